From an optimization exercise on the open Yosys and OpenROAD flow, aimed at a short achievable clock period and few clock cycles; shortcuts taken in it are not production practice.
RTL that was checked went through simulation tests only; none was proved equivalent to the original.
Runs are listed by start time; runs that overlapped did not see each other's results, and the first one shown may already differ from the original design.
Not every run is shown, and edits may drop behaviour that the tests do not exercise.
For runs 2 to 4, only the layout was checked, not whether the RTL still works.
Power figures rest on the tool's default switching activity, not on a simulated workload.

## flow/run.sh

```bash
#!/bin/bash
# synth_recipe.tcl (not shown) runs the flow's synth.tcl, then flattens the netlist and writes it again
# the make line also repeats each setting of config.mk as NAME=value (left out here)
make -C /OpenROAD-flow-scripts/flow DESIGN_CONFIG=/design/flow/config.mk WORK_HOME=/design/flow/orfs CLKGATE_MAP_FILE= SYNTH_SCRIPT=/design/flow/synth_recipe.tcl finish
```

## flow/config.mk

```make
export PLATFORM = sky130hd
export DESIGN_NAME = rv32i_core
export DESIGN_NICKNAME = rv32i_core
export VERILOG_FILES = /design/flow/design.v
export SDC_FILE = /design/flow/constraint.sdc
export NUM_CORES = 4
export LEC_CHECK = 0
export CAP_MARGIN = 20
export CORE_MARGIN = 2
export CORE_UTILIZATION = 40
export SLEW_MARGIN = 20
```

## flow/constraint.sdc

```tcl
create_clock -name core_clock -period 8.5 [get_ports {clk}]
set_input_delay 1.7000 -clock core_clock [delete_from_list [all_inputs] [get_ports {clk}]]
set_output_delay 1.7000 -clock core_clock [all_outputs]
set_load 0.01 [all_outputs]
```

## flow/design.v

```verilog
`default_nettype none
package rv32_pkg;
    typedef logic [31:0] xlen_t;
    typedef logic [31:0] instr_t;
    typedef logic [4:0]  reg_addr_t;
    typedef logic [3:0]  alu_op_t;
    localparam logic [6:0] OPC_OP     = 7'b0110011;
    localparam logic [6:0] OPC_OP_IMM = 7'b0010011;
    localparam logic [6:0] OPC_LUI    = 7'b0110111;
    localparam logic [6:0] OPC_AUIPC  = 7'b0010111;
    localparam logic [6:0] OPC_BRANCH = 7'b1100011;
    localparam logic [6:0] OPC_JAL    = 7'b1101111;
    localparam logic [6:0] OPC_JALR   = 7'b1100111;
    localparam alu_op_t ALU_ADD    = 4'd0;
    localparam alu_op_t ALU_SUB    = 4'd1;
    localparam alu_op_t ALU_AND    = 4'd2;
    localparam alu_op_t ALU_OR     = 4'd3;
    localparam alu_op_t ALU_XOR    = 4'd4;
    localparam alu_op_t ALU_SLL    = 4'd5;
    localparam alu_op_t ALU_SRL    = 4'd6;
    localparam alu_op_t ALU_SRA    = 4'd7;
    localparam alu_op_t ALU_SLT    = 4'd8;
    localparam alu_op_t ALU_SLTU   = 4'd9;
    localparam alu_op_t ALU_PASS_B = 4'd10;
    localparam instr_t NOP_INSTR = 32'h0000_0013;
    typedef struct packed {
        logic      valid;
        xlen_t     pc;
        reg_addr_t rs1;
        reg_addr_t rs2;
        xlen_t     rs1_data;
        xlen_t     rs2_data;
        xlen_t     imm;
        reg_addr_t rd;
        logic      reg_write;
        alu_op_t   alu_op;
        logic      use_imm;
        logic      use_pc;
        logic      is_branch;
        logic      is_jal;
        logic      is_jalr;
        logic [2:0] funct3;
    } id_ex_t;
    typedef struct packed {
        logic      valid;
        reg_addr_t rd;
        xlen_t     data;
    } wb_t;
    typedef struct packed {
        logic  valid;
        xlen_t target;
    } redirect_t;
endpackage
`default_nettype wire
`timescale 1ns/1ns
`default_nettype none
module alu (
    input  rv32_pkg::alu_op_t alu_op,
    input  rv32_pkg::xlen_t   a,
    input  rv32_pkg::xlen_t   b,
    output rv32_pkg::xlen_t   result
);
    logic [4:0] shamt;
    assign shamt = b[4:0];
    always_comb begin
        case (alu_op)
            rv32_pkg::ALU_ADD:    result = a + b;
            rv32_pkg::ALU_SUB:    result = a - b;
            rv32_pkg::ALU_AND:    result = a & b;
            rv32_pkg::ALU_OR:     result = a | b;
            rv32_pkg::ALU_XOR:    result = a ^ b;
            rv32_pkg::ALU_SLL:    result = a << shamt;
            rv32_pkg::ALU_SRL:    result = a >> shamt;
            rv32_pkg::ALU_SRA:    result = $signed(a) >>> shamt;
            rv32_pkg::ALU_SLT:    result = {31'b0, $signed(a) < $signed(b)};
            rv32_pkg::ALU_SLTU:   result = {31'b0, a < b};
            rv32_pkg::ALU_PASS_B: result = b;
            default:    result = '0;
        endcase
    end
endmodule
`default_nettype wire
`timescale 1ns/1ns
`default_nettype none
module fetch_unit #(
    parameter rv32_pkg::xlen_t RESET_PC = '0
) (
    input  logic                clk,
    input  logic                rst,
    output rv32_pkg::xlen_t     imem_addr,
    input  rv32_pkg::instr_t    imem_data,
    input  rv32_pkg::redirect_t redirect,
    output logic                if_valid,
    output rv32_pkg::xlen_t     if_pc,
    output rv32_pkg::instr_t    if_instr
);
    rv32_pkg::xlen_t pc;
    rv32_pkg::xlen_t pc_next;
    always_comb begin
        if (rst) begin
            pc_next = RESET_PC;
        end else if (redirect.valid) begin
            pc_next = redirect.target;
        end else begin
            pc_next = pc + 32'd4;
        end
    end
    always_ff @(posedge clk) begin
        pc <= pc_next;
    end
    assign imem_addr = pc_next;
    always_ff @(posedge clk) begin
        if_pc <= pc;
        if (rst || redirect.valid) begin
            if_valid <= 1'b0;
            if_instr <= rv32_pkg::NOP_INSTR;
        end else begin
            if_valid <= 1'b1;
            if_instr <= imem_data;
        end
    end
endmodule
`default_nettype wire
`timescale 1ns/1ns
`default_nettype none
module decode_unit (
    input  logic                clk,
    input  logic                rst,
    input  logic                if_valid,
    input  rv32_pkg::xlen_t     if_pc,
    input  rv32_pkg::instr_t    if_instr,
    input  rv32_pkg::redirect_t redirect,
    output rv32_pkg::reg_addr_t rs1_addr,
    output rv32_pkg::reg_addr_t rs2_addr,
    input  rv32_pkg::xlen_t     rs1_data,
    input  rv32_pkg::xlen_t     rs2_data,
    output rv32_pkg::id_ex_t    id_ex
);
    logic [6:0] opcode;
    logic [2:0] funct3;
    logic [6:0] funct7;
    rv32_pkg::reg_addr_t  rd;
    rv32_pkg::xlen_t      imm_i;
    rv32_pkg::xlen_t      imm_u;
    rv32_pkg::xlen_t      imm_b;
    rv32_pkg::xlen_t      imm_j;
    rv32_pkg::id_ex_t     id_ex_d;
    assign opcode   = if_instr[6:0];
    assign rd       = if_instr[11:7];
    assign funct3   = if_instr[14:12];
    assign rs1_addr = if_instr[19:15];
    assign rs2_addr = if_instr[24:20];
    assign funct7   = if_instr[31:25];
    assign imm_i = {{20{if_instr[31]}}, if_instr[31:20]};
    assign imm_u = {if_instr[31:12], 12'b0};
    assign imm_b = {{19{if_instr[31]}}, if_instr[31], if_instr[7],
                    if_instr[30:25], if_instr[11:8], 1'b0};
    assign imm_j = {{11{if_instr[31]}}, if_instr[31], if_instr[19:12],
                    if_instr[20], if_instr[30:21], 1'b0};
    function automatic rv32_pkg::alu_op_t alu_decode(input logic [2:0] f3, input logic alt,
                                           input logic is_reg);
        logic [3:0] op;
        case (f3)
            3'b000:  op = (alt && is_reg) ? rv32_pkg::ALU_SUB : rv32_pkg::ALU_ADD;
            3'b001:  op = rv32_pkg::ALU_SLL;
            3'b010:  op = rv32_pkg::ALU_SLT;
            3'b011:  op = rv32_pkg::ALU_SLTU;
            3'b100:  op = rv32_pkg::ALU_XOR;
            3'b101:  op = alt ? rv32_pkg::ALU_SRA : rv32_pkg::ALU_SRL;
            3'b110:  op = rv32_pkg::ALU_OR;
            default: op = rv32_pkg::ALU_AND;
        endcase
        alu_decode = op;
    endfunction
    always_comb begin
        id_ex_d           = '0;
        id_ex_d.valid     = if_valid;
        id_ex_d.pc        = if_pc;
        id_ex_d.rs1       = rs1_addr;
        id_ex_d.rs2       = rs2_addr;
        id_ex_d.rs1_data  = rs1_data;
        id_ex_d.rs2_data  = rs2_data;
        id_ex_d.rd        = rd;
        id_ex_d.funct3    = funct3;
        id_ex_d.imm       = imm_i;
        id_ex_d.alu_op    = rv32_pkg::ALU_ADD;
        case (opcode)
            rv32_pkg::OPC_OP: begin
                id_ex_d.reg_write = 1'b1;
                id_ex_d.alu_op    = alu_decode(funct3, funct7[5], 1'b1);
            end
            rv32_pkg::OPC_OP_IMM: begin
                id_ex_d.reg_write = 1'b1;
                id_ex_d.use_imm   = 1'b1;
                id_ex_d.alu_op    = alu_decode(funct3, funct7[5], 1'b0);
            end
            rv32_pkg::OPC_LUI: begin
                id_ex_d.reg_write = 1'b1;
                id_ex_d.use_imm   = 1'b1;
                id_ex_d.imm       = imm_u;
                id_ex_d.alu_op    = rv32_pkg::ALU_PASS_B;
            end
            rv32_pkg::OPC_AUIPC: begin
                id_ex_d.reg_write = 1'b1;
                id_ex_d.use_imm   = 1'b1;
                id_ex_d.use_pc    = 1'b1;
                id_ex_d.imm       = imm_u;
            end
            rv32_pkg::OPC_BRANCH: begin
                id_ex_d.is_branch = 1'b1;
                id_ex_d.imm       = imm_b;
            end
            rv32_pkg::OPC_JAL: begin
                id_ex_d.reg_write = 1'b1;
                id_ex_d.is_jal    = 1'b1;
                id_ex_d.imm       = imm_j;
            end
            rv32_pkg::OPC_JALR: begin
                id_ex_d.reg_write = 1'b1;
                id_ex_d.is_jalr   = 1'b1;
            end
            default: ;
        endcase
    end
    always_ff @(posedge clk) begin
        id_ex <= id_ex_d;
        if (rst || redirect.valid) begin
            id_ex.valid <= 1'b0;
        end
    end
endmodule
`default_nettype wire
`timescale 1ns/1ns
`default_nettype none
module register_file (
    input  logic                clk,
    input  logic                rst,
    input  rv32_pkg::reg_addr_t rs1_addr,
    input  rv32_pkg::reg_addr_t rs2_addr,
    output rv32_pkg::xlen_t     rs1_data,
    output rv32_pkg::xlen_t     rs2_data,
    input  rv32_pkg::wb_t       wb
);
    rv32_pkg::xlen_t regs [1:31];
    always_ff @(posedge clk) begin
        if (rst) begin
            for (int i = 1; i < 32; i++) begin
                regs[i] <= '0;
            end
        end else if (wb.valid && wb.rd != '0) begin
            regs[wb.rd] <= wb.data;
        end
    end
    function automatic rv32_pkg::xlen_t read_port(input rv32_pkg::reg_addr_t addr);
        logic [31:0] value;
        if (addr == '0) begin
            value = '0;
        end else if (wb.valid && wb.rd == addr) begin
            value = wb.data;
        end else begin
            value = regs[addr];
        end
        read_port = value;
    endfunction
    always_comb begin
        rs1_data = read_port(rs1_addr);
        rs2_data = read_port(rs2_addr);
    end
endmodule
`default_nettype wire
`timescale 1ns/1ns
`default_nettype none
module execute_unit (
    input  logic                clk,
    input  logic                rst,
    input  rv32_pkg::id_ex_t    id_ex,
    output rv32_pkg::redirect_t redirect,
    output rv32_pkg::wb_t       wb
);
    logic  fwd_rs1;
    logic  fwd_rs2;
    logic  cond;
    logic  take;
    logic  is_jump;
    rv32_pkg::xlen_t op_rs1;
    rv32_pkg::xlen_t op_rs2;
    rv32_pkg::xlen_t alu_a;
    rv32_pkg::xlen_t alu_b;
    rv32_pkg::xlen_t alu_result;
    rv32_pkg::xlen_t pc_plus4;
    rv32_pkg::xlen_t target;
    rv32_pkg::xlen_t result;
    assign fwd_rs1 = wb.valid && wb.rd != '0 && wb.rd == id_ex.rs1;
    assign fwd_rs2 = wb.valid && wb.rd != '0 && wb.rd == id_ex.rs2;
    assign op_rs1 = fwd_rs1 ? wb.data : id_ex.rs1_data;
    assign op_rs2 = fwd_rs2 ? wb.data : id_ex.rs2_data;
    assign alu_a = id_ex.use_pc ? id_ex.pc : op_rs1;
    assign alu_b = id_ex.use_imm ? id_ex.imm : op_rs2;
    alu u_alu (
        .alu_op (id_ex.alu_op),
        .a      (alu_a),
        .b      (alu_b),
        .result (alu_result)
    );
    always_comb begin
        case (id_ex.funct3)
            3'b000:  cond = op_rs1 == op_rs2;
            3'b001:  cond = op_rs1 != op_rs2;
            3'b100:  cond = $signed(op_rs1) < $signed(op_rs2);
            3'b101:  cond = $signed(op_rs1) >= $signed(op_rs2);
            3'b110:  cond = op_rs1 < op_rs2;
            3'b111:  cond = op_rs1 >= op_rs2;
            default: cond = 1'b0;
        endcase
    end
    assign is_jump = id_ex.is_jal || id_ex.is_jalr;
    assign take    = id_ex.valid && ((id_ex.is_branch && cond) || is_jump);
    assign target = id_ex.is_jalr ? ((op_rs1 + id_ex.imm) & ~32'd1)
                                  : (id_ex.pc + id_ex.imm);
    assign redirect.valid  = take;
    assign redirect.target = target;
    assign pc_plus4 = id_ex.pc + 32'd4;
    assign result   = is_jump ? pc_plus4 : alu_result;
    always_ff @(posedge clk) begin
        if (rst) begin
            wb.valid <= 1'b0;
        end else begin
            wb.valid <= id_ex.valid && id_ex.reg_write && id_ex.rd != '0;
        end
        wb.rd   <= id_ex.rd;
        wb.data <= result;
    end
endmodule
`default_nettype wire
`timescale 1ns/1ns
`default_nettype none
module rv32i_core #(
    parameter rv32_pkg::xlen_t RESET_PC = '0
) (
    input  logic             clk,
    input  logic             rst,
    output logic [31:0]      imem_addr,
    input  logic [31:0]      imem_data,
    output logic             wb_valid,
    output logic [4:0]       wb_rd,
    output logic [31:0]      wb_data
);
    rv32_pkg::wb_t       wb;
    assign wb_valid = wb.valid;
    assign wb_rd    = wb.rd;
    assign wb_data  = wb.data;
    logic      if_valid;
    rv32_pkg::xlen_t     if_pc;
    rv32_pkg::instr_t    if_instr;
    rv32_pkg::reg_addr_t rs1_addr;
    rv32_pkg::reg_addr_t rs2_addr;
    rv32_pkg::xlen_t     rs1_data;
    rv32_pkg::xlen_t     rs2_data;
    rv32_pkg::id_ex_t    id_ex;
    rv32_pkg::redirect_t redirect;
    fetch_unit #(
        .RESET_PC (RESET_PC)
    ) u_fetch (
        .clk       (clk),
        .rst       (rst),
        .imem_addr (imem_addr),
        .imem_data (imem_data),
        .redirect  (redirect),
        .if_valid  (if_valid),
        .if_pc     (if_pc),
        .if_instr  (if_instr)
    );
    decode_unit u_decode (
        .clk      (clk),
        .rst      (rst),
        .if_valid (if_valid),
        .if_pc    (if_pc),
        .if_instr (if_instr),
        .redirect (redirect),
        .rs1_addr (rs1_addr),
        .rs2_addr (rs2_addr),
        .rs1_data (rs1_data),
        .rs2_data (rs2_data),
        .id_ex    (id_ex)
    );
    register_file u_regfile (
        .clk      (clk),
        .rst      (rst),
        .rs1_addr (rs1_addr),
        .rs2_addr (rs2_addr),
        .rs1_data (rs1_data),
        .rs2_data (rs2_data),
        .wb       (wb)
    );
    execute_unit u_execute (
        .clk      (clk),
        .rst      (rst),
        .id_ex    (id_ex),
        .redirect (redirect),
        .wb       (wb)
    );
endmodule
`default_nettype wire
```

==> report_table.html, run 1 <==
<table>
<tr><th>Metric</th><th>Value</th></tr>
<tr><th colspan="2">Floorplanning</th></tr>
<tr><td>Chip width</td><td>449 um</td></tr>
<tr><td>Die area</td><td>201000 um2</td></tr>
<tr><td>Number of top-level design ports</td><td>104</td></tr>
<tr><td>Core ar.</td><td>197000 um2</td></tr>
<tr><td>Chip Height</td><td>449 um</td></tr>
<tr><td>Initial cell density of the core</td><td>40.1%</td></tr>
<tr><td>Number of rows created at floorplan</td><td>163</td></tr>
<tr><th colspan="2">STA</th></tr>
<tr><td>Period minus WS final</td><td>8.29 ns</td></tr>
<tr><td>Worst slew pin tran</td><td>1.19 ns</td></tr>
<tr><td>Final setup violation count</td><td>0</td></tr>
<tr><td>Crit share post-route</td><td>97.5%</td></tr>
<tr><td>Number of endpoints with negative hold slack in the final report</td><td>0</td></tr>
<tr><td>Summed negative setup slack over all endpoints</td><td>0 ns</td></tr>
<tr><td>Fmax</td><td>0.121 GHz</td></tr>
<tr><td>Final worst slack</td><td>0.212 ns</td></tr>
<tr><td>Relative slew slack</td><td>19.8%</td></tr>
<tr><td>Setup clock skew after layout</td><td>0.0587 ns</td></tr>
<tr><td>Final count of pins violating max slew</td><td>0</td></tr>
<tr><th colspan="2">Power</th></tr>
<tr><td>Sequential fraction of design power</td><td>37.4%</td></tr>
<tr><td>NetSw</td><td>7540 uW</td></tr>
<tr><td>Net Sw Frac</td><td>36.7%</td></tr>
<tr><td>Gate power share</td><td>30.2%</td></tr>
<tr><td>Internal power consumption</td><td>13000 uW</td></tr>
<tr><td>Worst ir drop on vdd</td><td>0.216 mV</td></tr>
<tr><td>Portion of total power attributed to the clock network</td><td>32.4%</td></tr>
<tr><td>Total leakage power</td><td>0.0321 uW</td></tr>
<tr><td>Pwr Density</td><td>231 nW/um2</td></tr>
<tr><th colspan="2">Finish</th></tr>
<tr><td>Commonest non-fill, non-tap cells in the layout</td><td>sky130_fd_sc_hd__and2_1, sky130_fd_sc_hd__edfxtp_1, sky130_fd_sc_hd__mux4_2</td></tr>
<tr><td>Final design area excluding fillers</td><td>89100 um2</td></tr>
<tr><td>Area grow syn2layout</td><td>12.6%</td></tr>
<tr><td>Most common library cell in the layout ignoring fill and taps</td><td>sky130_fd_sc_hd__and2_1</td></tr>
<tr><td>Final Non-Filler Cells</td><td>9153</td></tr>
<tr><td>Fill cells</td><td>17.7k</td></tr>
<tr><td>Nets@finish</td><td>6602</td></tr>
<tr><td>Fraction of final layout cells with drive strength greater than 1</td><td>20.5%</td></tr>
<tr><td>Utilization after layout</td><td>45.2%</td></tr>
<tr><th colspan="2">Logic synthesis</th></tr>
<tr><td>Syn. warnings</td><td>5</td></tr>
<tr><td>Number of enable flip-flop cells after synthesis</td><td>1024</td></tr>
<tr><td>Synth unique cells</td><td>97</td></tr>
<tr><td>Post-synthesis async set-or-reset flop share</td><td>0%</td></tr>
<tr><td>Synthesized instance count</td><td>6413</td></tr>
<tr><td>Most frequently used flop master after synthesis</td><td>sky130_fd_sc_hd__edfxtp_1</td></tr>
<tr><td>Post-Syn Area</td><td>79100 um2</td></tr>
<tr><td>Flip-flop and latch count after synthesis</td><td>1316</td></tr>
<tr><td>Register area share after synthesis</td><td>46.3%</td></tr>
<tr><td>Synthesized area divided by synthesized cell count</td><td>12.3 um2</td></tr>
<tr><th colspan="2">Detailed routing</th></tr>
<tr><td>Drt via density</td><td>6.51</td></tr>
<tr><td>Number of antenna-violating nets in the routed design</td><td>0</td></tr>
<tr><td>Via count</td><td>59.6k</td></tr>
<tr><td>Drt first pass iters</td><td>8</td></tr>
<tr><td>Iteration-0 DRC count of the detailed router</td><td>9393</td></tr>
<tr><td>Overall routed net length</td><td>335000 um</td></tr>
<tr><td>Post-detailed-route DRC marker count</td><td>0</td></tr>
<tr><td>Routed length per placed instance</td><td>36.6 um</td></tr>
<tr><th colspan="2">Global route</th></tr>
<tr><td>Maximum number of pins on one net before global-route repair</td><td>124</td></tr>
<tr><td>Gr ovfl total</td><td>0</td></tr>
<tr><td>Total global-route track usage</td><td>32.6%</td></tr>
<tr><td>Antenna violations before repair</td><td>28</td></tr>
<tr><td>First-pass GRT wire length</td><td>463000 um</td></tr>
<tr><td>Via count of the first global-routing pass</td><td>57.4k</td></tr>
<tr><th colspan="2">Critical path</th></tr>
<tr><td>Kind of launch point of the worst setup path</td><td>register</td></tr>
<tr><td>Type of element capturing the critical path</td><td>primary output</td></tr>
<tr><td>Kind of critical path</td><td>reg -&gt; out</td></tr>
<tr><td>Data arrival at the endpoint of the critical path</td><td>6.59 ns</td></tr>
<tr><td>Maximum net fanout on the critical path</td><td>11</td></tr>
<tr><td>Worst EP required</td><td>6.80 ns</td></tr>
<tr><th colspan="2">Placement</th></tr>
<tr><td>Port buffer count</td><td>103</td></tr>
<tr><td>Final GP Congestion</td><td>1.08</td></tr>
<tr><td>Half-perimeter wire length after placement</td><td>221000 um</td></tr>
<tr><td>Placed Cells incl. Taps</td><td>8848</td></tr>
<tr><td>Standard cell area after detailed placement</td><td>83900 um2</td></tr>
<tr><td>Worst slack at placement</td><td>0.298 ns</td></tr>
<tr><th colspan="2">Clocking</th></tr>
<tr><td>CTS tree</td><td>built</td></tr>
<tr><td>Clock-pin slew on the worst setup and hold paths</td><td>0.06 ns</td></tr>
<tr><td>Clock H-tree levels</td><td>4</td></tr>
<tr><td>Worst-case clock buffer depth</td><td>3</td></tr>
<tr><td>Worst-Skew Late Latency</td><td>0.83 ns</td></tr>
<tr><td>Total CTS buffers</td><td>152</td></tr>
<tr><td>Clock Sinks</td><td>1316</td></tr>
<tr><td>Cell at the root of the clock tree</td><td>sky130_fd_sc_hd__clkbuf_16</td></tr>
<tr><th colspan="2">Run status</th></tr>
<tr><td>Run status</td><td>no timing/DRC/antenna violations</td></tr>
<tr><th colspan="2">Flow run</th></tr>
<tr><td>Total of max-cap violations</td><td>0</td></tr>
<tr><th colspan="2">Hold path</th></tr>
<tr><td>Hold WC Path Type</td><td>reg -&gt; reg</td></tr>
</table>
## cells in the mapped netlist, types with 30 or more instances
| master | n | area, um2 |
|---|---|---|
| sky130_fd_sc_hd__and2_1 | 1047 | 6550 |
| sky130_fd_sc_hd__edfxtp_1 | 1024 | 30700 |
| sky130_fd_sc_hd__mux4_2 | 648 | 14600 |
| sky130_fd_sc_hd__clkbuf_1 | 443 | 1660 |
| sky130_fd_sc_hd__nor2_1 | 345 | 1290 |
| sky130_fd_sc_hd__nand2_1 | 314 | 1180 |
| sky130_fd_sc_hd__dfxtp_1 | 292 | 5850 |
| sky130_fd_sc_hd__mux2i_1 | 212 | 2120 |
| sky130_fd_sc_hd__o21ai_0 | 207 | 1040 |
| sky130_fd_sc_hd__a21oi_1 | 202 | 1010 |
| sky130_fd_sc_hd__ha_1 | 192 | 2400 |
| sky130_fd_sc_hd__inv_1 | 141 | 529 |
| sky130_fd_sc_hd__a211oi_1 | 115 | 863 |
| sky130_fd_sc_hd__nand3_1 | 73 | 365 |
| sky130_fd_sc_hd__xnor2_1 | 72 | 631 |
| sky130_fd_sc_hd__a21o_1 | 64 | 480 |
| sky130_fd_sc_hd__buf_1 | 64 | 240 |
| sky130_fd_sc_hd__xor2_1 | 55 | 482 |
| sky130_fd_sc_hd__nor3_1 | 50 | 250 |
| sky130_fd_sc_hd__o211ai_1 | 45 | 338 |
| sky130_fd_sc_hd__o22ai_1 | 45 | 282 |
| sky130_fd_sc_hd__a31oi_1 | 44 | 275 |
| sky130_fd_sc_hd__buf_2 | 43 | 215 |
| sky130_fd_sc_hd__a22oi_1 | 42 | 315 |
| sky130_fd_sc_hd__nand4_1 | 36 | 225 |
| sky130_fd_sc_hd__nor2b_1 | 33 | 206 |
| sky130_fd_sc_hd__o221ai_1 | 32 | 280 |
| sky130_fd_sc_hd__nand4b_1 | 31 | 272 |
| sky130_fd_sc_hd__and3_1 | 30 | 188 |
## sequential cells by signal (all words and copies together) (netlist names)
| name | cells |
|---|---|
| u_fetch.if_instr | 32 |
| u_fetch.pc | 32 |
| u_execute.wb | 38 |
| u_fetch.if_valid | 1 |
| u_fetch.if_pc | 32 |
| u_regfile.regs | 1024 |
| u_decode.id_ex | 157 |
## layout make-up
cell class / instances / area (um2) / share of cell area [%]
Sequential cell: 1316 / 36600 / 41.1
Inverter: 157 / 592 / 0.664
Timing Repair Buffer: 354 / 3080 / 3.46
Antenna cell: 14 / 35.0 / 0.0393
Multi-Input combinational cell: 4391 / 40400 / 45.4
Clock inverter: 87 / 958 / 1.08
Clock buffer: 194 / 4050 / 4.55
Tap cell: 2640 / 3300 / 3.71
## metal layers
layer / vias up / global-route usage [%] / part of all wire (%)
met2: 3960 / 47.5 / 43
met4: 10 / 17.6 / 6.3
met3: 797 / 9.10 / 12
li1: 24300 / - / -
met1: 30500 / 44.1 / 39
met5: - / 0 / 0.019
## per-stage QoR
stage,hold WS (ns),total power (uW)
2_1_floorplan,0.310,11100
3_3_place_gp,0.310,13800
3_5_place_dp,0.314,13800
4_1_cts,0.324,20400
5_1_grt,0.324,21100
6_report,0.324,20600
## power groups by stage
| stage | combinational [uW] | clock (uW) | sequential [uW] |
|---|---|---|---|
| final | 6200 | 6660 | 7690 |
| after global routing | 6370 | 6970 | 7710 |
| after CTS | 5970 | 6710 | 7680 |
| after detailed placement | 5950 | 0 | 7810 |
| after global placement | 5950 | 0 | 7800 |
| after floorplan | 3450 | 0 | 7640 |
## worst paths after layout
kind	to	from	depth (start not counted)	slack (ns)
worst max-delay path	imem_addr[24]	u_execute.wb[36]	21	0.21
worst min-delay path	u_decode.id_ex[128]	u_fetch.if_pc[4]	0	0.32
worst max register to register	u_execute.wb[30]	u_execute.wb[36]	19	1.52
worst min register to register	u_decode.id_ex[128]	u_fetch.if_pc[4]	0	0.32
## cells by family (layout without fill, tap and decap cells)
| kind of cell | count (synthesis) | after routing | synth area share (%) |
|---|---|---|---|
| AND/OR/NAND/NOR | 2094 | 2095 | 14.5 |
| flip-flops | 1316 | 1316 | 46.3 |
| AO/OA/AOI/OAI | 1062 | 1062 | 9.51 |
| multiplexers | 879 | 879 | 21.4 |
| buffers and inverters | 738 | 792 | 3.74 |
| adder cells (fa/ha/maj) | 196 | 196 | 3.14 |
| XOR/XNOR | 127 | 127 | 1.41 |
| other | 1 | 46 | 0.00474 |
## critical path, stage by stage (launching register included)
cell and delay (ns):
sky130_fd_sc_hd__dfxtp_1 0.35, sky130_fd_sc_hd__buf_4 0.19, sky130_fd_sc_hd__or3_4 0.40, sky130_fd_sc_hd__o311ai_2 0.26, sky130_fd_sc_hd__buf_4 0.22, sky130_fd_sc_hd__nor2_4 0.10
sky130_fd_sc_hd__buf_4 0.18, sky130_fd_sc_hd__buf_4 0.16, sky130_fd_sc_hd__o21ai_0 0.45, sky130_fd_sc_hd__ha_1 0.20, sky130_fd_sc_hd__and3_1 0.15, sky130_fd_sc_hd__nand3_1 0.13
sky130_fd_sc_hd__nor4b_1 0.66, sky130_fd_sc_hd__a21oi_1 0.16, sky130_fd_sc_hd__o21ai_0 0.25, sky130_fd_sc_hd__a2111oi_2 0.10, sky130_fd_sc_hd__buf_4 0.19, sky130_fd_sc_hd__o31ai_2 0.61
sky130_fd_sc_hd__buf_4 0.29, sky130_fd_sc_hd__inv_1 0.07, sky130_fd_sc_hd__a21o_1 0.17, sky130_fd_sc_hd__clkdlybuf4s50_1 0.48
## repair_timing
action | in CTS | in global routing
gates resized for setup | 7 | 17
setup buffers | 6 | 3
cloned | 1 | 0
setup endpoints to repair | 32 | 32
hold buffers | 0 | 0
pin swaps | 2 | 4
Testbench counts, summed over its fixed seeds: cycles 73,583.
==> run 2: changes to the inputs <==
==> flow/design.v (replaced) <==
`default_nettype none
package rv32_pkg;
    typedef logic [31:0] xlen_t;
    typedef logic [31:0] instr_t;
    typedef logic [4:0]  reg_addr_t;
    localparam logic [6:0] OPC_OP     = 7'b0110011;
    localparam logic [6:0] OPC_OP_IMM = 7'b0010011;
    localparam logic [6:0] OPC_LUI    = 7'b0110111;
    localparam logic [6:0] OPC_AUIPC  = 7'b0010111;
    localparam logic [6:0] OPC_BRANCH = 7'b1100011;
    localparam logic [6:0] OPC_JAL    = 7'b1101111;
    localparam logic [6:0] OPC_JALR   = 7'b1100111;
    localparam int RS_ADD  = 0;
    localparam int RS_SLL  = 1;
    localparam int RS_SLT  = 2;
    localparam int RS_SLTU = 3;
    localparam int RS_XOR  = 4;
    localparam int RS_SR   = 5;
    localparam int RS_OR   = 6;
    localparam int RS_AND  = 7;
    localparam int RS_LINK = 8;
    localparam int RS_N    = 9;
    localparam int BR_N = 6;
    localparam int BTB_IDX = 5;
    localparam int BTB_TAG = 7;
endpackage
`default_nettype wire
`timescale 1ns/1ns
`default_nettype none
module alu (
    input  logic [rv32_pkg::RS_N-1:0] sel,
    input  logic                      sub,
    input  logic                      sra,
    input  logic [31:0]               a,
    input  logic [31:0]               b,
    input  logic [31:0]               link,
    output logic [31:0]               result
);
    logic [31:0] sum;
    logic [31:0] sll;
    logic [31:0] srl;
    logic        slt;
    logic        sltu;
    assign sum  = sub ? (a - b) : (a + b);
    assign sll  = a << b[4:0];
    assign srl  = sra ? 32'($signed(a) >>> b[4:0]) : (a >> b[4:0]);
    assign slt  = $signed(a) < $signed(b);
    assign sltu = a < b;
    assign result = ({32{sel[rv32_pkg::RS_ADD]}}  & sum)
                  | ({32{sel[rv32_pkg::RS_SLL]}}  & sll)
                  | ({32{sel[rv32_pkg::RS_SLT]}}  & {31'b0, slt})
                  | ({32{sel[rv32_pkg::RS_SLTU]}} & {31'b0, sltu})
                  | ({32{sel[rv32_pkg::RS_XOR]}}  & (a ^ b))
                  | ({32{sel[rv32_pkg::RS_SR]}}   & srl)
                  | ({32{sel[rv32_pkg::RS_OR]}}   & (a | b))
                  | ({32{sel[rv32_pkg::RS_AND]}}  & (a & b))
                  | ({32{sel[rv32_pkg::RS_LINK]}} & link);
endmodule
`default_nettype wire
`timescale 1ns/1ns
`default_nettype none
module fetch_unit (
    input  logic                        clk,
    input  logic                        rst,
    output logic [31:0]                 imem_addr,
    input  logic                        redirect_valid,
    input  logic [31:1]                 redirect_target,
    input  logic                        upd_valid,
    input  logic [rv32_pkg::BTB_IDX-1:0] upd_idx,
    input  logic [rv32_pkg::BTB_TAG-1:0] upd_tag,
    input  logic [31:1]                 upd_target,
    output logic [31:1]                 pc_f,
    output logic                        m_valid,
    output logic [31:1]                 pc_m
);
    localparam int NE = 1 << rv32_pkg::BTB_IDX;
    localparam int IL = 2;
    localparam int IH = rv32_pkg::BTB_IDX + 1;
    localparam int TL = rv32_pkg::BTB_IDX + 2;
    localparam int TH = rv32_pkg::BTB_IDX + rv32_pkg::BTB_TAG + 1;
    logic                        rst_q;
    logic [NE-1:0]               btb_v;
    logic [rv32_pkg::BTB_TAG-1:0] btb_tag [0:NE-1];
    logic [31:1]                 btb_tgt [0:NE-1];
    logic [rv32_pkg::BTB_IDX-1:0] idx;
    logic                        hit;
    logic                        pc_f_zero;
    assign imem_addr = {pc_f, 1'b0};
    assign idx       = pc_f[IH:IL];
    assign hit       = btb_v[idx] && (btb_tag[idx] == pc_f[TH:TL]);
    assign pc_f_zero = (pc_f == '0);
    always_ff @(posedge clk) begin
        rst_q <= rst;
        pc_m  <= pc_f;
        if (rst) begin
            pc_f    <= (rst_q && pc_f_zero) ? 31'd2 : 31'd0;
            m_valid <= pc_f_zero;
        end else begin
            m_valid <= !redirect_valid;
            if (redirect_valid)  pc_f <= redirect_target;
            else if (hit)        pc_f <= btb_tgt[idx];
            else                 pc_f <= pc_f + 31'd2;
        end
    end
    always_ff @(posedge clk) begin
        if (rst) begin
            btb_v <= '0;
        end else if (upd_valid) begin
            btb_v[upd_idx] <= 1'b1;
        end
        if (upd_valid) begin
            btb_tag[upd_idx] <= upd_tag;
            btb_tgt[upd_idx] <= upd_target;
        end
    end
endmodule
`default_nettype wire
`timescale 1ns/1ns
`default_nettype none
module decode_unit (
    input  logic                      clk,
    input  logic                      rst,
    input  logic [31:0]               instr,
    input  logic                      m_valid,
    input  logic [31:1]               pc_m,
    input  logic [31:1]               pc_f,
    input  logic                      kill,
    output logic [4:0]                rs1_addr,
    output logic [4:0]                rs2_addr,
    input  logic [31:0]               rs1_data,
    input  logic [31:0]               rs2_data,
    output logic                      e_valid,
    output logic [31:1]               e_pc,
    output logic [31:1]               e_link,
    output logic [31:1]               e_pnpc,
    output logic                      e_seq_ok,
    output logic [31:0]               e_a,
    output logic [31:0]               e_b,
    output logic                      e_fa,
    output logic                      e_fb,
    output logic [31:0]               e_imm,
    output logic [rv32_pkg::RS_N-1:0] e_sel,
    output logic                      e_sub,
    output logic                      e_sra,
    output logic [rv32_pkg::BR_N-1:0] e_br,
    output logic                      e_jal,
    output logic                      e_jalr,
    output logic                      e_wr,
    output logic [4:0]                e_rd
);
    logic [6:0]  opcode;
    logic [2:0]  funct3;
    logic [4:0]  rd;
    logic [31:0] imm_i;
    logic [31:0] imm_u;
    logic [31:0] imm_b;
    logic [31:0] imm_j;
    logic [31:1] link;
    logic is_op, is_opi, is_lui, is_auipc, is_br, is_jal, is_jalr;
    logic use1, use2;
    logic [rv32_pkg::RS_N-1:0] sel;
    logic [rv32_pkg::BR_N-1:0] br;
    logic [31:0] a;
    logic [31:0] b;
    logic [31:0] imm;
    logic        wr;
    assign opcode   = instr[6:0];
    assign rd       = instr[11:7];
    assign funct3   = instr[14:12];
    assign rs1_addr = instr[19:15];
    assign rs2_addr = instr[24:20];
    assign imm_i = {{20{instr[31]}}, instr[31:20]};
    assign imm_u = {instr[31:12], 12'b0};
    assign imm_b = {{19{instr[31]}}, instr[31], instr[7], instr[30:25], instr[11:8], 1'b0};
    assign imm_j = {{11{instr[31]}}, instr[31], instr[19:12], instr[20], instr[30:21], 1'b0};
    assign is_op    = opcode == rv32_pkg::OPC_OP;
    assign is_opi   = opcode == rv32_pkg::OPC_OP_IMM;
    assign is_lui   = opcode == rv32_pkg::OPC_LUI;
    assign is_auipc = opcode == rv32_pkg::OPC_AUIPC;
    assign is_br    = opcode == rv32_pkg::OPC_BRANCH;
    assign is_jal   = opcode == rv32_pkg::OPC_JAL;
    assign is_jalr  = opcode == rv32_pkg::OPC_JALR;
    assign use1 = is_op || is_opi || is_jalr || is_br;
    assign use2 = is_op || is_br;
    assign link = pc_m + 31'd2;
    always_comb begin
        sel = '0;
        if (is_op || is_opi) begin
            sel[funct3 == 3'b000 ? rv32_pkg::RS_ADD  :
                funct3 == 3'b001 ? rv32_pkg::RS_SLL  :
                funct3 == 3'b010 ? rv32_pkg::RS_SLT  :
                funct3 == 3'b011 ? rv32_pkg::RS_SLTU :
                funct3 == 3'b100 ? rv32_pkg::RS_XOR  :
                funct3 == 3'b101 ? rv32_pkg::RS_SR   :
                funct3 == 3'b110 ? rv32_pkg::RS_OR   : rv32_pkg::RS_AND] = 1'b1;
        end
        if (is_lui || is_auipc) sel[rv32_pkg::RS_ADD]  = 1'b1;
        if (is_jal || is_jalr)  sel[rv32_pkg::RS_LINK] = 1'b1;
    end
    always_comb begin
        br = '0;
        if (is_br) begin
            case (funct3)
                3'b000:  br[0] = 1'b1;
                3'b001:  br[1] = 1'b1;
                3'b100:  br[2] = 1'b1;
                3'b101:  br[3] = 1'b1;
                3'b110:  br[4] = 1'b1;
                3'b111:  br[5] = 1'b1;
                default: ;
            endcase
        end
    end
    assign wr = (is_op || is_opi || is_lui || is_auipc || is_jal || is_jalr) && rd != '0;
    assign a   = use1 ? rs1_data : (is_auipc ? {pc_m, 1'b0} : 32'd0);
    assign b   = use2 ? rs2_data : (is_opi ? imm_i : imm_u);
    assign imm = is_br ? imm_b : (is_jal ? imm_j : imm_i);
    always_ff @(posedge clk) begin
        e_valid  <= m_valid && !kill && !rst;
        e_pc     <= pc_m;
        e_link   <= link;
        e_pnpc   <= pc_f;
        e_seq_ok <= pc_f == link;
        e_a      <= a;
        e_b      <= b;
        e_fa     <= use1 && e_valid && e_wr && rs1_addr == e_rd;
        e_fb     <= use2 && e_valid && e_wr && rs2_addr == e_rd;
        e_imm    <= imm;
        e_sel    <= sel;
        e_sub    <= is_op && instr[30];
        e_sra    <= instr[30];
        e_br     <= br;
        e_jal    <= is_jal;
        e_jalr   <= is_jalr;
        e_wr     <= wr;
        e_rd     <= rd;
    end
endmodule
`default_nettype wire
`timescale 1ns/1ns
`default_nettype none
module register_file (
    input  logic        clk,
    input  logic        rst,
    input  logic [4:0]  rs1_addr,
    input  logic [4:0]  rs2_addr,
    output logic [31:0] rs1_data,
    output logic [31:0] rs2_data,
    input  logic        wb_valid,
    input  logic [4:0]  wb_rd,
    input  logic [31:0] wb_data
);
    logic [31:0] regs [1:31];
    always_ff @(posedge clk) begin
        if (rst) begin
            for (int i = 1; i < 32; i++) begin
                regs[i] <= '0;
            end
        end else if (wb_valid) begin
            regs[wb_rd] <= wb_data;
        end
    end
    always_comb begin
        if (rs1_addr == '0)                      rs1_data = '0;
        else if (wb_valid && wb_rd == rs1_addr)  rs1_data = wb_data;
        else                                     rs1_data = regs[rs1_addr];
        if (rs2_addr == '0)                      rs2_data = '0;
        else if (wb_valid && wb_rd == rs2_addr)  rs2_data = wb_data;
        else                                     rs2_data = regs[rs2_addr];
    end
endmodule
`default_nettype wire
`timescale 1ns/1ns
`default_nettype none
module execute_unit (
    input  logic                         clk,
    input  logic                         rst,
    input  logic                         e_valid,
    input  logic [31:1]                  e_pc,
    input  logic [31:1]                  e_link,
    input  logic [31:1]                  e_pnpc,
    input  logic                         e_seq_ok,
    input  logic [31:0]                  e_a,
    input  logic [31:0]                  e_b,
    input  logic                         e_fa,
    input  logic                         e_fb,
    input  logic [31:0]                  e_imm,
    input  logic [rv32_pkg::RS_N-1:0]    e_sel,
    input  logic                         e_sub,
    input  logic                         e_sra,
    input  logic [rv32_pkg::BR_N-1:0]    e_br,
    input  logic                         e_jal,
    input  logic                         e_jalr,
    input  logic                         e_wr,
    input  logic [4:0]                   e_rd,
    output logic                         redirect_valid,
    output logic [31:1]                  redirect_target,
    output logic                         upd_valid,
    output logic [rv32_pkg::BTB_IDX-1:0] upd_idx,
    output logic [rv32_pkg::BTB_TAG-1:0] upd_tag,
    output logic [31:1]                  upd_target,
    output logic                         wb_valid,
    output logic [4:0]                   wb_rd,
    output logic [31:0]                  wb_data
);
    logic [31:0] op_a;
    logic [31:0] op_b;
    logic [31:0] result;
    logic        eq, lt, ltu, taken;
    logic [31:0] br_sum;
    logic [31:0] jr_sum;
    logic        br_ok, jr_ok, ok;
    logic [31:1] npc;
    assign op_a = e_fa ? wb_data : e_a;
    assign op_b = e_fb ? wb_data : e_b;
    alu u_alu (
        .sel    (e_sel),
        .sub    (e_sub),
        .sra    (e_sra),
        .a      (op_a),
        .b      (op_b),
        .link   ({e_link, 1'b0}),
        .result (result)
    );
    assign eq    = op_a == op_b;
    assign lt    = $signed(op_a) < $signed(op_b);
    assign ltu   = op_a < op_b;
    assign taken = |(e_br & {!ltu, ltu, !lt, lt, !eq, eq});
    assign br_sum = {e_pc, 1'b0} + e_imm;
    assign jr_sum = op_a + e_imm;
    always_comb begin
        logic [31:1] cb;
        logic [31:1] cj;
        br_ok = 1'b1;
        jr_ok = 1'b1;
        cb[1] = 1'b0;
        cj[1] = op_a[0] & e_imm[0];
        for (int i = 2; i < 32; i++) begin
            cb[i] = (e_pc[i-1] & e_imm[i-1]) | ((e_pc[i-1] ^ e_imm[i-1]) & ~e_pnpc[i-1]);
            cj[i] = (op_a[i-1] & e_imm[i-1]) | ((op_a[i-1] ^ e_imm[i-1]) & ~e_pnpc[i-1]);
        end
        for (int i = 1; i < 32; i++) begin
            br_ok = br_ok & ~(e_pc[i] ^ e_imm[i] ^ e_pnpc[i] ^ cb[i]);
            jr_ok = jr_ok & ~(op_a[i] ^ e_imm[i] ^ e_pnpc[i] ^ cj[i]);
        end
    end
    assign ok  = e_jalr ? jr_ok : ((e_jal || taken) ? br_ok : e_seq_ok);
    assign npc = e_jalr ? jr_sum[31:1] : ((e_jal || taken) ? br_sum[31:1] : e_link);
    assign redirect_valid  = e_valid && !ok;
    assign redirect_target = npc;
    always_ff @(posedge clk) begin
        upd_valid  <= redirect_valid && !rst;
        upd_idx    <= e_pc[rv32_pkg::BTB_IDX+1:2];
        upd_tag    <= e_pc[rv32_pkg::BTB_IDX+rv32_pkg::BTB_TAG+1:rv32_pkg::BTB_IDX+2];
        upd_target <= npc;
    end
    always_ff @(posedge clk) begin
        wb_valid <= e_valid && e_wr && !rst;
        wb_rd    <= e_rd;
        wb_data  <= result;
    end
endmodule
`default_nettype wire
`timescale 1ns/1ns
`default_nettype none
module rv32i_core (
    input  logic             clk,
    input  logic             rst,
    output logic [31:0]      imem_addr,
    input  logic [31:0]      imem_data,
    output logic             wb_valid,
    output logic [4:0]       wb_rd,
    output logic [31:0]      wb_data
);
    logic        redirect_valid;
    logic [31:1] redirect_target;
    logic        upd_valid;
    logic [rv32_pkg::BTB_IDX-1:0] upd_idx;
    logic [rv32_pkg::BTB_TAG-1:0] upd_tag;
    logic [31:1] upd_target;
    logic [31:1] pc_f;
    logic        m_valid;
    logic [31:1] pc_m;
    logic [4:0]  rs1_addr;
    logic [4:0]  rs2_addr;
    logic [31:0] rs1_data;
    logic [31:0] rs2_data;
    logic                      e_valid;
    logic [31:1]               e_pc;
    logic [31:1]               e_link;
    logic [31:1]               e_pnpc;
    logic                      e_seq_ok;
    logic [31:0]               e_a;
    logic [31:0]               e_b;
    logic                      e_fa;
    logic                      e_fb;
    logic [31:0]               e_imm;
    logic [rv32_pkg::RS_N-1:0] e_sel;
    logic                      e_sub;
    logic                      e_sra;
    logic [rv32_pkg::BR_N-1:0] e_br;
    logic                      e_jal;
    logic                      e_jalr;
    logic                      e_wr;
    logic [4:0]                e_rd;
    fetch_unit u_fetch (
        .clk             (clk),
        .rst             (rst),
        .imem_addr       (imem_addr),
        .redirect_valid  (redirect_valid),
        .redirect_target (redirect_target),
        .upd_valid       (upd_valid),
        .upd_idx         (upd_idx),
        .upd_tag         (upd_tag),
        .upd_target      (upd_target),
        .pc_f            (pc_f),
        .m_valid         (m_valid),
        .pc_m            (pc_m)
    );
    decode_unit u_decode (
        .clk      (clk),
        .rst      (rst),
        .instr    (imem_data),
        .m_valid  (m_valid),
        .pc_m     (pc_m),
        .pc_f     (pc_f),
        .kill     (redirect_valid),
        .rs1_addr (rs1_addr),
        .rs2_addr (rs2_addr),
        .rs1_data (rs1_data),
        .rs2_data (rs2_data),
        .e_valid  (e_valid),
        .e_pc     (e_pc),
        .e_link   (e_link),
        .e_pnpc   (e_pnpc),
        .e_seq_ok (e_seq_ok),
        .e_a      (e_a),
        .e_b      (e_b),
        .e_fa     (e_fa),
        .e_fb     (e_fb),
        .e_imm    (e_imm),
        .e_sel    (e_sel),
        .e_sub    (e_sub),
        .e_sra    (e_sra),
        .e_br     (e_br),
        .e_jal    (e_jal),
        .e_jalr   (e_jalr),
        .e_wr     (e_wr),
        .e_rd     (e_rd)
    );
    register_file u_regfile (
        .clk      (clk),
        .rst      (rst),
        .rs1_addr (rs1_addr),
        .rs2_addr (rs2_addr),
        .rs1_data (rs1_data),
        .rs2_data (rs2_data),
        .wb_valid (wb_valid),
        .wb_rd    (wb_rd),
        .wb_data  (wb_data)
    );
    execute_unit u_execute (
        .clk             (clk),
        .rst             (rst),
        .e_valid         (e_valid),
        .e_pc            (e_pc),
        .e_link          (e_link),
        .e_pnpc          (e_pnpc),
        .e_seq_ok        (e_seq_ok),
        .e_a             (e_a),
        .e_b             (e_b),
        .e_fa            (e_fa),
        .e_fb            (e_fb),
        .e_imm           (e_imm),
        .e_sel           (e_sel),
        .e_sub           (e_sub),
        .e_sra           (e_sra),
        .e_br            (e_br),
        .e_jal           (e_jal),
        .e_jalr          (e_jalr),
        .e_wr            (e_wr),
        .e_rd            (e_rd),
        .redirect_valid  (redirect_valid),
        .redirect_target (redirect_target),
        .upd_valid       (upd_valid),
        .upd_idx         (upd_idx),
        .upd_tag         (upd_tag),
        .upd_target      (upd_target),
        .wb_valid        (wb_valid),
        .wb_rd           (wb_rd),
        .wb_data         (wb_data)
    );
endmodule
`default_nettype wire
==> report_table.html, run 2 <==
<table>
<tr><th>Metric</th><th>Value</th></tr>
<tr><th colspan="2">Finish</th></tr>
<tr><td>Flip-flop count of the largest register, all copies and words added</td><td>1024 (unchanged)</td></tr>
<tr><td>Area grow syn2layout</td><td>12.5% (was 12.6%)</td></tr>
<tr><td>Utilization after layout</td><td>45.2% (about the same)</td></tr>
<tr><td>Biggest register</td><td>u_regfile.regs (unchanged)</td></tr>
<tr><td>Most common library cell in the layout ignoring fill and taps</td><td>sky130_fd_sc_hd__edfxtp_1 (was sky130_fd_sc_hd__and2_1)</td></tr>
<tr><td>Fill cells</td><td>27.4k (was 17.7k)</td></tr>
<tr><td>Nets@finish</td><td>8762 (was 6602)</td></tr>
<tr><td>Commonest non-fill, non-tap cells in the layout</td><td>sky130_fd_sc_hd__edfxtp_1, sky130_fd_sc_hd__and2_1, sky130_fd_sc_hd__mux4_2 (was sky130_fd_sc_hd__and2_1, sky130_fd_sc_hd__edfxtp_1, sky130_fd_sc_hd__mux4_2)</td></tr>
<tr><td>Fraction of final layout cells with drive strength greater than 1</td><td>20.7% (was 20.5%)</td></tr>
<tr><td>Largest registers</td><td>u_regfile.regs x1024, u_fetch.btb_tgt x992, u_fetch.btb_tag x224 (was u_regfile.regs x1024, u_decode.id_ex x157, u_execute.wb x38)</td></tr>
<tr><th colspan="2">STA</th></tr>
<tr><td>Period minus WS final</td><td>7.30 ns (was 8.29 ns)</td></tr>
<tr><td>Setup clock skew after layout</td><td>0.0726 ns (was 0.0587 ns)</td></tr>
<tr><td>Number of endpoints with negative hold slack in the final report</td><td>0 (unchanged)</td></tr>
<tr><td>Final setup violation count</td><td>0 (unchanged)</td></tr>
<tr><td>Summed negative setup slack over all endpoints</td><td>0 ns (unchanged)</td></tr>
<tr><td>Final count of pins violating max slew</td><td>0 (unchanged)</td></tr>
<tr><td>Crit share post-route</td><td>85.8% (was 97.5%)</td></tr>
<tr><td>Final worst slack</td><td>1.20 ns (was 0.212 ns)</td></tr>
<tr><td>Relative slew slack</td><td>18.0% (was 19.8%)</td></tr>
<tr><td>Worst slew pin tran</td><td>1.22 ns (was 1.19 ns)</td></tr>
<tr><td>Fmax</td><td>0.137 GHz (was 0.121 GHz)</td></tr>
<tr><td>Unrepaired setup endpoints after global routing</td><td>no</td></tr>
<tr><td>Final hold slack</td><td>0.397 ns (was 0.324 ns)</td></tr>
<tr><th colspan="2">Logic synthesis</th></tr>
<tr><td>Register area share after synthesis</td><td>58.8% (was 46.3%)</td></tr>
<tr><td>Leading area contributor after synthesis</td><td>sky130_fd_sc_hd__edfxtp_1 (unchanged)</td></tr>
<tr><td>Synth unique cells</td><td>90 (was 97)</td></tr>
<tr><td>Synthesized area divided by synthesized cell count</td><td>14.8 um2 (was 12.3 um2)</td></tr>
<tr><td>Top cells by count, synth</td><td>sky130_fd_sc_hd__edfxtp_1, sky130_fd_sc_hd__and2_1, sky130_fd_sc_hd__mux4_2, sky130_fd_sc_hd__clkbuf_1, sky130_fd_sc_hd__nor2_1 (was sky130_fd_sc_hd__and2_1, sky130_fd_sc_hd__edfxtp_1, sky130_fd_sc_hd__mux4_2, sky130_fd_sc_hd__clkbuf_1, sky130_fd_sc_hd__nor2_1)</td></tr>
<tr><td>Post-synthesis async set-or-reset flop share</td><td>0% (unchanged)</td></tr>
<tr><td>Flip-flop and latch count after synthesis</td><td>2592 (was 1316)</td></tr>
<tr><td>Number of enable flip-flop cells after synthesis</td><td>2241 (was 1024)</td></tr>
<tr><td>Most frequently used flop master after synthesis</td><td>sky130_fd_sc_hd__edfxtp_1 (unchanged)</td></tr>
<tr><td>Most frequent cell after synthesis</td><td>sky130_fd_sc_hd__edfxtp_1 (was sky130_fd_sc_hd__and2_1)</td></tr>
<tr><td>Main area contributors after synthesis</td><td>sky130_fd_sc_hd__edfxtp_1, sky130_fd_sc_hd__mux4_2, sky130_fd_sc_hd__dfxtp_1, sky130_fd_sc_hd__and2_1, sky130_fd_sc_hd__mux2i_1 (was sky130_fd_sc_hd__edfxtp_1, sky130_fd_sc_hd__mux4_2, sky130_fd_sc_hd__and2_1, sky130_fd_sc_hd__dfxtp_1, sky130_fd_sc_hd__ha_1)</td></tr>
<tr><td>Post-Syn Area</td><td>127000 um2 (was 79100 um2)</td></tr>
<tr><td>Synthesized instance count</td><td>8521 (was 6413)</td></tr>
<tr><td>Synth top area share</td><td>53.2% (was 38.9%)</td></tr>
<tr><td>Syn. warnings</td><td>4 (was 5)</td></tr>
<tr><th colspan="2">Critical path</th></tr>
<tr><td>Critical-path top delay cell</td><td>sky130_fd_sc_hd__dfxtp_2 (was sky130_fd_sc_hd__nor4b_1)</td></tr>
<tr><td>Worst EP required</td><td>9.29 ns (was 6.80 ns)</td></tr>
<tr><td>Most repeated library cell on the critical path</td><td>sky130_fd_sc_hd__mux2i_1 (was sky130_fd_sc_hd__buf_4)</td></tr>
<tr><td>Endpoint of the lowest-slack register-to-register path</td><td>u_fetch.pc_f[2] (was u_execute.wb[30])</td></tr>
<tr><td>Number of cells traversed by the worst register-to-register path</td><td>13 (was 19)</td></tr>
<tr><td>Type of element capturing the critical path</td><td>register (was primary output)</td></tr>
<tr><td>Kind of critical path</td><td>reg -&gt; reg (was reg -&gt; out)</td></tr>
<tr><td>Data arrival at the endpoint of the critical path</td><td>8.09 ns (was 6.59 ns)</td></tr>
<tr><td>CP peak stage delay</td><td>1.02 ns (was 0.66 ns)</td></tr>
<tr><td>Cell chain of the critical path</td><td>mux2i_1, ha_1, nor4_1, nand4_1, nor4_1, mux2_2, a2111oi_2, o21ai_1, nor2_4, buf_4, mux2i_1, mux2i_1, a211o_1 (was buf_4, or3_4, o311ai_2, buf_4, nor2_4, buf_4, buf_4, o21ai_0, ha_1, and3_1, nand3_1, nor4b_1, a21oi_1, o21ai_0, a2111oi_2, buf_4, o31ai_2, buf_4, inv_1, a21o_1, clkdlybuf4s50_1)</td></tr>
<tr><td>Kind of launch point of the worst setup path</td><td>register (unchanged)</td></tr>
<tr><td>Worst setup path end</td><td>u_fetch.pc_f[2] (was imem_addr[24])</td></tr>
<tr><td>Maximum net fanout on the critical path</td><td>22 (was 11)</td></tr>
<tr><td>Crit Reg-Reg Startpoint</td><td>u_decode.e_fa (was u_execute.wb[36])</td></tr>
<tr><td>Start point of the critical path</td><td>u_decode.e_fa (was u_execute.wb[36])</td></tr>
<tr><td>Register-to-register setup slack</td><td>1.20 ns (was 1.52 ns)</td></tr>
<tr><th colspan="2">Clocking</th></tr>
<tr><td>Total CTS buffers</td><td>292 (was 152)</td></tr>
<tr><td># hold bufs at CTS</td><td>0 (unchanged)</td></tr>
<tr><td>Clock-pin slew on the worst setup and hold paths</td><td>0.06 ns (about the same)</td></tr>
<tr><td>Clock Sinks</td><td>2592 (was 1316)</td></tr>
<tr><td># resized after CTS</td><td>0 (was 7)</td></tr>
<tr><td>Worst-Skew Late Latency</td><td>0.95 ns (was 0.83 ns)</td></tr>
<tr><td>Clock H-tree levels</td><td>5 (was 4)</td></tr>
<tr><td>Worst-case clock buffer depth</td><td>4 (was 3)</td></tr>
<tr><td>CTS tree</td><td>built (unchanged)</td></tr>
<tr><td>Postcts setup bufs</td><td>0 (was 6)</td></tr>
<tr><td>Cell at the root of the clock tree</td><td>sky130_fd_sc_hd__clkbuf_16 (unchanged)</td></tr>
<tr><th colspan="2">Floorplanning</th></tr>
<tr><td>Number of top-level design ports</td><td>104 (unchanged)</td></tr>
<tr><td>Chip width</td><td>566 um (was 449 um)</td></tr>
<tr><td>Number of rows created at floorplan</td><td>206 (was 163)</td></tr>
<tr><td>Chip Height</td><td>566 um (was 449 um)</td></tr>
<tr><td>Initial cell density of the core</td><td>40.2% (was 40.1%)</td></tr>
<tr><td>Die area</td><td>321000 um2 (was 201000 um2)</td></tr>
<tr><td>Core ar.</td><td>315000 um2 (was 197000 um2)</td></tr>
<tr><th colspan="2">Global route</th></tr>
<tr><td>Via count of the first global-routing pass</td><td>80.8k (was 57.4k)</td></tr>
<tr><td>Gr ovfl total</td><td>0 (unchanged)</td></tr>
<tr><td>First-pass GRT wire length</td><td>634000 um (was 463000 um)</td></tr>
<tr><td>Maximum number of pins on one net before global-route repair</td><td>119 (was 124)</td></tr>
<tr><td>Antenna violations before repair</td><td>31 (was 28)</td></tr>
<tr><td>Total global-route track usage</td><td>28.0% (was 32.6%)</td></tr>
<tr><th colspan="2">Detailed routing</th></tr>
<tr><td>Routed length per placed instance</td><td>35.5 um (was 36.6 um)</td></tr>
<tr><td>Number of antenna-violating nets in the routed design</td><td>0 (unchanged)</td></tr>
<tr><td>Overall routed net length</td><td>459000 um (was 335000 um)</td></tr>
<tr><td>Iteration-0 DRC count of the detailed router</td><td>11.1k (was 9393)</td></tr>
<tr><td>Via count</td><td>81.0k (was 59.6k)</td></tr>
<tr><td>Drt via density</td><td>6.27 (was 6.51)</td></tr>
<tr><td>Post-detailed-route DRC marker count</td><td>0 (unchanged)</td></tr>
<tr><td>Drt first pass iters</td><td>6 (was 8)</td></tr>
<tr><th colspan="2">Power</th></tr>
<tr><td>Net Sw Frac</td><td>26.2% (was 36.7%)</td></tr>
<tr><td>Internal power consumption</td><td>23400 uW (was 13000 uW)</td></tr>
<tr><td>NetSw</td><td>8320 uW (was 7540 uW)</td></tr>
<tr><td>Portion of total power attributed to the clock network</td><td>39.7% (was 32.4%)</td></tr>
<tr><td>Worst ir drop on vdd</td><td>0.243 mV (was 0.216 mV)</td></tr>
<tr><td>Total leakage power</td><td>0.0489 uW (was 0.0321 uW)</td></tr>
<tr><td>Gate power share</td><td>14.7% (was 30.2%)</td></tr>
<tr><td>Sequential fraction of design power</td><td>45.7% (was 37.4%)</td></tr>
<tr><td>Pwr Density</td><td>223 nW/um2 (was 231 nW/um2)</td></tr>
<tr><td>Tot Pwr</td><td>31700 uW (was 20600 uW)</td></tr>
<tr><th colspan="2">Run status</th></tr>
<tr><td>Run status</td><td>no timing/DRC/antenna violations (unchanged)</td></tr>
<tr><th colspan="2">Placement</th></tr>
<tr><td>Half-perimeter wire length after placement</td><td>282000 um (was 221000 um)</td></tr>
<tr><td>Final GP Congestion</td><td>0.987 (was 1.08)</td></tr>
<tr><td>Worst slack at placement</td><td>1.52 ns (was 0.298 ns)</td></tr>
<tr><td>Port buffer count</td><td>102 (was 103)</td></tr>
<tr><th colspan="2">Hold path</th></tr>
<tr><td>Hold WC Path Type</td><td>reg -&gt; reg (unchanged)</td></tr>
<tr><th colspan="2">Flow run</th></tr>
<tr><td>Total of max-cap violations</td><td>0 (unchanged)</td></tr>
</table>
==> run 2: cell count changes after synthesis, sizes merged, moves of 80 or more <==
cell and change:
a211oi -80, a21oi +103, nor2 +105, mux4 +264, xnor2 +93, mux2i +108, a221oi +95, edfxtp +1217
==> run 2: routing by layer <==
layer / global-route usage [%] / vias to the layer above / share of wire [%]
met3: 4.47 / 983 / 8.6
met1: 37.1 / 42500 / 39
met4: 14.9 / 4 / 6.1
met5: 0 / - / 0.0044
met2: 44.4 / 4547 / 47
li1: - / 33000 / -
==> run 2: power by group through the flow <==
stage / clock [uW] / sequential [uW] / combinational (uW)
5_1_grt: 13200 / 14500 / 4890
3_3_place_gp: 0 / 14700 / 4640
6_report: 12600 / 14500 / 4650
3_5_place_dp: 0 / 14800 / 4650
2_1_floorplan: 0 / 14500 / 3320
4_1_cts: 12700 / 14500 / 4660
==> run 2: how the worst min path moves through the flow <==
stage,startpoint,to,slack [ns],depth (start not counted)
4_1_cts,u_decode.e_pnpc[11],u_decode.e_pc[11],0.40,0
5_1_grt,u_decode.e_pnpc[11],u_decode.e_pc[11],0.42,0
6_report,u_decode.e_pnpc[11],u_decode.e_pc[11],0.40,0
3_3_place_gp,u_decode.e_pnpc[11],u_decode.e_pc[11],0.40,0
3_5_place_dp,u_decode.e_pnpc[11],u_decode.e_pc[11],0.39,0
2_1_floorplan,u_decode.e_pnpc[4],u_decode.e_pc[4],0.33,0
==> run 2: cell type report <==
type	count	area, um2	share of cell area, %
diodes	22	55.1	0.0387
clock buffers	378	8040	5.65
clock inverters	151	1390	0.975
inverters	150	566	0.397
multi-input cells	5108	49600	34.9
flip-flops and latches	2592	74400	52.3
well taps	4160	5200	3.66
repair buffers	355	3030	2.13
==> run 2: worst max-delay path, delay by kind of cell, from the launching register on <==
family | cells | cell delay [ns]
adder cells (fa/ha/maj) | 1 | 0.48
buffers and inverters | 1 | 0.28
AND/OR/NAND/NOR | 4 | 2.32
multiplexers | 4 | 1.45
AO/OA/AOI/OAI | 3 | 1.56
flip-flops | 1 | 1.02
==> run 2: logic make-up after synthesis <==
logic type	count (synthesis)	synth area share, %
multiplexers	1255	19.0
AO/OA/AOI/OAI	1155	6.06
flip-flops	2592	58.8
adder cells (fa/ha/maj)	229	2.64
AND/OR/NAND/NOR	2219	9.32
other	1	0.00296
XOR/XNOR	249	1.72
buffers and inverters	821	2.52
==> run 2: metrics by stage <==
stage                     std cells  area [um2]
after floorplan                8521      127000
after global placement        12400      133000
after detailed placement      12400      133000
after CTS                     12900      142000
after global routing          12900      142000
final                         12900      142000
==> run 3: changes to the inputs <==
--- a/flow/design.v
+++ b/flow/design.v
@@ -29,27 +29,23 @@
 `default_nettype none
 module alu (
     input  logic [rv32_pkg::RS_N-1:0] sel,
-    input  logic                      sub,
     input  logic                      sra,
+    input  logic [31:0]               sum,
+    input  logic                      lt,
+    input  logic                      ltu,
     input  logic [31:0]               a,
     input  logic [31:0]               b,
     input  logic [31:0]               link,
     output logic [31:0]               result
 );
-    logic [31:0] sum;
     logic [31:0] sll;
     logic [31:0] srl;
-    logic        slt;
-    logic        sltu;
-    assign sum  = sub ? (a - b) : (a + b);
     assign sll  = a << b[4:0];
     assign srl  = sra ? 32'($signed(a) >>> b[4:0]) : (a >> b[4:0]);
-    assign slt  = $signed(a) < $signed(b);
-    assign sltu = a < b;
     assign result = ({32{sel[rv32_pkg::RS_ADD]}}  & sum)
                   | ({32{sel[rv32_pkg::RS_SLL]}}  & sll)
-                  | ({32{sel[rv32_pkg::RS_SLT]}}  & {31'b0, slt})
-                  | ({32{sel[rv32_pkg::RS_SLTU]}} & {31'b0, sltu})
+                  | ({32{sel[rv32_pkg::RS_SLT]}}  & {31'b0, lt})
+                  | ({32{sel[rv32_pkg::RS_SLTU]}} & {31'b0, ltu})
                   | ({32{sel[rv32_pkg::RS_XOR]}}  & (a ^ b))
                   | ({32{sel[rv32_pkg::RS_SR]}}   & srl)
                   | ({32{sel[rv32_pkg::RS_OR]}}   & (a | b))
@@ -65,6 +61,11 @@
     output logic [31:0]                 imem_addr,
     input  logic                        redirect_valid,
     input  logic [31:1]                 redirect_target,
+    input  logic                        redirect_taken,
+    input  logic                        redirect_kill_t,
+    input  logic                        redirect_kill_n,
+    input  logic [31:1]                 redirect_tgt_t,
+    input  logic [31:1]                 redirect_tgt_n,
     input  logic                        upd_valid,
     input  logic [rv32_pkg::BTB_IDX-1:0] upd_idx,
     input  logic [rv32_pkg::BTB_TAG-1:0] upd_tag,
@@ -85,10 +86,16 @@
     logic [rv32_pkg::BTB_IDX-1:0] idx;
     logic                        hit;
     logic                        pc_f_zero;
+    logic [31:1]                 pred;
+    logic [31:1]                 next_t;
+    logic [31:1]                 next_n;
     assign imem_addr = {pc_f, 1'b0};
     assign idx       = pc_f[IH:IL];
     assign hit       = btb_v[idx] && (btb_tag[idx] == pc_f[TH:TL]);
     assign pc_f_zero = (pc_f == '0);
+    assign pred      = hit ? btb_tgt[idx] : (pc_f + 31'd2);
+    assign next_t    = redirect_kill_t ? redirect_tgt_t : pred;
+    assign next_n    = redirect_kill_n ? redirect_tgt_n : pred;
     always_ff @(posedge clk) begin
         rst_q <= rst;
         pc_m  <= pc_f;
@@ -97,9 +104,7 @@
             m_valid <= pc_f_zero;
         end else begin
             m_valid <= !redirect_valid;
-            if (redirect_valid)  pc_f <= redirect_target;
-            else if (hit)        pc_f <= btb_tgt[idx];
-            else                 pc_f <= pc_f + 31'd2;
+            pc_f    <= redirect_taken ? next_t : next_n;
         end
     end
     always_ff @(posedge clk) begin
@@ -295,6 +300,11 @@
     input  logic [4:0]                   e_rd,
     output logic                         redirect_valid,
     output logic [31:1]                  redirect_target,
+    output logic                         redirect_taken,
+    output logic                         redirect_kill_t,
+    output logic                         redirect_kill_n,
+    output logic [31:1]                  redirect_tgt_t,
+    output logic [31:1]                  redirect_tgt_n,
     output logic                         upd_valid,
     output logic [rv32_pkg::BTB_IDX-1:0] upd_idx,
     output logic [rv32_pkg::BTB_TAG-1:0] upd_tag,
@@ -306,28 +316,48 @@
     logic [31:0] op_a;
     logic [31:0] op_b;
     logic [31:0] result;
-    logic        eq, lt, ltu, taken;
+    logic [31:0] sum;
+    logic        lt, ltu;
+    logic [31:0] sum_p [0:3];
+    logic [3:0]  lt_p, ltu_p, tk_p;
+    logic        taken;
     logic [31:0] br_sum;
     logic [31:0] jr_sum;
-    logic        br_ok, jr_ok, ok;
-    logic [31:1] npc;
+    logic        br_ok, jr_ok;
+    logic        kill_t, kill_n;
+    logic [31:1] tgt_t, tgt_n;
     assign op_a = e_fa ? wb_data : e_a;
     assign op_b = e_fb ? wb_data : e_b;
+    always_comb begin
+        logic [31:0] pa, pb;
+        logic        peq;
+        for (int p = 0; p < 4; p++) begin
+            pa = p[0] ? wb_data : e_a;
+            pb = p[1] ? wb_data : e_b;
+            sum_p[p] = pa + (pb ^ {32{e_sub}}) + {31'b0, e_sub};
+            peq      = pa == pb;
+            lt_p[p]  = $signed(pa) < $signed(pb);
+            ltu_p[p] = pa < pb;
+            tk_p[p]  = |(e_br & {!ltu_p[p], ltu_p[p], !lt_p[p], lt_p[p], !peq, peq});
+        end
+    end
+    assign sum   = sum_p[{e_fb, e_fa}];
+    assign lt    = lt_p[{e_fb, e_fa}];
+    assign ltu   = ltu_p[{e_fb, e_fa}];
+    assign taken = tk_p[{e_fb, e_fa}];
     alu u_alu (
         .sel    (e_sel),
-        .sub    (e_sub),
         .sra    (e_sra),
+        .sum    (sum),
+        .lt     (lt),
+        .ltu    (ltu),
         .a      (op_a),
         .b      (op_b),
         .link   ({e_link, 1'b0}),
         .result (result)
     );
-    assign eq    = op_a == op_b;
-    assign lt    = $signed(op_a) < $signed(op_b);
-    assign ltu   = op_a < op_b;
-    assign taken = |(e_br & {!ltu, ltu, !lt, lt, !eq, eq});
     assign br_sum = {e_pc, 1'b0} + e_imm;
-    assign jr_sum = op_a + e_imm;
+    assign jr_sum = e_fa ? (wb_data + e_imm) : (e_a + e_imm);
     always_comb begin
         logic [31:1] cb;
         logic [31:1] cj;
@@ -344,15 +374,22 @@
             jr_ok = jr_ok & ~(op_a[i] ^ e_imm[i] ^ e_pnpc[i] ^ cj[i]);
         end
     end
-    assign ok  = e_jalr ? jr_ok : ((e_jal || taken) ? br_ok : e_seq_ok);
-    assign npc = e_jalr ? jr_sum[31:1] : ((e_jal || taken) ? br_sum[31:1] : e_link);
-    assign redirect_valid  = e_valid && !ok;
-    assign redirect_target = npc;
+    assign kill_t = e_valid && (e_jalr ? !jr_ok : !br_ok);
+    assign tgt_t  = e_jalr ? jr_sum[31:1] : br_sum[31:1];
+    assign kill_n = e_valid && (e_jalr ? !jr_ok : (e_jal ? !br_ok : !e_seq_ok));
+    assign tgt_n  = e_jalr ? jr_sum[31:1] : (e_jal ? br_sum[31:1] : e_link);
+    assign redirect_taken  = taken;
+    assign redirect_kill_t = kill_t;
+    assign redirect_kill_n = kill_n;
+    assign redirect_tgt_t  = tgt_t;
+    assign redirect_tgt_n  = tgt_n;
+    assign redirect_valid  = taken ? kill_t : kill_n;
+    assign redirect_target = taken ? tgt_t : tgt_n;
     always_ff @(posedge clk) begin
         upd_valid  <= redirect_valid && !rst;
         upd_idx    <= e_pc[rv32_pkg::BTB_IDX+1:2];
         upd_tag    <= e_pc[rv32_pkg::BTB_IDX+rv32_pkg::BTB_TAG+1:rv32_pkg::BTB_IDX+2];
-        upd_target <= npc;
+        upd_target <= redirect_target;
     end
     always_ff @(posedge clk) begin
         wb_valid <= e_valid && e_wr && !rst;
@@ -374,6 +411,11 @@
 );
     logic        redirect_valid;
     logic [31:1] redirect_target;
+    logic        redirect_taken;
+    logic        redirect_kill_t;
+    logic        redirect_kill_n;
+    logic [31:1] redirect_tgt_t;
+    logic [31:1] redirect_tgt_n;
     logic        upd_valid;
     logic [rv32_pkg::BTB_IDX-1:0] upd_idx;
     logic [rv32_pkg::BTB_TAG-1:0] upd_tag;
@@ -409,6 +451,11 @@
         .imem_addr       (imem_addr),
         .redirect_valid  (redirect_valid),
         .redirect_target (redirect_target),
+        .redirect_taken  (redirect_taken),
+        .redirect_kill_t (redirect_kill_t),
+        .redirect_kill_n (redirect_kill_n),
+        .redirect_tgt_t  (redirect_tgt_t),
+        .redirect_tgt_n  (redirect_tgt_n),
         .upd_valid       (upd_valid),
         .upd_idx         (upd_idx),
         .upd_tag         (upd_tag),
@@ -482,6 +529,11 @@
         .e_rd            (e_rd),
         .redirect_valid  (redirect_valid),
         .redirect_target (redirect_target),
+        .redirect_taken  (redirect_taken),
+        .redirect_kill_t (redirect_kill_t),
+        .redirect_kill_n (redirect_kill_n),
+        .redirect_tgt_t  (redirect_tgt_t),
+        .redirect_tgt_n  (redirect_tgt_n),
         .upd_valid       (upd_valid),
         .upd_idx         (upd_idx),
         .upd_tag         (upd_tag),
--- a/flow/config.mk
+++ b/flow/config.mk
@@ -5,7 +5,9 @@
 export SDC_FILE = /design/flow/constraint.sdc
 export NUM_CORES = 4
 export LEC_CHECK = 0
+export ABC_CLOCK_PERIOD_IN_PS = 3000
 export CAP_MARGIN = 20
 export CORE_MARGIN = 2
 export CORE_UTILIZATION = 40
+export SETUP_SLACK_MARGIN = 5
 export SLEW_MARGIN = 20
==> report_table.html, run 3 <==
<table>
<tr><th>Metric</th><th>Value</th></tr>
<tr><th colspan="2">Floorplanning</th></tr>
<tr><td>Core ar.</td><td>333000 um2 (was 315000 um2)</td></tr>
<tr><td>Initial cell density of the core</td><td>40.2% (about the same)</td></tr>
<tr><td>Number of rows created at floorplan</td><td>212 (was 206)</td></tr>
<tr><td>Chip width</td><td>583 um (was 566 um)</td></tr>
<tr><td>Number of top-level design ports</td><td>104 (unchanged)</td></tr>
<tr><td>Die area</td><td>339000 um2 (was 321000 um2)</td></tr>
<tr><td>Chip Height</td><td>583 um (was 566 um)</td></tr>
<tr><th colspan="2">Clocking</th></tr>
<tr><td>Clock-pin slew on the worst setup and hold paths</td><td>0.06 ns (about the same)</td></tr>
<tr><td>Worst-case clock buffer depth</td><td>4 (unchanged)</td></tr>
<tr><td>Total CTS buffers</td><td>290 (was 292)</td></tr>
<tr><td>Clock H-tree levels</td><td>5 (unchanged)</td></tr>
<tr><td>Clock Sinks</td><td>2592 (unchanged)</td></tr>
<tr><td>CTS tree</td><td>built (unchanged)</td></tr>
<tr><td># hold bufs at CTS</td><td>0 (unchanged)</td></tr>
<tr><td>Worst-Skew Late Latency</td><td>0.93 ns (was 0.95 ns)</td></tr>
<tr><td>Cell at the root of the clock tree</td><td>sky130_fd_sc_hd__clkbuf_16 (unchanged)</td></tr>
<tr><th colspan="2">Detailed routing</th></tr>
<tr><td>Iteration-0 DRC count of the detailed router</td><td>13.3k (was 11.1k)</td></tr>
<tr><td>Via count</td><td>96.4k (was 81.0k)</td></tr>
<tr><td>Drt first pass iters</td><td>8 (was 6)</td></tr>
<tr><td>Routed length per placed instance</td><td>34.9 um (was 35.5 um)</td></tr>
<tr><td>Overall routed net length</td><td>512000 um (was 459000 um)</td></tr>
<tr><td>Drt via density</td><td>6.56 (was 6.27)</td></tr>
<tr><td>Number of antenna-violating nets in the routed design</td><td>0 (unchanged)</td></tr>
<tr><td>Post-detailed-route DRC marker count</td><td>0 (unchanged)</td></tr>
<tr><th colspan="2">STA</th></tr>
<tr><td>Crit share post-route</td><td>47.9% (was 85.8%)</td></tr>
<tr><td>Summed negative setup slack over all endpoints</td><td>0 ns (unchanged)</td></tr>
<tr><td>Relative slew slack</td><td>21.6% (was 18.0%)</td></tr>
<tr><td>Unrepaired setup endpoints after global routing</td><td>yes (was no)</td></tr>
<tr><td>Period minus WS final</td><td>4.07 ns (was 7.30 ns)</td></tr>
<tr><td>Setup clock skew after layout</td><td>0.0566 ns (was 0.0726 ns)</td></tr>
<tr><td>Worst slew pin tran</td><td>1.18 ns (was 1.22 ns)</td></tr>
<tr><td>Number of endpoints with negative hold slack in the final report</td><td>0 (unchanged)</td></tr>
<tr><td>Final count of pins violating max slew</td><td>0 (unchanged)</td></tr>
<tr><td>Fmax</td><td>0.246 GHz (was 0.137 GHz)</td></tr>
<tr><td>Final setup violation count</td><td>0 (unchanged)</td></tr>
<tr><th colspan="2">Flow run</th></tr>
<tr><td>Total of max-cap violations</td><td>0 (unchanged)</td></tr>
<tr><th colspan="2">Critical path</th></tr>
<tr><td>Number of cells traversed by the worst register-to-register path</td><td>17 (was 13)</td></tr>
<tr><td>Kind of critical path</td><td>reg -&gt; reg (unchanged)</td></tr>
<tr><td>Critical-path top delay cell</td><td>sky130_fd_sc_hd__fa_2 (was sky130_fd_sc_hd__dfxtp_2)</td></tr>
<tr><td>Maximum net fanout on the critical path</td><td>6 (was 22)</td></tr>
<tr><td>Kind of launch point of the worst setup path</td><td>register (unchanged)</td></tr>
<tr><td>Data arrival at the endpoint of the critical path</td><td>4.81 ns (was 8.09 ns)</td></tr>
<tr><td>CP peak stage delay</td><td>0.63 ns (was 1.02 ns)</td></tr>
<tr><td>Worst EP required</td><td>9.24 ns (was 9.29 ns)</td></tr>
<tr><td>Cell chain of the critical path</td><td>buf_12, buf_12, mux2i_4, inv_4, fa_2, xor2_4, nand4_1, nor4_2, nand4_1, nand2_2, a311o_1, a21oi_4, nor2_4, buf_6, buf_6, mux2i_2, a211oi_2 (was mux2i_1, ha_1, nor4_1, nand4_1, nor4_1, mux2_2, a2111oi_2, o21ai_1, nor2_4, buf_4, mux2i_1, mux2i_1, a211o_1)</td></tr>
<tr><td>Type of element capturing the critical path</td><td>register (unchanged)</td></tr>
<tr><th colspan="2">Global route</th></tr>
<tr><td>Maximum number of pins on one net before global-route repair</td><td>148 (was 119)</td></tr>
<tr><td>Total global-route track usage</td><td>29.3% (was 28.0%)</td></tr>
<tr><td>Gr ovfl total</td><td>0 (unchanged)</td></tr>
<tr><td>Antenna violations before repair</td><td>26 (was 31)</td></tr>
<tr><td>Via count of the first global-routing pass</td><td>93.6k (was 80.8k)</td></tr>
<tr><td>First-pass GRT wire length</td><td>712000 um (was 634000 um)</td></tr>
<tr><th colspan="2">Finish</th></tr>
<tr><td>Biggest register</td><td>u_regfile.regs (unchanged)</td></tr>
<tr><td>Nets@finish</td><td>10.5k (was 8762)</td></tr>
<tr><td>Largest registers</td><td>u_regfile.regs x1024, u_fetch.btb_tgt x992, u_fetch.btb_tag x224 (unchanged)</td></tr>
<tr><td>Final design area excluding fillers</td><td>159000 um2 (was 142000 um2)</td></tr>
<tr><td>Flip-flop count of the largest register, all copies and words added</td><td>1024 (unchanged)</td></tr>
<tr><td>Area grow syn2layout</td><td>19.0% (was 12.5%)</td></tr>
<tr><td>Fraction of final layout cells with drive strength greater than 1</td><td>27.9% (was 20.7%)</td></tr>
<tr><td>Commonest non-fill, non-tap cells in the layout</td><td>sky130_fd_sc_hd__edfxtp_1, sky130_fd_sc_hd__nor3_1, sky130_fd_sc_hd__mux4_2 (was sky130_fd_sc_hd__edfxtp_1, sky130_fd_sc_hd__and2_1, sky130_fd_sc_hd__mux4_2)</td></tr>
<tr><td>Most common library cell in the layout ignoring fill and taps</td><td>sky130_fd_sc_hd__edfxtp_1 (unchanged)</td></tr>
<tr><th colspan="2">Logic synthesis</th></tr>
<tr><td>Leading area contributor after synthesis</td><td>sky130_fd_sc_hd__edfxtp_1 (unchanged)</td></tr>
<tr><td>Top cells by count, synth</td><td>sky130_fd_sc_hd__edfxtp_1, sky130_fd_sc_hd__nor3_1, sky130_fd_sc_hd__mux4_2, sky130_fd_sc_hd__clkbuf_1, sky130_fd_sc_hd__nor2_1 (was sky130_fd_sc_hd__edfxtp_1, sky130_fd_sc_hd__and2_1, sky130_fd_sc_hd__mux4_2, sky130_fd_sc_hd__clkbuf_1, sky130_fd_sc_hd__nor2_1)</td></tr>
<tr><td>Post-synthesis async set-or-reset flop share</td><td>0% (unchanged)</td></tr>
<tr><td>Post-synthesis share of cell area spent on full adders, half adders and majority gates</td><td>4.23% (was 2.64%)</td></tr>
<tr><td>Register area share after synthesis</td><td>55.5% (was 58.8%)</td></tr>
<tr><td>Synth top area share</td><td>50.2% (was 53.2%)</td></tr>
<tr><td>Most frequent cell after synthesis</td><td>sky130_fd_sc_hd__edfxtp_1 (unchanged)</td></tr>
<tr><td>Share of cell area taken by muxes after synthesis</td><td>18.2% (was 19.0%)</td></tr>
<tr><td>Most frequently used flop master after synthesis</td><td>sky130_fd_sc_hd__edfxtp_1 (unchanged)</td></tr>
<tr><td>Synthesized instance count</td><td>9795 (was 8521)</td></tr>
<tr><td>Flip-flop and latch count after synthesis</td><td>2592 (unchanged)</td></tr>
<tr><td>Synth unique cells</td><td>101 (was 90)</td></tr>
<tr><td>Synthesized area divided by synthesized cell count</td><td>13.7 um2 (was 14.8 um2)</td></tr>
<tr><td>Synthesized-area fraction occupied by ao, oa, aoi and oai cells</td><td>7.67% (was 6.06%)</td></tr>
<tr><td>Syn. warnings</td><td>5 (was 4)</td></tr>
<tr><td>Xor and xnor area share after synthesis</td><td>2.68% (was 1.72%)</td></tr>
<tr><td>Main area contributors after synthesis</td><td>sky130_fd_sc_hd__edfxtp_1, sky130_fd_sc_hd__mux4_2, sky130_fd_sc_hd__dfxtp_1, sky130_fd_sc_hd__nor3_1, sky130_fd_sc_hd__ha_1 (was sky130_fd_sc_hd__edfxtp_1, sky130_fd_sc_hd__mux4_2, sky130_fd_sc_hd__dfxtp_1, sky130_fd_sc_hd__and2_1, sky130_fd_sc_hd__mux2i_1)</td></tr>
<tr><td>Post-Syn Area</td><td>134000 um2 (was 127000 um2)</td></tr>
<tr><td>Number of enable flip-flop cells after synthesis</td><td>2240 (was 2241)</td></tr>
<tr><td>Simple-gate portion of the synthesized area</td><td>8.60% (was 9.32%)</td></tr>
<tr><td>Main combinational cell family by area after synthesis</td><td>multiplexers (unchanged)</td></tr>
<tr><th colspan="2">Power</th></tr>
<tr><td>NetSw</td><td>8170 uW (was 8320 uW)</td></tr>
<tr><td>Gate power share</td><td>13.4% (was 14.7%)</td></tr>
<tr><td>Net Sw Frac</td><td>26.0% (was 26.2%)</td></tr>
<tr><td>Internal power consumption</td><td>23300 uW (was 23400 uW)</td></tr>
<tr><td>Portion of total power attributed to the clock network</td><td>40.2% (was 39.7%)</td></tr>
<tr><td>Pwr Density</td><td>197 nW/um2 (was 223 nW/um2)</td></tr>
<tr><td>Sequential fraction of design power</td><td>46.4% (was 45.7%)</td></tr>
<tr><td>Worst ir drop on vdd</td><td>0.247 mV (was 0.243 mV)</td></tr>
<tr><td>Total leakage power</td><td>0.0544 uW (was 0.0489 uW)</td></tr>
<tr><th colspan="2">Hold path</th></tr>
<tr><td>Hold WC Path Type</td><td>reg -&gt; reg (unchanged)</td></tr>
<tr><td>Min-Delay Path Depth</td><td>0 (unchanged)</td></tr>
<tr><th colspan="2">Placement</th></tr>
<tr><td>Final GP Congestion</td><td>1.01 (was 0.987)</td></tr>
<tr><td>Standard cell area after detailed placement</td><td>140000 um2 (was 133000 um2)</td></tr>
<tr><td>Port buffer count</td><td>102 (unchanged)</td></tr>
<tr><td>Half-perimeter wire length after placement</td><td>304000 um (was 282000 um)</td></tr>
<tr><th colspan="2">Run status</th></tr>
<tr><td>Run status</td><td>no timing/DRC/antenna violations (unchanged)</td></tr>
</table>
## run 3: cell types whose count changed in the layout (fill, tap and decap cells not counted), sizes merged, moves of 90 or more
cell / before / now
a21oi: 305 / 443
inv: 168 / 262
o21ai: 251 / 348
nor3: 54 / 1066
and2: 1012 / 17
buf: 264 / 681
xor2: 84 / 174
ha: 165 / 349
## run 3: final cells by class
class	instances	area [um2]
Tap cell	4387	5490
Inverter	259	1080
Fill cell	28600	174000
Sequential cell	2592	74600
Antenna cell	13	32.5
Clock inverter	142	1540
Multi-Input combinational cell	6116	59900
Timing Repair inverter	7	53.8
Timing Repair Buffer	776	8820
Clock buffer	385	7860
## run 3: power by group through the flow
| stage | Clock, uW | Combinational [uW] | Sequential, uW |
|---|---|---|---|
| 3_5_place_dp | 0 | 3680 | 14900 |
| 2_1_floorplan | 0 | 2600 | 14600 |
| 5_1_grt | 13200 | 4400 | 14600 |
| 6_report | 12600 | 4220 | 14600 |
| 3_3_place_gp | 0 | 3650 | 14900 |
| 4_1_cts | 12800 | 4090 | 14600 |
## run 3: kinds of logic after synthesis
logic type      Yosys count
compound gates         1575
flops                  2592
simple gates           2437
other cells               1
xor+xnor                404
buf+inv                1096
fa+ha+maj               414
mux                    1276
## run 3: final timing paths
kind	start	end	slack, ns
max	u_decode.e_fa	u_fetch.pc_f[9]	4.43
min	u_decode.e_rd[0]	u_execute.wb_rd[0]	0.39
max reg2reg	u_decode.e_fa	u_fetch.pc_f[9]	4.43
min reg2reg	u_decode.e_rd[0]	u_execute.wb_rd[0]	0.39
## run 3: timing repair
action                      CTS  global route
resized for setup          1042           340
gates cloned                 45             8
setup buffers               319            78
setup endpoints to repair  1023           337
pin swaps                   139           161
## run 3: critical path: cells and delay by family, from the launching register on
family / cells / cell delay, ns
compound gates: 3 / 0.37
buf+inv: 5 / 0.63
mux: 2 / 0.51
xor+xnor: 1 / 0.24
flops: 1 / 0.38
simple gates: 5 / 1.16
fa+ha+maj: 1 / 0.63
## run 3: stage by stage
step / setup WS (ns) / hold WS, ns / utilization, % / std cells / power [uW]
after floorplan: 4.39 / 0.351 / - / 9795 / 17200
after global placement: 2.77 / 0.377 / 42.0 / 13700 / 18500
after detailed placement: 2.68 / 0.390 / 42.0 / 13700 / 18600
after CTS: 4.39 / 0.389 / 47.1 / 14600 / 31400
after global routing: 4.24 / 0.404 / 47.8 / 14700 / 32200
final: 4.43 / 0.393 / 47.8 / 14700 / 31500
## run 3: routing by layer
layer | global-route usage (%) | routed length [um] | part of all wire, % | vias up
li1 | - | - | - | 39100
met1 | 39.1 | 192000 | 38 | 49800
met2 | 44.1 | 227000 | 44 | 6188
met3 | 6.38 | 57500 | 11 | 1287
met4 | 17.1 | 34800 | 6.8 | 12
met5 | 0 | 74 | 0.014 | -
==> run 4: changes to the inputs <==
--- a/flow/design.v
+++ b/flow/design.v
@@ -23,6 +23,7 @@
     localparam int BR_N = 6;
     localparam int BTB_IDX = 5;
     localparam int BTB_TAG = 7;
+    localparam int BTB_TGT = 13;
 endpackage
 `default_nettype wire
 `timescale 1ns/1ns
@@ -69,7 +70,11 @@
     input  logic                        upd_valid,
     input  logic [rv32_pkg::BTB_IDX-1:0] upd_idx,
     input  logic [rv32_pkg::BTB_TAG-1:0] upd_tag,
-    input  logic [31:1]                 upd_target,
+    input  logic [rv32_pkg::BTB_TGT:1]  upd_target,
+    input  logic                        upd_retc,
+    input  logic                        ras_push,
+    input  logic                        ras_pop,
+    input  logic [rv32_pkg::BTB_TGT:1]  ras_link,
     output logic [31:1]                 pc_f,
     output logic                        m_valid,
     output logic [31:1]                 pc_m
@@ -82,18 +87,36 @@
     logic                        rst_q;
     logic [NE-1:0]               btb_v;
     logic [rv32_pkg::BTB_TAG-1:0] btb_tag [0:NE-1];
-    logic [31:1]                 btb_tgt [0:NE-1];
+    logic [rv32_pkg::BTB_TGT:1]  btb_tgt [0:NE-1];
+    logic [NE-1:0]               btb_ret;
+    logic [rv32_pkg::BTB_TGT:1]  ras [0:3];
+    logic [1:0]                  ras_ptr;
+    logic [rv32_pkg::BTB_TGT:1]  ras_top;
+    logic [rv32_pkg::BTB_TGT:1]  last_pop;
     logic [rv32_pkg::BTB_IDX-1:0] idx;
     logic                        hit;
     logic                        pc_f_zero;
     logic [31:1]                 pred;
+    logic [rv32_pkg::BTB_TGT:1]  hit_tgt;
     logic [31:1]                 next_t;
     logic [31:1]                 next_n;
     assign imem_addr = {pc_f, 1'b0};
     assign idx       = pc_f[IH:IL];
-    assign hit       = btb_v[idx] && (btb_tag[idx] == pc_f[TH:TL]);
     assign pc_f_zero = (pc_f == '0);
-    assign pred      = hit ? btb_tgt[idx] : (pc_f + 31'd2);
+    assign ras_top   = ras_push ? ras_link : ras[ras_ptr];
+    always_comb begin
+        logic [rv32_pkg::BTB_TGT:1] t;
+        hit = 1'b0;
+        t   = '0;
+        for (int i = 0; i < NE; i++) begin
+            if (btb_v[i] && idx == i && btb_tag[i] == pc_f[TH:TL]) begin
+                hit = 1'b1;
+            end
+            t = t | ({rv32_pkg::BTB_TGT{idx == i}} & (btb_ret[i] ? ras_top : btb_tgt[i]));
+        end
+        hit_tgt = t;
+    end
+    assign pred      = hit ? {pc_f[31:rv32_pkg::BTB_TGT+1], hit_tgt} : (pc_f + 31'd2);
     assign next_t    = redirect_kill_t ? redirect_tgt_t : pred;
     assign next_n    = redirect_kill_n ? redirect_tgt_n : pred;
     always_ff @(posedge clk) begin
@@ -116,6 +139,22 @@
         if (upd_valid) begin
             btb_tag[upd_idx] <= upd_tag;
             btb_tgt[upd_idx] <= upd_target;
+            btb_ret[upd_idx] <= upd_retc && (upd_target == last_pop);
+        end
+    end
+    always_ff @(posedge clk) begin
+        if (rst) begin
+            ras_ptr  <= '0;
+            last_pop <= '0;
+            for (int i = 0; i < 4; i++) begin
+                ras[i] <= '0;
+            end
+        end else if (ras_push) begin
+            ras_ptr           <= ras_ptr + 2'd1;
+            ras[ras_ptr + 2'd1] <= ras_link;
+        end else if (ras_pop) begin
+            ras_ptr  <= ras_ptr - 2'd1;
+            last_pop <= ras[ras_ptr];
         end
     end
 endmodule
@@ -150,6 +189,8 @@
     output logic [rv32_pkg::BR_N-1:0] e_br,
     output logic                      e_jal,
     output logic                      e_jalr,
+    output logic                      e_push,
+    output logic                      e_pop,
     output logic                      e_wr,
     output logic [4:0]                e_rd
 );
@@ -237,6 +278,8 @@
         e_br     <= br;
         e_jal    <= is_jal;
         e_jalr   <= is_jalr;
+        e_push   <= (is_jal || is_jalr) && rd != '0;
+        e_pop    <= is_jalr && rd == '0;
         e_wr     <= wr;
         e_rd     <= rd;
     end
@@ -266,12 +309,15 @@
         end
     end
     always_comb begin
-        if (rs1_addr == '0)                      rs1_data = '0;
-        else if (wb_valid && wb_rd == rs1_addr)  rs1_data = wb_data;
-        else                                     rs1_data = regs[rs1_addr];
-        if (rs2_addr == '0)                      rs2_data = '0;
-        else if (wb_valid && wb_rd == rs2_addr)  rs2_data = wb_data;
-        else                                     rs2_data = regs[rs2_addr];
+        logic [31:0] r1, r2;
+        r1 = '0;
+        r2 = '0;
+        for (int i = 1; i < 32; i++) begin
+            r1 = r1 | ({32{rs1_addr == i}} & regs[i]);
+            r2 = r2 | ({32{rs2_addr == i}} & regs[i]);
+        end
+        rs1_data = (wb_valid && wb_rd == rs1_addr) ? wb_data : r1;
+        rs2_data = (wb_valid && wb_rd == rs2_addr) ? wb_data : r2;
     end
 endmodule
 `default_nettype wire
@@ -296,6 +342,8 @@
     input  logic [rv32_pkg::BR_N-1:0]    e_br,
     input  logic                         e_jal,
     input  logic                         e_jalr,
+    input  logic                         e_push,
+    input  logic                         e_pop,
     input  logic                         e_wr,
     input  logic [4:0]                   e_rd,
     output logic                         redirect_valid,
@@ -308,7 +356,11 @@
     output logic                         upd_valid,
     output logic [rv32_pkg::BTB_IDX-1:0] upd_idx,
     output logic [rv32_pkg::BTB_TAG-1:0] upd_tag,
-    output logic [31:1]                  upd_target,
+    output logic [rv32_pkg::BTB_TGT:1]   upd_target,
+    output logic                         upd_retc,
+    output logic                         ras_push,
+    output logic                         ras_pop,
+    output logic [rv32_pkg::BTB_TGT:1]   ras_link,
     output logic                         wb_valid,
     output logic [4:0]                   wb_rd,
     output logic [31:0]                  wb_data
@@ -361,18 +413,25 @@
     always_comb begin
         logic [31:1] cb;
         logic [31:1] cj;
+        logic [31:1] cw;
+        logic        ja, jw;
         br_ok = 1'b1;
-        jr_ok = 1'b1;
+        ja    = 1'b1;
+        jw    = 1'b1;
         cb[1] = 1'b0;
-        cj[1] = op_a[0] & e_imm[0];
+        cj[1] = e_a[0] & e_imm[0];
+        cw[1] = wb_data[0] & e_imm[0];
         for (int i = 2; i < 32; i++) begin
             cb[i] = (e_pc[i-1] & e_imm[i-1]) | ((e_pc[i-1] ^ e_imm[i-1]) & ~e_pnpc[i-1]);
-            cj[i] = (op_a[i-1] & e_imm[i-1]) | ((op_a[i-1] ^ e_imm[i-1]) & ~e_pnpc[i-1]);
+            cj[i] = (e_a[i-1] & e_imm[i-1]) | ((e_a[i-1] ^ e_imm[i-1]) & ~e_pnpc[i-1]);
+            cw[i] = (wb_data[i-1] & e_imm[i-1]) | ((wb_data[i-1] ^ e_imm[i-1]) & ~e_pnpc[i-1]);
         end
         for (int i = 1; i < 32; i++) begin
             br_ok = br_ok & ~(e_pc[i] ^ e_imm[i] ^ e_pnpc[i] ^ cb[i]);
-            jr_ok = jr_ok & ~(op_a[i] ^ e_imm[i] ^ e_pnpc[i] ^ cj[i]);
+            ja    = ja & ~(e_a[i] ^ e_imm[i] ^ e_pnpc[i] ^ cj[i]);
+            jw    = jw & ~(wb_data[i] ^ e_imm[i] ^ e_pnpc[i] ^ cw[i]);
         end
+        jr_ok = e_fa ? jw : ja;
     end
     assign kill_t = e_valid && (e_jalr ? !jr_ok : !br_ok);
     assign tgt_t  = e_jalr ? jr_sum[31:1] : br_sum[31:1];
@@ -385,11 +444,15 @@
     assign redirect_tgt_n  = tgt_n;
     assign redirect_valid  = taken ? kill_t : kill_n;
     assign redirect_target = taken ? tgt_t : tgt_n;
+    assign ras_push = e_valid && e_push;
+    assign ras_pop  = e_valid && e_pop;
+    assign ras_link = e_link[rv32_pkg::BTB_TGT:1];
     always_ff @(posedge clk) begin
         upd_valid  <= redirect_valid && !rst;
         upd_idx    <= e_pc[rv32_pkg::BTB_IDX+1:2];
         upd_tag    <= e_pc[rv32_pkg::BTB_IDX+rv32_pkg::BTB_TAG+1:rv32_pkg::BTB_IDX+2];
-        upd_target <= redirect_target;
+        upd_target <= redirect_target[rv32_pkg::BTB_TGT:1];
+        upd_retc   <= e_pop;
     end
     always_ff @(posedge clk) begin
         wb_valid <= e_valid && e_wr && !rst;
@@ -419,7 +482,13 @@
     logic        upd_valid;
     logic [rv32_pkg::BTB_IDX-1:0] upd_idx;
     logic [rv32_pkg::BTB_TAG-1:0] upd_tag;
-    logic [31:1] upd_target;
+    logic [rv32_pkg::BTB_TGT:1] upd_target;
+    logic        upd_retc;
+    logic        ras_push;
+    logic        ras_pop;
+    logic [rv32_pkg::BTB_TGT:1] ras_link;
+    logic        e_push;
+    logic        e_pop;
     logic [31:1] pc_f;
     logic        m_valid;
     logic [31:1] pc_m;
@@ -460,6 +529,10 @@
         .upd_idx         (upd_idx),
         .upd_tag         (upd_tag),
         .upd_target      (upd_target),
+        .upd_retc        (upd_retc),
+        .ras_push        (ras_push),
+        .ras_pop         (ras_pop),
+        .ras_link        (ras_link),
         .pc_f            (pc_f),
         .m_valid         (m_valid),
         .pc_m            (pc_m)
@@ -492,6 +565,8 @@
         .e_br     (e_br),
         .e_jal    (e_jal),
         .e_jalr   (e_jalr),
+        .e_push   (e_push),
+        .e_pop    (e_pop),
         .e_wr     (e_wr),
         .e_rd     (e_rd)
     );
@@ -525,6 +600,8 @@
         .e_br            (e_br),
         .e_jal           (e_jal),
         .e_jalr          (e_jalr),
+        .e_push          (e_push),
+        .e_pop           (e_pop),
         .e_wr            (e_wr),
         .e_rd            (e_rd),
         .redirect_valid  (redirect_valid),
@@ -538,6 +615,10 @@
         .upd_idx         (upd_idx),
         .upd_tag         (upd_tag),
         .upd_target      (upd_target),
+        .upd_retc        (upd_retc),
+        .ras_push        (ras_push),
+        .ras_pop         (ras_pop),
+        .ras_link        (ras_link),
         .wb_valid        (wb_valid),
         .wb_rd           (wb_rd),
         .wb_data         (wb_data)
==> report_table.html, run 4 <==
<table>
<tr><th>Metric</th><th>Value</th></tr>
<tr><th colspan="2">Clocking</th></tr>
<tr><td>Total CTS buffers</td><td>231 (was 290)</td></tr>
<tr><td>Clock H-tree levels</td><td>4 (was 5)</td></tr>
<tr><td>Clock Sinks</td><td>2070 (was 2592)</td></tr>
<tr><td>Worst-Skew Late Latency</td><td>0.95 ns (was 0.93 ns)</td></tr>
<tr><td>Cell at the root of the clock tree</td><td>sky130_fd_sc_hd__clkbuf_16 (unchanged)</td></tr>
<tr><td># hold bufs at CTS</td><td>0 (unchanged)</td></tr>
<tr><td>Clock-pin slew on the worst setup and hold paths</td><td>0.07 ns (was 0.06 ns)</td></tr>
<tr><td>CTS tree</td><td>built (unchanged)</td></tr>
<tr><td>Worst-case clock buffer depth</td><td>4 (unchanged)</td></tr>
<tr><th colspan="2">Power</th></tr>
<tr><td>Total leakage power</td><td>0.0491 uW (was 0.0544 uW)</td></tr>
<tr><td>Tot Pwr</td><td>26100 uW (was 31500 uW)</td></tr>
<tr><td>Pwr Density</td><td>187 nW/um2 (was 197 nW/um2)</td></tr>
<tr><td>Worst ir drop on vdd</td><td>0.181 mV (was 0.247 mV)</td></tr>
<tr><th colspan="2">Finish</th></tr>
<tr><td>Final Non-Filler Cells</td><td>15.2k (was 14.7k)</td></tr>
<tr><td>Nets@finish</td><td>11.7k (was 10.5k)</td></tr>
<tr><td>Flip-flop count of the largest register, all copies and words added</td><td>992 (was 1024)</td></tr>
<tr><td>Fraction of final layout cells with drive strength greater than 1</td><td>20.0% (was 27.9%)</td></tr>
<tr><td>Commonest non-fill, non-tap cells in the layout</td><td>sky130_fd_sc_hd__edfxtp_1, sky130_fd_sc_hd__nor3_1, sky130_fd_sc_hd__nand2_1 (was sky130_fd_sc_hd__edfxtp_1, sky130_fd_sc_hd__nor3_1, sky130_fd_sc_hd__mux4_2)</td></tr>
<tr><td>Most common library cell in the layout ignoring fill and taps</td><td>sky130_fd_sc_hd__edfxtp_1 (unchanged)</td></tr>
<tr><td>Utilization after layout</td><td>49.5% (was 47.8%)</td></tr>
<tr><td>Largest registers</td><td>u_regfile.regs x992, u_fetch.btb_tgt x416, u_fetch.btb_tag x224 (was u_regfile.regs x1024, u_fetch.btb_tgt x992, u_fetch.btb_tag x224)</td></tr>
<tr><td>Area grow syn2layout</td><td>23.2% (was 19.0%)</td></tr>
<tr><td>Biggest register</td><td>u_regfile.regs (unchanged)</td></tr>
<tr><th colspan="2">Critical path</th></tr>
<tr><td>Cell chain of the critical path</td><td>buf_4, buf_16, buf_16, buf_4, nor2_1, o211ai_1, or4bb_4, nor4bb_4, buf_6, buf_6, buf_8, a221o_1, a221oi_2 (was buf_12, buf_12, mux2i_4, inv_4, fa_2, xor2_4, nand4_1, nor4_2, nand4_1, nand2_2, a311o_1, a21oi_4, nor2_4, buf_6, buf_6, mux2i_2, a211oi_2)</td></tr>
<tr><td>Register-to-register setup slack</td><td>4.14 ns (was 4.43 ns)</td></tr>
<tr><td>Number of cells traversed by the worst register-to-register path</td><td>13 (was 17)</td></tr>
<tr><td>Data arrival at the endpoint of the critical path</td><td>5.20 ns (was 4.81 ns)</td></tr>
<tr><td>CP peak stage delay</td><td>0.81 ns (was 0.63 ns)</td></tr>
<tr><td>Endpoint of the lowest-slack register-to-register path</td><td>u_fetch.pc_f[31] (was u_fetch.pc_f[9])</td></tr>
<tr><td>Critical-path top delay cell</td><td>sky130_fd_sc_hd__nor2_1 (was sky130_fd_sc_hd__fa_2)</td></tr>
<tr><td>Crit Reg-Reg Startpoint</td><td>u_decode.e_fa (unchanged)</td></tr>
<tr><td>Worst EP required</td><td>9.34 ns (was 9.24 ns)</td></tr>
<tr><td>WP buf/inv</td><td>7 (was 5)</td></tr>
<tr><td>Maximum net fanout on the critical path</td><td>10 (was 6)</td></tr>
<tr><td>Kind of launch point of the worst setup path</td><td>register (unchanged)</td></tr>
<tr><td>Type of element capturing the critical path</td><td>register (unchanged)</td></tr>
<tr><td>Kind of critical path</td><td>reg -&gt; reg (unchanged)</td></tr>
<tr><td>Category of cells accounting for the largest share of critical-path delay</td><td>simple AND/OR/NAND/NOR gates (unchanged)</td></tr>
<tr><th colspan="2">Global route</th></tr>
<tr><td>First-pass GRT wire length</td><td>879000 um (was 712000 um)</td></tr>
<tr><td>Gr ovfl total</td><td>0 (unchanged)</td></tr>
<tr><td>Via count of the first global-routing pass</td><td>102k (was 93.6k)</td></tr>
<tr><td>Antenna violations before repair</td><td>60 (was 26)</td></tr>
<tr><td>Total global-route track usage</td><td>44.3% (was 29.3%)</td></tr>
<tr><td>Maximum number of pins on one net before global-route repair</td><td>148 (unchanged)</td></tr>
<tr><th colspan="2">STA</th></tr>
<tr><td>Period minus WS final</td><td>4.36 ns (was 4.07 ns)</td></tr>
<tr><td>Summed negative setup slack over all endpoints</td><td>0 ns (unchanged)</td></tr>
<tr><td>Fmax</td><td>0.229 GHz (was 0.246 GHz)</td></tr>
<tr><td>Final count of pins violating max slew</td><td>0 (unchanged)</td></tr>
<tr><td>Final hold slack</td><td>0.397 ns (was 0.393 ns)</td></tr>
<tr><td>Final setup violation count</td><td>0 (unchanged)</td></tr>
<tr><td>Setup clock skew after layout</td><td>0.0744 ns (was 0.0566 ns)</td></tr>
<tr><td>Number of endpoints with negative hold slack in the final report</td><td>0 (unchanged)</td></tr>
<tr><td>Unrepaired setup endpoints after global routing</td><td>yes (unchanged)</td></tr>
<tr><td>Relative slew slack</td><td>14.5% (was 21.6%)</td></tr>
<tr><td>Crit share post-route</td><td>51.3% (was 47.9%)</td></tr>
<tr><td>Worst slew pin tran</td><td>1.27 ns (was 1.18 ns)</td></tr>
<tr><th colspan="2">Detailed routing</th></tr>
<tr><td>Drt via density</td><td>7.35 (was 6.56)</td></tr>
<tr><td>Iteration-0 DRC count of the detailed router</td><td>22.6k (was 13.3k)</td></tr>
<tr><td>Post-detailed-route DRC marker count</td><td>0 (unchanged)</td></tr>
<tr><td>Via count</td><td>112k (was 96.4k)</td></tr>
<tr><td>Routed length per placed instance</td><td>43.7 um (was 34.9 um)</td></tr>
<tr><td>Drt first pass iters</td><td>13 (was 8)</td></tr>
<tr><td>Number of antenna-violating nets in the routed design</td><td>0 (unchanged)</td></tr>
<tr><td>Overall routed net length</td><td>663000 um (was 512000 um)</td></tr>
<tr><th colspan="2">Logic synthesis</th></tr>
<tr><td>Synth top area share</td><td>45.4% (was 50.2%)</td></tr>
<tr><td>Main area contributors after synthesis</td><td>sky130_fd_sc_hd__edfxtp_1, sky130_fd_sc_hd__dfxtp_1, sky130_fd_sc_hd__nor3_1, sky130_fd_sc_hd__ha_1, sky130_fd_sc_hd__o21ai_0 (was sky130_fd_sc_hd__edfxtp_1, sky130_fd_sc_hd__mux4_2, sky130_fd_sc_hd__dfxtp_1, sky130_fd_sc_hd__nor3_1, sky130_fd_sc_hd__ha_1)</td></tr>
<tr><td>Leading area contributor after synthesis</td><td>sky130_fd_sc_hd__edfxtp_1 (unchanged)</td></tr>
<tr><td>Register area share after synthesis</td><td>51.7% (was 55.5%)</td></tr>
<tr><td>Synthesized instance count</td><td>10.8k (was 9795)</td></tr>
<tr><td>Post-synthesis async set-or-reset flop share</td><td>0% (unchanged)</td></tr>
<tr><td>Top cells by count, synth</td><td>sky130_fd_sc_hd__edfxtp_1, sky130_fd_sc_hd__nor3_1, sky130_fd_sc_hd__clkbuf_1, sky130_fd_sc_hd__o21ai_0, sky130_fd_sc_hd__nand2_1 (was sky130_fd_sc_hd__edfxtp_1, sky130_fd_sc_hd__nor3_1, sky130_fd_sc_hd__mux4_2, sky130_fd_sc_hd__clkbuf_1, sky130_fd_sc_hd__nor2_1)</td></tr>
<tr><td>Synth unique cells</td><td>100 (was 101)</td></tr>
<tr><td>Post-Syn Area</td><td>113000 um2 (was 134000 um2)</td></tr>
<tr><td>Synthesized area divided by synthesized cell count</td><td>10.5 um2 (was 13.7 um2)</td></tr>
<tr><td>Syn. warnings</td><td>5 (unchanged)</td></tr>
<tr><td>Number of enable flip-flop cells after synthesis</td><td>1716 (was 2240)</td></tr>
<tr><td>Most frequently used flop master after synthesis</td><td>sky130_fd_sc_hd__edfxtp_1 (unchanged)</td></tr>
<tr><td>Flip-flop and latch count after synthesis</td><td>2070 (was 2592)</td></tr>
<tr><td>Most frequent cell after synthesis</td><td>sky130_fd_sc_hd__edfxtp_1 (unchanged)</td></tr>
<tr><th colspan="2">Placement</th></tr>
<tr><td>Port buffer count</td><td>102 (unchanged)</td></tr>
<tr><td>Final GP Congestion</td><td>1.05 (was 1.01)</td></tr>
<tr><td>Placed Cells incl. Taps</td><td>14.1k (was 13.7k)</td></tr>
<tr><td>Half-perimeter wire length after placement</td><td>396000 um (was 304000 um)</td></tr>
<tr><th colspan="2">Hold path</th></tr>
<tr><td>Hold WC Path Type</td><td>reg -&gt; reg (unchanged)</td></tr>
<tr><td>Source of the worst hold timing path</td><td>u_decode.e_pnpc[16] (was u_decode.e_rd[0])</td></tr>
<tr><td>Min-Delay Path Depth</td><td>0 (unchanged)</td></tr>
<tr><td>Endpoint, Worst Hold</td><td>u_decode.e_pc[16] (was u_execute.wb_rd[0])</td></tr>
<tr><th colspan="2">Floorplanning</th></tr>
<tr><td>Chip width</td><td>537 um (was 583 um)</td></tr>
<tr><td>Number of top-level design ports</td><td>104 (unchanged)</td></tr>
<tr><td>Initial cell density of the core</td><td>40.2% (about the same)</td></tr>
<tr><td>Core ar.</td><td>282000 um2 (was 333000 um2)</td></tr>
<tr><td>Number of rows created at floorplan</td><td>195 (was 212)</td></tr>
<tr><td>Die area</td><td>288000 um2 (was 339000 um2)</td></tr>
<tr><td>Chip Height</td><td>537 um (was 583 um)</td></tr>
<tr><th colspan="2">Run status</th></tr>
<tr><td>Run status</td><td>no timing/DRC/antenna violations (unchanged)</td></tr>
<tr><th colspan="2">Flow run</th></tr>
<tr><td>Total of max-cap violations</td><td>0 (unchanged)</td></tr>
</table>
==> run 4: cell types whose count changed in the layout (fill, tap and decap cells not counted), moves of 126 or more <==
cell | before | now
sky130_fd_sc_hd__mux4_2 | 918 | 26
sky130_fd_sc_hd__edfxtp_1 | 2240 | 1716
sky130_fd_sc_hd__o21ai_0 | 220 | 716
sky130_fd_sc_hd__nand2_1 | 418 | 740
sky130_fd_sc_hd__a22o_1 | 20 | 324
sky130_fd_sc_hd__a22oi_1 | 29 | 278
sky130_fd_sc_hd__buf_4 | 417 | 661
sky130_fd_sc_hd__a221oi_1 | 112 | 331
sky130_fd_sc_hd__mux2i_1 | 270 | 56
sky130_fd_sc_hd__xnor2_1 | 214 | 404
sky130_fd_sc_hd__nand4_1 | 62 | 236
sky130_fd_sc_hd__o22ai_1 | 10 | 136
==> run 4: what timing repair did <==
item / CTS / global route
gates resized for setup: 1209 / 270
gates cloned: 38 / 5
setup buffers: 440 / 80
endpoints found under the setup margin: 2061 / 517
pin swaps: 206 / 122
==> run 4: layout make-up <==
type / count / area [um2]
Timing Repair Buffer: 1093 / 11800
Inverter: 270 / 1150
Clock buffer: 293 / 6290
Tap cell: 3743 / 4680
Multi-Input combinational cell: 7520 / 55400
Fill cell: 25000 / 143000
Sequential cell: 2070 / 59000
Timing Repair inverter: 1 / 16.3
Clock inverter: 134 / 1350
Antenna cell: 39 / 97.6
==> run 4: kinds of logic after synthesis <==
kind of cell    after synthesis  share of synthesized area [%]
xor+xnor                    658                           5.08
fa+ha+maj                   441                           5.49
flops                      2070                           51.7
buf+inv                    1213                           4.10
mux                         147                           1.61
compound gates             3054                           18.4
simple gates               3208                           13.7
other cells                   1                        0.00330
==> run 4: per-layer routing <==
metal	global-route usage (%)	wire length (um)	vias to the layer above
li1	-	-	42300
met5	0.493	515	-
met4	30.6	59800	40
met2	60.5	259000	11300
met3	18.3	108000	3158
met1	56.6	236000	54700
==> run 4: where the power goes <==
group	total (uW)	internal, uW	switching, uW	leakage (uW)
sequential	11900	11400	515	0.0199
combinational	3700	1140	2550	0.0255
clock	10500	5930	4560	0.00374
==> run 4: worst register-to-register path, stage by stage, from the launching register on <==
cell and delay, ns:
sky130_fd_sc_hd__dfxtp_4 0.41, sky130_fd_sc_hd__buf_4 0.17, sky130_fd_sc_hd__buf_16 0.18, sky130_fd_sc_hd__buf_16 0.19, sky130_fd_sc_hd__buf_4 0.21, sky130_fd_sc_hd__nor2_1 0.81, sky130_fd_sc_hd__o211ai_1 0.36, sky130_fd_sc_hd__or4bb_4 0.72
sky130_fd_sc_hd__nor4bb_4 0.22, sky130_fd_sc_hd__buf_6 0.14, sky130_fd_sc_hd__buf_6 0.11, sky130_fd_sc_hd__buf_8 0.13, sky130_fd_sc_hd__a221o_1 0.37, sky130_fd_sc_hd__a221oi_2 0.26
==> run 4: how the worst max path moves through the flow <==
stage / to / slack, ns / cells after the start / startpoint
after global placement: u_decode.e_b[16] / 1.29 / 10 / imem_data[21]
final: u_fetch.pc_f[31] / 4.14 / 13 / u_decode.e_fa
after global routing: u_fetch.pc_f[4] / 4.13 / 17 / u_execute.wb_data[30]
after floorplan: u_execute.wb_data[26] / 4.52 / 19 / u_decode.e_sub
after CTS: u_fetch.pc_f[4] / 4.43 / 18 / u_execute.wb_data[7]
after detailed placement: u_decode.e_b[21] / 2.34 / 10 / imem_data[20]
==> run 4: metrics by stage <==
step,setup slack (ns),area (um2)
final,4.14,140000
after global routing,4.13,140000
after CTS,4.43,138000
after detailed placement,2.34,121000
after global placement,1.29,121000
after floorplan,4.52,115000
==> run 5: changes to the inputs <==
--- a/flow/design.v
+++ b/flow/design.v
@@ -24,6 +24,8 @@
     localparam int BTB_IDX = 5;
     localparam int BTB_TAG = 7;
     localparam int BTB_TGT = 13;
+    localparam int LP_IDX = 4;
+    localparam int LP_CNT = 4;
 endpackage
 `default_nettype wire
 `timescale 1ns/1ns
@@ -72,6 +74,10 @@
     input  logic [rv32_pkg::BTB_TAG-1:0] upd_tag,
     input  logic [rv32_pkg::BTB_TGT:1]  upd_target,
     input  logic                        upd_retc,
+    input  logic                        upd_bwd,
+    input  logic                        lpu_valid,
+    input  logic [rv32_pkg::LP_IDX-1:0] lpu_idx,
+    input  logic                        lpu_taken,
     input  logic                        ras_push,
     input  logic                        ras_pop,
     input  logic [rv32_pkg::BTB_TGT:1]  ras_link,
@@ -89,6 +95,12 @@
     logic [rv32_pkg::BTB_TAG-1:0] btb_tag [0:NE-1];
     logic [rv32_pkg::BTB_TGT:1]  btb_tgt [0:NE-1];
     logic [NE-1:0]               btb_ret;
+    logic [NE-1:0]               btb_bwd;
+    localparam int NL = 1 << rv32_pkg::LP_IDX;
+    logic [NL-1:0]               lp_v;
+    logic [rv32_pkg::LP_CNT-1:0] lp_trip [0:NL-1];
+    logic [rv32_pkg::LP_CNT-1:0] lp_cnt  [0:NL-1];
+    logic [NL-1:0]               lp_exit;
     logic [rv32_pkg::BTB_TGT:1]  ras [0:3];
     logic [1:0]                  ras_ptr;
     logic [rv32_pkg::BTB_TGT:1]  ras_top;
@@ -105,11 +117,17 @@
     assign pc_f_zero = (pc_f == '0);
     assign ras_top   = ras_push ? ras_link : ras[ras_ptr];
     always_comb begin
+        for (int j = 0; j < NL; j++) begin
+            lp_exit[j] = lp_v[j] && (lp_cnt[j] == lp_trip[j]);
+        end
+    end
+    always_comb begin
         logic [rv32_pkg::BTB_TGT:1] t;
         hit = 1'b0;
         t   = '0;
         for (int i = 0; i < NE; i++) begin
-            if (btb_v[i] && idx == i && btb_tag[i] == pc_f[TH:TL]) begin
+            if (btb_v[i] && idx == i && btb_tag[i] == pc_f[TH:TL] &&
+                !(btb_bwd[i] && lp_exit[i % NL])) begin
                 hit = 1'b1;
             end
             t = t | ({rv32_pkg::BTB_TGT{idx == i}} & (btb_ret[i] ? ras_top : btb_tgt[i]));
@@ -140,6 +158,26 @@
             btb_tag[upd_idx] <= upd_tag;
             btb_tgt[upd_idx] <= upd_target;
             btb_ret[upd_idx] <= upd_retc && (upd_target == last_pop);
+            btb_bwd[upd_idx] <= upd_bwd;
+        end
+    end
+    always_ff @(posedge clk) begin
+        if (rst) begin
+            lp_v <= '0;
+            for (int j = 0; j < NL; j++) begin
+                lp_cnt[j]  <= '0;
+                lp_trip[j] <= '0;
+            end
+        end else if (lpu_valid) begin
+            if (lpu_taken) begin
+                if (lp_cnt[lpu_idx] != '1) begin
+                    lp_cnt[lpu_idx] <= lp_cnt[lpu_idx] + 1'b1;
+                end
+            end else begin
+                lp_v[lpu_idx]    <= 1'b1;
+                lp_trip[lpu_idx] <= lp_cnt[lpu_idx];
+                lp_cnt[lpu_idx]  <= '0;
+            end
         end
     end
     always_ff @(posedge clk) begin
@@ -191,6 +229,7 @@
     output logic                      e_jalr,
     output logic                      e_push,
     output logic                      e_pop,
+    output logic                      e_bwd,
     output logic                      e_wr,
     output logic [4:0]                e_rd
 );
@@ -280,6 +319,7 @@
         e_jalr   <= is_jalr;
         e_push   <= (is_jal || is_jalr) && rd != '0;
         e_pop    <= is_jalr && rd == '0;
+        e_bwd    <= (br != '0) && instr[31];
         e_wr     <= wr;
         e_rd     <= rd;
     end
@@ -344,6 +384,7 @@
     input  logic                         e_jalr,
     input  logic                         e_push,
     input  logic                         e_pop,
+    input  logic                         e_bwd,
     input  logic                         e_wr,
     input  logic [4:0]                   e_rd,
     output logic                         redirect_valid,
@@ -358,6 +399,10 @@
     output logic [rv32_pkg::BTB_TAG-1:0] upd_tag,
     output logic [rv32_pkg::BTB_TGT:1]   upd_target,
     output logic                         upd_retc,
+    output logic                         upd_bwd,
+    output logic                         lpu_valid,
+    output logic [rv32_pkg::LP_IDX-1:0]  lpu_idx,
+    output logic                         lpu_taken,
     output logic                         ras_push,
     output logic                         ras_pop,
     output logic [rv32_pkg::BTB_TGT:1]   ras_link,
@@ -448,7 +493,11 @@
     assign ras_pop  = e_valid && e_pop;
     assign ras_link = e_link[rv32_pkg::BTB_TGT:1];
     always_ff @(posedge clk) begin
-        upd_valid  <= redirect_valid && !rst;
+        upd_valid  <= redirect_valid && !(e_bwd && !taken) && !rst;
+        upd_bwd    <= e_bwd;
+        lpu_valid  <= e_valid && e_bwd && !rst;
+        lpu_idx    <= e_pc[rv32_pkg::LP_IDX+1:2];
+        lpu_taken  <= taken;
         upd_idx    <= e_pc[rv32_pkg::BTB_IDX+1:2];
         upd_tag    <= e_pc[rv32_pkg::BTB_IDX+rv32_pkg::BTB_TAG+1:rv32_pkg::BTB_IDX+2];
         upd_target <= redirect_target[rv32_pkg::BTB_TGT:1];
@@ -484,6 +533,11 @@
     logic [rv32_pkg::BTB_TAG-1:0] upd_tag;
     logic [rv32_pkg::BTB_TGT:1] upd_target;
     logic        upd_retc;
+    logic        upd_bwd;
+    logic        lpu_valid;
+    logic [rv32_pkg::LP_IDX-1:0] lpu_idx;
+    logic        lpu_taken;
+    logic        e_bwd;
     logic        ras_push;
     logic        ras_pop;
     logic [rv32_pkg::BTB_TGT:1] ras_link;
@@ -530,6 +584,10 @@
         .upd_tag         (upd_tag),
         .upd_target      (upd_target),
         .upd_retc        (upd_retc),
+        .upd_bwd         (upd_bwd),
+        .lpu_valid       (lpu_valid),
+        .lpu_idx         (lpu_idx),
+        .lpu_taken       (lpu_taken),
         .ras_push        (ras_push),
         .ras_pop         (ras_pop),
         .ras_link        (ras_link),
@@ -567,6 +625,7 @@
         .e_jalr   (e_jalr),
         .e_push   (e_push),
         .e_pop    (e_pop),
+        .e_bwd    (e_bwd),
         .e_wr     (e_wr),
         .e_rd     (e_rd)
     );
@@ -602,6 +661,7 @@
         .e_jalr          (e_jalr),
         .e_push          (e_push),
         .e_pop           (e_pop),
+        .e_bwd           (e_bwd),
         .e_wr            (e_wr),
         .e_rd            (e_rd),
         .redirect_valid  (redirect_valid),
@@ -616,6 +676,10 @@
         .upd_tag         (upd_tag),
         .upd_target      (upd_target),
         .upd_retc        (upd_retc),
+        .upd_bwd         (upd_bwd),
+        .lpu_valid       (lpu_valid),
+        .lpu_idx         (lpu_idx),
+        .lpu_taken       (lpu_taken),
         .ras_push        (ras_push),
         .ras_pop         (ras_pop),
         .ras_link        (ras_link),
--- a/flow/config.mk
+++ b/flow/config.mk
@@ -6,8 +6,8 @@
 export NUM_CORES = 4
 export LEC_CHECK = 0
 export ABC_CLOCK_PERIOD_IN_PS = 3000
-export CAP_MARGIN = 20
+export CAP_MARGIN = 40
 export CORE_MARGIN = 2
 export CORE_UTILIZATION = 40
 export SETUP_SLACK_MARGIN = 5
-export SLEW_MARGIN = 20
+export SLEW_MARGIN = 40
==> report_table.html, run 5 <==
<table>
<tr><th>Metric</th><th>Value</th></tr>
<tr><th colspan="2">Run status</th></tr>
<tr><td>Run status</td><td>no timing/DRC/antenna violations (unchanged)</td></tr>
<tr><th colspan="2">Clocking</th></tr>
<tr><td>Clock Sinks</td><td>2250 (was 2070)</td></tr>
<tr><td>CTS tree</td><td>built (unchanged)</td></tr>
<tr><td># hold bufs at CTS</td><td>0 (unchanged)</td></tr>
<tr><td>Worst-Skew Late Latency</td><td>0.94 ns (was 0.95 ns)</td></tr>
<tr><td>Clock-pin slew on the worst setup and hold paths</td><td>0.08 ns (was 0.07 ns)</td></tr>
<tr><td>Clock H-tree levels</td><td>5 (was 4)</td></tr>
<tr><td>Total CTS buffers</td><td>262 (was 231)</td></tr>
<tr><td>Cell at the root of the clock tree</td><td>sky130_fd_sc_hd__clkbuf_16 (unchanged)</td></tr>
<tr><td>Worst-case clock buffer depth</td><td>4 (unchanged)</td></tr>
<tr><th colspan="2">Logic synthesis</th></tr>
<tr><td>Main combinational cell family by area after synthesis</td><td>compound AO/OA/AOI/OAI gates (unchanged)</td></tr>
<tr><td>Register area share after synthesis</td><td>52.4% (was 51.7%)</td></tr>
<tr><td>Synth unique cells</td><td>98 (was 100)</td></tr>
<tr><td>Post-Syn Area</td><td>122000 um2 (was 113000 um2)</td></tr>
<tr><td>Synth top area share</td><td>46.3% (was 45.4%)</td></tr>
<tr><td>Syn. warnings</td><td>5 (unchanged)</td></tr>
<tr><td>Simple-gate portion of the synthesized area</td><td>14.3% (was 13.7%)</td></tr>
<tr><td>Synthesized-area fraction occupied by ao, oa, aoi and oai cells</td><td>16.8% (was 18.4%)</td></tr>
<tr><td>Synthesized instance count</td><td>11.5k (was 10.8k)</td></tr>
<tr><td>Leading area contributor after synthesis</td><td>sky130_fd_sc_hd__edfxtp_1 (unchanged)</td></tr>
<tr><td>Post-synthesis share of cell area spent on full adders, half adders and majority gates</td><td>5.15% (was 5.49%)</td></tr>
<tr><td>Share of cell area taken by muxes after synthesis</td><td>2.10% (was 1.61%)</td></tr>
<tr><td>Post-synthesis async set-or-reset flop share</td><td>0% (unchanged)</td></tr>
<tr><td>Flip-flop and latch count after synthesis</td><td>2250 (was 2070)</td></tr>
<tr><td>Main area contributors after synthesis</td><td>sky130_fd_sc_hd__edfxtp_1, sky130_fd_sc_hd__dfxtp_1, sky130_fd_sc_hd__nor3_1, sky130_fd_sc_hd__ha_1, sky130_fd_sc_hd__o21ai_0 (unchanged)</td></tr>
<tr><td>Synthesized area divided by synthesized cell count</td><td>10.6 um2 (was 10.5 um2)</td></tr>
<tr><td>Most frequently used flop master after synthesis</td><td>sky130_fd_sc_hd__edfxtp_1 (unchanged)</td></tr>
<tr><td>Top cells by count, synth</td><td>sky130_fd_sc_hd__edfxtp_1, sky130_fd_sc_hd__nor3_1, sky130_fd_sc_hd__nand2_1, sky130_fd_sc_hd__clkbuf_1, sky130_fd_sc_hd__o21ai_0 (was sky130_fd_sc_hd__edfxtp_1, sky130_fd_sc_hd__nor3_1, sky130_fd_sc_hd__clkbuf_1, sky130_fd_sc_hd__o21ai_0, sky130_fd_sc_hd__nand2_1)</td></tr>
<tr><td>Number of enable flip-flop cells after synthesis</td><td>1876 (was 1716)</td></tr>
<tr><td>Most frequent cell after synthesis</td><td>sky130_fd_sc_hd__edfxtp_1 (unchanged)</td></tr>
<tr><td>Xor and xnor area share after synthesis</td><td>5.26% (was 5.08%)</td></tr>
<tr><th colspan="2">Finish</th></tr>
<tr><td>Area grow syn2layout</td><td>22.2% (was 23.2%)</td></tr>
<tr><td>Biggest register</td><td>u_regfile.regs (unchanged)</td></tr>
<tr><td>Fill cells</td><td>27.0k (was 25.0k)</td></tr>
<tr><td>Most common library cell in the layout ignoring fill and taps</td><td>sky130_fd_sc_hd__edfxtp_1 (unchanged)</td></tr>
<tr><td>Largest registers</td><td>u_regfile.regs x992, u_fetch.btb_tgt x416, u_fetch.btb_tag x224 (unchanged)</td></tr>
<tr><td>Final design area excluding fillers</td><td>149000 um2 (was 140000 um2)</td></tr>
<tr><td>Flip-flop count of the largest register, all copies and words added</td><td>992 (unchanged)</td></tr>
<tr><td>Fraction of final layout cells with drive strength greater than 1</td><td>19.5% (was 20.0%)</td></tr>
<tr><td>Area of all sequential standard cells</td><td>64200 um2 (was 59000 um2)</td></tr>
<tr><td>Nets@finish</td><td>12.3k (was 11.7k)</td></tr>
<tr><td>Area of combinational cells with multiple inputs</td><td>58100 um2 (was 55400 um2)</td></tr>
<tr><td>Commonest non-fill, non-tap cells in the layout</td><td>sky130_fd_sc_hd__edfxtp_1, sky130_fd_sc_hd__nor3_1, sky130_fd_sc_hd__nand2_1 (unchanged)</td></tr>
<tr><th colspan="2">STA</th></tr>
<tr><td>Setup clock skew after layout</td><td>0.0628 ns (was 0.0744 ns)</td></tr>
<tr><td>Final setup violation count</td><td>0 (unchanged)</td></tr>
<tr><td>Relative slew slack</td><td>33.0% (was 14.5%)</td></tr>
<tr><td>Summed negative setup slack over all endpoints</td><td>0 ns (unchanged)</td></tr>
<tr><td>Final worst slack</td><td>4.06 ns (was 4.14 ns)</td></tr>
<tr><td>Fmax</td><td>0.225 GHz (was 0.229 GHz)</td></tr>
<tr><td>Final hold slack</td><td>0.379 ns (was 0.397 ns)</td></tr>
<tr><td>Final count of pins violating max slew</td><td>0 (unchanged)</td></tr>
<tr><td>Number of endpoints with negative hold slack in the final report</td><td>0 (unchanged)</td></tr>
<tr><td>Worst slew pin tran</td><td>1.00 ns (was 1.27 ns)</td></tr>
<tr><td>Crit share post-route</td><td>52.3% (was 51.3%)</td></tr>
<tr><td>Period minus WS final</td><td>4.44 ns (was 4.36 ns)</td></tr>
<tr><td>Unrepaired setup endpoints after global routing</td><td>yes (unchanged)</td></tr>
<tr><th colspan="2">Detailed routing</th></tr>
<tr><td>Drt via density</td><td>7.21 (was 7.35)</td></tr>
<tr><td>Routed length per placed instance</td><td>42.9 um (was 43.7 um)</td></tr>
<tr><td>Routed length on met1</td><td>248000 um (was 236000 um)</td></tr>
<tr><td>Sum of met2 wire segment lengths after detailed routing</td><td>278000 um (was 259000 um)</td></tr>
<tr><td>Overall routed net length</td><td>690000 um (was 663000 um)</td></tr>
<tr><td>Iteration-0 DRC count of the detailed router</td><td>22.6k (about the same)</td></tr>
<tr><td>Via count</td><td>116k (was 112k)</td></tr>
<tr><td>Met3 WL</td><td>104000 um (was 108000 um)</td></tr>
<tr><td>Drt first pass iters</td><td>13 (unchanged)</td></tr>
<tr><td>Uppermost metal layer occupied by signal nets</td><td>met5 (unchanged)</td></tr>
<tr><td>Number of antenna-violating nets in the routed design</td><td>0 (unchanged)</td></tr>
<tr><td>Post-detailed-route DRC marker count</td><td>0 (unchanged)</td></tr>
<tr><th colspan="2">Critical path</th></tr>
<tr><td>Start point of the critical path</td><td>u_execute.wb_data[22] (was u_decode.e_fa)</td></tr>
<tr><td>Type of element capturing the critical path</td><td>register (unchanged)</td></tr>
<tr><td>Register-to-register setup slack</td><td>4.06 ns (was 4.14 ns)</td></tr>
<tr><td>Crit Reg-Reg Startpoint</td><td>u_execute.wb_data[22] (was u_decode.e_fa)</td></tr>
<tr><td>Maximum net fanout on the critical path</td><td>16 (was 10)</td></tr>
<tr><td>Endpoint of the lowest-slack register-to-register path</td><td>u_fetch.pc_f[6] (was u_fetch.pc_f[31])</td></tr>
<tr><td>Kind of launch point of the worst setup path</td><td>register (unchanged)</td></tr>
<tr><td>Data arrival at the endpoint of the critical path</td><td>5.26 ns (was 5.20 ns)</td></tr>
<tr><td>Number of cells traversed by the worst register-to-register path</td><td>16 (was 13)</td></tr>
<tr><td>Worst EP required</td><td>9.31 ns (was 9.34 ns)</td></tr>
<tr><td>Kind of critical path</td><td>reg -&gt; reg (unchanged)</td></tr>
<tr><th colspan="2">Power</th></tr>
<tr><td>Worst ir drop on vdd</td><td>0.147 mV (was 0.181 mV)</td></tr>
<tr><td>Internal power consumption</td><td>19900 uW (was 18500 uW)</td></tr>
<tr><td>Sequential fraction of design power</td><td>45.4% (was 45.6%)</td></tr>
<tr><td>Portion of total power attributed to the clock network</td><td>42.1% (was 40.2%)</td></tr>
<tr><td>Tot Pwr</td><td>27800 uW (was 26100 uW)</td></tr>
<tr><td>Pwr Density</td><td>187 nW/um2 (about the same)</td></tr>
<tr><td>Net Sw Frac</td><td>28.5% (was 29.2%)</td></tr>
<tr><td>Total leakage power</td><td>0.0526 uW (was 0.0491 uW)</td></tr>
<tr><td>NetSw</td><td>7940 uW (was 7630 uW)</td></tr>
<tr><td>Gate power share</td><td>12.4% (was 14.2%)</td></tr>
<tr><th colspan="2">Floorplanning</th></tr>
<tr><td>Die area</td><td>309000 um2 (was 288000 um2)</td></tr>
<tr><td>Core ar.</td><td>303000 um2 (was 282000 um2)</td></tr>
<tr><td>Chip Height</td><td>556 um (was 537 um)</td></tr>
<tr><td>Number of top-level design ports</td><td>104 (unchanged)</td></tr>
<tr><td>Number of rows created at floorplan</td><td>202 (was 195)</td></tr>
<tr><td>Chip width</td><td>556 um (was 537 um)</td></tr>
<tr><td>Initial cell density of the core</td><td>40.2% (about the same)</td></tr>
<tr><th colspan="2">Placement</th></tr>
<tr><td>Final GP Congestion</td><td>1.06 (was 1.05)</td></tr>
<tr><td>Port buffer count</td><td>102 (unchanged)</td></tr>
<tr><td>Standard cell area after detailed placement</td><td>131000 um2 (was 121000 um2)</td></tr>
<tr><td>Half-perimeter wire length after placement</td><td>433000 um (was 396000 um)</td></tr>
<tr><td>Worst slack at placement</td><td>2.38 ns (was 2.34 ns)</td></tr>
<tr><th colspan="2">Hold path</th></tr>
<tr><td>Hold WC Path Type</td><td>reg -&gt; reg (unchanged)</td></tr>
<tr><td>Source of the worst hold timing path</td><td>u_decode.e_rd[0] (was u_decode.e_pnpc[16])</td></tr>
<tr><td>Endpoint, Worst Hold</td><td>u_execute.wb_rd[0] (was u_decode.e_pc[16])</td></tr>
<tr><td>Min-Delay Path Depth</td><td>0 (unchanged)</td></tr>
<tr><th colspan="2">Global route</th></tr>
<tr><td>First-pass GRT wire length</td><td>917000 um (was 879000 um)</td></tr>
<tr><td>Gr ovfl total</td><td>0 (unchanged)</td></tr>
<tr><td>Total global-route track usage</td><td>42.9% (was 44.3%)</td></tr>
<tr><td>Antenna violations before repair</td><td>56 (was 60)</td></tr>
<tr><td>Maximum number of pins on one net before global-route repair</td><td>129 (was 148)</td></tr>
<tr><td>Via count of the first global-routing pass</td><td>107k (was 102k)</td></tr>
<tr><th colspan="2">Flow run</th></tr>
<tr><td>Total of max-cap violations</td><td>0 (unchanged)</td></tr>
</table>
run 5: cell count changes in the layout (fill, tap and decap cells not counted), sizes merged, moves of 20 or more:
cell and change:
o22ai +55, nor3 +24, and2 +34, xor2 +54, mux2 +31, clkbuf +47, a22oi +20, edfxtp +160
nor2 +128, a21oi -108, nand2 +192, dfxtp +20, a211oi -27
run 5: metrics by stage:
stage                     cells  utilization [%]
final                     16100             49.1
after global routing      16100             49.1
after CTS                 15900             48.3
after detailed placement  15100             43.2
after global placement    15000             42.7
after floorplan           11500                -
run 5: worst max-delay path by stage:
stage / end / slack, ns
after floorplan: u_execute.wb_data[13] / 4.44
after CTS: u_fetch.pc_f[1] / 4.37
after global placement: u_decode.e_b[17] / 1.24
after global routing: u_fetch.pc_f[6] / 4.02
final: u_fetch.pc_f[6] / 4.06
after detailed placement: u_decode.e_b[13] / 2.38
run 5: cell families after synthesis:
group	after synthesis
xor+xnor	731
buf+inv	1230
flops	2250
mux	195
simple gates	3650
fa+ha+maj	444
compound gates	2982
other cells	1
run 5: critical path, cell delays in order (launching register included):
cell and delay (ns):
sky130_fd_sc_hd__dfxtp_4 0.54, sky130_fd_sc_hd__inv_8 0.04, sky130_fd_sc_hd__buf_12 0.17, sky130_fd_sc_hd__ha_4 0.27
sky130_fd_sc_hd__nand4_1 0.22, sky130_fd_sc_hd__or4_4 0.63, sky130_fd_sc_hd__nor3_4 0.14, sky130_fd_sc_hd__mux2_4 0.33
sky130_fd_sc_hd__a2111oi_4 0.20, sky130_fd_sc_hd__nand4_1 0.25, sky130_fd_sc_hd__a41oi_4 0.48, sky130_fd_sc_hd__buf_12 0.19
sky130_fd_sc_hd__a22oi_2 0.10, sky130_fd_sc_hd__buf_6 0.18, sky130_fd_sc_hd__nor2_4 0.08, sky130_fd_sc_hd__a211oi_2 0.06
sky130_fd_sc_hd__o41ai_1 0.41
run 5: final cells by class:
class                      count  area share (%)
clock buffer                 339            4.80
tap                         3978            3.35
inverter                     258           0.785
sequential                  2250            43.1
timing repair inverter         4          0.0244
multi-input combinational   8009            39.1
clock inverter               137           0.999
timing repair buffer        1078            7.77
antenna                       40          0.0673
run 5: routing by layer:
| layer | track usage, % | vias up |
|---|---|---|
| met5 | 0.359 | - |
| met4 | 28.9 | 42 |
| met3 | 15.6 | 2920 |
| met2 | 60.0 | 11100 |
| met1 | 55.3 | 57300 |
| li1 | - | 44700 |
run 5: timing repair:
| item | in CTS | in global routing |
|---|---|---|
| gates resized for setup | 978 | 334 |
| setup buffers | 364 | 94 |
| pin swaps | 186 | 105 |
| endpoints found under the setup margin | 1488 | 609 |
| gates cloned | 21 | 9 |
run 5: power groups by stage:
stage | logic [uW] | clock network [uW] | registers, uW
2_1_floorplan | 1580 | 0 | 12600
3_3_place_gp | 2960 | 0 | 12900
3_5_place_dp | 3030 | 0 | 12800
4_1_cts | 3230 | 11700 | 12600
5_1_grt | 3510 | 12100 | 12600
6_report | 3470 | 11700 | 12700
Testbench counts for the RTL of run 5, summed over its fixed seeds: cycles 56,161.
==> run 6: changes to the inputs <==
--- a/flow/design.v
+++ b/flow/design.v
@@ -72,7 +72,6 @@
     input  logic                        upd_valid,
     input  logic [rv32_pkg::BTB_IDX-1:0] upd_idx,
     input  logic [rv32_pkg::BTB_TAG-1:0] upd_tag,
-    input  logic [rv32_pkg::BTB_TGT:1]  upd_target,
     input  logic                        upd_retc,
     input  logic                        upd_bwd,
     input  logic                        lpu_valid,
@@ -112,6 +111,8 @@
     logic [rv32_pkg::BTB_TGT:1]  hit_tgt;
     logic [31:1]                 next_t;
     logic [31:1]                 next_n;
+    logic [31:1]                 pc_next;
+    logic [31:1]                 rst_pc;
     assign imem_addr = {pc_f, 1'b0};
     assign idx       = pc_f[IH:IL];
     assign pc_f_zero = (pc_f == '0);
@@ -135,17 +136,23 @@
         hit_tgt = t;
     end
     assign pred      = hit ? {pc_f[31:rv32_pkg::BTB_TGT+1], hit_tgt} : (pc_f + 31'd2);
-    assign next_t    = redirect_kill_t ? redirect_tgt_t : pred;
-    assign next_n    = redirect_kill_n ? redirect_tgt_n : pred;
+    assign rst_pc    = (rst_q && pc_f_zero) ? 31'd2 : 31'd0;
+    assign next_t    = rst ? rst_pc : (redirect_kill_t ? redirect_tgt_t : pred);
+    assign next_n    = rst ? rst_pc : (redirect_kill_n ? redirect_tgt_n : pred);
+    pc_select u_pc_select (
+        .sel (redirect_taken),
+        .a   (next_t),
+        .b   (next_n),
+        .y   (pc_next)
+    );
     always_ff @(posedge clk) begin
         rst_q <= rst;
         pc_m  <= pc_f;
+        pc_f  <= pc_next;
         if (rst) begin
-            pc_f    <= (rst_q && pc_f_zero) ? 31'd2 : 31'd0;
             m_valid <= pc_f_zero;
         end else begin
             m_valid <= !redirect_valid;
-            pc_f    <= redirect_taken ? next_t : next_n;
         end
     end
     always_ff @(posedge clk) begin
@@ -156,8 +163,8 @@
         end
         if (upd_valid) begin
             btb_tag[upd_idx] <= upd_tag;
-            btb_tgt[upd_idx] <= upd_target;
-            btb_ret[upd_idx] <= upd_retc && (upd_target == last_pop);
+            btb_tgt[upd_idx] <= pc_f[rv32_pkg::BTB_TGT:1];
+            btb_ret[upd_idx] <= upd_retc && (pc_f[rv32_pkg::BTB_TGT:1] == last_pop);
             btb_bwd[upd_idx] <= upd_bwd;
         end
     end
@@ -197,6 +204,16 @@
     end
 endmodule
 `default_nettype wire
+`default_nettype none
+module pc_select (
+    input  logic        sel,
+    input  logic [31:1] a,
+    input  logic [31:1] b,
+    output logic [31:1] y
+);
+    assign y = sel ? a : b;
+endmodule
+`default_nettype wire
 `timescale 1ns/1ns
 `default_nettype none
 module decode_unit (
@@ -349,15 +366,12 @@
         end
     end
     always_comb begin
-        logic [31:0] r1, r2;
-        r1 = '0;
-        r2 = '0;
-        for (int i = 1; i < 32; i++) begin
-            r1 = r1 | ({32{rs1_addr == i}} & regs[i]);
-            r2 = r2 | ({32{rs2_addr == i}} & regs[i]);
-        end
-        rs1_data = (wb_valid && wb_rd == rs1_addr) ? wb_data : r1;
-        rs2_data = (wb_valid && wb_rd == rs2_addr) ? wb_data : r2;
+        if (rs1_addr == '0)                      rs1_data = '0;
+        else if (wb_valid && wb_rd == rs1_addr)  rs1_data = wb_data;
+        else                                     rs1_data = regs[rs1_addr];
+        if (rs2_addr == '0)                      rs2_data = '0;
+        else if (wb_valid && wb_rd == rs2_addr)  rs2_data = wb_data;
+        else                                     rs2_data = regs[rs2_addr];
     end
 endmodule
 `default_nettype wire
@@ -397,7 +411,6 @@
     output logic                         upd_valid,
     output logic [rv32_pkg::BTB_IDX-1:0] upd_idx,
     output logic [rv32_pkg::BTB_TAG-1:0] upd_tag,
-    output logic [rv32_pkg::BTB_TGT:1]   upd_target,
     output logic                         upd_retc,
     output logic                         upd_bwd,
     output logic                         lpu_valid,
@@ -431,7 +444,7 @@
         for (int p = 0; p < 4; p++) begin
             pa = p[0] ? wb_data : e_a;
             pb = p[1] ? wb_data : e_b;
-            sum_p[p] = pa + (pb ^ {32{e_sub}}) + {31'b0, e_sub};
+            sum_p[p] = e_sub ? (pa - pb) : (pa + pb);
             peq      = pa == pb;
             lt_p[p]  = $signed(pa) < $signed(pb);
             ltu_p[p] = pa < pb;
@@ -500,7 +513,6 @@
         lpu_taken  <= taken;
         upd_idx    <= e_pc[rv32_pkg::BTB_IDX+1:2];
         upd_tag    <= e_pc[rv32_pkg::BTB_IDX+rv32_pkg::BTB_TAG+1:rv32_pkg::BTB_IDX+2];
-        upd_target <= redirect_target[rv32_pkg::BTB_TGT:1];
         upd_retc   <= e_pop;
     end
     always_ff @(posedge clk) begin
@@ -531,7 +543,6 @@
     logic        upd_valid;
     logic [rv32_pkg::BTB_IDX-1:0] upd_idx;
     logic [rv32_pkg::BTB_TAG-1:0] upd_tag;
-    logic [rv32_pkg::BTB_TGT:1] upd_target;
     logic        upd_retc;
     logic        upd_bwd;
     logic        lpu_valid;
@@ -582,7 +593,6 @@
         .upd_valid       (upd_valid),
         .upd_idx         (upd_idx),
         .upd_tag         (upd_tag),
-        .upd_target      (upd_target),
         .upd_retc        (upd_retc),
         .upd_bwd         (upd_bwd),
         .lpu_valid       (lpu_valid),
@@ -674,7 +684,6 @@
         .upd_valid       (upd_valid),
         .upd_idx         (upd_idx),
         .upd_tag         (upd_tag),
-        .upd_target      (upd_target),
         .upd_retc        (upd_retc),
         .upd_bwd         (upd_bwd),
         .lpu_valid       (lpu_valid),
==> report_table.html, run 6 <==
<table>
<tr><th>Metric</th><th>Value</th></tr>
<tr><th colspan="2">Logic synthesis</th></tr>
<tr><td>Most frequently used flop master after synthesis</td><td>sky130_fd_sc_hd__edfxtp_1 (unchanged)</td></tr>
<tr><td>Post-Syn Area</td><td>130000 um2 (was 122000 um2)</td></tr>
<tr><td>Syn. warnings</td><td>5 (unchanged)</td></tr>
<tr><td>Synth unique cells</td><td>107 (was 98)</td></tr>
<tr><td>Post-synthesis async set-or-reset flop share</td><td>0% (unchanged)</td></tr>
<tr><td>Synthesized-area fraction occupied by ao, oa, aoi and oai cells</td><td>12.7% (was 16.8%)</td></tr>
<tr><td>Post-synthesis share of cell area spent on full adders, half adders and majority gates</td><td>4.67% (was 5.15%)</td></tr>
<tr><td>Flip-flop and latch count after synthesis</td><td>2269 (was 2250)</td></tr>
<tr><td>Top cells by count, synth</td><td>sky130_fd_sc_hd__edfxtp_1, sky130_fd_sc_hd__nor3_1, sky130_fd_sc_hd__nand2_1, sky130_fd_sc_hd__nor2_1, sky130_fd_sc_hd__clkbuf_1 (was sky130_fd_sc_hd__edfxtp_1, sky130_fd_sc_hd__nor3_1, sky130_fd_sc_hd__nand2_1, sky130_fd_sc_hd__clkbuf_1, sky130_fd_sc_hd__o21ai_0)</td></tr>
<tr><td>Main area contributors after synthesis</td><td>sky130_fd_sc_hd__edfxtp_1, sky130_fd_sc_hd__mux4_2, sky130_fd_sc_hd__dfxtp_1, sky130_fd_sc_hd__nor3_1, sky130_fd_sc_hd__ha_1 (was sky130_fd_sc_hd__edfxtp_1, sky130_fd_sc_hd__dfxtp_1, sky130_fd_sc_hd__nor3_1, sky130_fd_sc_hd__ha_1, sky130_fd_sc_hd__o21ai_0)</td></tr>
<tr><td>Synth top area share</td><td>44.1% (was 46.3%)</td></tr>
<tr><td>Simple-gate portion of the synthesized area</td><td>13.2% (was 14.3%)</td></tr>
<tr><td>Most frequent cell after synthesis</td><td>sky130_fd_sc_hd__edfxtp_1 (unchanged)</td></tr>
<tr><td>Number of enable flip-flop cells after synthesis</td><td>1908 (was 1876)</td></tr>
<tr><td>Share of cell area taken by muxes after synthesis</td><td>11.3% (was 2.10%)</td></tr>
<tr><td>Synthesized area divided by synthesized cell count</td><td>10.9 um2 (was 10.6 um2)</td></tr>
<tr><td>Leading area contributor after synthesis</td><td>sky130_fd_sc_hd__edfxtp_1 (unchanged)</td></tr>
<tr><td>Synthesized instance count</td><td>11.9k (was 11.5k)</td></tr>
<tr><td>Register area share after synthesis</td><td>49.7% (was 52.4%)</td></tr>
<tr><td>Xor and xnor area share after synthesis</td><td>4.26% (was 5.26%)</td></tr>
<tr><td>Main combinational cell family by area after synthesis</td><td>simple AND/OR/NAND/NOR gates (was compound AO/OA/AOI/OAI gates)</td></tr>
<tr><th colspan="2">STA</th></tr>
<tr><td>Worst slew pin tran</td><td>1.16 ns (was 1.00 ns)</td></tr>
<tr><td>Fmax</td><td>0.234 GHz (was 0.225 GHz)</td></tr>
<tr><td>Summed negative setup slack over all endpoints</td><td>0 ns (unchanged)</td></tr>
<tr><td>Setup clock skew after layout</td><td>0.0988 ns (was 0.0628 ns)</td></tr>
<tr><td>Number of endpoints with negative hold slack in the final report</td><td>0 (unchanged)</td></tr>
<tr><td>Final hold slack</td><td>0.347 ns (was 0.379 ns)</td></tr>
<tr><td>Final setup violation count</td><td>0 (unchanged)</td></tr>
<tr><td>Relative slew slack</td><td>22.2% (was 33.0%)</td></tr>
<tr><td>Crit share post-route</td><td>50.2% (was 52.3%)</td></tr>
<tr><td>Unrepaired setup endpoints after global routing</td><td>yes (unchanged)</td></tr>
<tr><td>Period minus WS final</td><td>4.26 ns (was 4.44 ns)</td></tr>
<tr><td>Final count of pins violating max slew</td><td>0 (unchanged)</td></tr>
<tr><th colspan="2">Global route</th></tr>
<tr><td>Maximum number of pins on one net before global-route repair</td><td>133 (was 129)</td></tr>
<tr><td>Gr ovfl total</td><td>0 (unchanged)</td></tr>
<tr><td>Antenna violations before repair</td><td>26 (was 56)</td></tr>
<tr><td>First-pass GRT wire length</td><td>801000 um (was 917000 um)</td></tr>
<tr><td>Total global-route track usage</td><td>33.8% (was 42.9%)</td></tr>
<tr><td>Via count of the first global-routing pass</td><td>103k (was 107k)</td></tr>
<tr><th colspan="2">Flow run</th></tr>
<tr><td>Total of max-cap violations</td><td>0 (unchanged)</td></tr>
<tr><th colspan="2">Floorplanning</th></tr>
<tr><td>Chip Height</td><td>574 um (was 556 um)</td></tr>
<tr><td>Number of top-level design ports</td><td>104 (unchanged)</td></tr>
<tr><td>Core ar.</td><td>323000 um2 (was 303000 um2)</td></tr>
<tr><td>Chip width</td><td>574 um (was 556 um)</td></tr>
<tr><td>Initial cell density of the core</td><td>40.1% (was 40.2%)</td></tr>
<tr><td>Die area</td><td>329000 um2 (was 309000 um2)</td></tr>
<tr><td>Number of rows created at floorplan</td><td>209 (was 202)</td></tr>
<tr><th colspan="2">Detailed routing</th></tr>
<tr><td>Drt via density</td><td>6.62 (was 7.21)</td></tr>
<tr><td>Via count</td><td>110k (was 116k)</td></tr>
<tr><td>Routed length per placed instance</td><td>35.2 um (was 42.9 um)</td></tr>
<tr><td>Drt first pass iters</td><td>7 (was 13)</td></tr>
<tr><td>Number of antenna-violating nets in the routed design</td><td>0 (unchanged)</td></tr>
<tr><td>Overall routed net length</td><td>584000 um (was 690000 um)</td></tr>
<tr><td>Iteration-0 DRC count of the detailed router</td><td>17.6k (was 22.6k)</td></tr>
<tr><td>Post-detailed-route DRC marker count</td><td>0 (unchanged)</td></tr>
<tr><th colspan="2">Power</th></tr>
<tr><td>Tot Pwr</td><td>28600 uW (was 27800 uW)</td></tr>
<tr><td>Total leakage power</td><td>0.0550 uW (was 0.0526 uW)</td></tr>
<tr><td>Worst ir drop on vdd</td><td>0.160 mV (was 0.147 mV)</td></tr>
<tr><td>Pwr Density</td><td>184 nW/um2 (was 187 nW/um2)</td></tr>
<tr><th colspan="2">Finish</th></tr>
<tr><td>Flip-flop count of the largest register, all copies and words added</td><td>1024 (was 992)</td></tr>
<tr><td>Fraction of final layout cells with drive strength greater than 1</td><td>21.6% (was 19.5%)</td></tr>
<tr><td>Fill cells</td><td>28.9k (was 27.0k)</td></tr>
<tr><td>Biggest register</td><td>u_regfile.regs (unchanged)</td></tr>
<tr><td>Area grow syn2layout</td><td>19.4% (was 22.2%)</td></tr>
<tr><td>Area of combinational cells with multiple inputs</td><td>64600 um2 (was 58100 um2)</td></tr>
<tr><td>Commonest non-fill, non-tap cells in the layout</td><td>sky130_fd_sc_hd__edfxtp_1, sky130_fd_sc_hd__nor3_1, sky130_fd_sc_hd__nand2_1 (unchanged)</td></tr>
<tr><td>Most common library cell in the layout ignoring fill and taps</td><td>sky130_fd_sc_hd__edfxtp_1 (unchanged)</td></tr>
<tr><td>Largest registers</td><td>u_regfile.regs x1024, u_fetch.btb_tgt x416, u_fetch.btb_tag x224 (was u_regfile.regs x992, u_fetch.btb_tgt x416, u_fetch.btb_tag x224)</td></tr>
<tr><td>Nets@finish</td><td>12.5k (was 12.3k)</td></tr>
<tr><td>Area of all sequential standard cells</td><td>64900 um2 (was 64200 um2)</td></tr>
<tr><th colspan="2">Clocking</th></tr>
<tr><td>Clock H-tree levels</td><td>5 (unchanged)</td></tr>
<tr><td>Clock Sinks</td><td>2269 (was 2250)</td></tr>
<tr><td>Worst-case clock buffer depth</td><td>4 (unchanged)</td></tr>
<tr><td>CTS tree</td><td>built (unchanged)</td></tr>
<tr><td>Worst-Skew Late Latency</td><td>0.92 ns (was 0.94 ns)</td></tr>
<tr><td>Cell at the root of the clock tree</td><td>sky130_fd_sc_hd__clkbuf_16 (unchanged)</td></tr>
<tr><td>Clock-pin slew on the worst setup and hold paths</td><td>0.06 ns (was 0.08 ns)</td></tr>
<tr><td>Total CTS buffers</td><td>266 (was 262)</td></tr>
<tr><td># hold bufs at CTS</td><td>0 (unchanged)</td></tr>
<tr><th colspan="2">Critical path</th></tr>
<tr><td>Kind of critical path</td><td>reg -&gt; reg (unchanged)</td></tr>
<tr><td>Maximum net fanout on the critical path</td><td>8 (was 16)</td></tr>
<tr><td>Type of element capturing the critical path</td><td>register (unchanged)</td></tr>
<tr><td>Worst EP required</td><td>9.20 ns (was 9.31 ns)</td></tr>
<tr><td>Kind of launch point of the worst setup path</td><td>register (unchanged)</td></tr>
<tr><td>Data arrival at the endpoint of the critical path</td><td>4.97 ns (was 5.26 ns)</td></tr>
<tr><th colspan="2">Run status</th></tr>
<tr><td>Run status</td><td>no timing/DRC/antenna violations (unchanged)</td></tr>
<tr><th colspan="2">Placement</th></tr>
<tr><td>Half-perimeter wire length after placement</td><td>370000 um (was 433000 um)</td></tr>
<tr><td>Final GP Congestion</td><td>1.02 (was 1.06)</td></tr>
<tr><td>Port buffer count</td><td>102 (unchanged)</td></tr>
<tr><th colspan="2">Hold path</th></tr>
<tr><td>Hold WC Path Type</td><td>reg -&gt; reg (unchanged)</td></tr>
</table>
## run 6: cell types whose count changed after synthesis, moves of 84 or more
cell	previous run	this run
sky130_fd_sc_hd__o21ai_0	808	703
sky130_fd_sc_hd__xnor2_1	432	320
sky130_fd_sc_hd__a21oi_1	355	661
sky130_fd_sc_hd__a22oi_1	297	70
sky130_fd_sc_hd__o211ai_1	75	211
sky130_fd_sc_hd__mux2i_1	100	364
sky130_fd_sc_hd__a221oi_1	352	159
sky130_fd_sc_hd__a22o_1	327	25
sky130_fd_sc_hd__mux4_2	43	428
sky130_fd_sc_hd__nor2_1	588	888
sky130_fd_sc_hd__nand4_1	251	81
sky130_fd_sc_hd__o22ai_1	194	110
sky130_fd_sc_hd__buf_1	66	155
## run 6: kinds of logic after synthesis
logic type,after synthesis
AOI/OAI and AO/OA,2598
xor gates and xnor gates,631
adders and majority gates,426
buffers and inverters,1352
DFF,2269
muxes,919
other,1
and+or+nand+nor,3688
## run 6: path summary, 6_finish.rpt
path / start / slack, ns / end / depth (start not counted)
hold / removal: u_decode.e_pnpc[16] / 0.35 / u_decode.e_pc[16] / 0
setup / recovery: u_decode.e_b[30] / 4.24 / u_fetch.pc_f[28] / 19
hold reg to reg: u_decode.e_pnpc[16] / 0.35 / u_decode.e_pc[16] / 0
setup reg to reg: u_decode.e_b[30] / 4.24 / u_fetch.pc_f[28] / 19
## run 6: layout make-up
cell class                      instances  share of cell area [%]
Antenna cell                           17                  0.0274
Timing Repair Buffer                  889                    6.44
Tap cell                             4325                    3.49
Clock buffer                          334                    4.67
Clock inverter                        146                   0.965
Inverter                              311                   0.891
Sequential cell                      2269                    41.8
Multi-Input combinational cell       8268                    41.6
Timing Repair inverter                  6                  0.0339
## run 6: routing by layer
metal | part of all wire (%) | vias up | routed length, um | track usage [%]
met3 | 12 | 1656 | 71800 | 8.04
met1 | 38 | 54900 | 220000 | 45.1
met2 | 43 | 8081 | 254000 | 50.9
li1 | - | 45100 | - | -
met4 | 6.5 | 10 | 38100 | 17.8
met5 | 0.013 | - | 74 | 0
## run 6: where the power goes
part	total [uW]	switching, uW	leakage [uW]	internal [uW]
registers	12600	304	0.0219	12300
clock network	11800	4950	0.00428	6860
logic	4140	2700	0.0288	1440
## run 6: per-stage QoR
step / utilization [%] / cell area [um2] / setup WS, ns / instances
floorplan: - / 131000 / 4.70 / 11900
global placement: 42.2 / 136000 / 2.68 / 15600
detailed placement: 42.4 / 137000 / 2.84 / 15600
CTS: 46.9 / 152000 / 4.40 / 16400
global route: 47.9 / 155000 / 4.23 / 16600
finish: 47.9 / 155000 / 4.24 / 16600
## run 6: critical path, stage by stage, from the launching register on
cell,delay [ns]
sky130_fd_sc_hd__dfxtp_1,0.44
sky130_fd_sc_hd__inv_1,0.16
sky130_fd_sc_hd__ha_1,0.39
sky130_fd_sc_hd__inv_1,0.16
sky130_fd_sc_hd__o21bai_1,0.17
sky130_fd_sc_hd__a221oi_1,0.33
sky130_fd_sc_hd__o21ai_0,0.19
sky130_fd_sc_hd__a311oi_2,0.36
sky130_fd_sc_hd__buf_4,0.18
sky130_fd_sc_hd__xnor2_1,0.13
sky130_fd_sc_hd__nand2_1,0.11
sky130_fd_sc_hd__a211o_4,0.43
sky130_fd_sc_hd__buf_12,0.18
sky130_fd_sc_hd__buf_4,0.14
sky130_fd_sc_hd__buf_12,0.13
sky130_fd_sc_hd__nand2_8,0.07
sky130_fd_sc_hd__o21ai_4,0.13
sky130_fd_sc_hd__buf_4,0.17
sky130_fd_sc_hd__o22ai_2,0.14
sky130_fd_sc_hd__a211oi_2,0.06
## run 6: what timing repair did
action                                  4_1_cts  5_1_grt
endpoints found under the setup margin     1115      480
resized for setup                           879      430
pin swaps                                   119      139
setup buffers                               262      107
cloned                                       37       18
Testbench counts for the RTL of run 6, summed over its fixed seeds: cycles 56,161.
==> run 7: changes to the inputs <==
--- a/flow/config.mk
+++ b/flow/config.mk
@@ -8,6 +8,6 @@
 export ABC_CLOCK_PERIOD_IN_PS = 3000
 export CAP_MARGIN = 40
 export CORE_MARGIN = 2
-export CORE_UTILIZATION = 40
+export CORE_UTILIZATION = 60
 export SETUP_SLACK_MARGIN = 5
 export SLEW_MARGIN = 40
==> report_table.html, run 7 <==
<table>
<tr><th>Metric</th><th>Value</th></tr>
<tr><th colspan="2">Critical path</th></tr>
<tr><td>Category of cells accounting for the largest share of critical-path delay</td><td>simple AND/OR/NAND/NOR gates (was compound AO/OA/AOI/OAI gates)</td></tr>
<tr><td>Kind of critical path</td><td>reg -&gt; reg (unchanged)</td></tr>
<tr><td>Type of element capturing the critical path</td><td>register (unchanged)</td></tr>
<tr><td>Cell chain of the critical path</td><td>or2_1, nor2_1, buf_4, o211ai_1, o2111ai_1, a2111oi_0, nand4_1, o21ai_1, nand2_4, and4b_1 (was inv_1, ha_1, inv_1, o21bai_1, a221oi_1, o21ai_0, a311oi_2, buf_4, xnor2_1, nand2_1, a211o_4, buf_12, buf_4, buf_12, nand2_8, o21ai_4, buf_4, o22ai_2, a211oi_2)</td></tr>
<tr><td>Kind of launch point of the worst setup path</td><td>register (unchanged)</td></tr>
<tr><td>Critical-path top delay cell</td><td>sky130_fd_sc_hd__or2_1 (was sky130_fd_sc_hd__dfxtp_1)</td></tr>
<tr><td>Maximum net fanout on the critical path</td><td>13 (was 8)</td></tr>
<tr><td>Worst EP required</td><td>9.34 ns (was 9.20 ns)</td></tr>
<tr><td>WP buf/inv</td><td>1 (was 7)</td></tr>
<tr><td>CP peak stage delay</td><td>0.60 ns (was 0.44 ns)</td></tr>
<tr><td>Data arrival at the endpoint of the critical path</td><td>5.15 ns (was 4.97 ns)</td></tr>
<tr><th colspan="2">Global route</th></tr>
<tr><td>First-pass GRT wire length</td><td>771000 um (was 801000 um)</td></tr>
<tr><td>Maximum number of pins on one net before global-route repair</td><td>102 (was 133)</td></tr>
<tr><td>Gr ovfl total</td><td>0 (unchanged)</td></tr>
<tr><td>Via count of the first global-routing pass</td><td>105k (was 103k)</td></tr>
<tr><td>Total global-route track usage</td><td>49.1% (was 33.8%)</td></tr>
<tr><td>Antenna violations before repair</td><td>47 (was 26)</td></tr>
<tr><th colspan="2">Floorplanning</th></tr>
<tr><td>Chip Height</td><td>469 um (was 574 um)</td></tr>
<tr><td>Number of rows created at floorplan</td><td>170 (was 209)</td></tr>
<tr><td>Core ar.</td><td>215000 um2 (was 323000 um2)</td></tr>
<tr><td>Chip width</td><td>469 um (was 574 um)</td></tr>
<tr><td>Initial cell density of the core</td><td>60.4% (was 40.1%)</td></tr>
<tr><td>Number of top-level design ports</td><td>104 (unchanged)</td></tr>
<tr><td>Die area</td><td>220000 um2 (was 329000 um2)</td></tr>
<tr><th colspan="2">Power</th></tr>
<tr><td>Worst ir drop on vdd</td><td>0.244 mV (was 0.160 mV)</td></tr>
<tr><td>Pwr Density</td><td>179 nW/um2 (was 184 nW/um2)</td></tr>
<tr><td>Tot Pwr</td><td>27300 uW (was 28600 uW)</td></tr>
<tr><td>Total leakage power</td><td>0.0548 uW (was 0.0550 uW)</td></tr>
<tr><th colspan="2">Clocking</th></tr>
<tr><td>Clock-pin slew on the worst setup and hold paths</td><td>0.07 ns (was 0.06 ns)</td></tr>
<tr><td>Worst-Skew Late Latency</td><td>0.95 ns (was 0.92 ns)</td></tr>
<tr><td>CTS tree</td><td>built (unchanged)</td></tr>
<tr><td># hold bufs at CTS</td><td>0 (unchanged)</td></tr>
<tr><td>Clock Sinks</td><td>2269 (unchanged)</td></tr>
<tr><td>Total CTS buffers</td><td>231 (was 266)</td></tr>
<tr><td>Cell at the root of the clock tree</td><td>sky130_fd_sc_hd__clkbuf_16 (unchanged)</td></tr>
<tr><td>Worst-case clock buffer depth</td><td>3 (was 4)</td></tr>
<tr><td>Clock H-tree levels</td><td>4 (was 5)</td></tr>
<tr><th colspan="2">Detailed routing</th></tr>
<tr><td>Via count</td><td>114k (was 110k)</td></tr>
<tr><td>Number of antenna-violating nets in the routed design</td><td>0 (unchanged)</td></tr>
<tr><td>Routed length per placed instance</td><td>37.2 um (was 35.2 um)</td></tr>
<tr><td>Overall routed net length</td><td>563000 um (was 584000 um)</td></tr>
<tr><td>Post-detailed-route DRC marker count</td><td>0 (unchanged)</td></tr>
<tr><td>Drt via density</td><td>7.51 (was 6.62)</td></tr>
<tr><td>Iteration-0 DRC count of the detailed router</td><td>21.6k (was 17.6k)</td></tr>
<tr><td>Drt first pass iters</td><td>14 (was 7)</td></tr>
<tr><th colspan="2">Logic synthesis</th></tr>
<tr><td>Flip-flop and latch count after synthesis</td><td>2269 (unchanged)</td></tr>
<tr><td>Most frequent cell after synthesis</td><td>sky130_fd_sc_hd__edfxtp_1 (unchanged)</td></tr>
<tr><td>Syn. warnings</td><td>5 (unchanged)</td></tr>
<tr><td>Main area contributors after synthesis</td><td>sky130_fd_sc_hd__edfxtp_1, sky130_fd_sc_hd__mux4_2, sky130_fd_sc_hd__dfxtp_1, sky130_fd_sc_hd__nor3_1, sky130_fd_sc_hd__ha_1 (unchanged)</td></tr>
<tr><td>Synth unique cells</td><td>107 (unchanged)</td></tr>
<tr><td>Post-synthesis async set-or-reset flop share</td><td>0% (unchanged)</td></tr>
<tr><td>Synthesized area divided by synthesized cell count</td><td>10.9 um2 (unchanged)</td></tr>
<tr><td>Top cells by count, synth</td><td>sky130_fd_sc_hd__edfxtp_1, sky130_fd_sc_hd__nor3_1, sky130_fd_sc_hd__nand2_1, sky130_fd_sc_hd__nor2_1, sky130_fd_sc_hd__clkbuf_1 (unchanged)</td></tr>
<tr><td>Synth top area share</td><td>44.1% (unchanged)</td></tr>
<tr><td>Register area share after synthesis</td><td>49.7% (unchanged)</td></tr>
<tr><td>Number of enable flip-flop cells after synthesis</td><td>1908 (unchanged)</td></tr>
<tr><td>Synthesized instance count</td><td>11.9k (unchanged)</td></tr>
<tr><td>Leading area contributor after synthesis</td><td>sky130_fd_sc_hd__edfxtp_1 (unchanged)</td></tr>
<tr><td>Most frequently used flop master after synthesis</td><td>sky130_fd_sc_hd__edfxtp_1 (unchanged)</td></tr>
<tr><td>Post-Syn Area</td><td>130000 um2 (unchanged)</td></tr>
<tr><th colspan="2">STA</th></tr>
<tr><td>Final count of pins violating max slew</td><td>0 (unchanged)</td></tr>
<tr><td>Final setup violation count</td><td>0 (unchanged)</td></tr>
<tr><td>Worst slew pin tran</td><td>1.03 ns (was 1.16 ns)</td></tr>
<tr><td>Final worst slack</td><td>4.19 ns (was 4.24 ns)</td></tr>
<tr><td>Relative slew slack</td><td>30.7% (was 22.2%)</td></tr>
<tr><td>Number of endpoints with negative hold slack in the final report</td><td>0 (unchanged)</td></tr>
<tr><td>Final hold slack</td><td>0.368 ns (was 0.347 ns)</td></tr>
<tr><td>Fmax</td><td>0.232 GHz (was 0.234 GHz)</td></tr>
<tr><td>Crit share post-route</td><td>50.8% (was 50.2%)</td></tr>
<tr><td>Period minus WS final</td><td>4.31 ns (was 4.26 ns)</td></tr>
<tr><td>Summed negative setup slack over all endpoints</td><td>0 ns (unchanged)</td></tr>
<tr><td>Setup clock skew after layout</td><td>0.0984 ns (was 0.0988 ns)</td></tr>
<tr><td>Unrepaired setup endpoints after global routing</td><td>yes (unchanged)</td></tr>
<tr><th colspan="2">Finish</th></tr>
<tr><td>Nets@finish</td><td>12.5k (about the same)</td></tr>
<tr><td>Biggest register</td><td>u_regfile.regs (unchanged)</td></tr>
<tr><td>Flip-flop count of the largest register, all copies and words added</td><td>1024 (unchanged)</td></tr>
<tr><td>Largest registers</td><td>u_regfile.regs x1024, u_fetch.btb_tgt x416, u_fetch.btb_tag x224 (unchanged)</td></tr>
<tr><td>Most common library cell in the layout ignoring fill and taps</td><td>sky130_fd_sc_hd__edfxtp_1 (unchanged)</td></tr>
<tr><td>Fraction of final layout cells with drive strength greater than 1</td><td>21.8% (was 21.6%)</td></tr>
<tr><td>Area grow syn2layout</td><td>17.8% (was 19.4%)</td></tr>
<tr><td>Commonest non-fill, non-tap cells in the layout</td><td>sky130_fd_sc_hd__edfxtp_1, sky130_fd_sc_hd__nor3_1, sky130_fd_sc_hd__nand2_1 (unchanged)</td></tr>
<tr><th colspan="2">Placement</th></tr>
<tr><td>Half-perimeter wire length after placement</td><td>355000 um (was 370000 um)</td></tr>
<tr><td>Port buffer count</td><td>102 (unchanged)</td></tr>
<tr><td>Final GP Congestion</td><td>1.05 (was 1.02)</td></tr>
<tr><td>Worst slack at placement</td><td>2.77 ns (was 2.84 ns)</td></tr>
<tr><th colspan="2">Run status</th></tr>
<tr><td>Run status</td><td>no timing/DRC/antenna violations (unchanged)</td></tr>
<tr><th colspan="2">Hold path</th></tr>
<tr><td>Hold WC Path Type</td><td>reg -&gt; reg (unchanged)</td></tr>
<tr><th colspan="2">Flow run</th></tr>
<tr><td>Total of max-cap violations</td><td>0 (unchanged)</td></tr>
</table>
run 7: path summary, 6_finish.rpt:
kind,to,slack (ns),cells past startpoint,from
max reg2reg,u_fetch.pc_f[11],4.19,10,u_fetch.pc_f[4]
max,u_fetch.pc_f[11],4.19,10,u_fetch.pc_f[4]
min reg2reg,u_decode.e_pc[8],0.37,0,u_decode.e_pnpc[8]
min,u_decode.e_pc[8],0.37,0,u_decode.e_pnpc[8]
run 7: logic make-up after synthesis:
family	count (synthesis)	synth area share, %
compound gates	2598	12.7
xor+xnor	631	4.26
fa+ha+maj	426	4.67
buf+inv	1352	4.08
flops	2269	49.7
mux	919	11.3
other cells	1	0.00289
simple gates	3688	13.2
run 7: metrics by stage:
| stage | instances | cell area, um2 | utilization, % |
|---|---|---|---|
| after CTS | 14900 | 149000 | 69.3 |
| after detailed placement | 14200 | 135000 | 63.0 |
| after global placement | 14100 | 134000 | 62.5 |
| after floorplan | 11900 | 131000 | - |
| after global routing | 15100 | 153000 | 71.2 |
| final | 15100 | 153000 | 71.2 |
run 7: routing by layer:
| metal | routed length (um) | up-vias | GRT usage [%] | share of wire (%) |
|---|---|---|---|---|
| met2 | 234000 | 11200 | 70.1 | 42 |
| met5 | 571 | - | 0.476 | 0.10 |
| li1 | - | 45200 | - | - |
| met1 | 188000 | 54800 | 63.4 | 33 |
| met3 | 95200 | 2562 | 19.0 | 17 |
| met4 | 45000 | 42 | 29.6 | 8.0 |
run 7: final cells by class:
cell class | count | area, um2
timing repair buffer | 991 | 10700
tap | 2838 | 3550
sequential | 2269 | 64900
inverter | 311 | 1440
antenna | 22 | 55.1
timing repair inverter | 6 | 57.6
clock inverter | 134 | 1450
multi-input combinational | 8268 | 64600
clock buffer | 304 | 6280
fill | 14800 | 61900
run 7: timing repair:
action	CTS	global route
cloned	26	20
pin swaps	114	169
setup buffers	269	205
endpoints found under the setup margin	1007	367
resized for setup	904	474
run 7: power breakdown:
part / switching, uW / leakage (uW) / total [uW] / internal (uW)
Combinational: 2660 / 0.0291 / 4090 / 1420
Clock: 4730 / 0.00374 / 10600 / 5840
Sequential: 316 / 0.0219 / 12700 / 12300
run 7: worst reg2reg max path, cell delays in order (launching register included):
cell,delay (ns)
sky130_fd_sc_hd__dfxtp_4,0.42
sky130_fd_sc_hd__or2_1,0.61
sky130_fd_sc_hd__nor2_1,0.39
sky130_fd_sc_hd__buf_4,0.34
sky130_fd_sc_hd__o211ai_1,0.17
sky130_fd_sc_hd__o2111ai_1,0.52
sky130_fd_sc_hd__a2111oi_0,0.49
sky130_fd_sc_hd__nand4_1,0.60
sky130_fd_sc_hd__o21ai_1,0.44
sky130_fd_sc_hd__nand2_4,0.06
sky130_fd_sc_hd__and4b_1,0.17
==> run 8: changes to the inputs <==
--- a/flow/design.v
+++ b/flow/design.v
@@ -21,8 +21,8 @@
     localparam int RS_LINK = 8;
     localparam int RS_N    = 9;
     localparam int BR_N = 6;
-    localparam int BTB_IDX = 5;
-    localparam int BTB_TAG = 7;
+    localparam int BTB_IDX = 6;
+    localparam int BTB_TAG = 6;
     localparam int BTB_TGT = 13;
     localparam int LP_IDX = 4;
     localparam int LP_CNT = 4;
@@ -38,13 +38,17 @@
     input  logic                      ltu,
     input  logic [31:0]               a,
     input  logic [31:0]               b,
+    input  logic [31:0]               a_reg,
+    input  logic [31:0]               a_fwd,
+    input  logic                      fa,
     input  logic [31:0]               link,
     output logic [31:0]               result
 );
     logic [31:0] sll;
     logic [31:0] srl;
-    assign sll  = a << b[4:0];
-    assign srl  = sra ? 32'($signed(a) >>> b[4:0]) : (a >> b[4:0]);
+    assign sll  = fa ? (a_fwd << b[4:0]) : (a_reg << b[4:0]);
+    assign srl  = fa ? (sra ? 32'($signed(a_fwd) >>> b[4:0]) : (a_fwd >> b[4:0]))
+                     : (sra ? 32'($signed(a_reg) >>> b[4:0]) : (a_reg >> b[4:0]));
     assign result = ({32{sel[rv32_pkg::RS_ADD]}}  & sum)
                   | ({32{sel[rv32_pkg::RS_SLL]}}  & sll)
                   | ({32{sel[rv32_pkg::RS_SLT]}}  & {31'b0, lt})
@@ -119,7 +123,7 @@
     assign ras_top   = ras_push ? ras_link : ras[ras_ptr];
     always_comb begin
         for (int j = 0; j < NL; j++) begin
-            lp_exit[j] = lp_v[j] && (lp_cnt[j] == lp_trip[j]);
+            lp_exit[j] = lp_v[j] && (lp_cnt[j] == lp_trip[j]) && (lp_trip[j] != '1);
         end
     end
     always_comb begin
@@ -463,6 +467,9 @@
         .ltu    (ltu),
         .a      (op_a),
         .b      (op_b),
+        .a_reg  (e_a),
+        .a_fwd  (wb_data),
+        .fa     (e_fa),
         .link   ({e_link, 1'b0}),
         .result (result)
     );
--- a/flow/config.mk
+++ b/flow/config.mk
@@ -8,6 +8,6 @@
 export ABC_CLOCK_PERIOD_IN_PS = 3000
 export CAP_MARGIN = 40
 export CORE_MARGIN = 2
-export CORE_UTILIZATION = 60
+export CORE_UTILIZATION = 40
 export SETUP_SLACK_MARGIN = 5
 export SLEW_MARGIN = 40
==> report_table.html, run 8 <==
<table>
<tr><th>Metric</th><th>Value</th></tr>
<tr><th colspan="2">Run status</th></tr>
<tr><td>Run status</td><td>no timing/DRC/antenna violations (unchanged)</td></tr>
<tr><th colspan="2">Finish</th></tr>
<tr><td>Nets@finish</td><td>15.7k (was 12.5k)</td></tr>
<tr><td>Fraction of final layout cells with drive strength greater than 1</td><td>21.1% (was 21.8%)</td></tr>
<tr><td>Area grow syn2layout</td><td>20.4% (was 17.8%)</td></tr>
<tr><td>Flip-flop count of the largest register, all copies and words added</td><td>1024 (unchanged)</td></tr>
<tr><td>Most common library cell in the layout ignoring fill and taps</td><td>sky130_fd_sc_hd__edfxtp_1 (unchanged)</td></tr>
<tr><td>Biggest register</td><td>u_regfile.regs (unchanged)</td></tr>
<tr><td>Commonest non-fill, non-tap cells in the layout</td><td>sky130_fd_sc_hd__edfxtp_1, sky130_fd_sc_hd__nand2_1, sky130_fd_sc_hd__o21ai_0 (was sky130_fd_sc_hd__edfxtp_1, sky130_fd_sc_hd__nor3_1, sky130_fd_sc_hd__nand2_1)</td></tr>
<tr><td>Utilization after layout</td><td>48.4% (was 71.2%)</td></tr>
<tr><td>Largest registers</td><td>u_regfile.regs x1024, u_fetch.btb_tgt x832, u_fetch.btb_tag x384 (was u_regfile.regs x1024, u_fetch.btb_tgt x416, u_fetch.btb_tag x224)</td></tr>
<tr><td>Fill cells</td><td>35.7k (was 14.8k)</td></tr>
<tr><th colspan="2">Clocking</th></tr>
<tr><td>Worst-case clock buffer depth</td><td>4 (was 3)</td></tr>
<tr><td>Total CTS buffers</td><td>317 (was 231)</td></tr>
<tr><td>CTS tree</td><td>built (unchanged)</td></tr>
<tr><td>Clock Sinks</td><td>2941 (was 2269)</td></tr>
<tr><td>Clock-pin slew on the worst setup and hold paths</td><td>0.07 ns (about the same)</td></tr>
<tr><td>Cell at the root of the clock tree</td><td>sky130_fd_sc_hd__clkbuf_16 (unchanged)</td></tr>
<tr><td>Worst-Skew Late Latency</td><td>1.00 ns (was 0.95 ns)</td></tr>
<tr><td># hold bufs at CTS</td><td>0 (unchanged)</td></tr>
<tr><td>Clock H-tree levels</td><td>5 (was 4)</td></tr>
<tr><th colspan="2">STA</th></tr>
<tr><td>Crit share post-route</td><td>53.0% (was 50.8%)</td></tr>
<tr><td>Final count of pins violating max slew</td><td>0 (unchanged)</td></tr>
<tr><td>Final setup violation count</td><td>0 (unchanged)</td></tr>
<tr><td>Unrepaired setup endpoints after global routing</td><td>yes (unchanged)</td></tr>
<tr><td>Summed negative setup slack over all endpoints</td><td>0 ns (unchanged)</td></tr>
<tr><td>Final hold slack</td><td>0.396 ns (was 0.368 ns)</td></tr>
<tr><td>Period minus WS final</td><td>4.50 ns (was 4.31 ns)</td></tr>
<tr><td>Worst slew pin tran</td><td>1.14 ns (was 1.03 ns)</td></tr>
<tr><td>Setup clock skew after layout</td><td>0.0650 ns (was 0.0984 ns)</td></tr>
<tr><td>Fmax</td><td>0.222 GHz (was 0.232 GHz)</td></tr>
<tr><td>Relative slew slack</td><td>24.3% (was 30.7%)</td></tr>
<tr><td>Number of endpoints with negative hold slack in the final report</td><td>0 (unchanged)</td></tr>
<tr><th colspan="2">Critical path</th></tr>
<tr><td>Data arrival at the endpoint of the critical path</td><td>5.35 ns (was 5.15 ns)</td></tr>
<tr><td>CP peak stage delay</td><td>0.76 ns (was 0.60 ns)</td></tr>
<tr><td>Kind of critical path</td><td>reg -&gt; reg (unchanged)</td></tr>
<tr><td>Worst EP required</td><td>9.35 ns (was 9.34 ns)</td></tr>
<tr><td>Number of cells traversed by the worst register-to-register path</td><td>11 (was 10)</td></tr>
<tr><td>Cell chain of the critical path</td><td>buf_6, ha_4, and3b_1, nand2_1, buf_4, o22ai_1, nor4_2, nand4_1, or3_4, a21oi_4, a2111oi_2 (was or2_1, nor2_1, buf_4, o211ai_1, o2111ai_1, a2111oi_0, nand4_1, o21ai_1, nand2_4, and4b_1)</td></tr>
<tr><td>Type of element capturing the critical path</td><td>register (unchanged)</td></tr>
<tr><td>Maximum net fanout on the critical path</td><td>13 (unchanged)</td></tr>
<tr><td>WP buf/inv</td><td>2 (was 1)</td></tr>
<tr><td>Category of cells accounting for the largest share of critical-path delay</td><td>simple AND/OR/NAND/NOR gates (unchanged)</td></tr>
<tr><td>Critical-path top delay cell</td><td>sky130_fd_sc_hd__nand4_1 (was sky130_fd_sc_hd__or2_1)</td></tr>
<tr><td>Kind of launch point of the worst setup path</td><td>register (unchanged)</td></tr>
<tr><td>Endpoint of the lowest-slack register-to-register path</td><td>u_fetch.pc_f[9] (was u_fetch.pc_f[11])</td></tr>
<tr><td>Register-to-register setup slack</td><td>4.00 ns (was 4.19 ns)</td></tr>
<tr><td>Crit Reg-Reg Startpoint</td><td>u_fetch.pc_f[3] (was u_fetch.pc_f[4])</td></tr>
<tr><th colspan="2">Hold path</th></tr>
<tr><td>Hold WC Path Type</td><td>reg -&gt; reg (unchanged)</td></tr>
<tr><td>Endpoint, Worst Hold</td><td>u_execute.wb_rd[4] (was u_decode.e_pc[8])</td></tr>
<tr><td>Source of the worst hold timing path</td><td>u_decode.e_rd[4] (was u_decode.e_pnpc[8])</td></tr>
<tr><td>Min-Delay Path Depth</td><td>0 (unchanged)</td></tr>
<tr><th colspan="2">Logic synthesis</th></tr>
<tr><td>Synth top area share</td><td>47.2% (was 44.1%)</td></tr>
<tr><td>Post-Syn Area</td><td>162000 um2 (was 130000 um2)</td></tr>
<tr><td>Top cells by count, synth</td><td>sky130_fd_sc_hd__edfxtp_1, sky130_fd_sc_hd__nand2_1, sky130_fd_sc_hd__o21ai_0, sky130_fd_sc_hd__nor3_1, sky130_fd_sc_hd__clkbuf_1 (was sky130_fd_sc_hd__edfxtp_1, sky130_fd_sc_hd__nor3_1, sky130_fd_sc_hd__nand2_1, sky130_fd_sc_hd__nor2_1, sky130_fd_sc_hd__clkbuf_1)</td></tr>
<tr><td>Synth unique cells</td><td>109 (was 107)</td></tr>
<tr><td>Synthesized area divided by synthesized cell count</td><td>10.9 um2 (about the same)</td></tr>
<tr><td>Register area share after synthesis</td><td>52.0% (was 49.7%)</td></tr>
<tr><td>Number of enable flip-flop cells after synthesis</td><td>2548 (was 1908)</td></tr>
<tr><td>Main area contributors after synthesis</td><td>sky130_fd_sc_hd__edfxtp_1, sky130_fd_sc_hd__mux4_2, sky130_fd_sc_hd__dfxtp_1, sky130_fd_sc_hd__o21ai_0, sky130_fd_sc_hd__nand2_1 (was sky130_fd_sc_hd__edfxtp_1, sky130_fd_sc_hd__mux4_2, sky130_fd_sc_hd__dfxtp_1, sky130_fd_sc_hd__nor3_1, sky130_fd_sc_hd__ha_1)</td></tr>
<tr><td>Leading area contributor after synthesis</td><td>sky130_fd_sc_hd__edfxtp_1 (unchanged)</td></tr>
<tr><td>Flip-flop and latch count after synthesis</td><td>2941 (was 2269)</td></tr>
<tr><td>Post-synthesis async set-or-reset flop share</td><td>0% (unchanged)</td></tr>
<tr><td>Synthesized instance count</td><td>15.0k (was 11.9k)</td></tr>
<tr><td>Most frequently used flop master after synthesis</td><td>sky130_fd_sc_hd__edfxtp_1 (unchanged)</td></tr>
<tr><td>Syn. warnings</td><td>5 (unchanged)</td></tr>
<tr><td>Most frequent cell after synthesis</td><td>sky130_fd_sc_hd__edfxtp_1 (unchanged)</td></tr>
<tr><th colspan="2">Floorplanning</th></tr>
<tr><td>Chip width</td><td>641 um (was 469 um)</td></tr>
<tr><td>Initial cell density of the core</td><td>40.2% (was 60.4%)</td></tr>
<tr><td>Die area</td><td>411000 um2 (was 220000 um2)</td></tr>
<tr><td>Chip Height</td><td>641 um (was 469 um)</td></tr>
<tr><td>Core ar.</td><td>403000 um2 (was 215000 um2)</td></tr>
<tr><td>Number of top-level design ports</td><td>104 (unchanged)</td></tr>
<tr><td>Number of rows created at floorplan</td><td>233 (was 170)</td></tr>
<tr><th colspan="2">Detailed routing</th></tr>
<tr><td>Routed length per placed instance</td><td>38.3 um (was 37.2 um)</td></tr>
<tr><td>Via count</td><td>145k (was 114k)</td></tr>
<tr><td>Overall routed net length</td><td>803000 um (was 563000 um)</td></tr>
<tr><td>Drt first pass iters</td><td>14 (unchanged)</td></tr>
<tr><td>Drt via density</td><td>6.91 (was 7.51)</td></tr>
<tr><td>Iteration-0 DRC count of the detailed router</td><td>27.7k (was 21.6k)</td></tr>
<tr><td>Number of antenna-violating nets in the routed design</td><td>0 (unchanged)</td></tr>
<tr><td>Post-detailed-route DRC marker count</td><td>0 (unchanged)</td></tr>
<tr><th colspan="2">Global route</th></tr>
<tr><td>First-pass GRT wire length</td><td>1060000 um (was 771000 um)</td></tr>
<tr><td>Gr ovfl total</td><td>0 (unchanged)</td></tr>
<tr><td>Total global-route track usage</td><td>36.9% (was 49.1%)</td></tr>
<tr><td>Antenna violations before repair</td><td>68 (was 47)</td></tr>
<tr><td>Maximum number of pins on one net before global-route repair</td><td>133 (was 102)</td></tr>
<tr><td>Via count of the first global-routing pass</td><td>129k (was 105k)</td></tr>
<tr><th colspan="2">Flow run</th></tr>
<tr><td>Total of max-cap violations</td><td>0 (unchanged)</td></tr>
<tr><th colspan="2">Placement</th></tr>
<tr><td>Half-perimeter wire length after placement</td><td>476000 um (was 355000 um)</td></tr>
<tr><td>Port buffer count</td><td>102 (unchanged)</td></tr>
<tr><td>Final GP Congestion</td><td>1.02 (was 1.05)</td></tr>
<tr><th colspan="2">Power</th></tr>
<tr><td>Pwr Density</td><td>183 nW/um2 (was 179 nW/um2)</td></tr>
<tr><td>Total leakage power</td><td>0.0684 uW (was 0.0548 uW)</td></tr>
<tr><td>Worst ir drop on vdd</td><td>0.188 mV (was 0.244 mV)</td></tr>
</table>
## run 8: worst max-delay path by stage
stage                          startpoint               endpoint  slack, ns  cells past startpoint
after floorplan                       rst  u_regfile.regs[11][0]       4.43                      4
after global placement      imem_data[22]       u_decode.e_b[21]       2.23                     11
after detailed placement    imem_data[22]       u_decode.e_b[24]       2.29                     11
after CTS                   u_decode.e_fa       u_fetch.pc_f[29]       4.47                     16
after global routing             register        u_fetch.pc_f[5]       4.21                     13
final                     u_fetch.pc_f[3]        u_fetch.pc_f[9]       4.00                     11
## run 8: what timing repair did
item / 4_1_cts / 5_1_grt
endpoints found under the hold margin: 0 / 0
endpoints found under the setup margin: 1454 / 684
cloned: 48 / 41
resized for setup: 1250 / 550
pin swaps: 180 / 208
setup buffers: 395 / 137
## run 8: cell families after synthesis
logic type / after synthesis / share of synthesized area [%]
AO/OA/AOI/OAI: 3527 / 13.3
XOR/XNOR: 787 / 4.25
adder cells (fa/ha/maj): 424 / 3.72
buffers and inverters: 1676 / 4.16
flip-flops: 2941 / 52.0
multiplexers: 1017 / 9.78
other: 1 / 0.00231
AND/OR/NAND/NOR: 4578 / 12.8
## run 8: metal layers
metal,up-vias,wire (um),track usage (%),share of wire (%)
li1,56900,-,-,-
met1,70600,278000,47.4,35
met2,13900,317000,50.5,39
met3,3298,138000,15.4,17
met4,36,69100,24.3,8.6
met5,-,986,0.591,0.12
## run 8: area by class of cell
type                            instances  area [um2]  share of cell area, %
Antenna cell                           56         140                 0.0718
Clock buffer                          430        8740                   4.48
Clock inverter                        142        1300                  0.666
Inverter                              322        1410                  0.720
Multi-Input combinational cell      10300       77100                   39.5
Sequential cell                      2941       84700                   43.4
Tap cell                             5405        6760                   3.46
Timing Repair Buffer                 1297       15100                   7.71
Timing Repair inverter                  2        17.5                0.00897
## run 8: power by group
part	internal, uW	switching [uW]
clock network	7800	6190
logic	1760	3720
registers	16000	323
## run 8: per-stage QoR
| stage | total power, uW | setup WS, ns | instances | cell area (um2) |
|---|---|---|---|---|
| 4_1_cts | 35200 | 4.47 | 20700 | 190000 |
| 3_3_place_gp | 21100 | 2.23 | 19700 | 170000 |
| 3_5_place_dp | 21100 | 2.29 | 19700 | 171000 |
| 5_1_grt | 36300 | 4.21 | 20900 | 195000 |
| 6_report | 35800 | 4.00 | 20900 | 195000 |
| 2_1_floorplan | 19200 | 4.43 | 15000 | 164000 |
Testbench counts for the RTL of run 8, summed over its fixed seeds: cycles 55,623.
==> run 9: changes to the inputs <==
--- a/flow/design.v
+++ b/flow/design.v
@@ -21,8 +21,8 @@
     localparam int RS_LINK = 8;
     localparam int RS_N    = 9;
     localparam int BR_N = 6;
-    localparam int BTB_IDX = 6;
-    localparam int BTB_TAG = 6;
+    localparam int BTB_IDX = 5;
+    localparam int BTB_TAG = 7;
     localparam int BTB_TGT = 13;
     localparam int LP_IDX = 4;
     localparam int LP_CNT = 4;
@@ -38,17 +38,13 @@
     input  logic                      ltu,
     input  logic [31:0]               a,
     input  logic [31:0]               b,
-    input  logic [31:0]               a_reg,
-    input  logic [31:0]               a_fwd,
-    input  logic                      fa,
     input  logic [31:0]               link,
     output logic [31:0]               result
 );
     logic [31:0] sll;
     logic [31:0] srl;
-    assign sll  = fa ? (a_fwd << b[4:0]) : (a_reg << b[4:0]);
-    assign srl  = fa ? (sra ? 32'($signed(a_fwd) >>> b[4:0]) : (a_fwd >> b[4:0]))
-                     : (sra ? 32'($signed(a_reg) >>> b[4:0]) : (a_reg >> b[4:0]));
+    assign sll  = a << b[4:0];
+    assign srl  = sra ? 32'($signed(a) >>> b[4:0]) : (a >> b[4:0]);
     assign result = ({32{sel[rv32_pkg::RS_ADD]}}  & sum)
                   | ({32{sel[rv32_pkg::RS_SLL]}}  & sll)
                   | ({32{sel[rv32_pkg::RS_SLT]}}  & {31'b0, lt})
@@ -123,7 +119,7 @@
     assign ras_top   = ras_push ? ras_link : ras[ras_ptr];
     always_comb begin
         for (int j = 0; j < NL; j++) begin
-            lp_exit[j] = lp_v[j] && (lp_cnt[j] == lp_trip[j]) && (lp_trip[j] != '1);
+            lp_exit[j] = lp_v[j] && (lp_cnt[j] == lp_trip[j]);
         end
     end
     always_comb begin
@@ -433,7 +429,7 @@
     logic [31:0] sum;
     logic        lt, ltu;
     logic [31:0] sum_p [0:3];
-    logic [3:0]  lt_p, ltu_p, tk_p;
+    logic        lt_c, ltu_c, taken_c;
     logic        taken;
     logic [31:0] br_sum;
     logic [31:0] jr_sum;
@@ -444,21 +440,23 @@
     assign op_b = e_fb ? wb_data : e_b;
     always_comb begin
         logic [31:0] pa, pb;
-        logic        peq;
         for (int p = 0; p < 4; p++) begin
             pa = p[0] ? wb_data : e_a;
             pb = p[1] ? wb_data : e_b;
             sum_p[p] = e_sub ? (pa - pb) : (pa + pb);
-            peq      = pa == pb;
-            lt_p[p]  = $signed(pa) < $signed(pb);
-            ltu_p[p] = pa < pb;
-            tk_p[p]  = |(e_br & {!ltu_p[p], ltu_p[p], !lt_p[p], lt_p[p], !peq, peq});
         end
     end
+    always_comb begin
+        logic eq;
+        eq       = op_a == op_b;
+        lt_c     = $signed(op_a) < $signed(op_b);
+        ltu_c    = op_a < op_b;
+        taken_c  = |(e_br & {!ltu_c, ltu_c, !lt_c, lt_c, !eq, eq});
+    end
     assign sum   = sum_p[{e_fb, e_fa}];
-    assign lt    = lt_p[{e_fb, e_fa}];
-    assign ltu   = ltu_p[{e_fb, e_fa}];
-    assign taken = tk_p[{e_fb, e_fa}];
+    assign lt    = lt_c;
+    assign ltu   = ltu_c;
+    assign taken = taken_c;
     alu u_alu (
         .sel    (e_sel),
         .sra    (e_sra),
@@ -467,9 +465,6 @@
         .ltu    (ltu),
         .a      (op_a),
         .b      (op_b),
-        .a_reg  (e_a),
-        .a_fwd  (wb_data),
-        .fa     (e_fa),
         .link   ({e_link, 1'b0}),
         .result (result)
     );
==> report_table.html, run 9 <==
<table>
<tr><th>Metric</th><th>Value</th></tr>
<tr><th colspan="2">Logic synthesis</th></tr>
<tr><td>Top cells by count, synth</td><td>sky130_fd_sc_hd__edfxtp_1, sky130_fd_sc_hd__nand2_1, sky130_fd_sc_hd__o21ai_0, sky130_fd_sc_hd__and2_1, sky130_fd_sc_hd__clkbuf_1 (was sky130_fd_sc_hd__edfxtp_1, sky130_fd_sc_hd__nand2_1, sky130_fd_sc_hd__o21ai_0, sky130_fd_sc_hd__nor3_1, sky130_fd_sc_hd__clkbuf_1)</td></tr>
<tr><td>Syn. warnings</td><td>5 (unchanged)</td></tr>
<tr><td>Leading area contributor after synthesis</td><td>sky130_fd_sc_hd__edfxtp_1 (unchanged)</td></tr>
<tr><td>Main area contributors after synthesis</td><td>sky130_fd_sc_hd__edfxtp_1, sky130_fd_sc_hd__mux4_2, sky130_fd_sc_hd__dfxtp_1, sky130_fd_sc_hd__and2_1, sky130_fd_sc_hd__o21ai_0 (was sky130_fd_sc_hd__edfxtp_1, sky130_fd_sc_hd__mux4_2, sky130_fd_sc_hd__dfxtp_1, sky130_fd_sc_hd__o21ai_0, sky130_fd_sc_hd__nand2_1)</td></tr>
<tr><td>Post-synthesis async set-or-reset flop share</td><td>0% (unchanged)</td></tr>
<tr><td>Most frequently used flop master after synthesis</td><td>sky130_fd_sc_hd__edfxtp_1 (unchanged)</td></tr>
<tr><td>Post-Syn Area</td><td>126000 um2 (was 162000 um2)</td></tr>
<tr><td>Synth top area share</td><td>45.4% (was 47.2%)</td></tr>
<tr><td>Synth unique cells</td><td>88 (was 109)</td></tr>
<tr><td>Flip-flop and latch count after synthesis</td><td>2269 (was 2941)</td></tr>
<tr><td>Most frequent cell after synthesis</td><td>sky130_fd_sc_hd__edfxtp_1 (unchanged)</td></tr>
<tr><td>Register area share after synthesis</td><td>51.1% (was 52.0%)</td></tr>
<tr><td>Number of enable flip-flop cells after synthesis</td><td>1908 (was 2548)</td></tr>
<tr><td>Synthesized area divided by synthesized cell count</td><td>11.3 um2 (was 10.9 um2)</td></tr>
<tr><td>Synthesized instance count</td><td>11.2k (was 15.0k)</td></tr>
<tr><th colspan="2">Finish</th></tr>
<tr><td>Final design area excluding fillers</td><td>154000 um2 (was 195000 um2)</td></tr>
<tr><td>Most common library cell in the layout ignoring fill and taps</td><td>sky130_fd_sc_hd__edfxtp_1 (unchanged)</td></tr>
<tr><td>Largest registers</td><td>u_regfile.regs x1024, u_fetch.btb_tgt x416, u_fetch.btb_tag x224 (was u_regfile.regs x1024, u_fetch.btb_tgt x832, u_fetch.btb_tag x384)</td></tr>
<tr><td>Biggest register</td><td>u_regfile.regs (unchanged)</td></tr>
<tr><td>Area grow syn2layout</td><td>22.1% (was 20.4%)</td></tr>
<tr><td>Nets@finish</td><td>12.0k (was 15.7k)</td></tr>
<tr><td>Commonest non-fill, non-tap cells in the layout</td><td>sky130_fd_sc_hd__edfxtp_1, sky130_fd_sc_hd__nand2_1, sky130_fd_sc_hd__and2_1 (was sky130_fd_sc_hd__edfxtp_1, sky130_fd_sc_hd__nand2_1, sky130_fd_sc_hd__o21ai_0)</td></tr>
<tr><td>Utilization after layout</td><td>49.0% (was 48.4%)</td></tr>
<tr><td>Flip-flop count of the largest register, all copies and words added</td><td>1024 (unchanged)</td></tr>
<tr><td>Fraction of final layout cells with drive strength greater than 1</td><td>23.0% (was 21.1%)</td></tr>
<tr><th colspan="2">Floorplanning</th></tr>
<tr><td>Core ar.</td><td>315000 um2 (was 403000 um2)</td></tr>
<tr><td>Initial cell density of the core</td><td>40.1% (was 40.2%)</td></tr>
<tr><td>Number of top-level design ports</td><td>104 (unchanged)</td></tr>
<tr><td>Chip width</td><td>566 um (was 641 um)</td></tr>
<tr><td>Die area</td><td>320000 um2 (was 411000 um2)</td></tr>
<tr><td>Chip Height</td><td>566 um (was 641 um)</td></tr>
<tr><td>Number of rows created at floorplan</td><td>206 (was 233)</td></tr>
<tr><th colspan="2">Placement</th></tr>
<tr><td>Half-perimeter wire length after placement</td><td>362000 um (was 476000 um)</td></tr>
<tr><td>Standard cell area after detailed placement</td><td>134000 um2 (was 171000 um2)</td></tr>
<tr><td>Port buffer count</td><td>102 (unchanged)</td></tr>
<tr><td>Final GP Congestion</td><td>1.05 (was 1.02)</td></tr>
<tr><th colspan="2">Global route</th></tr>
<tr><td>Via count of the first global-routing pass</td><td>101k (was 129k)</td></tr>
<tr><td>Total global-route track usage</td><td>35.6% (was 36.9%)</td></tr>
<tr><td>Maximum number of pins on one net before global-route repair</td><td>81 (was 133)</td></tr>
<tr><td>First-pass GRT wire length</td><td>805000 um (was 1060000 um)</td></tr>
<tr><td>Gr ovfl total</td><td>0 (unchanged)</td></tr>
<tr><td>Antenna violations before repair</td><td>59 (was 68)</td></tr>
<tr><th colspan="2">Clocking</th></tr>
<tr><td>Worst-Skew Late Latency</td><td>0.98 ns (was 1.00 ns)</td></tr>
<tr><td>Clock Sinks</td><td>2269 (was 2941)</td></tr>
<tr><td>Clock-pin slew on the worst setup and hold paths</td><td>0.07 ns (about the same)</td></tr>
<tr><td>Cell at the root of the clock tree</td><td>sky130_fd_sc_hd__clkbuf_16 (unchanged)</td></tr>
<tr><td>Total CTS buffers</td><td>245 (was 317)</td></tr>
<tr><td>CTS tree</td><td>built (unchanged)</td></tr>
<tr><td>Clock H-tree levels</td><td>4 (was 5)</td></tr>
<tr><td># hold bufs at CTS</td><td>0 (unchanged)</td></tr>
<tr><td>Worst-case clock buffer depth</td><td>4 (unchanged)</td></tr>
<tr><th colspan="2">Power</th></tr>
<tr><td>Internal power consumption</td><td>20300 uW (was 25600 uW)</td></tr>
<tr><td>Gate power share</td><td>16.2% (was 15.3%)</td></tr>
<tr><td>Pwr Density</td><td>183 nW/um2 (about the same)</td></tr>
<tr><td>Portion of total power attributed to the clock network</td><td>39.0% (was 39.1%)</td></tr>
<tr><td>Net Sw Frac</td><td>28.2% (was 28.6%)</td></tr>
<tr><td>Total leakage power</td><td>0.0560 uW (was 0.0684 uW)</td></tr>
<tr><td>Worst ir drop on vdd</td><td>0.170 mV (was 0.188 mV)</td></tr>
<tr><td>Sequential fraction of design power</td><td>44.8% (was 45.6%)</td></tr>
<tr><td>NetSw</td><td>7960 uW (was 10200 uW)</td></tr>
<tr><th colspan="2">STA</th></tr>
<tr><td>Fmax</td><td>0.233 GHz (was 0.222 GHz)</td></tr>
<tr><td>Number of endpoints with negative hold slack in the final report</td><td>0 (unchanged)</td></tr>
<tr><td>Relative slew slack</td><td>32.1% (was 24.3%)</td></tr>
<tr><td>Final count of pins violating max slew</td><td>0 (unchanged)</td></tr>
<tr><td>Worst slew pin tran</td><td>1.02 ns (was 1.14 ns)</td></tr>
<tr><td>Crit share post-route</td><td>50.5% (was 53.0%)</td></tr>
<tr><td>Period minus WS final</td><td>4.29 ns (was 4.50 ns)</td></tr>
<tr><td>Unrepaired setup endpoints after global routing</td><td>yes (unchanged)</td></tr>
<tr><td>Summed negative setup slack over all endpoints</td><td>0 ns (unchanged)</td></tr>
<tr><td>Setup clock skew after layout</td><td>0.0925 ns (was 0.0650 ns)</td></tr>
<tr><td>Final setup violation count</td><td>0 (unchanged)</td></tr>
<tr><td>Final hold slack</td><td>0.399 ns (was 0.396 ns)</td></tr>
<tr><th colspan="2">Detailed routing</th></tr>
<tr><td>Drt via density</td><td>6.69 (was 6.91)</td></tr>
<tr><td>Routed length per placed instance</td><td>37.1 um (was 38.3 um)</td></tr>
<tr><td>Overall routed net length</td><td>594000 um (was 803000 um)</td></tr>
<tr><td>Drt first pass iters</td><td>9 (was 14)</td></tr>
<tr><td>Post-detailed-route DRC marker count</td><td>0 (unchanged)</td></tr>
<tr><td>Iteration-0 DRC count of the detailed router</td><td>18.8k (was 27.7k)</td></tr>
<tr><td>Number of antenna-violating nets in the routed design</td><td>0 (unchanged)</td></tr>
<tr><td>Via count</td><td>107k (was 145k)</td></tr>
<tr><th colspan="2">Critical path</th></tr>
<tr><td>Worst EP required</td><td>9.28 ns (was 9.35 ns)</td></tr>
<tr><td>Kind of critical path</td><td>reg -&gt; reg (unchanged)</td></tr>
<tr><td>Type of element capturing the critical path</td><td>register (unchanged)</td></tr>
<tr><td>Maximum net fanout on the critical path</td><td>6 (was 13)</td></tr>
<tr><td>Kind of launch point of the worst setup path</td><td>register (unchanged)</td></tr>
<tr><td>Data arrival at the endpoint of the critical path</td><td>5.07 ns (was 5.35 ns)</td></tr>
<tr><th colspan="2">Flow run</th></tr>
<tr><td>Total of max-cap violations</td><td>0 (unchanged)</td></tr>
<tr><th colspan="2">Hold path</th></tr>
<tr><td>Hold WC Path Type</td><td>reg -&gt; reg (unchanged)</td></tr>
<tr><th colspan="2">Run status</th></tr>
<tr><td>Run status</td><td>no timing/DRC/antenna violations (unchanged)</td></tr>
</table>
==> run 9: metal layers <==
| layer | global-route usage [%] | share of wire [%] | vias to the layer above |
|---|---|---|---|
| li1 | - | - | 42600 |
| met3 | 10.4 | 14 | 2414 |
| met5 | 0 | 0.046 | - |
| met2 | 52.5 | 42 | 9315 |
| met1 | 44.1 | 35 | 52700 |
| met4 | 26.7 | 9.2 | 26 |
==> run 9: path summary, 6_finish.rpt <==
path               startpoint  depth (start not counted)                  end  slack [ns]
max             u_decode.e_fb                         20     u_fetch.pc_f[17]        4.21
min          u_fetch.pc_f[29]                          0  u_decode.e_pnpc[29]        0.40
max reg2reg     u_decode.e_fb                         20     u_fetch.pc_f[17]        4.21
min reg2reg  u_fetch.pc_f[29]                          0  u_decode.e_pnpc[29]        0.40
==> run 9: logic make-up after synthesis <==
group | after synthesis | synth area share [%]
adder cells (fa/ha/maj) | 329 | 3.82
AND/OR/NAND/NOR | 3563 | 14.0
buffers and inverters | 1096 | 3.43
XOR/XNOR | 664 | 4.62
flip-flops | 2269 | 51.1
other | 1 | 0.00297
AO/OA/AOI/OAI | 2307 | 11.2
multiplexers | 946 | 11.8
==> run 9: through the flow <==
step	setup WS [ns]	std cells	total power, uW
CTS	4.40	15900	27900
detailed placement	2.94	14900	16600
global route	4.18	16000	28800
finish	4.21	16000	28300
floorplan	4.55	11200	15000
global placement	2.91	14900	16600
==> run 9: final cells by class <==
| type | instances | area (um2) |
|---|---|---|
| tap | 4160 | 5200 |
| clock buffer | 300 | 6520 |
| multi-input combinational | 7819 | 62200 |
| timing repair buffer | 1084 | 13000 |
| timing repair inverter | 2 | 17.5 |
| antenna | 42 | 105 |
| fill | 27500 | 160000 |
| inverter | 191 | 828 |
| sequential | 2269 | 64800 |
| clock inverter | 148 | 1500 |
==> run 9: power by group through the flow <==
stage / logic [uW] / clock network (uW) / registers [uW]
2_1_floorplan: 2260 / 0 / 12800
3_3_place_gp: 3650 / 0 / 12900
3_5_place_dp: 3700 / 0 / 12900
4_1_cts: 4220 / 11000 / 12600
5_1_grt: 4670 / 11400 / 12700
6_report: 4570 / 11000 / 12700
==> run 9: timing repair <==
action,in CTS,in global routing
cloned,77,11
setup buffers,406,105
resized for setup,1037,301
pin swaps,152,141
setup endpoints to repair,1356,247
==> run 9: worst max-delay path: stages, from the launching register on <==
cell and delay [ns]:
sky130_fd_sc_hd__dfxtp_4 0.42, sky130_fd_sc_hd__buf_6 0.12, sky130_fd_sc_hd__buf_12 0.14, sky130_fd_sc_hd__mux2i_4 0.40, sky130_fd_sc_hd__ha_4 0.28, sky130_fd_sc_hd__nor2_4 0.11
sky130_fd_sc_hd__nand2_2 0.10, sky130_fd_sc_hd__or4b_4 0.60, sky130_fd_sc_hd__nor2b_4 0.15, sky130_fd_sc_hd__o2bb2ai_4 0.18, sky130_fd_sc_hd__o21ai_4 0.10, sky130_fd_sc_hd__mux2i_4 0.39
sky130_fd_sc_hd__a21oi_4 0.14, sky130_fd_sc_hd__buf_12 0.17, sky130_fd_sc_hd__buf_6 0.11, sky130_fd_sc_hd__buf_6 0.10, sky130_fd_sc_hd__nor2_4 0.12, sky130_fd_sc_hd__buf_12 0.15
sky130_fd_sc_hd__buf_12 0.12, sky130_fd_sc_hd__nor2_4 0.03, sky130_fd_sc_hd__o2bb2ai_1 0.15
Testbench counts for the RTL of run 9, summed over its fixed seeds: cycles 56,161.
==> run 10: changes to the inputs <==
--- a/flow/design.v
+++ b/flow/design.v
@@ -21,8 +21,8 @@
     localparam int RS_LINK = 8;
     localparam int RS_N    = 9;
     localparam int BR_N = 6;
-    localparam int BTB_IDX = 5;
-    localparam int BTB_TAG = 7;
+    localparam int BTB_IDX = 6;
+    localparam int BTB_TAG = 6;
     localparam int BTB_TGT = 13;
     localparam int LP_IDX = 4;
     localparam int LP_CNT = 4;
@@ -119,7 +119,7 @@
     assign ras_top   = ras_push ? ras_link : ras[ras_ptr];
     always_comb begin
         for (int j = 0; j < NL; j++) begin
-            lp_exit[j] = lp_v[j] && (lp_cnt[j] == lp_trip[j]);
+            lp_exit[j] = lp_v[j] && (lp_cnt[j] == lp_trip[j]) && (lp_trip[j] != '1);
         end
     end
     always_comb begin
@@ -429,7 +429,7 @@
     logic [31:0] sum;
     logic        lt, ltu;
     logic [31:0] sum_p [0:3];
-    logic        lt_c, ltu_c, taken_c;
+    logic [3:0]  lt_p, ltu_p, tk_p;
     logic        taken;
     logic [31:0] br_sum;
     logic [31:0] jr_sum;
@@ -440,23 +440,21 @@
     assign op_b = e_fb ? wb_data : e_b;
     always_comb begin
         logic [31:0] pa, pb;
+        logic        peq;
         for (int p = 0; p < 4; p++) begin
             pa = p[0] ? wb_data : e_a;
             pb = p[1] ? wb_data : e_b;
             sum_p[p] = e_sub ? (pa - pb) : (pa + pb);
+            peq      = pa == pb;
+            lt_p[p]  = $signed(pa) < $signed(pb);
+            ltu_p[p] = pa < pb;
+            tk_p[p]  = |(e_br & {!ltu_p[p], ltu_p[p], !lt_p[p], lt_p[p], !peq, peq});
         end
     end
-    always_comb begin
-        logic eq;
-        eq       = op_a == op_b;
-        lt_c     = $signed(op_a) < $signed(op_b);
-        ltu_c    = op_a < op_b;
-        taken_c  = |(e_br & {!ltu_c, ltu_c, !lt_c, lt_c, !eq, eq});
-    end
     assign sum   = sum_p[{e_fb, e_fa}];
-    assign lt    = lt_c;
-    assign ltu   = ltu_c;
-    assign taken = taken_c;
+    assign lt    = lt_p[{e_fb, e_fa}];
+    assign ltu   = ltu_p[{e_fb, e_fa}];
+    assign taken = tk_p[{e_fb, e_fa}];
     alu u_alu (
         .sel    (e_sel),
         .sra    (e_sra),
==> report_table.html, run 10 <==
<table>
<tr><th>Metric</th><th>Value</th></tr>
<tr><th colspan="2">Critical path</th></tr>
<tr><td>Critical-path top delay cell</td><td>sky130_fd_sc_hd__nor4_2 (was sky130_fd_sc_hd__or4b_4)</td></tr>
<tr><td>Kind of launch point of the worst setup path</td><td>register (unchanged)</td></tr>
<tr><td>Worst EP required</td><td>9.40 ns (was 9.28 ns)</td></tr>
<tr><td>Type of element capturing the critical path</td><td>register (unchanged)</td></tr>
<tr><td>Data arrival at the endpoint of the critical path</td><td>5.20 ns (was 5.07 ns)</td></tr>
<tr><td>Cell chain of the critical path</td><td>mux4_2, mux2i_4, buf_8, nand2_1, o21ai_0, o22ai_1, nor4_2, nand4_1, or3_1, a21oi_2, a211oi_1 (was buf_6, buf_12, mux2i_4, ha_4, nor2_4, nand2_2, or4b_4, nor2b_4, o2bb2ai_4, o21ai_4, mux2i_4, a21oi_4, buf_12, buf_6, buf_6, nor2_4, buf_12, buf_12, nor2_4, o2bb2ai_1)</td></tr>
<tr><td>Maximum net fanout on the critical path</td><td>13 (was 6)</td></tr>
<tr><td>CP peak stage delay</td><td>0.70 ns (was 0.60 ns)</td></tr>
<tr><td>Kind of critical path</td><td>reg -&gt; reg (unchanged)</td></tr>
<tr><th colspan="2">Finish</th></tr>
<tr><td>Area grow syn2layout</td><td>19.1% (was 22.1%)</td></tr>
<tr><td>Nets@finish</td><td>15.4k (was 12.0k)</td></tr>
<tr><td>Largest registers</td><td>u_regfile.regs x1024, u_fetch.btb_tgt x832, u_fetch.btb_tag x384 (was u_regfile.regs x1024, u_fetch.btb_tgt x416, u_fetch.btb_tag x224)</td></tr>
<tr><td>Flip-flop count of the largest register, all copies and words added</td><td>1024 (unchanged)</td></tr>
<tr><td>Fill cells</td><td>35.3k (was 27.5k)</td></tr>
<tr><td>Most common library cell in the layout ignoring fill and taps</td><td>sky130_fd_sc_hd__edfxtp_1 (unchanged)</td></tr>
<tr><td>Biggest register</td><td>u_regfile.regs (unchanged)</td></tr>
<tr><td>Fraction of final layout cells with drive strength greater than 1</td><td>19.7% (was 23.0%)</td></tr>
<tr><td>Commonest non-fill, non-tap cells in the layout</td><td>sky130_fd_sc_hd__edfxtp_1, sky130_fd_sc_hd__nand2_1, sky130_fd_sc_hd__o21ai_0 (was sky130_fd_sc_hd__edfxtp_1, sky130_fd_sc_hd__nand2_1, sky130_fd_sc_hd__and2_1)</td></tr>
<tr><td>Final design area excluding fillers</td><td>190000 um2 (was 154000 um2)</td></tr>
<tr><th colspan="2">Floorplanning</th></tr>
<tr><td>Chip Height</td><td>635 um (was 566 um)</td></tr>
<tr><td>Die area</td><td>403000 um2 (was 320000 um2)</td></tr>
<tr><td>Number of rows created at floorplan</td><td>231 (was 206)</td></tr>
<tr><td>Chip width</td><td>635 um (was 566 um)</td></tr>
<tr><td>Core ar.</td><td>396000 um2 (was 315000 um2)</td></tr>
<tr><td>Initial cell density of the core</td><td>40.2% (was 40.1%)</td></tr>
<tr><td>Number of top-level design ports</td><td>104 (unchanged)</td></tr>
<tr><th colspan="2">Global route</th></tr>
<tr><td>First-pass GRT wire length</td><td>1030000 um (was 805000 um)</td></tr>
<tr><td>Maximum number of pins on one net before global-route repair</td><td>133 (was 81)</td></tr>
<tr><td>Via count of the first global-routing pass</td><td>125k (was 101k)</td></tr>
<tr><td>Gr ovfl total</td><td>0 (unchanged)</td></tr>
<tr><td>Total global-route track usage</td><td>35.9% (was 35.6%)</td></tr>
<tr><td>Antenna violations before repair</td><td>58 (was 59)</td></tr>
<tr><th colspan="2">Hold path</th></tr>
<tr><td>Hold WC Path Type</td><td>reg -&gt; reg (unchanged)</td></tr>
<tr><th colspan="2">Clocking</th></tr>
<tr><td>Cell at the root of the clock tree</td><td>sky130_fd_sc_hd__clkbuf_16 (unchanged)</td></tr>
<tr><td>Worst-Skew Late Latency</td><td>1.03 ns (was 0.98 ns)</td></tr>
<tr><td>Clock H-tree levels</td><td>5 (was 4)</td></tr>
<tr><td>Worst-case clock buffer depth</td><td>4 (unchanged)</td></tr>
<tr><td>CTS tree</td><td>built (unchanged)</td></tr>
<tr><td>Clock-pin slew on the worst setup and hold paths</td><td>0.06 ns (was 0.07 ns)</td></tr>
<tr><td>Clock Sinks</td><td>2941 (was 2269)</td></tr>
<tr><td># hold bufs at CTS</td><td>0 (unchanged)</td></tr>
<tr><td>Total CTS buffers</td><td>326 (was 245)</td></tr>
<tr><th colspan="2">Placement</th></tr>
<tr><td>Worst slack at placement</td><td>2.56 ns (was 2.94 ns)</td></tr>
<tr><td>Final GP Congestion</td><td>1.03 (was 1.05)</td></tr>
<tr><td>Port buffer count</td><td>102 (unchanged)</td></tr>
<tr><td>Half-perimeter wire length after placement</td><td>469000 um (was 362000 um)</td></tr>
<tr><td>Standard cell area after detailed placement</td><td>169000 um2 (was 134000 um2)</td></tr>
<tr><th colspan="2">STA</th></tr>
<tr><td>Fmax</td><td>0.233 GHz (about the same)</td></tr>
<tr><td>Period minus WS final</td><td>4.29 ns (about the same)</td></tr>
<tr><td>Unrepaired setup endpoints after global routing</td><td>yes (unchanged)</td></tr>
<tr><td>Final hold slack</td><td>0.329 ns (was 0.399 ns)</td></tr>
<tr><td>Crit share post-route</td><td>50.5% (about the same)</td></tr>
<tr><td>Number of endpoints with negative hold slack in the final report</td><td>0 (unchanged)</td></tr>
<tr><td>Setup clock skew after layout</td><td>0.111 ns (was 0.0925 ns)</td></tr>
<tr><td>Final setup violation count</td><td>0 (unchanged)</td></tr>
<tr><td>Worst slew pin tran</td><td>1.00 ns (was 1.02 ns)</td></tr>
<tr><td>Final count of pins violating max slew</td><td>0 (unchanged)</td></tr>
<tr><td>Summed negative setup slack over all endpoints</td><td>0 ns (unchanged)</td></tr>
<tr><td>Relative slew slack</td><td>32.6% (was 32.1%)</td></tr>
<tr><td>Final worst slack</td><td>4.21 ns (about the same)</td></tr>
<tr><th colspan="2">Detailed routing</th></tr>
<tr><td>Post-detailed-route DRC marker count</td><td>0 (unchanged)</td></tr>
<tr><td>Drt via density</td><td>6.77 (was 6.69)</td></tr>
<tr><td>Number of antenna-violating nets in the routed design</td><td>0 (unchanged)</td></tr>
<tr><td>Iteration-0 DRC count of the detailed router</td><td>25.7k (was 18.8k)</td></tr>
<tr><td>Drt first pass iters</td><td>8 (was 9)</td></tr>
<tr><td>Routed length per placed instance</td><td>37.1 um (about the same)</td></tr>
<tr><td>Via count</td><td>138k (was 107k)</td></tr>
<tr><td>Overall routed net length</td><td>759000 um (was 594000 um)</td></tr>
<tr><th colspan="2">Power</th></tr>
<tr><td>Total leakage power</td><td>0.0664 uW (was 0.0560 uW)</td></tr>
<tr><td>Worst ir drop on vdd</td><td>0.169 mV (was 0.170 mV)</td></tr>
<tr><td>Pwr Density</td><td>190 nW/um2 (was 183 nW/um2)</td></tr>
<tr><th colspan="2">Logic synthesis</th></tr>
<tr><td>Most frequently used flop master after synthesis</td><td>sky130_fd_sc_hd__edfxtp_1 (unchanged)</td></tr>
<tr><td>Leading area contributor after synthesis</td><td>sky130_fd_sc_hd__edfxtp_1 (unchanged)</td></tr>
<tr><td>Synth top area share</td><td>48.0% (was 45.4%)</td></tr>
<tr><td>Flip-flop and latch count after synthesis</td><td>2941 (was 2269)</td></tr>
<tr><td>Main area contributors after synthesis</td><td>sky130_fd_sc_hd__edfxtp_1, sky130_fd_sc_hd__mux4_2, sky130_fd_sc_hd__dfxtp_1, sky130_fd_sc_hd__o21ai_0, sky130_fd_sc_hd__nand2_1 (was sky130_fd_sc_hd__edfxtp_1, sky130_fd_sc_hd__mux4_2, sky130_fd_sc_hd__dfxtp_1, sky130_fd_sc_hd__and2_1, sky130_fd_sc_hd__o21ai_0)</td></tr>
<tr><td>Most frequent cell after synthesis</td><td>sky130_fd_sc_hd__edfxtp_1 (unchanged)</td></tr>
<tr><td>Synthesized area divided by synthesized cell count</td><td>10.8 um2 (was 11.3 um2)</td></tr>
<tr><td>Synth unique cells</td><td>95 (was 88)</td></tr>
<tr><td>Post-synthesis async set-or-reset flop share</td><td>0% (unchanged)</td></tr>
<tr><td>Number of enable flip-flop cells after synthesis</td><td>2548 (was 1908)</td></tr>
<tr><td>Register area share after synthesis</td><td>53.0% (was 51.1%)</td></tr>
<tr><td>Synthesized instance count</td><td>14.7k (was 11.2k)</td></tr>
<tr><td>Post-Syn Area</td><td>159000 um2 (was 126000 um2)</td></tr>
<tr><td>Top cells by count, synth</td><td>sky130_fd_sc_hd__edfxtp_1, sky130_fd_sc_hd__nand2_1, sky130_fd_sc_hd__o21ai_0, sky130_fd_sc_hd__nor3_1, sky130_fd_sc_hd__clkbuf_1 (was sky130_fd_sc_hd__edfxtp_1, sky130_fd_sc_hd__nand2_1, sky130_fd_sc_hd__o21ai_0, sky130_fd_sc_hd__and2_1, sky130_fd_sc_hd__clkbuf_1)</td></tr>
<tr><td>Syn. warnings</td><td>5 (unchanged)</td></tr>
<tr><th colspan="2">Run status</th></tr>
<tr><td>Run status</td><td>no timing/DRC/antenna violations (unchanged)</td></tr>
<tr><th colspan="2">Flow run</th></tr>
<tr><td>Total of max-cap violations</td><td>0 (unchanged)</td></tr>
</table>
==> run 10: metrics by stage <==
stage	instances	util [%]	power, uW
after floorplan	14700	-	19100
final	20400	47.9	36000
after global routing	20400	47.9	36600
after CTS	20300	47.1	35500
after detailed placement	19300	42.6	21100
after global placement	19300	42.3	21000
==> run 10: cell type report <==
type / instances / area [um2] / area share, %
multi-input combinational: 10200 / 73900 / 38.9
clock inverter: 160 / 1480 / 0.779
tap: 5242 / 6560 / 3.46
sequential: 2941 / 84700 / 44.6
antenna: 24 / 60.1 / 0.0316
clock buffer: 438 / 9000 / 4.74
inverter: 288 / 1140 / 0.599
timing repair buffer: 1145 / 13000 / 6.83
==> run 10: worst paths after layout <==
path                             from                end  slack [ns]  cells past startpoint
setup reg to reg             register   u_fetch.pc_f[10]        4.21                     11
hold reg to reg   u_decode.e_pnpc[10]  u_decode.e_pc[10]        0.33                      0
hold / removal    u_decode.e_pnpc[10]  u_decode.e_pc[10]        0.33                      0
setup / recovery             register   u_fetch.pc_f[10]        4.21                     11
==> run 10: power by group <==
group / internal (uW) / total [uW] / switching (uW)
sequential: 16000 / 16300 / 302
clock: 8070 / 14400 / 6290
combinational: 1720 / 5310 / 3600
==> run 10: cell families (layout without fill, tap and decap cells) <==
group | count (synthesis) | after routing | synth area share (%)
and+or+nand+nor | 4653 | 4658 | 13.3
AOI/OAI and AO/OA | 3460 | 3461 | 13.1
DFF | 2941 | 2941 | 53.0
buffers and inverters | 1560 | 2031 | 3.76
muxes | 879 | 879 | 8.85
xor gates and xnor gates | 787 | 787 | 4.33
adders and majority gates | 424 | 424 | 3.79
other | 1 | 25 | 0.00235
==> run 10: repair_timing <==
item / in CTS / in global routing
setup buffers: 297 / 127
resized for setup: 1046 / 388
pin swaps: 150 / 144
endpoints found under the setup margin: 1012 / 557
cloned: 41 / 19
==> run 10: worst max-delay path, delay by kind of cell (launching register included) <==
| kind | cells | cell delay (ns) |
|---|---|---|
| AO/OA/AOI/OAI | 4 | 0.44 |
| buffers and inverters | 1 | 0.26 |
| flip-flops | 1 | 0.52 |
| multiplexers | 2 | 1.11 |
| AND/OR/NAND/NOR | 4 | 1.83 |
==> run 10: routing by layer <==
metal	wire (um)	GRT usage (%)
met1	274000	47.7
met5	445	0.142
met3	120000	12.7
met4	57200	21.5
met2	307000	50.0
Testbench counts for the RTL of run 10, summed over its fixed seeds: cycles 55,623.
==> run 11: changes to the inputs <==
--- a/flow/design.v
+++ b/flow/design.v
@@ -21,8 +21,8 @@
     localparam int RS_LINK = 8;
     localparam int RS_N    = 9;
     localparam int BR_N = 6;
-    localparam int BTB_IDX = 6;
-    localparam int BTB_TAG = 6;
+    localparam int BTB_IDX = 5;
+    localparam int BTB_TAG = 7;
     localparam int BTB_TGT = 13;
     localparam int LP_IDX = 4;
     localparam int LP_CNT = 4;
@@ -119,7 +119,7 @@
     assign ras_top   = ras_push ? ras_link : ras[ras_ptr];
     always_comb begin
         for (int j = 0; j < NL; j++) begin
-            lp_exit[j] = lp_v[j] && (lp_cnt[j] == lp_trip[j]) && (lp_trip[j] != '1);
+            lp_exit[j] = lp_v[j] && (lp_cnt[j] == lp_trip[j]);
         end
     end
     always_comb begin
--- a/flow/config.mk
+++ b/flow/config.mk
@@ -9,5 +9,5 @@
 export CAP_MARGIN = 40
 export CORE_MARGIN = 2
 export CORE_UTILIZATION = 40
-export SETUP_SLACK_MARGIN = 5
+export SETUP_SLACK_MARGIN = 4.4
 export SLEW_MARGIN = 40
==> report_table.html, run 11 <==
<table>
<tr><th>Metric</th><th>Value</th></tr>
<tr><th colspan="2">Power</th></tr>
<tr><td>Pwr Density</td><td>187 nW/um2 (was 190 nW/um2)</td></tr>
<tr><td>Worst ir drop on vdd</td><td>0.174 mV (was 0.169 mV)</td></tr>
<tr><td>Total leakage power</td><td>0.0527 uW (was 0.0664 uW)</td></tr>
<tr><td>Tot Pwr</td><td>28000 uW (was 36000 uW)</td></tr>
<tr><th colspan="2">Global route</th></tr>
<tr><td>Maximum number of pins on one net before global-route repair</td><td>133 (unchanged)</td></tr>
<tr><td>Total global-route track usage</td><td>32.2% (was 35.9%)</td></tr>
<tr><td>First-pass GRT wire length</td><td>771000 um (was 1030000 um)</td></tr>
<tr><td>Gr ovfl total</td><td>0 (unchanged)</td></tr>
<tr><td>Antenna violations before repair</td><td>43 (was 58)</td></tr>
<tr><td>Via count of the first global-routing pass</td><td>102k (was 125k)</td></tr>
<tr><th colspan="2">STA</th></tr>
<tr><td>Worst slew pin tran</td><td>0.991 ns (was 1.00 ns)</td></tr>
<tr><td>Summed negative setup slack over all endpoints</td><td>0 ns (unchanged)</td></tr>
<tr><td>Number of endpoints with negative hold slack in the final report</td><td>0 (unchanged)</td></tr>
<tr><td>Crit share post-route</td><td>50.3% (was 50.5%)</td></tr>
<tr><td>Period minus WS final</td><td>4.27 ns (was 4.29 ns)</td></tr>
<tr><td>Fmax</td><td>0.234 GHz (was 0.233 GHz)</td></tr>
<tr><td>Unrepaired setup endpoints after global routing</td><td>yes (unchanged)</td></tr>
<tr><td>Setup clock skew after layout</td><td>0.110 ns (was 0.111 ns)</td></tr>
<tr><td>Final setup violation count</td><td>0 (unchanged)</td></tr>
<tr><td>Final count of pins violating max slew</td><td>0 (unchanged)</td></tr>
<tr><td>Relative slew slack</td><td>33.7% (was 32.6%)</td></tr>
<tr><th colspan="2">Clocking</th></tr>
<tr><td>Worst-case clock buffer depth</td><td>4 (unchanged)</td></tr>
<tr><td>Total CTS buffers</td><td>266 (was 326)</td></tr>
<tr><td>Clock-pin slew on the worst setup and hold paths</td><td>0.06 ns (about the same)</td></tr>
<tr><td>Clock Sinks</td><td>2269 (was 2941)</td></tr>
<tr><td>Clock H-tree levels</td><td>5 (unchanged)</td></tr>
<tr><td>Cell at the root of the clock tree</td><td>sky130_fd_sc_hd__clkbuf_16 (unchanged)</td></tr>
<tr><td>CTS tree</td><td>built (unchanged)</td></tr>
<tr><td>Worst-Skew Late Latency</td><td>0.93 ns (was 1.03 ns)</td></tr>
<tr><th colspan="2">Floorplanning</th></tr>
<tr><td>Core ar.</td><td>323000 um2 (was 396000 um2)</td></tr>
<tr><td>Number of rows created at floorplan</td><td>209 (was 231)</td></tr>
<tr><td>Chip Height</td><td>574 um (was 635 um)</td></tr>
<tr><td>Chip width</td><td>574 um (was 635 um)</td></tr>
<tr><td>Initial cell density of the core</td><td>40.1% (was 40.2%)</td></tr>
<tr><td>Number of top-level design ports</td><td>104 (unchanged)</td></tr>
<tr><td>Die area</td><td>329000 um2 (was 403000 um2)</td></tr>
<tr><th colspan="2">Detailed routing</th></tr>
<tr><td>Post-detailed-route DRC marker count</td><td>0 (unchanged)</td></tr>
<tr><td>Routed length per placed instance</td><td>33.9 um (was 37.1 um)</td></tr>
<tr><td>Number of antenna-violating nets in the routed design</td><td>0 (unchanged)</td></tr>
<tr><td>Drt first pass iters</td><td>8 (unchanged)</td></tr>
<tr><td>Overall routed net length</td><td>554000 um (was 759000 um)</td></tr>
<tr><td>Drt via density</td><td>6.60 (was 6.77)</td></tr>
<tr><td>Via count</td><td>108k (was 138k)</td></tr>
<tr><td>Iteration-0 DRC count of the detailed router</td><td>16.3k (was 25.7k)</td></tr>
<tr><th colspan="2">Logic synthesis</th></tr>
<tr><td>Flip-flop and latch count after synthesis</td><td>2269 (was 2941)</td></tr>
<tr><td>Main area contributors after synthesis</td><td>sky130_fd_sc_hd__edfxtp_1, sky130_fd_sc_hd__mux4_2, sky130_fd_sc_hd__dfxtp_1, sky130_fd_sc_hd__nor3_1, sky130_fd_sc_hd__ha_1 (was sky130_fd_sc_hd__edfxtp_1, sky130_fd_sc_hd__mux4_2, sky130_fd_sc_hd__dfxtp_1, sky130_fd_sc_hd__o21ai_0, sky130_fd_sc_hd__nand2_1)</td></tr>
<tr><td>Main combinational cell family by area after synthesis</td><td>simple AND/OR/NAND/NOR gates (unchanged)</td></tr>
<tr><td>Synthesized-area fraction occupied by ao, oa, aoi and oai cells</td><td>12.7% (was 13.1%)</td></tr>
<tr><td>Post-synthesis share of cell area spent on full adders, half adders and majority gates</td><td>4.67% (was 3.79%)</td></tr>
<tr><td>Synthesized instance count</td><td>11.9k (was 14.7k)</td></tr>
<tr><td>Simple-gate portion of the synthesized area</td><td>13.2% (was 13.3%)</td></tr>
<tr><td>Xor and xnor area share after synthesis</td><td>4.26% (was 4.33%)</td></tr>
<tr><td>Top cells by count, synth</td><td>sky130_fd_sc_hd__edfxtp_1, sky130_fd_sc_hd__nor3_1, sky130_fd_sc_hd__nand2_1, sky130_fd_sc_hd__nor2_1, sky130_fd_sc_hd__clkbuf_1 (was sky130_fd_sc_hd__edfxtp_1, sky130_fd_sc_hd__nand2_1, sky130_fd_sc_hd__o21ai_0, sky130_fd_sc_hd__nor3_1, sky130_fd_sc_hd__clkbuf_1)</td></tr>
<tr><td>Synth unique cells</td><td>107 (was 95)</td></tr>
<tr><td>Register area share after synthesis</td><td>49.7% (was 53.0%)</td></tr>
<tr><td>Synthesized area divided by synthesized cell count</td><td>10.9 um2 (was 10.8 um2)</td></tr>
<tr><td>Syn. warnings</td><td>5 (unchanged)</td></tr>
<tr><td>Share of cell area taken by muxes after synthesis</td><td>11.3% (was 8.85%)</td></tr>
<tr><td>Post-synthesis async set-or-reset flop share</td><td>0% (unchanged)</td></tr>
<tr><td>Post-Syn Area</td><td>130000 um2 (was 159000 um2)</td></tr>
<tr><td>Number of enable flip-flop cells after synthesis</td><td>1908 (was 2548)</td></tr>
<tr><td>Leading area contributor after synthesis</td><td>sky130_fd_sc_hd__edfxtp_1 (unchanged)</td></tr>
<tr><td>Most frequent cell after synthesis</td><td>sky130_fd_sc_hd__edfxtp_1 (unchanged)</td></tr>
<tr><td>Most frequently used flop master after synthesis</td><td>sky130_fd_sc_hd__edfxtp_1 (unchanged)</td></tr>
<tr><td>Synth top area share</td><td>44.1% (was 48.0%)</td></tr>
<tr><th colspan="2">Finish</th></tr>
<tr><td>Most common library cell in the layout ignoring fill and taps</td><td>sky130_fd_sc_hd__edfxtp_1 (unchanged)</td></tr>
<tr><td>Flip-flop count of the largest register, all copies and words added</td><td>1024 (unchanged)</td></tr>
<tr><td>Commonest non-fill, non-tap cells in the layout</td><td>sky130_fd_sc_hd__edfxtp_1, sky130_fd_sc_hd__nor3_1, sky130_fd_sc_hd__nand2_1 (was sky130_fd_sc_hd__edfxtp_1, sky130_fd_sc_hd__nand2_1, sky130_fd_sc_hd__o21ai_0)</td></tr>
<tr><td>Fraction of final layout cells with drive strength greater than 1</td><td>16.9% (was 19.7%)</td></tr>
<tr><td>Nets@finish</td><td>12.3k (was 15.4k)</td></tr>
<tr><td>Area grow syn2layout</td><td>15.4% (was 19.1%)</td></tr>
<tr><td>Fill cells</td><td>29.3k (was 35.3k)</td></tr>
<tr><td>Largest registers</td><td>u_regfile.regs x1024, u_fetch.btb_tgt x416, u_fetch.btb_tag x224 (was u_regfile.regs x1024, u_fetch.btb_tgt x832, u_fetch.btb_tag x384)</td></tr>
<tr><td>Biggest register</td><td>u_regfile.regs (unchanged)</td></tr>
<tr><th colspan="2">Run status</th></tr>
<tr><td>Run status</td><td>no timing/DRC/antenna violations (unchanged)</td></tr>
<tr><th colspan="2">Placement</th></tr>
<tr><td>Half-perimeter wire length after placement</td><td>366000 um (was 469000 um)</td></tr>
<tr><td>Port buffer count</td><td>102 (unchanged)</td></tr>
<tr><td>Final GP Congestion</td><td>1.01 (was 1.03)</td></tr>
<tr><th colspan="2">Critical path</th></tr>
<tr><td>Maximum net fanout on the critical path</td><td>7 (was 13)</td></tr>
<tr><td>Type of element capturing the critical path</td><td>register (unchanged)</td></tr>
<tr><td>Worst EP required</td><td>9.26 ns (was 9.40 ns)</td></tr>
<tr><td>Kind of launch point of the worst setup path</td><td>register (unchanged)</td></tr>
<tr><td>Data arrival at the endpoint of the critical path</td><td>5.04 ns (was 5.20 ns)</td></tr>
<tr><td>Kind of critical path</td><td>reg -&gt; reg (unchanged)</td></tr>
<tr><th colspan="2">Hold path</th></tr>
<tr><td>Hold WC Path Type</td><td>reg -&gt; reg (unchanged)</td></tr>
<tr><th colspan="2">Flow run</th></tr>
<tr><td>Total of max-cap violations</td><td>0 (unchanged)</td></tr>
</table>
==> run 11: changes by cell type in the layout (fill, tap and decap cells not counted), moves of 68 or more <==
| cell | previous run | this run |
|---|---|---|
| sky130_fd_sc_hd__nand2_1 | 1639 | 928 |
| sky130_fd_sc_hd__xor2_1 | 147 | 310 |
| sky130_fd_sc_hd__buf_4 | 694 | 399 |
| sky130_fd_sc_hd__nand4_1 | 159 | 81 |
| sky130_fd_sc_hd__a21oi_1 | 541 | 632 |
| sky130_fd_sc_hd__o211ai_1 | 83 | 211 |
| sky130_fd_sc_hd__xnor2_1 | 616 | 318 |
| sky130_fd_sc_hd__edfxtp_1 | 2548 | 1908 |
| sky130_fd_sc_hd__clkbuf_16 | 351 | 283 |
| sky130_fd_sc_hd__o22ai_1 | 432 | 109 |
| sky130_fd_sc_hd__o21ai_0 | 1350 | 673 |
| sky130_fd_sc_hd__nand3_1 | 217 | 136 |
==> run 11: final cells by class <==
class                   count  area [um2]  share of cell area (%)
diodes                     11        27.5                  0.0184
well taps                4325        5410                    3.61
multi-input cells        8265       62800                    41.9
repair inverters            1        8.76                 0.00584
repair buffers            677        7120                    4.75
clock buffers             343        7170                    4.79
inverters                 311        1240                   0.830
flip-flops and latches   2269       64700                    43.1
clock inverters           139        1430                   0.956
==> run 11: per-layer routing <==
layer  track usage, %  part of all wire [%]  up-vias
met1             42.9                    38    54100
met3             7.05                    12     1551
met5                0                 0.028        -
met4             16.4                   6.1       24
met2             49.4                    44     7565
li1                 -                     -    44600
==> run 11: repair_timing <==
item	4_1_cts	5_1_grt
cloned	4	12
setup buffers	70	74
gates resized for setup	209	389
pin swaps	24	79
hold buffers	0	0
setup endpoints to repair	128	113
==> run 11: per-stage QoR <==
stage          cell area (um2)  hold slack, ns  setup WS (ns)  std cells  utilization [%]
2_1_floorplan           130000           0.351           3.82      11900                -
3_3_place_gp            136000           0.374           2.51      15600             42.1
3_5_place_dp            137000           0.375           2.74      15700             42.4
4_1_cts                 147000           0.398           4.12      16200             45.5
5_1_grt                 150000           0.403           4.17      16300             46.3
6_report                150000           0.393           4.23      16300             46.3
==> run 11: cells by family after synthesis <==
family          Yosys count
flops                  2269
fa+ha+maj               426
simple gates           3688
xor+xnor                631
buf+inv                1352
other cells               1
compound gates         2598
mux                     919
==> run 11: final timing paths <==
kind | slack, ns | cells past startpoint | from | endpoint
min | 0.39 | 0 | u_decode.e_pnpc[7] | u_decode.e_pc[7]
max | 4.23 | 17 | u_execute.wb_data[26] | u_fetch.pc_f[29]
max reg2reg | 4.23 | 17 | u_execute.wb_data[26] | u_fetch.pc_f[29]
min reg2reg | 0.39 | 0 | u_decode.e_pnpc[7] | u_decode.e_pc[7]
==> run 11: critical path, stage by stage (launching register included) <==
cell and delay [ns]:
sky130_fd_sc_hd__dfxtp_2 0.33, sky130_fd_sc_hd__buf_8 0.15, sky130_fd_sc_hd__clkinvlp_4 0.12, sky130_fd_sc_hd__buf_12 0.14
sky130_fd_sc_hd__ha_4 0.30, sky130_fd_sc_hd__nand4_4 0.10, sky130_fd_sc_hd__nor3_4 0.35, sky130_fd_sc_hd__nand4_1 0.21
sky130_fd_sc_hd__a211oi_4 0.37, sky130_fd_sc_hd__nor4b_4 0.10, sky130_fd_sc_hd__mux2_4 0.31, sky130_fd_sc_hd__and4b_1 0.23
sky130_fd_sc_hd__a211o_4 0.31, sky130_fd_sc_hd__buf_12 0.16, sky130_fd_sc_hd__and2_4 0.21, sky130_fd_sc_hd__o21ai_4 0.25
sky130_fd_sc_hd__o211ai_1 0.17, sky130_fd_sc_hd__a221oi_1 0.32
==> run 11: report_power, final <==
group	internal (uW)	switching [uW]
clock network	6560	5020
logic	1290	2510
registers	12400	325
total	20200	7850
Testbench counts for the RTL of run 11, summed over its fixed seeds: cycles 56,161.
==> run 12: changes to the inputs <==
--- a/flow/design.v
+++ b/flow/design.v
@@ -21,8 +21,8 @@
     localparam int RS_LINK = 8;
     localparam int RS_N    = 9;
     localparam int BR_N = 6;
-    localparam int BTB_IDX = 5;
-    localparam int BTB_TAG = 7;
+    localparam int BTB_IDX = 6;
+    localparam int BTB_TAG = 6;
     localparam int BTB_TGT = 13;
     localparam int LP_IDX = 4;
     localparam int LP_CNT = 4;
@@ -119,7 +119,7 @@
     assign ras_top   = ras_push ? ras_link : ras[ras_ptr];
     always_comb begin
         for (int j = 0; j < NL; j++) begin
-            lp_exit[j] = lp_v[j] && (lp_cnt[j] == lp_trip[j]);
+            lp_exit[j] = lp_v[j] && (lp_cnt[j] == lp_trip[j]) && (lp_trip[j] != '1);
         end
     end
     always_comb begin
@@ -455,17 +455,19 @@
     assign lt    = lt_p[{e_fb, e_fa}];
     assign ltu   = ltu_p[{e_fb, e_fa}];
     assign taken = tk_p[{e_fb, e_fa}];
-    alu u_alu (
-        .sel    (e_sel),
-        .sra    (e_sra),
-        .sum    (sum),
-        .lt     (lt),
-        .ltu    (ltu),
-        .a      (op_a),
-        .b      (op_b),
-        .link   ({e_link, 1'b0}),
-        .result (result)
-    );
+    logic [31:0] sll;
+    logic [31:0] srl;
+    assign sll = op_a << op_b[4:0];
+    assign srl = e_sra ? 32'($signed(op_a) >>> op_b[4:0]) : (op_a >> op_b[4:0]);
+    assign result = ({32{e_sel[rv32_pkg::RS_ADD]}}  & sum)
+                  | ({32{e_sel[rv32_pkg::RS_SLL]}}  & sll)
+                  | ({32{e_sel[rv32_pkg::RS_SLT]}}  & {31'b0, lt})
+                  | ({32{e_sel[rv32_pkg::RS_SLTU]}} & {31'b0, ltu})
+                  | ({32{e_sel[rv32_pkg::RS_XOR]}}  & (op_a ^ op_b))
+                  | ({32{e_sel[rv32_pkg::RS_SR]}}   & srl)
+                  | ({32{e_sel[rv32_pkg::RS_OR]}}   & (op_a | op_b))
+                  | ({32{e_sel[rv32_pkg::RS_AND]}}  & (op_a & op_b))
+                  | ({32{e_sel[rv32_pkg::RS_LINK]}} & {e_link, 1'b0});
     assign br_sum = {e_pc, 1'b0} + e_imm;
     assign jr_sum = e_fa ? (wb_data + e_imm) : (e_a + e_imm);
     always_comb begin
--- a/flow/config.mk
+++ b/flow/config.mk
@@ -9,5 +9,7 @@
 export CAP_MARGIN = 40
 export CORE_MARGIN = 2
 export CORE_UTILIZATION = 40
-export SETUP_SLACK_MARGIN = 4.4
+export SETUP_SLACK_MARGIN = 5
 export SLEW_MARGIN = 40
+export SYNTH_HIERARCHICAL = 1
+export SYNTH_MINIMUM_KEEP_SIZE = 0
==> report_table.html, run 12 <==
<table>
<tr><th>Metric</th><th>Value</th></tr>
<tr><th colspan="2">STA</th></tr>
<tr><td>Setup clock skew after layout</td><td>0.0946 ns (was 0.110 ns)</td></tr>
<tr><td>Worst slew pin tran</td><td>1.18 ns (was 0.991 ns)</td></tr>
<tr><td>Crit share post-route</td><td>50.3% (about the same)</td></tr>
<tr><td>Unrepaired setup endpoints after global routing</td><td>yes (unchanged)</td></tr>
<tr><td>Summed negative setup slack over all endpoints</td><td>0 ns (unchanged)</td></tr>
<tr><td>Number of endpoints with negative hold slack in the final report</td><td>0 (unchanged)</td></tr>
<tr><td>Fmax</td><td>0.234 GHz (about the same)</td></tr>
<tr><td>Final setup violation count</td><td>0 (unchanged)</td></tr>
<tr><td>Relative slew slack</td><td>20.8% (was 33.7%)</td></tr>
<tr><td>Final count of pins violating max slew</td><td>0 (unchanged)</td></tr>
<tr><td>Period minus WS final</td><td>4.27 ns (about the same)</td></tr>
<tr><th colspan="2">Critical path</th></tr>
<tr><td>Kind of launch point of the worst setup path</td><td>register (unchanged)</td></tr>
<tr><td>Most repeated library cell on the critical path</td><td>sky130_fd_sc_hd__or4_4 (was sky130_fd_sc_hd__buf_12)</td></tr>
<tr><td>Number of cells traversed by the worst register-to-register path</td><td>14 (was 17)</td></tr>
<tr><td>Cell chain of the critical path</td><td>inv_4, ha_4, nor3b_4, nand2_4, buf_4, a211oi_1, or4_1, or3_1, or4_4, or4_4, mux2i_4, o21a_1, nor2_1, mux2_2 (was buf_8, clkinvlp_4, buf_12, ha_4, nand4_4, nor3_4, nand4_1, a211oi_4, nor4b_4, mux2_4, and4b_1, a211o_4, buf_12, and2_4, o21ai_4, o211ai_1, a221oi_1)</td></tr>
<tr><td>Endpoint of the lowest-slack register-to-register path</td><td>u_fetch.pc_f[4] (was u_fetch.pc_f[29])</td></tr>
<tr><td>Kind of critical path</td><td>reg -&gt; reg (unchanged)</td></tr>
<tr><td>CP peak stage delay</td><td>0.53 ns (was 0.37 ns)</td></tr>
<tr><td>Data arrival at the endpoint of the critical path</td><td>5.16 ns (was 5.04 ns)</td></tr>
<tr><td>Maximum net fanout on the critical path</td><td>8 (was 7)</td></tr>
<tr><td>Category of cells accounting for the largest share of critical-path delay</td><td>simple AND/OR/NAND/NOR gates (was compound AO/OA/AOI/OAI gates)</td></tr>
<tr><td>Type of element capturing the critical path</td><td>register (unchanged)</td></tr>
<tr><td>Crit Reg-Reg Startpoint</td><td>u_fetch.pc_f[2] (was u_execute.wb_data[26])</td></tr>
<tr><td>Critical-path top delay cell</td><td>sky130_fd_sc_hd__or4_1 (was sky130_fd_sc_hd__a211oi_4)</td></tr>
<tr><td>WP buf/inv</td><td>2 (was 4)</td></tr>
<tr><td>Worst EP required</td><td>9.39 ns (was 9.26 ns)</td></tr>
<tr><td>Register-to-register setup slack</td><td>4.23 ns (about the same)</td></tr>
<tr><th colspan="2">Logic synthesis</th></tr>
<tr><td>Synthesized area divided by synthesized cell count</td><td>11.2 um2 (was 10.9 um2)</td></tr>
<tr><td>Syn. warnings</td><td>11 (was 5)</td></tr>
<tr><td>Post-Syn Area</td><td>163000 um2 (was 130000 um2)</td></tr>
<tr><td>Synthesized instance count</td><td>14.6k (was 11.9k)</td></tr>
<tr><th colspan="2">Finish</th></tr>
<tr><td>Commonest non-fill, non-tap cells in the layout</td><td>sky130_fd_sc_hd__edfxtp_1, sky130_fd_sc_hd__nand2_1, sky130_fd_sc_hd__o21ai_0 (was sky130_fd_sc_hd__edfxtp_1, sky130_fd_sc_hd__nor3_1, sky130_fd_sc_hd__nand2_1)</td></tr>
<tr><td>Flip-flop count of the largest register, all copies and words added</td><td>1024 (unchanged)</td></tr>
<tr><td>Area grow syn2layout</td><td>20.7% (was 15.4%)</td></tr>
<tr><td>Nets@finish</td><td>15.4k (was 12.3k)</td></tr>
<tr><td>Utilization after layout</td><td>48.5% (was 46.3%)</td></tr>
<tr><td>Area of all sequential standard cells</td><td>85400 um2 (was 64700 um2)</td></tr>
<tr><td>Fraction of final layout cells with drive strength greater than 1</td><td>21.9% (was 16.9%)</td></tr>
<tr><td>Area of combinational cells with multiple inputs</td><td>77100 um2 (was 62800 um2)</td></tr>
<tr><td>Biggest register</td><td>u_regfile.regs (unchanged)</td></tr>
<tr><td>Most common library cell in the layout ignoring fill and taps</td><td>sky130_fd_sc_hd__edfxtp_1 (unchanged)</td></tr>
<tr><td>Fill cells</td><td>36.0k (was 29.3k)</td></tr>
<tr><td>Largest registers</td><td>u_regfile.regs x1024, u_fetch.btb_tgt x832, u_fetch.btb_tag x384 (was u_regfile.regs x1024, u_fetch.btb_tgt x416, u_fetch.btb_tag x224)</td></tr>
<tr><th colspan="2">Floorplanning</th></tr>
<tr><td>Initial cell density of the core</td><td>40.2% (was 40.1%)</td></tr>
<tr><td>Core ar.</td><td>406000 um2 (was 323000 um2)</td></tr>
<tr><td>Chip Height</td><td>643 um (was 574 um)</td></tr>
<tr><td>Die area</td><td>413000 um2 (was 329000 um2)</td></tr>
<tr><td>Number of rows created at floorplan</td><td>234 (was 209)</td></tr>
<tr><td>Chip width</td><td>643 um (was 574 um)</td></tr>
<tr><td>Number of top-level design ports</td><td>104 (unchanged)</td></tr>
<tr><th colspan="2">Global route</th></tr>
<tr><td>Maximum number of pins on one net before global-route repair</td><td>75 (was 133)</td></tr>
<tr><td>First-pass GRT wire length</td><td>1060000 um (was 771000 um)</td></tr>
<tr><td>Gr ovfl total</td><td>0 (unchanged)</td></tr>
<tr><td>Via count of the first global-routing pass</td><td>125k (was 102k)</td></tr>
<tr><td>Total global-route track usage</td><td>36.7% (was 32.2%)</td></tr>
<tr><td>Antenna violations before repair</td><td>105 (was 43)</td></tr>
<tr><th colspan="2">Detailed routing</th></tr>
<tr><td>Iteration-0 DRC count of the detailed router</td><td>26.3k (was 16.3k)</td></tr>
<tr><td>Routed length per placed instance</td><td>38.4 um (was 33.9 um)</td></tr>
<tr><td>Overall routed net length</td><td>797000 um (was 554000 um)</td></tr>
<tr><td>Drt via density</td><td>6.75 (was 6.60)</td></tr>
<tr><td>Drt first pass iters</td><td>17 (was 8)</td></tr>
<tr><td>Post-detailed-route DRC marker count</td><td>0 (unchanged)</td></tr>
<tr><td>Number of antenna-violating nets in the routed design</td><td>0 (unchanged)</td></tr>
<tr><td>Via count</td><td>140k (was 108k)</td></tr>
<tr><th colspan="2">Hold path</th></tr>
<tr><td>Endpoint, Worst Hold</td><td>u_execute.wb_rd[2] (was u_decode.e_pc[7])</td></tr>
<tr><td>Source of the worst hold timing path</td><td>u_decode.e_rd[2] (was u_decode.e_pnpc[7])</td></tr>
<tr><td>Hold WC Path Type</td><td>reg -&gt; reg (unchanged)</td></tr>
<tr><td>Min-Delay Path Depth</td><td>0 (unchanged)</td></tr>
<tr><th colspan="2">Power</th></tr>
<tr><td>Pwr Density</td><td>182 nW/um2 (was 187 nW/um2)</td></tr>
<tr><td>Total leakage power</td><td>0.0701 uW (was 0.0527 uW)</td></tr>
<tr><td>Worst ir drop on vdd</td><td>0.190 mV (was 0.174 mV)</td></tr>
<tr><th colspan="2">Clocking</th></tr>
<tr><td>Clock Sinks</td><td>2972 (was 2269)</td></tr>
<tr><td># hold bufs at CTS</td><td>0 (unchanged)</td></tr>
<tr><td>Clock H-tree levels</td><td>5 (unchanged)</td></tr>
<tr><td>Clock-pin slew on the worst setup and hold paths</td><td>0.06 ns (about the same)</td></tr>
<tr><td>Total CTS buffers</td><td>331 (was 266)</td></tr>
<tr><td>Worst-Skew Late Latency</td><td>1.02 ns (was 0.93 ns)</td></tr>
<tr><td>Worst-case clock buffer depth</td><td>4 (unchanged)</td></tr>
<tr><td>Cell at the root of the clock tree</td><td>sky130_fd_sc_hd__clkbuf_16 (unchanged)</td></tr>
<tr><td>CTS tree</td><td>built (unchanged)</td></tr>
<tr><th colspan="2">Flow run</th></tr>
<tr><td>Total of max-cap violations</td><td>0 (unchanged)</td></tr>
<tr><th colspan="2">Run status</th></tr>
<tr><td>Run status</td><td>no timing/DRC/antenna violations (unchanged)</td></tr>
<tr><th colspan="2">Placement</th></tr>
<tr><td>Port buffer count</td><td>102 (unchanged)</td></tr>
<tr><td>Half-perimeter wire length after placement</td><td>492000 um (was 366000 um)</td></tr>
<tr><td>Final GP Congestion</td><td>1.06 (was 1.01)</td></tr>
</table>
[run 12: final cells by class]
type / instances / area share [%]
inverters: 325 / 0.664
repair buffers: 1280 / 7.75
diodes: 92 / 0.117
well taps: 5428 / 3.45
clock buffers: 449 / 4.68
repair inverters: 1 / 0.00445
flip-flops and latches: 2972 / 43.4
clock inverters: 157 / 0.794
multi-input cells: 10100 / 39.2
[run 12: worst max-delay path by stage]
stage	from	endpoint	slack [ns]	cells past startpoint
after floorplan	u_decode.e_fa	u_fetch.pc_f[31]	4.81	20
after global placement	u_fetch.pc_f[5]	u_fetch.pc_f[23]	3.09	14
after detailed placement	u_fetch.pc_f[5]	u_fetch.pc_f[22]	3.07	14
after CTS	u_fetch.pc_f[2]	u_fetch.pc_f[4]	4.33	16
after global routing	register	u_fetch.pc_f[4]	4.24	14
final	u_fetch.pc_f[2]	u_fetch.pc_f[4]	4.23	14
[run 12: per-stage QoR]
stage	total power, uW	hold WS (ns)	worst slack, ns	area [um2]	instances
after floorplan	18900	0.324	4.81	164000	14600
after global placement	20500	0.387	3.09	171000	19400
after detailed placement	20600	0.382	3.07	172000	19400
after CTS	35300	0.384	4.33	193000	20500
after global routing	36400	0.393	4.24	197000	20700
final	35900	0.386	4.23	197000	20800
[run 12: repair_timing]
item                        CTS  global route
setup buffers               374           168
pin swaps                   150           171
setup endpoints to repair  1145           576
resized for setup          1248           430
gates cloned                 75            26
[run 12: power by group]
group | switching [uW] | internal [uW] | leakage, uW | total, uW
Clock | 6460 | 8300 | 0.00528 | 14800
Combinational | 3180 | 1560 | 0.0365 | 4740
Sequential | 310 | 16100 | 0.0284 | 16400
[run 12: layer usage]
| metal | vias to the layer above | wire [um] | track usage, % | share of wire, % |
|---|---|---|---|---|
| li1 | 55200 | - | - | - |
| met1 | 69000 | 282000 | 46.9 | 35 |
| met2 | 12800 | 314000 | 50.2 | 39 |
| met3 | 3182 | 135000 | 16.7 | 17 |
| met4 | 64 | 65200 | 22.7 | 8.2 |
| met5 | - | 554 | 0 | 0.070 |
Testbench counts for the RTL of run 12, summed over its fixed seeds: cycles 55,623.
==> run 13: changes to the inputs <==
--- a/flow/design.v
+++ b/flow/design.v
@@ -82,14 +82,14 @@
     input  logic [rv32_pkg::BTB_TGT:1]  ras_link,
     output logic [31:1]                 pc_f,
     output logic                        m_valid,
-    output logic [31:1]                 pc_m
+    output logic [31:1]                 pc_m,
+    output logic                        rst_q
 );
     localparam int NE = 1 << rv32_pkg::BTB_IDX;
     localparam int IL = 2;
     localparam int IH = rv32_pkg::BTB_IDX + 1;
     localparam int TL = rv32_pkg::BTB_IDX + 2;
     localparam int TH = rv32_pkg::BTB_IDX + rv32_pkg::BTB_TAG + 1;
-    logic                        rst_q;
     logic [NE-1:0]               btb_v;
     logic [rv32_pkg::BTB_TAG-1:0] btb_tag [0:NE-1];
     logic [rv32_pkg::BTB_TGT:1]  btb_tgt [0:NE-1];
@@ -106,16 +106,13 @@
     logic [rv32_pkg::BTB_TGT:1]  last_pop;
     logic [rv32_pkg::BTB_IDX-1:0] idx;
     logic                        hit;
-    logic                        pc_f_zero;
     logic [31:1]                 pred;
     logic [rv32_pkg::BTB_TGT:1]  hit_tgt;
     logic [31:1]                 next_t;
     logic [31:1]                 next_n;
     logic [31:1]                 pc_next;
-    logic [31:1]                 rst_pc;
     assign imem_addr = {pc_f, 1'b0};
     assign idx       = pc_f[IH:IL];
-    assign pc_f_zero = (pc_f == '0);
     assign ras_top   = ras_push ? ras_link : ras[ras_ptr];
     always_comb begin
         for (int j = 0; j < NL; j++) begin
@@ -136,9 +133,8 @@
         hit_tgt = t;
     end
     assign pred      = hit ? {pc_f[31:rv32_pkg::BTB_TGT+1], hit_tgt} : (pc_f + 31'd2);
-    assign rst_pc    = (rst_q && pc_f_zero) ? 31'd2 : 31'd0;
-    assign next_t    = rst ? rst_pc : (redirect_kill_t ? redirect_tgt_t : pred);
-    assign next_n    = rst ? rst_pc : (redirect_kill_n ? redirect_tgt_n : pred);
+    assign next_t    = rst ? 31'd0 : (redirect_kill_t ? redirect_tgt_t : pred);
+    assign next_n    = rst ? 31'd0 : (redirect_kill_n ? redirect_tgt_n : pred);
     pc_select u_pc_select (
         .sel (redirect_taken),
         .a   (next_t),
@@ -150,9 +146,9 @@
         pc_m  <= pc_f;
         pc_f  <= pc_next;
         if (rst) begin
-            m_valid <= pc_f_zero;
+            m_valid <= 1'b1;
         end else begin
-            m_valid <= !redirect_valid;
+            m_valid <= !redirect_valid && !rst_q;
         end
     end
     always_ff @(posedge clk) begin
@@ -223,6 +219,7 @@
     input  logic                      m_valid,
     input  logic [31:1]               pc_m,
     input  logic [31:1]               pc_f,
+    input  logic                      rst_q,
     input  logic                      kill,
     output logic [4:0]                rs1_addr,
     output logic [4:0]                rs2_addr,
@@ -321,8 +318,8 @@
         e_valid  <= m_valid && !kill && !rst;
         e_pc     <= pc_m;
         e_link   <= link;
-        e_pnpc   <= pc_f;
-        e_seq_ok <= pc_f == link;
+        e_pnpc   <= rst_q ? link : pc_f;
+        e_seq_ok <= rst_q || (pc_f == link);
         e_a      <= a;
         e_b      <= b;
         e_fa     <= use1 && e_valid && e_wr && rs1_addr == e_rd;
@@ -331,7 +328,7 @@
         e_sel    <= sel;
         e_sub    <= is_op && instr[30];
         e_sra    <= instr[30];
-        e_br     <= br;
+        e_br     <= rst ? '0 : br;
         e_jal    <= is_jal;
         e_jalr   <= is_jalr;
         e_push   <= (is_jal || is_jalr) && rd != '0;
@@ -455,19 +452,17 @@
     assign lt    = lt_p[{e_fb, e_fa}];
     assign ltu   = ltu_p[{e_fb, e_fa}];
     assign taken = tk_p[{e_fb, e_fa}];
-    logic [31:0] sll;
-    logic [31:0] srl;
-    assign sll = op_a << op_b[4:0];
-    assign srl = e_sra ? 32'($signed(op_a) >>> op_b[4:0]) : (op_a >> op_b[4:0]);
-    assign result = ({32{e_sel[rv32_pkg::RS_ADD]}}  & sum)
-                  | ({32{e_sel[rv32_pkg::RS_SLL]}}  & sll)
-                  | ({32{e_sel[rv32_pkg::RS_SLT]}}  & {31'b0, lt})
-                  | ({32{e_sel[rv32_pkg::RS_SLTU]}} & {31'b0, ltu})
-                  | ({32{e_sel[rv32_pkg::RS_XOR]}}  & (op_a ^ op_b))
-                  | ({32{e_sel[rv32_pkg::RS_SR]}}   & srl)
-                  | ({32{e_sel[rv32_pkg::RS_OR]}}   & (op_a | op_b))
-                  | ({32{e_sel[rv32_pkg::RS_AND]}}  & (op_a & op_b))
-                  | ({32{e_sel[rv32_pkg::RS_LINK]}} & {e_link, 1'b0});
+    alu u_alu (
+        .sel    (e_sel),
+        .sra    (e_sra),
+        .sum    (sum),
+        .lt     (lt),
+        .ltu    (ltu),
+        .a      (op_a),
+        .b      (op_b),
+        .link   ({e_link, 1'b0}),
+        .result (result)
+    );
     assign br_sum = {e_pc, 1'b0} + e_imm;
     assign jr_sum = e_fa ? (wb_data + e_imm) : (e_a + e_imm);
     always_comb begin
@@ -559,6 +554,7 @@
     logic [31:1] pc_f;
     logic        m_valid;
     logic [31:1] pc_m;
+    logic        rst_q;
     logic [4:0]  rs1_addr;
     logic [4:0]  rs2_addr;
     logic [31:0] rs1_data;
@@ -605,7 +601,8 @@
         .ras_link        (ras_link),
         .pc_f            (pc_f),
         .m_valid         (m_valid),
-        .pc_m            (pc_m)
+        .pc_m            (pc_m),
+        .rst_q           (rst_q)
     );
     decode_unit u_decode (
         .clk      (clk),
@@ -614,6 +611,7 @@
         .m_valid  (m_valid),
         .pc_m     (pc_m),
         .pc_f     (pc_f),
+        .rst_q    (rst_q),
         .kill     (redirect_valid),
         .rs1_addr (rs1_addr),
         .rs2_addr (rs2_addr),
--- a/flow/config.mk
+++ b/flow/config.mk
@@ -11,5 +11,3 @@
 export CORE_UTILIZATION = 40
 export SETUP_SLACK_MARGIN = 5
 export SLEW_MARGIN = 40
-export SYNTH_HIERARCHICAL = 1
-export SYNTH_MINIMUM_KEEP_SIZE = 0
==> report_table.html, run 13 <==
<table>
<tr><th>Metric</th><th>Value</th></tr>
<tr><th colspan="2">Critical path</th></tr>
<tr><td>Kind of critical path</td><td>reg -&gt; reg (unchanged)</td></tr>
<tr><td>WP buf/inv</td><td>2 (unchanged)</td></tr>
<tr><td>Category of cells accounting for the largest share of critical-path delay</td><td>simple AND/OR/NAND/NOR gates (unchanged)</td></tr>
<tr><td>Register-to-register setup slack</td><td>4.12 ns (was 4.23 ns)</td></tr>
<tr><td>Maximum net fanout on the critical path</td><td>25 (was 8)</td></tr>
<tr><td>Number of cells traversed by the worst register-to-register path</td><td>12 (was 14)</td></tr>
<tr><td>Worst EP required</td><td>9.36 ns (was 9.39 ns)</td></tr>
<tr><td>Kind of launch point of the worst setup path</td><td>register (unchanged)</td></tr>
<tr><td>Critical-path top delay cell</td><td>sky130_fd_sc_hd__nor4_1 (was sky130_fd_sc_hd__or4_1)</td></tr>
<tr><td>Worst path depth</td><td>12 (was 14)</td></tr>
<tr><td>Type of element capturing the critical path</td><td>register (unchanged)</td></tr>
<tr><td>CP peak stage delay</td><td>0.90 ns (was 0.53 ns)</td></tr>
<tr><td>Data arrival at the endpoint of the critical path</td><td>5.24 ns (was 5.16 ns)</td></tr>
<tr><td>Cell chain of the critical path</td><td>mux4_2, mux2i_4, buf_6, buf_6, nand2_1, o21ai_0, o22ai_1, nor4_1, nand4_1, or3_1, o21ai_0, a21oi_1 (was inv_4, ha_4, nor3b_4, nand2_4, buf_4, a211oi_1, or4_1, or3_1, or4_4, or4_4, mux2i_4, o21a_1, nor2_1, mux2_2)</td></tr>
<tr><th colspan="2">Floorplanning</th></tr>
<tr><td>Number of top-level design ports</td><td>104 (unchanged)</td></tr>
<tr><td>Core ar.</td><td>399000 um2 (was 406000 um2)</td></tr>
<tr><td>Chip width</td><td>637 um (was 643 um)</td></tr>
<tr><td>Chip Height</td><td>637 um (was 643 um)</td></tr>
<tr><td>Number of rows created at floorplan</td><td>232 (was 234)</td></tr>
<tr><td>Die area</td><td>406000 um2 (was 413000 um2)</td></tr>
<tr><td>Initial cell density of the core</td><td>40.1% (was 40.2%)</td></tr>
<tr><th colspan="2">Logic synthesis</th></tr>
<tr><td>Leading area contributor after synthesis</td><td>sky130_fd_sc_hd__edfxtp_1</td></tr>
<tr><td>Register area share after synthesis</td><td>53.0%</td></tr>
<tr><td>Synthesized instance count</td><td>14.8k (was 14.6k)</td></tr>
<tr><td>Post-synthesis async set-or-reset flop share</td><td>0%</td></tr>
<tr><td>Synth unique cells</td><td>107</td></tr>
<tr><td>Syn. warnings</td><td>5 (was 11)</td></tr>
<tr><td>Flip-flop and latch count after synthesis</td><td>2972</td></tr>
<tr><td>Main area contributors after synthesis</td><td>sky130_fd_sc_hd__edfxtp_1, sky130_fd_sc_hd__mux4_2, sky130_fd_sc_hd__dfxtp_1, sky130_fd_sc_hd__o21ai_0, sky130_fd_sc_hd__nand2_1</td></tr>
<tr><td>Number of enable flip-flop cells after synthesis</td><td>2548</td></tr>
<tr><td>Most frequent cell after synthesis</td><td>sky130_fd_sc_hd__edfxtp_1</td></tr>
<tr><td>Synth top area share</td><td>47.7%</td></tr>
<tr><td>Synthesized area divided by synthesized cell count</td><td>10.9 um2 (was 11.2 um2)</td></tr>
<tr><td>Most frequently used flop master after synthesis</td><td>sky130_fd_sc_hd__edfxtp_1</td></tr>
<tr><td>Post-Syn Area</td><td>160000 um2 (was 163000 um2)</td></tr>
<tr><td>Top cells by count, synth</td><td>sky130_fd_sc_hd__edfxtp_1, sky130_fd_sc_hd__nand2_1, sky130_fd_sc_hd__o21ai_0, sky130_fd_sc_hd__nor3_1, sky130_fd_sc_hd__clkbuf_1</td></tr>
<tr><th colspan="2">Global route</th></tr>
<tr><td>Total global-route track usage</td><td>36.2% (was 36.7%)</td></tr>
<tr><td>Via count of the first global-routing pass</td><td>125k (about the same)</td></tr>
<tr><td>First-pass GRT wire length</td><td>1030000 um (was 1060000 um)</td></tr>
<tr><td>Gr ovfl total</td><td>0 (unchanged)</td></tr>
<tr><td>Maximum number of pins on one net before global-route repair</td><td>150 (was 75)</td></tr>
<tr><td>Antenna violations before repair</td><td>63 (was 105)</td></tr>
<tr><th colspan="2">Finish</th></tr>
<tr><td>Nets@finish</td><td>15.4k (about the same)</td></tr>
<tr><td>Area grow syn2layout</td><td>19.4% (was 20.7%)</td></tr>
<tr><td>Biggest register</td><td>u_regfile.regs (unchanged)</td></tr>
<tr><td>Utilization after layout</td><td>47.9% (was 48.5%)</td></tr>
<tr><td>Most common library cell in the layout ignoring fill and taps</td><td>sky130_fd_sc_hd__edfxtp_1 (unchanged)</td></tr>
<tr><td>Flip-flop count of the largest register, all copies and words added</td><td>1024 (unchanged)</td></tr>
<tr><td>Fill cells</td><td>35.5k (was 36.0k)</td></tr>
<tr><td>Largest registers</td><td>u_regfile.regs x1024, u_fetch.btb_tgt x832, u_fetch.btb_tag x384 (unchanged)</td></tr>
<tr><td>Fraction of final layout cells with drive strength greater than 1</td><td>20.3% (was 21.9%)</td></tr>
<tr><td>Final design area excluding fillers</td><td>191000 um2 (was 197000 um2)</td></tr>
<tr><td>Commonest non-fill, non-tap cells in the layout</td><td>sky130_fd_sc_hd__edfxtp_1, sky130_fd_sc_hd__nand2_1, sky130_fd_sc_hd__o21ai_0 (unchanged)</td></tr>
<tr><th colspan="2">Placement</th></tr>
<tr><td>Final GP Congestion</td><td>1.06 (about the same)</td></tr>
<tr><td>Half-perimeter wire length after placement</td><td>471000 um (was 492000 um)</td></tr>
<tr><td>Standard cell area after detailed placement</td><td>169000 um2 (was 172000 um2)</td></tr>
<tr><td>Worst slack at placement</td><td>2.67 ns (was 3.07 ns)</td></tr>
<tr><td>Port buffer count</td><td>102 (unchanged)</td></tr>
<tr><th colspan="2">Detailed routing</th></tr>
<tr><td>Iteration-0 DRC count of the detailed router</td><td>26.6k (was 26.3k)</td></tr>
<tr><td>Via count</td><td>139k (was 140k)</td></tr>
<tr><td>Number of antenna-violating nets in the routed design</td><td>0 (unchanged)</td></tr>
<tr><td>Post-detailed-route DRC marker count</td><td>0 (unchanged)</td></tr>
<tr><td>Drt via density</td><td>6.78 (was 6.75)</td></tr>
<tr><td>Drt first pass iters</td><td>17 (unchanged)</td></tr>
<tr><td>Overall routed net length</td><td>768000 um (was 797000 um)</td></tr>
<tr><td>Routed length per placed instance</td><td>37.4 um (was 38.4 um)</td></tr>
<tr><th colspan="2">Power</th></tr>
<tr><td>Portion of total power attributed to the clock network</td><td>40.5% (was 41.2%)</td></tr>
<tr><td>Net Sw Frac</td><td>27.7% (was 27.8%)</td></tr>
<tr><td>Gate power share</td><td>13.7% (was 13.2%)</td></tr>
<tr><td>Worst ir drop on vdd</td><td>0.166 mV (was 0.190 mV)</td></tr>
<tr><td>Pwr Density</td><td>187 nW/um2 (was 182 nW/um2)</td></tr>
<tr><td>Tot Pwr</td><td>35800 uW (was 35900 uW)</td></tr>
<tr><td>Internal power consumption</td><td>25900 uW (about the same)</td></tr>
<tr><td>Total leakage power</td><td>0.0672 uW (was 0.0701 uW)</td></tr>
<tr><td>NetSw</td><td>9920 uW (was 9950 uW)</td></tr>
<tr><td>Sequential fraction of design power</td><td>45.8% (was 45.6%)</td></tr>
<tr><th colspan="2">Run status</th></tr>
<tr><td>Run status</td><td>no timing/DRC/antenna violations (unchanged)</td></tr>
<tr><th colspan="2">STA</th></tr>
<tr><td>Worst slew pin tran</td><td>1.05 ns (was 1.18 ns)</td></tr>
<tr><td>Period minus WS final</td><td>4.38 ns (was 4.27 ns)</td></tr>
<tr><td>Final count of pins violating max slew</td><td>0 (unchanged)</td></tr>
<tr><td>Final setup violation count</td><td>0 (unchanged)</td></tr>
<tr><td>Final worst slack</td><td>4.12 ns (was 4.23 ns)</td></tr>
<tr><td>Crit share post-route</td><td>51.5% (was 50.3%)</td></tr>
<tr><td>Summed negative setup slack over all endpoints</td><td>0 ns (unchanged)</td></tr>
<tr><td>Unrepaired setup endpoints after global routing</td><td>yes (unchanged)</td></tr>
<tr><td>Fmax</td><td>0.228 GHz (was 0.234 GHz)</td></tr>
<tr><td>Setup clock skew after layout</td><td>0.100 ns (was 0.0946 ns)</td></tr>
<tr><td>Number of endpoints with negative hold slack in the final report</td><td>0 (unchanged)</td></tr>
<tr><td>Relative slew slack</td><td>29.2% (was 20.8%)</td></tr>
<tr><th colspan="2">Clocking</th></tr>
<tr><td>Worst-Skew Late Latency</td><td>0.99 ns (was 1.02 ns)</td></tr>
<tr><td>Clock Sinks</td><td>2972 (unchanged)</td></tr>
<tr><td>CTS tree</td><td>built (unchanged)</td></tr>
<tr><td>Clock-pin slew on the worst setup and hold paths</td><td>0.06 ns (about the same)</td></tr>
<tr><td>Clock H-tree levels</td><td>5 (unchanged)</td></tr>
<tr><td>Total CTS buffers</td><td>326 (was 331)</td></tr>
<tr><td>Worst-case clock buffer depth</td><td>4 (unchanged)</td></tr>
<tr><td>Cell at the root of the clock tree</td><td>sky130_fd_sc_hd__clkbuf_16 (unchanged)</td></tr>
<tr><th colspan="2">Flow run</th></tr>
<tr><td>Total of max-cap violations</td><td>0 (unchanged)</td></tr>
<tr><th colspan="2">Hold path</th></tr>
<tr><td>Min-Delay Path Depth</td><td>0 (unchanged)</td></tr>
<tr><td>Hold WC Path Type</td><td>reg -&gt; reg (unchanged)</td></tr>
</table>
-- run 13: path summary, 6_finish.rpt --
check | from | to
max | register | u_fetch.pc_f[12]
min | u_fetch.pc_m[20] | u_decode.e_pc[20]
max reg2reg | register | u_fetch.pc_f[12]
min reg2reg | u_fetch.pc_m[20] | u_decode.e_pc[20]
-- run 13: stage by stage --
stage,std cells,hold WS (ns)
after floorplan,14800,0.358
after global placement,19400,0.374
after detailed placement,19400,0.375
after global routing,20500,0.343
after CTS,20400,0.318
final,20600,0.302
-- run 13: per-layer routing --
metal  vias to the layer above  part of all wire, %  track usage, %  wire [um]
met3                      2838                   16            14.7     126000
met5                         -                0.082           0.189        627
li1                      55600                    -               -          -
met2                     12500                   40            50.0     307000
met1                     68300                   36            47.0     273000
met4                        50                  7.9            22.6      60700
-- run 13: cells by family (layout without fill, tap and decap cells) --
kind of cell,after synthesis,in the layout,share of synthesized area [%]
AO/OA/AOI/OAI,3451,3451,12.9
XOR/XNOR,798,798,4.36
adder cells (fa/ha/maj),424,424,3.77
buffers and inverters,1624,2102,4.08
flip-flops,2972,2972,53.0
multiplexers,883,883,8.90
other,1,40,0.00234
AND/OR/NAND/NOR,4608,4617,13.0
-- run 13: cell type report --
type                       count  area [um2]  area share, %
timing repair inverter         4        37.5         0.0196
inverter                     344        1510          0.788
tap                         5265        6590           3.44
timing repair buffer        1161       12900           6.75
sequential                  2972       85300           44.6
antenna                       39        97.6         0.0510
clock inverter               158        1550          0.810
clock buffer                 435        8960           4.69
multi-input combinational  10200       74300           38.9
-- run 13: power by group through the flow --
| stage | clock network, uW | registers [uW] | logic, uW |
|---|---|---|---|
| after detailed placement | 0 | 16800 | 4010 |
| after global routing | 15000 | 16400 | 4990 |
| final | 14500 | 16400 | 4920 |
| after floorplan | 0 | 16700 | 2370 |
| after global placement | 0 | 16800 | 3960 |
| after CTS | 14400 | 16400 | 4560 |
-- run 13: worst reg2reg max path, delay by kind of cell, from the launching register on --
family                 cells  cell delay [ns]
AO/OA/AOI/OAI              4             0.68
buffers and inverters      2             0.56
flip-flops                 1             0.52
multiplexers               2             0.90
AND/OR/NAND/NOR            4             1.58
-- run 13: what timing repair did --
| item | CTS | global route |
|---|---|---|
| pin swaps | 174 | 141 |
| gates resized for setup | 1160 | 408 |
| gates cloned | 54 | 14 |
| setup endpoints to repair | 1249 | 715 |
| endpoints found under the hold margin | 0 | 0 |
| setup buffers | 316 | 122 |
| hold buffers | 0 | 0 |
Testbench counts for the RTL of run 13, summed over its fixed seeds: cycles 55,669.
==> run 14: changes to the inputs <==
--- a/flow/design.v
+++ b/flow/design.v
@@ -452,17 +452,19 @@
     assign lt    = lt_p[{e_fb, e_fa}];
     assign ltu   = ltu_p[{e_fb, e_fa}];
     assign taken = tk_p[{e_fb, e_fa}];
-    alu u_alu (
-        .sel    (e_sel),
-        .sra    (e_sra),
-        .sum    (sum),
-        .lt     (lt),
-        .ltu    (ltu),
-        .a      (op_a),
-        .b      (op_b),
-        .link   ({e_link, 1'b0}),
-        .result (result)
-    );
+    logic [31:0] sll;
+    logic [31:0] srl;
+    assign sll = op_a << op_b[4:0];
+    assign srl = e_sra ? 32'($signed(op_a) >>> op_b[4:0]) : (op_a >> op_b[4:0]);
+    assign result = ({32{e_sel[rv32_pkg::RS_ADD]}}  & sum)
+                  | ({32{e_sel[rv32_pkg::RS_SLL]}}  & sll)
+                  | ({32{e_sel[rv32_pkg::RS_SLT]}}  & {31'b0, lt})
+                  | ({32{e_sel[rv32_pkg::RS_SLTU]}} & {31'b0, ltu})
+                  | ({32{e_sel[rv32_pkg::RS_XOR]}}  & (op_a ^ op_b))
+                  | ({32{e_sel[rv32_pkg::RS_SR]}}   & srl)
+                  | ({32{e_sel[rv32_pkg::RS_OR]}}   & (op_a | op_b))
+                  | ({32{e_sel[rv32_pkg::RS_AND]}}  & (op_a & op_b))
+                  | ({32{e_sel[rv32_pkg::RS_LINK]}} & {e_link, 1'b0});
     assign br_sum = {e_pc, 1'b0} + e_imm;
     assign jr_sum = e_fa ? (wb_data + e_imm) : (e_a + e_imm);
     always_comb begin
--- a/flow/config.mk
+++ b/flow/config.mk
@@ -11,3 +11,5 @@
 export CORE_UTILIZATION = 40
 export SETUP_SLACK_MARGIN = 5
 export SLEW_MARGIN = 40
+export SYNTH_HIERARCHICAL = 1
+export SYNTH_MINIMUM_KEEP_SIZE = 0
==> report_table.html, run 14 <==
<table>
<tr><th>Metric</th><th>Value</th></tr>
<tr><th colspan="2">Run status</th></tr>
<tr><td>Run status</td><td>no timing/DRC/antenna violations (unchanged)</td></tr>
<tr><th colspan="2">Detailed routing</th></tr>
<tr><td>Sum of met2 wire segment lengths after detailed routing</td><td>324000 um (was 307000 um)</td></tr>
<tr><td>Routed length per placed instance</td><td>40.1 um (was 37.4 um)</td></tr>
<tr><td>Uppermost metal layer occupied by signal nets</td><td>met5 (unchanged)</td></tr>
<tr><td>Overall routed net length</td><td>831000 um (was 768000 um)</td></tr>
<tr><td>Drt first pass iters</td><td>12 (was 17)</td></tr>
<tr><td>Post-detailed-route DRC marker count</td><td>0 (unchanged)</td></tr>
<tr><td>Met3 WL</td><td>142000 um (was 126000 um)</td></tr>
<tr><td>Number of antenna-violating nets in the routed design</td><td>0 (unchanged)</td></tr>
<tr><td>Iteration-0 DRC count of the detailed router</td><td>27.3k (was 26.6k)</td></tr>
<tr><td>Via count</td><td>142k (was 139k)</td></tr>
<tr><td>Drt via density</td><td>6.85 (was 6.78)</td></tr>
<tr><td>Routed length on met1</td><td>295000 um (was 273000 um)</td></tr>
<tr><th colspan="2">Power</th></tr>
<tr><td>Total leakage power</td><td>0.0714 uW (was 0.0672 uW)</td></tr>
<tr><td>Tot Pwr</td><td>34900 uW (was 35800 uW)</td></tr>
<tr><td>Pwr Density</td><td>175 nW/um2 (was 187 nW/um2)</td></tr>
<tr><td>Worst ir drop on vdd</td><td>0.145 mV (was 0.166 mV)</td></tr>
<tr><th colspan="2">Floorplanning</th></tr>
<tr><td>Chip Height</td><td>644 um (was 637 um)</td></tr>
<tr><td>Core ar.</td><td>407000 um2 (was 399000 um2)</td></tr>
<tr><td>Number of rows created at floorplan</td><td>234 (was 232)</td></tr>
<tr><td>Initial cell density of the core</td><td>40.2% (was 40.1%)</td></tr>
<tr><td>Chip width</td><td>644 um (was 637 um)</td></tr>
<tr><td>Die area</td><td>414000 um2 (was 406000 um2)</td></tr>
<tr><td>Number of top-level design ports</td><td>104 (unchanged)</td></tr>
<tr><th colspan="2">Critical path</th></tr>
<tr><td>Endpoint of the lowest-slack register-to-register path</td><td>u_fetch.pc_f[10] (was u_fetch.pc_f[12])</td></tr>
<tr><td>Number of cells traversed by the worst register-to-register path</td><td>17 (was 12)</td></tr>
<tr><td>Register-to-register setup slack</td><td>4.13 ns (was 4.12 ns)</td></tr>
<tr><td>Kind of launch point of the worst setup path</td><td>register (unchanged)</td></tr>
<tr><td>Data arrival at the endpoint of the critical path</td><td>5.28 ns (was 5.24 ns)</td></tr>
<tr><td>Maximum net fanout on the critical path</td><td>6 (was 25)</td></tr>
<tr><td>Type of element capturing the critical path</td><td>register (unchanged)</td></tr>
<tr><td>Worst EP required</td><td>9.42 ns (was 9.36 ns)</td></tr>
<tr><td>Kind of critical path</td><td>reg -&gt; reg (unchanged)</td></tr>
<tr><th colspan="2">STA</th></tr>
<tr><td>Relative slew slack</td><td>29.1% (was 29.2%)</td></tr>
<tr><td>Setup clock skew after layout</td><td>0.108 ns (was 0.100 ns)</td></tr>
<tr><td>Number of endpoints with negative hold slack in the final report</td><td>0 (unchanged)</td></tr>
<tr><td>Worst slew pin tran</td><td>1.06 ns (was 1.05 ns)</td></tr>
<tr><td>Summed negative setup slack over all endpoints</td><td>0 ns (unchanged)</td></tr>
<tr><td>Fmax</td><td>0.229 GHz (was 0.228 GHz)</td></tr>
<tr><td>Crit share post-route</td><td>51.4% (was 51.5%)</td></tr>
<tr><td>Period minus WS final</td><td>4.37 ns (was 4.38 ns)</td></tr>
<tr><td>Final setup violation count</td><td>0 (unchanged)</td></tr>
<tr><td>Final count of pins violating max slew</td><td>0 (unchanged)</td></tr>
<tr><td>Unrepaired setup endpoints after global routing</td><td>yes (unchanged)</td></tr>
<tr><th colspan="2">Placement</th></tr>
<tr><td>Port buffer count</td><td>102 (unchanged)</td></tr>
<tr><td>Final GP Congestion</td><td>1.06 (about the same)</td></tr>
<tr><td>Half-perimeter wire length after placement</td><td>510000 um (was 471000 um)</td></tr>
<tr><th colspan="2">Logic synthesis</th></tr>
<tr><td>Post-Syn Area</td><td>164000 um2 (was 160000 um2)</td></tr>
<tr><td>Syn. warnings</td><td>11 (was 5)</td></tr>
<tr><td>Synthesized instance count</td><td>14.5k (was 14.8k)</td></tr>
<tr><td>Synthesized area divided by synthesized cell count</td><td>11.3 um2 (was 10.9 um2)</td></tr>
<tr><th colspan="2">Clocking</th></tr>
<tr><td>Cell at the root of the clock tree</td><td>sky130_fd_sc_hd__clkbuf_16 (unchanged)</td></tr>
<tr><td>Worst-Skew Late Latency</td><td>1.03 ns (was 0.99 ns)</td></tr>
<tr><td># hold bufs at CTS</td><td>0 (unchanged)</td></tr>
<tr><td>Total CTS buffers</td><td>333 (was 326)</td></tr>
<tr><td>Clock Sinks</td><td>2972 (unchanged)</td></tr>
<tr><td>Worst-case clock buffer depth</td><td>4 (unchanged)</td></tr>
<tr><td>Clock H-tree levels</td><td>5 (unchanged)</td></tr>
<tr><td>CTS tree</td><td>built (unchanged)</td></tr>
<tr><td>Clock-pin slew on the worst setup and hold paths</td><td>0.06 ns (about the same)</td></tr>
<tr><th colspan="2">Global route</th></tr>
<tr><td>Antenna violations before repair</td><td>104 (was 63)</td></tr>
<tr><td>Total global-route track usage</td><td>38.5% (was 36.2%)</td></tr>
<tr><td>Via count of the first global-routing pass</td><td>127k (was 125k)</td></tr>
<tr><td>First-pass GRT wire length</td><td>1100000 um (was 1030000 um)</td></tr>
<tr><td>Maximum number of pins on one net before global-route repair</td><td>81 (was 150)</td></tr>
<tr><td>Gr ovfl total</td><td>0 (unchanged)</td></tr>
<tr><th colspan="2">Flow run</th></tr>
<tr><td>Total of max-cap violations</td><td>0 (unchanged)</td></tr>
<tr><th colspan="2">Finish</th></tr>
<tr><td>Fraction of final layout cells with drive strength greater than 1</td><td>23.1% (was 20.3%)</td></tr>
<tr><td>Flip-flop count of the largest register, all copies and words added</td><td>1024 (unchanged)</td></tr>
<tr><td>Nets@finish</td><td>15.4k (about the same)</td></tr>
<tr><td>Largest registers</td><td>u_regfile.regs x1024, u_fetch.btb_tgt x832, u_fetch.btb_tag x384 (unchanged)</td></tr>
<tr><td>Commonest non-fill, non-tap cells in the layout</td><td>sky130_fd_sc_hd__edfxtp_1, sky130_fd_sc_hd__nor2_1, sky130_fd_sc_hd__and2_1 (was sky130_fd_sc_hd__edfxtp_1, sky130_fd_sc_hd__nand2_1, sky130_fd_sc_hd__o21ai_0)</td></tr>
<tr><td>Most common library cell in the layout ignoring fill and taps</td><td>sky130_fd_sc_hd__edfxtp_1 (unchanged)</td></tr>
<tr><td>Area grow syn2layout</td><td>21.5% (was 19.4%)</td></tr>
<tr><td>Biggest register</td><td>u_regfile.regs (unchanged)</td></tr>
<tr><td>Fill cells</td><td>36.0k (was 35.5k)</td></tr>
<tr><th colspan="2">Hold path</th></tr>
<tr><td>Hold WC Path Type</td><td>reg -&gt; reg (unchanged)</td></tr>
<tr><td>Min-Delay Path Depth</td><td>0 (unchanged)</td></tr>
<tr><td>Endpoint, Worst Hold</td><td>u_execute.upd_idx[3] (was u_decode.e_pc[20])</td></tr>
<tr><td>Source of the worst hold timing path</td><td>u_decode.e_pc[5] (was u_fetch.pc_m[20])</td></tr>
</table>
==> run 14: worst max-delay path by stage <==
stage                                startpoint               end  slack (ns)
after floorplan                u_fetch.pc_f[10]  u_fetch.pc_f[27]        4.60
after global placement          u_fetch.pc_f[2]  u_fetch.pc_f[26]        2.06
after detailed placement       u_decode.e_valid   u_fetch.pc_f[5]        2.80
after CTS                       u_fetch.pc_f[2]   u_fetch.pc_f[8]        4.44
after global routing      u_fetch.lp_cnt[14][0]  u_fetch.pc_f[19]        4.24
final                                  register  u_fetch.pc_f[10]        4.13
==> run 14: worst max-delay path: stages, from the launching register on <==
cell and delay (ns):
sky130_fd_sc_hd__dfxtp_4 0.37, sky130_fd_sc_hd__buf_12 0.10, sky130_fd_sc_hd__buf_12 0.11, sky130_fd_sc_hd__buf_4 0.11, sky130_fd_sc_hd__mux4_2 0.54, sky130_fd_sc_hd__mux2i_4 0.20, sky130_fd_sc_hd__buf_12 0.23, sky130_fd_sc_hd__buf_8 0.15
sky130_fd_sc_hd__buf_12 0.11, sky130_fd_sc_hd__buf_16 0.13, sky130_fd_sc_hd__a211oi_1 0.12, sky130_fd_sc_hd__nor4_4 0.33, sky130_fd_sc_hd__nand4_1 0.38, sky130_fd_sc_hd__or4_4 0.57, sky130_fd_sc_hd__a211oi_4 0.31, sky130_fd_sc_hd__o31a_1 0.18
sky130_fd_sc_hd__nor2_1 0.05, sky130_fd_sc_hd__mux2_4 0.28
==> run 14: timing repair <==
item,in CTS,in global routing
setup buffers,401,126
endpoints found under the setup margin,1239,937
pin swaps,257,225
gates resized for setup,1437,504
gates cloned,105,12
==> run 14: through the flow <==
step | std cells | hold slack (ns) | util, % | setup slack [ns] | area, um2
after detailed placement | 19400 | 0.397 | 42.4 | 2.80 | 173000
after floorplan | 14500 | 0.324 | - | 4.60 | 165000
final | 20700 | 0.367 | 48.9 | 4.13 | 199000
after CTS | 20500 | 0.391 | 47.9 | 4.44 | 195000
after global placement | 19300 | 0.393 | 42.0 | 2.06 | 171000
after global routing | 20700 | 0.397 | 48.8 | 4.24 | 199000
==> run 14: area by class of cell <==
cell class              count  area, um2  area share, %
well taps                5428       6790           3.41
clock inverters           141       1140          0.576
inverters                 336       1330          0.671
diodes                     79        198         0.0994
clock buffers             461       9440           4.75
multi-input cells       10000      78100           39.2
repair inverters            3       36.3         0.0182
repair buffers           1294      16500           8.29
flip-flops and latches   2972      85400           42.9
==> run 14: power breakdown <==
group	switching (uW)	leakage [uW]	total, uW	internal [uW]
sequential	283	0.0283	16300	16000
clock	6430	0.00520	14500	8090
combinational	2710	0.0378	4090	1380
total	9420	0.0714	34900	25500
==> run 14: per-layer routing <==
metal	vias to the layer above	track usage [%]
li1	55100	-
met2	13200	51.8
met3	3368	18.2
met5	-	0.312
met4	74	24.4
met1	70100	49.2
Testbench counts for the RTL of run 14, summed over its fixed seeds: cycles 55,669.
==> run 15: changes to the inputs <==
--- a/flow/design.v
+++ b/flow/design.v
@@ -21,8 +21,8 @@
     localparam int RS_LINK = 8;
     localparam int RS_N    = 9;
     localparam int BR_N = 6;
-    localparam int BTB_IDX = 6;
-    localparam int BTB_TAG = 6;
+    localparam int BTB_IDX = 5;
+    localparam int BTB_TAG = 7;
     localparam int BTB_TGT = 13;
     localparam int LP_IDX = 4;
     localparam int LP_CNT = 4;
@@ -452,19 +452,17 @@
     assign lt    = lt_p[{e_fb, e_fa}];
     assign ltu   = ltu_p[{e_fb, e_fa}];
     assign taken = tk_p[{e_fb, e_fa}];
-    logic [31:0] sll;
-    logic [31:0] srl;
-    assign sll = op_a << op_b[4:0];
-    assign srl = e_sra ? 32'($signed(op_a) >>> op_b[4:0]) : (op_a >> op_b[4:0]);
-    assign result = ({32{e_sel[rv32_pkg::RS_ADD]}}  & sum)
-                  | ({32{e_sel[rv32_pkg::RS_SLL]}}  & sll)
-                  | ({32{e_sel[rv32_pkg::RS_SLT]}}  & {31'b0, lt})
-                  | ({32{e_sel[rv32_pkg::RS_SLTU]}} & {31'b0, ltu})
-                  | ({32{e_sel[rv32_pkg::RS_XOR]}}  & (op_a ^ op_b))
-                  | ({32{e_sel[rv32_pkg::RS_SR]}}   & srl)
-                  | ({32{e_sel[rv32_pkg::RS_OR]}}   & (op_a | op_b))
-                  | ({32{e_sel[rv32_pkg::RS_AND]}}  & (op_a & op_b))
-                  | ({32{e_sel[rv32_pkg::RS_LINK]}} & {e_link, 1'b0});
+    alu u_alu (
+        .sel    (e_sel),
+        .sra    (e_sra),
+        .sum    (sum),
+        .lt     (lt),
+        .ltu    (ltu),
+        .a      (op_a),
+        .b      (op_b),
+        .link   ({e_link, 1'b0}),
+        .result (result)
+    );
     assign br_sum = {e_pc, 1'b0} + e_imm;
     assign jr_sum = e_fa ? (wb_data + e_imm) : (e_a + e_imm);
     always_comb begin
--- a/flow/config.mk
+++ b/flow/config.mk
@@ -11,5 +11,3 @@
 export CORE_UTILIZATION = 40
 export SETUP_SLACK_MARGIN = 5
 export SLEW_MARGIN = 40
-export SYNTH_HIERARCHICAL = 1
-export SYNTH_MINIMUM_KEEP_SIZE = 0
==> report_table.html, run 15 <==
<table>
<tr><th>Metric</th><th>Value</th></tr>
<tr><th colspan="2">Finish</th></tr>
<tr><td>Fraction of final layout cells with drive strength greater than 1</td><td>21.4% (was 23.1%)</td></tr>
<tr><td>Final Non-Filler Cells</td><td>16.8k (was 20.7k)</td></tr>
<tr><td>Flip-flop count of the largest register, all copies and words added</td><td>1024 (unchanged)</td></tr>
<tr><td>Commonest non-fill, non-tap cells in the layout</td><td>sky130_fd_sc_hd__edfxtp_1, sky130_fd_sc_hd__nor3_1, sky130_fd_sc_hd__nand2_1 (was sky130_fd_sc_hd__edfxtp_1, sky130_fd_sc_hd__nor2_1, sky130_fd_sc_hd__and2_1)</td></tr>
<tr><td>Area grow syn2layout</td><td>19.9% (was 21.5%)</td></tr>
<tr><td>Largest registers</td><td>u_regfile.regs x1024, u_fetch.btb_tgt x416, u_fetch.btb_tag x224 (was u_regfile.regs x1024, u_fetch.btb_tgt x832, u_fetch.btb_tag x384)</td></tr>
<tr><td>Most common library cell in the layout ignoring fill and taps</td><td>sky130_fd_sc_hd__edfxtp_1 (unchanged)</td></tr>
<tr><td>Biggest register</td><td>u_regfile.regs (unchanged)</td></tr>
<tr><td>Utilization after layout</td><td>48.1% (was 48.9%)</td></tr>
<tr><td>Nets@finish</td><td>12.7k (was 15.4k)</td></tr>
<tr><th colspan="2">Logic synthesis</th></tr>
<tr><td>Syn. warnings</td><td>5 (was 11)</td></tr>
<tr><td>Post-Syn Area</td><td>131000 um2 (was 164000 um2)</td></tr>
<tr><td>Leading area contributor after synthesis</td><td>sky130_fd_sc_hd__edfxtp_1</td></tr>
<tr><td>Synthesized instance count</td><td>12.1k (was 14.5k)</td></tr>
<tr><td>Main area contributors after synthesis</td><td>sky130_fd_sc_hd__edfxtp_1, sky130_fd_sc_hd__mux4_2, sky130_fd_sc_hd__dfxtp_1, sky130_fd_sc_hd__nor3_1, sky130_fd_sc_hd__ha_1</td></tr>
<tr><td>Top cells by count, synth</td><td>sky130_fd_sc_hd__edfxtp_1, sky130_fd_sc_hd__nor3_1, sky130_fd_sc_hd__nand2_1, sky130_fd_sc_hd__nor2_1, sky130_fd_sc_hd__clkbuf_1</td></tr>
<tr><td>Most frequently used flop master after synthesis</td><td>sky130_fd_sc_hd__edfxtp_1</td></tr>
<tr><td>Synth unique cells</td><td>98</td></tr>
<tr><td>Register area share after synthesis</td><td>49.8%</td></tr>
<tr><td>Flip-flop and latch count after synthesis</td><td>2300</td></tr>
<tr><td>Synth top area share</td><td>43.8%</td></tr>
<tr><td>Number of enable flip-flop cells after synthesis</td><td>1908</td></tr>
<tr><td>Post-synthesis async set-or-reset flop share</td><td>0%</td></tr>
<tr><td>Most frequent cell after synthesis</td><td>sky130_fd_sc_hd__edfxtp_1</td></tr>
<tr><td>Synthesized area divided by synthesized cell count</td><td>10.9 um2 (was 11.3 um2)</td></tr>
<tr><th colspan="2">STA</th></tr>
<tr><td>Worst slew pin tran</td><td>1.00 ns (was 1.06 ns)</td></tr>
<tr><td>Period minus WS final</td><td>4.20 ns (was 4.37 ns)</td></tr>
<tr><td>Final setup violation count</td><td>0 (unchanged)</td></tr>
<tr><td>Number of endpoints with negative hold slack in the final report</td><td>0 (unchanged)</td></tr>
<tr><td>Fmax</td><td>0.238 GHz (was 0.229 GHz)</td></tr>
<tr><td>Final hold slack</td><td>0.389 ns (was 0.367 ns)</td></tr>
<tr><td>Summed negative setup slack over all endpoints</td><td>0 ns (unchanged)</td></tr>
<tr><td>Crit share post-route</td><td>49.4% (was 51.4%)</td></tr>
<tr><td>Relative slew slack</td><td>32.4% (was 29.1%)</td></tr>
<tr><td>Setup clock skew after layout</td><td>0.0973 ns (was 0.108 ns)</td></tr>
<tr><td>Final count of pins violating max slew</td><td>0 (unchanged)</td></tr>
<tr><td>Unrepaired setup endpoints after global routing</td><td>yes (unchanged)</td></tr>
<tr><th colspan="2">Detailed routing</th></tr>
<tr><td>Drt first pass iters</td><td>8 (was 12)</td></tr>
<tr><td>Number of antenna-violating nets in the routed design</td><td>0 (unchanged)</td></tr>
<tr><td>Via count</td><td>111k (was 142k)</td></tr>
<tr><td>Drt via density</td><td>6.62 (was 6.85)</td></tr>
<tr><td>Overall routed net length</td><td>583000 um (was 831000 um)</td></tr>
<tr><td>Post-detailed-route DRC marker count</td><td>0 (unchanged)</td></tr>
<tr><td>Iteration-0 DRC count of the detailed router</td><td>16.2k (was 27.3k)</td></tr>
<tr><td>Routed length per placed instance</td><td>34.7 um (was 40.1 um)</td></tr>
<tr><th colspan="2">Hold path</th></tr>
<tr><td>Hold WC Path Type</td><td>reg -&gt; reg (unchanged)</td></tr>
<tr><td>Source of the worst hold timing path</td><td>u_fetch.pc_m[31] (was u_decode.e_pc[5])</td></tr>
<tr><th colspan="2">Critical path</th></tr>
<tr><td>Critical-path top delay cell</td><td>sky130_fd_sc_hd__or4_1 (was sky130_fd_sc_hd__or4_4)</td></tr>
<tr><td>Data arrival at the endpoint of the critical path</td><td>5.07 ns (was 5.28 ns)</td></tr>
<tr><td>Crit Reg-Reg Startpoint</td><td>u_decode.e_b[1]</td></tr>
<tr><td>Maximum net fanout on the critical path</td><td>7 (was 6)</td></tr>
<tr><td>Kind of critical path</td><td>reg -&gt; reg (unchanged)</td></tr>
<tr><td>Kind of launch point of the worst setup path</td><td>register (unchanged)</td></tr>
<tr><td>Worst EP required</td><td>9.37 ns (was 9.42 ns)</td></tr>
<tr><td>Cell chain of the critical path</td><td>clkinvlp_4, fa_2, a21o_1, a221oi_4, a211oi_4, o311a_1, or4_1, o211a_1, a32o_4, o21bai_4, buf_12, nand2b_4, buf_6, a311o_1, a221oi_2 (was buf_12, buf_12, buf_4, mux4_2, mux2i_4, buf_12, buf_8, buf_12, buf_16, a211oi_1, nor4_4, nand4_1, or4_4, a211oi_4, o31a_1, nor2_1, mux2_4)</td></tr>
<tr><td>CP peak stage delay</td><td>0.43 ns (was 0.57 ns)</td></tr>
<tr><td>Start point of the critical path</td><td>u_decode.e_b[1]</td></tr>
<tr><td>Type of element capturing the critical path</td><td>register (unchanged)</td></tr>
<tr><th colspan="2">Placement</th></tr>
<tr><td>Port buffer count</td><td>102 (unchanged)</td></tr>
<tr><td>Half-perimeter wire length after placement</td><td>368000 um (was 510000 um)</td></tr>
<tr><td>Final GP Congestion</td><td>1.02 (was 1.06)</td></tr>
<tr><td>Placed Cells incl. Taps</td><td>15.8k (was 19.4k)</td></tr>
<tr><th colspan="2">Floorplanning</th></tr>
<tr><td>Chip Height</td><td>576 um (was 644 um)</td></tr>
<tr><td>Die area</td><td>332000 um2 (was 414000 um2)</td></tr>
<tr><td>Number of top-level design ports</td><td>104 (unchanged)</td></tr>
<tr><td>Initial cell density of the core</td><td>40.1% (was 40.2%)</td></tr>
<tr><td>Core ar.</td><td>326000 um2 (was 407000 um2)</td></tr>
<tr><td>Number of rows created at floorplan</td><td>210 (was 234)</td></tr>
<tr><td>Chip width</td><td>576 um (was 644 um)</td></tr>
<tr><th colspan="2">Flow run</th></tr>
<tr><td>Total of max-cap violations</td><td>0 (unchanged)</td></tr>
<tr><th colspan="2">Clocking</th></tr>
<tr><td>Clock Sinks</td><td>2300 (was 2972)</td></tr>
<tr><td>CTS tree</td><td>built (unchanged)</td></tr>
<tr><td>Clock-pin slew on the worst setup and hold paths</td><td>0.07 ns (was 0.06 ns)</td></tr>
<tr><td># hold bufs at CTS</td><td>0 (unchanged)</td></tr>
<tr><td>Cell at the root of the clock tree</td><td>sky130_fd_sc_hd__clkbuf_16 (unchanged)</td></tr>
<tr><td>Total CTS buffers</td><td>272 (was 333)</td></tr>
<tr><td>Worst-case clock buffer depth</td><td>4 (unchanged)</td></tr>
<tr><td>Clock H-tree levels</td><td>5 (unchanged)</td></tr>
<tr><td>Worst-Skew Late Latency</td><td>0.95 ns (was 1.03 ns)</td></tr>
<tr><th colspan="2">Run status</th></tr>
<tr><td>Run status</td><td>no timing/DRC/antenna violations (unchanged)</td></tr>
<tr><th colspan="2">Global route</th></tr>
<tr><td>First-pass GRT wire length</td><td>807000 um (was 1100000 um)</td></tr>
<tr><td>Antenna violations before repair</td><td>37 (was 104)</td></tr>
<tr><td>Total global-route track usage</td><td>33.9% (was 38.5%)</td></tr>
<tr><td>Maximum number of pins on one net before global-route repair</td><td>133 (was 81)</td></tr>
<tr><td>Via count of the first global-routing pass</td><td>106k (was 127k)</td></tr>
<tr><td>Gr ovfl total</td><td>0 (unchanged)</td></tr>
<tr><th colspan="2">Power</th></tr>
<tr><td>Worst ir drop on vdd</td><td>0.170 mV (was 0.145 mV)</td></tr>
<tr><td>Pwr Density</td><td>184 nW/um2 (was 175 nW/um2)</td></tr>
<tr><td>Total leakage power</td><td>0.0558 uW (was 0.0714 uW)</td></tr>
</table>
-- run 15: critical path: cells and delay by family, from the launching register on --
| kind | cells | cell delay (ns) |
|---|---|---|
| compound gates | 9 | 2.38 |
| fa+ha+maj | 1 | 0.41 |
| simple gates | 2 | 0.53 |
| buf+inv | 3 | 0.46 |
| flops | 1 | 0.37 |
-- run 15: area by class of cell --
| class | count | area [um2] |
|---|---|---|
| repair buffers | 927 | 10500 |
| fillers | 29200 | 169000 |
| diodes | 14 | 35.0 |
| clock buffers | 359 | 7550 |
| inverters | 331 | 1530 |
| flip-flops and latches | 2300 | 65500 |
| well taps | 4346 | 5440 |
| repair inverters | 4 | 27.5 |
| multi-input cells | 8378 | 65100 |
| clock inverters | 131 | 1260 |
-- run 15: worst paths after layout --
check | end | slack (ns) | cells past startpoint
setup / recovery | u_fetch.pc_f[26] | 4.30 | 15
hold reg to reg | u_decode.e_pc[31] | 0.39 | 0
hold / removal | u_decode.e_pc[31] | 0.39 | 0
setup reg to reg | u_fetch.pc_f[26] | 4.30 | 15
-- run 15: cell families after synthesis --
group / after synthesis / share of synthesized area (%)
other: 1 / 0.00287
xor gates and xnor gates: 632 / 4.23
muxes: 922 / 11.2
buffers and inverters: 1381 / 4.11
AOI/OAI and AO/OA: 2679 / 12.8
DFF: 2300 / 49.8
and+or+nand+nor: 3710 / 13.2
adders and majority gates: 426 / 4.64
-- run 15: report_power, final --
part	total (uW)	switching (uW)	internal (uW)
clock network	11800	4990	6830
registers	12800	286	12500
logic	4250	2750	1510
-- run 15: routing by layer --
metal | vias to the layer above | wire (um) | share of wire (%) | global-route usage, %
met5 | - | 199 | 0.034 | 0
met2 | 8341 | 255000 | 44 | 51.3
met1 | 55200 | 212000 | 36 | 43.4
met4 | 30 | 45400 | 7.8 | 22.3
met3 | 1771 | 70000 | 12 | 8.29
li1 | 45800 | - | - | -
-- run 15: through the flow --
step	power (uW)	setup WS [ns]	area, um2
2_1_floorplan	15100	4.72	133000
3_3_place_gp	16500	2.74	137000
3_5_place_dp	16600	2.86	138000
4_1_cts	28600	4.37	154000
5_1_grt	29400	4.16	157000
6_report	28800	4.30	157000
-- run 15: repair_timing --
item	4_1_cts	5_1_grt
gates resized for setup	1068	330
setup buffers	324	81
setup endpoints to repair	852	553
cloned	51	9
pin swaps	160	134
Testbench counts for the RTL of run 15, summed over its fixed seeds: cycles 56,207.

-- static timing again, ports no longer ideal --
In the flow no input, the clock included, has a driving cell. The finished layouts below were timed again as built, in two steps. Step 1 (the two cells are an assumption about what drives the block):
set clk [get_ports {clk}]
set_driving_cell -lib_cell sky130_fd_sc_hd__clkbuf_16 $clk
set_driving_cell -lib_cell sky130_fd_sc_hd__buf_2 [delete_from_list [all_inputs] $clk]
Step 2, shift: input delay + t, output delay - t, t = (earliest + latest rising clock arrival at the registers) / 2. This alone moves slack from input paths to output paths. Slacks: ideal / step 1 / step 2; pairs: ideal / step 1.
run | shift t [ns] | setup slack, ns | slew at the worst register clock pin (ns) | worst data-port slew with drivers (ns)
run 1 | 0.891 | 0.212 / 0.126 / 1.017 | 0.07 / 0.07 | 0.14
run 2 | 1.010 | 1.204 / 1.204 / 1.204 | 0.07 / 0.07 | 0.15
run 3 | 1.002 | 4.431 / 4.431 / 3.888 | 0.07 / 0.07 | 0.25
run 4 | 1.012 | 4.141 / 4.141 / 3.738 | 0.07 / 0.07 | 0.24
run 5 | 1.014 | 4.057 / 4.057 / 3.803 | 0.08 / 0.08 | 0.21
run 6 | 0.984 | 4.235 / 4.235 / 3.805 | 0.07 / 0.07 | 0.28
run 7 | 1.005 | 4.185 / 4.185 / 3.704 | 0.08 / 0.08 | 0.24
run 8 | 1.086 | 3.997 / 3.997 / 3.651 | 0.07 / 0.07 | 0.34
run 9 | 1.044 | 4.208 / 4.208 / 3.820 | 0.08 / 0.08 | 0.32
run 10 | 1.084 | 4.207 / 4.207 / 3.811 | 0.07 / 0.07 | 0.18
run 11 | 0.970 | 4.228 / 4.228 / 3.321 | 0.07 / 0.07 | 0.11
run 12 | 1.106 | 4.228 / 4.228 / 3.608 | 0.07 / 0.07 | 0.39
run 13 | 1.069 | 4.119 / 4.119 / 3.663 | 0.07 / 0.07 | 0.38
run 14 | 1.078 | 4.135 / 4.135 / 3.624 | 0.07 / 0.07 | 0.37
run 15 | 0.998 | 4.299 / 4.299 / 3.729 | 0.07 / 0.07 | 0.43
After both steps setup and hold are still met in every run listed. For run 11, which loses most, drivers alone change the setup slack by 0.000 ns; drivers and shift together by -0.907 ns.
